Source: an optimization exercise on an open RTL-to-GDS flow (aim: small area, a short achievable clock period and few clock cycles per item). Production flows keep margins and buffers that such runs may drop.
At most, simulation tests tie the RTL to the original design; equivalence was not proved.
The runs stand in the order in which they began. Some may have run side by side, so a run need not build on the results above it, and the first need not be the original design.
Not every run is shown, and edits may drop behaviour that the tests do not exercise.
No functional check of the RTL was part of runs 3, 4 and 14.

==> flow/design.v <==
module km_mul_pipe #(
    parameter int DW   = 32,
    parameter int TAGW = 4
) (
    input  logic            clk,
    input  logic            rst,
    input  logic            in_valid,
    output logic            in_ready,
    input  logic            mode,
    input  logic [DW-1:0]   in1,
    input  logic [DW-1:0]   in2,
    input  logic [TAGW-1:0] in_tag,
    output logic            out_valid,
    input  logic            out_ready,
    output logic [TAGW-1:0] out_tag,
    output logic [DW-1:0]   out_L,
    output logic [DW-1:0]   out_H
);
    localparam int H  = DW / 2;
    localparam int MW = DW + 2;
    localparam int PW = 2 * DW;
    logic            w_adv;
    logic [3:1]      r_v;
    logic [DW-1:0]   w_b;
    logic [H:0]      w_sa;
    logic [H:0]      w_sb;
    logic [H-1:0]    r1_ah, r1_al, r1_bh, r1_bl;
    logic [H:0]      r1_sa, r1_sb;
    logic [TAGW-1:0] r1_tag;
    logic [DW-1:0]   r2_z2, r2_z0;
    logic [MW-1:0]   r2_z1;
    logic [TAGW-1:0] r2_tag;
    logic [MW-1:0]   w_mid;
    logic [PW-1:0]   w_p;
    logic [DW-1:0]   r3_l, r3_h;
    logic [TAGW-1:0] r3_tag;
    assign w_adv    = !r_v[3] || out_ready;
    assign in_ready = w_adv;
    assign w_b  = mode ? in1 : in2;
    assign w_sa = {1'b0, in1[DW-1:H]} + {1'b0, in1[H-1:0]};
    assign w_sb = {1'b0, w_b[DW-1:H]} + {1'b0, w_b[H-1:0]};
    assign w_mid = r2_z1 - MW'(r2_z2) - MW'(r2_z0);
    assign w_p   = (PW'(r2_z2) << DW) + (PW'(w_mid) << H) + PW'(r2_z0);
    always_ff @(posedge clk or posedge rst) begin
        if (rst) begin
            r_v <= '0;
        end else if (w_adv) begin
            r_v <= {r_v[2:1], in_valid};
        end
    end
    always_ff @(posedge clk or posedge rst) begin
        if (rst) begin
            r1_ah  <= '0;
            r1_al  <= '0;
            r1_bh  <= '0;
            r1_bl  <= '0;
            r1_sa  <= '0;
            r1_sb  <= '0;
            r1_tag <= '0;
        end else if (w_adv && in_valid) begin
            r1_ah  <= in1[DW-1:H];
            r1_al  <= in1[H-1:0];
            r1_bh  <= w_b[DW-1:H];
            r1_bl  <= w_b[H-1:0];
            r1_sa  <= w_sa;
            r1_sb  <= w_sb;
            r1_tag <= in_tag;
        end
    end
    always_ff @(posedge clk or posedge rst) begin
        if (rst) begin
            r2_z2  <= '0;
            r2_z0  <= '0;
            r2_z1  <= '0;
            r2_tag <= '0;
        end else if (w_adv && r_v[1]) begin
            r2_z2  <= DW'(r1_ah) * DW'(r1_bh);
            r2_z0  <= DW'(r1_al) * DW'(r1_bl);
            r2_z1  <= MW'(r1_sa) * MW'(r1_sb);
            r2_tag <= r1_tag;
        end
    end
    always_ff @(posedge clk or posedge rst) begin
        if (rst) begin
            r3_l   <= '0;
            r3_h   <= '0;
            r3_tag <= '0;
        end else if (w_adv && r_v[2]) begin
            r3_l   <= w_p[DW-1:0];
            r3_h   <= w_p[PW-1:DW];
            r3_tag <= r2_tag;
        end
    end
    assign out_valid = r_v[3];
    assign out_L     = r3_l;
    assign out_H     = r3_h;
    assign out_tag   = r3_tag;
endmodule
==> flow/run.sh <==
#!/bin/bash
# synth_recipe.tcl (not shown) runs the flow's synth.tcl, then flattens the netlist and writes it again
# the make line also repeats each setting of config.mk as NAME=value (left out here)
make -C /OpenROAD-flow-scripts/flow DESIGN_CONFIG=/design/flow/config.mk WORK_HOME=/design/flow/orfs CLKGATE_MAP_FILE= SYNTH_SCRIPT=/design/flow/synth_recipe.tcl finish
==> flow/config.mk <==
export PLATFORM = sky130hd
export DESIGN_NAME = km_mul_pipe
export DESIGN_NICKNAME = km_mul_pipe
export VERILOG_FILES = /design/flow/design.v
export SDC_FILE = /design/flow/constraint.sdc
export NUM_CORES = 4
export LEC_CHECK = 0
export CAP_MARGIN = 20
export CORE_MARGIN = 2
export CORE_UTILIZATION = 40
export SLEW_MARGIN = 20
==> flow/constraint.sdc <==
create_clock -name core_clock -period 7.0 [get_ports {clk}]
set_input_delay 1.4000 -clock core_clock [delete_from_list [all_inputs] [get_ports {clk}]]
set_output_delay 1.4000 -clock core_clock [all_outputs]
set_load 0.01 [all_outputs]
==> Flow_metrics.wiki, run 1 <==
{| class="wikitable"
! Metric !! Value
|-
| Number of nets in the synthesized netlist || 5899
|-
| Status || complete, no violations
|-
| Capture endpoint of the worst hold path || r3_tag[0]$_DFFE_PP0P_
|-
| Arrival time at the worst endpoint || 7080 ps
|-
| Buf+Inv Stages, Crit Path || 5
|-
| Flip-flop and latch count after synthesis || 275
|-
| Setup clock skew after layout || about 24 ps
|-
| Final period demand of the worst path || about 6700 ps
|-
| Routed wire length per instance || between 15 and 20 um
|-
| Met3 Track Usage GR || between 3 and 4%
|-
| Resize count post-CTS || 0
|-
| Final Core Density || 44.5%
|-
| GRT met1 Usage || 30.2%
|-
| Gp weighted congestion || 0.903
|-
| Area of all sequential standard cells || 0.00688 mm^2
|-
| Count of max-cap constraint violations || 0
|-
| Layer with the highest usage || met2
|-
| Start point of the worst hold path || r2_tag[0]$_DFFE_PP0P_
|-
| Clock tree from TritonCTS || done
|-
| Proportion of register bits with asynchronous set or reset after synthesis || 100%
|-
| GR Overflow Total || 0
|-
| Wire length after detailed routing || 120 mm
|-
| CTS Buffer Depth || 3
|-
| CTS buffer count || 36
|-
| Die height || about 330 um
|-
| Number of levels in the clock H-tree || 2
|-
| Clk Latency, worst-skew pair || 570 ps
|-
| Transition time at the pin with the least slew margin || 1060 ps
|-
| Post-CTS setup-driven buffer insertion count || 0
|-
| Iteration-0 DRC count of the detailed router || 1971
|-
| Startpoint Class || flip-flop
|-
| Proportion of layout cells with a drive suffix above 1 || 5.18%
|-
| Pin count of the biggest net entering global routing || 134
|-
| Horizontal die dimension || around 330 um
|-
| Summed instance area of the synthesized netlist || 0.0424 mm^2
|-
| Number of nets in the layout || 5980
|-
| TNS Setup || 0 ps
|-
| Reg2Reg Capture Point || r2_z1[32]$_DFFE_PP0P_
|-
| Post-Syn Area per Cell || between 8 and 9 um^2
|-
| Post-synthesis sequential area ratio || 16.2%
|-
| Buffer type at the clock tree root || sky130_fd_sc_hd__clkbuf_16
|-
| Worst hold path class || flip-flop to flip-flop
|-
| Area of the core || ~0.11 mm^2
|-
| Met2 track utilization from global routing || 39.5%
|-
| Biggest area contributors in the synthesized netlist || sky130_fd_sc_hd__fa_1 (31%), sky130_fd_sc_hd__dfrtp_1 (16%), sky130_fd_sc_hd__ha_1 (12%)
|-
| Unrepaired setup endpoints after global routing || false
|-
| Normalized max-slew margin || 29.4%
|-
| Starting utilization of the core area || 40.3%
|-
| Number of vias per cell || ~5.2
|-
| First-pass GRT wire length || 195 mm
|-
| Data required time of the worst path || 7420 ps
|-
| Final Max Tran Viols || 0
|-
| Number of flops mapped to enable cells by yosys || 0
|-
| Setup slack of the worst register-to-register path || 340 ps
|-
| Worst Setup Path Type || flip-flop to flip-flop
|-
| Flip-flop cell with the highest count after synthesis || sky130_fd_sc_hd__dfrtp_1
|-
| Via count of the first global-routing pass || 34494
|-
| Row Count || about 120
|-
| Maximum single-stage delay on the critical path || 550 ps
|-
| Total count of hold-check failures in the final report || 0
|-
| F_max || 150 MHz
|-
| Total iterations of the first detailed-routing run || 6
|-
| Leading cell types in the layout, fill and taps excluded || sky130_fd_sc_hd__nand2_1 (854), sky130_fd_sc_hd__inv_1 (803), sky130_fd_sc_hd__fa_1 (647)
|-
| Hold-critical path depth || 2
|-
| Area used by multi-input combinational logic || 0.0317 mm^2
|-
| Number of top-level design ports || 143
|-
| Sort of element at the end of the critical path || flip-flop
|-
| R2R depth || 22
|-
| Total of fill cells in the finished design || 10379
|-
| Total of buffers placed on input and output ports || 142
|-
| Most frequent CP cell || sky130_fd_sc_hd__fa_1
|-
| Critical path cell sequence || buf_4 -> and2_1 -> fa_1 -> inv_1 -> fa_1 -> fa_1 -> inv_1 -> ha_1 -> fa_1 -> inv_1 -> fa_1 -> inv_1 -> ha_1 -> a21oi_1 -> o21ai_0 -> a221oi_2 -> o21ai_1 -> a31o_2 -> a221o_1 -> a211oi_2 -> mux2i_1 -> o311ai_0
|-
| Category of cells accounting for the largest share of critical-path delay || adder cells
|-
| # clock sinks || 275
|-
| Number of standard cells after synthesis || 4762
|-
| Top cell type's share of synthesized area || 30.6%
|-
| DRT antenna net count || 0
|-
| # hold bufs at CTS || 0
|-
| Final number of setup-violating endpoints || 0
|-
| Synth area leader || sky130_fd_sc_hd__fa_1
|-
| Clock edge transition at the registers on the reported setup and hold paths || 60 ps
|-
| R2r startpoint || r1_sa[5]$_DFFE_PP0P_
|-
| Leading cell type in the layout, fill and taps excluded || sky130_fd_sc_hd__nand2_1
|-
| Syn-to-layout area delta || 10.4%
|-
| Via count || 32350
|-
| Number of distinct library cells after synthesis || a little over 80
|-
| Total Die Area || 0.109 mm^2
|-
| Antenna violations before repair || 7
|-
| DRC || 0
|-
| Overall global routing resource usage || 23.1%
|-
| Post-detail-place hpwl || approximately 100 mm
|-
| Share of the cycle needed by the critical path after routing || 95.2%
|-
| Yosys warnings || 1
|-
| Library cell contributing the largest single delay on the critical path || sky130_fd_sc_hd__fa_1
|-
| Maximum fanout count along the critical path || 12
|}
## worst reg2reg max path, stage by stage (launching register included)
cell and delay, ps:
sky130_fd_sc_hd__dfrtp_1 540, sky130_fd_sc_hd__buf_4 260, sky130_fd_sc_hd__and2_1 180, sky130_fd_sc_hd__fa_1 530, sky130_fd_sc_hd__inv_1 50, sky130_fd_sc_hd__fa_1 430
sky130_fd_sc_hd__fa_1 550, sky130_fd_sc_hd__inv_1 50, sky130_fd_sc_hd__ha_1 300, sky130_fd_sc_hd__fa_1 490, sky130_fd_sc_hd__inv_1 50, sky130_fd_sc_hd__fa_1 470
sky130_fd_sc_hd__inv_1 40, sky130_fd_sc_hd__ha_1 330, sky130_fd_sc_hd__a21oi_1 280, sky130_fd_sc_hd__o21ai_0 250, sky130_fd_sc_hd__a221oi_2 290, sky130_fd_sc_hd__o21ai_1 190
sky130_fd_sc_hd__a31o_2 320, sky130_fd_sc_hd__a221o_1 400, sky130_fd_sc_hd__a211oi_2 220, sky130_fd_sc_hd__mux2i_1 190, sky130_fd_sc_hd__o311ai_0 140
## per-stage QoR
stage / setup slack [ps] / hold WS [ps] / area, um^2 / cells
floorplan: 504 / 439 / 42400 / 4762
global placement: 513 / 442 / 45600 / 6196
detailed placement: 433 / 451 / 45600 / 6196
CTS: 410 / 465 / 46800 / 6257
global route: 23.8 / 503 / 46800 / 6257
finish: 335 / 464 / 46800 / 6258
## cells in the mapped netlist (all sizes together) (88+ instances only)
cell,instances
nand2,857
inv,804
fa,647
ha,417
and2,373
dfrtp,275
o21ai,248
clkbuf,190
a21oi,143
xnor2,102
a21o,90
nor2,88
## cells by family after synthesis
logic type	Yosys count	share of synthesized area, %
simple gates	1505	16.6
fa+ha+maj	1064	42.9
buf+inv	1007	8.95
compound gates	674	10.0
flops	275	16.2
xor+xnor	168	3.47
mux	69	1.81
## worst max path at each step
stage                              start               endpoint  depth (start not counted)
CTS                 r1_sa[5]$_DFFE_PP0P_  r2_z1[32]$_DFFE_PP0P_                         22
detailed placement  r1_sa[5]$_DFFE_PP0P_  r2_z1[32]$_DFFE_PP0P_                         22
global route        r1_sa[5]$_DFFE_PP0P_  r2_z1[32]$_DFFE_PP0P_                         22
floorplan           r1_sb[8]$_DFFE_PP0P_  r2_z1[32]$_DFFE_PP0P_                         25
global placement    r1_ah[8]$_DFFE_PP0P_  r2_z2[29]$_DFFE_PP0P_                         19
finish              r1_sa[5]$_DFFE_PP0P_  r2_z1[32]$_DFFE_PP0P_                         22
## flip-flops by register name (all words and copies together) (netlist names), 16 cells and up
register / count
r1_bl: 16
r3_l: 32
r1_bh: 16
r1_al: 16
r1_sb: 17
r3_h: 32
r2_z2: 32
r2_z0: 32
r1_ah: 16
r1_sa: 17
r2_z1: 34
## layout make-up
class	count	area share (%)
timing repair buffer	246	4.74
clock buffer	47	2.10
multi-input combinational	3480	67.8
inverter	804	6.46
tap	1391	3.72
antenna	1	0.00535
clock inverter	14	0.420
sequential	275	14.7
## per-layer routing
metal	share of wire [%]	vias up
met5	0.041	-
met3	5.1	196
met2	48	736
met1	43	16272
met4	3.7	8
li1	-	15138
Testbench counts, summed over its fixed seeds: cycles 8,024, items 8,000.
Power of run 1 is not shown: default switching activity piles up to over one toggle a cycle in this logic, so the estimate is an artifact.
--- run 2: outline of the changes from run 1 ---
flow/design.v: 98 -> 5392 lines; modules unchanged: 0
  km_mul_pipe: edited, 98 -> 5392 lines, shown in part
==> module km_mul_pipe, changes in run 2, first 55 of 5485 lines <==
@@ -1,98 +1,5392 @@
-module km_mul_pipe #(
-    parameter int DW   = 32,
-    parameter int TAGW = 4
-) (
-    input  logic            clk,
-    input  logic            rst,
-    input  logic            in_valid,
-    output logic            in_ready,
-    input  logic            mode,
-    input  logic [DW-1:0]   in1,
-    input  logic [DW-1:0]   in2,
-    input  logic [TAGW-1:0] in_tag,
-    output logic            out_valid,
-    input  logic            out_ready,
-    output logic [TAGW-1:0] out_tag,
-    output logic [DW-1:0]   out_L,
-    output logic [DW-1:0]   out_H
+module km_mul_pipe (
+    input  logic        clk,
+    input  logic        rst,
+    input  logic        in_valid,
+    output logic        in_ready,
+    input  logic        mode,
+    input  logic [31:0] in1,
+    input  logic [31:0] in2,
+    input  logic [3:0]  in_tag,
+    output logic        out_valid,
+    input  logic        out_ready,
+    output logic [3:0]  out_tag,
+    output logic [31:0] out_L,
+    output logic [31:0] out_H
 );
-    localparam int H  = DW / 2;
-    localparam int MW = DW + 2;
-    localparam int PW = 2 * DW;
-    logic            w_adv;
-    logic [3:1]      r_v;
-    logic [DW-1:0]   w_b;
-    logic [H:0]      w_sa;
-    logic [H:0]      w_sb;
-    logic [H-1:0]    r1_ah, r1_al, r1_bh, r1_bl;
-    logic [H:0]      r1_sa, r1_sb;
-    logic [TAGW-1:0] r1_tag;
-    logic [DW-1:0]   r2_z2, r2_z0;
-    logic [MW-1:0]   r2_z1;
-    logic [TAGW-1:0] r2_tag;
-    logic [MW-1:0]   w_mid;
-    logic [PW-1:0]   w_p;
-    logic [DW-1:0]   r3_l, r3_h;
-    logic [TAGW-1:0] r3_tag;
-    assign w_adv    = !r_v[3] || out_ready;
-    assign in_ready = w_adv;
-    assign w_b  = mode ? in1 : in2;
-    assign w_sa = {1'b0, in1[DW-1:H]} + {1'b0, in1[H-1:0]};
==> Flow_metrics.wiki, run 2 <==
{| class="wikitable"
! Metric !! Value
|-
| Non-filler cells, final || 4456 (-29%)
|-
| Total iterations of the first detailed-routing run || 6 (unchanged)
|-
| Number of nets in the synthesized netlist || 3926 (-33%)
|-
| Summed instance area of the synthesized netlist || 0.0371 mm^2 (-12%)
|-
| Starting utilization of the core area || 40.5% (+0.16 points)
|-
| Total of buffers placed on input and output ports || 142 (unchanged)
|-
| Registers with the most flip-flops || tag_q (12), v (3)
|-
| Fraction of synthesized cell area in xor and xnor cells || 12.8% (+9.3 points)
|-
| Post-Syn Area per Cell || 11.4 um^2 (+28%)
|-
| Clock tree from TritonCTS || done
|-
| # hold bufs at CTS || 0 (unchanged)
|-
| Maximum single-stage delay on the critical path || 750 ps (+200 ps)
|-
| Number of standard cells after synthesis || 3250 (-32%)
|-
| Yosys warnings || 2 (+1)
|-
| Antenna violations before repair || 0 (-7)
|-
| Dominant combinational cell family by area after synthesis || adder cells
|-
| # clock sinks || 386 (+40%)
|-
| Via count || 25332 (-22%)
|-
| Register name with the most flops || tag_q
|-
| F_max || 217 MHz (+45%)
|-
| Number of flip-flops in the largest register || 12 (-65%)
|-
| Data required time of the worst path || 7360 ps (-60 ps)
|-
| Worst Setup Path Type || flip-flop to flip-flop
|-
| Number of vias per cell || 5.68 (+10%)
|-
| Biggest area contributors in the synthesized netlist || sky130_fd_sc_hd__edfxtp_1 (31%), sky130_fd_sc_hd__fa_1 (25%), sky130_fd_sc_hd__xnor2_1 (11%)
|-
| Startpoint Class || flip-flop
|-
| First-pass GRT wire length || 172 mm (-12%)
|-
| Most frequent cell after synthesis || sky130_fd_sc_hd__fa_1
|-
| Commonest cells post-synth || sky130_fd_sc_hd__fa_1 (473), sky130_fd_sc_hd__xnor2_1 (472), sky130_fd_sc_hd__a22oi_1 (470)
|-
| Number of distinct library cells after synthesis || 76 (-6.2%)
|-
| Post-CTS setup-driven buffer insertion count || 0 (unchanged)
|-
| Total of fill cells in the finished design || 8467 (-18%)
|-
| Final number of setup-violating endpoints || 0 (unchanged)
|-
| Flip-flop cell with the highest count after synthesis || sky130_fd_sc_hd__edfxtp_1
|-
| Final Max Tran Viols || 0 (unchanged)
|-
| Total Die Area || 0.0953 mm^2 (-12%)
|-
| Resize count post-CTS || 0 (unchanged)
|-
| Post-synthesis sequential area ratio || 31.2% (+15 points)
|-
| Buffer type at the clock tree root || sky130_fd_sc_hd__clkbuf_16
|-
| Area of the core || 0.0918 mm^2 (-13%)
|-
| Iteration-0 DRC count of the detailed router || 3018 (+53%)
|-
| GR Overflow Total || 0 (unchanged)
|-
| Number of flops mapped to enable cells by yosys || 383 (+383)
|-
| CTS Buffer Depth || 3 (unchanged)
|-
| Status || complete, no violations
|-
| Final period demand of the worst path || 4610 ps (-2060 ps)
|-
| Total count of hold-check failures in the final report || 0 (unchanged)
|-
| Clock edge transition at the registers on the reported setup and hold paths || 60 ps (about the same)
|-
| CTS buffer count || 47 (+31%)
|-
| Top cell type's share of synthesized area || 31.0% (+0.39 points)
|-
| Cell area after placement || 0.0394 mm^2 (-14%)
|-
| Syn-to-layout area delta || 10.9%
|-
| Leading cell types in the layout, fill and taps excluded || sky130_fd_sc_hd__fa_1 (473), sky130_fd_sc_hd__xnor2_1 (472), sky130_fd_sc_hd__a22oi_1 (470)
|-
| Gp weighted congestion || 0.881 (-2.5%)
|-
| Setup clock skew after layout || 28.1 ps (+3.72 ps)
|-
| Overall global routing resource usage || 24.2% (+1.1 points)
|-
| Flip-flop and latch count after synthesis || 386 (+40%)
|-
| Via count of the first global-routing pass || 26794 (-22%)
|-
| Die height || 309 um (-6.3%)
|-
| Normalized max-slew margin || 18.6% (-11 points)
|-
| Unrepaired setup endpoints after global routing || false
|-
| Count of max-cap constraint violations || 0 (unchanged)
|-
| Post-detail-place hpwl || 73.4 mm (-27%)
|-
| DRC || 0 (unchanged)
|-
| Adder and majority gate portion of the synthesized area || 29.9% (-13 points)
|-
| Share of the cycle needed by the critical path after routing || 65.8% (-29 points)
|-
| TNS Setup || 0 ps (unchanged)
|-
| Pin count of the biggest net entering global routing || 161 (+20%)
|-
| Arrival time at the worst endpoint || 4970 ps (-2110 ps)
|-
| Worst hold path class || flip-flop to flip-flop
|-
| N_diodes || 0 (-1)
|-
| Number of top-level design ports || 143 (unchanged)
|-
| Area of all placed cells without fillers || 0.0412 mm^2 (-12%)
|-
| Leading cell type in the layout, fill and taps excluded || sky130_fd_sc_hd__fa_1
|-
| DRT antenna net count || 0 (unchanged)
|-
| Maximum fanout count along the critical path || 5 (-7)
|-
| Critical path cell sequence || fa_1 -> inv_1 -> fa_1 -> inv_1 -> ha_1 -> nand4_1 -> nor3_2 -> nand2_1 -> a211oi_4 -> nor4_4 -> o311ai_4 -> a21oi_2 -> xnor2_1
|-
| Library cell contributing the largest single delay on the critical path || sky130_fd_sc_hd__nor3_2
|-
| Proportion of register bits with asynchronous set or reset after synthesis || 0.777% (-99 points)
|-
| Simple-gate share of the synthesized area || 3.41% (-13 points)
|-
| Synth area leader || sky130_fd_sc_hd__edfxtp_1
|-
| Proportion of layout cells with a drive suffix above 1 || 8.50% (+3.3 points)
|-
| Number of levels in the clock H-tree || 2 (unchanged)
|-
| Sort of element at the end of the critical path || flip-flop
|-
| Row Count || 111 (-6.7%)
|-
| Share of synthesized area spent on multiplexers || 1.73% (-0.078 points)
|-
| Wire length after detailed routing || 113 mm (-5.7%)
|-
| Clk Latency, worst-skew pair || 620 ps (+50 ps)
|-
| Compound-Gate Fraction of Synth Area || 12.6% (+2.5 points)
|-
| Placed Instances || 4365 (-30%)
|-
| Routed wire length per instance || 25.4 um (+33%)
|-
| Horizontal die dimension || 309 um (-6.3%)
|-
| Transition time at the pin with the least slew margin || 1220 ps (+161 ps)
|-
| Number of nets in the layout || 3850 (-36%)
|}
==> run 2: cell types whose count changed in the layout (fill, tap and decap cells not counted), sizes merged, moves of 174 or more <==
cell and delta:
a22oi +468, and2 -356, dfrtp -272, edfxtp +383
fa -174, ha -287, inv -387, nand2 -756
o21ai -209, xnor2 +370
==> run 2: kinds of logic (layout without fill, tap and decap cells) <==
family / Yosys count / count (layout)
AO/OA/AOI/OAI: 630 / 630
XOR/XNOR: 542 / 542
adder cells (fa/ha/maj): 603 / 603
buffers and inverters: 773 / 736
flip-flops: 386 / 386
multiplexers: 60 / 60
AND/OR/NAND/NOR: 256 / 256
==> run 2: worst max-delay path, delay by kind of cell, from the launching register on <==
| family | cells | cell delay (ps) |
|---|---|---|
| xor gates and xnor gates | 1 | 130 |
| DFF | 1 | 410 |
| AOI/OAI and AO/OA | 3 | 950 |
| and+or+nand+nor | 4 | 1400 |
| buffers and inverters | 2 | 90 |
| adders and majority gates | 3 | 1360 |
==> run 2: final cells by class <==
type / count / area, um^2 / share of cell area (%)
multi-input combinational: 2091 / 22600 / 54.9
inverter: 417 / 1570 / 3.80
sequential: 386 / 11600 / 28.1
clock inverter: 36 / 509 / 1.24
tap: 1243 / 1560 / 3.78
timing repair buffer: 231 / 2160 / 5.25
clock buffer: 52 / 1220 / 2.95
==> run 2: per-stage QoR <==
stage / util [%] / hold WS (ps) / setup slack [ps]
floorplan: - / 400 / 1520
global placement: 42.9 / 401 / 2360
detailed placement: 42.9 / 406 / 2370
CTS: 44.8 / 421 / 2360
global route: 44.9 / 432 / 2220
finish: 44.9 / 420 / 2390
==> run 2: path summary, 6_finish.rpt <==
path	from	to	slack, ps	cells past startpoint
hold reg to reg	tag_q[2][2]$_DFFE_PP_	tag_q[3][2]$_DFFE_PP_	420	0
setup / recovery	r2_fa_1389$_DFFE_PP_	r3_s_2276$_DFFE_PP_	2390	13
min in group asynchronous	rst	v[2]$_DFFE_PP0P_	970	2
hold / removal	tag_q[2][2]$_DFFE_PP_	tag_q[3][2]$_DFFE_PP_	420	0
max in group asynchronous	rst	v[3]$_DFFE_PP0P_	5900	2
setup reg to reg	r2_fa_1389$_DFFE_PP_	r3_s_2276$_DFFE_PP_	2390	13
==> run 2: per-layer routing <==
metal | vias to the layer above | GRT usage (%) | routed length (um)
met5 | - | 0 | 0
met2 | 1589 | 35.9 | 48400
li1 | 10720 | - | -
met3 | 318 | 6.04 | 13200
met1 | 12705 | 34.0 | 46900
met4 | 0 | 9.45 | 4610
Testbench counts for the RTL of run 2, summed over its fixed seeds: cycles 8,024, items 8,000.
Power of run 2 is left out for the same reason.
==> run 3: too many edits to list; what changed since run 2 <==
flow/design.v: 5392 -> 5843 lines; modules unchanged: 0
  km_mul_pipe: edited, 5392 -> 5843 lines, shown in part
==> module km_mul_pipe, changes in run 3, first 80 of 3486 lines <==
@@ -14,13 +14,13 @@
     output logic [31:0] out_H
 );
     logic adv;
-    logic [3:1] v;
-    assign adv = !v[3] || out_ready;
+    logic [4:1] v;
+    assign adv = !v[4] || out_ready;
     assign in_ready = adv;
-    assign out_valid = v[3];
+    assign out_valid = v[4];
     always_ff @(posedge clk or posedge rst) begin
         if (rst) v <= '0;
-        else if (adv) v <= {v[2:1], in_valid};
+        else if (adv) v <= {v[3:1], in_valid};
     end
     logic b_1;
     logic b_2;
@@ -1337,216 +1337,526 @@
     logic fa_1249;
     logic fa_1250;
     logic hn_1251;
+    logic r2_neg_146;
+    logic r2_pp_42;
     logic ha_1252;
     logic ha_1253;
+    logic r2_pp_43;
+    logic r2_pp_78;
     logic ha_1254;
     logic ha_1255;
+    logic r2_neg_183;
+    logic r2_pp_44;
+    logic r2_pp_79;
     logic fa_1256;
     logic fa_1257;
+    logic r2_pp_114;
+    logic r2_pp_149;
     logic ha_1258;
     logic ha_1259;
+    logic r2_pp_45;
+    logic r2_pp_80;
+    logic r2_pp_115;
     logic fa_1260;
     logic fa_1261;
+    logic r2_pp_150;
+    logic r2_pp_185;
     logic ha_1262;
     logic ha_1263;
+    logic r2_pp_81;
+    logic r2_pp_116;
+    logic r2_pp_151;
     logic fa_1264;
     logic fa_1265;
+    logic r2_pp_186;
+    logic r2_pp_221;
+    logic r2_ha_995;
     logic fa_1266;
     logic fa_1267;
+    logic r2_pp_117;
+    logic r2_pp_152;
+    logic r2_pp_187;
     logic fa_1268;
     logic fa_1269;
+    logic r2_pp_222;
+    logic r2_ha_996;
+    logic r2_ha_997;
     logic fa_1270;
     logic fa_1271;
+    logic r2_pp_188;
+    logic r2_pp_223;
+    logic r2_pp_258;
     logic fa_1272;
     logic fa_1273;
+    logic r2_ha_998;
+    logic r2_ha_1001;
+    logic r2_fa_999;
     logic fa_1274;
     logic fa_1275;
+    logic r2_pp_224;
+    logic r2_pp_259;
==> Flow_metrics.wiki, run 3 <==
{| class="wikitable"
! Metric !! Value
|-
| Clock edge transition at the registers on the reported setup and hold paths || 60 ps (about the same)
|-
| Summed instance area of the synthesized netlist || 0.0447 mm^2 (+20%)
|-
| Arrival time at the worst endpoint || 4450 ps (-520 ps)
|-
| Number of vias per cell || 5.47 (-3.7%)
|-
| Leading cell type in the layout, fill and taps excluded || sky130_fd_sc_hd__inv_1
|-
| Most frequent cell after synthesis || sky130_fd_sc_hd__inv_1
|-
| Non-filler cells, final || 5186 (+16%)
|-
| Reg2Reg Capture Point || r2_fa_1149$_DFFE_PP_
|-
| Startpoint Class || flip-flop
|-
| Data required time of the worst path || 7370 ps (about the same)
|-
| Final worst hold slack || 417 ps (-2.78 ps)
|-
| Number of nets in the synthesized netlist || 4371 (+11%)
|-
| Wire length after detailed routing || 129 mm (+14%)
|-
| Share of the cycle needed by the critical path after routing || 58.2% (-7.7 points)
|-
| First-pass GRT wire length || 193 mm (+12%)
|-
| Maximum single-stage delay on the critical path || 870 ps (+120 ps)
|-
| Final Max Tran Viols || 0 (unchanged)
|-
| # clock sinks || 616 (+60%)
|-
| CTS buffer count || 74 (+57%)
|-
| Adder and majority gate portion of the synthesized area || 24.8% (-5.0 points)
|-
| Buf+Inv Stages, Crit Path || 1 (-1)
|-
| Registers with the most flip-flops || tag_q (16), v (4)
|-
| Final number of setup-violating endpoints || 0 (unchanged)
|-
| Fraction of synthesized cell area in xor and xnor cells || 11.3% (-1.5 points)
|-
| Placed Instances || 5050 (+16%)
|-
| Routed wire length per instance || 24.9 um (-1.7%)
|-
| Number of nets in the layout || 4314 (+12%)
|-
| Number of standard cells after synthesis || 3695 (+14%)
|-
| Dominant combinational cell family by area after synthesis || adder cells
|-
| Post-CTS setup-driven buffer insertion count || 0 (unchanged)
|-
| Total of buffers placed on input and output ports || 142 (unchanged)
|-
| Transition time at the pin with the least slew margin || 1110 ps (-108 ps)
|-
| DRC || 0 (unchanged)
|-
| Iteration-0 DRC count of the detailed router || 3133 (+3.8%)
|-
| Critical path cell sequence || ha_2 -> nand2b_2 -> inv_2 -> xnor2_1 -> fa_1 -> fa_1 -> fa_1
|-
| Total iterations of the first detailed-routing run || 7 (+1)
|-
| Status || complete, no violations
|-
| Share of synthesized area spent on multiplexers || 0.904% (-0.83 points)
|-
| CP Launch Point || r1_b_20$_DFFE_PP_
|-
| Post-Syn Area per Cell || 12.1 um^2 (+5.8%)
|-
| Final Core Density || 44.9% (about the same)
|-
| N_diodes || 0 (unchanged)
|-
| F_max || 246 MHz (+13%)
|-
| Pin count of the biggest net entering global routing || 157 (-2.5%)
|-
| Flip-flop cell with the highest count after synthesis || sky130_fd_sc_hd__edfxtp_1
|-
| Area of the core || 0.111 mm^2 (+21%)
|-
| GR Overflow Total || 0 (unchanged)
|-
| Timing endpoint of the critical path || r2_fa_1149$_DFFE_PP_
|-
| Syn-to-layout area delta || 11.2%
|-
| Post-synthesis sequential area ratio || 41.4% (+10 points)
|-
| Crit. path cell count || 7 (-6)
|-
| Number of levels in the clock H-tree || 3 (+1)
|-
| Biggest area contributors in the synthesized netlist || sky130_fd_sc_hd__edfxtp_1 (41%), sky130_fd_sc_hd__fa_1 (21%), sky130_fd_sc_hd__xnor2_1 (8.9%)
|-
| Total count of hold-check failures in the final report || 0 (unchanged)
|-
| Setup clock skew after layout || 26.2 ps (-1.94 ps)
|-
| Flip-flop and latch count after synthesis || 616 (+60%)
|-
| Overall global routing resource usage || 22.5% (-1.7 points)
|-
| Final period demand of the worst path || 4070 ps (-536 ps)
|-
| Count of max-cap constraint violations || 0 (unchanged)
|-
| Antenna violations before repair || 5 (+5)
|-
| R2R depth || 7 (-6)
|-
| Synth area leader || sky130_fd_sc_hd__edfxtp_1
|-
| Via count || 28385 (+12%)
|-
| Total Die Area || 0.114 mm^2 (+20%)
|-
| Clk Latency, worst-skew pair || 650 ps (+30 ps)
|-
| Normalized max-slew margin || 25.8% (+7.2 points)
|-
| Simple-gate share of the synthesized area || 2.67% (-0.74 points)
|-
| Hold-critical path depth || 0 (unchanged)
|-
| Number of top-level design ports || 143 (unchanged)
|-
| Horizontal die dimension || 338 um (+9.6%)
|-
| Setup slack of the worst register-to-register path || 2930 ps (+540 ps)
|-
| Via count of the first global-routing pass || 29436 (+9.9%)
|-
| Yosys warnings || 2 (unchanged)
|-
| Post-detail-place hpwl || 80.2 mm (+9.3%)
|-
| R2r startpoint || r1_b_20$_DFFE_PP_
|-
| Number of flops mapped to enable cells by yosys || 612 (+60%)
|-
| Resize count post-CTS || 0 (unchanged)
|-
| Worst Setup Path Type || flip-flop to flip-flop
|-
| Top cell type's share of synthesized area || 41.1% (+10 points)
|-
| Maximum fanout count along the critical path || 19 (+14)
|-
| Unrepaired setup endpoints after global routing || false
|-
| DRT antenna net count || 0 (unchanged)
|-
| Gp weighted congestion || 0.868 (-1.5%)
|-
| # hold bufs at CTS || 0 (unchanged)
|-
| Clock tree from TritonCTS || done
|-
| Worst hold path class || flip-flop to flip-flop
|-
| Commonest cells post-synth || sky130_fd_sc_hd__inv_1 (626), sky130_fd_sc_hd__edfxtp_1 (612), sky130_fd_sc_hd__fa_1 (473)
|-
| Starting utilization of the core area || 40.4% (-0.085 points)
|-
| Die height || 338 um (+9.6%)
|-
| Compound-Gate Fraction of Synth Area || 10.1% (-2.5 points)
|-
| Category of cells accounting for the largest share of critical-path delay || adder cells
|-
| Leading cell types in the layout, fill and taps excluded || sky130_fd_sc_hd__inv_1 (625), sky130_fd_sc_hd__edfxtp_1 (612), sky130_fd_sc_hd__fa_1 (473)
|-
| Sort of element at the end of the critical path || flip-flop
|-
| CTS Buffer Depth || 3 (unchanged)
|-
| Most frequent CP cell || sky130_fd_sc_hd__fa_1
|-
| Number of distinct library cells after synthesis || 58 (-24%)
|-
| Register name with the most flops || tag_q
|-
| Proportion of layout cells with a drive suffix above 1 || 7.79% (-0.71 points)
|-
| Library cell contributing the largest single delay on the critical path || sky130_fd_sc_hd__inv_2
|-
| Buffer type at the clock tree root || sky130_fd_sc_hd__clkbuf_16
|-
| Number of flip-flops in the largest register || 16 (+4)
|-
| Row Count || 122 (+9.9%)
|-
| Proportion of register bits with asynchronous set or reset after synthesis || 0.649% (-0.13 points)
|}
-- run 3: cell types whose count changed after synthesis, sizes merged, moves of 17 or more --
cell,before,now
mux2i,25,1
a22o,19,0
xor2,70,123
a21oi,42,60
edfxtp,383,612
xnor2,472,455
inv,417,635
-- run 3: worst min path at each step --
stage                               start                    end
global placement    tag_q[2][2]$_DFFE_PP_  tag_q[3][2]$_DFFE_PP_
CTS                    r2_pp_36$_DFFE_PP_     r3_pp_36$_DFFE_PP_
finish                 r2_pp_36$_DFFE_PP_     r3_pp_36$_DFFE_PP_
global route          r2_neg_35$_DFFE_PP_    r3_neg_35$_DFFE_PP_
floorplan             r2_neg_35$_DFFE_PP_    r3_neg_35$_DFFE_PP_
detailed placement     r2_pp_36$_DFFE_PP_     r3_pp_36$_DFFE_PP_
-- run 3: layout make-up --
class	count	area [um^2]
Clock inverter	48	542
Inverter	635	2380
Tap cell	1488	1860
Clock buffer	88	1950
Sequential cell	616	18500
Multi-Input combinational cell	2090	22400
Fill cell	9958	61000
Timing Repair Buffer	221	2060
-- run 3: stage by stage --
step | instance area [um^2] | setup WS (ps) | TNS, ps
2_1_floorplan | 44700 | -13.1 | -13.1
3_3_place_gp | 47200 | 2920 | 0
3_5_place_dp | 47200 | 2900 | 0
4_1_cts | 49700 | 2880 | 0
5_1_grt | 49700 | 2800 | 0
6_report | 49700 | 2930 | 0
-- run 3: kinds of logic after synthesis --
family                   count (synthesis)
XOR/XNOR                               578
AND/OR/NAND/NOR                        244
AO/OA/AOI/OAI                          629
multiplexers                            36
buffers and inverters                  989
flip-flops                             616
adder cells (fa/ha/maj)                603
-- run 3: metal layers --
metal  wire length (um)  part of all wire, %  GRT usage, %
met2              56100                   43          33.4
met3              15600                   12          6.37
met5                 34                0.026             0
met4               4490                  3.5          8.12
met1              53200                   41          31.4
Power of run 3 is not shown: the default activity estimate is doubtful for this run.
--- run 4: outline of the changes from run 3 ---
flow/design.v: 5843 -> 5779 lines; modules unchanged: 0
  km_mul_pipe: edited, 5843 -> 5779 lines, shown in part
==> module km_mul_pipe, changes in run 4, first 70 of 2243 lines <==
@@ -13,14 +13,46 @@
     output logic [31:0] out_L,
     output logic [31:0] out_H
 );
-    logic adv;
-    logic [4:1] v;
-    assign adv = !v[4] || out_ready;
+    logic        adv;
+    logic        o_v;
+    logic [3:1] v;
+    logic [63:0] res;
+    logic [3:0]  res_tag;
+    logic        res_v;
+    logic [63:0] o_q;
+    logic [3:0]  o_tag;
+    logic        k_v;
+    logic [63:0] k_q;
+    logic [3:0]  k_tag;
+    assign adv = !k_v;
     assign in_ready = adv;
-    assign out_valid = v[4];
+    assign out_valid = o_v;
+    assign {out_H, out_L} = o_q;
+    assign out_tag = o_tag;
+    assign res_v = v[3];
+    assign res_tag = tag_q[3];
     always_ff @(posedge clk or posedge rst) begin
         if (rst) v <= '0;
-        else if (adv) v <= {v[3:1], in_valid};
+        else if (adv) v <= {v[2:1], in_valid};
+    end
+    always_ff @(posedge clk or posedge rst) begin
+        if (rst) begin
+            o_v <= 1'b0;
+            k_v <= 1'b0;
+        end else begin
+            if (!o_v || out_ready) o_v <= k_v || res_v;
+            k_v <= o_v && !out_ready && (k_v || res_v);
+        end
+    end
+    always_ff @(posedge clk) begin
+        if (adv) begin
+            k_q   <= res;
+            k_tag <= res_tag;
+        end
+        if (!o_v || out_ready) begin
+            o_q   <= k_v ? k_q : res;
+            o_tag <= k_v ? k_tag : res_tag;
+        end
     end
     logic b_1;
     logic b_2;
@@ -54,14 +86,15 @@
     logic b_30;
     logic b_31;
     logic b_32;
-    logic r1_b_1;
-    logic r1_b_2;
     logic one_33;
     logic two_34;
     logic neg_35;
+    logic r1_one_33;
     logic r1_in1_0;
+    logic r1_neg_35;
     logic pp_36;
     logic r1_in1_1;
+    logic r1_two_34;
     logic pp_37;
     logic r1_in1_2;
     logic pp_38;
--- a/flow/config.mk
+++ b/flow/config.mk
@@ -7,5 +7,6 @@
 export LEC_CHECK = 0
 export CAP_MARGIN = 20
 export CORE_MARGIN = 2
-export CORE_UTILIZATION = 40
+export CORE_UTILIZATION = 55
+export SETUP_SLACK_MARGIN = 3.6
 export SLEW_MARGIN = 20
==> Flow_metrics.wiki, run 4 <==
{| class="wikitable"
! Metric !! Value
|-
| Starting utilization of the core area || 55.7% (+15 points)
|-
| Buf+Inv Stages, Crit Path || 1 (unchanged)
|-
| Sort of element at the end of the critical path || flip-flop
|-
| Data required time of the worst path || 7370 ps (about the same)
|-
| Worst hold path class || flip-flop to flip-flop
|-
| Number of nets in the layout || 4528 (+5.0%)
|-
| Category of cells accounting for the largest share of critical-path delay || adder cells
|-
| Number of distinct library cells after synthesis || 64 (+10%)
|-
| Antenna violations before repair || 2 (-3)
|-
| Number of top-level design ports || 143 (unchanged)
|-
| Normalized max-slew margin || 20.3% (-5.5 points)
|-
| Flip-flop and latch count after synthesis || 702 (+14%)
|-
| Number of nets in the synthesized netlist || 4498 (+2.9%)
|-
| Count of max-cap constraint violations || 0 (unchanged)
|-
| Clock tree from TritonCTS || done
|-
| R2R depth || 6 (-1)
|-
| Final period demand of the worst path || 3440 ps (-636 ps)
|-
| Final Max Tran Viols || 0 (unchanged)
|-
| Total count of hold-check failures in the final report || 0 (unchanged)
|-
| F_max || 291 MHz (+19%)
|-
| Buffer type at the clock tree root || sky130_fd_sc_hd__clkbuf_16
|-
| Area of all placed cells without fillers || 0.0518 mm^2 (+4.3%)
|-
| Row Count || 106 (-13%)
|-
| Total Die Area || 0.0873 mm^2 (-24%)
|-
| Most frequent cell after synthesis || sky130_fd_sc_hd__edfxtp_1
|-
| First-pass GRT wire length || 206 mm (+7.1%)
|-
| Commonest cells post-synth || sky130_fd_sc_hd__edfxtp_1 (629), sky130_fd_sc_hd__inv_1 (622), sky130_fd_sc_hd__a22oi_1 (502)
|-
| Die height || 295 um (-13%)
|-
| Total of buffers placed on input and output ports || 142 (unchanged)
|-
| Horizontal die dimension || 295 um (-13%)
|-
| Via count || 30716 (+8.2%)
|-
| Proportion of register bits with asynchronous set or reset after synthesis || 0.712% (+0.063 points)
|-
| Maximum single-stage delay on the critical path || 1140 ps (+270 ps)
|-
| Maximum fanout count along the critical path || 19 (unchanged)
|-
| Unrepaired setup endpoints after global routing || false
|-
| Routed wire length per instance || 27.5 um (+10%)
|-
| Area of all sequential standard cells || 0.0204 mm^2 (+10%)
|-
| Setup clock skew after layout || 29.3 ps (+3.17 ps)
|-
| Cell area after placement || 0.0491 mm^2 (+4.1%)
|-
| Via count of the first global-routing pass || 32430 (+10%)
|-
| # hold bufs at CTS || 0 (unchanged)
|-
| TNS Setup || 0 ps (unchanged)
|-
| Most frequent CP cell || sky130_fd_sc_hd__fa_1
|-
| Number of vias per cell || 6.09 (+11%)
|-
| CTS buffer count || 79 (+6.8%)
|-
| Crit. path cell count || 6 (-1)
|-
| Post-detail-place hpwl || 84.2 mm (+5.0%)
|-
| Leading cell type in the layout, fill and taps excluded || sky130_fd_sc_hd__edfxtp_1
|-
| Syn-to-layout area delta || 11.0%
|-
| Startpoint Class || flip-flop
|-
| Flip-flop cell with the highest count after synthesis || sky130_fd_sc_hd__edfxtp_1
|-
| DRT antenna net count || 0 (unchanged)
|-
| DRC || 0 (unchanged)
|-
| Clk Latency, worst-skew pair || 650 ps (about the same)
|-
| Number of standard cells after synthesis || 3822 (+3.4%)
|-
| Share of the cycle needed by the critical path after routing || 49.1% (-9.1 points)
|-
| # clock sinks || 702 (+14%)
|-
| Area used by multi-input combinational logic || 0.0229 mm^2 (+2.0%)
|-
| Critical path cell sequence || a22oi_1 -> xor2_1 -> fa_1 -> inv_1 -> fa_1 -> fa_1
|-
| Worst Setup Path Type || flip-flop to flip-flop
|-
| Status || complete, no violations
|-
| GR Overflow Total || 0 (unchanged)
|-
| Gp weighted congestion || 0.894 (+3.0%)
|-
| Hold-critical path depth || 0 (unchanged)
|-
| CTS Buffer Depth || 3 (unchanged)
|-
| Total iterations of the first detailed-routing run || 7 (unchanged)
|-
| Library cell contributing the largest single delay on the critical path || sky130_fd_sc_hd__edfxtp_1
|-
| Final Core Density || 61.8% (+17 points)
|-
| Proportion of layout cells with a drive suffix above 1 || 6.72% (-1.1 points)
|-
| Final worst hold slack || 423 ps (+5.75 ps)
|-
| Biggest area contributors in the synthesized netlist || sky130_fd_sc_hd__edfxtp_1 (40%), sky130_fd_sc_hd__fa_1 (20%), sky130_fd_sc_hd__xnor2_1 (9.3%)
|-
| Leading cell types in the layout, fill and taps excluded || sky130_fd_sc_hd__edfxtp_1 (629), sky130_fd_sc_hd__inv_1 (618), sky130_fd_sc_hd__a22oi_1 (502)
|-
| Final number of setup-violating endpoints || 0 (unchanged)
|-
| Synth area leader || sky130_fd_sc_hd__edfxtp_1
|-
| Transition time at the pin with the least slew margin || 1200 ps (+82.1 ps)
|-
| Area of the core || 0.0838 mm^2 (-24%)
|-
| Iteration-0 DRC count of the detailed router || 3979 (+27%)
|-
| Post-synthesis sequential area ratio || 43.6% (+2.3 points)
|-
| Arrival time at the worst endpoint || 3800 ps (-650 ps)
|-
| Pin count of the biggest net entering global routing || 76 (-52%)
|-
| Clock edge transition at the registers on the reported setup and hold paths || 60 ps (about the same)
|-
| Number of flops mapped to enable cells by yosys || 629 (+2.8%)
|-
| Wire length after detailed routing || 139 mm (+7.4%)
|-
| Registers with the most flip-flops || k_q (64), o_q (64), tag_q (12)
|-
| Post-Syn Area per Cell || 12.2 um^2 (+1.0%)
|-
| Total of fill cells in the finished design || 6629 (-33%)
|-
| Summed instance area of the synthesized netlist || 0.0467 mm^2 (+4.5%)
|-
| Yosys warnings || 2 (unchanged)
|-
| Number of levels in the clock H-tree || 3 (unchanged)
|-
| Top cell type's share of synthesized area || 40.4% (-0.68 points)
|-
| Overall global routing resource usage || 32.4% (+9.9 points)
|}
## run 4: logic make-up after synthesis
| group | count (synthesis) | share of synthesized area (%) |
|---|---|---|
| xor+xnor | 559 | 10.5 |
| simple gates | 286 | 2.89 |
| buf+inv | 935 | 7.52 |
| mux | 43 | 0.954 |
| fa+ha+maj | 603 | 23.8 |
| flops | 702 | 43.6 |
| compound gates | 694 | 10.8 |
## run 4: cell type report
| type | instances | area share, % |
|---|---|---|
| repair inverters | 1 | 0.0169 |
| diodes | 1 | 0.00483 |
| clock buffers | 104 | 4.13 |
| inverters | 630 | 4.62 |
| multi-input cells | 2185 | 44.1 |
| clock inverters | 36 | 0.632 |
| repair buffers | 253 | 4.46 |
| well taps | 1134 | 2.74 |
| flip-flops and latches | 702 | 39.3 |
## run 4: stage by stage
stage | worst slack [ps] | cells
finish | 3560 | 5046
CTS | 3380 | 5039
global placement | 3310 | 4884
detailed placement | 3240 | 4885
floorplan | 3590 | 3822
global route | 3600 | 5045
## run 4: path summary, 6_finish.rpt
path	startpoint	endpoint	slack [ps]
max in group asynchronous	rst	k_v$_DFF_PP0_	5850
hold / removal	r2_neg_35$_DFFE_PN_	r3_neg_35$_DFFE_PN_	420
min in group asynchronous	rst	o_v$_DFFE_PP0P_	950
setup reg to reg	r1_one_218$_DFFE_PN_	r2_fa_1125$_DFFE_PN_	3560
setup / recovery	r1_one_218$_DFFE_PN_	r2_fa_1125$_DFFE_PN_	3560
hold reg to reg	r2_neg_35$_DFFE_PN_	r3_neg_35$_DFFE_PN_	420
## run 4: repair_timing
item / in CTS / in global routing
setup endpoints to repair: 68 / 25
pin swaps: 0 / 1
gates cloned: 1 / 0
setup buffers: 13 / 5
resized for setup: 9 / 4
## run 4: layer usage
metal  vias up  GRT usage, %  part of all wire (%)  wire length, um
li1      12886             -                     -                -
met1     15245          45.9                    40            55900
met2      2107          46.6                    42            57800
met3       476          10.9                    14            19200
met4         2          12.3                   4.3             6040
met5         -             0                0.0094               13
Power of run 4 is left out: the tool's default activity adds up to more than one toggle a clock period on the data nets, which glitch-free logic cannot reach.
==> run 5: changes to the inputs <==
==> flow/design.v: back to that of run 2 <==
--- a/flow/config.mk
+++ b/flow/config.mk
@@ -8,5 +8,5 @@
 export CAP_MARGIN = 20
 export CORE_MARGIN = 2
 export CORE_UTILIZATION = 55
-export SETUP_SLACK_MARGIN = 3.6
+export SETUP_SLACK_MARGIN = 3.2
 export SLEW_MARGIN = 20
==> Flow_metrics.wiki, run 5 <==
{| class="wikitable"
! Metric !! Value
|-
| Area used by multi-input combinational logic || 0.0238 mm^2 (+4.3%)
|-
| Startpoint Class || flip-flop
|-
| Clock tree from TritonCTS || done
|-
| Data required time of the worst path || 7400 ps (+30 ps)
|-
| Clock edge transition at the registers on the reported setup and hold paths || 60 ps (about the same)
|-
| First-pass GRT wire length || 179 mm (-13%)
|-
| Area of all sequential standard cells || 0.0116 mm^2 (-43%)
|-
| Setup slack of the worst register-to-register path || 3020 ps (-540 ps)
|-
| CTS Buffer Depth || 3 (unchanged)
|-
| DRT antenna net count || 0 (unchanged)
|-
| Maximum fanout count along the critical path || 4 (-15)
|-
| Die height || 264 um (-11%)
|-
| Iteration-0 DRC count of the detailed router || 3771 (-5.2%)
|-
| Number of top-level design ports || 143 (unchanged)
|-
| Transition time at the pin with the least slew margin || 1120 ps (-76.0 ps)
|-
| Total iterations of the first detailed-routing run || 9 (+2)
|-
| # clock sinks || 386 (-45%)
|-
| R2R depth || 16 (+10)
|-
| Total of buffers placed on input and output ports || 142 (unchanged)
|-
| Horizontal die dimension || 264 um (-11%)
|-
| Post-Syn Area per Cell || 11.4 um^2 (-6.5%)
|-
| Via count of the first global-routing pass || 28241 (-13%)
|-
| Synth area leader || sky130_fd_sc_hd__edfxtp_1
|-
| Commonest cells post-synth || sky130_fd_sc_hd__fa_1 (473), sky130_fd_sc_hd__xnor2_1 (472), sky130_fd_sc_hd__a22oi_1 (470)
|-
| Final period demand of the worst path || 3980 ps (+541 ps)
|-
| Arrival time at the worst endpoint || 4380 ps (+580 ps)
|-
| Adder and majority gate portion of the synthesized area || 29.9% (+6.1 points)
|-
| Routed wire length per instance || 28.8 um (+4.6%)
|-
| CTS buffer count || 46 (-42%)
|-
| Wire length after detailed routing || 123 mm (-12%)
|-
| Fraction of synthesized cell area in xor and xnor cells || 12.8% (+2.3 points)
|-
| Total count of hold-check failures in the final report || 0 (unchanged)
|-
| F_max || 251 MHz (-14%)
|-
| Proportion of layout cells with a drive suffix above 1 || 18.0% (+11 points)
|-
| Total of fill cells in the finished design || 5106 (-23%)
|-
| Pin count of the biggest net entering global routing || 180 (+140%)
|-
| Clk Latency, worst-skew pair || 610 ps (-40 ps)
|-
| Via count || 27264 (-11%)
|-
| TNS Setup || 0 ps (unchanged)
|-
| Flip-flop cell with the highest count after synthesis || sky130_fd_sc_hd__edfxtp_1
|-
| Overall global routing resource usage || 34.6% (+2.2 points)
|-
| Post-synthesis sequential area ratio || 31.2% (-12 points)
|-
| Worst Setup Path Type || flip-flop to flip-flop
|-
| Flip-flop and latch count after synthesis || 386 (-45%)
|-
| Leading cell types in the layout, fill and taps excluded || sky130_fd_sc_hd__xnor2_1 (463), sky130_fd_sc_hd__a22oi_1 (459), sky130_fd_sc_hd__fa_1 (454)
|-
| DRC || 0 (unchanged)
|-
| Number of nets in the synthesized netlist || 3926 (-13%)
|-
| Reg2Reg Capture Point || r3_s_2239$_DFFE_PP_
|-
| Total Die Area || 0.0696 mm^2 (-20%)
|-
| Number of distinct library cells after synthesis || 76 (+19%)
|-
| Start point of the worst hold path || tag_q[2][2]$_DFFE_PP_
|-
| Sort of element at the end of the critical path || flip-flop
|-
| Unrepaired setup endpoints after global routing || true
|-
| Number of levels in the clock H-tree || 2 (-1)
|-
| GR Overflow Total || 0 (unchanged)
|-
| Count of max-cap constraint violations || 0 (unchanged)
|-
| Buffer type at the clock tree root || sky130_fd_sc_hd__clkbuf_16
|-
| Top cell type's share of synthesized area || 31.0% (-9.5 points)
|-
| Antenna violations before repair || 3 (+1)
|-
| Capture endpoint of the worst hold path || tag_q[3][2]$_DFFE_PP_
|-
| Proportion of register bits with asynchronous set or reset after synthesis || 0.777% (+0.065 points)
|-
| Post-detail-place hpwl || 74.4 mm (-12%)
|-
| Gp weighted congestion || 0.893 (about the same)
|-
| Compound-Gate Fraction of Synth Area || 12.6% (+1.8 points)
|-
| Biggest area contributors in the synthesized netlist || sky130_fd_sc_hd__edfxtp_1 (31%), sky130_fd_sc_hd__fa_1 (25%), sky130_fd_sc_hd__xnor2_1 (11%)
|-
| # hold bufs at CTS || 0 (unchanged)
|-
| Number of standard cells after synthesis || 3250 (-15%)
|-
| Yosys warnings || 2 (unchanged)
|-
| Setup clock skew after layout || 29.7 ps (+0.356 ps)
|-
| Number of vias per cell || 6.39 (+5.0%)
|-
| Most frequent cell after synthesis || sky130_fd_sc_hd__fa_1
|-
| Syn-to-layout area delta || 18.6%
|-
| Share of synthesized area spent on multiplexers || 1.73% (+0.78 points)
|-
| Number of flops mapped to enable cells by yosys || 383 (-39%)
|-
| Hold-critical path depth || 0 (unchanged)
|-
| Register name with the most flops || tag_q
|-
| R2r startpoint || r2_fa_1279$_DFFE_PP_
|-
| Area of the core || 0.0670 mm^2 (-20%)
|-
| Worst hold path class || flip-flop to flip-flop
|-
| Simple-gate share of the synthesized area || 3.41% (+0.52 points)
|-
| Leading cell type in the layout, fill and taps excluded || sky130_fd_sc_hd__xnor2_1
|-
| Final Max Tran Viols || 0 (unchanged)
|-
| Number of flip-flops in the largest register || 12
|-
| Summed instance area of the synthesized netlist || 0.0371 mm^2 (-20%)
|-
| Final number of setup-violating endpoints || 0 (unchanged)
|-
| Row Count || 95 (-10%)
|-
| Normalized max-slew margin || 25.4% (+5.1 points)
|-
| Registers with the most flip-flops || tag_q (12), v (3)
|-
| Status || complete, no violations
|-
| Number of nets in the layout || 4035 (-11%)
|-
| Share of the cycle needed by the critical path after routing || 56.8% (+7.7 points)
|-
| Starting utilization of the core area || 55.4% (-0.31 points)
|-
| Dominant combinational cell family by area after synthesis || adder cells
|}
## run 5: cell types whose count changed after synthesis, sizes merged, moves of 12 or more
cell    before  now
a22o         0   19
a22oi      502  470
buf         31   95
clkbuf     274  261
dfxtp       68    0
edfxtp     629  383
inv        626  417
mux2        12   35
nand2      130  101
o21ai       74   39
o31ai       16    4
xnor2      496  472
## run 5: worst max-delay path: stages, from the launching register on
cell                       delay (ps)
sky130_fd_sc_hd__edfxtp_1         410
sky130_fd_sc_hd__fa_1             620
sky130_fd_sc_hd__inv_1             70
sky130_fd_sc_hd__fa_1             500
sky130_fd_sc_hd__inv_2             50
sky130_fd_sc_hd__ha_4             230
sky130_fd_sc_hd__and4_4           190
sky130_fd_sc_hd__a221oi_4         300
sky130_fd_sc_hd__buf_12           170
sky130_fd_sc_hd__buf_12           140
sky130_fd_sc_hd__a21boi_4          70
sky130_fd_sc_hd__buf_4            140
sky130_fd_sc_hd__o21bai_4         140
sky130_fd_sc_hd__buf_4            150
sky130_fd_sc_hd__a21boi_4          70
sky130_fd_sc_hd__or4_4            440
sky130_fd_sc_hd__o311ai_4         100
## run 5: routing by layer
layer	up-vias	GRT usage (%)	wire (um)
met5	-	0	26
met4	4	13.9	6090
met3	452	10.7	17500
met2	2000	49.7	51500
met1	13700	49.2	47700
li1	11108	-	-
## run 5: what timing repair did
item,CTS,global route
gates resized for setup,189,169
setup buffers,75,97
pin swaps,45,98
endpoints found under the setup margin,138,74
endpoints found under the hold margin,0,0
gates cloned,7,9
## run 5: final cells by class
| type | instances | area share (%) |
|---|---|---|
| repair buffers | 413 | 9.75 |
| well taps | 873 | 2.48 |
| flip-flops and latches | 386 | 26.3 |
| diodes | 1 | 0.00568 |
| multi-input cells | 2094 | 54.1 |
| clock buffers | 49 | 2.69 |
| inverters | 417 | 3.77 |
| repair inverters | 1 | 0.0199 |
| clock inverters | 32 | 0.943 |
## run 5: how the worst max path moves through the flow
stage	from	endpoint	slack [ps]	cells past startpoint
floorplan	out_ready	in_ready	1520	1
CTS	r2_fa_1280$_DFFE_PP_	r3_s_2245$_DFFE_PP_	3030	14
global placement	r1_b_14$_DFFE_PP_	r2_fa_1366$_DFFE_PP_	2250	10
global route	r2_fa_1311$_DFFE_PP_	r3_s_2255$_DFFE_PP_	2910	16
finish	r2_fa_1279$_DFFE_PP_	r3_s_2239$_DFFE_PP_	3020	16
detailed placement	r2_fa_1389$_DFFE_PP_	r3_s_2276$_DFFE_PP_	2220	13
## run 5: cells by family (layout without fill, tap and decap cells)
kind of cell / count (synthesis) / count (layout)
AOI/OAI and AO/OA: 630 / 632
DFF: 386 / 386
xor gates and xnor gates: 542 / 542
buffers and inverters: 773 / 912
adders and majority gates: 603 / 603
muxes: 60 / 60
and+or+nand+nor: 256 / 257
other: 0 / 1
## run 5: stage by stage
stage	std cells	worst slack [ps]	hold slack [ps]	area, um^2	util, %
after floorplan	3250	1520	400	37200	-
final	4266	3020	417	44100	65.7
after global routing	4265	2910	424	44100	65.7
after global placement	3995	2250	405	38900	58.1
after detailed placement	3996	2220	406	39000	58.1
after CTS	4159	3030	415	42400	63.2
Testbench counts for the RTL of run 5, summed over its fixed seeds: cycles 8,024, items 8,000.
Power of run 5 is left out for the same reason.
==> run 6: changes to the inputs <==
==> flow/flow/run.sh (new file) <==
#!/bin/bash
# Layout flow: the standard ORFS flow with two changes.
#  1. The port buffers are buf_2 cells instead of the delay buffer buffer_ports picks.
#  2. Between synthesis and floorplan, flow/fixinv.py removes inverters between
#     full-adder cells by flipping the polarity of some adders (a full adder is
#     self-dual). Registers and their names are untouched.
# Each tool's output goes to a log file in this folder.
set -euo pipefail
W=$(pwd)
R=$W/orfs/results/$FLOW_PLATFORM/km_mul_pipe/base
PB='BUFFER_PORTS_ARGS=-buffer_cell sky130_fd_sc_hd__buf_2'
bash standard.sh "$PB" synth > "$W/flow_synth.log" 2>&1
cp "$R/1_2_yosys.v" "$W/synth_netlist.v"
python3 flow/fixinv.py "$W/synth_netlist.v" "$W/fixed_netlist.v" > "$W/flow_fixinv.log" 2>&1
cat "$W/flow_fixinv.log"
cp "$W/fixed_netlist.v" "$R/1_2_yosys.v"
rm -f "$R/1_synth.odb" "$R/1_synth.sdc"
bash standard.sh "$PB" finish > "$W/flow_finish.log" 2>&1
==> flow/flow/fixinv.py (new file) <==
#!/usr/bin/env python3
"""Remove inverters between full-adder cells in a Yosys gate netlist.

A full adder is self-dual: FA(~a, ~b, ~c) = ~FA(a, b, c) for both sum and
carry. Yosys's extract_fa picks each adder's polarity on its own, which leaves
an inverter on many adder-to-adder wires. This script chooses, for every
sky130 fa cell, whether to use it in flipped polarity (inputs and outputs
complemented) so that as few inverters as possible are needed, then rewires
the netlist: each wire that needs its complement gets one inverter, and the
old inverters in those wires are removed. Registers and ports are untouched;
the function of every register input and output port stays the same.

usage: fixinv.py IN.v OUT.v
"""
import re
import sys
from collections import defaultdict

src = open(sys.argv[1]).read()
OUTPINS = {'X', 'Y', 'Q', 'Q_N', 'SUM', 'COUT', 'HI', 'LO'}
PFX = 'sky130_fd_sc_hd__'

m = re.search(r'\bmodule\b.*?;', src, re.S)
body_start = m.end()
body_end = src.rindex('endmodule')
body = src[body_start:body_end]

# split into statements
stmts = []
pos = 0
for mm in re.finditer(r';', body):
    stmts.append(body[pos:mm.end()])
    pos = mm.end()
tail = body[pos:]

ports = set()
for st in stmts:
    s = st.strip()
    mp = re.match(r'(input|output|inout)\s+(\[[^\]]*\]\s*)?(\S+)\s*;', s)
    if mp:
        ports.add(mp.group(3))

inst_re = re.compile(r'^\s*(\S+)\s+(\S+)\s*\((.*)\)\s*;\s*$', re.S)
pin_re = re.compile(r'\.(\w+)\(\s*((?:\\\S+\s)|[^()]*?)\s*\)')

insts = []   # dict(type, name, pins{pin: net}, idx)
for i, st in enumerate(stmts):
    s = st.strip()
    if not s.startswith(PFX):
        continue
    mi = inst_re.match(st)
    if not mi:
        continue
    pins = {}
    for pm in pin_re.finditer(mi.group(3)):
        pins[pm.group(1)] = pm.group(2).strip()
    insts.append({'type': mi.group(1)[len(PFX):], 'name': mi.group(2), 'pins': pins, 'idx': i})


def is_inv(c):
    return re.match(r'inv_\d+$', c['type']) is not None


def is_fa(c):
    return re.match(r'fa_\d+$', c['type']) is not None


def portbase(net):
    return re.sub(r'\s*\[\d+\]$', '', net)


driver = {}
loads = defaultdict(list)
for c in insts:
    for p, n in c['pins'].items():
        if p in OUTPINS:
            driver[n] = (c, p)
        else:
            loads[n].append((c, p))


def isconst(n):
    return "'" in n


def base_of(n):
    par = 0
    while n in driver and is_inv(driver[n][0]):
        n = driver[n][0]['pins']['A']
        par ^= 1
    return n, par


def tree(b):
    """consumer pins of base net b through inverter chains: list of (cell, pin, parity),
    plus the inverters and nets in the tree; None if a port sits inside the tree."""
    cons = []
    invs = []
    nets = []
    stack = [(b, 0)]
    while stack:
        n, par = stack.pop()
        nets.append(n)
        for c, p in loads[n]:
            if is_inv(c):
                invs.append(c)
                stack.append((c['pins']['Y'], par ^ 1))
            else:
                cons.append((c, p, par))
    for n in nets[1:]:
        if portbase(n) in ports:
            return None
    return cons, invs


fas = [c for c in insts if is_fa(c)]
fa_id = {id(c): k for k, c in enumerate(fas)}

# in-scope base nets: driven by an FA, or feeding an FA input
scope = {}
for c in fas:
    for p in ('COUT', 'SUM'):
        n = c['pins'].get(p)
        if n is not None:
            scope[n] = None
    for p in ('A', 'B', 'CIN'):
        n = c['pins'][p]
        if isconst(n):
            continue
        b, _ = base_of(n)
        scope[b] = None
frozen = set()
for b in list(scope):
    if isconst(b):
        del scope[b]
        continue
    t = tree(b)
    if t is None:
        del scope[b]
        continue
    scope[b] = t
# an FA touching an out-of-scope net (or a constant) keeps its polarity
for c in fas:
    ok = True
    for p in ('A', 'B', 'CIN'):
        n = c['pins'][p]
        if isconst(n) or base_of(n)[0] not in scope:
            ok = False
    for p in ('COUT', 'SUM'):
        if c['pins'].get(p) not in scope:
            ok = False
    if not ok:
        frozen.add(fa_id[id(c)])

f = [0] * len(fas)
drv_fa = {}
for b in scope:
    if b in driver and is_fa(driver[b][0]):
        drv_fa[b] = fa_id[id(driver[b][0])]
# nets touching each FA
fa_nets = defaultdict(set)
for b, (cons, invs) in scope.items():
    if b in drv_fa:
        fa_nets[drv_fa[b]].add(b)
    for c, p, par in cons:
        if is_fa(c):
            fa_nets[fa_id[id(c)]].add(b)


def net_cost(b):
    cons, _ = scope[b]
    phys = f[drv_fa[b]] if b in drv_fa else 0
    for c, p, par in cons:
        need = par ^ (f[fa_id[id(c)]] if is_fa(c) else 0)
        if need != phys:
            return 1
    return 0


before = sum(net_cost(b) for b in scope)
old_invs = sum(len(scope[b][1]) for b in scope)
changed = True
rounds = 0
while changed and rounds < 50:
    changed = False
    rounds += 1
    for k in range(len(fas)):
        if k in frozen:
            continue
        ns = fa_nets[k]
        c0 = sum(net_cost(b) for b in ns)
        f[k] ^= 1
        c1 = sum(net_cost(b) for b in ns)
        if c1 < c0:
            changed = True
        else:
            f[k] ^= 1
# annealing on top of the greedy result (deterministic seed)
import math
import random
rng = random.Random(1)
free = [k for k in range(len(fas)) if k not in frozen]
cur = sum(net_cost(b) for b in scope)
best = cur
bestf = list(f)
if free:
    steps = 60 * len(free)
    for it in range(steps):
        T = 1.0 * (1 - it / steps) + 0.02
        k = rng.choice(free)
        ns = fa_nets[k]
        c0 = sum(net_cost(b) for b in ns)
        f[k] ^= 1
        c1 = sum(net_cost(b) for b in ns)
        d = c1 - c0
        if d <= 0 or rng.random() < math.exp(-d / T):
            cur += d
            if cur < best:
                best = cur
                bestf = list(f)
        else:
            f[k] ^= 1
    f[:] = bestf
after = sum(net_cost(b) for b in scope)

# rewrite
newpins = {}     # (cell name, pin) -> net
dead = set()
extra = []
cnt = 0
for b, (cons, invs) in scope.items():
    phys = f[drv_fa[b]] if b in drv_fa else 0
    for c in invs:
        dead.add(c['name'])
    invnet = None
    for c, p, par in cons:
        need = par ^ (f[fa_id[id(c)]] if is_fa(c) else 0)
        if need == phys:
            newpins[(c['name'], p)] = b
        else:
            if invnet is None:
                cnt += 1
                invnet = 'fixinv_n%d' % cnt
                extra.append('  wire %s;\n' % invnet)
                extra.append('  %sinv_1 fixinv_%d (\n    .A(%s),\n    .Y(%s)\n  );\n' % (PFX, cnt, b if not b.startswith('\\') else b + ' ', invnet))
            newpins[(c['name'], p)] = invnet


def fmtnet(n):
    return n + ' ' if n.startswith('\\') else n


out_stmts = []
for c in insts:
    pass
byidx = {c['idx']: c for c in insts}
for i, st in enumerate(stmts):
    c = byidx.get(i)
    if c is None:
        out_stmts.append(st)
        continue
    if c['name'] in dead:
        continue
    if not any((c['name'], p) in newpins for p in c['pins']):
        out_stmts.append(st)
        continue
    pins = dict(c['pins'])
    for p in pins:
        if (c['name'], p) in newpins:
            pins[p] = newpins[(c['name'], p)]
    txt = '\n  %s%s %s (\n%s\n  );' % (PFX, c['type'], c['name'],
                                       ',\n'.join('    .%s(%s)' % (p, fmtnet(n)) for p, n in pins.items()))
    out_stmts.append(txt)

res = src[:body_start] + ''.join(out_stmts) + '\n' + ''.join(extra) + tail + src[body_end:]
open(sys.argv[2], 'w').write(res)
print('fa cells %d (frozen %d), flipped %d; inverters in scope before %d (needed %d), after %d'
      % (len(fas), len(frozen), sum(f), old_invs, before, after))
==> flow/standard.sh (new file) <==
#!/bin/bash
# synth_recipe.tcl (not shown) runs the flow's synth.tcl, then flattens the netlist and writes it again
# the make line also repeats each setting of config.mk as NAME=value (left out here)
make -C /OpenROAD-flow-scripts/flow DESIGN_CONFIG=/design/flow/config.mk WORK_HOME=/design/flow/orfs CLKGATE_MAP_FILE= SYNTH_SCRIPT=/design/flow/synth_recipe.tcl "${@:-finish}"
removed: flow/run.sh
==> Flow_metrics.wiki, run 6 <==
{| class="wikitable"
! Metric !! Value
|-
| Status || complete, no violations
|-
| Wire length after detailed routing || 127 mm (+3.6%)
|-
| Gp weighted congestion || 0.969 (+8.5%)
|-
| Final period demand of the worst path || 3990 ps (+18.1 ps)
|-
| Iteration-0 DRC count of the detailed router || 3693 (-2.1%)
|-
| TNS Setup || 0 ps (unchanged)
|-
| Critical path cell sequence || fa_1 -> fa_1 -> ha_4 -> nand4_4 -> buf_4 -> or2_0 -> a2bb2oi_2 -> buf_6 -> a21boi_4 -> nor3_4 -> buf_12 -> buf_4 -> nor2_4 -> a211oi_2 -> xnor2_1
|-
| Number of nets in the layout || 3823 (-5.3%)
|-
| Unrepaired setup endpoints after global routing || true
|-
| Reg2Reg Capture Point || r3_s_2259$_DFFE_PP_
|-
| Startpoint Class || flip-flop
|-
| Number of flip-flops in the largest register || 12 (unchanged)
|-
| Post-detail-place hpwl || 78.3 mm (+5.2%)
|-
| Overall global routing resource usage || 36.8% (+2.2 points)
|-
| Leading cell types in the layout, fill and taps excluded || sky130_fd_sc_hd__xnor2_1 (466), sky130_fd_sc_hd__a22oi_1 (465), sky130_fd_sc_hd__fa_1 (460)
|-
| Registers with the most flip-flops || tag_q (12), v (3)
|-
| Clock edge transition at the registers on the reported setup and hold paths || 70 ps (about the same)
|-
| Area of all sequential standard cells || 0.0116 mm^2 (unchanged)
|-
| F_max || 250 MHz (-0.45%)
|-
| Normalized max-slew margin || 28.0% (+2.7 points)
|-
| Worst hold path class || flip-flop to flip-flop
|-
| Slack of the critical path || 3010 ps (-18.1 ps)
|-
| Proportion of layout cells with a drive suffix above 1 || 21.9% (+3.9 points)
|-
| Register name with the most flops || tag_q
|-
| Share of the cycle needed by the critical path after routing || 57.1% (+0.26 points)
|-
| Total iterations of the first detailed-routing run || 10 (+1)
|-
| Final worst hold slack || 419 ps (+2.28 ps)
|-
| Total count of hold-check failures in the final report || 0 (unchanged)
|-
| CTS buffer count || 44 (-4.3%)
|-
| Worst Setup Path Type || flip-flop to flip-flop
|-
| Area used by multi-input combinational logic || 0.0237 mm^2 (-0.66%)
|-
| Hold-critical path depth || 0 (unchanged)
|-
| Post-Place Worst Slack || 2090 ps (-129 ps)
|-
| Final Core Density || 64.5% (-1.3 points)
|-
| Final number of setup-violating endpoints || 0 (unchanged)
|-
| Yosys warnings || 2 (unchanged)
|-
| Setup slack of the worst register-to-register path || 3010 ps (-20 ps)
|-
| Pin count of the biggest net entering global routing || 165 (-8.3%)
|-
| Die height || 261 um (-1.0%)
|-
| Category of cells accounting for the largest share of critical-path delay || adder cells
|-
| Start point of the worst hold path || tag_q[1][3]$_DFFE_PP_
|-
| Maximum fanout count along the critical path || 5 (+1)
|-
| Syn-to-layout area delta || 16.3%
|-
| R2r startpoint || r2_fa_1347$_DFFE_PP_
|-
| Total of buffers placed on input and output ports || 142 (unchanged)
|-
| DRT antenna net count || 0 (unchanged)
|-
| Number of vias per cell || 6.62 (+3.5%)
|-
| R2R depth || 15 (-1)
|-
| Total Die Area || 0.0682 mm^2 (-2.0%)
|-
| First-pass GRT wire length || 182 mm (+1.3%)
|-
| # clock sinks || 386 (unchanged)
|-
| Maximum single-stage delay on the critical path || 540 ps (-80 ps)
|-
| CTS Buffer Depth || 3 (unchanged)
|-
| Arrival time at the worst endpoint || 4340 ps (-40 ps)
|-
| Horizontal die dimension || 261 um (-1.0%)
|-
| DRC || 0 (unchanged)
|-
| Final Max Tran Viols || 0 (unchanged)
|-
| Library cell contributing the largest single delay on the critical path || sky130_fd_sc_hd__fa_1
|-
| Buf+Inv Stages, Crit Path || 4 (-2)
|-
| Clk Latency, worst-skew pair || 610 ps (about the same)
|-
| Via count of the first global-routing pass || 27426 (-2.9%)
|-
| Routed wire length per instance || 31.5 um (+9.3%)
|-
| Clock tree from TritonCTS || done
|-
| Data required time of the worst path || 7340 ps (-60 ps)
|-
| Post-Syn Area per Cell || 11.9 um^2 (+4.5%)
|-
| Sort of element at the end of the critical path || flip-flop
|-
| Number of top-level design ports || 143 (unchanged)
|-
| # hold bufs at CTS || 0 (unchanged)
|-
| Via count || 26749 (-1.9%)
|-
| Number of standard cells after synthesis || 3047 (-6.2%)
|-
| Summed instance area of the synthesized netlist || 0.0364 mm^2 (-2.1%)
|-
| Row Count || 94 (-1.1%)
|-
| GR Overflow Total || 0 (unchanged)
|-
| Transition time at the pin with the least slew margin || 1080 ps (-40.2 ps)
|-
| Buffer type at the clock tree root || sky130_fd_sc_hd__clkbuf_16
|-
| Count of max-cap constraint violations || 0 (unchanged)
|-
| Capture endpoint of the worst hold path || tag_q[2][3]$_DFFE_PP_
|-
| Setup clock skew after layout || 30.7 ps (+1.01 ps)
|-
| Area of the core || 0.0656 mm^2 (-2.1%)
|-
| Leading cell type in the layout, fill and taps excluded || sky130_fd_sc_hd__xnor2_1
|-
| Number of nets in the synthesized netlist || 3723 (-5.2%)
|-
| Starting utilization of the core area || 55.4% (about the same)
|-
| Antenna violations before repair || 0 (-3)
|-
| Number of levels in the clock H-tree || 2 (unchanged)
|-
| Total of fill cells in the finished design || 5026 (-1.6%)
|}
## run 6: what timing repair did
| action | in CTS | in global routing |
|---|---|---|
| pin swaps | 33 | 66 |
| cloned | 6 | 10 |
| endpoints found under the hold margin | 0 | 0 |
| setup endpoints to repair | 178 | 100 |
| resized for setup | 156 | 129 |
| setup buffers | 79 | 82 |
## run 6: per-stage QoR
step	cells	area [um^2]
floorplan	3047	36400
detailed placement	3788	37500
global route	4042	42300
global placement	3788	37500
CTS	3950	40700
finish	4043	42300
## run 6: routing by layer
metal  track usage, %  share of wire, %  vias to the layer above
met5            0.278             0.043                        -
met4             14.1               5.0                        2
li1                 -                 -                    10665
met3             12.9                14                      479
met1             51.8                39                    13558
met2             52.3                42                     2045
## run 6: cell type report
class,instances,area share (%)
well taps,864,2.55
clock inverters,27,0.878
flip-flops and latches,386,27.4
repair inverters,1,0.0207
repair buffers,407,8.41
clock buffers,50,2.76
diodes,1,0.00591
inverters,214,2.06
multi-input cells,2093,56.0
## run 6: how the worst max path moves through the flow
stage,from,to,cells after the start
5_1_grt,r2_fa_1347$_DFFE_PP_,r3_s_2259$_DFFE_PP_,15
4_1_cts,r2_fa_1331$_DFFE_PP_,r3_s_2276$_DFFE_PP_,14
3_5_place_dp,r2_fa_1351$_DFFE_PP_,r3_s_2266$_DFFE_PP_,11
3_3_place_gp,r1_b_14$_DFFE_PP_,r2_fa_1314$_DFFE_PP_,9
2_1_floorplan,out_ready,in_ready,1
6_report,r2_fa_1347$_DFFE_PP_,r3_s_2259$_DFFE_PP_,15
Power of run 6 is left out for the same reason.
==> run 7: changes to the inputs <==
==> flow/flow/run.sh (replaced) <==
#!/bin/bash
# Layout flow: the standard ORFS flow with two changes.
#  1. The port buffers are buf_2 cells instead of the delay buffer buffer_ports picks.
#  2. CTS adds no dummy loads.
#  3. Between synthesis and floorplan, flow/fixinv.py removes inverters between
#     full-adder cells by flipping the polarity of some adders (a full adder is
#     self-dual). Registers and their names are untouched.
# Each tool's output goes to a log file in this folder.
set -euo pipefail
W=$(pwd)
R=$W/orfs/results/$FLOW_PLATFORM/km_mul_pipe/base
PB='BUFFER_PORTS_ARGS=-buffer_cell sky130_fd_sc_hd__buf_2'
CTS='CTS_ARGS=-sink_clustering_enable -repair_clock_nets -dont_use_dummy_load'
bash standard.sh "$PB" synth > "$W/flow_synth.log" 2>&1
cp "$R/1_2_yosys.v" "$W/synth_netlist.v"
python3 flow/fixinv.py "$W/synth_netlist.v" "$W/fixed_netlist.v" > "$W/flow_fixinv.log" 2>&1
cat "$W/flow_fixinv.log"
cp "$W/fixed_netlist.v" "$R/1_2_yosys.v"
rm -f "$R/1_synth.odb" "$R/1_synth.sdc"
bash standard.sh "$PB" "$CTS" finish > "$W/flow_finish.log" 2>&1
--- a/flow/config.mk
+++ b/flow/config.mk
@@ -7,6 +7,6 @@
 export LEC_CHECK = 0
 export CAP_MARGIN = 20
 export CORE_MARGIN = 2
-export CORE_UTILIZATION = 55
-export SETUP_SLACK_MARGIN = 3.2
+export CORE_UTILIZATION = 60
+export SETUP_SLACK_MARGIN = 3.3
 export SLEW_MARGIN = 20
==> Flow_metrics.wiki, run 7 <==
{| class="wikitable"
! Metric !! Value
|-
| Status || complete, no violations
|-
| CTS buffer count || 45 (+2.3%)
|-
| Buf+Inv Stages, Crit Path || 4 (unchanged)
|-
| Die height || 250 um (-4.2%)
|-
| Via count of the first global-routing pass || 27989 (+2.1%)
|-
| Syn-to-layout area delta || 19.9%
|-
| Critical path cell sequence || buf_6 -> nor2_4 -> nand2_2 -> o21ai_4 -> buf_6 -> buf_12 -> a22oi_2 -> xor2_1 -> fa_1 -> inv_2 -> fa_1 -> fa_1 -> fa_2
|-
| Final period demand of the worst path || 4030 ps (+34.1 ps)
|-
| Overall global routing resource usage || 39.9% (+3.1 points)
|-
| Clk Latency, worst-skew pair || 600 ps (about the same)
|-
| Number of nets in the synthesized netlist || 3723 (unchanged)
|-
| Horizontal die dimension || 250 um (-4.2%)
|-
| Worst hold path class || flip-flop to flip-flop
|-
| Total count of hold-check failures in the final report || 0 (unchanged)
|-
| Final number of setup-violating endpoints || 0 (unchanged)
|-
| Library cell contributing the largest single delay on the critical path || sky130_fd_sc_hd__fa_1
|-
| # hold bufs at CTS || 0 (unchanged)
|-
| Maximum single-stage delay on the critical path || 590 ps (+50 ps)
|-
| DRT antenna net count || 0 (unchanged)
|-
| Leading cell types in the layout, fill and taps excluded || sky130_fd_sc_hd__xnor2_1 (458), sky130_fd_sc_hd__a22oi_1 (428), sky130_fd_sc_hd__fa_1 (422)
|-
| TNS Setup || 0 ps (unchanged)
|-
| Maximum fanout count along the critical path || 3 (-2)
|-
| Yosys warnings || 2 (unchanged)
|-
| GR Overflow Total || 0 (unchanged)
|-
| Number of levels in the clock H-tree || 2 (unchanged)
|-
| Share of the cycle needed by the critical path after routing || 57.6% (+0.49 points)
|-
| Number of standard cells after synthesis || 3047 (unchanged)
|-
| Number of flip-flops in the largest register || 12 (unchanged)
|-
| Data required time of the worst path || 7280 ps (-60 ps)
|-
| Number of nets in the layout || 3915 (+2.4%)
|-
| # clock sinks || 386 (unchanged)
|-
| Final Max Tran Viols || 0 (unchanged)
|-
| Antenna violations before repair || 1 (+1)
|-
| R2R depth || 13 (-2)
|-
| Number of vias per cell || 6.83 (+3.2%)
|-
| Transition time at the pin with the least slew margin || 1110 ps (+34.2 ps)
|-
| Routed wire length per instance || 31.7 um (+0.79%)
|-
| Summed instance area of the synthesized netlist || 0.0364 mm^2 (unchanged)
|-
| Clock tree from TritonCTS || done
|-
| Most frequent CP cell || sky130_fd_sc_hd__fa_1
|-
| Post-Syn Area per Cell || 11.9 um^2 (unchanged)
|-
| Gp weighted congestion || 0.955 (-1.5%)
|-
| Final worst hold slack || 419 ps (+0.198 ps)
|-
| Area of all sequential standard cells || 0.0116 mm^2 (unchanged)
|-
| Hold-critical path depth || 0 (unchanged)
|-
| Arrival time at the worst endpoint || 4300 ps (-40 ps)
|-
| Worst Setup Path Type || flip-flop to flip-flop
|-
| Normalized max-slew margin || 25.8% (-2.3 points)
|-
| Setup clock skew after layout || 59.3 ps (+28.6 ps)
|-
| Starting utilization of the core area || 60.5% (+5.1 points)
|-
| Sort of element at the end of the critical path || flip-flop
|-
| Area used by multi-input combinational logic || 0.0244 mm^2 (+3.0%)
|-
| Proportion of layout cells with a drive suffix above 1 || 28.1% (+6.2 points)
|-
| Wire length after detailed routing || 128 mm (+0.24%)
|-
| Registers with the most flip-flops || tag_q (12), v (3)
|-
| Unrepaired setup endpoints after global routing || true
|-
| Leading cell type in the layout, fill and taps excluded || sky130_fd_sc_hd__xnor2_1
|-
| Category of cells accounting for the largest share of critical-path delay || adder cells
|-
| CTS Buffer Depth || 3 (unchanged)
|-
| Via count || 27462 (+2.7%)
|-
| Total of fill cells in the finished design || 4001 (-20%)
|-
| Row Count || 90 (-4.3%)
|-
| Count of max-cap constraint violations || 0 (unchanged)
|-
| Total Die Area || 0.0626 mm^2 (-8.2%)
|-
| F_max || 248 MHz (-0.85%)
|-
| Iteration-0 DRC count of the detailed router || 4408 (+19%)
|-
| Pin count of the biggest net entering global routing || 145 (-12%)
|-
| DRC || 0 (unchanged)
|-
| Register name with the most flops || tag_q
|-
| Area of the core || 0.0601 mm^2 (-8.4%)
|-
| Startpoint Class || flip-flop
|-
| Post-detail-place hpwl || 75.2 mm (-4.0%)
|-
| First-pass GRT wire length || 183 mm (+0.80%)
|-
| Clock edge transition at the registers on the reported setup and hold paths || 60 ps (about the same)
|-
| Total of buffers placed on input and output ports || 142 (unchanged)
|-
| Total iterations of the first detailed-routing run || 10 (unchanged)
|-
| Crit. path cell count || 13 (-2)
|-
| Buffer type at the clock tree root || sky130_fd_sc_hd__clkbuf_16
|-
| Number of top-level design ports || 143 (unchanged)
|}
## run 7: changes by cell type in the layout (fill, tap and decap cells not counted), sizes merged
cell and change:
buf +94, clkbuf -13, inv -2, diode +1, clkinvlp -1, bufbuf +5, bufinv -9, clkinv -15
## run 7: layout make-up
type,count,area share (%)
multi-input combinational,2093,55.9
tap,782,2.24
sequential,386,26.5
timing repair buffer,498,10.7
timing repair inverter,1,0.0143
clock buffer,45,2.58
inverter,214,2.02
antenna,2,0.0115
## run 7: per-layer routing
| metal | share of wire [%] | routed length, um | global-route usage, % | vias to the layer above |
|---|---|---|---|---|
| met5 | 0.11 | 137 | 0.849 | - |
| met4 | 5.6 | 7160 | 15.9 | 4 |
| met3 | 15 | 19500 | 16.2 | 568 |
| met2 | 42 | 53400 | 56.3 | 2389 |
| met1 | 37 | 47400 | 54.9 | 13664 |
| li1 | - | - | - | 10837 |
## run 7: what timing repair did
action,CTS,global route
setup buffers,164,91
setup endpoints to repair,161,112
pin swaps,110,160
cloned,16,1
gates resized for setup,292,203
## run 7: metrics by stage
step | cell area (um^2) | instances | setup slack (ps) | utilization (%)
6_report | 43600 | 4021 | 2970 | 72.6
5_1_grt | 43600 | 4019 | 2970 | 72.5
4_1_cts | 41900 | 3927 | 3100 | 69.7
3_5_place_dp | 37300 | 3702 | 2000 | 62.1
3_3_place_gp | 37300 | 3702 | 2040 | 62.1
2_1_floorplan | 36400 | 3047 | 1520 | -
## run 7: path summary, 6_finish.rpt
check                                      startpoint               endpoint  slack, ps
worst max-delay path                 r1_b_8$_DFFE_PP_   r2_fa_1354$_DFFE_PP_       2970
worst min-delay path            tag_q[2][1]$_DFFE_PP_  tag_q[3][1]$_DFFE_PP_        420
worst max register to register       r1_b_8$_DFFE_PP_   r2_fa_1354$_DFFE_PP_       2970
worst min register to register  tag_q[2][1]$_DFFE_PP_  tag_q[3][1]$_DFFE_PP_        420
max in group asynchronous                         rst       v[1]$_DFFE_PP0P_       6220
min in group asynchronous                         rst       v[2]$_DFFE_PP0P_        660
Power of run 7 is left out for the same reason.
## Run 8: large edit since run 7, in outline
flow/design.v: 5392 -> 5206 lines; modules unchanged: 0
  km_mul_pipe: edited, 5392 -> 5206 lines, shown in part
==> module km_mul_pipe, changes in run 8, first 77 of 3557 lines <==
@@ -13,14 +13,34 @@
     output logic [31:0] out_L,
     output logic [31:0] out_H
 );
-    logic adv;
-    logic [3:1] v;
-    assign adv = !v[3] || out_ready;
+    logic        adv;
+    logic        o_v;
+    logic [2:1] v;
+    logic [63:0] res;
+    logic [3:0]  res_tag;
+    logic        res_v;
+    logic [63:0] o_q;
+    logic [3:0]  o_tag;
+    assign adv = !o_v || out_ready;
     assign in_ready = adv;
-    assign out_valid = v[3];
+    assign out_valid = o_v;
+    assign {out_H, out_L} = o_q;
+    assign out_tag = o_tag;
+    assign res_v = v[2];
+    assign res_tag = tag_q[2];
     always_ff @(posedge clk or posedge rst) begin
         if (rst) v <= '0;
-        else if (adv) v <= {v[2:1], in_valid};
+        else if (adv) v <= {v[1:1], in_valid};
+    end
+    always_ff @(posedge clk or posedge rst) begin
+        if (rst) o_v <= 1'b0;
+        else if (adv) o_v <= res_v;
+    end
+    always_ff @(posedge clk) begin
+        if (adv) begin
+            o_q   <= res;
+            o_tag <= res_tag;
+        end
     end
     logic b_1;
     logic b_2;
@@ -54,14 +74,15 @@
     logic b_30;
     logic b_31;
     logic b_32;
-    logic r1_b_1;
-    logic r1_b_2;
     logic one_33;
     logic two_34;
     logic neg_35;
+    logic r1_one_33;
     logic r1_in1_0;
+    logic r1_neg_35;
     logic pp_36;
     logic r1_in1_1;
+    logic r1_two_34;
     logic pp_37;
     logic r1_in1_2;
     logic pp_38;
@@ -125,12 +146,13 @@
     logic pp_67;
     logic pp_68;
     logic ns_69;
-    logic r1_b_3;
-    logic r1_b_4;
     logic one_70;
     logic two_71;
     logic neg_72;
+    logic r1_one_70;
+    logic r1_neg_72;
     logic pp_73;
+    logic r1_two_71;
     logic pp_74;
     logic pp_75;
     logic pp_76;
@@ -164,12 +186,13 @@
     logic pp_104;
     logic pp_105;
==> flow/flow/run.sh (replaced) <==
#!/bin/bash
# Layout flow: the standard ORFS flow with two changes.
#  1. The port buffers are buf_2 cells instead of the delay buffer buffer_ports picks.
#  2. Between synthesis and floorplan, flow/fixinv.py removes inverters between
#     full-adder cells by flipping the polarity of some adders (a full adder is
#     self-dual). Registers and their names are untouched.
# Each tool's output goes to a log file in this folder.
set -euo pipefail
W=$(pwd)
R=$W/orfs/results/$FLOW_PLATFORM/km_mul_pipe/base
PB='BUFFER_PORTS_ARGS=-buffer_cell sky130_fd_sc_hd__buf_2'
bash standard.sh "$PB" synth > "$W/flow_synth.log" 2>&1
cp "$R/1_2_yosys.v" "$W/synth_netlist.v"
python3 flow/fixinv.py "$W/synth_netlist.v" "$W/fixed_netlist.v" > "$W/flow_fixinv.log" 2>&1
cat "$W/flow_fixinv.log"
cp "$W/fixed_netlist.v" "$R/1_2_yosys.v"
rm -f "$R/1_synth.odb" "$R/1_synth.sdc"
bash standard.sh "$PB" finish > "$W/flow_finish.log" 2>&1
--- a/flow/config.mk
+++ b/flow/config.mk
@@ -7,6 +7,6 @@
 export LEC_CHECK = 0
 export CAP_MARGIN = 20
 export CORE_MARGIN = 2
-export CORE_UTILIZATION = 60
-export SETUP_SLACK_MARGIN = 3.3
+export CORE_UTILIZATION = 45
+export SETUP_SLACK_MARGIN = 3.2
 export SLEW_MARGIN = 20
==> Flow_metrics.wiki, run 8 <==
{| class="wikitable"
! Metric !! Value
|-
| Post-Syn Area per Cell || 11.8 um^2 (-1.1%)
|-
| CTS Buffer Depth || 3 (unchanged)
|-
| Antenna violations before repair || 1 (unchanged)
|-
| Number of nets in the synthesized netlist || 3599 (-3.3%)
|-
| CTS buffer count || 41 (-8.9%)
|-
| Number of nets in the layout || 3730 (-4.7%)
|-
| Registers with the most flip-flops || o_q (64), tag_q (8), o_tag (4)
|-
| Data required time of the worst path || 7320 ps (+40 ps)
|-
| DRT antenna net count || 0 (unchanged)
|-
| First-pass GRT wire length || 171 mm (-6.5%)
|-
| # hold bufs at CTS || 0 (unchanged)
|-
| TNS Setup || 0 ps (unchanged)
|-
| Register name with the most flops || o_q
|-
| Overall global routing resource usage || 29.5% (-10 points)
|-
| Routed wire length per instance || 28.0 um (-12%)
|-
| Number of levels in the clock H-tree || 2 (unchanged)
|-
| Area of the core || 0.0759 mm^2 (+26%)
|-
| Number of vias per cell || 6.10 (-11%)
|-
| Clk Latency, worst-skew pair || 600 ps (about the same)
|-
| Unrepaired setup endpoints after global routing || true
|-
| Proportion of layout cells with a drive suffix above 1 || 18.3% (-9.8 points)
|-
| N_diodes || 0 (-2)
|-
| # clock sinks || 348 (-9.8%)
|-
| Total of fill cells in the finished design || 6514 (+63%)
|-
| Clock edge transition at the registers on the reported setup and hold paths || 60 ps (about the same)
|-
| Maximum fanout count along the critical path || 9 (+6)
|-
| Share of the cycle needed by the critical path after routing || 54.4% (-3.2 points)
|-
| Wire length after detailed routing || 115 mm (-9.6%)
|-
| Final period demand of the worst path || 3810 ps (-221 ps)
|-
| Yosys warnings || 2 (unchanged)
|-
| Sort of element at the end of the critical path || flip-flop
|-
| Via count || 25097 (-8.6%)
|-
| Sum of met2 wire segment lengths after detailed routing || 51.4 mm (-3.8%)
|-
| Arrival time at the worst endpoint || 4130 ps (-170 ps)
|-
| Leading cell type in the layout, fill and taps excluded || sky130_fd_sc_hd__xnor2_1
|-
| Startpoint Class || flip-flop
|-
| Worst Setup Path Type || flip-flop to flip-flop
|-
| Total Die Area || 0.0789 mm^2 (+26%)
|-
| Transition time at the pin with the least slew margin || 1150 ps (+33.4 ps)
|-
| Number of flip-flops in the largest register || 64 (+52)
|-
| Via count of the first global-routing pass || 26505 (-5.3%)
|-
| Cell area after placement || 0.0362 mm^2 (-3.0%)
|-
| Setup clock skew after layout || 27.8 ps (-31.4 ps)
|-
| Final Max Tran Viols || 0 (unchanged)
|-
| Number of standard cells after synthesis || 2923 (-4.1%)
|-
| Status || complete, no violations
|-
| Horizontal die dimension || 281 um (+12%)
|-
| Gp weighted congestion || 0.932 (-2.3%)
|-
| Leading cell types in the layout, fill and taps excluded || sky130_fd_sc_hd__xnor2_1 (524), sky130_fd_sc_hd__a22oi_1 (466), sky130_fd_sc_hd__fa_1 (439)
|-
| DRC || 0 (unchanged)
|-
| Starting utilization of the core area || 45.4% (-15 points)
|-
| Buffer type at the clock tree root || sky130_fd_sc_hd__clkbuf_16
|-
| Routed length on met3 || 13.4 mm (-31%)
|-
| Iteration-0 DRC count of the detailed router || 3187 (-28%)
|-
| GR Overflow Total || 0 (unchanged)
|-
| Number of top-level design ports || 143 (unchanged)
|-
| Post-detail-place hpwl || 76.4 mm (+1.6%)
|-
| Syn-to-layout area delta || 15.3%
|-
| Wire length the detailed router placed on met1 || 44.5 mm (-6.2%)
|-
| Pin count of the biggest net entering global routing || 183 (+26%)
|-
| Final number of setup-violating endpoints || 0 (unchanged)
|-
| Total count of hold-check failures in the final report || 0 (unchanged)
|-
| Normalized max-slew margin || 23.5% (-2.2 points)
|-
| Final worst hold slack || 418 ps (-1.38 ps)
|-
| Row Count || 101 (+12%)
|-
| Top Layer Used || met4
|-
| Total iterations of the first detailed-routing run || 8 (-2)
|-
| Worst hold path class || flip-flop to flip-flop
|-
| Die height || 281 um (+12%)
|-
| Clock tree from TritonCTS || done
|-
| F_max || 263 MHz (+5.8%)
|-
| Summed instance area of the synthesized netlist || 0.0345 mm^2 (-5.1%)
|-
| Total of buffers placed on input and output ports || 142 (unchanged)
|-
| Area of all placed cells without fillers || 0.0398 mm^2 (-8.8%)
|-
| Count of max-cap constraint violations || 0 (unchanged)
|}
run 8: path summary, 6_finish.rpt:
path	slack, ps	endpoint	from	cells past startpoint
setup / recovery	3190	r2_fa_1523$_DFFE_PP_	r1_in1_26$_DFFE_PP_	10
hold / removal	420	o_tag[2]$_DFFE_PP_	tag_q[2][2]$_DFFE_PP_	0
setup reg to reg	3190	r2_fa_1523$_DFFE_PP_	r1_in1_26$_DFFE_PP_	10
hold reg to reg	420	o_tag[2]$_DFFE_PP_	tag_q[2][2]$_DFFE_PP_	0
max in group asynchronous	6200	v[2]$_DFFE_PP0P_	rst	2
min in group asynchronous	670	o_v$_DFFE_PP0P_	rst	2
run 8: routing by layer:
layer / global-route usage (%) / up-vias
li1: - / 10294
met1: 39.3 / 12741
met2: 45.2 / 1679
met3: 7.89 / 383
met4: 13.5 / 0
met5: 0 / -
run 8: timing repair:
action,CTS,global route
gates cloned,3,2
setup buffers,113,19
pin swaps,22,65
resized for setup,78,99
setup endpoints to repair,107,53
run 8: critical path, stage by stage (launching register included):
cell and delay [ps]:
sky130_fd_sc_hd__edfxtp_1 410, sky130_fd_sc_hd__buf_4 210, sky130_fd_sc_hd__buf_4 170, sky130_fd_sc_hd__a22oi_2 190, sky130_fd_sc_hd__xnor2_2 160, sky130_fd_sc_hd__fa_2 510, sky130_fd_sc_hd__fa_1 520, sky130_fd_sc_hd__inv_1 50
sky130_fd_sc_hd__fa_1 500, sky130_fd_sc_hd__fa_2 360, sky130_fd_sc_hd__fa_1 430
run 8: area by class of cell:
cell class	instances	area, um^2	share of cell area [%]
clock buffer	45	1040	2.62
clock inverter	31	377	0.946
inverter	259	1040	2.60
timing repair buffer	372	3120	7.83
tap	1030	1290	3.24
sequential	348	10400	26.2
multi-input combinational	2032	22500	56.6
run 8: through the flow:
stage                     utilization [%]  worst slack [ps]  instances
final                                52.4              3190       4117
after global routing                 52.4              3110       4117
after CTS                            51.5              3160       4096
after detailed placement             47.6              2530       3904
after global placement               47.6              2600       3904
after floorplan                         -              1770       2923
Testbench counts for the RTL of run 8, summed over its fixed seeds: cycles 8,024, items 8,000.
Power of run 8 is left out for the same reason.
==> run 9: changes to the inputs <==
--- a/flow/config.mk
+++ b/flow/config.mk
@@ -8,5 +8,5 @@
 export CAP_MARGIN = 20
 export CORE_MARGIN = 2
 export CORE_UTILIZATION = 45
-export SETUP_SLACK_MARGIN = 3.2
+export SETUP_SLACK_MARGIN = 3.5
 export SLEW_MARGIN = 20
==> Flow_metrics.wiki, run 9 <==
{| class="wikitable"
! Metric !! Value
|-
| Status || complete, no violations
|-
| Via count of the first global-routing pass || 27247 (+2.8%)
|-
| Maximum single-stage delay on the critical path || 500 ps (-20 ps)
|-
| Post-detail-place hpwl || 75.8 mm (-0.76%)
|-
| # clock sinks || 348 (unchanged)
|-
| Normalized max-slew margin || 36.8% (+13 points)
|-
| Leading cell types in the layout, fill and taps excluded || sky130_fd_sc_hd__xnor2_1 (500), sky130_fd_sc_hd__a22oi_1 (414), sky130_fd_sc_hd__fa_1 (382)
|-
| Final Max Tran Viols || 0 (unchanged)
|-
| Starting utilization of the core area || 45.4% (unchanged)
|-
| Library cell contributing the largest single delay on the critical path || sky130_fd_sc_hd__edfxtp_1
|-
| Iteration-0 DRC count of the detailed router || 3072 (-3.6%)
|-
| Number of nets in the synthesized netlist || 3599 (unchanged)
|-
| Total of buffers placed on input and output ports || 142 (unchanged)
|-
| Antenna violations before repair || 2 (+1)
|-
| Summed instance area of the synthesized netlist || 0.0345 mm^2 (unchanged)
|-
| Data required time of the worst path || 7310 ps (about the same)
|-
| Number of flip-flops in the largest register || 64 (unchanged)
|-
| Register name with the most flops || o_q
|-
| Total of fill cells in the finished design || 6342 (-2.6%)
|-
| CTS Buffer Depth || 3 (unchanged)
|-
| Number of levels in the clock H-tree || 2 (unchanged)
|-
| Registers with the most flip-flops || o_q (64), tag_q (8), o_tag (4)
|-
| CTS buffer count || 41 (unchanged)
|-
| Yosys warnings || 2 (unchanged)
|-
| Placed Instances || 3909 (+0.13%)
|-
| Critical path cell sequence || buf_4 -> buf_12 -> buf_16 -> a22oi_2 -> xnor2_1 -> fa_1 -> fa_1 -> inv_1 -> fa_2 -> fa_2 -> fa_1
|-
| Slack of the critical path || 3240 ps (+48.1 ps)
|-
| Horizontal die dimension || 281 um (unchanged)
|-
| Maximum fanout count along the critical path || 6 (-3)
|-
| Clock edge transition at the registers on the reported setup and hold paths || 60 ps (about the same)
|-
| First-pass GRT wire length || 177 mm (+3.2%)
|-
| Arrival time at the worst endpoint || 4070 ps (-60 ps)
|-
| Clk Latency, worst-skew pair || 600 ps (about the same)
|-
| DRT antenna net count || 0 (unchanged)
|-
| Via count || 25652 (+2.2%)
|-
| Number of top-level design ports || 143 (unchanged)
|-
| Post-Syn Area per Cell || 11.8 um^2 (unchanged)
|-
| Gp weighted congestion || 0.921 (-1.2%)
|-
| Unrepaired setup endpoints after global routing || true
|-
| # hold bufs at CTS || 0 (unchanged)
|-
| Total Die Area || 0.0789 mm^2 (unchanged)
|-
| Die height || 281 um (unchanged)
|-
| Clock tree from TritonCTS || done
|-
| Total count of hold-check failures in the final report || 0 (unchanged)
|-
| Number of vias per cell || 6.16 (+1.1%)
|-
| Routed wire length per instance || 28.7 um (+2.5%)
|-
| Pin count of the biggest net entering global routing || 95 (-48%)
|-
| Number of nets in the layout || 3774 (+1.2%)
|-
| Transition time at the pin with the least slew margin || 948 ps (-199 ps)
|-
| Area of the core || 0.0759 mm^2 (unchanged)
|-
| Count of max-cap constraint violations || 0 (unchanged)
|-
| Setup clock skew after layout || 33.5 ps (+5.67 ps)
|-
| Number of standard cells after synthesis || 2923 (unchanged)
|-
| Worst Setup Path Type || flip-flop to flip-flop
|-
| Share of the cycle needed by the critical path after routing || 53.7% (-0.69 points)
|-
| Worst hold path class || flip-flop to flip-flop
|-
| Most frequent CP cell || sky130_fd_sc_hd__fa_1
|-
| Total iterations of the first detailed-routing run || 7 (-1)
|-
| GR Overflow Total || 0 (unchanged)
|-
| Syn-to-layout area delta || 19.8%
|-
| Wire length after detailed routing || 120 mm (+3.6%)
|-
| Leading cell type in the layout, fill and taps excluded || sky130_fd_sc_hd__xnor2_1
|-
| Post-Place Worst Slack || 2390 ps (-143 ps)
|-
| TNS Setup || 0 ps (unchanged)
|-
| Non-filler cells, final || 4162 (+1.1%)
|-
| DRC || 0 (unchanged)
|-
| Overall global routing resource usage || 30.4% (+0.87 points)
|-
| Sort of element at the end of the critical path || flip-flop
|-
| Proportion of layout cells with a drive suffix above 1 || 24.5% (+6.2 points)
|-
| Buffer type at the clock tree root || sky130_fd_sc_hd__clkbuf_16
|-
| Final number of setup-violating endpoints || 0 (unchanged)
|-
| Row Count || 101 (unchanged)
|-
| Final period demand of the worst path || 3760 ps (-48.1 ps)
|-
| F_max || 266 MHz (+1.3%)
|-
| Startpoint Class || flip-flop
|}
-- run 9: repair_timing --
item                       CTS  global route
setup endpoints to repair  140            95
pin swaps                  126           114
cloned                       9             4
setup buffers              121            42
gates resized for setup    273           179
-- run 9: worst paths after layout --
kind	cells past startpoint	slack, ps	start	endpoint
worst min register to register	0	420	tag_q[2][3]$_DFFE_PP_	o_tag[3]$_DFFE_PP_
max in group asynchronous	2	6200	rst	v[1]$_DFFE_PP0P_
worst min-delay path	0	420	tag_q[2][3]$_DFFE_PP_	o_tag[3]$_DFFE_PP_
worst max-delay path	11	3240	r1_in1_21$_DFFE_PP_	r2_fa_1523$_DFFE_PP_
min in group asynchronous	2	670	rst	v[2]$_DFFE_PP0P_
worst max register to register	11	3240	r1_in1_21$_DFFE_PP_	r2_fa_1523$_DFFE_PP_
-- run 9: through the flow --
step	cell area [um^2]	hold WS (ps)	utilization [%]
detailed placement	36400	405	47.9
floorplan	35100	400	-
global placement	36400	401	47.9
CTS	40100	418	52.8
finish	41300	417	54.4
global route	41300	427	54.4
-- run 9: layout make-up --
cell class	instances	area [um^2]	area share [%]
Multi-Input combinational cell	2032	23400	56.5
Sequential cell	348	10400	25.2
Timing Repair Buffer	416	3930	9.50
Tap cell	1030	1290	3.12
Clock buffer	52	1070	2.58
Inverter	259	1040	2.51
Clock inverter	23	230	0.557
Antenna cell	2	5.00	0.0121
-- run 9: per-layer routing --
metal | global-route usage [%] | wire, um | vias to the layer above
li1 | - | - | 10385
met1 | 39.6 | 45500 | 13089
met2 | 46.0 | 52900 | 1751
met3 | 9.66 | 14800 | 421
met4 | 14.5 | 6200 | 6
met5 | 0.625 | 96 | -
-- run 9: critical path: cells and delay by family (launching register included) --
family	cells	cell delay [ps]
adder cells (fa/ha/maj)	5	2160
flip-flops	1	500
buffers and inverters	4	500
XOR/XNOR	1	160
AO/OA/AOI/OAI	1	130
Power of run 9 is left out for the same reason.
==> run 10: changes to the inputs <==
--- a/flow/config.mk
+++ b/flow/config.mk
@@ -8,5 +8,5 @@
 export CAP_MARGIN = 20
 export CORE_MARGIN = 2
 export CORE_UTILIZATION = 45
-export SETUP_SLACK_MARGIN = 3.5
+export SETUP_SLACK_MARGIN = 3.8
 export SLEW_MARGIN = 20
==> Flow_metrics.wiki, run 10 <==
{| class="wikitable"
! Metric !! Value
|-
| Worst hold path class || flip-flop to flip-flop
|-
| Unrepaired setup endpoints after global routing || true
|-
| Row Count || 101 (unchanged)
|-
| Final number of setup-violating endpoints || 0 (unchanged)
|-
| Area of all sequential standard cells || 0.0104 mm^2 (unchanged)
|-
| Proportion of layout cells with a drive suffix above 1 || 31.8% (+7.3 points)
|-
| Number of standard cells after synthesis || 2923 (unchanged)
|-
| Leading cell type in the layout, fill and taps excluded || sky130_fd_sc_hd__xnor2_1
|-
| Post-Syn Area per Cell || 11.8 um^2 (unchanged)
|-
| Total Die Area || 0.0789 mm^2 (unchanged)
|-
| Total count of hold-check failures in the final report || 0 (unchanged)
|-
| Final Max Tran Viols || 0 (unchanged)
|-
| Pin count of the biggest net entering global routing || 127 (+34%)
|-
| Clk Latency, worst-skew pair || 600 ps (about the same)
|-
| First-pass GRT wire length || 179 mm (+1.5%)
|-
| Normalized max-slew margin || 33.1% (-3.7 points)
|-
| Buffer type at the clock tree root || sky130_fd_sc_hd__clkbuf_16
|-
| Wire length after detailed routing || 121 mm (+0.94%)
|-
| Total of fill cells in the finished design || 6164 (-2.8%)
|-
| Maximum fanout count along the critical path || 7 (+1)
|-
| CTS Buffer Depth || 3 (unchanged)
|-
| Overall global routing resource usage || 30.9% (+0.46 points)
|-
| Status || complete, no violations
|-
| Register name with the most flops || o_q
|-
| Startpoint Class || flip-flop
|-
| Area of the core || 0.0759 mm^2 (unchanged)
|-
| Yosys warnings || 2 (unchanged)
|-
| # hold bufs at CTS || 0 (unchanged)
|-
| Clock tree from TritonCTS || done
|-
| Area used by multi-input combinational logic || 0.0241 mm^2 (+3.1%)
|-
| TNS Setup || 0 ps (unchanged)
|-
| Transition time at the pin with the least slew margin || 1000 ps (+55.7 ps)
|-
| Number of top-level design ports || 143 (unchanged)
|-
| DRC || 0 (unchanged)
|-
| Gp weighted congestion || 0.923 (+0.27%)
|-
| Number of nets in the layout || 3822 (+1.3%)
|-
| N_diodes || 0 (-2)
|-
| Total of buffers placed on input and output ports || 142 (unchanged)
|-
| Number of nets in the synthesized netlist || 3599 (unchanged)
|-
| Worst Setup Path Type || flip-flop to flip-flop
|-
| Number of levels in the clock H-tree || 2 (unchanged)
|-
| Registers with the most flip-flops || o_q (64), tag_q (8), o_tag (4)
|-
| Post-detail-place hpwl || 74.9 mm (-1.2%)
|-
| Via count || 25974 (+1.3%)
|-
| Via count of the first global-routing pass || 27858 (+2.2%)
|-
| Antenna violations before repair || 3 (+1)
|-
| Final period demand of the worst path || 3750 ps (-8.13 ps)
|-
| # clock sinks || 348 (unchanged)
|-
| Data required time of the worst path || 7320 ps (about the same)
|-
| Setup slack of the worst register-to-register path || 3250 ps (about the same)
|-
| Setup clock skew after layout || 33.4 ps (-0.120 ps)
|-
| GR Overflow Total || 0 (unchanged)
|-
| Share of the cycle needed by the critical path after routing || 53.6% (-0.12 points)
|-
| Sort of element at the end of the critical path || flip-flop
|-
| Starting utilization of the core area || 45.4% (unchanged)
|-
| Die height || 281 um (unchanged)
|-
| Horizontal die dimension || 281 um (unchanged)
|-
| Count of max-cap constraint violations || 0 (unchanged)
|-
| Summed instance area of the synthesized netlist || 0.0345 mm^2 (unchanged)
|-
| CTS buffer count || 41 (unchanged)
|-
| Arrival time at the worst endpoint || 4070 ps (about the same)
|-
| Number of flip-flops in the largest register || 64 (unchanged)
|-
| Leading cell types in the layout, fill and taps excluded || sky130_fd_sc_hd__xnor2_1 (477), sky130_fd_sc_hd__a22oi_1 (351), sky130_fd_sc_hd__edfxtp_1 (345)
|-
| Number of vias per cell || 6.17 (+0.17%)
|-
| Total iterations of the first detailed-routing run || 9 (+2)
|-
| DRT antenna net count || 0 (unchanged)
|-
| Iteration-0 DRC count of the detailed router || 2949 (-4.0%)
|-
| Routed wire length per instance || 28.7 um (-0.14%)
|-
| Clock edge transition at the registers on the reported setup and hold paths || 60 ps (about the same)
|-
| Syn-to-layout area delta || 24.2%
|-
| F_max || 267 MHz (+0.22%)
|}
==> run 10: path summary, 6_finish.rpt <==
| path | from | end | cells past startpoint |
|---|---|---|---|
| max in group asynchronous | rst | v[1]$_DFFE_PP0P_ | 2 |
| setup / recovery | r1_in1_21$_DFFE_PP_ | r2_fa_1531$_DFFE_PP_ | 9 |
| min in group asynchronous | rst | o_v$_DFFE_PP0P_ | 2 |
| setup reg to reg | r1_in1_21$_DFFE_PP_ | r2_fa_1531$_DFFE_PP_ | 9 |
| hold reg to reg | tag_q[1][3]$_DFFE_PP_ | tag_q[2][3]$_DFFE_PP_ | 0 |
| hold / removal | tag_q[1][3]$_DFFE_PP_ | tag_q[2][3]$_DFFE_PP_ | 0 |
==> run 10: repair_timing <==
item                                    CTS  global route
endpoints found under the setup margin  169           248
pin swaps                               221           164
gates cloned                             18             2
gates resized for setup                 469           160
setup buffers                           167            42
==> run 10: layout make-up <==
class / instances / area share, %
Multi-Input combinational cell: 2032 / 56.2
Sequential cell: 348 / 24.3
Timing Repair Buffer: 464 / 10.9
Tap cell: 1030 / 3.01
Inverter: 259 / 2.47
Clock buffer: 50 / 2.47
Clock inverter: 24 / 0.604
==> run 10: worst max-delay path, stage by stage (launching register included) <==
cell	delay (ps)
sky130_fd_sc_hd__edfxtp_1	520
sky130_fd_sc_hd__buf_12	220
sky130_fd_sc_hd__buf_12	130
sky130_fd_sc_hd__a22oi_2	160
sky130_fd_sc_hd__xnor2_1	160
sky130_fd_sc_hd__ha_1	290
sky130_fd_sc_hd__fa_1	570
sky130_fd_sc_hd__fa_1	440
sky130_fd_sc_hd__fa_2	560
sky130_fd_sc_hd__fa_2	410
==> run 10: through the flow <==
step                setup slack, ps  util (%)  hold slack (ps)  instance area [um^2]  std cells
floorplan                      1770         -              400                 35800       2923
global placement               2710      48.3              400                 36700       3904
detailed placement             2710      48.3              406                 36700       3904
CTS                            3260      55.1              417                 41800       4163
global route                   3170      56.5              421                 42900       4207
finish                         3250      56.5              414                 42900       4207
==> run 10: per-layer routing <==
layer	global-route usage [%]	part of all wire, %	up-vias
li1	-	-	10489
met1	38.7	37	13159
met2	46.6	44	1793
met3	11.3	13	527
met4	16.5	6.6	6
met5	0	0.022	-
Power of run 10 is left out for the same reason.
==> run 11: changes to the inputs <==
--- a/flow/flow/run.sh
+++ b/flow/flow/run.sh
@@ -3,7 +3,8 @@
 #  1. The port buffers are buf_2 cells instead of the delay buffer buffer_ports picks.
 #  2. Between synthesis and floorplan, flow/fixinv.py removes inverters between
 #     full-adder cells by flipping the polarity of some adders (a full adder is
-#     self-dual). Registers and their names are untouched.
+#     self-dual) and swapping some xor2/xnor2 cells. Registers and their names
+#     are untouched.
 # Each tool's output goes to a log file in this folder.
 set -euo pipefail
 W=$(pwd)
--- a/flow/flow/fixinv.py
+++ b/flow/flow/fixinv.py
@@ -5,8 +5,9 @@
 carry. Yosys's extract_fa picks each adder's polarity on its own, which leaves
 an inverter on many adder-to-adder wires. This script chooses, for every
 sky130 fa cell, whether to use it in flipped polarity (inputs and outputs
-complemented) so that as few inverters as possible are needed, then rewires
-the netlist: each wire that needs its complement gets one inverter, and the
+complemented), and for every xor2/xnor2 cell whose output is handled here,
+whether to swap it for the other one (same size, complemented output), so
+that as few inverters as possible are needed, then rewires the netlist: each wire that needs its complement gets one inverter, and the
 old inverters in those wires are removed. Registers and ports are untouched;
 the function of every register input and output port stays the same.
 
@@ -63,6 +64,16 @@
 
 def is_fa(c):
     return re.match(r'fa_\d+$', c['type']) is not None
+
+
+def is_xo(c):
+    return re.match(r'x(n?)or2_[124]$', c['type']) is not None
+
+
+def outpin(c):
+    for p in ('X', 'Y', 'SUM', 'COUT', 'Q'):
+        if p in c['pins']:
+            return p
 
 
 def portbase(net):
@@ -114,11 +125,13 @@
 
 
 fas = [c for c in insts if is_fa(c)]
+nfa_cells = len(fas)
+fas += [c for c in insts if is_xo(c)]
 fa_id = {id(c): k for k, c in enumerate(fas)}
 
 # in-scope base nets: driven by an FA, or feeding an FA input
 scope = {}
-for c in fas:
+for c in fas[:nfa_cells]:
     for p in ('COUT', 'SUM'):
         n = c['pins'].get(p)
         if n is not None:
@@ -139,8 +152,12 @@
         del scope[b]
         continue
     scope[b] = t
-# an FA touching an out-of-scope net (or a constant) keeps its polarity
-for c in fas:
+# an FA touching an out-of-scope net (or a constant) keeps its polarity;
+# so does an xor gate whose output is not in scope
+for c in fas[nfa_cells:]:
+    if c['pins'].get(outpin(c)) not in scope:
+        frozen.add(fa_id[id(c)])
+for c in fas[:nfa_cells]:
     ok = True
     for p in ('A', 'B', 'CIN'):
         n = c['pins'][p]
@@ -155,7 +172,7 @@
 f = [0] * len(fas)
 drv_fa = {}
 for b in scope:
-    if b in driver and is_fa(driver[b][0]):
+    if b in driver and (is_fa(driver[b][0]) or is_xo(driver[b][0])):
         drv_fa[b] = fa_id[id(driver[b][0])]
 # nets touching each FA
 fa_nets = defaultdict(set)
@@ -165,6 +182,8 @@
     for c, p, par in cons:
         if is_fa(c):
             fa_nets[fa_id[id(c)]].add(b)
+        elif is_xo(c) and id(c) in fa_id:
+            pass
 
 
 def net_cost(b):
@@ -261,7 +280,15 @@
         continue
     if c['name'] in dead:
         continue
-    if not any((c['name'], p) in newpins for p in c['pins']):
+    xflip = is_xo(c) and f[fa_id[id(c)]] == 1
+    if xflip:
+        if c['type'].startswith('xor'):
+            c['type'] = 'xn' + c['type'][1:]
+            c['pins'] = {('Y' if p == 'X' else p): n for p, n in c['pins'].items()}
+        else:
+            c['type'] = 'x' + c['type'][2:]
+            c['pins'] = {('X' if p == 'Y' else p): n for p, n in c['pins'].items()}
+    if not xflip and not any((c['name'], p) in newpins for p in c['pins']):
         out_stmts.append(st)
         continue
     pins = dict(c['pins'])
@@ -274,5 +301,5 @@
 
 res = src[:body_start] + ''.join(out_stmts) + '\n' + ''.join(extra) + tail + src[body_end:]
 open(sys.argv[2], 'w').write(res)
-print('fa cells %d (frozen %d), flipped %d; inverters in scope before %d (needed %d), after %d'
-      % (len(fas), len(frozen), sum(f), old_invs, before, after))
+print('fa cells %d, xor cells %d (frozen %d), flipped %d; inverters in scope before %d (needed %d), after %d'
+      % (nfa_cells, len(fas) - nfa_cells, len(frozen), sum(f), old_invs, before, after))
--- a/flow/config.mk
+++ b/flow/config.mk
@@ -8,5 +8,5 @@
 export CAP_MARGIN = 20
 export CORE_MARGIN = 2
 export CORE_UTILIZATION = 45
-export SETUP_SLACK_MARGIN = 3.8
+export SETUP_SLACK_MARGIN = 3.2
 export SLEW_MARGIN = 20
==> Flow_metrics.wiki, run 11 <==
{| class="wikitable"
! Metric !! Value
|-
| Yosys warnings || 2 (unchanged)
|-
| Routed wire length per instance || 29.3 um (+2.2%)
|-
| Register name with the most flops || o_q
|-
| Number of nets in the synthesized netlist || 3444 (-4.3%)
|-
| Die height || 279 um (-0.83%)
|-
| Transition time at the pin with the least slew margin || 931 ps (-72.7 ps)
|-
| Number of levels in the clock H-tree || 2 (unchanged)
|-
| Pin count of the biggest net entering global routing || 152 (+20%)
|-
| Cell area after placement || 0.0355 mm^2 (-3.1%)
|-
| Row Count || 100 (-0.99%)
|-
| CP Launch Point || r1_in1_11$_DFFE_PP_
|-
| Number of nets in the layout || 3537 (-7.5%)
|-
| Arrival time at the worst endpoint || 4180 ps (+110 ps)
|-
| Worst hold path class || flip-flop to flip-flop
|-
| Buffer type at the clock tree root || sky130_fd_sc_hd__clkbuf_16
|-
| Antenna violations before repair || 0 (-3)
|-
| GR Overflow Total || 0 (unchanged)
|-
| Iteration-0 DRC count of the detailed router || 3273 (+11%)
|-
| Post-Syn Area per Cell || 12.3 um^2 (+3.8%)
|-
| First-pass GRT wire length || 167 mm (-6.7%)
|-
| Clk Latency, worst-skew pair || 620 ps (+20 ps)
|-
| Area of the core || 0.0746 mm^2 (-1.8%)
|-
| Overall global routing resource usage || 28.9% (-2.0 points)
|-
| Starting utilization of the core area || 45.5% (+0.059 points)
|-
| Setup clock skew after layout || 37.6 ps (+4.21 ps)
|-
| Via count || 24532 (-5.6%)
|-
| R2r startpoint || r1_in1_11$_DFFE_PP_
|-
| CTS Buffer Depth || 3 (unchanged)
|-
| CTS buffer count || 42 (+2.4%)
|-
| Leading cell type in the layout, fill and taps excluded || sky130_fd_sc_hd__a22oi_1
|-
| Registers with the most flip-flops || o_q (64), tag_q (8), o_tag (4)
|-
| Total count of hold-check failures in the final report || 0 (unchanged)
|-
| Unrepaired setup endpoints after global routing || true
|-
| Clock tree from TritonCTS || done
|-
| TNS Setup || 0 ps (unchanged)
|-
| Summed instance area of the synthesized netlist || 0.0339 mm^2 (-1.7%)
|-
| Normalized max-slew margin || 37.9% (+4.8 points)
|-
| Number of top-level design ports || 143 (unchanged)
|-
| Sort of element at the end of the critical path || flip-flop
|-
| Final Max Tran Viols || 0 (unchanged)
|-
| Syn-to-layout area delta || 13.9%
|-
| Count of max-cap constraint violations || 0 (unchanged)
|-
| Total of buffers placed on input and output ports || 142 (unchanged)
|-
| Total Die Area || 0.0776 mm^2 (-1.7%)
|-
| F_max || 259 MHz (-2.7%)
|-
| # clock sinks || 348 (unchanged)
|-
| Wire length after detailed routing || 113 mm (-6.3%)
|-
| Share of the cycle needed by the critical path after routing || 55.1% (+1.5 points)
|-
| Via count of the first global-routing pass || 26210 (-5.9%)
|-
| Worst Setup Path Type || flip-flop to flip-flop
|-
| Total iterations of the first detailed-routing run || 7 (-2)
|-
| Post-detail-place hpwl || 72.2 mm (-3.6%)
|-
| Data required time of the worst path || 7330 ps (about the same)
|-
| DRT antenna net count || 0 (unchanged)
|-
| Startpoint Class || flip-flop
|-
| Maximum fanout count along the critical path || 33 (+26)
|-
| Number of vias per cell || 6.36 (+2.9%)
|-
| DRC || 0 (unchanged)
|-
| Number of standard cells after synthesis || 2768 (-5.3%)
|-
| Gp weighted congestion || 0.923 (about the same)
|-
| Area of all placed cells without fillers || 0.0387 mm^2 (-9.9%)
|-
| Status || complete, no violations
|-
| Leading cell types in the layout, fill and taps excluded || sky130_fd_sc_hd__a22oi_1 (473), sky130_fd_sc_hd__fa_1 (449), sky130_fd_sc_hd__xnor2_1 (348)
|-
| Number of flip-flops in the largest register || 64 (unchanged)
|-
| Clock edge transition at the registers on the reported setup and hold paths || 60 ps (about the same)
|-
| Horizontal die dimension || 279 um (-0.83%)
|-
| N_diodes || 0 (unchanged)
|-
| Final period demand of the worst path || 3850 ps (+103 ps)
|-
| Proportion of layout cells with a drive suffix above 1 || 17.2% (-15 points)
|-
| Final number of setup-violating endpoints || 0 (unchanged)
|-
| Start point of the worst hold path || tag_q[1][3]$_DFFE_PP_
|}
[run 11: final timing paths]
kind,to,slack [ps],depth (start not counted)
setup / recovery,r2_fa_1523$_DFFE_PP_,3150,8
hold / removal,tag_q[2][3]$_DFFE_PP_,420,0
setup reg to reg,r2_fa_1523$_DFFE_PP_,3150,8
hold reg to reg,tag_q[2][3]$_DFFE_PP_,420,0
max in group asynchronous,v[1]$_DFFE_PP0P_,6210,2
min in group asynchronous,o_v$_DFFE_PP0P_,660,2
[run 11: per-stage QoR]
stage / hold slack, ps / worst slack (ps) / util [%] / cells
finish: 419 / 3150 / 51.8 / 3860
global route: 436 / 3070 / 51.8 / 3860
CTS: 419 / 3080 / 50.7 / 3817
detailed placement: 405 / 2370 / 47.7 / 3688
global placement: 401 / 2470 / 47.7 / 3688
floorplan: 400 / 1770 / - / 2768
[run 11: repair_timing]
action / CTS / global route
pin swaps: 10 / 68
hold buffers: 0 / 0
cloned: 2 / 3
resized for setup: 57 / 96
setup buffers: 53 / 40
setup endpoints to repair: 105 / 55
[run 11: layer usage]
| layer | global-route usage, % | part of all wire, % | wire, um | vias to the layer above |
|---|---|---|---|---|
| li1 | - | - | - | 9885 |
| met1 | 37.9 | 38 | 42700 | 12401 |
| met2 | 44.3 | 44 | 50200 | 1811 |
| met3 | 8.66 | 13 | 14300 | 435 |
| met4 | 13.3 | 5.2 | 5850 | 0 |
| met5 | 0 | 0 | 0 | - |
[run 11: final cells by class]
cell class              instances  area (um^2)
repair buffers                333         2690
clock buffers                  53         1100
inverters                     104          430
well taps                     969         1210
flip-flops and latches        348        10400
multi-input cells            2032        22400
clock inverters                21          335
fillers                      6423        35900
[run 11: critical path, stage by stage, from the launching register on]
cell and delay [ps]:
sky130_fd_sc_hd__edfxtp_1 340, sky130_fd_sc_hd__buf_4 510, sky130_fd_sc_hd__a22oi_1 180, sky130_fd_sc_hd__xor2_1 190, sky130_fd_sc_hd__fa_1 480, sky130_fd_sc_hd__fa_2 610
sky130_fd_sc_hd__fa_1 430, sky130_fd_sc_hd__fa_2 350, sky130_fd_sc_hd__fa_1 440
Power of run 11 is left out for the same reason.
==> run 12: changes to the inputs <==
--- a/flow/config.mk
+++ b/flow/config.mk
@@ -8,5 +8,5 @@
 export CAP_MARGIN = 20
 export CORE_MARGIN = 2
 export CORE_UTILIZATION = 45
-export SETUP_SLACK_MARGIN = 3.2
+export SETUP_SLACK_MARGIN = 3.0
 export SLEW_MARGIN = 20
==> Flow_metrics.wiki, run 12 <==
{| class="wikitable"
! Metric !! Value
|-
| Share of the cycle needed by the critical path after routing || 56.9% (+1.8 points)
|-
| Final period demand of the worst path || 3980 ps (+127 ps)
|-
| Non-filler cells, final || 3839 (-0.54%)
|-
| Register name with the most flops || o_q
|-
| Via count || 24441 (-0.37%)
|-
| Number of nets in the layout || 3513 (-0.68%)
|-
| Summed instance area of the synthesized netlist || 0.0339 mm^2 (unchanged)
|-
| Placed Instances || 3688 (unchanged)
|-
| Number of top-level design ports || 143 (unchanged)
|-
| Met2 track utilization from global routing || 44.1% (-0.13 points)
|-
| Die height || 279 um (unchanged)
|-
| Final Max Tran Viols || 0 (unchanged)
|-
| Via count of the first global-routing pass || 26351 (+0.54%)
|-
| CTS Buffer Depth || 3 (unchanged)
|-
| Overall global routing resource usage || 29.9% (+1.0 points)
|-
| Proportion of layout cells with a drive suffix above 1 || 14.4% (-2.8 points)
|-
| Normalized max-slew margin || 34.6% (-3.3 points)
|-
| Clock edge transition at the registers on the reported setup and hold paths || 60 ps (about the same)
|-
| GRT met1 Usage || 38.8% (+0.96 points)
|-
| Leading cell types in the layout, fill and taps excluded || sky130_fd_sc_hd__a22oi_1 (489), sky130_fd_sc_hd__fa_1 (473), sky130_fd_sc_hd__xnor2_1 (350)
|-
| Final Core Density || 50.6% (-1.2 points)
|-
| Final number of setup-violating endpoints || 0 (unchanged)
|-
| Row Count || 100 (unchanged)
|-
| # clock sinks || 348 (unchanged)
|-
| Buf+Inv Stages, Crit Path || 1 (unchanged)
|-
| Sort of element at the end of the critical path || flip-flop
|-
| Number of standard cells after synthesis || 2768 (unchanged)
|-
| DRT antenna net count || 0 (unchanged)
|-
| Leading cell type in the layout, fill and taps excluded || sky130_fd_sc_hd__a22oi_1
|-
| Number of flip-flops in the largest register || 64 (unchanged)
|-
| Gp weighted congestion || 0.935 (+1.2%)
|-
| Data required time of the worst path || 7310 ps (-20 ps)
|-
| Registers with the most flip-flops || o_q (64), tag_q (8), o_tag (4)
|-
| Number of vias per cell || 6.37 (+0.17%)
|-
| Slack of the critical path || 3020 ps (-127 ps)
|-
| Post-Place Worst Slack || 2190 ps (-180 ps)
|-
| CTS buffer count || 40 (-4.8%)
|-
| Library cell contributing the largest single delay on the critical path || sky130_fd_sc_hd__edfxtp_1
|-
| Maximum fanout count along the critical path || 22 (-33%)
|-
| Category of cells accounting for the largest share of critical-path delay || adder cells
|-
| TNS Setup || 0 ps (unchanged)
|-
| Status || complete, no violations
|-
| Horizontal die dimension || 279 um (unchanged)
|-
| DRC || 0 (unchanged)
|-
| Unrepaired setup endpoints after global routing || true
|-
| Met3 Track Usage GR || 11.1% (+2.4 points)
|-
| # hold bufs at CTS || 0 (unchanged)
|-
| Pin count of the biggest net entering global routing || 132 (-13%)
|-
| Number of nets in the synthesized netlist || 3444 (unchanged)
|-
| Buffer type at the clock tree root || sky130_fd_sc_hd__clkbuf_16
|-
| Iteration-0 DRC count of the detailed router || 3352 (+2.4%)
|-
| Routed wire length per instance || 30.0 um (+2.3%)
|-
| Worst Setup Path Type || flip-flop to flip-flop
|-
| Post-detail-place hpwl || 74.7 mm (+3.5%)
|-
| Startpoint Class || flip-flop
|-
| Maximum single-stage delay on the critical path || 780 ps (+170 ps)
|-
| Clock tree from TritonCTS || done
|-
| Count of max-cap constraint violations || 0 (unchanged)
|-
| Total of buffers placed on input and output ports || 142 (unchanged)
|-
| Total Die Area || 0.0776 mm^2 (unchanged)
|-
| First-pass GRT wire length || 172 mm (+2.9%)
|-
| Worst hold path class || flip-flop to flip-flop
|-
| Most frequent CP cell || sky130_fd_sc_hd__fa_1
|-
| GR Overflow Total || 0 (unchanged)
|-
| Transition time at the pin with the least slew margin || 981 ps (+49.7 ps)
|-
| Wire length after detailed routing || 115 mm (+1.8%)
|-
| Antenna violations before repair || 1 (+1)
|-
| Starting utilization of the core area || 45.5% (unchanged)
|-
| Arrival time at the worst endpoint || 4290 ps (+110 ps)
|-
| Clk Latency, worst-skew pair || 600 ps (-20 ps)
|-
| Number of levels in the clock H-tree || 2 (unchanged)
|-
| Critical path cell sequence || buf_4 -> and2_1 -> fa_1 -> fa_1 -> fa_1 -> fa_1 -> fa_1
|-
| Syn-to-layout area delta || 11.3%
|-
| Total count of hold-check failures in the final report || 0 (unchanged)
|-
| Post-Syn Area per Cell || 12.3 um^2 (unchanged)
|-
| Setup clock skew after layout || 34.6 ps (-3.04 ps)
|-
| Total iterations of the first detailed-routing run || 7 (unchanged)
|-
| F_max || 251 MHz (-3.2%)
|-
| Yosys warnings || 2 (unchanged)
|-
| Area of the core || 0.0746 mm^2 (unchanged)
|-
| Layer with the highest usage || met2
|}
-- run 12: metrics by stage --
stage | hold WS, ps | instance area, um^2
after floorplan | 400 | 34000
after global placement | 400 | 35500
after detailed placement | 405 | 35500
after CTS | 418 | 37500
after global routing | 421 | 37800
final | 418 | 37800
-- run 12: area by class of cell --
type	instances	area, um^2
clock inverter	26	234
tap	969	1210
fill	6507	36800
timing repair buffer	311	2240
multi-input combinational	2032	22100
clock buffer	47	1050
sequential	348	10400
antenna	2	5.00
inverter	104	437
-- run 12: final timing paths --
path / start / endpoint / slack [ps] / cells past startpoint
setup reg to reg: r1_b_32$_DFFE_PP_ / r2_fa_1531$_DFFE_PP_ / 3020 / 7
hold reg to reg: tag_q[2][2]$_DFFE_PP_ / o_tag[2]$_DFFE_PP_ / 420 / 0
min in group asynchronous: rst / o_v$_DFFE_PP0P_ / 670 / 2
hold / removal: tag_q[2][2]$_DFFE_PP_ / o_tag[2]$_DFFE_PP_ / 420 / 0
setup / recovery: r1_b_32$_DFFE_PP_ / r2_fa_1531$_DFFE_PP_ / 3020 / 7
max in group asynchronous: rst / v[1]$_DFFE_PP0P_ / 6200 / 2
-- run 12: what timing repair did --
action,4_1_cts,5_1_grt
resized for setup,18,42
hold endpoints to repair,0,0
endpoints found under the setup margin,88,41
pin swaps,1,6
setup buffers,63,13
-- run 12: layer usage --
layer | vias to the layer above | part of all wire [%]
met5 | - | 0.011
met4 | 2 | 5.4
met3 | 435 | 14
met2 | 1768 | 43
met1 | 12380 | 38
li1 | 9856 | -
Power of run 12 is left out for the same reason.
==> run 13: changes to the inputs <==
--- a/flow/design.v
+++ b/flow/design.v
@@ -1702,122 +1702,52 @@
     logic fa_1577;
     logic fa_1578;
     logic hn_1579;
-    logic r2_neg_72;
-    logic r2_pp_38;
     logic ha_1580;
     logic ha_1581;
-    logic r2_pp_39;
-    logic r2_pp_74;
     logic ha_1582;
     logic ha_1583;
-    logic r2_pp_75;
-    logic r2_pp_110;
-    logic r2_ha_1463;
     logic fa_1584;
     logic fa_1585;
-    logic r2_pp_111;
-    logic r2_ha_1464;
-    logic r2_ha_1465;
     logic fa_1586;
     logic fa_1587;
-    logic r2_ha_1466;
-    logic r2_ha_1252;
-    logic r2_fa_1467;
     logic fa_1588;
     logic fa_1589;
-    logic r2_ha_1254;
-    logic r2_fa_1468;
-    logic r2_fa_1469;
     logic fa_1590;
     logic fa_1591;
-    logic r2_fa_1256;
-    logic r2_fa_1470;
-    logic r2_fa_1471;
     logic fa_1592;
     logic fa_1593;
-    logic r2_fa_1260;
-    logic r2_fa_1472;
-    logic r2_fa_1473;
     logic fa_1594;
     logic fa_1595;
-    logic r2_fa_1266;
-    logic r2_fa_1474;
-    logic r2_fa_1475;
     logic fa_1596;
     logic fa_1597;
-    logic r2_fa_1270;
-    logic r2_fa_1476;
-    logic r2_fa_1477;
     logic fa_1598;
     logic fa_1599;
-    logic r2_fa_1274;
-    logic r2_fa_1478;
-    logic r2_fa_1479;
     logic fa_1600;
     logic fa_1601;
-    logic r2_fa_1278;
-    logic r2_fa_1480;
-    logic r2_fa_1481;
     logic fa_1602;
     logic fa_1603;
-    logic r2_fa_1282;
-    logic r2_fa_1482;
-    logic r2_fa_1483;
     logic fa_1604;
     logic fa_1605;
-    logic r2_fa_1286;
-    logic r2_fa_1484;
-    logic r2_fa_1485;
     logic fa_1606;
     logic fa_1607;
-    logic r2_fa_1290;
-    logic r2_fa_1486;
-    logic r2_fa_1487;
     logic fa_1608;
     logic fa_1609;
-    logic r2_fa_1294;
-    logic r2_fa_1488;
-    logic r2_fa_1489;
     logic fa_1610;
     logic fa_1611;
-    logic r2_fa_1298;
-    logic r2_fa_1490;
-    logic r2_fa_1491;
     logic fa_1612;
     logic fa_1613;
-    logic r2_fa_1302;
-    logic r2_fa_1492;
-    logic r2_fa_1493;
     logic fa_1614;
     logic fa_1615;
-    logic r2_fa_1306;
-    logic r2_fa_1494;
-    logic r2_fa_1495;
     logic fa_1616;
     logic fa_1617;
-    logic r2_fa_1310;
-    logic r2_fa_1496;
-    logic r2_fa_1497;
     logic fa_1618;
     logic fa_1619;
-    logic r2_fa_1314;
-    logic r2_fa_1498;
-    logic r2_fa_1499;
     logic fa_1620;
     logic fa_1621;
-    logic r2_fa_1318;
-    logic r2_fa_1500;
-    logic r2_fa_1501;
     logic fa_1622;
     logic fa_1623;
-    logic r2_fa_1322;
-    logic r2_fa_1502;
-    logic r2_fa_1503;
     logic fa_1624;
     logic fa_1625;
-    logic r2_fa_1326;
-    logic r2_fa_1504;
-    logic r2_fa_1505;
     logic fa_1626;
     logic fa_1627;
     logic r2_fa_1330;
@@ -1910,111 +1840,48 @@
     logic r2_fa_1540;
     logic fa_1662;
     logic fa_1663;
-    logic r2_fa_1402;
-    logic r2_fa_1542;
-    logic r2_fa_1543;
     logic fa_1664;
     logic fa_1665;
-    logic r2_fa_1406;
-    logic r2_fa_1544;
-    logic r2_fa_1545;
     logic fa_1666;
     logic fa_1667;
-    logic r2_fa_1410;
-    logic r2_fa_1546;
-    logic r2_fa_1547;
     logic fa_1668;
     logic fa_1669;
-    logic r2_fa_1414;
-    logic r2_fa_1548;
-    logic r2_fa_1549;
     logic fa_1670;
     logic fa_1671;
-    logic r2_fa_1418;
-    logic r2_fa_1550;
-    logic r2_fa_1551;
     logic fa_1672;
     logic fa_1673;
-    logic r2_fa_1422;
-    logic r2_fa_1552;
-    logic r2_fa_1553;
     logic fa_1674;
     logic fa_1675;
-    logic r2_fa_1426;
-    logic r2_fa_1554;
-    logic r2_fa_1555;
     logic fa_1676;
     logic fa_1677;
-    logic r2_fa_1430;
-    logic r2_fa_1556;
-    logic r2_fa_1557;
     logic fa_1678;
     logic fa_1679;
-    logic r2_fa_1431;
-    logic r2_fa_1559;
-    logic r2_fa_1558;
     logic fa_1680;
     logic fa_1681;
-    logic r2_fa_1438;
-    logic r2_fa_1560;
-    logic r2_fa_1561;
     logic fa_1682;
     logic fa_1683;
-    logic r2_fa_1442;
-    logic r2_fa_1562;
-    logic r2_fa_1563;
     logic fa_1684;
     logic fa_1685;
-    logic r2_fa_1446;
-    logic r2_fa_1564;
-    logic r2_fa_1565;
     logic fa_1686;
     logic fa_1687;
-    logic r2_fa_1450;
-    logic r2_fa_1566;
-    logic r2_fa_1567;
     logic fa_1688;
     logic fa_1689;
-    logic r2_fa_1451;
-    logic r2_fa_1569;
-    logic r2_fa_1568;
     logic fa_1690;
     logic fa_1691;
-    logic r2_fa_1455;
-    logic r2_fa_1571;
-    logic r2_fa_1570;
     logic fa_1692;
     logic fa_1693;
-    logic r2_fa_1460;
-    logic r2_fa_1573;
-    logic r2_fa_1572;
     logic fa_1694;
     logic fa_1695;
-    logic r2_fa_1461;
-    logic r2_fa_1575;
-    logic r2_fa_1574;
     logic fa_1696;
     logic fa_1697;
-    logic r2_pp_622;
-    logic r2_fa_1577;
-    logic r2_fa_1576;
     logic fa_1698;
     logic fa_1699;
-    logic r2_hn_1579;
-    logic r2_pp_623;
-    logic r2_fa_1578;
     logic fa_1700;
     logic fa_1701;
-    logic r2_ns_624;
-    logic r2_pp_655;
-    logic r2_pp_656;
     logic fa_1702;
     logic fa_1703;
-    logic r2_neg_35;
-    logic r2_pp_36;
     logic gp_1704;
     logic gp_1705;
-    logic r2_pp_73;
     logic gp_1706;
     logic gp_1707;
     logic gp_1708;
@@ -2049,20 +1916,35 @@
     logic gp_1737;
     logic gp_1738;
     logic gp_1739;
+    logic r2_fa_1613;
+    logic r2_fa_1614;
     logic gp_1740;
     logic gp_1741;
+    logic r2_fa_1615;
+    logic r2_fa_1616;
     logic gp_1742;
     logic gp_1743;
+    logic r2_fa_1617;
+    logic r2_fa_1618;
     logic gp_1744;
     logic gp_1745;
+    logic r2_fa_1619;
+    logic r2_fa_1620;
     logic gp_1746;
     logic gp_1747;
+    logic r2_fa_1621;
+    logic r2_fa_1622;
     logic gp_1748;
     logic gp_1749;
+    logic r2_fa_1623;
+    logic r2_fa_1624;
     logic gp_1750;
     logic gp_1751;
+    logic r2_fa_1625;
+    logic r2_fa_1626;
     logic gp_1752;
     logic gp_1753;
+    logic r2_fa_1627;
     logic gp_1754;
     logic gp_1755;
     logic gp_1756;
@@ -2099,22 +1981,39 @@
     logic gp_1787;
     logic gp_1788;
     logic gp_1789;
+    logic r2_fa_1664;
     logic gp_1790;
     logic gp_1791;
+    logic r2_fa_1665;
+    logic r2_fa_1666;
     logic gp_1792;
     logic gp_1793;
+    logic r2_fa_1667;
+    logic r2_fa_1668;
     logic gp_1794;
     logic gp_1795;
+    logic r2_fa_1669;
+    logic r2_fa_1670;
     logic gp_1796;
     logic gp_1797;
+    logic r2_fa_1671;
+    logic r2_fa_1672;
     logic gp_1798;
     logic gp_1799;
+    logic r2_fa_1673;
+    logic r2_fa_1674;
     logic gp_1800;
     logic gp_1801;
+    logic r2_fa_1675;
+    logic r2_fa_1676;
     logic gp_1802;
     logic gp_1803;
+    logic r2_fa_1677;
+    logic r2_fa_1678;
     logic gp_1804;
     logic gp_1805;
+    logic r2_fa_1679;
+    logic r2_fa_1680;
     logic gp_1806;
     logic gp_1807;
     logic gp_1808;
@@ -2139,7 +2038,6 @@
     logic gp_1827;
     logic gp_1828;
     logic gp_1829;
-    logic r2_pp_37;
     logic G_1830;
     logic P_1831;
     logic G_1832;
@@ -2156,9 +2054,15 @@
     logic P_1843;
     logic G_1844;
     logic P_1845;
+    logic r2_gp_1736;
+    logic r2_gp_1737;
+    logic r2_gp_1734;
     logic G_1846;
+    logic r2_gp_1735;
     logic P_1847;
+    logic r2_gp_1738;
     logic G_1848;
+    logic r2_gp_1739;
     logic P_1849;
     logic G_1850;
     logic P_1851;
@@ -2192,6 +2096,8 @@
     logic P_1879;
     logic G_1880;
     logic P_1881;
+    logic r2_gp_1808;
+    logic r2_gp_1809;
     logic G_1882;
     logic P_1883;
     logic G_1884;
@@ -2216,8 +2122,14 @@
     logic P_1903;
     logic G_1904;
     logic P_1905;
+    logic r2_gp_1730;
+    logic r2_gp_1731;
+    logic r2_G_1842;
     logic G_1906;
+    logic r2_P_1843;
     logic P_1907;
+    logic r2_G_1844;
+    logic r2_P_1845;
     logic G_1908;
     logic P_1909;
     logic G_1910;
@@ -2256,12 +2168,22 @@
     logic P_1943;
     logic G_1944;
     logic P_1945;
+    logic r2_gp_1810;
+    logic r2_gp_1811;
     logic G_1946;
     logic P_1947;
+    logic r2_G_1884;
+    logic r2_P_1885;
     logic G_1948;
     logic P_1949;
+    logic r2_gp_1818;
+    logic r2_gp_1819;
+    logic r2_G_1886;
     logic G_1950;
+    logic r2_P_1887;
     logic P_1951;
+    logic r2_G_1888;
+    logic r2_P_1889;
     logic G_1952;
     logic P_1953;
     logic G_1954;
@@ -2276,7 +2198,11 @@
     logic P_1963;
     logic G_1964;
     logic P_1965;
+    logic r2_gp_1726;
+    logic r2_gp_1727;
+    logic r2_G_1904;
     logic G_1966;
+    logic r2_P_1905;
     logic P_1967;
     logic G_1968;
     logic P_1969;
@@ -2324,12 +2250,20 @@
     logic P_2011;
     logic G_2012;
     logic P_2013;
+    logic r2_gp_1822;
+    logic r2_gp_1823;
     logic G_2014;
     logic P_2015;
+    logic r2_G_1890;
+    logic r2_P_1891;
     logic G_2016;
     logic P_2017;
+    logic r2_G_1954;
+    logic r2_P_1955;
     logic G_2018;
     logic P_2019;
+    logic r2_G_1956;
+    logic r2_P_1957;
     logic G_2020;
     logic P_2021;
     logic G_2022;
@@ -2338,7 +2272,9 @@
     logic P_2025;
     logic G_2026;
     logic P_2027;
+    logic r2_G_1964;
     logic G_2028;
+    logic r2_P_1965;
     logic P_2029;
     logic G_2030;
     logic P_2031;
@@ -2380,6 +2316,8 @@
     logic P_2067;
     logic G_2068;
     logic P_2069;
+    logic r2_gp_1814;
+    logic r2_gp_1815;
     logic G_2070;
     logic P_2071;
     logic G_2072;
@@ -2532,12 +2470,20 @@
     logic s_2219;
     logic s_2220;
     logic s_2221;
+    logic r2_gp_1721;
+    logic r2_G_2022;
     logic s_2222;
+    logic r2_gp_1723;
+    logic r2_G_2024;
     logic s_2223;
+    logic r2_gp_1725;
+    logic r2_G_2026;
     logic s_2224;
     logic s_2225;
+    logic r2_gp_1729;
     logic s_2226;
     logic s_2227;
+    logic r2_gp_1733;
     logic s_2228;
     logic s_2229;
     logic s_2230;
@@ -2578,15 +2524,30 @@
     logic s_2265;
     logic s_2266;
     logic s_2267;
+    logic r2_gp_1813;
     logic s_2268;
     logic s_2269;
+    logic r2_gp_1817;
     logic s_2270;
     logic s_2271;
+    logic r2_gp_1821;
     logic s_2272;
     logic s_2273;
+    logic r2_gp_1825;
     logic s_2274;
+    logic r2_gp_1827;
     logic s_2275;
+    logic r2_gp_1829;
     logic s_2276;
+    logic r2_gp_1705;
+    logic r2_s_2214;
+    logic r2_s_2215;
+    logic r2_s_2216;
+    logic r2_s_2217;
+    logic r2_s_2218;
+    logic r2_s_2219;
+    logic r2_s_2220;
+    logic r2_s_2221;
     logic [3:0] tag_q [1:2];
     assign b_1 = mode ? in1[0] : in2[0];
     assign b_2 = mode ? in1[1] : in2[1];
@@ -3722,8 +3683,8 @@
     assign fa_1132 = (fa_883 & fa_888) | (fa_883 & fa_890) | (fa_888 & fa_890);
     assign fa_1133 = fa_885 ^ fa_892 ^ fa_731;
     assign fa_1134 = (fa_885 & fa_892) | (fa_885 & fa_731) | (fa_892 & fa_731);
-    assign fa_1135 = fa_894 ^ fa_887 ^ fa_889;
-    assign fa_1136 = (fa_894 & fa_887) | (fa_894 & fa_889) | (fa_887 & fa_889);
+    assign fa_1135 = fa_887 ^ fa_894 ^ fa_889;
+    assign fa_1136 = (fa_887 & fa_894) | (fa_887 & fa_889) | (fa_894 & fa_889);
     assign fa_1137 = fa_891 ^ fa_896 ^ fa_898;
     assign fa_1138 = (fa_891 & fa_896) | (fa_891 & fa_898) | (fa_896 & fa_898);
     assign fa_1139 = fa_893 ^ fa_900 ^ fa_737;
@@ -3746,10 +3707,10 @@
     assign fa_1156 = (fa_913 & fa_915) | (fa_913 & fa_922) | (fa_915 & fa_922);
     assign fa_1157 = fa_917 ^ fa_919 ^ fa_924;
     assign fa_1158 = (fa_917 & fa_919) | (fa_917 & fa_924) | (fa_919 & fa_924);
-    assign fa_1159 = fa_926 ^ fa_755 ^ fa_928;
-    assign fa_1160 = (fa_926 & fa_755) | (fa_926 & fa_928) | (fa_755 & fa_928);
-    assign fa_1161 = fa_921 ^ fa_923 ^ fa_930;
-    assign fa_1162 = (fa_921 & fa_923) | (fa_921 & fa_930) | (fa_923 & fa_930);
+    assign fa_1159 = fa_926 ^ fa_755 ^ fa_921;
+    assign fa_1160 = (fa_926 & fa_755) | (fa_926 & fa_921) | (fa_755 & fa_921);
+    assign fa_1161 = fa_928 ^ fa_923 ^ fa_930;
+    assign fa_1162 = (fa_928 & fa_923) | (fa_928 & fa_930) | (fa_923 & fa_930);
     assign fa_1163 = fa_925 ^ fa_927 ^ fa_756;
     assign fa_1164 = (fa_925 & fa_927) | (fa_925 & fa_756) | (fa_927 & fa_756);
     assign fa_1165 = fa_932 ^ fa_934 ^ fa_936;
@@ -3931,8 +3892,8 @@
     assign fa_1341 = (fa_1092 & fa_1094) | (fa_1092 & fa_1097) | (fa_1094 & fa_1097);
     assign fa_1342 = fa_1099 ^ fa_1096 ^ fa_1101;
     assign fa_1343 = (fa_1099 & fa_1096) | (fa_1099 & fa_1101) | (fa_1096 & fa_1101);
-    assign fa_1344 = fa_1098 ^ fa_1103 ^ fa_1100;
-    assign fa_1345 = (fa_1098 & fa_1103) | (fa_1098 & fa_1100) | (fa_1103 & fa_1100);
+    assign fa_1344 = fa_1098 ^ fa_1100 ^ fa_1103;
+    assign fa_1345 = (fa_1098 & fa_1100) | (fa_1098 & fa_1103) | (fa_1100 & fa_1103);
     assign fa_1346 = fa_1105 ^ fa_1102 ^ fa_1107;
     assign fa_1347 = (fa_1105 & fa_1102) | (fa_1105 & fa_1107) | (fa_1102 & fa_1107);
     assign fa_1348 = fa_1104 ^ fa_1109 ^ fa_1106;
@@ -3967,10 +3928,10 @@
     assign fa_1377 = (fa_1146 & fa_1151) | (fa_1146 & fa_1153) | (fa_1151 & fa_1153);
     assign fa_1378 = fa_1148 ^ fa_1150 ^ fa_1155;
     assign fa_1379 = (fa_1148 & fa_1150) | (fa_1148 & fa_1155) | (fa_1150 & fa_1155);
-    assign fa_1380 = fa_1152 ^ fa_1157 ^ fa_1159;
-    assign fa_1381 = (fa_1152 & fa_1157) | (fa_1152 & fa_1159) | (fa_1157 & fa_1159);
-    assign fa_1382 = fa_1154 ^ fa_1156 ^ fa_1161;
-    assign fa_1383 = (fa_1154 & fa_1156) | (fa_1154 & fa_1161) | (fa_1156 & fa_1161);
+    assign fa_1380 = fa_1152 ^ fa_1157 ^ fa_1154;
+    assign fa_1381 = (fa_1152 & fa_1157) | (fa_1152 & fa_1154) | (fa_1157 & fa_1154);
+    assign fa_1382 = fa_1159 ^ fa_1156 ^ fa_1161;
+    assign fa_1383 = (fa_1159 & fa_1156) | (fa_1159 & fa_1161) | (fa_1156 & fa_1161);
     assign fa_1384 = fa_1158 ^ fa_1163 ^ fa_1165;
     assign fa_1385 = (fa_1158 & fa_1163) | (fa_1158 & fa_1165) | (fa_1163 & fa_1165);
     assign fa_1386 = fa_1160 ^ fa_1162 ^ fa_1167;
@@ -3985,14 +3946,14 @@
     assign fa_1395 = (fa_1177 & fa_1179) | (fa_1177 & fa_1174) | (fa_1179 & fa_1174);
     assign fa_1396 = fa_1176 ^ fa_1178 ^ fa_1181;
     assign fa_1397 = (fa_1176 & fa_1178) | (fa_1176 & fa_1181) | (fa_1178 & fa_1181);
-    assign fa_1398 = fa_1183 ^ fa_1185 ^ fa_1180;
-    assign fa_1399 = (fa_1183 & fa_1185) | (fa_1183 & fa_1180) | (fa_1185 & fa_1180);
+    assign fa_1398 = fa_1183 ^ fa_1180 ^ fa_1185;
+    assign fa_1399 = (fa_1183 & fa_1180) | (fa_1183 & fa_1185) | (fa_1180 & fa_1185);
     assign fa_1400 = fa_1187 ^ fa_1182 ^ fa_1184;
     assign fa_1401 = (fa_1187 & fa_1182) | (fa_1187 & fa_1184) | (fa_1182 & fa_1184);
     assign fa_1402 = fa_1186 ^ fa_1189 ^ fa_1191;
     assign fa_1403 = (fa_1186 & fa_1189) | (fa_1186 & fa_1191) | (fa_1189 & fa_1191);
-    assign fa_1404 = fa_1193 ^ fa_1188 ^ fa_1190;
-    assign fa_1405 = (fa_1193 & fa_1188) | (fa_1193 & fa_1190) | (fa_1188 & fa_1190);
+    assign fa_1404 = fa_1188 ^ fa_1193 ^ fa_1190;
+    assign fa_1405 = (fa_1188 & fa_1193) | (fa_1188 & fa_1190) | (fa_1193 & fa_1190);
     assign fa_1406 = fa_1192 ^ fa_1195 ^ fa_1197;
     assign fa_1407 = (fa_1192 & fa_1195) | (fa_1192 & fa_1197) | (fa_1195 & fa_1197);
     assign fa_1408 = fa_1199 ^ fa_1194 ^ fa_1196;
@@ -4118,10 +4079,10 @@
     assign fa_1528 = (fa_1365 & fa_1368) | (fa_1365 & fa_1367) | (fa_1368 & fa_1367);
     assign fa_1529 = fa_1369 ^ fa_1372 ^ fa_1371;
     assign fa_1530 = (fa_1369 & fa_1372) | (fa_1369 & fa_1371) | (fa_1372 & fa_1371);
-    assign fa_1531 = fa_1376 ^ fa_1373 ^ fa_1375;
-    assign fa_1532 = (fa_1376 & fa_1373) | (fa_1376 & fa_1375) | (fa_1373 & fa_1375);
-    assign fa_1533 = fa_1380 ^ fa_1377 ^ fa_1379;
-    assign fa_1534 = (fa_1380 & fa_1377) | (fa_1380 & fa_1379) | (fa_1377 & fa_1379);
+    assign fa_1531 = fa_1373 ^ fa_1376 ^ fa_1375;
+    assign fa_1532 = (fa_1373 & fa_1376) | (fa_1373 & fa_1375) | (fa_1376 & fa_1375);
+    assign fa_1533 = fa_1377 ^ fa_1380 ^ fa_1379;
+    assign fa_1534 = (fa_1377 & fa_1380) | (fa_1377 & fa_1379) | (fa_1380 & fa_1379);
     assign fa_1535 = fa_1384 ^ fa_1381 ^ fa_1383;
     assign fa_1536 = (fa_1384 & fa_1381) | (fa_1384 & fa_1383) | (fa_1381 & fa_1383);
     assign fa_1537 = fa_1385 ^ fa_1388 ^ fa_1387;
@@ -4140,16 +4101,16 @@
     assign fa_1550 = (fa_1412 & fa_1409) | (fa_1412 & fa_1411) | (fa_1409 & fa_1411);
     assign fa_1551 = fa_1413 ^ fa_1416 ^ fa_1415;
     assign fa_1552 = (fa_1413 & fa_1416) | (fa_1413 & fa_1415) | (fa_1416 & fa_1415);
-    assign fa_1553 = fa_1420 ^ fa_1417 ^ fa_1419;
-    assign fa_1554 = (fa_1420 & fa_1417) | (fa_1420 & fa_1419) | (fa_1417 & fa_1419);
+    assign fa_1553 = fa_1417 ^ fa_1420 ^ fa_1419;
+    assign fa_1554 = (fa_1417 & fa_1420) | (fa_1417 & fa_1419) | (fa_1420 & fa_1419);
     assign fa_1555 = fa_1421 ^ fa_1424 ^ fa_1423;
     assign fa_1556 = (fa_1421 & fa_1424) | (fa_1421 & fa_1423) | (fa_1424 & fa_1423);
     assign fa_1557 = fa_1425 ^ fa_1428 ^ fa_1427;
     assign fa_1558 = (fa_1425 & fa_1428) | (fa_1425 & fa_1427) | (fa_1428 & fa_1427);
     assign fa_1559 = fa_1432 ^ fa_1429 ^ fa_1434;
     assign fa_1560 = (fa_1432 & fa_1429) | (fa_1432 & fa_1434) | (fa_1429 & fa_1434);
-    assign fa_1561 = fa_1436 ^ fa_1433 ^ fa_1435;
-    assign fa_1562 = (fa_1436 & fa_1433) | (fa_1436 & fa_1435) | (fa_1433 & fa_1435);
+    assign fa_1561 = fa_1433 ^ fa_1436 ^ fa_1435;
+    assign fa_1562 = (fa_1433 & fa_1436) | (fa_1433 & fa_1435) | (fa_1436 & fa_1435);
     assign fa_1563 = fa_1437 ^ fa_1440 ^ fa_1439;
     assign fa_1564 = (fa_1437 & fa_1440) | (fa_1437 & fa_1439) | (fa_1440 & fa_1439);
     assign fa_1565 = fa_1444 ^ fa_1441 ^ fa_1443;
@@ -4167,54 +4128,54 @@
     assign fa_1577 = ns_587 ^ pp_653 ^ pp_654;
     assign fa_1578 = (ns_587 & pp_653) | (ns_587 & pp_654) | (pp_653 & pp_654);
     assign hn_1579 = ~pp_655;
-    assign ha_1580 = r2_neg_72 ^ r2_pp_38;
-    assign ha_1581 = r2_neg_72 & r2_pp_38;
-    assign ha_1582 = r2_pp_39 ^ r2_pp_74;
-    assign ha_1583 = r2_pp_39 & r2_pp_74;
-    assign fa_1584 = r2_pp_75 ^ r2_pp_110 ^ r2_ha_1463;
-    assign fa_1585 = (r2_pp_75 & r2_pp_110) | (r2_pp_75 & r2_ha_1463) | (r2_pp_110 & r2_ha_1463);
-    assign fa_1586 = r2_pp_111 ^ r2_ha_1464 ^ r2_ha_1465;
-    assign fa_1587 = (r2_pp_111 & r2_ha_1464) | (r2_pp_111 & r2_ha_1465) | (r2_ha_1464 & r2_ha_1465);
-    assign fa_1588 = r2_ha_1466 ^ r2_ha_1252 ^ r2_fa_1467;
-    assign fa_1589 = (r2_ha_1466 & r2_ha_1252) | (r2_ha_1466 & r2_fa_1467) | (r2_ha_1252 & r2_fa_1467);
-    assign fa_1590 = r2_ha_1254 ^ r2_fa_1468 ^ r2_fa_1469;
-    assign fa_1591 = (r2_ha_1254 & r2_fa_1468) | (r2_ha_1254 & r2_fa_1469) | (r2_fa_1468 & r2_fa_1469);
-    assign fa_1592 = r2_fa_1256 ^ r2_fa_1470 ^ r2_fa_1471;
-    assign fa_1593 = (r2_fa_1256 & r2_fa_1470) | (r2_fa_1256 & r2_fa_1471) | (r2_fa_1470 & r2_fa_1471);
-    assign fa_1594 = r2_fa_1260 ^ r2_fa_1472 ^ r2_fa_1473;
-    assign fa_1595 = (r2_fa_1260 & r2_fa_1472) | (r2_fa_1260 & r2_fa_1473) | (r2_fa_1472 & r2_fa_1473);
-    assign fa_1596 = r2_fa_1266 ^ r2_fa_1474 ^ r2_fa_1475;
-    assign fa_1597 = (r2_fa_1266 & r2_fa_1474) | (r2_fa_1266 & r2_fa_1475) | (r2_fa_1474 & r2_fa_1475);
-    assign fa_1598 = r2_fa_1270 ^ r2_fa_1476 ^ r2_fa_1477;
-    assign fa_1599 = (r2_fa_1270 & r2_fa_1476) | (r2_fa_1270 & r2_fa_1477) | (r2_fa_1476 & r2_fa_1477);
-    assign fa_1600 = r2_fa_1274 ^ r2_fa_1478 ^ r2_fa_1479;
-    assign fa_1601 = (r2_fa_1274 & r2_fa_1478) | (r2_fa_1274 & r2_fa_1479) | (r2_fa_1478 & r2_fa_1479);
-    assign fa_1602 = r2_fa_1278 ^ r2_fa_1480 ^ r2_fa_1481;
-    assign fa_1603 = (r2_fa_1278 & r2_fa_1480) | (r2_fa_1278 & r2_fa_1481) | (r2_fa_1480 & r2_fa_1481);
-    assign fa_1604 = r2_fa_1282 ^ r2_fa_1482 ^ r2_fa_1483;
-    assign fa_1605 = (r2_fa_1282 & r2_fa_1482) | (r2_fa_1282 & r2_fa_1483) | (r2_fa_1482 & r2_fa_1483);
-    assign fa_1606 = r2_fa_1286 ^ r2_fa_1484 ^ r2_fa_1485;
-    assign fa_1607 = (r2_fa_1286 & r2_fa_1484) | (r2_fa_1286 & r2_fa_1485) | (r2_fa_1484 & r2_fa_1485);
-    assign fa_1608 = r2_fa_1290 ^ r2_fa_1486 ^ r2_fa_1487;
-    assign fa_1609 = (r2_fa_1290 & r2_fa_1486) | (r2_fa_1290 & r2_fa_1487) | (r2_fa_1486 & r2_fa_1487);
-    assign fa_1610 = r2_fa_1294 ^ r2_fa_1488 ^ r2_fa_1489;
-    assign fa_1611 = (r2_fa_1294 & r2_fa_1488) | (r2_fa_1294 & r2_fa_1489) | (r2_fa_1488 & r2_fa_1489);
-    assign fa_1612 = r2_fa_1298 ^ r2_fa_1490 ^ r2_fa_1491;
-    assign fa_1613 = (r2_fa_1298 & r2_fa_1490) | (r2_fa_1298 & r2_fa_1491) | (r2_fa_1490 & r2_fa_1491);
-    assign fa_1614 = r2_fa_1302 ^ r2_fa_1492 ^ r2_fa_1493;
-    assign fa_1615 = (r2_fa_1302 & r2_fa_1492) | (r2_fa_1302 & r2_fa_1493) | (r2_fa_1492 & r2_fa_1493);
-    assign fa_1616 = r2_fa_1306 ^ r2_fa_1494 ^ r2_fa_1495;
-    assign fa_1617 = (r2_fa_1306 & r2_fa_1494) | (r2_fa_1306 & r2_fa_1495) | (r2_fa_1494 & r2_fa_1495);
-    assign fa_1618 = r2_fa_1310 ^ r2_fa_1496 ^ r2_fa_1497;
-    assign fa_1619 = (r2_fa_1310 & r2_fa_1496) | (r2_fa_1310 & r2_fa_1497) | (r2_fa_1496 & r2_fa_1497);
-    assign fa_1620 = r2_fa_1314 ^ r2_fa_1498 ^ r2_fa_1499;
-    assign fa_1621 = (r2_fa_1314 & r2_fa_1498) | (r2_fa_1314 & r2_fa_1499) | (r2_fa_1498 & r2_fa_1499);
-    assign fa_1622 = r2_fa_1318 ^ r2_fa_1500 ^ r2_fa_1501;
-    assign fa_1623 = (r2_fa_1318 & r2_fa_1500) | (r2_fa_1318 & r2_fa_1501) | (r2_fa_1500 & r2_fa_1501);
-    assign fa_1624 = r2_fa_1322 ^ r2_fa_1502 ^ r2_fa_1503;
-    assign fa_1625 = (r2_fa_1322 & r2_fa_1502) | (r2_fa_1322 & r2_fa_1503) | (r2_fa_1502 & r2_fa_1503);
-    assign fa_1626 = r2_fa_1326 ^ r2_fa_1504 ^ r2_fa_1505;
-    assign fa_1627 = (r2_fa_1326 & r2_fa_1504) | (r2_fa_1326 & r2_fa_1505) | (r2_fa_1504 & r2_fa_1505);
+    assign ha_1580 = r1_neg_72 ^ pp_38;
+    assign ha_1581 = r1_neg_72 & pp_38;
+    assign ha_1582 = pp_39 ^ pp_74;
+    assign ha_1583 = pp_39 & pp_74;
+    assign fa_1584 = pp_75 ^ pp_110 ^ ha_1463;
+    assign fa_1585 = (pp_75 & pp_110) | (pp_75 & ha_1463) | (pp_110 & ha_1463);
+    assign fa_1586 = pp_111 ^ ha_1464 ^ ha_1465;
+    assign fa_1587 = (pp_111 & ha_1464) | (pp_111 & ha_1465) | (ha_1464 & ha_1465);
+    assign fa_1588 = ha_1466 ^ ha_1252 ^ fa_1467;
+    assign fa_1589 = (ha_1466 & ha_1252) | (ha_1466 & fa_1467) | (ha_1252 & fa_1467);
+    assign fa_1590 = ha_1254 ^ fa_1468 ^ fa_1469;
+    assign fa_1591 = (ha_1254 & fa_1468) | (ha_1254 & fa_1469) | (fa_1468 & fa_1469);
+    assign fa_1592 = fa_1256 ^ fa_1470 ^ fa_1471;
+    assign fa_1593 = (fa_1256 & fa_1470) | (fa_1256 & fa_1471) | (fa_1470 & fa_1471);
+    assign fa_1594 = fa_1260 ^ fa_1472 ^ fa_1473;
+    assign fa_1595 = (fa_1260 & fa_1472) | (fa_1260 & fa_1473) | (fa_1472 & fa_1473);
+    assign fa_1596 = fa_1266 ^ fa_1474 ^ fa_1475;
+    assign fa_1597 = (fa_1266 & fa_1474) | (fa_1266 & fa_1475) | (fa_1474 & fa_1475);
+    assign fa_1598 = fa_1270 ^ fa_1476 ^ fa_1477;
+    assign fa_1599 = (fa_1270 & fa_1476) | (fa_1270 & fa_1477) | (fa_1476 & fa_1477);
+    assign fa_1600 = fa_1274 ^ fa_1478 ^ fa_1479;
+    assign fa_1601 = (fa_1274 & fa_1478) | (fa_1274 & fa_1479) | (fa_1478 & fa_1479);
+    assign fa_1602 = fa_1278 ^ fa_1480 ^ fa_1481;
+    assign fa_1603 = (fa_1278 & fa_1480) | (fa_1278 & fa_1481) | (fa_1480 & fa_1481);
+    assign fa_1604 = fa_1282 ^ fa_1482 ^ fa_1483;
+    assign fa_1605 = (fa_1282 & fa_1482) | (fa_1282 & fa_1483) | (fa_1482 & fa_1483);
+    assign fa_1606 = fa_1286 ^ fa_1484 ^ fa_1485;
+    assign fa_1607 = (fa_1286 & fa_1484) | (fa_1286 & fa_1485) | (fa_1484 & fa_1485);
+    assign fa_1608 = fa_1290 ^ fa_1486 ^ fa_1487;
+    assign fa_1609 = (fa_1290 & fa_1486) | (fa_1290 & fa_1487) | (fa_1486 & fa_1487);
+    assign fa_1610 = fa_1294 ^ fa_1488 ^ fa_1489;
+    assign fa_1611 = (fa_1294 & fa_1488) | (fa_1294 & fa_1489) | (fa_1488 & fa_1489);
+    assign fa_1612 = fa_1298 ^ fa_1490 ^ fa_1491;
+    assign fa_1613 = (fa_1298 & fa_1490) | (fa_1298 & fa_1491) | (fa_1490 & fa_1491);
+    assign fa_1614 = fa_1302 ^ fa_1492 ^ fa_1493;
+    assign fa_1615 = (fa_1302 & fa_1492) | (fa_1302 & fa_1493) | (fa_1492 & fa_1493);
+    assign fa_1616 = fa_1306 ^ fa_1494 ^ fa_1495;
+    assign fa_1617 = (fa_1306 & fa_1494) | (fa_1306 & fa_1495) | (fa_1494 & fa_1495);
+    assign fa_1618 = fa_1310 ^ fa_1496 ^ fa_1497;
+    assign fa_1619 = (fa_1310 & fa_1496) | (fa_1310 & fa_1497) | (fa_1496 & fa_1497);
+    assign fa_1620 = fa_1314 ^ fa_1498 ^ fa_1499;
+    assign fa_1621 = (fa_1314 & fa_1498) | (fa_1314 & fa_1499) | (fa_1498 & fa_1499);
+    assign fa_1622 = fa_1318 ^ fa_1500 ^ fa_1501;
+    assign fa_1623 = (fa_1318 & fa_1500) | (fa_1318 & fa_1501) | (fa_1500 & fa_1501);
+    assign fa_1624 = fa_1322 ^ fa_1502 ^ fa_1503;
+    assign fa_1625 = (fa_1322 & fa_1502) | (fa_1322 & fa_1503) | (fa_1502 & fa_1503);
+    assign fa_1626 = fa_1326 ^ fa_1504 ^ fa_1505;
+    assign fa_1627 = (fa_1326 & fa_1504) | (fa_1326 & fa_1505) | (fa_1504 & fa_1505);
     assign fa_1628 = r2_fa_1330 ^ r2_fa_1506 ^ r2_fa_1507;
     assign fa_1629 = (r2_fa_1330 & r2_fa_1506) | (r2_fa_1330 & r2_fa_1507) | (r2_fa_1506 & r2_fa_1507);
     assign fa_1630 = r2_fa_1334 ^ r2_fa_1508 ^ r2_fa_1509;
@@ -4251,50 +4212,50 @@
     assign fa_1661 = (r2_fa_1394 & r2_fa_1538) | (r2_fa_1394 & r2_fa_1539) | (r2_fa_1538 & r2_fa_1539);
     assign fa_1662 = r2_fa_1395 ^ r2_fa_1541 ^ r2_fa_1540;
     assign fa_1663 = (r2_fa_1395 & r2_fa_1541) | (r2_fa_1395 & r2_fa_1540) | (r2_fa_1541 & r2_fa_1540);
-    assign fa_1664 = r2_fa_1402 ^ r2_fa_1542 ^ r2_fa_1543;
-    assign fa_1665 = (r2_fa_1402 & r2_fa_1542) | (r2_fa_1402 & r2_fa_1543) | (r2_fa_1542 & r2_fa_1543);
-    assign fa_1666 = r2_fa_1406 ^ r2_fa_1544 ^ r2_fa_1545;
-    assign fa_1667 = (r2_fa_1406 & r2_fa_1544) | (r2_fa_1406 & r2_fa_1545) | (r2_fa_1544 & r2_fa_1545);
-    assign fa_1668 = r2_fa_1410 ^ r2_fa_1546 ^ r2_fa_1547;
-    assign fa_1669 = (r2_fa_1410 & r2_fa_1546) | (r2_fa_1410 & r2_fa_1547) | (r2_fa_1546 & r2_fa_1547);
-    assign fa_1670 = r2_fa_1414 ^ r2_fa_1548 ^ r2_fa_1549;
-    assign fa_1671 = (r2_fa_1414 & r2_fa_1548) | (r2_fa_1414 & r2_fa_1549) | (r2_fa_1548 & r2_fa_1549);
-    assign fa_1672 = r2_fa_1418 ^ r2_fa_1550 ^ r2_fa_1551;
-    assign fa_1673 = (r2_fa_1418 & r2_fa_1550) | (r2_fa_1418 & r2_fa_1551) | (r2_fa_1550 & r2_fa_1551);
-    assign fa_1674 = r2_fa_1422 ^ r2_fa_1552 ^ r2_fa_1553;
-    assign fa_1675 = (r2_fa_1422 & r2_fa_1552) | (r2_fa_1422 & r2_fa_1553) | (r2_fa_1552 & r2_fa_1553);
-    assign fa_1676 = r2_fa_1426 ^ r2_fa_1554 ^ r2_fa_1555;
-    assign fa_1677 = (r2_fa_1426 & r2_fa_1554) | (r2_fa_1426 & r2_fa_1555) | (r2_fa_1554 & r2_fa_1555);
-    assign fa_1678 = r2_fa_1430 ^ r2_fa_1556 ^ r2_fa_1557;
-    assign fa_1679 = (r2_fa_1430 & r2_fa_1556) | (r2_fa_1430 & r2_fa_1557) | (r2_fa_1556 & r2_fa_1557);
-    assign fa_1680 = r2_fa_1431 ^ r2_fa_1559 ^ r2_fa_1558;
-    assign fa_1681 = (r2_fa_1431 & r2_fa_1559) | (r2_fa_1431 & r2_fa_1558) | (r2_fa_1559 & r2_fa_1558);
-    assign fa_1682 = r2_fa_1438 ^ r2_fa_1560 ^ r2_fa_1561;
-    assign fa_1683 = (r2_fa_1438 & r2_fa_1560) | (r2_fa_1438 & r2_fa_1561) | (r2_fa_1560 & r2_fa_1561);
-    assign fa_1684 = r2_fa_1442 ^ r2_fa_1562 ^ r2_fa_1563;
-    assign fa_1685 = (r2_fa_1442 & r2_fa_1562) | (r2_fa_1442 & r2_fa_1563) | (r2_fa_1562 & r2_fa_1563);
-    assign fa_1686 = r2_fa_1446 ^ r2_fa_1564 ^ r2_fa_1565;
-    assign fa_1687 = (r2_fa_1446 & r2_fa_1564) | (r2_fa_1446 & r2_fa_1565) | (r2_fa_1564 & r2_fa_1565);
-    assign fa_1688 = r2_fa_1450 ^ r2_fa_1566 ^ r2_fa_1567;
-    assign fa_1689 = (r2_fa_1450 & r2_fa_1566) | (r2_fa_1450 & r2_fa_1567) | (r2_fa_1566 & r2_fa_1567);
-    assign fa_1690 = r2_fa_1451 ^ r2_fa_1569 ^ r2_fa_1568;
-    assign fa_1691 = (r2_fa_1451 & r2_fa_1569) | (r2_fa_1451 & r2_fa_1568) | (r2_fa_1569 & r2_fa_1568);
-    assign fa_1692 = r2_fa_1455 ^ r2_fa_1571 ^ r2_fa_1570;
-    assign fa_1693 = (r2_fa_1455 & r2_fa_1571) | (r2_fa_1455 & r2_fa_1570) | (r2_fa_1571 & r2_fa_1570);
-    assign fa_1694 = r2_fa_1460 ^ r2_fa_1573 ^ r2_fa_1572;
-    assign fa_1695 = (r2_fa_1460 & r2_fa_1573) | (r2_fa_1460 & r2_fa_1572) | (r2_fa_1573 & r2_fa_1572);
-    assign fa_1696 = r2_fa_1461 ^ r2_fa_1575 ^ r2_fa_1574;
-    assign fa_1697 = (r2_fa_1461 & r2_fa_1575) | (r2_fa_1461 & r2_fa_1574) | (r2_fa_1575 & r2_fa_1574);
-    assign fa_1698 = r2_pp_622 ^ r2_fa_1577 ^ r2_fa_1576;
-    assign fa_1699 = (r2_pp_622 & r2_fa_1577) | (r2_pp_622 & r2_fa_1576) | (r2_fa_1577 & r2_fa_1576);
-    assign fa_1700 = r2_hn_1579 ^ r2_pp_623 ^ r2_fa_1578;
-    assign fa_1701 = (r2_hn_1579 & r2_pp_623) | (r2_hn_1579 & r2_fa_1578) | (r2_pp_623 & r2_fa_1578);
-    assign fa_1702 = r2_ns_624 ^ r2_pp_655 ^ r2_pp_656;
-    assign fa_1703 = (r2_ns_624 & r2_pp_655) | (r2_ns_624 & r2_pp_656) | (r2_pp_655 & r2_pp_656);
-    assign gp_1704 = r2_neg_35 & r2_pp_36;
-    assign gp_1705 = r2_neg_35 ^ r2_pp_36;
-    assign gp_1706 = ha_1580 & r2_pp_73;
-    assign gp_1707 = ha_1580 ^ r2_pp_73;
+    assign fa_1664 = fa_1402 ^ fa_1542 ^ fa_1543;
+    assign fa_1665 = (fa_1402 & fa_1542) | (fa_1402 & fa_1543) | (fa_1542 & fa_1543);
+    assign fa_1666 = fa_1406 ^ fa_1544 ^ fa_1545;
+    assign fa_1667 = (fa_1406 & fa_1544) | (fa_1406 & fa_1545) | (fa_1544 & fa_1545);
+    assign fa_1668 = fa_1410 ^ fa_1546 ^ fa_1547;
+    assign fa_1669 = (fa_1410 & fa_1546) | (fa_1410 & fa_1547) | (fa_1546 & fa_1547);
+    assign fa_1670 = fa_1414 ^ fa_1548 ^ fa_1549;
+    assign fa_1671 = (fa_1414 & fa_1548) | (fa_1414 & fa_1549) | (fa_1548 & fa_1549);
+    assign fa_1672 = fa_1418 ^ fa_1550 ^ fa_1551;
+    assign fa_1673 = (fa_1418 & fa_1550) | (fa_1418 & fa_1551) | (fa_1550 & fa_1551);
+    assign fa_1674 = fa_1422 ^ fa_1552 ^ fa_1553;
+    assign fa_1675 = (fa_1422 & fa_1552) | (fa_1422 & fa_1553) | (fa_1552 & fa_1553);
+    assign fa_1676 = fa_1426 ^ fa_1554 ^ fa_1555;
+    assign fa_1677 = (fa_1426 & fa_1554) | (fa_1426 & fa_1555) | (fa_1554 & fa_1555);
+    assign fa_1678 = fa_1430 ^ fa_1556 ^ fa_1557;
+    assign fa_1679 = (fa_1430 & fa_1556) | (fa_1430 & fa_1557) | (fa_1556 & fa_1557);
+    assign fa_1680 = fa_1431 ^ fa_1559 ^ fa_1558;
+    assign fa_1681 = (fa_1431 & fa_1559) | (fa_1431 & fa_1558) | (fa_1559 & fa_1558);
+    assign fa_1682 = fa_1438 ^ fa_1560 ^ fa_1561;
+    assign fa_1683 = (fa_1438 & fa_1560) | (fa_1438 & fa_1561) | (fa_1560 & fa_1561);
+    assign fa_1684 = fa_1442 ^ fa_1562 ^ fa_1563;
+    assign fa_1685 = (fa_1442 & fa_1562) | (fa_1442 & fa_1563) | (fa_1562 & fa_1563);
+    assign fa_1686 = fa_1446 ^ fa_1564 ^ fa_1565;
+    assign fa_1687 = (fa_1446 & fa_1564) | (fa_1446 & fa_1565) | (fa_1564 & fa_1565);
+    assign fa_1688 = fa_1450 ^ fa_1566 ^ fa_1567;
+    assign fa_1689 = (fa_1450 & fa_1566) | (fa_1450 & fa_1567) | (fa_1566 & fa_1567);
+    assign fa_1690 = fa_1451 ^ fa_1569 ^ fa_1568;
+    assign fa_1691 = (fa_1451 & fa_1569) | (fa_1451 & fa_1568) | (fa_1569 & fa_1568);
+    assign fa_1692 = fa_1455 ^ fa_1571 ^ fa_1570;
+    assign fa_1693 = (fa_1455 & fa_1571) | (fa_1455 & fa_1570) | (fa_1571 & fa_1570);
+    assign fa_1694 = fa_1460 ^ fa_1572 ^ fa_1573;
+    assign fa_1695 = (fa_1460 & fa_1572) | (fa_1460 & fa_1573) | (fa_1572 & fa_1573);
+    assign fa_1696 = fa_1461 ^ fa_1575 ^ fa_1574;
+    assign fa_1697 = (fa_1461 & fa_1575) | (fa_1461 & fa_1574) | (fa_1575 & fa_1574);
+    assign fa_1698 = pp_622 ^ fa_1577 ^ fa_1576;
+    assign fa_1699 = (pp_622 & fa_1577) | (pp_622 & fa_1576) | (fa_1577 & fa_1576);
+    assign fa_1700 = hn_1579 ^ pp_623 ^ fa_1578;
+    assign fa_1701 = (hn_1579 & pp_623) | (hn_1579 & fa_1578) | (pp_623 & fa_1578);
+    assign fa_1702 = ns_624 ^ pp_655 ^ pp_656;
+    assign fa_1703 = (ns_624 & pp_655) | (ns_624 & pp_656) | (pp_655 & pp_656);
+    assign gp_1704 = r1_neg_35 & pp_36;
+    assign gp_1705 = r1_neg_35 ^ pp_36;
+    assign gp_1706 = ha_1580 & pp_73;
+    assign gp_1707 = ha_1580 ^ pp_73;
     assign gp_1708 = ha_1581 & ha_1582;
     assign gp_1709 = ha_1581 ^ ha_1582;
     assign gp_1710 = ha_1583 & fa_1584;
@@ -4327,22 +4288,22 @@
     assign gp_1737 = fa_1609 ^ fa_1610;
     assign gp_1738 = fa_1611 & fa_1612;
     assign gp_1739 = fa_1611 ^ fa_1612;
-    assign gp_1740 = fa_1613 & fa_1614;
-    assign gp_1741 = fa_1613 ^ fa_1614;
-    assign gp_1742 = fa_1615 & fa_1616;
-    assign gp_1743 = fa_1615 ^ fa_1616;
-    assign gp_1744 = fa_1617 & fa_1618;
-    assign gp_1745 = fa_1617 ^ fa_1618;
-    assign gp_1746 = fa_1619 & fa_1620;
-    assign gp_1747 = fa_1619 ^ fa_1620;
-    assign gp_1748 = fa_1621 & fa_1622;
-    assign gp_1749 = fa_1621 ^ fa_1622;
-    assign gp_1750 = fa_1623 & fa_1624;
-    assign gp_1751 = fa_1623 ^ fa_1624;
-    assign gp_1752 = fa_1625 & fa_1626;
-    assign gp_1753 = fa_1625 ^ fa_1626;
-    assign gp_1754 = fa_1627 & fa_1628;
-    assign gp_1755 = fa_1627 ^ fa_1628;
+    assign gp_1740 = r2_fa_1613 & r2_fa_1614;
+    assign gp_1741 = r2_fa_1613 ^ r2_fa_1614;
+    assign gp_1742 = r2_fa_1615 & r2_fa_1616;
+    assign gp_1743 = r2_fa_1615 ^ r2_fa_1616;
+    assign gp_1744 = r2_fa_1617 & r2_fa_1618;
+    assign gp_1745 = r2_fa_1617 ^ r2_fa_1618;
+    assign gp_1746 = r2_fa_1619 & r2_fa_1620;
+    assign gp_1747 = r2_fa_1619 ^ r2_fa_1620;
+    assign gp_1748 = r2_fa_1621 & r2_fa_1622;
+    assign gp_1749 = r2_fa_1621 ^ r2_fa_1622;
+    assign gp_1750 = r2_fa_1623 & r2_fa_1624;
+    assign gp_1751 = r2_fa_1623 ^ r2_fa_1624;
+    assign gp_1752 = r2_fa_1625 & r2_fa_1626;
+    assign gp_1753 = r2_fa_1625 ^ r2_fa_1626;
+    assign gp_1754 = r2_fa_1627 & fa_1628;
+    assign gp_1755 = r2_fa_1627 ^ fa_1628;
     assign gp_1756 = fa_1629 & fa_1630;
     assign gp_1757 = fa_1629 ^ fa_1630;
     assign gp_1758 = fa_1631 & fa_1632;
@@ -4377,24 +4338,24 @@
     assign gp_1787 = fa_1659 ^ fa_1660;
     assign gp_1788 = fa_1661 & fa_1662;
     assign gp_1789 = fa_1661 ^ fa_1662;
-    assign gp_1790 = fa_1663 & fa_1664;
-    assign gp_1791 = fa_1663 ^ fa_1664;
-    assign gp_1792 = fa_1665 & fa_1666;
-    assign gp_1793 = fa_1665 ^ fa_1666;
-    assign gp_1794 = fa_1667 & fa_1668;
-    assign gp_1795 = fa_1667 ^ fa_1668;
-    assign gp_1796 = fa_1669 & fa_1670;
-    assign gp_1797 = fa_1669 ^ fa_1670;
-    assign gp_1798 = fa_1671 & fa_1672;
-    assign gp_1799 = fa_1671 ^ fa_1672;
-    assign gp_1800 = fa_1673 & fa_1674;
-    assign gp_1801 = fa_1673 ^ fa_1674;
-    assign gp_1802 = fa_1675 & fa_1676;
-    assign gp_1803 = fa_1675 ^ fa_1676;
-    assign gp_1804 = fa_1677 & fa_1678;
-    assign gp_1805 = fa_1677 ^ fa_1678;
-    assign gp_1806 = fa_1679 & fa_1680;
-    assign gp_1807 = fa_1679 ^ fa_1680;
+    assign gp_1790 = fa_1663 & r2_fa_1664;
+    assign gp_1791 = fa_1663 ^ r2_fa_1664;
+    assign gp_1792 = r2_fa_1665 & r2_fa_1666;
+    assign gp_1793 = r2_fa_1665 ^ r2_fa_1666;
+    assign gp_1794 = r2_fa_1667 & r2_fa_1668;
+    assign gp_1795 = r2_fa_1667 ^ r2_fa_1668;
+    assign gp_1796 = r2_fa_1669 & r2_fa_1670;
+    assign gp_1797 = r2_fa_1669 ^ r2_fa_1670;
+    assign gp_1798 = r2_fa_1671 & r2_fa_1672;
+    assign gp_1799 = r2_fa_1671 ^ r2_fa_1672;
+    assign gp_1800 = r2_fa_1673 & r2_fa_1674;
+    assign gp_1801 = r2_fa_1673 ^ r2_fa_1674;
+    assign gp_1802 = r2_fa_1675 & r2_fa_1676;
+    assign gp_1803 = r2_fa_1675 ^ r2_fa_1676;
+    assign gp_1804 = r2_fa_1677 & r2_fa_1678;
+    assign gp_1805 = r2_fa_1677 ^ r2_fa_1678;
+    assign gp_1806 = r2_fa_1679 & r2_fa_1680;
+    assign gp_1807 = r2_fa_1679 ^ r2_fa_1680;
     assign gp_1808 = fa_1681 & fa_1682;
     assign gp_1809 = fa_1681 ^ fa_1682;
     assign gp_1810 = fa_1683 & fa_1684;
@@ -4417,8 +4378,8 @@
     assign gp_1827 = fa_1699 ^ fa_1700;
     assign gp_1828 = fa_1701 & fa_1702;
     assign gp_1829 = fa_1701 ^ fa_1702;
-    assign G_1830 = 1'b0 | (r2_pp_37 & gp_1704);
-    assign P_1831 = r2_pp_37 & gp_1705;
+    assign G_1830 = 1'b0 | (pp_37 & gp_1704);
+    assign P_1831 = pp_37 & gp_1705;
     assign G_1832 = gp_1708 | (gp_1709 & gp_1706);
     assign P_1833 = gp_1709 & gp_1707;
     assign G_1834 = gp_1712 | (gp_1713 & gp_1710);
@@ -4433,10 +4394,10 @@
     assign P_1843 = gp_1729 & gp_1727;
     assign G_1844 = gp_1732 | (gp_1733 & gp_1730);
     assign P_1845 = gp_1733 & gp_1731;
-    assign G_1846 = gp_1736 | (gp_1737 & gp_1734);
-    assign P_1847 = gp_1737 & gp_1735;
-    assign G_1848 = gp_1740 | (gp_1741 & gp_1738);
-    assign P_1849 = gp_1741 & gp_1739;
+    assign G_1846 = r2_gp_1736 | (r2_gp_1737 & r2_gp_1734);
+    assign P_1847 = r2_gp_1737 & r2_gp_1735;
+    assign G_1848 = gp_1740 | (gp_1741 & r2_gp_1738);
+    assign P_1849 = gp_1741 & r2_gp_1739;
     assign G_1850 = gp_1744 | (gp_1745 & gp_1742);
     assign P_1851 = gp_1745 & gp_1743;
     assign G_1852 = gp_1748 | (gp_1749 & gp_1746);
@@ -4469,8 +4430,8 @@
     assign P_1879 = gp_1801 & gp_1799;
     assign G_1880 = gp_1804 | (gp_1805 & gp_1802);
     assign P_1881 = gp_1805 & gp_1803;
-    assign G_1882 = gp_1808 | (gp_1809 & gp_1806);
-    assign P_1883 = gp_1809 & gp_1807;
+    assign G_1882 = r2_gp_1808 | (r2_gp_1809 & gp_1806);
+    assign P_1883 = r2_gp_1809 & gp_1807;
     assign G_1884 = gp_1812 | (gp_1813 & gp_1810);
     assign P_1885 = gp_1813 & gp_1811;
     assign G_1886 = gp_1816 | (gp_1817 & gp_1814);
@@ -4493,12 +4454,12 @@
     assign P_1903 = gp_1723 & P_1839;
     assign G_1904 = G_1840 | (P_1841 & G_1838);
     assign P_1905 = P_1841 & P_1839;
-    assign G_1906 = gp_1730 | (gp_1731 & G_1842);
-    assign P_1907 = gp_1731 & P_1843;
-    assign G_1908 = G_1844 | (P_1845 & G_1842);
-    assign P_1909 = P_1845 & P_1843;
-    assign G_1910 = gp_1738 | (gp_1739 & G_1846);
-    assign P_1911 = gp_1739 & P_1847;
+    assign G_1906 = r2_gp_1730 | (r2_gp_1731 & r2_G_1842);
+    assign P_1907 = r2_gp_1731 & r2_P_1843;
+    assign G_1908 = r2_G_1844 | (r2_P_1845 & r2_G_1842);
+    assign P_1909 = r2_P_1845 & r2_P_1843;
+    assign G_1910 = r2_gp_1738 | (r2_gp_1739 & G_1846);
+    assign P_1911 = r2_gp_1739 & P_1847;
     assign G_1912 = G_1848 | (P_1849 & G_1846);
     assign P_1913 = P_1849 & P_1847;
     assign G_1914 = gp_1746 | (gp_1747 & G_1850);
@@ -4533,14 +4494,14 @@
     assign P_1943 = gp_1803 & P_1879;
     assign G_1944 = G_1880 | (P_1881 & G_1878);
     assign P_1945 = P_1881 & P_1879;
-    assign G_1946 = gp_1810 | (gp_1811 & G_1882);
-    assign P_1947 = gp_1811 & P_1883;
-    assign G_1948 = G_1884 | (P_1885 & G_1882);
-    assign P_1949 = P_1885 & P_1883;
-    assign G_1950 = gp_1818 | (gp_1819 & G_1886);
-    assign P_1951 = gp_1819 & P_1887;
-    assign G_1952 = G_1888 | (P_1889 & G_1886);
-    assign P_1953 = P_1889 & P_1887;
+    assign G_1946 = r2_gp_1810 | (r2_gp_1811 & G_1882);
+    assign P_1947 = r2_gp_1811 & P_1883;
+    assign G_1948 = r2_G_1884 | (r2_P_1885 & G_1882);
+    assign P_1949 = r2_P_1885 & P_1883;
+    assign G_1950 = r2_gp_1818 | (r2_gp_1819 & r2_G_1886);
+    assign P_1951 = r2_gp_1819 & r2_P_1887;
+    assign G_1952 = r2_G_1888 | (r2_P_1889 & r2_G_1886);
+    assign P_1953 = r2_P_1889 & r2_P_1887;
     assign G_1954 = gp_1826 | (gp_1827 & G_1890);
     assign P_1955 = gp_1827 & P_1891;
     assign G_1956 = G_1892 | (P_1893 & G_1890);
@@ -4553,14 +4514,14 @@
     assign P_1963 = P_1899 & P_1897;
     assign G_1964 = G_1900 | (P_1901 & G_1896);
     assign P_1965 = P_1901 & P_1897;
-    assign G_1966 = gp_1726 | (gp_1727 & G_1904);
-    assign P_1967 = gp_1727 & P_1905;
-    assign G_1968 = G_1842 | (P_1843 & G_1904);
-    assign P_1969 = P_1843 & P_1905;
-    assign G_1970 = G_1906 | (P_1907 & G_1904);
-    assign P_1971 = P_1907 & P_1905;
-    assign G_1972 = G_1908 | (P_1909 & G_1904);
-    assign P_1973 = P_1909 & P_1905;
+    assign G_1966 = r2_gp_1726 | (r2_gp_1727 & r2_G_1904);
+    assign P_1967 = r2_gp_1727 & r2_P_1905;
+    assign G_1968 = r2_G_1842 | (r2_P_1843 & r2_G_1904);
+    assign P_1969 = r2_P_1843 & r2_P_1905;
+    assign G_1970 = G_1906 | (P_1907 & r2_G_1904);
+    assign P_1971 = P_1907 & r2_P_1905;
+    assign G_1972 = G_1908 | (P_1909 & r2_G_1904);
+    assign P_1973 = P_1909 & r2_P_1905;
     assign G_1974 = gp_1742 | (gp_1743 & G_1912);
     assign P_1975 = gp_1743 & P_1913;
     assign G_1976 = G_1850 | (P_1851 & G_1912);
@@ -4601,30 +4562,30 @@
     assign P_2011 = P_1947 & P_1945;
     assign G_2012 = G_1948 | (P_1949 & G_1944);
     assign P_2013 = P_1949 & P_1945;
-    assign G_2014 = gp_1822 | (gp_1823 & G_1952);
-    assign P_2015 = gp_1823 & P_1953;
-    assign G_2016 = G_1890 | (P_1891 & G_1952);
-    assign P_2017 = P_1891 & P_1953;
-    assign G_2018 = G_1954 | (P_1955 & G_1952);
-    assign P_2019 = P_1955 & P_1953;
-    assign G_2020 = G_1956 | (P_1957 & G_1952);
-    assign P_2021 = P_1957 & P_1953;
+    assign G_2014 = r2_gp_1822 | (r2_gp_1823 & G_1952);
+    assign P_2015 = r2_gp_1823 & P_1953;
+    assign G_2016 = r2_G_1890 | (r2_P_1891 & G_1952);
+    assign P_2017 = r2_P_1891 & P_1953;
+    assign G_2018 = r2_G_1954 | (r2_P_1955 & G_1952);
+    assign P_2019 = r2_P_1955 & P_1953;
+    assign G_2020 = r2_G_1956 | (r2_P_1957 & G_1952);
+    assign P_2021 = r2_P_1957 & P_1953;
     assign G_2022 = gp_1718 | (gp_1719 & G_1964);
     assign P_2023 = gp_1719 & P_1965;
     assign G_2024 = G_1838 | (P_1839 & G_1964);
     assign P_2025 = P_1839 & P_1965;
     assign G_2026 = G_1902 | (P_1903 & G_1964);
     assign P_2027 = P_1903 & P_1965;
-    assign G_2028 = G_1904 | (P_1905 & G_1964);
-    assign P_2029 = P_1905 & P_1965;
-    assign G_2030 = G_1966 | (P_1967 & G_1964);
-    assign P_2031 = P_1967 & P_1965;
-    assign G_2032 = G_1968 | (P_1969 & G_1964);
-    assign P_2033 = P_1969 & P_1965;
-    assign G_2034 = G_1970 | (P_1971 & G_1964);
-    assign P_2035 = P_1971 & P_1965;
-    assign G_2036 = G_1972 | (P_1973 & G_1964);
-    assign P_2037 = P_1973 & P_1965;
+    assign G_2028 = r2_G_1904 | (r2_P_1905 & r2_G_1964);
+    assign P_2029 = r2_P_1905 & r2_P_1965;
+    assign G_2030 = G_1966 | (P_1967 & r2_G_1964);
+    assign P_2031 = P_1967 & r2_P_1965;
+    assign G_2032 = G_1968 | (P_1969 & r2_G_1964);
+    assign P_2033 = P_1969 & r2_P_1965;
+    assign G_2034 = G_1970 | (P_1971 & r2_G_1964);
+    assign P_2035 = P_1971 & r2_P_1965;
+    assign G_2036 = G_1972 | (P_1973 & r2_G_1964);
+    assign P_2037 = P_1973 & r2_P_1965;
     assign G_2038 = gp_1750 | (gp_1751 & G_1980);
     assign P_2039 = gp_1751 & P_1981;
     assign G_2040 = G_1854 | (P_1855 & G_1980);
@@ -4657,10 +4618,10 @@
     assign P_2067 = P_2003 & P_1997;
     assign G_2068 = G_2004 | (P_2005 & G_1996);
     assign P_2069 = P_2005 & P_1997;
-    assign G_2070 = gp_1814 | (gp_1815 & G_2012);
-    assign P_2071 = gp_1815 & P_2013;
-    assign G_2072 = G_1886 | (P_1887 & G_2012);
-    assign P_2073 = P_1887 & P_2013;
+    assign G_2070 = r2_gp_1814 | (r2_gp_1815 & G_2012);
+    assign P_2071 = r2_gp_1815 & P_2013;
+    assign G_2072 = r2_G_1886 | (r2_P_1887 & G_2012);
+    assign P_2073 = r2_P_1887 & P_2013;
     assign G_2074 = G_1950 | (P_1951 & G_2012);
     assign P_2075 = P_1951 & P_2013;
     assign G_2076 = G_1952 | (P_1953 & G_2012);
@@ -4673,8 +4634,8 @@
     assign P_2083 = P_2019 & P_2013;
     assign G_2084 = G_2020 | (P_2021 & G_2012);
     assign P_2085 = P_2021 & P_2013;
-    assign G_2086 = gp_1734 | (gp_1735 & G_2036);
-    assign P_2087 = gp_1735 & P_2037;
+    assign G_2086 = r2_gp_1734 | (r2_gp_1735 & G_2036);
+    assign P_2087 = r2_gp_1735 & P_2037;
     assign G_2088 = G_1846 | (P_1847 & G_2036);
     assign P_2089 = P_1847 & P_2037;
     assign G_2090 = G_1910 | (P_1911 & G_2036);
@@ -4801,7 +4762,7 @@
     assign P_2211 = P_2147 & P_2117;
     assign G_2212 = G_2148 | (P_2149 & G_2116);
     assign P_2213 = P_2149 & P_2117;
-    assign s_2214 = r2_pp_37 ^ gp_1704;
+    assign s_2214 = pp_37 ^ gp_1704;
     assign s_2215 = gp_1707 ^ G_1830;
     assign s_2216 = gp_1709 ^ G_1894;
     assign s_2217 = gp_1711 ^ G_1896;
@@ -4809,16 +4770,16 @@
     assign s_2219 = gp_1715 ^ G_1960;
     assign s_2220 = gp_1717 ^ G_1962;
     assign s_2221 = gp_1719 ^ G_1964;
-    assign s_2222 = gp_1721 ^ G_2022;
-    assign s_2223 = gp_1723 ^ G_2024;
-    assign s_2224 = gp_1725 ^ G_2026;
-    assign s_2225 = gp_1727 ^ G_2028;
-    assign s_2226 = gp_1729 ^ G_2030;
-    assign s_2227 = gp_1731 ^ G_2032;
-    assign s_2228 = gp_1733 ^ G_2034;
-    assign s_2229 = gp_1735 ^ G_2036;
-    assign s_2230 = gp_1737 ^ G_2086;
-    assign s_2231 = gp_1739 ^ G_2088;
+    assign s_2222 = r2_gp_1721 ^ r2_G_2022;
+    assign s_2223 = r2_gp_1723 ^ r2_G_2024;
+    assign s_2224 = r2_gp_1725 ^ r2_G_2026;
+    assign s_2225 = r2_gp_1727 ^ G_2028;
+    assign s_2226 = r2_gp_1729 ^ G_2030;
+    assign s_2227 = r2_gp_1731 ^ G_2032;
+    assign s_2228 = r2_gp_1733 ^ G_2034;
+    assign s_2229 = r2_gp_1735 ^ G_2036;
+    assign s_2230 = r2_gp_1737 ^ G_2086;
+    assign s_2231 = r2_gp_1739 ^ G_2088;
     assign s_2232 = gp_1741 ^ G_2090;
     assign s_2233 = gp_1743 ^ G_2092;
     assign s_2234 = gp_1745 ^ G_2094;
@@ -4853,17 +4814,17 @@
     assign s_2263 = gp_1803 ^ G_2184;
     assign s_2264 = gp_1805 ^ G_2186;
     assign s_2265 = gp_1807 ^ G_2188;
-    assign s_2266 = gp_1809 ^ G_2190;
-    assign s_2267 = gp_1811 ^ G_2192;
-    assign s_2268 = gp_1813 ^ G_2194;
-    assign s_2269 = gp_1815 ^ G_2196;
-    assign s_2270 = gp_1817 ^ G_2198;
-    assign s_2271 = gp_1819 ^ G_2200;
-    assign s_2272 = gp_1821 ^ G_2202;
-    assign s_2273 = gp_1823 ^ G_2204;
-    assign s_2274 = gp_1825 ^ G_2206;
-    assign s_2275 = gp_1827 ^ G_2208;
-    assign s_2276 = gp_1829 ^ G_2210;
+    assign s_2266 = r2_gp_1809 ^ G_2190;
+    assign s_2267 = r2_gp_1811 ^ G_2192;
+    assign s_2268 = r2_gp_1813 ^ G_2194;
+    assign s_2269 = r2_gp_1815 ^ G_2196;
+    assign s_2270 = r2_gp_1817 ^ G_2198;
+    assign s_2271 = r2_gp_1819 ^ G_2200;
+    assign s_2272 = r2_gp_1821 ^ G_2202;
+    assign s_2273 = r2_gp_1823 ^ G_2204;
+    assign s_2274 = r2_gp_1825 ^ G_2206;
+    assign s_2275 = r2_gp_1827 ^ G_2208;
+    assign s_2276 = r2_gp_1829 ^ G_2210;
     always_ff @(posedge clk) begin
         if (adv) begin
             r1_one_33 <= one_33;
@@ -4947,76 +4908,6 @@
             r1_neg_590 <= neg_590;
             r1_two_589 <= two_589;
             r1_b_32 <= b_32;
-            r2_neg_72 <= r1_neg_72;
-            r2_pp_38 <= pp_38;
-            r2_pp_39 <= pp_39;
-            r2_pp_74 <= pp_74;
-            r2_pp_75 <= pp_75;
-            r2_pp_110 <= pp_110;
-            r2_ha_1463 <= ha_1463;
-            r2_pp_111 <= pp_111;
-            r2_ha_1464 <= ha_1464;
-            r2_ha_1465 <= ha_1465;
-            r2_ha_1466 <= ha_1466;
-            r2_ha_1252 <= ha_1252;
-            r2_fa_1467 <= fa_1467;
-            r2_ha_1254 <= ha_1254;
-            r2_fa_1468 <= fa_1468;
-            r2_fa_1469 <= fa_1469;
-            r2_fa_1256 <= fa_1256;
-            r2_fa_1470 <= fa_1470;
-            r2_fa_1471 <= fa_1471;
-            r2_fa_1260 <= fa_1260;
-            r2_fa_1472 <= fa_1472;
-            r2_fa_1473 <= fa_1473;
-            r2_fa_1266 <= fa_1266;
-            r2_fa_1474 <= fa_1474;
-            r2_fa_1475 <= fa_1475;
-            r2_fa_1270 <= fa_1270;
-            r2_fa_1476 <= fa_1476;
-            r2_fa_1477 <= fa_1477;
-            r2_fa_1274 <= fa_1274;
-            r2_fa_1478 <= fa_1478;
-            r2_fa_1479 <= fa_1479;
-            r2_fa_1278 <= fa_1278;
-            r2_fa_1480 <= fa_1480;
-            r2_fa_1481 <= fa_1481;
-            r2_fa_1282 <= fa_1282;
-            r2_fa_1482 <= fa_1482;
-            r2_fa_1483 <= fa_1483;
-            r2_fa_1286 <= fa_1286;
-            r2_fa_1484 <= fa_1484;
-            r2_fa_1485 <= fa_1485;
-            r2_fa_1290 <= fa_1290;
-            r2_fa_1486 <= fa_1486;
-            r2_fa_1487 <= fa_1487;
-            r2_fa_1294 <= fa_1294;
-            r2_fa_1488 <= fa_1488;
-            r2_fa_1489 <= fa_1489;
-            r2_fa_1298 <= fa_1298;
-            r2_fa_1490 <= fa_1490;
-            r2_fa_1491 <= fa_1491;
-            r2_fa_1302 <= fa_1302;
-            r2_fa_1492 <= fa_1492;
-            r2_fa_1493 <= fa_1493;
-            r2_fa_1306 <= fa_1306;
-            r2_fa_1494 <= fa_1494;
-            r2_fa_1495 <= fa_1495;
-            r2_fa_1310 <= fa_1310;
-            r2_fa_1496 <= fa_1496;
-            r2_fa_1497 <= fa_1497;
-            r2_fa_1314 <= fa_1314;
-            r2_fa_1498 <= fa_1498;
-            r2_fa_1499 <= fa_1499;
-            r2_fa_1318 <= fa_1318;
-            r2_fa_1500 <= fa_1500;
-            r2_fa_1501 <= fa_1501;
-            r2_fa_1322 <= fa_1322;
-            r2_fa_1502 <= fa_1502;
-            r2_fa_1503 <= fa_1503;
-            r2_fa_1326 <= fa_1326;
-            r2_fa_1504 <= fa_1504;
-            r2_fa_1505 <= fa_1505;
             r2_fa_1330 <= fa_1330;
             r2_fa_1506 <= fa_1506;
             r2_fa_1507 <= fa_1507;
@@ -5071,83 +4962,114 @@
             r2_fa_1395 <= fa_1395;
             r2_fa_1541 <= fa_1541;
             r2_fa_1540 <= fa_1540;
-            r2_fa_1402 <= fa_1402;
-            r2_fa_1542 <= fa_1542;
-            r2_fa_1543 <= fa_1543;
-            r2_fa_1406 <= fa_1406;
-            r2_fa_1544 <= fa_1544;
-            r2_fa_1545 <= fa_1545;
-            r2_fa_1410 <= fa_1410;
-            r2_fa_1546 <= fa_1546;
-            r2_fa_1547 <= fa_1547;
-            r2_fa_1414 <= fa_1414;
-            r2_fa_1548 <= fa_1548;
-            r2_fa_1549 <= fa_1549;
-            r2_fa_1418 <= fa_1418;
-            r2_fa_1550 <= fa_1550;
-            r2_fa_1551 <= fa_1551;
-            r2_fa_1422 <= fa_1422;
-            r2_fa_1552 <= fa_1552;
-            r2_fa_1553 <= fa_1553;
-            r2_fa_1426 <= fa_1426;
-            r2_fa_1554 <= fa_1554;
-            r2_fa_1555 <= fa_1555;
-            r2_fa_1430 <= fa_1430;
-            r2_fa_1556 <= fa_1556;
-            r2_fa_1557 <= fa_1557;
-            r2_fa_1431 <= fa_1431;
-            r2_fa_1559 <= fa_1559;
-            r2_fa_1558 <= fa_1558;
-            r2_fa_1438 <= fa_1438;
-            r2_fa_1560 <= fa_1560;
-            r2_fa_1561 <= fa_1561;
-            r2_fa_1442 <= fa_1442;
-            r2_fa_1562 <= fa_1562;
-            r2_fa_1563 <= fa_1563;
-            r2_fa_1446 <= fa_1446;
-            r2_fa_1564 <= fa_1564;
-            r2_fa_1565 <= fa_1565;
-            r2_fa_1450 <= fa_1450;
-            r2_fa_1566 <= fa_1566;
-            r2_fa_1567 <= fa_1567;
-            r2_fa_1451 <= fa_1451;
-            r2_fa_1569 <= fa_1569;
-            r2_fa_1568 <= fa_1568;
-            r2_fa_1455 <= fa_1455;
-            r2_fa_1571 <= fa_1571;
-            r2_fa_1570 <= fa_1570;
-            r2_fa_1460 <= fa_1460;
-            r2_fa_1573 <= fa_1573;
-            r2_fa_1572 <= fa_1572;
-            r2_fa_1461 <= fa_1461;
-            r2_fa_1575 <= fa_1575;
-            r2_fa_1574 <= fa_1574;
-            r2_pp_622 <= pp_622;
-            r2_fa_1577 <= fa_1577;
-            r2_fa_1576 <= fa_1576;
-            r2_hn_1579 <= hn_1579;
-            r2_pp_623 <= pp_623;
-            r2_fa_1578 <= fa_1578;
-            r2_ns_624 <= ns_624;
-            r2_pp_655 <= pp_655;
-            r2_pp_656 <= pp_656;
-            r2_neg_35 <= r1_neg_35;
-            r2_pp_36 <= pp_36;
-            r2_pp_73 <= pp_73;
-            r2_pp_37 <= pp_37;
+            r2_fa_1613 <= fa_1613;
+            r2_fa_1614 <= fa_1614;
+            r2_fa_1615 <= fa_1615;
+            r2_fa_1616 <= fa_1616;
+            r2_fa_1617 <= fa_1617;
+            r2_fa_1618 <= fa_1618;
+            r2_fa_1619 <= fa_1619;
+            r2_fa_1620 <= fa_1620;
+            r2_fa_1621 <= fa_1621;
+            r2_fa_1622 <= fa_1622;
+            r2_fa_1623 <= fa_1623;
+            r2_fa_1624 <= fa_1624;
+            r2_fa_1625 <= fa_1625;
+            r2_fa_1626 <= fa_1626;
+            r2_fa_1627 <= fa_1627;
+            r2_fa_1664 <= fa_1664;
+            r2_fa_1665 <= fa_1665;
+            r2_fa_1666 <= fa_1666;
+            r2_fa_1667 <= fa_1667;
+            r2_fa_1668 <= fa_1668;
+            r2_fa_1669 <= fa_1669;
+            r2_fa_1670 <= fa_1670;
+            r2_fa_1671 <= fa_1671;
+            r2_fa_1672 <= fa_1672;
+            r2_fa_1673 <= fa_1673;
+            r2_fa_1674 <= fa_1674;
+            r2_fa_1675 <= fa_1675;
+            r2_fa_1676 <= fa_1676;
+            r2_fa_1677 <= fa_1677;
+            r2_fa_1678 <= fa_1678;
+            r2_fa_1679 <= fa_1679;
+            r2_fa_1680 <= fa_1680;
+            r2_gp_1736 <= gp_1736;
+            r2_gp_1737 <= gp_1737;
+            r2_gp_1734 <= gp_1734;
+            r2_gp_1735 <= gp_1735;
+            r2_gp_1738 <= gp_1738;
+            r2_gp_1739 <= gp_1739;
+            r2_gp_1808 <= gp_1808;
+            r2_gp_1809 <= gp_1809;
+            r2_gp_1730 <= gp_1730;
+            r2_gp_1731 <= gp_1731;
+            r2_G_1842 <= G_1842;
+            r2_P_1843 <= P_1843;
+            r2_G_1844 <= G_1844;
+            r2_P_1845 <= P_1845;
+            r2_gp_1810 <= gp_1810;
+            r2_gp_1811 <= gp_1811;
+            r2_G_1884 <= G_1884;
+            r2_P_1885 <= P_1885;
+            r2_gp_1818 <= gp_1818;
+            r2_gp_1819 <= gp_1819;
+            r2_G_1886 <= G_1886;
+            r2_P_1887 <= P_1887;
+            r2_G_1888 <= G_1888;
+            r2_P_1889 <= P_1889;
+            r2_gp_1726 <= gp_1726;
+            r2_gp_1727 <= gp_1727;
+            r2_G_1904 <= G_1904;
+            r2_P_1905 <= P_1905;
+            r2_gp_1822 <= gp_1822;
+            r2_gp_1823 <= gp_1823;
+            r2_G_1890 <= G_1890;
+            r2_P_1891 <= P_1891;
+            r2_G_1954 <= G_1954;
+            r2_P_1955 <= P_1955;
+            r2_G_1956 <= G_1956;
+            r2_P_1957 <= P_1957;
+            r2_G_1964 <= G_1964;
+            r2_P_1965 <= P_1965;
+            r2_gp_1814 <= gp_1814;
+            r2_gp_1815 <= gp_1815;
+            r2_gp_1721 <= gp_1721;
+            r2_G_2022 <= G_2022;
+            r2_gp_1723 <= gp_1723;
+            r2_G_2024 <= G_2024;
+            r2_gp_1725 <= gp_1725;
+            r2_G_2026 <= G_2026;
+            r2_gp_1729 <= gp_1729;
+            r2_gp_1733 <= gp_1733;
+            r2_gp_1813 <= gp_1813;
+            r2_gp_1817 <= gp_1817;
+            r2_gp_1821 <= gp_1821;
+            r2_gp_1825 <= gp_1825;
+            r2_gp_1827 <= gp_1827;
+            r2_gp_1829 <= gp_1829;
+            r2_gp_1705 <= gp_1705;
+            r2_s_2214 <= s_2214;
+            r2_s_2215 <= s_2215;
+            r2_s_2216 <= s_2216;
+            r2_s_2217 <= s_2217;
+            r2_s_2218 <= s_2218;
+            r2_s_2219 <= s_2219;
+            r2_s_2220 <= s_2220;
+            r2_s_2221 <= s_2221;
             tag_q[1] <= in_tag;
             tag_q[2] <= tag_q[1];
         end
     end
-    assign res[0] = gp_1705;
-    assign res[1] = s_2214;
-    assign res[2] = s_2215;
-    assign res[3] = s_2216;
-    assign res[4] = s_2217;
-    assign res[5] = s_2218;
-    assign res[6] = s_2219;
-    assign res[7] = s_2220;
-    assign res[8] = s_2221;
+    assign res[0] = r2_gp_1705;
+    assign res[1] = r2_s_2214;
+    assign res[2] = r2_s_2215;
+    assign res[3] = r2_s_2216;
+    assign res[4] = r2_s_2217;
+    assign res[5] = r2_s_2218;
+    assign res[6] = r2_s_2219;
+    assign res[7] = r2_s_2220;
+    assign res[8] = r2_s_2221;
     assign res[9] = s_2222;
     assign res[10] = s_2223;
     assign res[11] = s_2224;
--- a/flow/config.mk
+++ b/flow/config.mk
@@ -8,5 +8,5 @@
 export CAP_MARGIN = 20
 export CORE_MARGIN = 2
 export CORE_UTILIZATION = 45
-export SETUP_SLACK_MARGIN = 3.0
+export SETUP_SLACK_MARGIN = 3.2
 export SLEW_MARGIN = 20
==> Flow_metrics.wiki, run 13 <==
{| class="wikitable"
! Metric !! Value
|-
| R2r startpoint || r1_in1_22$_DFFE_PP_
|-
| F_max || 258 MHz (+2.7%)
|-
| Status || complete, no violations
|-
| Number of top-level design ports || 143 (unchanged)
|-
| R2R depth || 9 (+2)
|-
| Sum of met2 wire segment lengths after detailed routing || 47.1 mm (-5.1%)
|-
| Final Core Density || 53.1% (+2.5 points)
|-
| Summed instance area of the synthesized netlist || 0.0327 mm^2 (-3.6%)
|-
| Starting utilization of the core area || 45.6% (+0.12 points)
|-
| CTS buffer count || 37 (-7.5%)
|-
| Leading cell types in the layout, fill and taps excluded || sky130_fd_sc_hd__a22oi_1 (422), sky130_fd_sc_hd__fa_1 (376), sky130_fd_sc_hd__xnor2_1 (310)
|-
| Worst hold path class || flip-flop to flip-flop
|-
| # hold bufs at CTS || 0 (unchanged)
|-
| Leading cell type in the layout, fill and taps excluded || sky130_fd_sc_hd__a22oi_1
|-
| Post-Syn Area per Cell || 11.9 um^2 (-2.6%)
|-
| Post-detail-place hpwl || 68.3 mm (-8.6%)
|-
| DRC || 0 (unchanged)
|-
| Register name with the most flops || o_q
|-
| Via count || 24352 (-0.36%)
|-
| Gp weighted congestion || 0.942 (+0.81%)
|-
| Total count of hold-check failures in the final report || 0 (unchanged)
|-
| Number of levels in the clock H-tree || 2 (unchanged)
|-
| Number of flip-flops in the largest register || 64 (unchanged)
|-
| Proportion of layout cells with a drive suffix above 1 || 22.0% (+7.6 points)
|-
| Clock edge transition at the registers on the reported setup and hold paths || 60 ps (about the same)
|-
| Count of max-cap constraint violations || 0 (unchanged)
|-
| Setup slack of the worst register-to-register path || 3120 ps (+110 ps)
|-
| Final Max Tran Viols || 0 (unchanged)
|-
| Total of buffers placed on input and output ports || 142 (unchanged)
|-
| Final number of setup-violating endpoints || 0 (unchanged)
|-
| Clk Latency, worst-skew pair || 580 ps (-20 ps)
|-
| Number of nets in the synthesized netlist || 3417 (-0.78%)
|-
| Routed wire length per instance || 28.8 um (-4.1%)
|-
| First-pass GRT wire length || 163 mm (-5.2%)
|-
| Row Count || 98 (-2.0%)
|-
| Clock tree from TritonCTS || done
|-
| GR Overflow Total || 0 (unchanged)
|-
| DRT antenna net count || 0 (unchanged)
|-
| Number of nets in the layout || 3514 (+0.028%)
|-
| Buffer type at the clock tree root || sky130_fd_sc_hd__clkbuf_16
|-
| Share of the cycle needed by the critical path after routing || 55.4% (-1.5 points)
|-
| Area of the core || 0.0717 mm^2 (-3.8%)
|-
| Total of fill cells in the finished design || 6065 (-6.8%)
|-
| Normalized max-slew margin || 31.9% (-2.7 points)
|-
| Final worst hold slack || 417 ps (-1.04 ps)
|-
| Capture endpoint of the worst hold path || o_q[0]$_DFFE_PP_
|-
| # clock sinks || 306 (-12%)
|-
| Iteration-0 DRC count of the detailed router || 3187 (-4.9%)
|-
| Number of standard cells after synthesis || 2742 (-0.94%)
|-
| Antenna violations before repair || 1 (unchanged)
|-
| TNS Setup || 0 ps (unchanged)
|-
| Transition time at the pin with the least slew margin || 1020 ps (+41.2 ps)
|-
| Via count of the first global-routing pass || 26110 (-0.91%)
|-
| Number of vias per cell || 6.39 (+0.34%)
|-
| Start point of the worst hold path || r2_gp_1705$_DFFE_PP_
|-
| Yosys warnings || 2 (unchanged)
|-
| Syn-to-layout area delta || 16.4%
|-
| Arrival time at the worst endpoint || 4180 ps (-110 ps)
|-
| Data required time of the worst path || 7300 ps (about the same)
|-
| Registers with the most flip-flops || o_q (64), tag_q (8), o_tag (4)
|-
| Cell area after placement || 0.0342 mm^2 (-3.6%)
|-
| Wire length the detailed router placed on met1 || 41.2 mm (-5.6%)
|-
| Area of all placed cells without fillers || 0.0381 mm^2 (+0.86%)
|-
| Sort of element at the end of the critical path || flip-flop
|-
| Routed length on met3 || 15.2 mm (-2.4%)
|-
| CTS Buffer Depth || 3 (unchanged)
|-
| Overall global routing resource usage || 29.3% (-0.68 points)
|-
| Top Layer Used || met5
|-
| Final period demand of the worst path || 3880 ps (-106 ps)
|-
| Wire length after detailed routing || 110 mm (-4.7%)
|-
| Startpoint Class || flip-flop
|-
| Worst Setup Path Type || flip-flop to flip-flop
|-
| Die height || 274 um (-1.8%)
|-
| Total iterations of the first detailed-routing run || 8 (+1)
|-
| Reg2Reg Capture Point || r2_fa_1513$_DFFE_PP_
|-
| Hold-critical path depth || 0 (unchanged)
|-
| Horizontal die dimension || 274 um (-1.8%)
|-
| Pin count of the biggest net entering global routing || 156 (+18%)
|-
| Setup clock skew after layout || 28.4 ps (-6.12 ps)
|-
| Total Die Area || 0.0749 mm^2 (-3.5%)
|-
| Maximum fanout count along the critical path || 12 (-45%)
|-
| Unrepaired setup endpoints after global routing || true
|}
[run 13: cell types whose count changed in the layout (fill, tap and decap cells not counted), moves of 17 or more]
cell                       delta
sky130_fd_sc_hd__a22oi_2     +68
sky130_fd_sc_hd__edfxtp_1    -42
sky130_fd_sc_hd__fa_2        +96
sky130_fd_sc_hd__buf_6       +30
sky130_fd_sc_hd__buf_8       +17
sky130_fd_sc_hd__a22oi_1     -67
sky130_fd_sc_hd__buf_4       -34
sky130_fd_sc_hd__fa_1        -97
sky130_fd_sc_hd__xnor2_1     -40
[run 13: area by class of cell]
type / instances / area (um^2) / area share [%]
multi-input combinational: 2047 / 22900 / 60.3
inverter: 101 / 458 / 1.20
clock buffer: 43 / 970 / 2.55
sequential: 306 / 9170 / 24.1
tap: 950 / 1190 / 3.12
timing repair buffer: 346 / 3080 / 8.09
antenna: 1 / 2.50 / 0.00657
clock inverter: 18 / 263 / 0.690
[run 13: repair_timing]
action	CTS	global route
pin swaps	65	106
endpoints found under the setup margin	123	86
setup buffers	86	21
endpoints found under the hold margin	0	0
cloned	3	7
gates resized for setup	196	183
[run 13: layer usage]
| layer | vias up | track usage, % |
|---|---|---|
| met4 | 4 | 14.0 |
| met2 | 1877 | 43.0 |
| met3 | 453 | 11.1 |
| li1 | 9792 | - |
| met5 | - | 1.86 |
| met1 | 12226 | 37.9 |
[run 13: worst max path at each step]
| stage | to | cells after the start | from | slack, ps |
|---|---|---|---|---|
| 2_1_floorplan | in_ready | 1 | out_ready | 2050 |
| 3_3_place_gp | r2_fa_1624$_DFFE_PP_ | 8 | r1_neg_294$_DFFE_PP_ | 2110 |
| 3_5_place_dp | r2_fa_1626$_DFFE_PP_ | 8 | r1_neg_294$_DFFE_PP_ | 2040 |
| 4_1_cts | r2_fa_1624$_DFFE_PP_ | 10 | r1_two_34$_DFFE_PP_ | 3110 |
| 5_1_grt | r2_fa_1513$_DFFE_PP_ | 9 | r1_in1_22$_DFFE_PP_ | 3080 |
| 6_report | r2_fa_1513$_DFFE_PP_ | 9 | r1_in1_22$_DFFE_PP_ | 3120 |
[run 13: per-stage QoR]
stage          std cells  setup slack [ps]
2_1_floorplan       2742              2050
3_3_place_gp        3633              2110
3_5_place_dp        3633              2040
4_1_cts             3783              3110
5_1_grt             3811              3080
6_report            3812              3120
[run 13: critical path, stage by stage (launching register included)]
cell and delay [ps]:
sky130_fd_sc_hd__edfxtp_1 530, sky130_fd_sc_hd__buf_6 210, sky130_fd_sc_hd__clkbuf_16 180, sky130_fd_sc_hd__a22oi_1 210
sky130_fd_sc_hd__xor2_1 150, sky130_fd_sc_hd__fa_2 430, sky130_fd_sc_hd__fa_2 630, sky130_fd_sc_hd__fa_1 430
sky130_fd_sc_hd__fa_2 380, sky130_fd_sc_hd__fa_2 440
Testbench counts for the RTL of run 13, summed over its fixed seeds: cycles 8,024, items 8,000.
Power of run 13 is left out for the same reason.
==> run 14: changes to the inputs <==
--- a/flow/design.v
+++ b/flow/design.v
@@ -1635,28 +1635,61 @@
     logic fa_1510;
     logic fa_1511;
     logic fa_1512;
+    logic r2_fa_1337;
+    logic r2_fa_1340;
+    logic r2_fa_1339;
     logic fa_1513;
     logic fa_1514;
+    logic r2_fa_1341;
+    logic r2_fa_1344;
+    logic r2_fa_1343;
     logic fa_1515;
     logic fa_1516;
+    logic r2_fa_1345;
+    logic r2_fa_1348;
+    logic r2_fa_1347;
     logic fa_1517;
     logic fa_1518;
+    logic r2_fa_1349;
+    logic r2_fa_1352;
+    logic r2_fa_1351;
     logic fa_1519;
     logic fa_1520;
+    logic r2_fa_1353;
+    logic r2_fa_1356;
+    logic r2_fa_1355;
     logic fa_1521;
     logic fa_1522;
+    logic r2_fa_1357;
+    logic r2_fa_1360;
+    logic r2_fa_1359;
     logic fa_1523;
     logic fa_1524;
+    logic r2_fa_1361;
+    logic r2_fa_1364;
+    logic r2_fa_1363;
     logic fa_1525;
     logic fa_1526;
+    logic r2_fa_1365;
+    logic r2_fa_1368;
+    logic r2_fa_1367;
     logic fa_1527;
     logic fa_1528;
+    logic r2_fa_1369;
+    logic r2_fa_1372;
+    logic r2_fa_1371;
     logic fa_1529;
     logic fa_1530;
+    logic r2_fa_1373;
+    logic r2_fa_1376;
+    logic r2_fa_1375;
     logic fa_1531;
     logic fa_1532;
     logic fa_1533;
     logic fa_1534;
+    logic r2_fa_1384;
+    logic r2_fa_1381;
+    logic r2_fa_1383;
     logic fa_1535;
     logic fa_1536;
     logic fa_1537;
@@ -1736,18 +1769,39 @@
     logic fa_1611;
     logic fa_1612;
     logic fa_1613;
+    logic r2_fa_1302;
+    logic r2_fa_1492;
+    logic r2_fa_1493;
     logic fa_1614;
     logic fa_1615;
+    logic r2_fa_1306;
+    logic r2_fa_1494;
+    logic r2_fa_1495;
     logic fa_1616;
     logic fa_1617;
+    logic r2_fa_1310;
+    logic r2_fa_1496;
+    logic r2_fa_1497;
     logic fa_1618;
     logic fa_1619;
+    logic r2_fa_1314;
+    logic r2_fa_1498;
+    logic r2_fa_1499;
     logic fa_1620;
     logic fa_1621;
+    logic r2_fa_1318;
+    logic r2_fa_1500;
+    logic r2_fa_1501;
     logic fa_1622;
     logic fa_1623;
+    logic r2_fa_1322;
+    logic r2_fa_1502;
+    logic r2_fa_1503;
     logic fa_1624;
     logic fa_1625;
+    logic r2_fa_1326;
+    logic r2_fa_1504;
+    logic r2_fa_1505;
     logic fa_1626;
     logic fa_1627;
     logic r2_fa_1330;
@@ -1767,66 +1821,44 @@
     logic fa_1633;
     logic r2_fa_1342;
     logic r2_fa_1512;
-    logic r2_fa_1513;
     logic fa_1634;
     logic fa_1635;
     logic r2_fa_1346;
-    logic r2_fa_1514;
-    logic r2_fa_1515;
     logic fa_1636;
     logic fa_1637;
     logic r2_fa_1350;
-    logic r2_fa_1516;
-    logic r2_fa_1517;
     logic fa_1638;
     logic fa_1639;
     logic r2_fa_1354;
-    logic r2_fa_1518;
-    logic r2_fa_1519;
     logic fa_1640;
     logic fa_1641;
     logic r2_fa_1358;
-    logic r2_fa_1520;
-    logic r2_fa_1521;
     logic fa_1642;
     logic fa_1643;
     logic r2_fa_1362;
-    logic r2_fa_1522;
-    logic r2_fa_1523;
     logic fa_1644;
     logic fa_1645;
     logic r2_fa_1366;
-    logic r2_fa_1524;
-    logic r2_fa_1525;
     logic fa_1646;
     logic fa_1647;
     logic r2_fa_1370;
-    logic r2_fa_1526;
-    logic r2_fa_1527;
     logic fa_1648;
     logic fa_1649;
     logic r2_fa_1374;
-    logic r2_fa_1528;
-    logic r2_fa_1529;
     logic fa_1650;
     logic fa_1651;
     logic r2_fa_1378;
-    logic r2_fa_1530;
-    logic r2_fa_1531;
     logic fa_1652;
     logic fa_1653;
     logic r2_fa_1382;
-    logic r2_fa_1532;
     logic r2_fa_1533;
     logic fa_1654;
     logic fa_1655;
     logic r2_fa_1386;
     logic r2_fa_1534;
-    logic r2_fa_1535;
     logic fa_1656;
     logic fa_1657;
     logic r2_fa_1390;
-    logic r2_fa_1536;
     logic r2_fa_1537;
     logic fa_1658;
     logic fa_1659;
@@ -1840,18 +1872,36 @@
     logic r2_fa_1540;
     logic fa_1662;
     logic fa_1663;
+    logic r2_fa_1402;
+    logic r2_fa_1542;
+    logic r2_fa_1543;
     logic fa_1664;
     logic fa_1665;
+    logic r2_fa_1406;
+    logic r2_fa_1544;
+    logic r2_fa_1545;
     logic fa_1666;
     logic fa_1667;
+    logic r2_fa_1410;
+    logic r2_fa_1546;
+    logic r2_fa_1547;
     logic fa_1668;
     logic fa_1669;
+    logic r2_fa_1414;
+    logic r2_fa_1548;
+    logic r2_fa_1549;
     logic fa_1670;
     logic fa_1671;
+    logic r2_fa_1418;
+    logic r2_fa_1550;
+    logic r2_fa_1551;
     logic fa_1672;
     logic fa_1673;
     logic fa_1674;
     logic fa_1675;
+    logic r2_fa_1426;
+    logic r2_fa_1554;
+    logic r2_fa_1555;
     logic fa_1676;
     logic fa_1677;
     logic fa_1678;
@@ -1917,34 +1967,20 @@
     logic gp_1738;
     logic gp_1739;
     logic r2_fa_1613;
-    logic r2_fa_1614;
     logic gp_1740;
     logic gp_1741;
-    logic r2_fa_1615;
-    logic r2_fa_1616;
     logic gp_1742;
     logic gp_1743;
-    logic r2_fa_1617;
-    logic r2_fa_1618;
     logic gp_1744;
     logic gp_1745;
-    logic r2_fa_1619;
-    logic r2_fa_1620;
     logic gp_1746;
     logic gp_1747;
-    logic r2_fa_1621;
-    logic r2_fa_1622;
     logic gp_1748;
     logic gp_1749;
-    logic r2_fa_1623;
-    logic r2_fa_1624;
     logic gp_1750;
     logic gp_1751;
-    logic r2_fa_1625;
-    logic r2_fa_1626;
     logic gp_1752;
     logic gp_1753;
-    logic r2_fa_1627;
     logic gp_1754;
     logic gp_1755;
     logic gp_1756;
@@ -1981,34 +2017,22 @@
     logic gp_1787;
     logic gp_1788;
     logic gp_1789;
-    logic r2_fa_1664;
     logic gp_1790;
     logic gp_1791;
-    logic r2_fa_1665;
-    logic r2_fa_1666;
     logic gp_1792;
     logic gp_1793;
-    logic r2_fa_1667;
-    logic r2_fa_1668;
     logic gp_1794;
     logic gp_1795;
-    logic r2_fa_1669;
-    logic r2_fa_1670;
     logic gp_1796;
     logic gp_1797;
-    logic r2_fa_1671;
-    logic r2_fa_1672;
     logic gp_1798;
     logic gp_1799;
-    logic r2_fa_1673;
     logic r2_fa_1674;
     logic gp_1800;
     logic gp_1801;
     logic r2_fa_1675;
-    logic r2_fa_1676;
     logic gp_1802;
     logic gp_1803;
-    logic r2_fa_1677;
     logic r2_fa_1678;
     logic gp_1804;
     logic gp_1805;
@@ -2016,6 +2040,8 @@
     logic r2_fa_1680;
     logic gp_1806;
     logic gp_1807;
+    logic r2_fa_1681;
+    logic r2_fa_1682;
     logic gp_1808;
     logic gp_1809;
     logic gp_1810;
@@ -2096,8 +2122,6 @@
     logic P_1879;
     logic G_1880;
     logic P_1881;
-    logic r2_gp_1808;
-    logic r2_gp_1809;
     logic G_1882;
     logic P_1883;
     logic G_1884;
@@ -4061,30 +4085,30 @@
     assign fa_1510 = (fa_1329 & fa_1332) | (fa_1329 & fa_1331) | (fa_1332 & fa_1331);
     assign fa_1511 = fa_1333 ^ fa_1336 ^ fa_1335;
     assign fa_1512 = (fa_1333 & fa_1336) | (fa_1333 & fa_1335) | (fa_1336 & fa_1335);
-    assign fa_1513 = fa_1337 ^ fa_1340 ^ fa_1339;
-    assign fa_1514 = (fa_1337 & fa_1340) | (fa_1337 & fa_1339) | (fa_1340 & fa_1339);
-    assign fa_1515 = fa_1341 ^ fa_1344 ^ fa_1343;
-    assign fa_1516 = (fa_1341 & fa_1344) | (fa_1341 & fa_1343) | (fa_1344 & fa_1343);
-    assign fa_1517 = fa_1345 ^ fa_1348 ^ fa_1347;
-    assign fa_1518 = (fa_1345 & fa_1348) | (fa_1345 & fa_1347) | (fa_1348 & fa_1347);
-    assign fa_1519 = fa_1349 ^ fa_1352 ^ fa_1351;
-    assign fa_1520 = (fa_1349 & fa_1352) | (fa_1349 & fa_1351) | (fa_1352 & fa_1351);
-    assign fa_1521 = fa_1353 ^ fa_1356 ^ fa_1355;
-    assign fa_1522 = (fa_1353 & fa_1356) | (fa_1353 & fa_1355) | (fa_1356 & fa_1355);
-    assign fa_1523 = fa_1357 ^ fa_1360 ^ fa_1359;
-    assign fa_1524 = (fa_1357 & fa_1360) | (fa_1357 & fa_1359) | (fa_1360 & fa_1359);
-    assign fa_1525 = fa_1361 ^ fa_1364 ^ fa_1363;
-    assign fa_1526 = (fa_1361 & fa_1364) | (fa_1361 & fa_1363) | (fa_1364 & fa_1363);
-    assign fa_1527 = fa_1365 ^ fa_1368 ^ fa_1367;
-    assign fa_1528 = (fa_1365 & fa_1368) | (fa_1365 & fa_1367) | (fa_1368 & fa_1367);
-    assign fa_1529 = fa_1369 ^ fa_1372 ^ fa_1371;
-    assign fa_1530 = (fa_1369 & fa_1372) | (fa_1369 & fa_1371) | (fa_1372 & fa_1371);
-    assign fa_1531 = fa_1373 ^ fa_1376 ^ fa_1375;
-    assign fa_1532 = (fa_1373 & fa_1376) | (fa_1373 & fa_1375) | (fa_1376 & fa_1375);
+    assign fa_1513 = r2_fa_1337 ^ r2_fa_1340 ^ r2_fa_1339;
+    assign fa_1514 = (r2_fa_1337 & r2_fa_1340) | (r2_fa_1337 & r2_fa_1339) | (r2_fa_1340 & r2_fa_1339);
+    assign fa_1515 = r2_fa_1341 ^ r2_fa_1344 ^ r2_fa_1343;
+    assign fa_1516 = (r2_fa_1341 & r2_fa_1344) | (r2_fa_1341 & r2_fa_1343) | (r2_fa_1344 & r2_fa_1343);
+    assign fa_1517 = r2_fa_1345 ^ r2_fa_1348 ^ r2_fa_1347;
+    assign fa_1518 = (r2_fa_1345 & r2_fa_1348) | (r2_fa_1345 & r2_fa_1347) | (r2_fa_1348 & r2_fa_1347);
+    assign fa_1519 = r2_fa_1349 ^ r2_fa_1352 ^ r2_fa_1351;
+    assign fa_1520 = (r2_fa_1349 & r2_fa_1352) | (r2_fa_1349 & r2_fa_1351) | (r2_fa_1352 & r2_fa_1351);
+    assign fa_1521 = r2_fa_1353 ^ r2_fa_1356 ^ r2_fa_1355;
+    assign fa_1522 = (r2_fa_1353 & r2_fa_1356) | (r2_fa_1353 & r2_fa_1355) | (r2_fa_1356 & r2_fa_1355);
+    assign fa_1523 = r2_fa_1357 ^ r2_fa_1360 ^ r2_fa_1359;
+    assign fa_1524 = (r2_fa_1357 & r2_fa_1360) | (r2_fa_1357 & r2_fa_1359) | (r2_fa_1360 & r2_fa_1359);
+    assign fa_1525 = r2_fa_1361 ^ r2_fa_1364 ^ r2_fa_1363;
+    assign fa_1526 = (r2_fa_1361 & r2_fa_1364) | (r2_fa_1361 & r2_fa_1363) | (r2_fa_1364 & r2_fa_1363);
+    assign fa_1527 = r2_fa_1365 ^ r2_fa_1368 ^ r2_fa_1367;
+    assign fa_1528 = (r2_fa_1365 & r2_fa_1368) | (r2_fa_1365 & r2_fa_1367) | (r2_fa_1368 & r2_fa_1367);
+    assign fa_1529 = r2_fa_1369 ^ r2_fa_1372 ^ r2_fa_1371;
+    assign fa_1530 = (r2_fa_1369 & r2_fa_1372) | (r2_fa_1369 & r2_fa_1371) | (r2_fa_1372 & r2_fa_1371);
+    assign fa_1531 = r2_fa_1373 ^ r2_fa_1376 ^ r2_fa_1375;
+    assign fa_1532 = (r2_fa_1373 & r2_fa_1376) | (r2_fa_1373 & r2_fa_1375) | (r2_fa_1376 & r2_fa_1375);
     assign fa_1533 = fa_1377 ^ fa_1380 ^ fa_1379;
     assign fa_1534 = (fa_1377 & fa_1380) | (fa_1377 & fa_1379) | (fa_1380 & fa_1379);
-    assign fa_1535 = fa_1384 ^ fa_1381 ^ fa_1383;
-    assign fa_1536 = (fa_1384 & fa_1381) | (fa_1384 & fa_1383) | (fa_1381 & fa_1383);
+    assign fa_1535 = r2_fa_1384 ^ r2_fa_1381 ^ r2_fa_1383;
+    assign fa_1536 = (r2_fa_1384 & r2_fa_1381) | (r2_fa_1384 & r2_fa_1383) | (r2_fa_1381 & r2_fa_1383);
     assign fa_1537 = fa_1385 ^ fa_1388 ^ fa_1387;
     assign fa_1538 = (fa_1385 & fa_1388) | (fa_1385 & fa_1387) | (fa_1388 & fa_1387);
     assign fa_1539 = fa_1389 ^ fa_1392 ^ fa_1391;
@@ -4162,70 +4186,70 @@
     assign fa_1611 = (fa_1294 & fa_1488) | (fa_1294 & fa_1489) | (fa_1488 & fa_1489);
     assign fa_1612 = fa_1298 ^ fa_1490 ^ fa_1491;
     assign fa_1613 = (fa_1298 & fa_1490) | (fa_1298 & fa_1491) | (fa_1490 & fa_1491);
-    assign fa_1614 = fa_1302 ^ fa_1492 ^ fa_1493;
-    assign fa_1615 = (fa_1302 & fa_1492) | (fa_1302 & fa_1493) | (fa_1492 & fa_1493);
-    assign fa_1616 = fa_1306 ^ fa_1494 ^ fa_1495;
-    assign fa_1617 = (fa_1306 & fa_1494) | (fa_1306 & fa_1495) | (fa_1494 & fa_1495);
-    assign fa_1618 = fa_1310 ^ fa_1496 ^ fa_1497;
-    assign fa_1619 = (fa_1310 & fa_1496) | (fa_1310 & fa_1497) | (fa_1496 & fa_1497);
-    assign fa_1620 = fa_1314 ^ fa_1498 ^ fa_1499;
-    assign fa_1621 = (fa_1314 & fa_1498) | (fa_1314 & fa_1499) | (fa_1498 & fa_1499);
-    assign fa_1622 = fa_1318 ^ fa_1500 ^ fa_1501;
-    assign fa_1623 = (fa_1318 & fa_1500) | (fa_1318 & fa_1501) | (fa_1500 & fa_1501);
-    assign fa_1624 = fa_1322 ^ fa_1502 ^ fa_1503;
-    assign fa_1625 = (fa_1322 & fa_1502) | (fa_1322 & fa_1503) | (fa_1502 & fa_1503);
-    assign fa_1626 = fa_1326 ^ fa_1504 ^ fa_1505;
-    assign fa_1627 = (fa_1326 & fa_1504) | (fa_1326 & fa_1505) | (fa_1504 & fa_1505);
+    assign fa_1614 = r2_fa_1302 ^ r2_fa_1492 ^ r2_fa_1493;
+    assign fa_1615 = (r2_fa_1302 & r2_fa_1492) | (r2_fa_1302 & r2_fa_1493) | (r2_fa_1492 & r2_fa_1493);
+    assign fa_1616 = r2_fa_1306 ^ r2_fa_1494 ^ r2_fa_1495;
+    assign fa_1617 = (r2_fa_1306 & r2_fa_1494) | (r2_fa_1306 & r2_fa_1495) | (r2_fa_1494 & r2_fa_1495);
+    assign fa_1618 = r2_fa_1310 ^ r2_fa_1496 ^ r2_fa_1497;
+    assign fa_1619 = (r2_fa_1310 & r2_fa_1496) | (r2_fa_1310 & r2_fa_1497) | (r2_fa_1496 & r2_fa_1497);
+    assign fa_1620 = r2_fa_1314 ^ r2_fa_1498 ^ r2_fa_1499;
+    assign fa_1621 = (r2_fa_1314 & r2_fa_1498) | (r2_fa_1314 & r2_fa_1499) | (r2_fa_1498 & r2_fa_1499);
+    assign fa_1622 = r2_fa_1318 ^ r2_fa_1500 ^ r2_fa_1501;
+    assign fa_1623 = (r2_fa_1318 & r2_fa_1500) | (r2_fa_1318 & r2_fa_1501) | (r2_fa_1500 & r2_fa_1501);
+    assign fa_1624 = r2_fa_1322 ^ r2_fa_1502 ^ r2_fa_1503;
+    assign fa_1625 = (r2_fa_1322 & r2_fa_1502) | (r2_fa_1322 & r2_fa_1503) | (r2_fa_1502 & r2_fa_1503);
+    assign fa_1626 = r2_fa_1326 ^ r2_fa_1504 ^ r2_fa_1505;
+    assign fa_1627 = (r2_fa_1326 & r2_fa_1504) | (r2_fa_1326 & r2_fa_1505) | (r2_fa_1504 & r2_fa_1505);
     assign fa_1628 = r2_fa_1330 ^ r2_fa_1506 ^ r2_fa_1507;
     assign fa_1629 = (r2_fa_1330 & r2_fa_1506) | (r2_fa_1330 & r2_fa_1507) | (r2_fa_1506 & r2_fa_1507);
     assign fa_1630 = r2_fa_1334 ^ r2_fa_1508 ^ r2_fa_1509;
     assign fa_1631 = (r2_fa_1334 & r2_fa_1508) | (r2_fa_1334 & r2_fa_1509) | (r2_fa_1508 & r2_fa_1509);
     assign fa_1632 = r2_fa_1338 ^ r2_fa_1510 ^ r2_fa_1511;
     assign fa_1633 = (r2_fa_1338 & r2_fa_1510) | (r2_fa_1338 & r2_fa_1511) | (r2_fa_1510 & r2_fa_1511);
-    assign fa_1634 = r2_fa_1342 ^ r2_fa_1512 ^ r2_fa_1513;
-    assign fa_1635 = (r2_fa_1342 & r2_fa_1512) | (r2_fa_1342 & r2_fa_1513) | (r2_fa_1512 & r2_fa_1513);
-    assign fa_1636 = r2_fa_1346 ^ r2_fa_1514 ^ r2_fa_1515;
-    assign fa_1637 = (r2_fa_1346 & r2_fa_1514) | (r2_fa_1346 & r2_fa_1515) | (r2_fa_1514 & r2_fa_1515);
-    assign fa_1638 = r2_fa_1350 ^ r2_fa_1516 ^ r2_fa_1517;
-    assign fa_1639 = (r2_fa_1350 & r2_fa_1516) | (r2_fa_1350 & r2_fa_1517) | (r2_fa_1516 & r2_fa_1517);
-    assign fa_1640 = r2_fa_1354 ^ r2_fa_1518 ^ r2_fa_1519;
-    assign fa_1641 = (r2_fa_1354 & r2_fa_1518) | (r2_fa_1354 & r2_fa_1519) | (r2_fa_1518 & r2_fa_1519);
-    assign fa_1642 = r2_fa_1358 ^ r2_fa_1520 ^ r2_fa_1521;
-    assign fa_1643 = (r2_fa_1358 & r2_fa_1520) | (r2_fa_1358 & r2_fa_1521) | (r2_fa_1520 & r2_fa_1521);
-    assign fa_1644 = r2_fa_1362 ^ r2_fa_1522 ^ r2_fa_1523;
-    assign fa_1645 = (r2_fa_1362 & r2_fa_1522) | (r2_fa_1362 & r2_fa_1523) | (r2_fa_1522 & r2_fa_1523);
-    assign fa_1646 = r2_fa_1366 ^ r2_fa_1524 ^ r2_fa_1525;
-    assign fa_1647 = (r2_fa_1366 & r2_fa_1524) | (r2_fa_1366 & r2_fa_1525) | (r2_fa_1524 & r2_fa_1525);
-    assign fa_1648 = r2_fa_1370 ^ r2_fa_1526 ^ r2_fa_1527;
-    assign fa_1649 = (r2_fa_1370 & r2_fa_1526) | (r2_fa_1370 & r2_fa_1527) | (r2_fa_1526 & r2_fa_1527);
-    assign fa_1650 = r2_fa_1374 ^ r2_fa_1528 ^ r2_fa_1529;
-    assign fa_1651 = (r2_fa_1374 & r2_fa_1528) | (r2_fa_1374 & r2_fa_1529) | (r2_fa_1528 & r2_fa_1529);
-    assign fa_1652 = r2_fa_1378 ^ r2_fa_1530 ^ r2_fa_1531;
-    assign fa_1653 = (r2_fa_1378 & r2_fa_1530) | (r2_fa_1378 & r2_fa_1531) | (r2_fa_1530 & r2_fa_1531);
-    assign fa_1654 = r2_fa_1382 ^ r2_fa_1532 ^ r2_fa_1533;
-    assign fa_1655 = (r2_fa_1382 & r2_fa_1532) | (r2_fa_1382 & r2_fa_1533) | (r2_fa_1532 & r2_fa_1533);
-    assign fa_1656 = r2_fa_1386 ^ r2_fa_1534 ^ r2_fa_1535;
-    assign fa_1657 = (r2_fa_1386 & r2_fa_1534) | (r2_fa_1386 & r2_fa_1535) | (r2_fa_1534 & r2_fa_1535);
-    assign fa_1658 = r2_fa_1390 ^ r2_fa_1536 ^ r2_fa_1537;
-    assign fa_1659 = (r2_fa_1390 & r2_fa_1536) | (r2_fa_1390 & r2_fa_1537) | (r2_fa_1536 & r2_fa_1537);
+    assign fa_1634 = r2_fa_1342 ^ r2_fa_1512 ^ fa_1513;
+    assign fa_1635 = (r2_fa_1342 & r2_fa_1512) | (r2_fa_1342 & fa_1513) | (r2_fa_1512 & fa_1513);
+    assign fa_1636 = r2_fa_1346 ^ fa_1514 ^ fa_1515;
+    assign fa_1637 = (r2_fa_1346 & fa_1514) | (r2_fa_1346 & fa_1515) | (fa_1514 & fa_1515);
+    assign fa_1638 = r2_fa_1350 ^ fa_1516 ^ fa_1517;
+    assign fa_1639 = (r2_fa_1350 & fa_1516) | (r2_fa_1350 & fa_1517) | (fa_1516 & fa_1517);
+    assign fa_1640 = r2_fa_1354 ^ fa_1518 ^ fa_1519;
+    assign fa_1641 = (r2_fa_1354 & fa_1518) | (r2_fa_1354 & fa_1519) | (fa_1518 & fa_1519);
+    assign fa_1642 = r2_fa_1358 ^ fa_1520 ^ fa_1521;
+    assign fa_1643 = (r2_fa_1358 & fa_1520) | (r2_fa_1358 & fa_1521) | (fa_1520 & fa_1521);
+    assign fa_1644 = r2_fa_1362 ^ fa_1522 ^ fa_1523;
+    assign fa_1645 = (r2_fa_1362 & fa_1522) | (r2_fa_1362 & fa_1523) | (fa_1522 & fa_1523);
+    assign fa_1646 = r2_fa_1366 ^ fa_1524 ^ fa_1525;
+    assign fa_1647 = (r2_fa_1366 & fa_1524) | (r2_fa_1366 & fa_1525) | (fa_1524 & fa_1525);
+    assign fa_1648 = r2_fa_1370 ^ fa_1526 ^ fa_1527;
+    assign fa_1649 = (r2_fa_1370 & fa_1526) | (r2_fa_1370 & fa_1527) | (fa_1526 & fa_1527);
+    assign fa_1650 = r2_fa_1374 ^ fa_1528 ^ fa_1529;
+    assign fa_1651 = (r2_fa_1374 & fa_1528) | (r2_fa_1374 & fa_1529) | (fa_1528 & fa_1529);
+    assign fa_1652 = r2_fa_1378 ^ fa_1530 ^ fa_1531;
+    assign fa_1653 = (r2_fa_1378 & fa_1530) | (r2_fa_1378 & fa_1531) | (fa_1530 & fa_1531);
+    assign fa_1654 = r2_fa_1382 ^ r2_fa_1533 ^ fa_1532;
+    assign fa_1655 = (r2_fa_1382 & r2_fa_1533) | (r2_fa_1382 & fa_1532) | (r2_fa_1533 & fa_1532);
+    assign fa_1656 = r2_fa_1386 ^ r2_fa_1534 ^ fa_1535;
+    assign fa_1657 = (r2_fa_1386 & r2_fa_1534) | (r2_fa_1386 & fa_1535) | (r2_fa_1534 & fa_1535);
+    assign fa_1658 = r2_fa_1390 ^ r2_fa_1537 ^ fa_1536;
+    assign fa_1659 = (r2_fa_1390 & r2_fa_1537) | (r2_fa_1390 & fa_1536) | (r2_fa_1537 & fa_1536);
     assign fa_1660 = r2_fa_1394 ^ r2_fa_1538 ^ r2_fa_1539;
     assign fa_1661 = (r2_fa_1394 & r2_fa_1538) | (r2_fa_1394 & r2_fa_1539) | (r2_fa_1538 & r2_fa_1539);
     assign fa_1662 = r2_fa_1395 ^ r2_fa_1541 ^ r2_fa_1540;
     assign fa_1663 = (r2_fa_1395 & r2_fa_1541) | (r2_fa_1395 & r2_fa_1540) | (r2_fa_1541 & r2_fa_1540);
-    assign fa_1664 = fa_1402 ^ fa_1542 ^ fa_1543;
-    assign fa_1665 = (fa_1402 & fa_1542) | (fa_1402 & fa_1543) | (fa_1542 & fa_1543);
-    assign fa_1666 = fa_1406 ^ fa_1544 ^ fa_1545;
-    assign fa_1667 = (fa_1406 & fa_1544) | (fa_1406 & fa_1545) | (fa_1544 & fa_1545);
-    assign fa_1668 = fa_1410 ^ fa_1546 ^ fa_1547;
-    assign fa_1669 = (fa_1410 & fa_1546) | (fa_1410 & fa_1547) | (fa_1546 & fa_1547);
-    assign fa_1670 = fa_1414 ^ fa_1548 ^ fa_1549;
-    assign fa_1671 = (fa_1414 & fa_1548) | (fa_1414 & fa_1549) | (fa_1548 & fa_1549);
-    assign fa_1672 = fa_1418 ^ fa_1550 ^ fa_1551;
-    assign fa_1673 = (fa_1418 & fa_1550) | (fa_1418 & fa_1551) | (fa_1550 & fa_1551);
+    assign fa_1664 = r2_fa_1402 ^ r2_fa_1542 ^ r2_fa_1543;
+    assign fa_1665 = (r2_fa_1402 & r2_fa_1542) | (r2_fa_1402 & r2_fa_1543) | (r2_fa_1542 & r2_fa_1543);
+    assign fa_1666 = r2_fa_1406 ^ r2_fa_1544 ^ r2_fa_1545;
+    assign fa_1667 = (r2_fa_1406 & r2_fa_1544) | (r2_fa_1406 & r2_fa_1545) | (r2_fa_1544 & r2_fa_1545);
+    assign fa_1668 = r2_fa_1410 ^ r2_fa_1546 ^ r2_fa_1547;
+    assign fa_1669 = (r2_fa_1410 & r2_fa_1546) | (r2_fa_1410 & r2_fa_1547) | (r2_fa_1546 & r2_fa_1547);
+    assign fa_1670 = r2_fa_1414 ^ r2_fa_1548 ^ r2_fa_1549;
+    assign fa_1671 = (r2_fa_1414 & r2_fa_1548) | (r2_fa_1414 & r2_fa_1549) | (r2_fa_1548 & r2_fa_1549);
+    assign fa_1672 = r2_fa_1418 ^ r2_fa_1550 ^ r2_fa_1551;
+    assign fa_1673 = (r2_fa_1418 & r2_fa_1550) | (r2_fa_1418 & r2_fa_1551) | (r2_fa_1550 & r2_fa_1551);
     assign fa_1674 = fa_1422 ^ fa_1552 ^ fa_1553;
     assign fa_1675 = (fa_1422 & fa_1552) | (fa_1422 & fa_1553) | (fa_1552 & fa_1553);
-    assign fa_1676 = fa_1426 ^ fa_1554 ^ fa_1555;
-    assign fa_1677 = (fa_1426 & fa_1554) | (fa_1426 & fa_1555) | (fa_1554 & fa_1555);
+    assign fa_1676 = r2_fa_1426 ^ r2_fa_1554 ^ r2_fa_1555;
+    assign fa_1677 = (r2_fa_1426 & r2_fa_1554) | (r2_fa_1426 & r2_fa_1555) | (r2_fa_1554 & r2_fa_1555);
     assign fa_1678 = fa_1430 ^ fa_1556 ^ fa_1557;
     assign fa_1679 = (fa_1430 & fa_1556) | (fa_1430 & fa_1557) | (fa_1556 & fa_1557);
     assign fa_1680 = fa_1431 ^ fa_1559 ^ fa_1558;
@@ -4288,22 +4312,22 @@
     assign gp_1737 = fa_1609 ^ fa_1610;
     assign gp_1738 = fa_1611 & fa_1612;
     assign gp_1739 = fa_1611 ^ fa_1612;
-    assign gp_1740 = r2_fa_1613 & r2_fa_1614;
-    assign gp_1741 = r2_fa_1613 ^ r2_fa_1614;
-    assign gp_1742 = r2_fa_1615 & r2_fa_1616;
-    assign gp_1743 = r2_fa_1615 ^ r2_fa_1616;
-    assign gp_1744 = r2_fa_1617 & r2_fa_1618;
-    assign gp_1745 = r2_fa_1617 ^ r2_fa_1618;
-    assign gp_1746 = r2_fa_1619 & r2_fa_1620;
-    assign gp_1747 = r2_fa_1619 ^ r2_fa_1620;
-    assign gp_1748 = r2_fa_1621 & r2_fa_1622;
-    assign gp_1749 = r2_fa_1621 ^ r2_fa_1622;
-    assign gp_1750 = r2_fa_1623 & r2_fa_1624;
-    assign gp_1751 = r2_fa_1623 ^ r2_fa_1624;
-    assign gp_1752 = r2_fa_1625 & r2_fa_1626;
-    assign gp_1753 = r2_fa_1625 ^ r2_fa_1626;
-    assign gp_1754 = r2_fa_1627 & fa_1628;
-    assign gp_1755 = r2_fa_1627 ^ fa_1628;
+    assign gp_1740 = r2_fa_1613 & fa_1614;
+    assign gp_1741 = r2_fa_1613 ^ fa_1614;
+    assign gp_1742 = fa_1615 & fa_1616;
+    assign gp_1743 = fa_1615 ^ fa_1616;
+    assign gp_1744 = fa_1617 & fa_1618;
+    assign gp_1745 = fa_1617 ^ fa_1618;
+    assign gp_1746 = fa_1619 & fa_1620;
+    assign gp_1747 = fa_1619 ^ fa_1620;
+    assign gp_1748 = fa_1621 & fa_1622;
+    assign gp_1749 = fa_1621 ^ fa_1622;
+    assign gp_1750 = fa_1623 & fa_1624;
+    assign gp_1751 = fa_1623 ^ fa_1624;
+    assign gp_1752 = fa_1625 & fa_1626;
+    assign gp_1753 = fa_1625 ^ fa_1626;
+    assign gp_1754 = fa_1627 & fa_1628;
+    assign gp_1755 = fa_1627 ^ fa_1628;
     assign gp_1756 = fa_1629 & fa_1630;
     assign gp_1757 = fa_1629 ^ fa_1630;
     assign gp_1758 = fa_1631 & fa_1632;
@@ -4338,26 +4362,26 @@
     assign gp_1787 = fa_1659 ^ fa_1660;
     assign gp_1788 = fa_1661 & fa_1662;
     assign gp_1789 = fa_1661 ^ fa_1662;
-    assign gp_1790 = fa_1663 & r2_fa_1664;
-    assign gp_1791 = fa_1663 ^ r2_fa_1664;
-    assign gp_1792 = r2_fa_1665 & r2_fa_1666;
-    assign gp_1793 = r2_fa_1665 ^ r2_fa_1666;
-    assign gp_1794 = r2_fa_1667 & r2_fa_1668;
-    assign gp_1795 = r2_fa_1667 ^ r2_fa_1668;
-    assign gp_1796 = r2_fa_1669 & r2_fa_1670;
-    assign gp_1797 = r2_fa_1669 ^ r2_fa_1670;
-    assign gp_1798 = r2_fa_1671 & r2_fa_1672;
-    assign gp_1799 = r2_fa_1671 ^ r2_fa_1672;
-    assign gp_1800 = r2_fa_1673 & r2_fa_1674;
-    assign gp_1801 = r2_fa_1673 ^ r2_fa_1674;
-    assign gp_1802 = r2_fa_1675 & r2_fa_1676;
-    assign gp_1803 = r2_fa_1675 ^ r2_fa_1676;
-    assign gp_1804 = r2_fa_1677 & r2_fa_1678;
-    assign gp_1805 = r2_fa_1677 ^ r2_fa_1678;
+    assign gp_1790 = fa_1663 & fa_1664;
+    assign gp_1791 = fa_1663 ^ fa_1664;
+    assign gp_1792 = fa_1665 & fa_1666;
+    assign gp_1793 = fa_1665 ^ fa_1666;
+    assign gp_1794 = fa_1667 & fa_1668;
+    assign gp_1795 = fa_1667 ^ fa_1668;
+    assign gp_1796 = fa_1669 & fa_1670;
+    assign gp_1797 = fa_1669 ^ fa_1670;
+    assign gp_1798 = fa_1671 & fa_1672;
+    assign gp_1799 = fa_1671 ^ fa_1672;
+    assign gp_1800 = fa_1673 & r2_fa_1674;
+    assign gp_1801 = fa_1673 ^ r2_fa_1674;
+    assign gp_1802 = r2_fa_1675 & fa_1676;
+    assign gp_1803 = r2_fa_1675 ^ fa_1676;
+    assign gp_1804 = fa_1677 & r2_fa_1678;
+    assign gp_1805 = fa_1677 ^ r2_fa_1678;
     assign gp_1806 = r2_fa_1679 & r2_fa_1680;
     assign gp_1807 = r2_fa_1679 ^ r2_fa_1680;
-    assign gp_1808 = fa_1681 & fa_1682;
-    assign gp_1809 = fa_1681 ^ fa_1682;
+    assign gp_1808 = r2_fa_1681 & r2_fa_1682;
+    assign gp_1809 = r2_fa_1681 ^ r2_fa_1682;
     assign gp_1810 = fa_1683 & fa_1684;
     assign gp_1811 = fa_1683 ^ fa_1684;
     assign gp_1812 = fa_1685 & fa_1686;
@@ -4430,8 +4454,8 @@
     assign P_1879 = gp_1801 & gp_1799;
     assign G_1880 = gp_1804 | (gp_1805 & gp_1802);
     assign P_1881 = gp_1805 & gp_1803;
-    assign G_1882 = r2_gp_1808 | (r2_gp_1809 & gp_1806);
-    assign P_1883 = r2_gp_1809 & gp_1807;
+    assign G_1882 = gp_1808 | (gp_1809 & gp_1806);
+    assign P_1883 = gp_1809 & gp_1807;
     assign G_1884 = gp_1812 | (gp_1813 & gp_1810);
     assign P_1885 = gp_1813 & gp_1811;
     assign G_1886 = gp_1816 | (gp_1817 & gp_1814);
@@ -4814,7 +4838,7 @@
     assign s_2263 = gp_1803 ^ G_2184;
     assign s_2264 = gp_1805 ^ G_2186;
     assign s_2265 = gp_1807 ^ G_2188;
-    assign s_2266 = r2_gp_1809 ^ G_2190;
+    assign s_2266 = gp_1809 ^ G_2190;
     assign s_2267 = r2_gp_1811 ^ G_2192;
     assign s_2268 = r2_gp_1813 ^ G_2194;
     assign s_2269 = r2_gp_1815 ^ G_2196;
@@ -4908,6 +4932,60 @@
             r1_neg_590 <= neg_590;
             r1_two_589 <= two_589;
             r1_b_32 <= b_32;
+            r2_fa_1337 <= fa_1337;
+            r2_fa_1340 <= fa_1340;
+            r2_fa_1339 <= fa_1339;
+            r2_fa_1341 <= fa_1341;
+            r2_fa_1344 <= fa_1344;
+            r2_fa_1343 <= fa_1343;
+            r2_fa_1345 <= fa_1345;
+            r2_fa_1348 <= fa_1348;
+            r2_fa_1347 <= fa_1347;
+            r2_fa_1349 <= fa_1349;
+            r2_fa_1352 <= fa_1352;
+            r2_fa_1351 <= fa_1351;
+            r2_fa_1353 <= fa_1353;
+            r2_fa_1356 <= fa_1356;
+            r2_fa_1355 <= fa_1355;
+            r2_fa_1357 <= fa_1357;
+            r2_fa_1360 <= fa_1360;
+            r2_fa_1359 <= fa_1359;
+            r2_fa_1361 <= fa_1361;
+            r2_fa_1364 <= fa_1364;
+            r2_fa_1363 <= fa_1363;
+            r2_fa_1365 <= fa_1365;
+            r2_fa_1368 <= fa_1368;
+            r2_fa_1367 <= fa_1367;
+            r2_fa_1369 <= fa_1369;
+            r2_fa_1372 <= fa_1372;
+            r2_fa_1371 <= fa_1371;
+            r2_fa_1373 <= fa_1373;
+            r2_fa_1376 <= fa_1376;
+            r2_fa_1375 <= fa_1375;
+            r2_fa_1384 <= fa_1384;
+            r2_fa_1381 <= fa_1381;
+            r2_fa_1383 <= fa_1383;
+            r2_fa_1302 <= fa_1302;
+            r2_fa_1492 <= fa_1492;
+            r2_fa_1493 <= fa_1493;
+            r2_fa_1306 <= fa_1306;
+            r2_fa_1494 <= fa_1494;
+            r2_fa_1495 <= fa_1495;
+            r2_fa_1310 <= fa_1310;
+            r2_fa_1496 <= fa_1496;
+            r2_fa_1497 <= fa_1497;
+            r2_fa_1314 <= fa_1314;
+            r2_fa_1498 <= fa_1498;
+            r2_fa_1499 <= fa_1499;
+            r2_fa_1318 <= fa_1318;
+            r2_fa_1500 <= fa_1500;
+            r2_fa_1501 <= fa_1501;
+            r2_fa_1322 <= fa_1322;
+            r2_fa_1502 <= fa_1502;
+            r2_fa_1503 <= fa_1503;
+            r2_fa_1326 <= fa_1326;
+            r2_fa_1504 <= fa_1504;
+            r2_fa_1505 <= fa_1505;
             r2_fa_1330 <= fa_1330;
             r2_fa_1506 <= fa_1506;
             r2_fa_1507 <= fa_1507;
@@ -4919,42 +4997,20 @@
             r2_fa_1511 <= fa_1511;
             r2_fa_1342 <= fa_1342;
             r2_fa_1512 <= fa_1512;
-            r2_fa_1513 <= fa_1513;
             r2_fa_1346 <= fa_1346;
-            r2_fa_1514 <= fa_1514;
-            r2_fa_1515 <= fa_1515;
             r2_fa_1350 <= fa_1350;
-            r2_fa_1516 <= fa_1516;
-            r2_fa_1517 <= fa_1517;
             r2_fa_1354 <= fa_1354;
-            r2_fa_1518 <= fa_1518;
-            r2_fa_1519 <= fa_1519;
             r2_fa_1358 <= fa_1358;
-            r2_fa_1520 <= fa_1520;
-            r2_fa_1521 <= fa_1521;
             r2_fa_1362 <= fa_1362;
-            r2_fa_1522 <= fa_1522;
-            r2_fa_1523 <= fa_1523;
             r2_fa_1366 <= fa_1366;
-            r2_fa_1524 <= fa_1524;
-            r2_fa_1525 <= fa_1525;
             r2_fa_1370 <= fa_1370;
-            r2_fa_1526 <= fa_1526;
-            r2_fa_1527 <= fa_1527;
             r2_fa_1374 <= fa_1374;
-            r2_fa_1528 <= fa_1528;
-            r2_fa_1529 <= fa_1529;
             r2_fa_1378 <= fa_1378;
-            r2_fa_1530 <= fa_1530;
-            r2_fa_1531 <= fa_1531;
             r2_fa_1382 <= fa_1382;
-            r2_fa_1532 <= fa_1532;
             r2_fa_1533 <= fa_1533;
             r2_fa_1386 <= fa_1386;
             r2_fa_1534 <= fa_1534;
-            r2_fa_1535 <= fa_1535;
             r2_fa_1390 <= fa_1390;
-            r2_fa_1536 <= fa_1536;
             r2_fa_1537 <= fa_1537;
             r2_fa_1394 <= fa_1394;
             r2_fa_1538 <= fa_1538;
@@ -4962,46 +5018,38 @@
             r2_fa_1395 <= fa_1395;
             r2_fa_1541 <= fa_1541;
             r2_fa_1540 <= fa_1540;
+            r2_fa_1402 <= fa_1402;
+            r2_fa_1542 <= fa_1542;
+            r2_fa_1543 <= fa_1543;
+            r2_fa_1406 <= fa_1406;
+            r2_fa_1544 <= fa_1544;
+            r2_fa_1545 <= fa_1545;
+            r2_fa_1410 <= fa_1410;
+            r2_fa_1546 <= fa_1546;
+            r2_fa_1547 <= fa_1547;
+            r2_fa_1414 <= fa_1414;
+            r2_fa_1548 <= fa_1548;
+            r2_fa_1549 <= fa_1549;
+            r2_fa_1418 <= fa_1418;
+            r2_fa_1550 <= fa_1550;
+            r2_fa_1551 <= fa_1551;
+            r2_fa_1426 <= fa_1426;
+            r2_fa_1554 <= fa_1554;
+            r2_fa_1555 <= fa_1555;
             r2_fa_1613 <= fa_1613;
-            r2_fa_1614 <= fa_1614;
-            r2_fa_1615 <= fa_1615;
-            r2_fa_1616 <= fa_1616;
-            r2_fa_1617 <= fa_1617;
-            r2_fa_1618 <= fa_1618;
-            r2_fa_1619 <= fa_1619;
-            r2_fa_1620 <= fa_1620;
-            r2_fa_1621 <= fa_1621;
-            r2_fa_1622 <= fa_1622;
-            r2_fa_1623 <= fa_1623;
-            r2_fa_1624 <= fa_1624;
-            r2_fa_1625 <= fa_1625;
-            r2_fa_1626 <= fa_1626;
-            r2_fa_1627 <= fa_1627;
-            r2_fa_1664 <= fa_1664;
-            r2_fa_1665 <= fa_1665;
-            r2_fa_1666 <= fa_1666;
-            r2_fa_1667 <= fa_1667;
-            r2_fa_1668 <= fa_1668;
-            r2_fa_1669 <= fa_1669;
-            r2_fa_1670 <= fa_1670;
-            r2_fa_1671 <= fa_1671;
-            r2_fa_1672 <= fa_1672;
-            r2_fa_1673 <= fa_1673;
             r2_fa_1674 <= fa_1674;
             r2_fa_1675 <= fa_1675;
-            r2_fa_1676 <= fa_1676;
-            r2_fa_1677 <= fa_1677;
             r2_fa_1678 <= fa_1678;
             r2_fa_1679 <= fa_1679;
             r2_fa_1680 <= fa_1680;
+            r2_fa_1681 <= fa_1681;
+            r2_fa_1682 <= fa_1682;
             r2_gp_1736 <= gp_1736;
             r2_gp_1737 <= gp_1737;
             r2_gp_1734 <= gp_1734;
             r2_gp_1735 <= gp_1735;
             r2_gp_1738 <= gp_1738;
             r2_gp_1739 <= gp_1739;
-            r2_gp_1808 <= gp_1808;
-            r2_gp_1809 <= gp_1809;
             r2_gp_1730 <= gp_1730;
             r2_gp_1731 <= gp_1731;
             r2_G_1842 <= G_1842;
==> Flow_metrics.wiki, run 14 <==
{| class="wikitable"
! Metric !! Value
|-
| Share of the cycle needed by the critical path after routing || 54.2% (-1.1 points)
|-
| # hold bufs at CTS || 0 (unchanged)
|-
| Category of cells accounting for the largest share of critical-path delay || adder cells
|-
| R2r startpoint || r1_in1_14$_DFFE_PP_
|-
| Start point of the worst hold path || r2_s_2219$_DFFE_PP_
|-
| Syn-to-layout area delta || 13.6%
|-
| Leading cell type in the layout, fill and taps excluded || sky130_fd_sc_hd__a22oi_1
|-
| Die height || 276 um (+0.98%)
|-
| Data required time of the worst path || 7310 ps (about the same)
|-
| F_max || 263 MHz (+2.1%)
|-
| Setup slack of the worst register-to-register path || 3200 ps (+80 ps)
|-
| Setup clock skew after layout || 34.1 ps (+5.71 ps)
|-
| Layer with the highest usage || met2
|-
| Hold-critical path depth || 0 (unchanged)
|-
| Sort of element at the end of the critical path || flip-flop
|-
| Startpoint Class || flip-flop
|-
| CTS Buffer Depth || 3 (unchanged)
|-
| Total iterations of the first detailed-routing run || 6 (-2)
|-
| DRC || 0 (unchanged)
|-
| Iteration-0 DRC count of the detailed router || 2856 (-10%)
|-
| Most frequent CP cell || sky130_fd_sc_hd__fa_1
|-
| Transition time at the pin with the least slew margin || 920 ps (-102 ps)
|-
| Overall global routing resource usage || 28.4% (-0.81 points)
|-
| Wire length after detailed routing || 110 mm (about the same)
|-
| Number of standard cells after synthesis || 2767 (+0.91%)
|-
| Met3 Track Usage GR || 8.58% (-2.5 points)
|-
| Unrepaired setup endpoints after global routing || true
|-
| Via count of the first global-routing pass || 25905 (-0.79%)
|-
| Via count || 24102 (-1.0%)
|-
| Clock edge transition at the registers on the reported setup and hold paths || 60 ps (about the same)
|-
| Critical path cell sequence || buf_12 -> a22oi_2 -> xnor2_1 -> ha_1 -> fa_1 -> fa_2 -> fa_1 -> fa_1 -> ha_1
|-
| Gp weighted congestion || 0.930 (-1.3%)
|-
| # clock sinks || 330 (+7.8%)
|-
| Clk Latency, worst-skew pair || 590 ps (about the same)
|-
| Post-detail-place hpwl || 70.7 mm (+3.4%)
|-
| Row Count || 99 (+1.0%)
|-
| Total Die Area || 0.0764 mm^2 (+2.0%)
|-
| GRT met1 Usage || 38.0% (+0.17 points)
|-
| Number of levels in the clock H-tree || 2 (unchanged)
|-
| Registers with the most flip-flops || o_q (64), tag_q (8), o_tag (4)
|-
| Horizontal die dimension || 276 um (+0.98%)
|-
| Register name with the most flops || o_q
|-
| First-pass GRT wire length || 164 mm (+0.59%)
|-
| Proportion of layout cells with a drive suffix above 1 || 16.8% (-5.2 points)
|-
| Arrival time at the worst endpoint || 4110 ps (-70 ps)
|-
| Normalized max-slew margin || 38.7% (+6.8 points)
|-
| Buffer type at the clock tree root || sky130_fd_sc_hd__clkbuf_16
|-
| Status || complete, no violations
|-
| GR Overflow Total || 0 (unchanged)
|-
| Summed instance area of the synthesized netlist || 0.0334 mm^2 (+2.0%)
|-
| Crit. path cell count || 9 (unchanged)
|-
| Total of buffers placed on input and output ports || 142 (unchanged)
|-
| Maximum fanout count along the critical path || 33 (+21)
|-
| Worst Setup Path Type || flip-flop to flip-flop
|-
| Met2 track utilization from global routing || 43.3% (+0.29 points)
|-
| R2R depth || 9 (unchanged)
|-
| Number of flip-flops in the largest register || 64 (unchanged)
|-
| DRT antenna net count || 0 (unchanged)
|-
| Worst hold path class || flip-flop to flip-flop
|-
| Buf+Inv Stages, Crit Path || 1 (-1)
|-
| Number of vias per cell || 6.29 (-1.5%)
|-
| Routed wire length per instance || 28.6 um (-0.52%)
|-
| Final period demand of the worst path || 3800 ps (-79.9 ps)
|-
| Number of top-level design ports || 143 (unchanged)
|-
| Pin count of the biggest net entering global routing || 143 (-8.3%)
|-
| Antenna violations before repair || 1 (unchanged)
|-
| TNS Setup || 0 ps (unchanged)
|-
| Final Max Tran Viols || 0 (unchanged)
|-
| CTS buffer count || 39 (+5.4%)
|-
| Starting utilization of the core area || 45.6% (about the same)
|-
| Capture endpoint of the worst hold path || o_q[6]$_DFFE_PP_
|-
| Yosys warnings || 2 (unchanged)
|-
| Leading cell types in the layout, fill and taps excluded || sky130_fd_sc_hd__a22oi_1 (470), sky130_fd_sc_hd__fa_1 (453), sky130_fd_sc_hd__xnor2_1 (388)
|-
| Number of nets in the synthesized netlist || 3442 (+0.73%)
|-
| Final worst hold slack || 419 ps (+2.12 ps)
|-
| Library cell contributing the largest single delay on the critical path || sky130_fd_sc_hd__fa_1
|-
| Clock tree from TritonCTS || done
|-
| Total count of hold-check failures in the final report || 0 (unchanged)
|-
| Area of the core || 0.0732 mm^2 (+2.1%)
|-
| Number of nets in the layout || 3518 (+0.11%)
|-
| Maximum single-stage delay on the critical path || 550 ps (-80 ps)
|-
| Count of max-cap constraint violations || 0 (unchanged)
|-
| Reg2Reg Capture Point || r2_gp_1739$_DFFE_PP_
|-
| N_diodes || 0 (-1)
|-
| Final number of setup-violating endpoints || 0 (unchanged)
|-
| Post-Syn Area per Cell || 12.1 um^2 (+1.1%)
|}
==> run 14: worst register-to-register path, delay by kind of cell (launching register included) <==
kind | cells | cell delay [ps]
AO/OA/AOI/OAI | 1 | 280
adder cells (fa/ha/maj) | 6 | 2530
buffers and inverters | 1 | 200
flip-flops | 1 | 420
XOR/XNOR | 1 | 90
==> run 14: worst max path at each step <==
stage	from	endpoint	slack [ps]
6_report	r1_in1_14$_DFFE_PP_	r2_gp_1739$_DFFE_PP_	3200
5_1_grt	r2_fa_1375$_DFFE_PP_	o_q[63]$_DFFE_PP_	3080
4_1_cts	r1_in1_20$_DFFE_PP_	r2_P_1885$_DFFE_PP_	3160
3_5_place_dp	r1_neg_479$_DFFE_PP_	r2_P_1885$_DFFE_PP_	2310
3_3_place_gp	r1_neg_479$_DFFE_PP_	r2_P_1885$_DFFE_PP_	2360
2_1_floorplan	out_ready	in_ready	1890
==> run 14: layout make-up <==
cell class | count | area (um^2)
clock buffer | 56 | 1070
clock inverter | 15 | 223
fill | 6275 | 35300
inverter | 99 | 408
multi-input combinational | 2050 | 22500
sequential | 330 | 9890
tap | 959 | 1200
timing repair buffer | 323 | 2610
==> run 14: layer usage <==
metal	vias to the layer above	part of all wire (%)
met5	-	0
met1	12200	38
li1	9860	-
met3	355	13
met4	0	4.6
met2	1687	44
==> run 14: through the flow <==
step / utilization [%] / std cells / cell area [um^2] / setup slack (ps)
after detailed placement: 47.7 / 3665 / 34900 / 2310
after floorplan: - / 2767 / 33400 / 1890
after global routing: 51.8 / 3832 / 37900 / 3080
after global placement: 47.7 / 3665 / 34900 / 2360
after CTS: 50.8 / 3811 / 37200 / 3160
final: 51.8 / 3832 / 37900 / 3200
==> run 14: what timing repair did <==
action	4_1_cts	5_1_grt
endpoints found under the setup margin	172	51
hold endpoints to repair	0	0
setup buffers	73	19
pin swaps	22	69
resized for setup	77	135
cloned	2	2
Power of run 14 is left out for the same reason.
==> run 15: changes to the inputs <==
--- a/flow/design.v
+++ b/flow/design.v
@@ -16,6 +16,7 @@
     logic        adv;
     logic        o_v;
     logic [2:1] v;
+    logic [3:0]  tag_q [1:2];
     logic [63:0] res;
     logic [3:0]  res_tag;
     logic        res_v;
@@ -2572,7 +2573,6 @@
     logic r2_s_2219;
     logic r2_s_2220;
     logic r2_s_2221;
-    logic [3:0] tag_q [1:2];
     assign b_1 = mode ? in1[0] : in2[0];
     assign b_2 = mode ? in1[1] : in2[1];
     assign b_3 = mode ? in1[2] : in2[2];
==> Flow_metrics.wiki, run 15 <==
{| class="wikitable"
! Metric !! Value
|-
| Horizontal die dimension || 276 um (unchanged)
|-
| # hold bufs at CTS || 0 (unchanged)
|-
| Layer with the highest usage || met2
|-
| Slack of the critical path || 3200 ps (unchanged)
|-
| Arrival time at the worst endpoint || 4110 ps (about the same)
|-
| Number of vias per cell || 6.29 (unchanged)
|-
| Number of top-level design ports || 143 (unchanged)
|-
| Number of standard cells after synthesis || 2767 (unchanged)
|-
| Clk Latency, worst-skew pair || 590 ps (about the same)
|-
| Buf+Inv Stages, Crit Path || 1 (unchanged)
|-
| Register name with the most flops || o_q
|-
| Overall global routing resource usage || 28.4% (unchanged)
|-
| Row Count || 99 (unchanged)
|-
| Library cell contributing the largest single delay on the critical path || sky130_fd_sc_hd__fa_1
|-
| Final number of setup-violating endpoints || 0 (unchanged)
|-
| Leading cell types in the layout, fill and taps excluded || sky130_fd_sc_hd__a22oi_1 (470), sky130_fd_sc_hd__fa_1 (453), sky130_fd_sc_hd__xnor2_1 (388)
|-
| First-pass GRT wire length || 164 mm (unchanged)
|-
| Leading cell type in the layout, fill and taps excluded || sky130_fd_sc_hd__a22oi_1
|-
| Routed wire length per instance || 28.6 um (unchanged)
|-
| Starting utilization of the core area || 45.6% (unchanged)
|-
| Total of fill cells in the finished design || 6275 (unchanged)
|-
| Gp weighted congestion || 0.930 (unchanged)
|-
| # clock sinks || 330 (unchanged)
|-
| GRT met1 Usage || 38.0% (unchanged)
|-
| Wire length after detailed routing || 110 mm (unchanged)
|-
| Via count of the first global-routing pass || 25905 (unchanged)
|-
| Total Die Area || 0.0764 mm^2 (unchanged)
|-
| Critical path cell sequence || buf_12 -> a22oi_2 -> xnor2_1 -> ha_1 -> fa_1 -> fa_2 -> fa_1 -> fa_1 -> ha_1
|-
| Data required time of the worst path || 7310 ps (about the same)
|-
| Transition time at the pin with the least slew margin || 920 ps (unchanged)
|-
| Area of the core || 0.0732 mm^2 (unchanged)
|-
| Number of levels in the clock H-tree || 2 (unchanged)
|-
| Maximum fanout count along the critical path || 33 (unchanged)
|-
| Sort of element at the end of the critical path || flip-flop
|-
| Post-Syn Area per Cell || 12.1 um^2 (unchanged)
|-
| Buffer type at the clock tree root || sky130_fd_sc_hd__clkbuf_16
|-
| Area used by multi-input combinational logic || 0.0225 mm^2 (unchanged)
|-
| Count of max-cap constraint violations || 0 (unchanged)
|-
| TNS Setup || 0 ps (unchanged)
|-
| Proportion of layout cells with a drive suffix above 1 || 16.8% (unchanged)
|-
| N_diodes || 0 (unchanged)
|-
| Most frequent CP cell || sky130_fd_sc_hd__fa_1
|-
| Unrepaired setup endpoints after global routing || true
|-
| CTS Buffer Depth || 3 (unchanged)
|-
| Die height || 276 um (unchanged)
|-
| Total of buffers placed on input and output ports || 142 (unchanged)
|-
| Final period demand of the worst path || 3800 ps (unchanged)
|-
| Registers with the most flip-flops || o_q (64), tag_q (8), o_tag (4)
|-
| Setup clock skew after layout || 34.1 ps (unchanged)
|-
| Maximum single-stage delay on the critical path || 550 ps (about the same)
|-
| F_max || 263 MHz (unchanged)
|-
| Met3 Track Usage GR || 8.58% (unchanged)
|-
| Status || complete, no violations
|-
| Post-Place Worst Slack || 2310 ps (unchanged)
|-
| GR Overflow Total || 0 (unchanged)
|-
| Category of cells accounting for the largest share of critical-path delay || adder cells
|-
| DRT antenna net count || 0 (unchanged)
|-
| Final Core Density || 51.8% (unchanged)
|-
| Number of nets in the synthesized netlist || 3442 (unchanged)
|-
| Number of nets in the layout || 3518 (unchanged)
|-
| Met2 track utilization from global routing || 43.3% (unchanged)
|-
| Summed instance area of the synthesized netlist || 0.0334 mm^2 (unchanged)
|-
| Pin count of the biggest net entering global routing || 143 (unchanged)
|-
| Total count of hold-check failures in the final report || 0 (unchanged)
|-
| Normalized max-slew margin || 38.7% (unchanged)
|-
| Worst hold path class || flip-flop to flip-flop
|-
| Clock tree from TritonCTS || done
|-
| Post-detail-place hpwl || 70.7 mm (unchanged)
|-
| Via count || 24102 (unchanged)
|-
| Antenna violations before repair || 1 (unchanged)
|-
| Share of the cycle needed by the critical path after routing || 54.2% (unchanged)
|-
| Yosys warnings || 2 (unchanged)
|-
| Final Max Tran Viols || 0 (unchanged)
|-
| Clock edge transition at the registers on the reported setup and hold paths || 60 ps (about the same)
|-
| Syn-to-layout area delta || 13.6% (unchanged)
|-
| DRC || 0 (unchanged)
|-
| Startpoint Class || flip-flop
|-
| Number of flip-flops in the largest register || 64 (unchanged)
|-
| Iteration-0 DRC count of the detailed router || 2856 (unchanged)
|-
| Worst Setup Path Type || flip-flop to flip-flop
|-
| Area of all sequential standard cells || 0.00989 mm^2 (unchanged)
|-
| CTS buffer count || 39 (unchanged)
|-
| Total iterations of the first detailed-routing run || 6 (unchanged)
|}
## run 15: final timing paths
check                                    start              endpoint  slack [ps]  cells past startpoint
max                        r1_in1_14$_DFFE_PP_  r2_gp_1739$_DFFE_PP_        3200                      9
min                        r2_s_2219$_DFFE_PP_      o_q[6]$_DFFE_PP_         420                      0
max reg2reg                r1_in1_14$_DFFE_PP_  r2_gp_1739$_DFFE_PP_        3200                      9
min reg2reg                r2_s_2219$_DFFE_PP_      o_q[6]$_DFFE_PP_         420                      0
max in group asynchronous                  rst      v[2]$_DFFE_PP0P_        6180                      2
min in group asynchronous                  rst       o_v$_DFFE_PP0P_         690                      2
## run 15: area by class of cell
type / count / share of cell area [%]
multi-input cells: 2050 / 59.4
well taps: 959 / 3.16
clock inverters: 15 / 0.587
clock buffers: 56 / 2.82
flip-flops and latches: 330 / 26.1
inverters: 99 / 1.08
repair buffers: 323 / 6.87
## run 15: what timing repair did
action                                  in CTS  in global routing
pin swaps                                   22                 69
setup buffers                               73                 19
resized for setup                           77                135
gates cloned                                 2                  2
endpoints found under the setup margin     172                 51
## run 15: stage by stage
step	hold slack, ps	std cells	cell area (um^2)
finish	419	3832	37900
global route	426	3832	37900
CTS	420	3811	37200
detailed placement	406	3665	34900
global placement	401	3665	34900
floorplan	400	2767	33400
## run 15: routing by layer
| metal | wire, um | share of wire [%] |
|---|---|---|
| met2 | 48300 | 44 |
| met3 | 14500 | 13 |
| met1 | 41700 | 38 |
| met4 | 5090 | 4.6 |
| met5 | 0 | 0 |
Testbench counts for the RTL of run 15, summed over its fixed seeds: cycles 8,024, items 8,000.
Power of run 15 is left out for the same reason.
==> run 16: changes to the inputs <==
--- a/flow/config.mk
+++ b/flow/config.mk
@@ -8,5 +8,5 @@
 export CAP_MARGIN = 20
 export CORE_MARGIN = 2
 export CORE_UTILIZATION = 45
-export SETUP_SLACK_MARGIN = 3.2
+export SETUP_SLACK_MARGIN = 3.0
 export SLEW_MARGIN = 20
==> Flow_metrics.wiki, run 16 <==
{| class="wikitable"
! Metric !! Value
|-
| Number of vias per cell || 6.29 (about the same)
|-
| Registers with the most flip-flops || o_q (64), tag_q (8), o_tag (4)
|-
| Share of the cycle needed by the critical path after routing || 56.2% (+1.9 points)
|-
| Proportion of layout cells with a drive suffix above 1 || 13.7% (-3.1 points)
|-
| # hold bufs at CTS || 0 (unchanged)
|-
| TNS Setup || 0 ps (unchanged)
|-
| DRT antenna net count || 0 (unchanged)
|-
| Row Count || 99 (unchanged)
|-
| Gp weighted congestion || 0.938 (+0.92%)
|-
| Total iterations of the first detailed-routing run || 9 (+3)
|-
| Leading cell types in the layout, fill and taps excluded || sky130_fd_sc_hd__a22oi_1 (496), sky130_fd_sc_hd__fa_1 (472), sky130_fd_sc_hd__xnor2_1 (391)
|-
| Wire length after detailed routing || 108 mm (-1.8%)
|-
| Via count || 23920 (-0.76%)
|-
| R2r startpoint || r1_one_403$_DFFE_PP_
|-
| Sort of element at the end of the critical path || flip-flop
|-
| Register name with the most flops || o_q
|-
| Leading cell type in the layout, fill and taps excluded || sky130_fd_sc_hd__a22oi_1
|-
| Pin count of the biggest net entering global routing || 134 (-6.3%)
|-
| Summed instance area of the synthesized netlist || 0.0334 mm^2 (unchanged)
|-
| Overall global routing resource usage || 28.0% (-0.42 points)
|-
| Arrival time at the worst endpoint || 4240 ps (+130 ps)
|-
| Startpoint Class || flip-flop
|-
| Total of buffers placed on input and output ports || 142 (unchanged)
|-
| Syn-to-layout area delta || 11.1%
|-
| CTS buffer count || 38 (-2.6%)
|-
| Number of levels in the clock H-tree || 2 (unchanged)
|-
| Number of nets in the synthesized netlist || 3442 (unchanged)
|-
| Final number of setup-violating endpoints || 0 (unchanged)
|-
| Clock edge transition at the registers on the reported setup and hold paths || 60 ps (about the same)
|-
| Reg2Reg Capture Point || r2_fa_1533$_DFFE_PP_
|-
| Crit. path cell count || 8 (-1)
|-
| R2R depth || 8 (-1)
|-
| Iteration-0 DRC count of the detailed router || 3043 (+6.5%)
|-
| Unrepaired setup endpoints after global routing || true
|-
| Cell area after placement || 0.0349 mm^2 (about the same)
|-
| Critical path cell sequence || buf_4 -> a22oi_1 -> xor2_1 -> fa_1 -> fa_1 -> fa_1 -> fa_1 -> fa_1
|-
| CTS Buffer Depth || 3 (unchanged)
|-
| Category of cells accounting for the largest share of critical-path delay || adder cells
|-
| Final Max Tran Viols || 0 (unchanged)
|-
| Data required time of the worst path || 7300 ps (about the same)
|-
| Area of the core || 0.0732 mm^2 (unchanged)
|-
| Transition time at the pin with the least slew margin || 951 ps (+30.9 ps)
|-
| Post-detail-place hpwl || 70.1 mm (-0.81%)
|-
| Worst hold path class || flip-flop to flip-flop
|-
| F_max || 254 MHz (-3.5%)
|-
| Clock tree from TritonCTS || done
|-
| Total Die Area || 0.0764 mm^2 (unchanged)
|-
| Buf+Inv Stages, Crit Path || 1 (unchanged)
|-
| Number of standard cells after synthesis || 2767 (unchanged)
|-
| Number of nets in the layout || 3492 (-0.74%)
|-
| Area of all placed cells without fillers || 0.0371 mm^2 (-2.2%)
|-
| Yosys warnings || 2 (unchanged)
|-
| N_diodes || 0 (unchanged)
|-
| GR Overflow Total || 0 (unchanged)
|-
| Starting utilization of the core area || 45.6% (unchanged)
|-
| Setup clock skew after layout || 23.7 ps (-10.4 ps)
|-
| Number of top-level design ports || 143 (unchanged)
|-
| Most frequent CP cell || sky130_fd_sc_hd__fa_1
|-
| Count of max-cap constraint violations || 0 (unchanged)
|-
| Routed wire length per instance || 28.3 um (-1.0%)
|-
| Maximum fanout count along the critical path || 12 (-64%)
|-
| Library cell contributing the largest single delay on the critical path || sky130_fd_sc_hd__edfxtp_1
|-
| Worst Setup Path Type || flip-flop to flip-flop
|-
| Via count of the first global-routing pass || 25464 (-1.7%)
|-
| Antenna violations before repair || 1 (unchanged)
|-
| Clk Latency, worst-skew pair || 580 ps (about the same)
|-
| Die height || 276 um (unchanged)
|-
| CP Launch Point || r1_one_403$_DFFE_PP_
|-
| Normalized max-slew margin || 36.6% (-2.1 points)
|-
| Post-Syn Area per Cell || 12.1 um^2 (unchanged)
|-
| Buffer type at the clock tree root || sky130_fd_sc_hd__clkbuf_16
|-
| Final worst hold slack || 416 ps (-2.45 ps)
|-
| # clock sinks || 330 (unchanged)
|-
| Final period demand of the worst path || 3930 ps (+136 ps)
|-
| First-pass GRT wire length || 161 mm (-1.6%)
|-
| Maximum single-stage delay on the critical path || 750 ps (+200 ps)
|-
| Number of flip-flops in the largest register || 64 (unchanged)
|-
| Status || complete, no violations
|-
| Total count of hold-check failures in the final report || 0 (unchanged)
|-
| Setup slack of the worst register-to-register path || 3070 ps (-140 ps)
|-
| Timing endpoint of the critical path || r2_fa_1533$_DFFE_PP_
|-
| DRC || 0 (unchanged)
|-
| Horizontal die dimension || 276 um (unchanged)
|}
-- run 16: worst min-delay path by stage --
stage	to	from	slack, ps	cells after the start
finish	o_q[2]$_DFFE_PP_	r2_s_2215$_DFFE_PP_	420	0
global route	o_q[6]$_DFFE_PP_	r2_s_2219$_DFFE_PP_	420	0
CTS	o_q[2]$_DFFE_PP_	r2_s_2215$_DFFE_PP_	420	0
detailed placement	o_q[2]$_DFFE_PP_	r2_s_2215$_DFFE_PP_	400	0
global placement	o_tag[3]$_DFFE_PP_	tag_q[2][3]$_DFFE_PP_	400	0
floorplan	o_q[0]$_DFFE_PP_	r2_gp_1705$_DFFE_PP_	400	0
-- run 16: metrics by stage --
step,util [%],worst slack [ps],std cells
final,50.7,3070,3801
after global routing,50.7,2970,3801
after CTS,50.1,3000,3778
after global placement,47.6,2240,3664
after floorplan,-,1890,2767
after detailed placement,47.7,2130,3665
-- run 16: repair_timing --
action                                  4_1_cts  5_1_grt
setup buffers                                48       21
endpoints found under the setup margin      159       42
cloned                                        0        2
pin swaps                                     0        7
resized for setup                            20       44
-- run 16: cell type report --
| cell class | count | area (um^2) |
|---|---|---|
| Inverter | 99 | 399 |
| Multi-Input combinational cell | 2050 | 22100 |
| Clock buffer | 41 | 983 |
| Fill cell | 6406 | 36100 |
| Tap cell | 959 | 1200 |
| Clock inverter | 24 | 293 |
| Sequential cell | 330 | 9890 |
| Timing Repair Buffer | 298 | 2160 |
-- run 16: layer usage --
| layer | track usage (%) | share of wire (%) | wire [um] |
|---|---|---|---|
| met2 | 42.1 | 44 | 46800 |
| met4 | 11.4 | 4.5 | 4790 |
| met5 | 0 | 0 | 0 |
| met1 | 37.6 | 39 | 41500 |
| met3 | 8.94 | 13 | 14500 |
-- run 16: worst register-to-register path, cell delays in order, from the launching register on --
cell and delay (ps):
sky130_fd_sc_hd__edfxtp_1 750, sky130_fd_sc_hd__buf_4 330, sky130_fd_sc_hd__a22oi_1 120, sky130_fd_sc_hd__xor2_1 190, sky130_fd_sc_hd__fa_1 500, sky130_fd_sc_hd__fa_1 460, sky130_fd_sc_hd__fa_1 460, sky130_fd_sc_hd__fa_1 410
sky130_fd_sc_hd__fa_1 430
Power of run 16 is left out for the same reason.
==> run 17: changes to the inputs <==
--- a/flow/design.v
+++ b/flow/design.v
@@ -1634,6 +1634,9 @@
     logic fa_1508;
     logic fa_1509;
     logic fa_1510;
+    logic r2_fa_1333;
+    logic r2_fa_1336;
+    logic r2_fa_1335;
     logic fa_1511;
     logic fa_1512;
     logic r2_fa_1337;
@@ -1681,11 +1684,14 @@
     logic r2_fa_1371;
     logic fa_1529;
     logic fa_1530;
-    logic r2_fa_1373;
     logic r2_fa_1376;
+    logic r2_fa_1373;
     logic r2_fa_1375;
     logic fa_1531;
     logic fa_1532;
+    logic r2_fa_1377;
+    logic r2_fa_1380;
+    logic r2_fa_1379;
     logic fa_1533;
     logic fa_1534;
     logic r2_fa_1384;
@@ -1693,8 +1699,14 @@
     logic r2_fa_1383;
     logic fa_1535;
     logic fa_1536;
+    logic r2_fa_1385;
+    logic r2_fa_1388;
+    logic r2_fa_1387;
     logic fa_1537;
     logic fa_1538;
+    logic r2_fa_1389;
+    logic r2_fa_1392;
+    logic r2_fa_1391;
     logic fa_1539;
     logic fa_1540;
     logic fa_1541;
@@ -1817,11 +1829,9 @@
     logic fa_1631;
     logic r2_fa_1338;
     logic r2_fa_1510;
-    logic r2_fa_1511;
     logic fa_1632;
     logic fa_1633;
     logic r2_fa_1342;
-    logic r2_fa_1512;
     logic fa_1634;
     logic fa_1635;
     logic r2_fa_1346;
@@ -1852,25 +1862,19 @@
     logic fa_1652;
     logic fa_1653;
     logic r2_fa_1382;
-    logic r2_fa_1533;
     logic fa_1654;
     logic fa_1655;
     logic r2_fa_1386;
-    logic r2_fa_1534;
     logic fa_1656;
     logic fa_1657;
     logic r2_fa_1390;
-    logic r2_fa_1537;
     logic fa_1658;
     logic fa_1659;
     logic r2_fa_1394;
-    logic r2_fa_1538;
-    logic r2_fa_1539;
     logic fa_1660;
     logic fa_1661;
     logic r2_fa_1395;
     logic r2_fa_1541;
-    logic r2_fa_1540;
     logic fa_1662;
     logic fa_1663;
     logic r2_fa_1402;
@@ -1898,6 +1902,9 @@
     logic r2_fa_1551;
     logic fa_1672;
     logic fa_1673;
+    logic r2_fa_1422;
+    logic r2_fa_1552;
+    logic r2_fa_1553;
     logic fa_1674;
     logic fa_1675;
     logic r2_fa_1426;
@@ -1905,8 +1912,14 @@
     logic r2_fa_1555;
     logic fa_1676;
     logic fa_1677;
+    logic r2_fa_1430;
+    logic r2_fa_1556;
+    logic r2_fa_1557;
     logic fa_1678;
     logic fa_1679;
+    logic r2_fa_1431;
+    logic r2_fa_1559;
+    logic r2_fa_1558;
     logic fa_1680;
     logic fa_1681;
     logic fa_1682;
@@ -1963,8 +1976,12 @@
     logic gp_1733;
     logic gp_1734;
     logic gp_1735;
+    logic r2_fa_1609;
+    logic r2_fa_1610;
     logic gp_1736;
     logic gp_1737;
+    logic r2_fa_1611;
+    logic r2_fa_1612;
     logic gp_1738;
     logic gp_1739;
     logic r2_fa_1613;
@@ -2028,20 +2045,14 @@
     logic gp_1797;
     logic gp_1798;
     logic gp_1799;
-    logic r2_fa_1674;
     logic gp_1800;
     logic gp_1801;
-    logic r2_fa_1675;
     logic gp_1802;
     logic gp_1803;
-    logic r2_fa_1678;
     logic gp_1804;
     logic gp_1805;
-    logic r2_fa_1679;
-    logic r2_fa_1680;
     logic gp_1806;
     logic gp_1807;
-    logic r2_fa_1681;
     logic r2_fa_1682;
     logic gp_1808;
     logic gp_1809;
@@ -2077,19 +2088,23 @@
     logic P_1839;
     logic G_1840;
     logic P_1841;
+    logic r2_gp_1728;
+    logic r2_gp_1729;
+    logic r2_gp_1726;
     logic G_1842;
+    logic r2_gp_1727;
     logic P_1843;
+    logic r2_gp_1732;
+    logic r2_gp_1733;
+    logic r2_gp_1730;
     logic G_1844;
+    logic r2_gp_1731;
     logic P_1845;
-    logic r2_gp_1736;
-    logic r2_gp_1737;
     logic r2_gp_1734;
     logic G_1846;
     logic r2_gp_1735;
     logic P_1847;
-    logic r2_gp_1738;
     logic G_1848;
-    logic r2_gp_1739;
     logic P_1849;
     logic G_1850;
     logic P_1851;
@@ -2125,9 +2140,17 @@
     logic P_1881;
     logic G_1882;
     logic P_1883;
+    logic r2_gp_1812;
+    logic r2_gp_1813;
+    logic r2_gp_1810;
     logic G_1884;
+    logic r2_gp_1811;
     logic P_1885;
+    logic r2_gp_1816;
+    logic r2_gp_1817;
+    logic r2_gp_1814;
     logic G_1886;
+    logic r2_gp_1815;
     logic P_1887;
     logic G_1888;
     logic P_1889;
@@ -2145,16 +2168,14 @@
     logic P_1901;
     logic G_1902;
     logic P_1903;
+    logic r2_G_1840;
+    logic r2_P_1841;
+    logic r2_G_1838;
     logic G_1904;
+    logic r2_P_1839;
     logic P_1905;
-    logic r2_gp_1730;
-    logic r2_gp_1731;
-    logic r2_G_1842;
     logic G_1906;
-    logic r2_P_1843;
     logic P_1907;
-    logic r2_G_1844;
-    logic r2_P_1845;
     logic G_1908;
     logic P_1909;
     logic G_1910;
@@ -2193,19 +2214,13 @@
     logic P_1943;
     logic G_1944;
     logic P_1945;
-    logic r2_gp_1810;
-    logic r2_gp_1811;
     logic G_1946;
     logic P_1947;
-    logic r2_G_1884;
-    logic r2_P_1885;
     logic G_1948;
     logic P_1949;
     logic r2_gp_1818;
     logic r2_gp_1819;
-    logic r2_G_1886;
     logic G_1950;
-    logic r2_P_1887;
     logic P_1951;
     logic r2_G_1888;
     logic r2_P_1889;
@@ -2223,11 +2238,7 @@
     logic P_1963;
     logic G_1964;
     logic P_1965;
-    logic r2_gp_1726;
-    logic r2_gp_1727;
-    logic r2_G_1904;
     logic G_1966;
-    logic r2_P_1905;
     logic P_1967;
     logic G_1968;
     logic P_1969;
@@ -2295,11 +2306,13 @@
     logic P_2023;
     logic G_2024;
     logic P_2025;
+    logic r2_G_1902;
+    logic r2_P_1903;
+    logic r2_G_1964;
     logic G_2026;
+    logic r2_P_1965;
     logic P_2027;
-    logic r2_G_1964;
     logic G_2028;
-    logic r2_P_1965;
     logic P_2029;
     logic G_2030;
     logic P_2031;
@@ -2341,8 +2354,6 @@
     logic P_2067;
     logic G_2068;
     logic P_2069;
-    logic r2_gp_1814;
-    logic r2_gp_1815;
     logic G_2070;
     logic P_2071;
     logic G_2072;
@@ -2502,13 +2513,10 @@
     logic r2_G_2024;
     logic s_2223;
     logic r2_gp_1725;
-    logic r2_G_2026;
     logic s_2224;
     logic s_2225;
-    logic r2_gp_1729;
     logic s_2226;
     logic s_2227;
-    logic r2_gp_1733;
     logic s_2228;
     logic s_2229;
     logic s_2230;
@@ -2549,10 +2557,8 @@
     logic s_2265;
     logic s_2266;
     logic s_2267;
-    logic r2_gp_1813;
     logic s_2268;
     logic s_2269;
-    logic r2_gp_1817;
     logic s_2270;
     logic s_2271;
     logic r2_gp_1821;
@@ -3759,10 +3765,10 @@
     assign fa_1184 = (fa_951 & fa_953) | (fa_951 & fa_955) | (fa_953 & fa_955);
     assign fa_1185 = fa_958 ^ fa_960 ^ fa_962;
     assign fa_1186 = (fa_958 & fa_960) | (fa_958 & fa_962) | (fa_960 & fa_962);
-    assign fa_1187 = pp_605 ^ fa_957 ^ fs_964;
-    assign fa_1188 = (pp_605 & fa_957) | (pp_605 & fs_964) | (fa_957 & fs_964);
-    assign fa_1189 = ha_970 ^ fa_959 ^ fa_961;
-    assign fa_1190 = (ha_970 & fa_959) | (ha_970 & fa_961) | (fa_959 & fa_961);
+    assign fa_1187 = pp_605 ^ fs_964 ^ ha_970;
+    assign fa_1188 = (pp_605 & fs_964) | (pp_605 & ha_970) | (fs_964 & ha_970);
+    assign fa_1189 = fa_957 ^ fa_959 ^ fa_961;
+    assign fa_1190 = (fa_957 & fa_959) | (fa_957 & fa_961) | (fa_959 & fa_961);
     assign fa_1191 = fa_963 ^ fa_966 ^ fa_968;
     assign fa_1192 = (fa_963 & fa_966) | (fa_963 & fa_968) | (fa_966 & fa_968);
     assign fa_1193 = pp_571 ^ pp_606 ^ fs_965;
@@ -4004,8 +4010,8 @@
     assign fa_1429 = (fa_1229 & fa_1224) | (fa_1229 & fa_1226) | (fa_1224 & fa_1226);
     assign fa_1430 = fa_1231 ^ fa_1233 ^ fa_1228;
     assign fa_1431 = (fa_1231 & fa_1233) | (fa_1231 & fa_1228) | (fa_1233 & fa_1228);
-    assign fa_1432 = fa_1230 ^ fs_1235 ^ ha_1239;
-    assign fa_1433 = (fa_1230 & fs_1235) | (fa_1230 & ha_1239) | (fs_1235 & ha_1239);
+    assign fa_1432 = fs_1235 ^ ha_1239 ^ fa_1230;
+    assign fa_1433 = (fs_1235 & ha_1239) | (fs_1235 & fa_1230) | (ha_1239 & fa_1230);
     assign fa_1434 = fa_1232 ^ fa_1234 ^ fa_1237;
     assign fa_1435 = (fa_1232 & fa_1234) | (fa_1232 & fa_1237) | (fa_1234 & fa_1237);
     assign fa_1436 = pp_614 ^ fs_1236 ^ ha_1240;
@@ -4083,8 +4089,8 @@
     assign fa_1508 = (fa_1325 & fa_1328) | (fa_1325 & fa_1327) | (fa_1328 & fa_1327);
     assign fa_1509 = fa_1329 ^ fa_1332 ^ fa_1331;
     assign fa_1510 = (fa_1329 & fa_1332) | (fa_1329 & fa_1331) | (fa_1332 & fa_1331);
-    assign fa_1511 = fa_1333 ^ fa_1336 ^ fa_1335;
-    assign fa_1512 = (fa_1333 & fa_1336) | (fa_1333 & fa_1335) | (fa_1336 & fa_1335);
+    assign fa_1511 = r2_fa_1333 ^ r2_fa_1336 ^ r2_fa_1335;
+    assign fa_1512 = (r2_fa_1333 & r2_fa_1336) | (r2_fa_1333 & r2_fa_1335) | (r2_fa_1336 & r2_fa_1335);
     assign fa_1513 = r2_fa_1337 ^ r2_fa_1340 ^ r2_fa_1339;
     assign fa_1514 = (r2_fa_1337 & r2_fa_1340) | (r2_fa_1337 & r2_fa_1339) | (r2_fa_1340 & r2_fa_1339);
     assign fa_1515 = r2_fa_1341 ^ r2_fa_1344 ^ r2_fa_1343;
@@ -4103,16 +4109,16 @@
     assign fa_1528 = (r2_fa_1365 & r2_fa_1368) | (r2_fa_1365 & r2_fa_1367) | (r2_fa_1368 & r2_fa_1367);
     assign fa_1529 = r2_fa_1369 ^ r2_fa_1372 ^ r2_fa_1371;
     assign fa_1530 = (r2_fa_1369 & r2_fa_1372) | (r2_fa_1369 & r2_fa_1371) | (r2_fa_1372 & r2_fa_1371);
-    assign fa_1531 = r2_fa_1373 ^ r2_fa_1376 ^ r2_fa_1375;
-    assign fa_1532 = (r2_fa_1373 & r2_fa_1376) | (r2_fa_1373 & r2_fa_1375) | (r2_fa_1376 & r2_fa_1375);
-    assign fa_1533 = fa_1377 ^ fa_1380 ^ fa_1379;
-    assign fa_1534 = (fa_1377 & fa_1380) | (fa_1377 & fa_1379) | (fa_1380 & fa_1379);
+    assign fa_1531 = r2_fa_1376 ^ r2_fa_1373 ^ r2_fa_1375;
+    assign fa_1532 = (r2_fa_1376 & r2_fa_1373) | (r2_fa_1376 & r2_fa_1375) | (r2_fa_1373 & r2_fa_1375);
+    assign fa_1533 = r2_fa_1377 ^ r2_fa_1380 ^ r2_fa_1379;
+    assign fa_1534 = (r2_fa_1377 & r2_fa_1380) | (r2_fa_1377 & r2_fa_1379) | (r2_fa_1380 & r2_fa_1379);
     assign fa_1535 = r2_fa_1384 ^ r2_fa_1381 ^ r2_fa_1383;
     assign fa_1536 = (r2_fa_1384 & r2_fa_1381) | (r2_fa_1384 & r2_fa_1383) | (r2_fa_1381 & r2_fa_1383);
-    assign fa_1537 = fa_1385 ^ fa_1388 ^ fa_1387;
-    assign fa_1538 = (fa_1385 & fa_1388) | (fa_1385 & fa_1387) | (fa_1388 & fa_1387);
-    assign fa_1539 = fa_1389 ^ fa_1392 ^ fa_1391;
-    assign fa_1540 = (fa_1389 & fa_1392) | (fa_1389 & fa_1391) | (fa_1392 & fa_1391);
+    assign fa_1537 = r2_fa_1385 ^ r2_fa_1388 ^ r2_fa_1387;
+    assign fa_1538 = (r2_fa_1385 & r2_fa_1388) | (r2_fa_1385 & r2_fa_1387) | (r2_fa_1388 & r2_fa_1387);
+    assign fa_1539 = r2_fa_1389 ^ r2_fa_1392 ^ r2_fa_1391;
+    assign fa_1540 = (r2_fa_1389 & r2_fa_1392) | (r2_fa_1389 & r2_fa_1391) | (r2_fa_1392 & r2_fa_1391);
     assign fa_1541 = fa_1393 ^ fa_1396 ^ fa_1398;
     assign fa_1542 = (fa_1393 & fa_1396) | (fa_1393 & fa_1398) | (fa_1396 & fa_1398);
     assign fa_1543 = fa_1397 ^ fa_1400 ^ fa_1399;
@@ -4133,8 +4139,8 @@
     assign fa_1558 = (fa_1425 & fa_1428) | (fa_1425 & fa_1427) | (fa_1428 & fa_1427);
     assign fa_1559 = fa_1432 ^ fa_1429 ^ fa_1434;
     assign fa_1560 = (fa_1432 & fa_1429) | (fa_1432 & fa_1434) | (fa_1429 & fa_1434);
-    assign fa_1561 = fa_1433 ^ fa_1436 ^ fa_1435;
-    assign fa_1562 = (fa_1433 & fa_1436) | (fa_1433 & fa_1435) | (fa_1436 & fa_1435);
+    assign fa_1561 = fa_1436 ^ fa_1433 ^ fa_1435;
+    assign fa_1562 = (fa_1436 & fa_1433) | (fa_1436 & fa_1435) | (fa_1433 & fa_1435);
     assign fa_1563 = fa_1437 ^ fa_1440 ^ fa_1439;
     assign fa_1564 = (fa_1437 & fa_1440) | (fa_1437 & fa_1439) | (fa_1440 & fa_1439);
     assign fa_1565 = fa_1444 ^ fa_1441 ^ fa_1443;
@@ -4143,8 +4149,8 @@
     assign fa_1568 = (fa_1445 & fa_1448) | (fa_1445 & fa_1447) | (fa_1448 & fa_1447);
     assign fa_1569 = fa_1452 ^ fa_1449 ^ fa_1454;
     assign fa_1570 = (fa_1452 & fa_1449) | (fa_1452 & fa_1454) | (fa_1449 & fa_1454);
-    assign fa_1571 = fa_1453 ^ fs_1456 ^ ha_1458;
-    assign fa_1572 = (fa_1453 & fs_1456) | (fa_1453 & ha_1458) | (fs_1456 & ha_1458);
+    assign fa_1571 = fs_1456 ^ ha_1458 ^ fa_1453;
+    assign fa_1572 = (fs_1456 & ha_1458) | (fs_1456 & fa_1453) | (ha_1458 & fa_1453);
     assign fa_1573 = pp_620 ^ fs_1457 ^ ha_1459;
     assign fa_1574 = (pp_620 & fs_1457) | (pp_620 & ha_1459) | (fs_1457 & ha_1459);
     assign fa_1575 = hn_1462 ^ pp_586 ^ pp_621;
@@ -4204,10 +4210,10 @@
     assign fa_1629 = (r2_fa_1330 & r2_fa_1506) | (r2_fa_1330 & r2_fa_1507) | (r2_fa_1506 & r2_fa_1507);
     assign fa_1630 = r2_fa_1334 ^ r2_fa_1508 ^ r2_fa_1509;
     assign fa_1631 = (r2_fa_1334 & r2_fa_1508) | (r2_fa_1334 & r2_fa_1509) | (r2_fa_1508 & r2_fa_1509);
-    assign fa_1632 = r2_fa_1338 ^ r2_fa_1510 ^ r2_fa_1511;
-    assign fa_1633 = (r2_fa_1338 & r2_fa_1510) | (r2_fa_1338 & r2_fa_1511) | (r2_fa_1510 & r2_fa_1511);
-    assign fa_1634 = r2_fa_1342 ^ r2_fa_1512 ^ fa_1513;
-    assign fa_1635 = (r2_fa_1342 & r2_fa_1512) | (r2_fa_1342 & fa_1513) | (r2_fa_1512 & fa_1513);
+    assign fa_1632 = r2_fa_1338 ^ r2_fa_1510 ^ fa_1511;
+    assign fa_1633 = (r2_fa_1338 & r2_fa_1510) | (r2_fa_1338 & fa_1511) | (r2_fa_1510 & fa_1511);
+    assign fa_1634 = r2_fa_1342 ^ fa_1512 ^ fa_1513;
+    assign fa_1635 = (r2_fa_1342 & fa_1512) | (r2_fa_1342 & fa_1513) | (fa_1512 & fa_1513);
     assign fa_1636 = r2_fa_1346 ^ fa_1514 ^ fa_1515;
     assign fa_1637 = (r2_fa_1346 & fa_1514) | (r2_fa_1346 & fa_1515) | (fa_1514 & fa_1515);
     assign fa_1638 = r2_fa_1350 ^ fa_1516 ^ fa_1517;
@@ -4226,16 +4232,16 @@
     assign fa_1651 = (r2_fa_1374 & fa_1528) | (r2_fa_1374 & fa_1529) | (fa_1528 & fa_1529);
     assign fa_1652 = r2_fa_1378 ^ fa_1530 ^ fa_1531;
     assign fa_1653 = (r2_fa_1378 & fa_1530) | (r2_fa_1378 & fa_1531) | (fa_1530 & fa_1531);
-    assign fa_1654 = r2_fa_1382 ^ r2_fa_1533 ^ fa_1532;
-    assign fa_1655 = (r2_fa_1382 & r2_fa_1533) | (r2_fa_1382 & fa_1532) | (r2_fa_1533 & fa_1532);
-    assign fa_1656 = r2_fa_1386 ^ r2_fa_1534 ^ fa_1535;
-    assign fa_1657 = (r2_fa_1386 & r2_fa_1534) | (r2_fa_1386 & fa_1535) | (r2_fa_1534 & fa_1535);
-    assign fa_1658 = r2_fa_1390 ^ r2_fa_1537 ^ fa_1536;
-    assign fa_1659 = (r2_fa_1390 & r2_fa_1537) | (r2_fa_1390 & fa_1536) | (r2_fa_1537 & fa_1536);
-    assign fa_1660 = r2_fa_1394 ^ r2_fa_1538 ^ r2_fa_1539;
-    assign fa_1661 = (r2_fa_1394 & r2_fa_1538) | (r2_fa_1394 & r2_fa_1539) | (r2_fa_1538 & r2_fa_1539);
-    assign fa_1662 = r2_fa_1395 ^ r2_fa_1541 ^ r2_fa_1540;
-    assign fa_1663 = (r2_fa_1395 & r2_fa_1541) | (r2_fa_1395 & r2_fa_1540) | (r2_fa_1541 & r2_fa_1540);
+    assign fa_1654 = r2_fa_1382 ^ fa_1532 ^ fa_1533;
+    assign fa_1655 = (r2_fa_1382 & fa_1532) | (r2_fa_1382 & fa_1533) | (fa_1532 & fa_1533);
+    assign fa_1656 = r2_fa_1386 ^ fa_1534 ^ fa_1535;
+    assign fa_1657 = (r2_fa_1386 & fa_1534) | (r2_fa_1386 & fa_1535) | (fa_1534 & fa_1535);
+    assign fa_1658 = r2_fa_1390 ^ fa_1536 ^ fa_1537;
+    assign fa_1659 = (r2_fa_1390 & fa_1536) | (r2_fa_1390 & fa_1537) | (fa_1536 & fa_1537);
+    assign fa_1660 = r2_fa_1394 ^ fa_1538 ^ fa_1539;
+    assign fa_1661 = (r2_fa_1394 & fa_1538) | (r2_fa_1394 & fa_1539) | (fa_1538 & fa_1539);
+    assign fa_1662 = r2_fa_1395 ^ r2_fa_1541 ^ fa_1540;
+    assign fa_1663 = (r2_fa_1395 & r2_fa_1541) | (r2_fa_1395 & fa_1540) | (r2_fa_1541 & fa_1540);
     assign fa_1664 = r2_fa_1402 ^ r2_fa_1542 ^ r2_fa_1543;
     assign fa_1665 = (r2_fa_1402 & r2_fa_1542) | (r2_fa_1402 & r2_fa_1543) | (r2_fa_1542 & r2_fa_1543);
     assign fa_1666 = r2_fa_1406 ^ r2_fa_1544 ^ r2_fa_1545;
@@ -4246,14 +4252,14 @@
     assign fa_1671 = (r2_fa_1414 & r2_fa_1548) | (r2_fa_1414 & r2_fa_1549) | (r2_fa_1548 & r2_fa_1549);
     assign fa_1672 = r2_fa_1418 ^ r2_fa_1550 ^ r2_fa_1551;
     assign fa_1673 = (r2_fa_1418 & r2_fa_1550) | (r2_fa_1418 & r2_fa_1551) | (r2_fa_1550 & r2_fa_1551);
-    assign fa_1674 = fa_1422 ^ fa_1552 ^ fa_1553;
-    assign fa_1675 = (fa_1422 & fa_1552) | (fa_1422 & fa_1553) | (fa_1552 & fa_1553);
+    assign fa_1674 = r2_fa_1422 ^ r2_fa_1552 ^ r2_fa_1553;
+    assign fa_1675 = (r2_fa_1422 & r2_fa_1552) | (r2_fa_1422 & r2_fa_1553) | (r2_fa_1552 & r2_fa_1553);
     assign fa_1676 = r2_fa_1426 ^ r2_fa_1554 ^ r2_fa_1555;
     assign fa_1677 = (r2_fa_1426 & r2_fa_1554) | (r2_fa_1426 & r2_fa_1555) | (r2_fa_1554 & r2_fa_1555);
-    assign fa_1678 = fa_1430 ^ fa_1556 ^ fa_1557;
-    assign fa_1679 = (fa_1430 & fa_1556) | (fa_1430 & fa_1557) | (fa_1556 & fa_1557);
-    assign fa_1680 = fa_1431 ^ fa_1559 ^ fa_1558;
-    assign fa_1681 = (fa_1431 & fa_1559) | (fa_1431 & fa_1558) | (fa_1559 & fa_1558);
+    assign fa_1678 = r2_fa_1430 ^ r2_fa_1556 ^ r2_fa_1557;
+    assign fa_1679 = (r2_fa_1430 & r2_fa_1556) | (r2_fa_1430 & r2_fa_1557) | (r2_fa_1556 & r2_fa_1557);
+    assign fa_1680 = r2_fa_1431 ^ r2_fa_1559 ^ r2_fa_1558;
+    assign fa_1681 = (r2_fa_1431 & r2_fa_1559) | (r2_fa_1431 & r2_fa_1558) | (r2_fa_1559 & r2_fa_1558);
     assign fa_1682 = fa_1438 ^ fa_1560 ^ fa_1561;
     assign fa_1683 = (fa_1438 & fa_1560) | (fa_1438 & fa_1561) | (fa_1560 & fa_1561);
     assign fa_1684 = fa_1442 ^ fa_1562 ^ fa_1563;
@@ -4266,8 +4272,8 @@
     assign fa_1691 = (fa_1451 & fa_1569) | (fa_1451 & fa_1568) | (fa_1569 & fa_1568);
     assign fa_1692 = fa_1455 ^ fa_1571 ^ fa_1570;
     assign fa_1693 = (fa_1455 & fa_1571) | (fa_1455 & fa_1570) | (fa_1571 & fa_1570);
-    assign fa_1694 = fa_1460 ^ fa_1572 ^ fa_1573;
-    assign fa_1695 = (fa_1460 & fa_1572) | (fa_1460 & fa_1573) | (fa_1572 & fa_1573);
+    assign fa_1694 = fa_1460 ^ fa_1573 ^ fa_1572;
+    assign fa_1695 = (fa_1460 & fa_1573) | (fa_1460 & fa_1572) | (fa_1573 & fa_1572);
     assign fa_1696 = fa_1461 ^ fa_1575 ^ fa_1574;
     assign fa_1697 = (fa_1461 & fa_1575) | (fa_1461 & fa_1574) | (fa_1575 & fa_1574);
     assign fa_1698 = pp_622 ^ fa_1577 ^ fa_1576;
@@ -4308,10 +4314,10 @@
     assign gp_1733 = fa_1605 ^ fa_1606;
     assign gp_1734 = fa_1607 & fa_1608;
     assign gp_1735 = fa_1607 ^ fa_1608;
-    assign gp_1736 = fa_1609 & fa_1610;
-    assign gp_1737 = fa_1609 ^ fa_1610;
-    assign gp_1738 = fa_1611 & fa_1612;
-    assign gp_1739 = fa_1611 ^ fa_1612;
+    assign gp_1736 = r2_fa_1609 & r2_fa_1610;
+    assign gp_1737 = r2_fa_1609 ^ r2_fa_1610;
+    assign gp_1738 = r2_fa_1611 & r2_fa_1612;
+    assign gp_1739 = r2_fa_1611 ^ r2_fa_1612;
     assign gp_1740 = r2_fa_1613 & fa_1614;
     assign gp_1741 = r2_fa_1613 ^ fa_1614;
     assign gp_1742 = fa_1615 & fa_1616;
@@ -4372,16 +4378,16 @@
     assign gp_1797 = fa_1669 ^ fa_1670;
     assign gp_1798 = fa_1671 & fa_1672;
     assign gp_1799 = fa_1671 ^ fa_1672;
-    assign gp_1800 = fa_1673 & r2_fa_1674;
-    assign gp_1801 = fa_1673 ^ r2_fa_1674;
-    assign gp_1802 = r2_fa_1675 & fa_1676;
-    assign gp_1803 = r2_fa_1675 ^ fa_1676;
-    assign gp_1804 = fa_1677 & r2_fa_1678;
-    assign gp_1805 = fa_1677 ^ r2_fa_1678;
-    assign gp_1806 = r2_fa_1679 & r2_fa_1680;
-    assign gp_1807 = r2_fa_1679 ^ r2_fa_1680;
-    assign gp_1808 = r2_fa_1681 & r2_fa_1682;
-    assign gp_1809 = r2_fa_1681 ^ r2_fa_1682;
+    assign gp_1800 = fa_1673 & fa_1674;
+    assign gp_1801 = fa_1673 ^ fa_1674;
+    assign gp_1802 = fa_1675 & fa_1676;
+    assign gp_1803 = fa_1675 ^ fa_1676;
+    assign gp_1804 = fa_1677 & fa_1678;
+    assign gp_1805 = fa_1677 ^ fa_1678;
+    assign gp_1806 = fa_1679 & fa_1680;
+    assign gp_1807 = fa_1679 ^ fa_1680;
+    assign gp_1808 = fa_1681 & r2_fa_1682;
+    assign gp_1809 = fa_1681 ^ r2_fa_1682;
     assign gp_1810 = fa_1683 & fa_1684;
     assign gp_1811 = fa_1683 ^ fa_1684;
     assign gp_1812 = fa_1685 & fa_1686;
@@ -4414,14 +4420,14 @@
     assign P_1839 = gp_1721 & gp_1719;
     assign G_1840 = gp_1724 | (gp_1725 & gp_1722);
     assign P_1841 = gp_1725 & gp_1723;
-    assign G_1842 = gp_1728 | (gp_1729 & gp_1726);
-    assign P_1843 = gp_1729 & gp_1727;
-    assign G_1844 = gp_1732 | (gp_1733 & gp_1730);
-    assign P_1845 = gp_1733 & gp_1731;
-    assign G_1846 = r2_gp_1736 | (r2_gp_1737 & r2_gp_1734);
-    assign P_1847 = r2_gp_1737 & r2_gp_1735;
-    assign G_1848 = gp_1740 | (gp_1741 & r2_gp_1738);
-    assign P_1849 = gp_1741 & r2_gp_1739;
+    assign G_1842 = r2_gp_1728 | (r2_gp_1729 & r2_gp_1726);
+    assign P_1843 = r2_gp_1729 & r2_gp_1727;
+    assign G_1844 = r2_gp_1732 | (r2_gp_1733 & r2_gp_1730);
+    assign P_1845 = r2_gp_1733 & r2_gp_1731;
+    assign G_1846 = gp_1736 | (gp_1737 & r2_gp_1734);
+    assign P_1847 = gp_1737 & r2_gp_1735;
+    assign G_1848 = gp_1740 | (gp_1741 & gp_1738);
+    assign P_1849 = gp_1741 & gp_1739;
     assign G_1850 = gp_1744 | (gp_1745 & gp_1742);
     assign P_1851 = gp_1745 & gp_1743;
     assign G_1852 = gp_1748 | (gp_1749 & gp_1746);
@@ -4456,10 +4462,10 @@
     assign P_1881 = gp_1805 & gp_1803;
     assign G_1882 = gp_1808 | (gp_1809 & gp_1806);
     assign P_1883 = gp_1809 & gp_1807;
-    assign G_1884 = gp_1812 | (gp_1813 & gp_1810);
-    assign P_1885 = gp_1813 & gp_1811;
-    assign G_1886 = gp_1816 | (gp_1817 & gp_1814);
-    assign P_1887 = gp_1817 & gp_1815;
+    assign G_1884 = r2_gp_1812 | (r2_gp_1813 & r2_gp_1810);
+    assign P_1885 = r2_gp_1813 & r2_gp_1811;
+    assign G_1886 = r2_gp_1816 | (r2_gp_1817 & r2_gp_1814);
+    assign P_1887 = r2_gp_1817 & r2_gp_1815;
     assign G_1888 = gp_1820 | (gp_1821 & gp_1818);
     assign P_1889 = gp_1821 & gp_1819;
     assign G_1890 = gp_1824 | (gp_1825 & gp_1822);
@@ -4476,14 +4482,14 @@
     assign P_1901 = P_1837 & P_1835;
     assign G_1902 = gp_1722 | (gp_1723 & G_1838);
     assign P_1903 = gp_1723 & P_1839;
-    assign G_1904 = G_1840 | (P_1841 & G_1838);
-    assign P_1905 = P_1841 & P_1839;
-    assign G_1906 = r2_gp_1730 | (r2_gp_1731 & r2_G_1842);
-    assign P_1907 = r2_gp_1731 & r2_P_1843;
-    assign G_1908 = r2_G_1844 | (r2_P_1845 & r2_G_1842);
-    assign P_1909 = r2_P_1845 & r2_P_1843;
-    assign G_1910 = r2_gp_1738 | (r2_gp_1739 & G_1846);
-    assign P_1911 = r2_gp_1739 & P_1847;
+    assign G_1904 = r2_G_1840 | (r2_P_1841 & r2_G_1838);
+    assign P_1905 = r2_P_1841 & r2_P_1839;
+    assign G_1906 = r2_gp_1730 | (r2_gp_1731 & G_1842);
+    assign P_1907 = r2_gp_1731 & P_1843;
+    assign G_1908 = G_1844 | (P_1845 & G_1842);
+    assign P_1909 = P_1845 & P_1843;
+    assign G_1910 = gp_1738 | (gp_1739 & G_1846);
+    assign P_1911 = gp_1739 & P_1847;
     assign G_1912 = G_1848 | (P_1849 & G_1846);
     assign P_1913 = P_1849 & P_1847;
     assign G_1914 = gp_1746 | (gp_1747 & G_1850);
@@ -4520,12 +4526,12 @@
     assign P_1945 = P_1881 & P_1879;
     assign G_1946 = r2_gp_1810 | (r2_gp_1811 & G_1882);
     assign P_1947 = r2_gp_1811 & P_1883;
-    assign G_1948 = r2_G_1884 | (r2_P_1885 & G_1882);
-    assign P_1949 = r2_P_1885 & P_1883;
-    assign G_1950 = r2_gp_1818 | (r2_gp_1819 & r2_G_1886);
-    assign P_1951 = r2_gp_1819 & r2_P_1887;
-    assign G_1952 = r2_G_1888 | (r2_P_1889 & r2_G_1886);
-    assign P_1953 = r2_P_1889 & r2_P_1887;
+    assign G_1948 = G_1884 | (P_1885 & G_1882);
+    assign P_1949 = P_1885 & P_1883;
+    assign G_1950 = r2_gp_1818 | (r2_gp_1819 & G_1886);
+    assign P_1951 = r2_gp_1819 & P_1887;
+    assign G_1952 = r2_G_1888 | (r2_P_1889 & G_1886);
+    assign P_1953 = r2_P_1889 & P_1887;
     assign G_1954 = gp_1826 | (gp_1827 & G_1890);
     assign P_1955 = gp_1827 & P_1891;
     assign G_1956 = G_1892 | (P_1893 & G_1890);
@@ -4538,14 +4544,14 @@
     assign P_1963 = P_1899 & P_1897;
     assign G_1964 = G_1900 | (P_1901 & G_1896);
     assign P_1965 = P_1901 & P_1897;
-    assign G_1966 = r2_gp_1726 | (r2_gp_1727 & r2_G_1904);
-    assign P_1967 = r2_gp_1727 & r2_P_1905;
-    assign G_1968 = r2_G_1842 | (r2_P_1843 & r2_G_1904);
-    assign P_1969 = r2_P_1843 & r2_P_1905;
-    assign G_1970 = G_1906 | (P_1907 & r2_G_1904);
-    assign P_1971 = P_1907 & r2_P_1905;
-    assign G_1972 = G_1908 | (P_1909 & r2_G_1904);
-    assign P_1973 = P_1909 & r2_P_1905;
+    assign G_1966 = r2_gp_1726 | (r2_gp_1727 & G_1904);
+    assign P_1967 = r2_gp_1727 & P_1905;
+    assign G_1968 = G_1842 | (P_1843 & G_1904);
+    assign P_1969 = P_1843 & P_1905;
+    assign G_1970 = G_1906 | (P_1907 & G_1904);
+    assign P_1971 = P_1907 & P_1905;
+    assign G_1972 = G_1908 | (P_1909 & G_1904);
+    assign P_1973 = P_1909 & P_1905;
     assign G_1974 = gp_1742 | (gp_1743 & G_1912);
     assign P_1975 = gp_1743 & P_1913;
     assign G_1976 = G_1850 | (P_1851 & G_1912);
@@ -4598,10 +4604,10 @@
     assign P_2023 = gp_1719 & P_1965;
     assign G_2024 = G_1838 | (P_1839 & G_1964);
     assign P_2025 = P_1839 & P_1965;
-    assign G_2026 = G_1902 | (P_1903 & G_1964);
-    assign P_2027 = P_1903 & P_1965;
-    assign G_2028 = r2_G_1904 | (r2_P_1905 & r2_G_1964);
-    assign P_2029 = r2_P_1905 & r2_P_1965;
+    assign G_2026 = r2_G_1902 | (r2_P_1903 & r2_G_1964);
+    assign P_2027 = r2_P_1903 & r2_P_1965;
+    assign G_2028 = G_1904 | (P_1905 & r2_G_1964);
+    assign P_2029 = P_1905 & r2_P_1965;
     assign G_2030 = G_1966 | (P_1967 & r2_G_1964);
     assign P_2031 = P_1967 & r2_P_1965;
     assign G_2032 = G_1968 | (P_1969 & r2_G_1964);
@@ -4644,8 +4650,8 @@
     assign P_2069 = P_2005 & P_1997;
     assign G_2070 = r2_gp_1814 | (r2_gp_1815 & G_2012);
     assign P_2071 = r2_gp_1815 & P_2013;
-    assign G_2072 = r2_G_1886 | (r2_P_1887 & G_2012);
-    assign P_2073 = r2_P_1887 & P_2013;
+    assign G_2072 = G_1886 | (P_1887 & G_2012);
+    assign P_2073 = P_1887 & P_2013;
     assign G_2074 = G_1950 | (P_1951 & G_2012);
     assign P_2075 = P_1951 & P_2013;
     assign G_2076 = G_1952 | (P_1953 & G_2012);
@@ -4796,14 +4802,14 @@
     assign s_2221 = gp_1719 ^ G_1964;
     assign s_2222 = r2_gp_1721 ^ r2_G_2022;
     assign s_2223 = r2_gp_1723 ^ r2_G_2024;
-    assign s_2224 = r2_gp_1725 ^ r2_G_2026;
+    assign s_2224 = r2_gp_1725 ^ G_2026;
     assign s_2225 = r2_gp_1727 ^ G_2028;
     assign s_2226 = r2_gp_1729 ^ G_2030;
     assign s_2227 = r2_gp_1731 ^ G_2032;
     assign s_2228 = r2_gp_1733 ^ G_2034;
     assign s_2229 = r2_gp_1735 ^ G_2036;
-    assign s_2230 = r2_gp_1737 ^ G_2086;
-    assign s_2231 = r2_gp_1739 ^ G_2088;
+    assign s_2230 = gp_1737 ^ G_2086;
+    assign s_2231 = gp_1739 ^ G_2088;
     assign s_2232 = gp_1741 ^ G_2090;
     assign s_2233 = gp_1743 ^ G_2092;
     assign s_2234 = gp_1745 ^ G_2094;
@@ -4932,6 +4938,9 @@
             r1_neg_590 <= neg_590;
             r1_two_589 <= two_589;
             r1_b_32 <= b_32;
+            r2_fa_1333 <= fa_1333;
+            r2_fa_1336 <= fa_1336;
+            r2_fa_1335 <= fa_1335;
             r2_fa_1337 <= fa_1337;
             r2_fa_1340 <= fa_1340;
             r2_fa_1339 <= fa_1339;
@@ -4959,12 +4968,21 @@
             r2_fa_1369 <= fa_1369;
             r2_fa_1372 <= fa_1372;
             r2_fa_1371 <= fa_1371;
-            r2_fa_1373 <= fa_1373;
             r2_fa_1376 <= fa_1376;
+            r2_fa_1373 <= fa_1373;
             r2_fa_1375 <= fa_1375;
+            r2_fa_1377 <= fa_1377;
+            r2_fa_1380 <= fa_1380;
+            r2_fa_1379 <= fa_1379;
             r2_fa_1384 <= fa_1384;
             r2_fa_1381 <= fa_1381;
             r2_fa_1383 <= fa_1383;
+            r2_fa_1385 <= fa_1385;
+            r2_fa_1388 <= fa_1388;
+            r2_fa_1387 <= fa_1387;
+            r2_fa_1389 <= fa_1389;
+            r2_fa_1392 <= fa_1392;
+            r2_fa_1391 <= fa_1391;
             r2_fa_1302 <= fa_1302;
             r2_fa_1492 <= fa_1492;
             r2_fa_1493 <= fa_1493;
@@ -4994,9 +5012,7 @@
             r2_fa_1509 <= fa_1509;
             r2_fa_1338 <= fa_1338;
             r2_fa_1510 <= fa_1510;
-            r2_fa_1511 <= fa_1511;
             r2_fa_1342 <= fa_1342;
-            r2_fa_1512 <= fa_1512;
             r2_fa_1346 <= fa_1346;
             r2_fa_1350 <= fa_1350;
             r2_fa_1354 <= fa_1354;
@@ -5007,17 +5023,11 @@
             r2_fa_1374 <= fa_1374;
             r2_fa_1378 <= fa_1378;
             r2_fa_1382 <= fa_1382;
-            r2_fa_1533 <= fa_1533;
             r2_fa_1386 <= fa_1386;
-            r2_fa_1534 <= fa_1534;
             r2_fa_1390 <= fa_1390;
-            r2_fa_1537 <= fa_1537;
             r2_fa_1394 <= fa_1394;
-            r2_fa_1538 <= fa_1538;
-            r2_fa_1539 <= fa_1539;
             r2_fa_1395 <= fa_1395;
             r2_fa_1541 <= fa_1541;
-            r2_fa_1540 <= fa_1540;
             r2_fa_1402 <= fa_1402;
             r2_fa_1542 <= fa_1542;
             r2_fa_1543 <= fa_1543;
@@ -5033,43 +5043,50 @@
             r2_fa_1418 <= fa_1418;
             r2_fa_1550 <= fa_1550;
             r2_fa_1551 <= fa_1551;
+            r2_fa_1422 <= fa_1422;
+            r2_fa_1552 <= fa_1552;
+            r2_fa_1553 <= fa_1553;
             r2_fa_1426 <= fa_1426;
             r2_fa_1554 <= fa_1554;
             r2_fa_1555 <= fa_1555;
+            r2_fa_1430 <= fa_1430;
+            r2_fa_1556 <= fa_1556;
+            r2_fa_1557 <= fa_1557;
+            r2_fa_1431 <= fa_1431;
+            r2_fa_1559 <= fa_1559;
+            r2_fa_1558 <= fa_1558;
+            r2_fa_1609 <= fa_1609;
+            r2_fa_1610 <= fa_1610;
+            r2_fa_1611 <= fa_1611;
+            r2_fa_1612 <= fa_1612;
             r2_fa_1613 <= fa_1613;
-            r2_fa_1674 <= fa_1674;
-            r2_fa_1675 <= fa_1675;
-            r2_fa_1678 <= fa_1678;
-            r2_fa_1679 <= fa_1679;
-            r2_fa_1680 <= fa_1680;
-            r2_fa_1681 <= fa_1681;
             r2_fa_1682 <= fa_1682;
-            r2_gp_1736 <= gp_1736;
-            r2_gp_1737 <= gp_1737;
-            r2_gp_1734 <= gp_1734;
-            r2_gp_1735 <= gp_1735;
-            r2_gp_1738 <= gp_1738;
-            r2_gp_1739 <= gp_1739;
+            r2_gp_1728 <= gp_1728;
+            r2_gp_1729 <= gp_1729;
+            r2_gp_1726 <= gp_1726;
+            r2_gp_1727 <= gp_1727;
+            r2_gp_1732 <= gp_1732;
+            r2_gp_1733 <= gp_1733;
             r2_gp_1730 <= gp_1730;
             r2_gp_1731 <= gp_1731;
-            r2_G_1842 <= G_1842;
-            r2_P_1843 <= P_1843;
-            r2_G_1844 <= G_1844;
-            r2_P_1845 <= P_1845;
+            r2_gp_1734 <= gp_1734;
+            r2_gp_1735 <= gp_1735;
+            r2_gp_1812 <= gp_1812;
+            r2_gp_1813 <= gp_1813;
             r2_gp_1810 <= gp_1810;
             r2_gp_1811 <= gp_1811;
-            r2_G_1884 <= G_1884;
-            r2_P_1885 <= P_1885;
+            r2_gp_1816 <= gp_1816;
+            r2_gp_1817 <= gp_1817;
+            r2_gp_1814 <= gp_1814;
+            r2_gp_1815 <= gp_1815;
+            r2_G_1840 <= G_1840;
+            r2_P_1841 <= P_1841;
+            r2_G_1838 <= G_1838;
+            r2_P_1839 <= P_1839;
             r2_gp_1818 <= gp_1818;
             r2_gp_1819 <= gp_1819;
-            r2_G_1886 <= G_1886;
-            r2_P_1887 <= P_1887;
             r2_G_1888 <= G_1888;
             r2_P_1889 <= P_1889;
-            r2_gp_1726 <= gp_1726;
-            r2_gp_1727 <= gp_1727;
-            r2_G_1904 <= G_1904;
-            r2_P_1905 <= P_1905;
             r2_gp_1822 <= gp_1822;
             r2_gp_1823 <= gp_1823;
             r2_G_1890 <= G_1890;
@@ -5078,20 +5095,15 @@
             r2_P_1955 <= P_1955;
             r2_G_1956 <= G_1956;
             r2_P_1957 <= P_1957;
+            r2_G_1902 <= G_1902;
+            r2_P_1903 <= P_1903;
             r2_G_1964 <= G_1964;
             r2_P_1965 <= P_1965;
-            r2_gp_1814 <= gp_1814;
-            r2_gp_1815 <= gp_1815;
             r2_gp_1721 <= gp_1721;
             r2_G_2022 <= G_2022;
             r2_gp_1723 <= gp_1723;
             r2_G_2024 <= G_2024;
             r2_gp_1725 <= gp_1725;
-            r2_G_2026 <= G_2026;
-            r2_gp_1729 <= gp_1729;
-            r2_gp_1733 <= gp_1733;
-            r2_gp_1813 <= gp_1813;
-            r2_gp_1817 <= gp_1817;
             r2_gp_1821 <= gp_1821;
             r2_gp_1825 <= gp_1825;
             r2_gp_1827 <= gp_1827;
--- a/flow/config.mk
+++ b/flow/config.mk
@@ -8,5 +8,5 @@
 export CAP_MARGIN = 20
 export CORE_MARGIN = 2
 export CORE_UTILIZATION = 45
-export SETUP_SLACK_MARGIN = 3.0
+export SETUP_SLACK_MARGIN = 3.2
 export SLEW_MARGIN = 20
==> Flow_metrics.wiki, run 17 <==
{| class="wikitable"
! Metric !! Value
|-
| Number of nets in the layout || 3449 (-1.2%)
|-
| Buffer type at the clock tree root || sky130_fd_sc_hd__clkbuf_16
|-
| Number of top-level design ports || 143 (unchanged)
|-
| CTS Buffer Depth || 3 (unchanged)
|-
| Syn-to-layout area delta || 10.1%
|-
| Hold-critical path depth || 0 (unchanged)
|-
| Leading cell type in the layout, fill and taps excluded || sky130_fd_sc_hd__a22oi_1
|-
| Transition time at the pin with the least slew margin || 1120 ps (+166 ps)
|-
| Row Count || 99 (unchanged)
|-
| Total count of hold-check failures in the final report || 0 (unchanged)
|-
| Via count || 23657 (-1.1%)
|-
| Total of fill cells in the finished design || 6456 (+0.78%)
|-
| Gp weighted congestion || 0.887 (-5.5%)
|-
| Share of the cycle needed by the critical path after routing || 54.2% (-2.0 points)
|-
| Category of cells accounting for the largest share of critical-path delay || compound AO/OA/AOI/OAI gates
|-
| Final period demand of the worst path || 3790 ps (-137 ps)
|-
| Area of the core || 0.0733 mm^2 (+0.17%)
|-
| Final Core Density || 50.2% (-0.42 points)
|-
| Data required time of the worst path || 7310 ps (about the same)
|-
| TNS Setup || 0 ps (unchanged)
|-
| Startpoint Class || flip-flop
|-
| DRC || 0 (unchanged)
|-
| Arrival time at the worst endpoint || 4110 ps (-130 ps)
|-
| Register name with the most flops || o_q
|-
| Starting utilization of the core area || 45.6% (about the same)
|-
| Total iterations of the first detailed-routing run || 6 (-3)
|-
| # clock sinks || 336 (+1.8%)
|-
| Wire length after detailed routing || 105 mm (-2.7%)
|-
| Capture endpoint of the worst hold path || o_q[4]$_DFFE_PP_
|-
| Area used by multi-input combinational logic || 0.0221 mm^2 (-0.34%)
|-
| # hold bufs at CTS || 0 (unchanged)
|-
| Antenna violations before repair || 2 (+1)
|-
| DRT antenna net count || 0 (unchanged)
|-
| Area of all sequential standard cells || 0.0101 mm^2 (+1.8%)
|-
| Reg2Reg Capture Point || o_q[59]$_DFFE_PP_
|-
| Worst hold path class || flip-flop to flip-flop
|-
| Buf+Inv Stages, Crit Path || 0 (-1)
|-
| Horizontal die dimension || 277 um (+0.12%)
|-
| Proportion of layout cells with a drive suffix above 1 || 12.7% (-0.96 points)
|-
| Clock edge transition at the registers on the reported setup and hold paths || 60 ps (about the same)
|-
| GR Overflow Total || 0 (unchanged)
|-
| Overall global routing resource usage || 27.5% (-0.57 points)
|-
| Total of buffers placed on input and output ports || 142 (unchanged)
|-
| Final Max Tran Viols || 0 (unchanged)
|-
| Critical path cell sequence || fa_1 -> fa_1 -> ha_4 -> a21o_1 -> a21o_1 -> a21oi_2 -> o21ai_2 -> a21oi_4 -> nand3_4 -> a211o_1 -> a31o_1 -> xor2_1
|-
| Via count of the first global-routing pass || 25412 (-0.20%)
|-
| Iteration-0 DRC count of the detailed router || 2611 (-14%)
|-
| Number of levels in the clock H-tree || 2 (unchanged)
|-
| Normalized max-slew margin || 25.6% (-11 points)
|-
| Total Die Area || 0.0766 mm^2 (+0.24%)
|-
| Setup slack of the worst register-to-register path || 3210 ps (+140 ps)
|-
| R2R depth || 12 (+4)
|-
| Yosys warnings || 2 (unchanged)
|-
| Maximum fanout count along the critical path || 3 (-9)
|-
| Count of max-cap constraint violations || 0 (unchanged)
|-
| Status || complete, no violations
|-
| Unrepaired setup endpoints after global routing || true
|-
| Leading cell types in the layout, fill and taps excluded || sky130_fd_sc_hd__a22oi_1 (494), sky130_fd_sc_hd__fa_1 (472), sky130_fd_sc_hd__xnor2_1 (402)
|-
| Non-filler cells, final || 3764 (-0.97%)
|-
| Final number of setup-violating endpoints || 0 (unchanged)
|-
| Maximum single-stage delay on the critical path || 550 ps (-200 ps)
|-
| Setup clock skew after layout || 24.7 ps (+0.948 ps)
|-
| R2r startpoint || r2_fa_1385$_DFFE_PP_
|-
| Sort of element at the end of the critical path || flip-flop
|-
| Registers with the most flip-flops || o_q (64), tag_q (8), o_tag (4)
|-
| Number of flip-flops in the largest register || 64 (unchanged)
|-
| CTS buffer count || 40 (+5.3%)
|-
| Number of vias per cell || 6.29 (-0.13%)
|-
| Summed instance area of the synthesized netlist || 0.0335 mm^2 (+0.24%)
|-
| Start point of the worst hold path || r2_s_2217$_DFFE_PP_
|-
| Post-detail-place hpwl || 67.1 mm (-4.2%)
|-
| Post-Syn Area per Cell || 12.1 um^2 (+0.42%)
|-
| Die height || 277 um (+0.12%)
|-
| Number of standard cells after synthesis || 2762 (-0.18%)
|-
| F_max || 264 MHz (+3.6%)
|-
| Worst Setup Path Type || flip-flop to flip-flop
|-
| Clock tree from TritonCTS || done
|-
| Pin count of the biggest net entering global routing || 156 (+16%)
|-
| Routed wire length per instance || 27.8 um (-1.7%)
|-
| Number of nets in the synthesized netlist || 3437 (-0.15%)
|-
| Library cell contributing the largest single delay on the critical path || sky130_fd_sc_hd__fa_1
|-
| Clk Latency, worst-skew pair || 580 ps (about the same)
|-
| First-pass GRT wire length || 160 mm (-1.0%)
|-
| Placed Instances || 3662 (-0.082%)
|}
==> run 17: per-stage QoR <==
step / hold WS, ps / setup slack [ps] / area [um^2]
after floorplan: 400 / 1850 / 33500
after global placement: 402 / 2250 / 35000
after detailed placement: 405 / 2230 / 35000
after CTS: 419 / 3110 / 36500
after global routing: 425 / 3080 / 36800
final: 418 / 3210 / 36800
==> run 17: how the worst max path moves through the flow <==
stage                                     from                end  slack [ps]  cells past startpoint
after floorplan                      out_ready           in_ready        1850                      1
after global placement    r2_fa_1385$_DFFE_PP_  o_q[59]$_DFFE_PP_        2250                     12
after detailed placement  r2_fa_1385$_DFFE_PP_  o_q[59]$_DFFE_PP_        2230                     12
after CTS                 r2_fa_1387$_DFFE_PP_  o_q[59]$_DFFE_PP_        3110                     12
after global routing      r2_fa_1385$_DFFE_PP_  o_q[50]$_DFFE_PP_        3080                     14
final                     r2_fa_1385$_DFFE_PP_  o_q[59]$_DFFE_PP_        3210                     12
==> run 17: layout make-up <==
cell class | count | area share [%]
inverters | 97 | 1.11
clock buffers | 49 | 2.92
clock inverters | 23 | 0.397
repair buffers | 256 | 5.04
flip-flops and latches | 336 | 27.3
well taps | 959 | 3.26
multi-input cells | 2043 | 59.9
diodes | 1 | 0.00679
==> run 17: repair_timing <==
| item | CTS | global route |
|---|---|---|
| setup buffers | 22 | 7 |
| gates cloned | 0 | 0 |
| gates resized for setup | 34 | 75 |
| endpoints found under the setup margin | 134 | 49 |
| pin swaps | 18 | 13 |
==> run 17: per-layer routing <==
| metal | vias up | global-route usage, % | part of all wire [%] |
|---|---|---|---|
| li1 | 9705 | - | - |
| met1 | 12003 | 37.3 | 40 |
| met2 | 1586 | 40.5 | 43 |
| met3 | 361 | 9.34 | 13 |
| met4 | 2 | 10.7 | 4.7 |
| met5 | - | 0 | 0.012 |
Testbench counts for the RTL of run 17, summed over its fixed seeds: cycles 8,024, items 8,000.
Power of run 17 is left out for the same reason.

## port drivers added, routing unchanged
In the flow no input, the clock included, has a driving cell. The finished layouts below were timed again as built, in two steps.
Step 1 (the two cells are an assumption about what drives the block):
set clk [get_ports {clk}]
set_driving_cell -lib_cell sky130_fd_sc_hd__clkbuf_16 $clk
set_driving_cell -lib_cell sky130_fd_sc_hd__buf_2 [delete_from_list [all_inputs] $clk]
Step 2 moves the port delays by t, midway between the first and last clock arrival at a register: inputs arrive t later, outputs are due t later. That takes back most of the time a late clock gives input paths.
Slacks: no drivers / after step 1 / after step 2; pairs: no drivers / after step 1.
| run | t (ns) | setup slack, ns | pins driven straight from the clock port |
|---|---|---|---|
| run 1 | 0.624 | 0.335 / 0.335 / 0.335 | 1 |
| run 2 | 0.669 | 2.392 / 2.392 / 2.392 | 1 |
| run 3 | 0.701 | 2.928 / 2.910 / 2.910 | 1 |
| run 4 | 0.712 | 3.564 / 3.564 / 3.564 | 1 |
| run 5 | 0.659 | 3.023 / 3.023 / 2.863 | 1 |
| run 6 | 0.663 | 3.005 / 3.005 / 3.005 | 1 |
| run 7 | 0.633 | 2.971 / 2.971 / 2.971 | 1 |
| run 8 | 0.657 | 3.192 / 3.192 / 3.192 | 1 |
| run 9 | 0.659 | 3.240 / 3.240 / 3.240 | 1 |
| run 10 | 0.661 | 3.248 / 3.248 / 3.248 | 1 |
| run 11 | 0.669 | 3.146 / 3.146 / 3.146 | 1 |
| run 12 | 0.649 | 3.019 / 3.019 / 3.019 | 1 |
| run 13 | 0.629 | 3.125 / 3.125 / 3.125 | 1 |
| run 14 | 0.632 | 3.204 / 3.204 / 3.204 | 1 |
| run 15 | 0.632 | 3.204 / 3.204 / 3.204 | 1 |
| run 16 | 0.631 | 3.068 / 3.068 / 3.068 | 1 |
| run 17 | 0.638 | 3.205 / 3.205 / 3.205 | 1 |
After both steps setup and hold are still met in every run listed. The setup slack of run 5, which loses most, moves by 0.000 ns with the drivers and by -0.160 ns with both steps.
